What follows belongs to an exercise in optimizing a design on an open flow for small area and few clock cycles per item; a production flow would make more cautious choices. Where RTL was checked, it was by simulation tests only, not by an equivalence proof against the original. The runs stand in the order in which they began. Some may have run side by side, so a run need not build on the results above it, and the first need not be the original design. Not every run is shown, and edits may drop behaviour that the tests do not exercise. Function not checked in runs 1 to 5, 19 and 32: the RTL went through the layout flow alone. Power is estimated from default activity; no workload was simulated.

**run.sh**
```bash
#!/bin/bash
# synth_recipe.tcl (not shown) runs the flow's synth.tcl, then flattens the netlist and writes it again
# the make line also repeats each setting of config.mk as NAME=value (left out here)
make -C /OpenROAD-flow-scripts/flow DESIGN_CONFIG=/design/flow/config.mk WORK_HOME=/design/flow/orfs CLKGATE_MAP_FILE= SYNTH_SCRIPT=/design/flow/synth_recipe.tcl finish
```
**config.mk**
```make
export PLATFORM = sky130hd
export DESIGN_NAME = s_expression_tokenizer_core
export DESIGN_NICKNAME = s_expression_tokenizer_core
export VERILOG_FILES = /design/flow/design.v
export SDC_FILE = /design/flow/constraint.sdc
export NUM_CORES = 4
export LEC_CHECK = 0
export CAP_MARGIN = 20
export CORE_MARGIN = 2
export CORE_UTILIZATION = 40
export SLEW_MARGIN = 20
```
**constraint.sdc**
```tcl
create_clock -name core_clock -period 5.0 [get_ports {clk_i}]
set_input_delay 1.0000 -clock core_clock [delete_from_list [all_inputs] [get_ports {clk_i}]]
set_output_delay 1.0000 -clock core_clock [all_outputs]
set_load 0.01 [all_outputs]
```
**design.v**
```verilog
`timescale 1ns / 1ps
package sexl_pkg;
  localparam logic [1:0] OP_CHAR  = 2'd0;
  localparam logic [1:0] OP_FLUSH = 2'd1;
  localparam logic [1:0] OP_CLEAR = 2'd2;
  localparam logic [3:0] TOK_UINT   = 4'd0;
  localparam logic [3:0] TOK_INT    = 4'd1;
  localparam logic [3:0] TOK_FLOAT  = 4'd2;
  localparam logic [3:0] TOK_SYMBOL = 4'd3;
  localparam logic [3:0] TOK_STRING = 4'd4;
  localparam logic [3:0] TOK_LPAREN = 4'd5;
  localparam logic [3:0] TOK_RPAREN = 4'd6;
  localparam logic [3:0] TOK_LBRACK = 4'd7;
  localparam logic [3:0] TOK_RBRACK = 4'd8;
  localparam logic [3:0] TOK_QUOTE  = 4'd9;
  localparam logic KIND_TEXT   = 1'b0;
  localparam logic KIND_RECORD = 1'b1;
  localparam logic [2:0] NC_EMPTY = 3'd0;
  localparam logic [2:0] NC_SIGN  = 3'd1;
  localparam logic [2:0] NC_UDIG  = 3'd2;
  localparam logic [2:0] NC_DOT   = 3'd3;
  localparam logic [2:0] NC_FRAC  = 3'd4;
  localparam logic [2:0] NC_SYM   = 3'd5;
  localparam logic [2:0] NC_SDIG  = 3'd6;
  localparam logic [15:0] CH_NUL    = 16'h0000;
  localparam logic [15:0] CH_TAB    = 16'h0009;
  localparam logic [15:0] CH_NL     = 16'h000A;
  localparam logic [15:0] CH_SPACE  = 16'h0020;
  localparam logic [15:0] CH_DQUOTE = 16'h0022;
  localparam logic [15:0] CH_HASH   = 16'h0023;
  localparam logic [15:0] CH_SQUOTE = 16'h0027;
  localparam logic [15:0] CH_LPAREN = 16'h0028;
  localparam logic [15:0] CH_RPAREN = 16'h0029;
  localparam logic [15:0] CH_PLUS   = 16'h002B;
  localparam logic [15:0] CH_MINUS  = 16'h002D;
  localparam logic [15:0] CH_DOT    = 16'h002E;
  localparam logic [15:0] CH_ZERO   = 16'h0030;
  localparam logic [15:0] CH_NINE   = 16'h0039;
  localparam logic [15:0] CH_LBRACK = 16'h005B;
  localparam logic [15:0] CH_BSLASH = 16'h005C;
  localparam logic [15:0] CH_RBRACK = 16'h005D;
  localparam int unsigned LINE_OUT_W = 20;
  localparam int unsigned COL_OUT_W  = 16;
  localparam int unsigned LEN_W      = 16;
  typedef struct packed {
    logic                  kind;
    logic [15:0]           text_char;
    logic [3:0]            token_type;
    logic [LINE_OUT_W-1:0] line_number;
    logic [COL_OUT_W-1:0]  column;
    logic [LEN_W-1:0]      length;
    logic                  last;
  } res_t;
  localparam int unsigned RES_W = 1 + 16 + 4 + LINE_OUT_W + COL_OUT_W + LEN_W + 1;
  typedef struct packed {
    logic [1:0] cnt;
    res_t       r0;
    res_t       r1;
  } push_t;
endpackage
`timescale 1ns / 1ps
import sexl_pkg::*;
module sexl_lexer
#(
  parameter int unsigned LINE_BITS   = 20,
  parameter int unsigned COLUMN_BITS = 16
) (
  input  logic        clk_i,
  input  logic        rst_ni,
  input  logic        in_valid_i,
  output logic        in_stall_o,
  input  logic [1:0]  op_i,
  input  logic [15:0] ch_i,
  input  logic        room_i,
  output sexl_pkg::push_t push_o
);
  logic                   stg_v_q;
  logic [1:0]             op_q;
  logic [15:0]            ch_q;
  logic                   go;
  logic [LINE_BITS-1:0]   line_q, line_d;
  logic [COLUMN_BITS-1:0] col_q, col_d;
  logic [LEN_W-1:0]       plen_q, plen_d;
  logic                   in_str_q, in_str_d;
  logic                   in_cmt_q, in_cmt_d;
  logic                   bslash_q, bslash_d;
  logic [2:0]             nc_q, nc_d;
  logic [31:0]            line_w;
  logic [COLUMN_BITS-1:0] word_col, str_col, col_inc;
  logic [31:0]            word_col_w, str_col_w, cur_col_w;
  sexl_pkg::res_t                   word_rec, text_rec, str_rec, single_rec;
  logic                   word_hit;
  logic [3:0]             single_type;
  sexl_pkg::push_t                  push;
  function automatic logic [2:0] classify_next(input logic [2:0] s, input logic [15:0] c);
    logic digit;
    logic [2:0] nxt;
    digit = (c >= CH_ZERO) && (c <= CH_NINE);
    case (s)
      NC_EMPTY: begin
        if (c == CH_PLUS || c == CH_MINUS) nxt = NC_SIGN;
        else nxt = digit ? NC_UDIG : NC_SYM;
      end
      NC_SIGN: nxt = digit ? NC_SDIG : NC_SYM;
      NC_UDIG, NC_SDIG: begin
        if (digit) nxt = s;
        else nxt = (c == CH_DOT) ? NC_DOT : NC_SYM;
      end
      NC_DOT, NC_FRAC: nxt = digit ? NC_FRAC : NC_SYM;
      default: nxt = NC_SYM;
    endcase
    classify_next = nxt;
  endfunction
  function automatic logic [3:0] word_type(input logic [2:0] s);
    logic [3:0] t;
    case (s)
      NC_UDIG: t = TOK_UINT;
      NC_SDIG: t = TOK_INT;
      NC_FRAC: t = TOK_FLOAT;
      default: t = TOK_SYMBOL;
    endcase
    word_type = t;
  endfunction
  assign go         = stg_v_q && room_i;
  assign in_stall_o = stg_v_q && !room_i;
  always_ff @(posedge clk_i or negedge rst_ni) begin
    if (!rst_ni) begin
      stg_v_q <= 1'b0;
    end else if (in_valid_i && !in_stall_o) begin
      stg_v_q <= 1'b1;
    end else if (go) begin
      stg_v_q <= 1'b0;
    end
  end
  always_ff @(posedge clk_i) begin
    if (in_valid_i && !in_stall_o) begin
      op_q <= op_i;
      ch_q <= ch_i;
    end
  end
  assign col_inc    = col_q + COLUMN_BITS'(1);
  assign line_w     = 32'(line_q);
  assign word_col   = col_q - COLUMN_BITS'(plen_q);
  assign str_col    = col_inc - COLUMN_BITS'(plen_q) - COLUMN_BITS'(2);
  assign word_col_w = 32'(word_col);
  assign str_col_w  = 32'(str_col);
  assign cur_col_w  = 32'(col_q);
  assign word_hit   = (nc_q != NC_EMPTY);
  always_comb begin
    case (ch_q)
      CH_LPAREN: single_type = TOK_LPAREN;
      CH_RPAREN: single_type = TOK_RPAREN;
      CH_LBRACK: single_type = TOK_LBRACK;
      CH_RBRACK: single_type = TOK_RBRACK;
      default:   single_type = TOK_QUOTE;
    endcase
  end
  always_comb begin
    word_rec             = '0;
    word_rec.kind        = KIND_RECORD;
    word_rec.token_type  = word_type(nc_q);
    word_rec.line_number = line_w[LINE_OUT_W-1:0];
    word_rec.column      = word_col_w[COL_OUT_W-1:0];
    word_rec.length      = plen_q;
    text_rec           = '0;
    text_rec.kind      = KIND_TEXT;
    text_rec.text_char = ch_q;
    str_rec             = '0;
    str_rec.kind        = KIND_RECORD;
    str_rec.token_type  = TOK_STRING;
    str_rec.line_number = line_w[LINE_OUT_W-1:0];
    str_rec.column      = str_col_w[COL_OUT_W-1:0];
    str_rec.length      = plen_q;
    single_rec             = '0;
    single_rec.kind        = KIND_RECORD;
    single_rec.token_type  = single_type;
    single_rec.line_number = line_w[LINE_OUT_W-1:0];
    single_rec.column      = cur_col_w[COL_OUT_W-1:0];
  end
  always_comb begin
    line_d   = line_q;
    col_d    = col_q;
    plen_d   = plen_q;
    in_str_d = in_str_q;
    in_cmt_d = in_cmt_q;
    bslash_d = bslash_q;
    nc_d     = nc_q;
    push     = '0;
    case (op_q)
      OP_FLUSH: begin
        if (word_hit) begin
          push.cnt = 2'd1;
          push.r0  = word_rec;
        end
        nc_d     = NC_EMPTY;
        plen_d   = '0;
        in_str_d = 1'b0;
        in_cmt_d = 1'b0;
        bslash_d = 1'b0;
      end
      OP_CLEAR: begin
        line_d = LINE_BITS'(1);
        col_d  = COLUMN_BITS'(1);
      end
      OP_CHAR: begin
        if (in_cmt_q) begin
          if (ch_q == CH_NL || ch_q == CH_NUL) begin
            in_cmt_d = 1'b0;
            line_d   = line_q + LINE_BITS'(1);
            col_d    = COLUMN_BITS'(1);
          end
        end else if (in_str_q) begin
          if (ch_q == CH_DQUOTE && !bslash_q) begin
            col_d    = col_inc;
            push.cnt = 2'd1;
            push.r0  = str_rec;
            plen_d   = '0;
            in_str_d = 1'b0;
            bslash_d = 1'b0;
          end else if (ch_q == CH_NL) begin
            line_d   = line_q + LINE_BITS'(1);
            col_d    = COLUMN_BITS'(1);
            bslash_d = 1'b0;
          end else begin
            push.cnt = 2'd1;
            push.r0  = text_rec;
            plen_d   = plen_q + LEN_W'(1);
            col_d    = col_inc;
            bslash_d = (ch_q == CH_BSLASH);
          end
        end else begin
          case (ch_q)
            CH_HASH, CH_DQUOTE, CH_LPAREN, CH_RPAREN, CH_LBRACK, CH_RBRACK,
            CH_SQUOTE, CH_NL, CH_NUL, CH_TAB, CH_SPACE: begin
              if (word_hit) begin
                push.cnt = 2'd1;
                push.r0  = word_rec;
              end
              nc_d   = NC_EMPTY;
              plen_d = '0;
            end
            default: ;
          endcase
          case (ch_q)
            CH_HASH: in_cmt_d = 1'b1;
            CH_DQUOTE: begin
              col_d    = col_inc;
              in_str_d = 1'b1;
              bslash_d = 1'b0;
            end
            CH_LPAREN, CH_RPAREN, CH_LBRACK, CH_RBRACK, CH_SQUOTE: begin
              if (word_hit) begin
                push.cnt = 2'd2;
                push.r1  = single_rec;
              end else begin
                push.cnt = 2'd1;
                push.r0  = single_rec;
              end
              col_d = col_inc;
            end
            CH_NL: begin
              line_d = line_q + LINE_BITS'(1);
              col_d  = COLUMN_BITS'(1);
            end
            CH_NUL, CH_TAB, CH_SPACE: col_d = col_inc;
            default: begin
              push.cnt = 2'd1;
              push.r0  = text_rec;
              nc_d     = classify_next(nc_q, ch_q);
              plen_d   = plen_q + LEN_W'(1);
              col_d    = col_inc;
            end
          endcase
        end
      end
      default: ;
    endcase
    if (push.cnt == 2'd2) begin
      push.r1.last = 1'b1;
    end else if (push.cnt == 2'd1) begin
      push.r0.last = 1'b1;
    end
    if (!go) begin
      push.cnt = 2'd0;
    end
  end
  assign push_o = push;
  always_ff @(posedge clk_i or negedge rst_ni) begin
    if (!rst_ni) begin
      line_q   <= LINE_BITS'(1);
      col_q    <= COLUMN_BITS'(1);
      plen_q   <= '0;
      in_str_q <= 1'b0;
      in_cmt_q <= 1'b0;
      bslash_q <= 1'b0;
      nc_q     <= NC_EMPTY;
    end else if (go) begin
      line_q   <= line_d;
      col_q    <= col_d;
      plen_q   <= plen_d;
      in_str_q <= in_str_d;
      in_cmt_q <= in_cmt_d;
      bslash_q <= bslash_d;
      nc_q     <= nc_d;
    end
  end
endmodule
`timescale 1ns / 1ps
import sexl_pkg::*;
module sexl_rqueue
(
  input  logic  clk_i,
  input  logic  rst_ni,
  input  sexl_pkg::push_t push_i,
  output logic  room_o,
  output logic  out_valid_o,
  input  logic  out_stall_i,
  output sexl_pkg::res_t  head_o
);
  localparam int unsigned DEPTH = 4;
  localparam int unsigned PTR_W = $clog2(DEPTH);
  localparam int unsigned CNT_W = $clog2(DEPTH + 1);
  logic [RES_W-1:0] mem_q [DEPTH];
  logic [PTR_W-1:0] wr_q, rd_q, wr_nxt;
  logic [CNT_W-1:0] cnt_q;
  logic             pop;
  assign out_valid_o = (cnt_q != '0);
  assign pop         = out_valid_o && !out_stall_i;
  assign room_o      = (cnt_q <= CNT_W'(DEPTH - 2));
  assign head_o      = mem_q[rd_q];
  assign wr_nxt      = wr_q + PTR_W'(1);
  always_ff @(posedge clk_i) begin
    if (push_i.cnt != 2'd0) begin
      mem_q[wr_q] <= push_i.r0;
    end
    if (push_i.cnt == 2'd2) begin
      mem_q[wr_nxt] <= push_i.r1;
    end
  end
  always_ff @(posedge clk_i or negedge rst_ni) begin
    if (!rst_ni) begin
      wr_q  <= '0;
      rd_q  <= '0;
      cnt_q <= '0;
    end else begin
      wr_q  <= wr_q + PTR_W'(push_i.cnt);
      if (pop) begin
        rd_q <= rd_q + PTR_W'(1);
      end
      cnt_q <= cnt_q + CNT_W'(push_i.cnt) - CNT_W'(pop);
    end
  end
endmodule
`timescale 1ns / 1ps
import sexl_pkg::*;
module s_expression_tokenizer_core
#(
  parameter int unsigned LINE_BITS   = 20,
  parameter int unsigned COLUMN_BITS = 16
) (
  input  logic        clk_i,
  input  logic        rst_ni,
  input  logic        in_valid_i,
  output logic        in_stall_o,
  input  logic [1:0]  op_i,
  input  logic [15:0] ch_i,
  output logic        out_valid_o,
  input  logic        out_stall_i,
  output logic        kind_o,
  output logic [15:0] text_char_o,
  output logic [3:0]  token_type_o,
  output logic [19:0] line_number_o,
  output logic [15:0] column_o,
  output logic [15:0] length_o,
  output logic        last_o
);
  sexl_pkg::push_t push;
  logic  room;
  sexl_pkg::res_t  head;
  sexl_lexer #(
    .LINE_BITS  (LINE_BITS),
    .COLUMN_BITS(COLUMN_BITS)
  ) u_lexer (
    .clk_i     (clk_i),
    .rst_ni    (rst_ni),
    .in_valid_i(in_valid_i),
    .in_stall_o(in_stall_o),
    .op_i      (op_i),
    .ch_i      (ch_i),
    .room_i    (room),
    .push_o    (push)
  );
  sexl_rqueue u_rqueue (
    .clk_i      (clk_i),
    .rst_ni     (rst_ni),
    .push_i     (push),
    .room_o     (room),
    .out_valid_o(out_valid_o),
    .out_stall_i(out_stall_i),
    .head_o     (head)
  );
  assign kind_o        = head.kind;
  assign text_char_o   = head.text_char;
  assign token_type_o  = head.token_type;
  assign line_number_o = head.line_number;
  assign column_o      = head.column;
  assign length_o      = head.length;
  assign last_o        = head.last;
endmodule
```
==> out/results.tsv, run 1 <==
metric	value	unit
detail_route.first_pass.iterations	5	
netlist.top_cell.by_area	sky130_fd_sc_hd__edfxtp_1	
period_needed	4.485	ns
chipWidth	223.7	um
h-tree-depth	2	
fin_setup_tns	0	ns
tritoncts	done	
insertion_delay	0.56	ns
timing_max_transition_violations_final	0	
clkSinkCount	380	
critPathRequiredTime	5.27	ns
worstSetupStartpoint	u_lexer.col_q[0]$_DFFE_PN1P_	
setup_viol_count_final	0	
grt_pass1_wl	88240	um
crit_path_max_fanout	7	
rr_startpoint	u_lexer.col_q[0]$_DFFE_PN1P_	
vias_in_the_first_global_route	14528	
critical_path.startpoint_type	register	
hold_buffers	0	
asyncSetResetFlopFracSynth	17.37	%
leakagePower	7.965	nW
track_usage	23.09	%
syn_to_final_growth	15.80	%
mappedNetlistArea	19300	sq um
fillers	4354	
clock-skew-final	0.01544	ns
std_cell_rows	80	
antenna-diode-count	0	
post_synth_edffs	186	
syn_inst	1756	
fp.dieH	223.7	um
drt-initial-drc-count	1397	
worst_pin_slew	1.138	ns
min_period_over_period	89.70	%
r2r_cells	15	
max_clock_freq	223.0	MHz
synth.area.top_cells	sky130_fd_sc_hd__edfxtp_1 29%, sky130_fd_sc_hd__dfxtp_1 13%, sky130_fd_sc_hd__mux4_2 8.6%	
ios	98	
floorplan.die_area	50030	sq um
post_synthesis_register_bit_count	380	
num_vias	14558	
timing.rr.end	u_rqueue.mem_q[0][32]$_DFFE_PP_	
cts.path.max_buffers	3	
antenna_found_initial	0	
post-dp-hpwl	39540	um
maxSlewHeadroom	24.08	%
port-buffer-count	97	
synth_most_common_cell	sky130_fd_sc_hd__edfxtp_1	
rsz_0062_raised_after_global_routing	false	
cts_inserted_buffers	42	
worst_hold_slack	0.4478	ns
hold_path.class	reg -> reg	
netlist_top_cells_count	186 x sky130_fd_sc_hd__edfxtp_1, 156 x sky130_fd_sc_hd__nand2_1, 134 x sky130_fd_sc_hd__nor2_1, 128 x sky130_fd_sc_hd__dfxtp_1, 116 x sky130_fd_sc_hd__o21ai_0	
largest_net_degree_at_the_start_of_global_routing	67	
r2r_slack	0.51	ns
post_drt_wl_per_cell	23.32	um
timing_worst_setup_path_type	reg -> reg	
outcome	timing/DRC/antenna clean	
synthesis.yosys.warnings	2	
gr-total-overflow	0	
core_area	47650	sq um
postRouteWirelength	57690	um
critical_path.endpoint	u_rqueue.mem_q[0][32]$_DFFE_PP_	
synthesis.area_per_instance	10.99	sq um
postRouteAntennaNets	0	
via_per_inst	5.884	
crit_path_end_kind	register	
initial_utilization	40.51	%
drive_gt1_share	13.02	%
vdd.ir_drop.worst	0.2585	mV
drv_cap	0	
clock_pin_slew_on_the_worst_setup_and_hold_paths	0.06	ns
cts_resized	0	
clock_tree.root_cell	sky130_fd_sc_hd__clkbuf_16	
setup_fix_bufs_post_cts	0	
synth_sequential_area_ratio	50.78	%
remaining_drc_errors	0	
finish.net_count	1905	
most_instantiated_flip_flop_cell_in_the_synthesis_netlist	sky130_fd_sc_hd__edfxtp_1	
synthesis.nets	1832	
yosys.cell_types.count	90	
synth.top_cell.area_share	28.94	%
worst_ep_arrival_time	4.76	ns
routabilityCongestion	0.9103	
power.density_cell_area	490.3	nW/um^2
final_hold_viol_count	0	
==> cell type report <==
class                      count  area [sq um]  share of cell area [%]
clock buffer                  59          1217                   5.447
clock inverter                15         146.4                  0.6549
inverter                      66         247.7                   1.108
multi-input combinational   1196          8797                   39.36
sequential                   380          9809                   43.89
tap                          615         769.5                   3.443
timing repair buffer         143          1364                   6.102
==> cells in the final DEF, fill, tap and decap left out, drive strengths merged, types with 21 or more instances in the layout <==
cell type	instances
o22ai	21
ha	51
a22o	95
nand2	157
mux4	74
dfrtp	64
nor2	147
nor3	26
xnor2	40
nand3	60
inv	68
a22oi	22
dfxtp	128
buf	47
edfxtp	186
xor2	25
clkdlybuf4s50	96
a21oi	77
o21ai	120
clkbuf	59
nor2b	81
==> sequential cells by signal (all words and copies together), names as in the netlist <==
| signal | flops |
|---|---|
| u_rqueue.mem_q | 296 |
| u_lexer.line_q | 20 |
| u_lexer.ch_q | 16 |
| u_lexer.col_q | 16 |
| u_lexer.plen_q | 16 |
| u_lexer.nc_q | 3 |
| u_rqueue.cnt_q | 3 |
| u_lexer.op_q | 2 |
| u_rqueue.rd_q | 2 |
| u_rqueue.wr_q | 2 |
| u_lexer.bslash_q | 1 |
| u_lexer.in_cmt_q | 1 |
| u_lexer.in_str_q | 1 |
| u_lexer.stg_v_q | 1 |
==> metrics by stage <==
stage	cell area [sq um]	util, %	total power [mW]	setup WS, ns	cells
6_report	22350	46.91	10.96	0.5150	2474
3_5_place_dp	20990	44.05	7.953	0.5050	2400
2_1_floorplan	19300	-	6.344	1.121	1756
4_1_cts	22350	46.91	11.04	0.4823	2474
3_3_place_gp	20990	44.05	7.919	0.6351	2400
5_1_grt	22350	46.91	11.48	0.1485	2474
==> metal layers <==
layer,part of all wire (%),track usage (%),routed length (um)
met4,2.9,7.011,1658
met5,0,0,0
met2,48,38.10,27540
met1,43,31.02,24830
met3,6.3,4.250,3657
==> cell families (layout without fill, tap and decap cells) <==
kind of cell	count (synthesis)	after routing	synth area share, %
AO/OA/AOI/OAI	430	430	15.44
XOR/XNOR	65	65	2.949
adder cells (fa/ha/maj)	54	54	3.617
buffers and inverters	180	283	3.773
flip-flops	380	380	50.78
multiplexers	75	75	8.686
AND/OR/NAND/NOR	572	572	14.75
==> critical path, cell delays in order (launching register included) <==
cell and delay [ns]:
sky130_fd_sc_hd__dfstp_2 0.58, sky130_fd_sc_hd__inv_1 0.14, sky130_fd_sc_hd__nor2_1 0.42, sky130_fd_sc_hd__and3_1 0.25, sky130_fd_sc_hd__nand3_1 0.17, sky130_fd_sc_hd__nor2_1 0.17, sky130_fd_sc_hd__xnor2_1 0.10, sky130_fd_sc_hd__ha_1 0.30
sky130_fd_sc_hd__inv_1 0.04, sky130_fd_sc_hd__ha_1 0.22, sky130_fd_sc_hd__or3_1 0.39, sky130_fd_sc_hd__a221o_1 0.28, sky130_fd_sc_hd__a31oi_1 0.29, sky130_fd_sc_hd__xnor2_1 0.12, sky130_fd_sc_hd__a221oi_1 0.53, sky130_fd_sc_hd__o22ai_1 0.18
==> worst min path at each step <==
| stage | startpoint | to | slack [ns] | depth (start not counted) |
|---|---|---|---|---|
| global placement | u_rqueue.mem_q[3][59]$_SDFFE_PP0P_ | u_rqueue.mem_q[3][59]$_SDFFE_PP0P_ | 0.44 | 2 |
| global route | u_rqueue.mem_q[3][63]$_SDFFE_PP0P_ | u_rqueue.mem_q[3][63]$_SDFFE_PP0P_ | 0.48 | 2 |
| detailed placement | u_rqueue.mem_q[3][57]$_SDFFE_PP0P_ | u_rqueue.mem_q[3][57]$_SDFFE_PP0P_ | 0.45 | 2 |
| finish | u_rqueue.mem_q[3][57]$_SDFFE_PP0P_ | u_rqueue.mem_q[3][57]$_SDFFE_PP0P_ | 0.45 | 2 |
| floorplan | u_rqueue.mem_q[3][63]$_SDFFE_PP0P_ | u_rqueue.mem_q[3][63]$_SDFFE_PP0P_ | 0.43 | 2 |
| CTS | u_rqueue.mem_q[3][57]$_SDFFE_PP0P_ | u_rqueue.mem_q[3][57]$_SDFFE_PP0P_ | 0.45 | 2 |
==> report_power, final <==
| part | switching (mW) | internal (mW) |
|---|---|---|
| registers | 0.406 | 3.67 |
| clock network | 1.28 | 1.81 |
| logic | 2.05 | 1.75 |
| total | 3.74 | 7.22 |
==> inputs of run 2 (changes only) <==
==> design.v (replaced) <==
`timescale 1ns / 1ps
package sexl_pkg;
  localparam logic [1:0] OP_CHAR  = 2'd0;
  localparam logic [1:0] OP_FLUSH = 2'd1;
  localparam logic [1:0] OP_CLEAR = 2'd2;
  localparam logic [3:0] TOK_UINT   = 4'd0;
  localparam logic [3:0] TOK_INT    = 4'd1;
  localparam logic [3:0] TOK_FLOAT  = 4'd2;
  localparam logic [3:0] TOK_SYMBOL = 4'd3;
  localparam logic [3:0] TOK_STRING = 4'd4;
  localparam logic [3:0] TOK_LPAREN = 4'd5;
  localparam logic [3:0] TOK_RPAREN = 4'd6;
  localparam logic [3:0] TOK_LBRACK = 4'd7;
  localparam logic [3:0] TOK_RBRACK = 4'd8;
  localparam logic [3:0] TOK_QUOTE  = 4'd9;
  localparam logic KIND_TEXT   = 1'b0;
  localparam logic KIND_RECORD = 1'b1;
  localparam logic [2:0] NC_EMPTY = 3'd0;
  localparam logic [2:0] NC_SIGN  = 3'd1;
  localparam logic [2:0] NC_UDIG  = 3'd2;
  localparam logic [2:0] NC_DOT   = 3'd3;
  localparam logic [2:0] NC_FRAC  = 3'd4;
  localparam logic [2:0] NC_SYM   = 3'd5;
  localparam logic [2:0] NC_SDIG  = 3'd6;
  localparam logic [15:0] CH_NUL    = 16'h0000;
  localparam logic [15:0] CH_TAB    = 16'h0009;
  localparam logic [15:0] CH_NL     = 16'h000A;
  localparam logic [15:0] CH_SPACE  = 16'h0020;
  localparam logic [15:0] CH_DQUOTE = 16'h0022;
  localparam logic [15:0] CH_HASH   = 16'h0023;
  localparam logic [15:0] CH_SQUOTE = 16'h0027;
  localparam logic [15:0] CH_LPAREN = 16'h0028;
  localparam logic [15:0] CH_RPAREN = 16'h0029;
  localparam logic [15:0] CH_PLUS   = 16'h002B;
  localparam logic [15:0] CH_MINUS  = 16'h002D;
  localparam logic [15:0] CH_DOT    = 16'h002E;
  localparam logic [15:0] CH_ZERO   = 16'h0030;
  localparam logic [15:0] CH_NINE   = 16'h0039;
  localparam logic [15:0] CH_LBRACK = 16'h005B;
  localparam logic [15:0] CH_BSLASH = 16'h005C;
  localparam logic [15:0] CH_RBRACK = 16'h005D;
endpackage
`timescale 1ns / 1ps
import sexl_pkg::*;
module sexl_lexer
#(
  parameter bit DIRECT = 1'b0
) (
  input  logic        clk_i,
  input  logic        rst_ni,
  input  logic        item_v_i,
  input  logic [1:0]  op_i,
  input  logic [15:0] ch_i,
  output logic        item_take_o,
  output logic        item_ready_o,
  output logic        out_valid_o,
  input  logic        out_stall_i,
  output logic        kind_o,
  output logic [15:0] text_char_o,
  output logic [3:0]  token_type_o,
  output logic [19:0] line_number_o,
  output logic [15:0] column_o,
  output logic [15:0] length_o,
  output logic        last_o
);
  logic [19:0] line_q;
  logic [15:0] col_q;
  logic [15:0] len_q;
  logic        in_str_q, in_cmt_q, bslash_q;
  logic [2:0]  nc_q;
  logic        pend_q;
  logic [3:0]  ptype_q;
  logic is_char, is_flush, is_clear;
  logic c_nl, c_nul, c_dq, c_hash, c_bs, c_single, c_ws, c_digit, c_sign, c_dot, c_sep;
  logic word_hit;
  logic [3:0] single_type;
  assign is_char  = (op_i == OP_CHAR);
  assign is_flush = (op_i == OP_FLUSH);
  assign is_clear = (op_i == OP_CLEAR);
  assign c_nl     = (ch_i == CH_NL);
  assign c_nul    = (ch_i == CH_NUL);
  assign c_dq     = (ch_i == CH_DQUOTE);
  assign c_hash   = (ch_i == CH_HASH);
  assign c_bs     = (ch_i == CH_BSLASH);
  assign c_single = (ch_i == CH_LPAREN) || (ch_i == CH_RPAREN) || (ch_i == CH_LBRACK) ||
                    (ch_i == CH_RBRACK) || (ch_i == CH_SQUOTE);
  assign c_ws     = c_nul || (ch_i == CH_TAB) || (ch_i == CH_SPACE);
  assign c_digit  = (ch_i >= CH_ZERO) && (ch_i <= CH_NINE);
  assign c_sign   = (ch_i == CH_PLUS) || (ch_i == CH_MINUS);
  assign c_dot    = (ch_i == CH_DOT);
  assign c_sep    = c_hash || c_dq || c_single || c_nl || c_ws;
  assign word_hit = (nc_q != NC_EMPTY);
  always_comb begin
    case (ch_i)
      CH_LPAREN: single_type = TOK_LPAREN;
      CH_RPAREN: single_type = TOK_RPAREN;
      CH_LBRACK: single_type = TOK_LBRACK;
      CH_RBRACK: single_type = TOK_RBRACK;
      default:   single_type = TOK_QUOTE;
    endcase
  end
  logic r_text, r_word, r_str, r_single, r_any, two;
  logic normal;
  assign normal   = is_char && !in_cmt_q && !in_str_q;
  assign r_text   = is_char && !in_cmt_q && (in_str_q ? !(c_dq && !bslash_q) && !c_nl : !c_sep);
  assign r_str    = is_char && !in_cmt_q && in_str_q && c_dq && !bslash_q;
  assign r_word   = word_hit && (is_flush || (normal && c_sep));
  assign r_single = normal && c_single && !word_hit;
  assign two      = normal && c_single && word_hit;
  assign r_any    = r_text || r_str || r_word || r_single;
  logic take, pop;
  assign item_ready_o = !pend_q && !(r_any && out_stall_i);
  assign take         = item_v_i && item_ready_o;
  assign item_take_o  = take;
  assign pop          = pend_q && !out_stall_i;
  if (DIRECT) begin : g_direct
    assign out_valid_o = pend_q || (item_v_i && r_any && !out_stall_i);
  end else begin : g_queued
    assign out_valid_o = pend_q || (item_v_i && r_any);
  end
  logic [15:0] rec_col;
  logic [3:0]  word_type;
  assign rec_col = col_q + ~len_q + {15'd0, !in_str_q};
  always_comb begin
    case (nc_q)
      NC_UDIG: word_type = TOK_UINT;
      NC_SDIG: word_type = TOK_INT;
      NC_FRAC: word_type = TOK_FLOAT;
      default: word_type = TOK_SYMBOL;
    endcase
  end
  logic show_single, show_span, show_text;
  assign show_single = pend_q || r_single;
  assign show_span   = !pend_q && (r_word || r_str);
  assign show_text   = !pend_q && r_text;
  assign kind_o        = !show_text;
  assign text_char_o   = show_text ? ch_i : 16'd0;
  assign token_type_o  = pend_q ? ptype_q :
                         r_single ? single_type :
                         r_str ? TOK_STRING :
                         r_word ? word_type : 4'd0;
  assign line_number_o = show_text ? 20'd0 : line_q;
  assign column_o      = show_single ? col_q : show_span ? rec_col : 16'd0;
  assign length_o      = show_span ? len_q : 16'd0;
  assign last_o        = pend_q || !two;
  logic [2:0] nc_next;
  always_comb begin
    case (nc_q)
      NC_EMPTY: nc_next = c_sign ? NC_SIGN : c_digit ? NC_UDIG : NC_SYM;
      NC_SIGN:  nc_next = c_digit ? NC_SDIG : NC_SYM;
      NC_UDIG, NC_SDIG: nc_next = c_digit ? nc_q : c_dot ? NC_DOT : NC_SYM;
      NC_DOT, NC_FRAC:  nc_next = c_digit ? NC_FRAC : NC_SYM;
      default: nc_next = NC_SYM;
    endcase
  end
  logic [19:0] line_d;
  logic [15:0] col_d, len_d;
  logic        in_str_d, in_cmt_d, bslash_d, pend_d;
  logic [2:0]  nc_d;
  logic [3:0]  ptype_d;
  always_comb begin
    line_d   = line_q;
    col_d    = col_q;
    len_d    = len_q;
    in_str_d = in_str_q;
    in_cmt_d = in_cmt_q;
    bslash_d = bslash_q;
    nc_d     = nc_q;
    pend_d   = pend_q;
    ptype_d  = ptype_q;
    if (pend_q) begin
      if (pop) begin
        pend_d = 1'b0;
        col_d  = col_q + 16'd1;
      end
    end else if (take) begin
      if (is_flush) begin
        nc_d     = NC_EMPTY;
        len_d    = '0;
        in_str_d = 1'b0;
        in_cmt_d = 1'b0;
        bslash_d = 1'b0;
      end else if (is_clear) begin
        line_d = 20'd1;
        col_d  = 16'd1;
      end else if (is_char) begin
        if (in_cmt_q) begin
          if (c_nl || c_nul) begin
            in_cmt_d = 1'b0;
            line_d   = line_q + 20'd1;
            col_d    = 16'd1;
          end
        end else if (in_str_q) begin
          if (c_dq && !bslash_q) begin
            col_d    = col_q + 16'd1;
            len_d    = '0;
            in_str_d = 1'b0;
            bslash_d = 1'b0;
          end else if (c_nl) begin
            line_d   = line_q + 20'd1;
            col_d    = 16'd1;
            bslash_d = 1'b0;
          end else begin
            len_d    = len_q + 16'd1;
            col_d    = col_q + 16'd1;
            bslash_d = c_bs;
          end
        end else if (c_sep) begin
          nc_d  = NC_EMPTY;
          len_d = '0;
          if (c_hash) begin
            in_cmt_d = 1'b1;
          end else if (c_dq) begin
            col_d    = col_q + 16'd1;
            in_str_d = 1'b1;
            bslash_d = 1'b0;
          end else if (c_nl) begin
            line_d = line_q + 20'd1;
            col_d  = 16'd1;
          end else if (c_single && word_hit) begin
            pend_d  = 1'b1;
            ptype_d = single_type;
          end else begin
            col_d = col_q + 16'd1;
          end
        end else begin
          nc_d  = nc_next;
          len_d = len_q + 16'd1;
          col_d = col_q + 16'd1;
        end
      end
    end
  end
  always_ff @(posedge clk_i or negedge rst_ni) begin
    if (!rst_ni) begin
      line_q   <= 20'd1;
      col_q    <= 16'd1;
      len_q    <= '0;
      in_str_q <= 1'b0;
      in_cmt_q <= 1'b0;
      bslash_q <= 1'b0;
      nc_q     <= NC_EMPTY;
      pend_q   <= 1'b0;
    end else begin
      line_q   <= line_d;
      col_q    <= col_d;
      len_q    <= len_d;
      in_str_q <= in_str_d;
      in_cmt_q <= in_cmt_d;
      bslash_q <= bslash_d;
      nc_q     <= nc_d;
      pend_q   <= pend_d;
    end
  end
  always_ff @(posedge clk_i) begin
    ptype_q <= ptype_d;
  end
endmodule
`timescale 1ns / 1ps
import sexl_pkg::*;
module sexl_rqueue
#(
  parameter int unsigned DEPTH = 0
) (
  input  logic        clk_i,
  input  logic        rst_ni,
  input  logic        in_valid_i,
  output logic        in_stall_o,
  input  logic [1:0]  op_i,
  input  logic [15:0] ch_i,
  output logic        item_v_o,
  output logic [1:0]  op_o,
  output logic [15:0] ch_o,
  input  logic        item_take_i,
  input  logic        item_ready_i
);
  if (DEPTH == 0) begin : g_pass
    assign item_v_o   = in_valid_i;
    assign op_o       = op_i;
    assign ch_o       = ch_i;
    assign in_stall_o = !item_ready_i;
  end else begin : g_fifo
    localparam int unsigned PTR_W = (DEPTH > 1) ? $clog2(DEPTH) : 1;
    localparam int unsigned CNT_W = $clog2(DEPTH + 1);
    logic [17:0]      mem_q [DEPTH];
    logic [PTR_W-1:0] wr_q, rd_q;
    logic [CNT_W-1:0] cnt_q;
    logic             full, push;
    assign full       = (cnt_q == CNT_W'(DEPTH));
    assign in_stall_o = full && !item_take_i;
    assign push       = in_valid_i && !in_stall_o;
    assign item_v_o   = (cnt_q != '0);
    assign {op_o, ch_o} = mem_q[rd_q];
    always_ff @(posedge clk_i) begin
      if (push) mem_q[wr_q] <= {op_i, ch_i};
    end
    always_ff @(posedge clk_i or negedge rst_ni) begin
      if (!rst_ni) begin
        wr_q  <= '0;
        rd_q  <= '0;
        cnt_q <= '0;
      end else begin
        if (push) wr_q <= (wr_q == PTR_W'(DEPTH - 1)) ? '0 : wr_q + PTR_W'(1);
        if (item_take_i) rd_q <= (rd_q == PTR_W'(DEPTH - 1)) ? '0 : rd_q + PTR_W'(1);
        cnt_q <= cnt_q + CNT_W'(push) - CNT_W'(item_take_i);
      end
    end
  end
endmodule
`timescale 1ns / 1ps
import sexl_pkg::*;
module s_expression_tokenizer_core
#(
  parameter int unsigned LINE_BITS   = 20,
  parameter int unsigned COLUMN_BITS = 16,
  parameter int unsigned QDEPTH      = 0
) (
  input  logic        clk_i,
  input  logic        rst_ni,
  input  logic        in_valid_i,
  output logic        in_stall_o,
  input  logic [1:0]  op_i,
  input  logic [15:0] ch_i,
  output logic        out_valid_o,
  input  logic        out_stall_i,
  output logic        kind_o,
  output logic [15:0] text_char_o,
  output logic [3:0]  token_type_o,
  output logic [19:0] line_number_o,
  output logic [15:0] column_o,
  output logic [15:0] length_o,
  output logic        last_o
);
  logic        item_v, item_take, item_ready;
  logic [1:0]  item_op;
  logic [15:0] item_ch;
  sexl_rqueue #(
    .DEPTH(QDEPTH)
  ) u_queue (
    .clk_i       (clk_i),
    .rst_ni      (rst_ni),
    .in_valid_i  (in_valid_i),
    .in_stall_o  (in_stall_o),
    .op_i        (op_i),
    .ch_i        (ch_i),
    .item_v_o    (item_v),
    .op_o        (item_op),
    .ch_o        (item_ch),
    .item_take_i (item_take),
    .item_ready_i(item_ready)
  );
  sexl_lexer #(
    .DIRECT(QDEPTH == 0)
  ) u_lexer (
    .clk_i        (clk_i),
    .rst_ni       (rst_ni),
    .item_v_i     (item_v),
    .op_i         (item_op),
    .ch_i         (item_ch),
    .item_take_o  (item_take),
    .item_ready_o (item_ready),
    .out_valid_o  (out_valid_o),
    .out_stall_i  (out_stall_i),
    .kind_o       (kind_o),
    .text_char_o  (text_char_o),
    .token_type_o (token_type_o),
    .line_number_o(line_number_o),
    .column_o     (column_o),
    .length_o     (length_o),
    .last_o       (last_o)
  );
endmodule
==> out/results.tsv, run 2 <==
metric	value	unit	change
outcome	timing/DRC/antenna clean		unchanged
std_cell_rows	41		was 80
synthesis.nets	716		was 1832
syn_to_final_growth	33.48	%	was 15.80%
synth_mux_area_share	0.5975	%	was 8.686%
largest_registers	u_lexer.line_q x20, u_lexer.col_q x16, u_lexer.len_q x16		was u_rqueue.mem_q x296, u_lexer.line_q x20
drive_gt1_share	11.55	%	was 13.02%
gr-total-overflow	0		unchanged
critical_path.startpoint_type	input port		was register
vdd.ir_drop.worst	0.1981	mV	was 0.2585 mV
h-tree-depth	3		was 2
final_cell_mix	88 x sky130_fd_sc_hd__clkdlybuf4s50_1, 58 x sky130_fd_sc_hd__nand2_1, 55 x sky130_fd_sc_hd__dfrtp_1		was 186 x sky130_fd_sc_hd__edfxtp_1, 155 x sky130_fd_sc_hd__nand2_1, 134 x sky130_fd_sc_hd__nor2_1
clkSinkCount	63		was 380
hold_path.class	reg -> reg		unchanged
placement.setup.worst_slack	-0.04808	ns	was 0.5050 ns
worst_hold_slack	0.5274	ns	was 0.4478 ns
vias_in_the_first_global_route	5181		was 14528
final_hold_viol_count	0		unchanged
num_vias	5580		was 14558
critPathRequiredTime	4.00	ns	was 5.27 ns
setup_viol_count_final	0		unchanged
post-dp-hpwl	12150	um	was 39540 um
synthesis.area_per_instance	7.756	sq um	was 10.99 sq um
post_synthesis_register_bit_count	63		was 380
max_clock_freq	202.9	MHz	was 223.0 MHz
largest_register_ff_count	20		was 296
post_synth_edffs	4		was 186
netlist_top_cells_count	58 x sky130_fd_sc_hd__nand2_1, 57 x sky130_fd_sc_hd__dfrtp_1, 56 x sky130_fd_sc_hd__nor2_1, 47 x sky130_fd_sc_hd__a21oi_1, 42 x sky130_fd_sc_hd__o21ai_0		was 186 x sky130_fd_sc_hd__edfxtp_1, 156 x sky130_fd_sc_hd__nand2_1, 134 x sky130_fd_sc_hd__nor2_1, 128 x sky130_fd_sc_hd__dfxtp_1, 116 x sky130_fd_sc_hd__o21ai_0
core_area	12720	sq um	was 47650 sq um
tritoncts	done		unchanged
insertion_delay	0.34	ns	was 0.56 ns
netlist.top_cell.by_area	sky130_fd_sc_hd__dfrtp_1		was sky130_fd_sc_hd__edfxtp_1
track_usage	23.33	%	was 23.09%
floorplan.die_area	14020	sq um	was 50030 sq um
leakagePower	2.761	nW	was 7.965 nW
synth_most_common_cell	sky130_fd_sc_hd__nand2_1		was sky130_fd_sc_hd__edfxtp_1
antenna-diode-count	0		unchanged
yosys.cell_types.count	68		was 90
postPlaceCellArea	6550	sq um	was 20990 sq um
grt_pass1_wl	26660	um	was 88240 um
min_period_over_period	98.58	%	was 89.70%
detail_route.first_pass.iterations	5		unchanged
chipWidth	118.4	um	was 223.7 um
most_flops_register	u_lexer.line_q		was u_rqueue.mem_q
timing_worst_setup_path_type	in -> out		was reg -> reg
clock_pin_slew_on_the_worst_setup_and_hold_paths	0.05	ns	was 0.06 ns
synth.area.top_cells	sky130_fd_sc_hd__dfrtp_1 27%, sky130_fd_sc_hd__o31ai_1 4.6%, sky130_fd_sc_hd__a21oi_1 4.5%		was sky130_fd_sc_hd__edfxtp_1 29%, sky130_fd_sc_hd__dfxtp_1 13%, sky130_fd_sc_hd__mux4_2 8.6%
largest_net_degree_at_the_start_of_global_routing	38		was 67
postRouteAntennaNets	0		unchanged
finish.net_count	825		was 1905
drt-initial-drc-count	355		was 1397
postRouteWirelength	16440	um	was 57690 um
syn_inst	675		was 1756
crit_path_max_fanout	6		was 7
synth_sequential_area_ratio	30.54	%	was 50.78%
crit_path_end_kind	output port		was register
layout.cells.non_filler	960		was 2474
place.detailed.instances	944		was 2400
power.density_cell_area	283.8	nW/um^2	was 490.3 nW/um^2
drv_cap	0		unchanged
worst_ep_arrival_time	3.93	ns	was 4.76 ns
clock_tree.root_cell	sky130_fd_sc_hd__clkbuf_16		unchanged
antenna_found_initial	0		unchanged
fraction_of_the_mapped_netlist_area_in_adder_cells	4.828	%	was 3.617%
finish.instance_area	6988	sq um	was 22350 sq um
synth_compound_gate_area_share	26.10	%	was 15.44%
worst_pin_slew	0.8973	ns	was 1.138 ns
synth-simple-area-share	28.97	%	was 14.75%
ios	98		unchanged
port-buffer-count	97		unchanged
timing_max_transition_violations_final	0		unchanged
layout_commonest_cell	sky130_fd_sc_hd__clkdlybuf4s50_1		was sky130_fd_sc_hd__edfxtp_1
via_per_inst	5.813		was 5.884
synth.top_cell.area_share	27.25	%	was 28.94%
synth_comb_area_leader	simple AND/OR/NAND/NOR gates		was compound AO/OA/AOI/OAI gates
cts.path.max_buffers	2		was 3
routabilityCongestion	0.9230		was 0.9103
layout_setup_ws	0.07112	ns	was 0.5150 ns
most_instantiated_flip_flop_cell_in_the_synthesis_netlist	sky130_fd_sc_hd__dfrtp_1		was sky130_fd_sc_hd__edfxtp_1
synthesis.yosys.warnings	1		was 2
remaining_drc_errors	0		unchanged
period_needed	4.929	ns	was 4.485 ns
rsz_0062_raised_after_global_routing	true		was false
fin_util	54.93	%	was 46.91%
post_drt_wl_per_cell	17.13	um	was 23.32 um
mappedNetlistArea	5235	sq um	was 19300 sq um
cts_inserted_buffers	9		was 42
fp.dieH	118.4	um	was 223.7 um
clock-skew-final	0.007133	ns	was 0.01544 ns
maxSlewHeadroom	39.72	%	was 24.08%
asyncSetResetFlopFracSynth	93.65	%	was 17.37%
initial_utilization	41.15	%	was 40.51%
xor_xnor_fraction_of_synth_area	3.179	%	was 2.949%
run 2: logic make-up (layout without fill, tap and decap cells):
kind of cell,count (synthesis),in the layout
and+or+nand+nor,288,288
AOI/OAI and AO/OA,207,207
buffers and inverters,76,189
DFF,63,63
adders and majority gates,19,19
xor gates and xnor gates,19,19
muxes,3,3
run 2: final timing paths:
path,end,start,depth (start not counted),slack (ns)
min in group asynchronous,u_lexer.col_q[10]$_DFFE_PN0P_,rst_ni,1,0.74
setup reg to reg,u_lexer.line_q[13]$_DFFE_PN0P_,u_lexer.nc_q[1]$_DFFE_PN0P_,8,1.69
hold / removal,u_lexer.line_q[0]$_DFFE_PN1P_,u_lexer.line_q[0]$_DFFE_PN1P_,2,0.53
setup / recovery,column_o[1],ch_i[3],11,0.07
max in group asynchronous,u_lexer.col_q[0]$_DFFE_PN1P_,rst_ni,2,3.35
hold reg to reg,u_lexer.line_q[0]$_DFFE_PN1P_,u_lexer.line_q[0]$_DFFE_PN1P_,2,0.53
run 2: layout make-up:
type,instances,area (sq um)
Tap cell,172,215.2
Sequential cell,63,1602
Timing Repair Buffer,134,1276
Clock buffer,13,271.5
Multi-Input combinational cell,536,3433
Clock inverter,2,37.54
Fill cell,1249,5734
Inverter,40,152.6
run 2: what timing repair did:
item                       CTS  global route
setup buffers                0             1
hold endpoints to repair     0             0
gates resized for setup      3            30
pin swaps                    0             4
hold buffers                 0             0
setup endpoints to repair   13            72
run 2: stage by stage:
stage	total power [mW]	TNS (ns)
4_1_cts	1.985	0
6_report	1.983	0
3_5_place_dp	1.313	-0.05735
2_1_floorplan	1.049	0
3_3_place_gp	1.306	-0.2432
5_1_grt	2.101	-0.04724
run 2: power breakdown:
part           internal (mW)  total [mW]  leakage, nW  switching (mW)
clock                  0.427       0.658        0.147           0.231
sequential             0.561       0.627        0.828          0.0663
combinational          0.320       0.698         1.79           0.378
total                   1.31        1.98         2.76           0.675
run 2: routing by layer:
| metal | global-route usage (%) | share of wire (%) | up-vias |
|---|---|---|---|
| met2 | 37.46 | 47 | 157 |
| met4 | 7.440 | 1.8 | 0 |
| met1 | 32.03 | 46 | 2682 |
| li1 | - | - | 2717 |
| met3 | 3.861 | 4.5 | 24 |
| met5 | 0 | 0 | - |
run 2: critical path, stage by stage:
cell	delay, ns
sky130_fd_sc_hd__clkdlybuf4s50_1	0.47
sky130_fd_sc_hd__or3b_2	0.47
sky130_fd_sc_hd__a21boi_1	0.16
sky130_fd_sc_hd__a2bb2oi_2	0.19
sky130_fd_sc_hd__a2111oi_2	0.35
sky130_fd_sc_hd__a311oi_2	0.12
sky130_fd_sc_hd__a21oi_4	0.23
sky130_fd_sc_hd__buf_4	0.17
sky130_fd_sc_hd__buf_4	0.10
sky130_fd_sc_hd__a22o_1	0.13
sky130_fd_sc_hd__clkdlybuf4s50_1	0.55
==> inputs of run 3 (changes only) <==
--- a/design.v
+++ b/design.v
@@ -119,7 +119,32 @@
     assign out_valid_o = pend_q || (item_v_i && r_any);
   end
+  function automatic logic [19:0] inc20(input logic [19:0] a, input logic ci);
+    logic c;
+    c = ci;
+    for (int i = 0; i < 20; i++) begin
+      inc20[i] = a[i] ^ c;
+      c        = c & a[i];
+    end
+  endfunction
+  function automatic logic [15:0] inc16(input logic [15:0] a, input logic ci);
+    logic c;
+    c = ci;
+    for (int i = 0; i < 16; i++) begin
+      inc16[i] = a[i] ^ c;
+      c        = c & a[i];
+    end
+  endfunction
+  function automatic logic [15:0] sub16(input logic [15:0] a, input logic [15:0] b,
+                                        input logic ci);
+    logic c;
+    c = ci;
+    for (int i = 0; i < 16; i++) begin
+      sub16[i] = a[i] ^ ~b[i] ^ c;
+      c        = (a[i] & ~b[i]) | (c & (a[i] ^ ~b[i]));
+    end
+  endfunction
   logic [15:0] rec_col;
   logic [3:0]  word_type;
-  assign rec_col = col_q + ~len_q + {15'd0, !in_str_q};
+  assign rec_col = sub16(col_q, len_q, !in_str_q);
   always_comb begin
     case (nc_q)
@@ -154,4 +179,13 @@
     endcase
   end
+  logic nl_ev, line_rst, line_step, col_rst, col_step, len_rst, len_step;
+  assign nl_ev     = is_char && (c_nl || (in_cmt_q && c_nul));
+  assign line_rst  = take && is_clear;
+  assign line_step = take && nl_ev;
+  assign col_rst   = take && (is_clear || nl_ev);
+  assign col_step  = pop || (take && is_char && !in_cmt_q && !c_nl &&
+                             (in_str_q || !(c_hash || (c_single && word_hit))));
+  assign len_rst   = take && (is_flush || r_str || (normal && c_sep));
+  assign len_step  = take && r_text;
   logic [19:0] line_d;
   logic [15:0] col_d, len_d;
@@ -159,8 +193,8 @@
   logic [2:0]  nc_d;
   logic [3:0]  ptype_d;
+  assign line_d = line_rst ? 20'd1 : inc20(line_q, line_step);
+  assign col_d  = col_rst ? 16'd1 : inc16(col_q, col_step);
+  assign len_d  = len_rst ? 16'd0 : inc16(len_q, len_step);
   always_comb begin
-    line_d   = line_q;
-    col_d    = col_q;
-    len_d    = len_q;
     in_str_d = in_str_q;
     in_cmt_d = in_cmt_q;
@@ -170,62 +204,36 @@
     ptype_d  = ptype_q;
     if (pend_q) begin
-      if (pop) begin
-        pend_d = 1'b0;
-        col_d  = col_q + 16'd1;
-      end
+      if (pop) pend_d = 1'b0;
     end else if (take) begin
       if (is_flush) begin
         nc_d     = NC_EMPTY;
-        len_d    = '0;
         in_str_d = 1'b0;
         in_cmt_d = 1'b0;
         bslash_d = 1'b0;
-      end else if (is_clear) begin
-        line_d = 20'd1;
-        col_d  = 16'd1;
       end else if (is_char) begin
         if (in_cmt_q) begin
-          if (c_nl || c_nul) begin
-            in_cmt_d = 1'b0;
-            line_d   = line_q + 20'd1;
-            col_d    = 16'd1;
-          end
+          if (c_nl || c_nul) in_cmt_d = 1'b0;
         end else if (in_str_q) begin
           if (c_dq && !bslash_q) begin
-            col_d    = col_q + 16'd1;
-            len_d    = '0;
             in_str_d = 1'b0;
             bslash_d = 1'b0;
           end else if (c_nl) begin
-            line_d   = line_q + 20'd1;
-            col_d    = 16'd1;
             bslash_d = 1'b0;
           end else begin
-            len_d    = len_q + 16'd1;
-            col_d    = col_q + 16'd1;
             bslash_d = c_bs;
           end
         end else if (c_sep) begin
-          nc_d  = NC_EMPTY;
-          len_d = '0;
+          nc_d = NC_EMPTY;
           if (c_hash) begin
             in_cmt_d = 1'b1;
           end else if (c_dq) begin
-            col_d    = col_q + 16'd1;
             in_str_d = 1'b1;
             bslash_d = 1'b0;
-          end else if (c_nl) begin
-            line_d = line_q + 20'd1;
-            col_d  = 16'd1;
           end else if (c_single && word_hit) begin
             pend_d  = 1'b1;
             ptype_d = single_type;
-          end else begin
-            col_d = col_q + 16'd1;
           end
         end else begin
-          nc_d  = nc_next;
-          len_d = len_q + 16'd1;
-          col_d = col_q + 16'd1;
+          nc_d = nc_next;
         end
       end
==> out/results.tsv, run 3 <==
metric	value	unit	change
most_flops_register	u_lexer.line_q		unchanged
floorplan.die_area	12210	sq um	was 14020 sq um
synthesis.nets	572		was 716
synthesis.area_per_instance	9.335	sq um	was 7.756 sq um
timing_worst_setup_path_type	reg -> out		was in -> out
xor_xnor_fraction_of_synth_area	1.158	%	was 3.179%
gr-total-overflow	0		unchanged
core_area	10940	sq um	was 12720 sq um
critical_path.startpoint_type	register		was input port
chipWidth	110.5	um	was 118.4 um
post-dp-hpwl	9529	um	was 12150 um
clock_pin_slew_on_the_worst_setup_and_hold_paths	0.05	ns	about the same
max_clock_freq	129.3	MHz	was 202.9 MHz
clkSinkCount	63		unchanged
antenna_found_initial	0		unchanged
finish.instance_area	7621	sq um	was 6988 sq um
postRouteWirelength	13380	um	was 16440 um
synth_compound_gate_area_share	9.432	%	was 26.10%
cts_inserted_buffers	9		unchanged
mappedNetlistArea	4537	sq um	was 5235 sq um
drive_gt1_share	40.78	%	was 11.55%
critPathRequiredTime	4.00	ns	about the same
cts.path.max_buffers	2		unchanged
post_synthesis_register_bit_count	63		unchanged
worst_pin_slew	0.8792	ns	was 0.8973 ns
ios	98		unchanged
vdd.ir_drop.worst	0.1812	mV	was 0.1981 mV
vias_in_the_first_global_route	4455		was 5181
largest_registers	u_lexer.line_q x20, u_lexer.col_q x16, u_lexer.len_q x16		unchanged
most_instantiated_flip_flop_cell_in_the_synthesis_netlist	sky130_fd_sc_hd__dfrtp_1		unchanged
largest_register_ff_count	20		unchanged
layout_setup_ws	-2.735	ns	was 0.07112 ns
clock-skew-final	0.006037	ns	was 0.007133 ns
final_hold_viol_count	0		unchanged
track_usage	22.70	%	was 23.33%
synth-simple-area-share	29.65	%	was 28.97%
via_per_inst	5.089		was 5.813
fraction_of_the_mapped_netlist_area_in_adder_cells	20.13	%	was 4.828%
postPlaceCellArea	7018	sq um	was 6550 sq um
hold_buffers	0		unchanged
outcome	failed layout checks		was timing/DRC/antenna clean
post_synth_edffs	4		unchanged
synth.area.top_cells	sky130_fd_sc_hd__dfrtp_1 31%, sky130_fd_sc_hd__ha_1 14%, sky130_fd_sc_hd__nor2b_1 9.1%		was sky130_fd_sc_hd__dfrtp_1 27%, sky130_fd_sc_hd__o31ai_1 4.6%, sky130_fd_sc_hd__a21oi_1 4.5%
worst_hold_slack	0.5627	ns	was 0.5274 ns
crit_path_end_kind	output port		unchanged
asyncSetResetFlopFracSynth	93.65	%	unchanged
fin_util	69.69	%	was 54.93%
finalPower	1.960	mW	was 1.983 mW
fp.dieH	110.5	um	was 118.4 um
period_needed	7.735	ns	was 4.929 ns
synth_mux_area_share	0.2206	%	was 0.5975%
h-tree-depth	3		unchanged
tritoncts	done		unchanged
power.density_cell_area	257.1	nW/um^2	was 283.8 nW/um^2
drt-initial-drc-count	202		was 355
setup_viol_count_final	24		was 0
syn_to_final_growth	67.98	%	was 33.48%
layout_commonest_cell	sky130_fd_sc_hd__buf_4		was sky130_fd_sc_hd__clkdlybuf4s50_1
synth_comb_area_leader	simple AND/OR/NAND/NOR gates		unchanged
final_cell_mix	107 x sky130_fd_sc_hd__buf_4, 66 x sky130_fd_sc_hd__clkdlybuf4s50_1, 58 x sky130_fd_sc_hd__nor2b_1		was 88 x sky130_fd_sc_hd__clkdlybuf4s50_1, 58 x sky130_fd_sc_hd__nand2_1, 55 x sky130_fd_sc_hd__dfrtp_1
fin_setup_tns	-18.81	ns	was 0 ns
largest_net_degree_at_the_start_of_global_routing	47		was 38
initial_utilization	41.49	%	was 41.15%
num_vias	4219		was 5580
leakagePower	3.320	nW	was 2.761 nW
netlist_top_cells_count	66 x sky130_fd_sc_hd__nor2b_1, 57 x sky130_fd_sc_hd__dfrtp_1, 50 x sky130_fd_sc_hd__nand2_1, 49 x sky130_fd_sc_hd__ha_1		was 58 x sky130_fd_sc_hd__nand2_1, 57 x sky130_fd_sc_hd__dfrtp_1, 56 x sky130_fd_sc_hd__nor2_1, 47 x sky130_fd_sc_hd__a21oi_1, 42 x sky130_fd_sc_hd__o21ai_0
crit_path_max_fanout	2		was 6
yosys.cell_types.count	58		was 68
fillers	843		was 1249
rsz_0062_raised_after_global_routing	true		unchanged
maxSlewHeadroom	41.20	%	was 39.72%
port-buffer-count	97		unchanged
antenna-diode-count	0		unchanged
drv_cap	0		unchanged
netlist.top_cell.by_area	sky130_fd_sc_hd__dfrtp_1		unchanged
synthesis.yosys.warnings	1		unchanged
finish.net_count	770		was 825
insertion_delay	0.33	ns	was 0.34 ns
hold_path.class	reg -> reg		unchanged
std_cell_rows	38		was 41
check.faults	negative setup slack		
postRouteAntennaNets	0		unchanged
worst_ep_arrival_time	6.73	ns	was 3.93 ns
remaining_drc_errors	0		unchanged
synth.top_cell.area_share	31.44	%	was 27.25%
synth_most_common_cell	sky130_fd_sc_hd__nor2b_1		was sky130_fd_sc_hd__nand2_1
min_period_over_period	154.7	%	was 98.58%
detail_route.first_pass.iterations	4		was 5
grt_pass1_wl	22290	um	was 26660 um
post_drt_wl_per_cell	16.14	um	was 17.13 um
syn_inst	486		was 675
clock_tree.root_cell	sky130_fd_sc_hd__clkbuf_16		unchanged
routabilityCongestion	0.8931		was 0.9230
timing_max_transition_violations_final	0		unchanged
synth_sequential_area_ratio	35.25	%	was 30.54%
==> run 3: cell types whose count changed in the layout (fill, tap and decap cells not counted), sizes merged, moves of 13 or more <==
cell	before	now
buf	38	133
ha	17	49
clkdlybuf4s50	88	66
a21oi	49	5
nand4	18	2
nand3	26	5
fa	2	15
o31ai	32	4
o21ai	46	29
nor2	56	29
inv	39	25
nor2b	25	66
a211oi	16	0
==> run 3: critical path: stages, from the launching register on <==
cell and delay, ns:
sky130_fd_sc_hd__dfrtp_1 0.37, sky130_fd_sc_hd__inv_2 0.06, sky130_fd_sc_hd__fa_2 0.35, sky130_fd_sc_hd__fa_2 0.35, sky130_fd_sc_hd__fa_2 0.35, sky130_fd_sc_hd__fa_2 0.34, sky130_fd_sc_hd__fa_2 0.35, sky130_fd_sc_hd__fa_2 0.34
sky130_fd_sc_hd__fa_2 0.36, sky130_fd_sc_hd__fa_2 0.35, sky130_fd_sc_hd__fa_2 0.36, sky130_fd_sc_hd__fa_2 0.39, sky130_fd_sc_hd__fa_2 0.39, sky130_fd_sc_hd__fa_2 0.39, sky130_fd_sc_hd__fa_2 0.41, sky130_fd_sc_hd__inv_2 0.07
sky130_fd_sc_hd__fa_2 0.20, sky130_fd_sc_hd__fa_1 0.39, sky130_fd_sc_hd__or3_4 0.40, sky130_fd_sc_hd__o21ai_2 0.05, sky130_fd_sc_hd__buf_2 0.13
==> run 3: area by class of cell <==
class                   instances  area, sq um  area share [%]
inverters                      25        96.34           1.264
well taps                     140        175.2           2.298
clock buffers                  13        250.2           3.284
clock inverters                 3        42.54          0.5582
repair buffers                210         1799           23.61
multi-input cells             375         3659           48.01
flip-flops and latches         63         1599           20.98
==> run 3: path summary, 6_finish.rpt <==
kind / from / end / slack [ns] / cells after the start
setup / recovery: u_lexer.len_q[0]$_DFF_PN0_ / column_o[14] / -2.73 / 20
hold / removal: u_lexer.line_q[19]$_DFF_PN0_ / u_lexer.line_q[19]$_DFF_PN0_ / 0.56 / 2
setup reg to reg: u_lexer.in_str_q$_DFFE_PN0P_ / u_lexer.line_q[19]$_DFF_PN0_ / -0.04 / 30
hold reg to reg: u_lexer.line_q[19]$_DFF_PN0_ / u_lexer.line_q[19]$_DFF_PN0_ / 0.56 / 2
max in group asynchronous: rst_ni / u_lexer.len_q[2]$_DFF_PN0_ / 3.45 / 2
min in group asynchronous: rst_ni / u_lexer.nc_q[1]$_DFFE_PN0P_ / 0.58 / 1
==> run 3: logic make-up after synthesis <==
logic type / after synthesis
compound gates: 61
xor+xnor: 6
fa+ha+maj: 64
simple gates: 243
flops: 63
mux: 1
buf+inv: 48
==> run 3: per-stage QoR <==
step	setup WS (ns)	cells
after detailed placement	-2.913	796
after floorplan	-2.258	486
after global placement	-2.847	796
final	-2.735	829
after global routing	-2.962	829
after CTS	-2.861	833
==> run 3: layer usage <==
layer / wire length (um) / GRT usage, %
met2: 6757 / 38.85
met5: 0 / 0
met4: 240 / 7.500
met1: 5984 / 29.25
met3: 396 / 3.732
==> run 3: repair_timing <==
action                     4_1_cts  5_1_grt
pin swaps                       39       38
setup buffers                   21        4
gates cloned                     1        0
gates resized for setup        115       47
setup endpoints to repair       75       39
==> run 3: power by group <==
group | switching [mW] | leakage, nW | internal [mW]
sequential | 0.0304 | 0.853 | 0.547
clock | 0.225 | 0.140 | 0.399
combinational | 0.365 | 2.33 | 0.393
==> inputs of run 4 (changes only) <==
--- a/design.v
+++ b/design.v
@@ -70,9 +70,10 @@
   logic [2:0]  nc_q;
   logic        pend_q;
-  logic [3:0]  ptype_q;
+  logic [2:0]  ptype_q;
   logic is_char, is_flush, is_clear;
   logic c_nl, c_nul, c_dq, c_hash, c_bs, c_single, c_ws, c_digit, c_sign, c_dot, c_sep;
   logic word_hit;
   logic [3:0] single_type;
+  logic [2:0] single_sel;
   assign is_char  = (op_i == OP_CHAR);
   assign is_flush = (op_i == OP_FLUSH);
@@ -91,11 +92,12 @@
   assign c_sep    = c_hash || c_dq || c_single || c_nl || c_ws;
   assign word_hit = (nc_q != NC_EMPTY);
+  assign single_sel = pend_q ? ptype_q : ch_i[2:0];
   always_comb begin
-    case (ch_i)
-      CH_LPAREN: single_type = TOK_LPAREN;
-      CH_RPAREN: single_type = TOK_RPAREN;
-      CH_LBRACK: single_type = TOK_LBRACK;
-      CH_RBRACK: single_type = TOK_RBRACK;
-      default:   single_type = TOK_QUOTE;
+    case (single_sel)
+      CH_LPAREN[2:0]: single_type = TOK_LPAREN;
+      CH_RPAREN[2:0]: single_type = TOK_RPAREN;
+      CH_LBRACK[2:0]: single_type = TOK_LBRACK;
+      CH_RBRACK[2:0]: single_type = TOK_RBRACK;
+      default:        single_type = TOK_QUOTE;
     endcase
   end
@@ -120,27 +122,34 @@
   end
   function automatic logic [19:0] inc20(input logic [19:0] a, input logic ci);
-    logic c;
-    c = ci;
     for (int i = 0; i < 20; i++) begin
-      inc20[i] = a[i] ^ c;
-      c        = c & a[i];
+      inc20[i] = a[i] ^ (ci & ((a | (20'hFFFFF << i)) == 20'hFFFFF));
     end
   endfunction
   function automatic logic [15:0] inc16(input logic [15:0] a, input logic ci);
-    logic c;
-    c = ci;
     for (int i = 0; i < 16; i++) begin
-      inc16[i] = a[i] ^ c;
-      c        = c & a[i];
+      inc16[i] = a[i] ^ (ci & ((a | (16'hFFFF << i)) == 16'hFFFF));
     end
   endfunction
   function automatic logic [15:0] sub16(input logic [15:0] a, input logic [15:0] b,
                                         input logic ci);
-    logic c;
-    c = ci;
-    for (int i = 0; i < 16; i++) begin
-      sub16[i] = a[i] ^ ~b[i] ^ c;
-      c        = (a[i] & ~b[i]) | (c & (a[i] ^ ~b[i]));
+    logic [15:0] p, g, pp, gg;
+    p  = a ^ ~b;
+    g  = a & ~b;
+    pp = p;
+    gg = g;
+    gg[0] = g[0] | (p[0] & ci);
+    for (int l = 1; l <= 4; l++) begin
+      for (int j = (1 << l) - 1; j < 16; j += (1 << l)) begin
+        gg[j] = gg[j] | (pp[j] & gg[j - (1 << (l - 1))]);
+        pp[j] = pp[j] & pp[j - (1 << (l - 1))];
+      end
+    end
+    for (int l = 3; l >= 1; l--) begin
+      for (int j = (1 << l) + (1 << (l - 1)) - 1; j < 16; j += (1 << l)) begin
+        gg[j] = gg[j] | (pp[j] & gg[j - (1 << (l - 1))]);
+        pp[j] = pp[j] & pp[j - (1 << (l - 1))];
+      end
     end
+    sub16 = p ^ {gg[14:0], ci};
   endfunction
   logic [15:0] rec_col;
@@ -161,6 +170,5 @@
   assign kind_o        = !show_text;
   assign text_char_o   = show_text ? ch_i : 16'd0;
-  assign token_type_o  = pend_q ? ptype_q :
-                         r_single ? single_type :
+  assign token_type_o  = show_single ? single_type :
                          r_str ? TOK_STRING :
                          r_word ? word_type : 4'd0;
@@ -192,5 +200,5 @@
   logic        in_str_d, in_cmt_d, bslash_d, pend_d;
   logic [2:0]  nc_d;
-  logic [3:0]  ptype_d;
+  logic [2:0]  ptype_d;
   assign line_d = line_rst ? 20'd1 : inc20(line_q, line_step);
   assign col_d  = col_rst ? 16'd1 : inc16(col_q, col_step);
@@ -232,5 +240,5 @@
           end else if (c_single && word_hit) begin
             pend_d  = 1'b1;
-            ptype_d = single_type;
+            ptype_d = ch_i[2:0];
           end
         end else begin
==> out/results.tsv, run 4 <==
metric	value	unit	change
outcome	timing/DRC/antenna clean		was failed layout checks
synth.area.top_cells	sky130_fd_sc_hd__dfrtp_1 29%, sky130_fd_sc_hd__nor2_1 6.4%, sky130_fd_sc_hd__xnor2_1 4.5%		was sky130_fd_sc_hd__dfrtp_1 31%, sky130_fd_sc_hd__ha_1 14%, sky130_fd_sc_hd__nor2b_1 9.1%
gr-total-overflow	0		unchanged
power.switching	670.0	uW	was 620.7 uW
drive_gt1_share	18.22	%	was 40.78%
post_drt_wl_per_cell	16.34	um	was 16.14 um
layout.cells.non_filler	888		was 829
min_period_over_period	97.24	%	was 154.7%
placement.setup.worst_slack	-0.1419	ns	was -2.913 ns
asyncSetResetFlopFracSynth	95.16	%	was 93.65%
drt-initial-drc-count	353		was 202
post_synthesis_register_bit_count	62		was 63
fp.dieH	114.2	um	was 110.5 um
crit_path_end_kind	output port		unchanged
power.density_cell_area	288.5	nW/um^2	was 257.1 nW/um^2
worst_ep_arrival_time	3.86	ns	was 6.73 ns
pwr-share-seq	29.7	%	was 29.5%
r2r_cells	12		was 30
rr_startpoint	u_lexer.in_str_q$_DFFE_PN0P_		unchanged
grt_util_met1	33.02	%	was 29.25%
remaining_drc_errors	0		unchanged
clock_tree.root_cell	sky130_fd_sc_hd__clkbuf_16		unchanged
mappedNetlistArea	4855	sq um	was 4537 sq um
synth_sequential_area_ratio	32.32	%	was 35.25%
largest_net_degree_at_the_start_of_global_routing	32		was 47
most_instantiated_flip_flop_cell_in_the_synthesis_netlist	sky130_fd_sc_hd__dfrtp_1		unchanged
whs_path_depth	2		unchanged
chipWidth	114.2	um	was 110.5 um
grt_pass1_wl	23730	um	was 22290 um
finalPower	1.993	mW	was 1.960 mW
syn_to_final_growth	42.29	%	was 67.98%
largest_registers	u_lexer.line_q x20, u_lexer.col_q x16, u_lexer.len_q x16		unchanged
place.detailed.instances	864		was 796
crit_path_max_fanout	8		was 2
h-tree-depth	3		unchanged
setup_viol_count_final	0		was 24
via_per_inst	5.453		was 5.089
num_vias	4842		was 4219
vdd.ir_drop.worst	0.1373	mV	was 0.1812 mV
synthesis.area_per_instance	8.341	sq um	was 9.335 sq um
hold_path.class	reg -> reg		unchanged
cts_inserted_buffers	9		unchanged
post-dp-hpwl	11080	um	was 9529 um
critPathRequiredTime	4.00	ns	about the same
use_met3	3.812	%	was 3.732%
synth_most_common_cell	sky130_fd_sc_hd__nor2_1		was sky130_fd_sc_hd__nor2b_1
core_area	11910	sq um	was 10940 sq um
port-buffer-count	97		unchanged
number_of_buffer_and_inverter_instances_along_the_worst_setup_path	4		was 3
power.share.clock	32.2	%	was 31.8%
syn_inst	582		was 486
worst-path-stages	11		was 20
post_synth_edffs	3		was 4
clock-skew-final	0.008032	ns	was 0.006037 ns
critical_path.max_stage_delay	0.61	ns	was 0.41 ns
floorplan.die_area	13030	sq um	was 12210 sq um
insertion_delay	0.34	ns	was 0.33 ns
leakagePower	2.984	nW	was 3.320 nW
r2r_slack	2.03	ns	was -0.04 ns
worst_path_max_delay_cell	sky130_fd_sc_hd__or4_4		was sky130_fd_sc_hd__fa_2
gr-usage-met2	35.20	%	was 38.85%
largest_register_ff_count	20		unchanged
synth.top_cell.area_share	29.38	%	was 31.44%
hold_buffers	0		unchanged
tritoncts	done		unchanged
max_clock_freq	205.7	MHz	was 129.3 MHz
switching_share	33.62	%	was 31.67%
layout_setup_ws	0.1380	ns	was -2.735 ns
timing_max_transition_violations_final	0		unchanged
antenna_found_initial	0		unchanged
worst_hold_slack	0.5451	ns	was 0.5627 ns
fin_setup_tns	0	ns	was -18.81 ns
initial_utilization	40.76	%	was 41.49%
std_cell_rows	40		was 38
clock_pin_slew_on_the_worst_setup_and_hold_paths	0.05	ns	about the same
vias_in_the_first_global_route	4586		was 4455
fin_util	57.99	%	was 69.69%
routabilityCongestion	0.8928		was 0.8931
clkSinkCount	62		was 63
postRouteWirelength	14510	um	was 13380 um
synthesis.nets	628		was 572
worst_pin_slew	0.8886	ns	was 0.8792 ns
track_usage	22.86	%	was 22.70%
top_usage_layer	met2		unchanged
timing.critical_path.cells	clkdlybuf4s50_1 > or4_4 > nor2_4 > a21oi_1 > a211oi_2 > buf_4 > nor2_1 > nor2_1 > buf_4 > a22o_1 > clkdlybuf4s50_1		was inv_2 > fa_2 > fa_2 > fa_2 > fa_2 > fa_2 > fa_2 > fa_2 > fa_2 > fa_2 > fa_2 > fa_2 > fa_2 > fa_2 > inv_2 > fa_2 > fa_1 > or3_4 > o21ai_2 > buf_2
synthesis.yosys.warnings	1		unchanged
ios	98		unchanged
cts.path.max_buffers	2		unchanged
postRouteAntennaNets	0		unchanged
worstSetupStartpoint	ch_i[12]		was u_lexer.len_q[0]$_DFF_PN0_
timing_worst_setup_path_type	in -> out		was reg -> out
detail_route.first_pass.iterations	5		was 4
critPathTopFamily	buffers and inverters		was adder cells
critical_path.startpoint_type	input port		was register
power_report.internal_total	1.323	mW	was 1.339 mW
antenna-diode-count	0		unchanged
finish.instance_area	6908	sq um	was 7621 sq um
final_cell_mix	80 x sky130_fd_sc_hd__nor2_1, 80 x sky130_fd_sc_hd__clkdlybuf4s50_1, 69 x sky130_fd_sc_hd__buf_4		was 107 x sky130_fd_sc_hd__buf_4, 66 x sky130_fd_sc_hd__clkdlybuf4s50_1, 58 x sky130_fd_sc_hd__nor2b_1
postPlaceCellArea	6402	sq um	was 7018 sq um
critical_path.endpoint	column_o[6]		was column_o[14]
drv_cap	0		unchanged
yosys.cell_types.count	67		was 58
final_hold_viol_count	0		unchanged
comb_power_share	38.0	%	was 38.7%
netlist_top_cells_count	83 x sky130_fd_sc_hd__nor2_1, 57 x sky130_fd_sc_hd__dfrtp_1, 39 x sky130_fd_sc_hd__nand2_1, 32 x sky130_fd_sc_hd__inv_1, 25 x sky130_fd_sc_hd__xnor2_1		was 66 x sky130_fd_sc_hd__nor2b_1, 57 x sky130_fd_sc_hd__dfrtp_1, 50 x sky130_fd_sc_hd__nand2_1, 49 x sky130_fd_sc_hd__ha_1
most_flops_register	u_lexer.line_q		unchanged
timing.rr.end	u_lexer.line_q[17]$_DFF_PN0_		was u_lexer.line_q[19]$_DFF_PN0_
maxSlewHeadroom	39.23	%	was 41.20%
finish.net_count	782		was 770
period_needed	4.862	ns	was 7.735 ns
netlist.top_cell.by_area	sky130_fd_sc_hd__dfrtp_1		unchanged
## run 4: cell count changes in the layout (fill, tap and decap cells not counted), moves of 17 or more
cell                      previous run  this run
sky130_fd_sc_hd__nor2_1             25        80
sky130_fd_sc_hd__ha_4               47         0
sky130_fd_sc_hd__buf_4             107        69
sky130_fd_sc_hd__nor2b_1            58        20
sky130_fd_sc_hd__xnor2_1             0        24
sky130_fd_sc_hd__xor2_1              2        21
sky130_fd_sc_hd__nand3_1             4        21
sky130_fd_sc_hd__nand4_1             2        19
## run 4: metal layers
metal / wire [um] / vias to the layer above
met1: 7113 / 2366
met5: 0 / -
met3: 476 / 14
met2: 6743 / 102
li1: - / 2360
met4: 175 / 0
## run 4: cells by family after synthesis
logic type | count (synthesis) | share of synthesized area [%]
adder cells (fa/ha/maj) | 24 | 7.577
AND/OR/NAND/NOR | 291 | 32.99
multiplexers | 1 | 0.2062
XOR/XNOR | 46 | 8.299
AO/OA/AOI/OAI | 100 | 13.89
buffers and inverters | 58 | 4.717
flip-flops | 62 | 32.32
## run 4: worst register-to-register path: cells and delay by family (launching register included)
family | cells | cell delay [ns]
and+or+nand+nor | 4 | 1.25
buffers and inverters | 5 | 0.85
AOI/OAI and AO/OA | 3 | 0.42
DFF | 1 | 0.40
## run 4: layout make-up
type	instances	area [sq um]
clock inverters	7	80.08
flip-flops and latches	62	1569
fillers	1090	5004
multi-input cells	462	3196
clock buffers	9	225.2
repair buffers	168	1530
well taps	147	183.9
inverters	33	123.9
## run 4: how the worst min path moves through the flow
stage | start | endpoint
finish | u_lexer.len_q[2]$_DFF_PN0_ | u_lexer.len_q[2]$_DFF_PN0_
global route | u_lexer.len_q[2]$_DFF_PN0_ | u_lexer.len_q[2]$_DFF_PN0_
CTS | u_lexer.line_q[18]$_DFF_PN0_ | u_lexer.line_q[18]$_DFF_PN0_
detailed placement | u_lexer.len_q[2]$_DFF_PN0_ | u_lexer.len_q[2]$_DFF_PN0_
global placement | u_lexer.line_q[18]$_DFF_PN0_ | u_lexer.line_q[18]$_DFF_PN0_
floorplan | u_lexer.line_q[18]$_DFF_PN0_ | u_lexer.line_q[18]$_DFF_PN0_
## run 4: power groups by stage
stage               clock, mW  combinational, mW  sequential (mW)
finish                  0.642              0.758            0.593
global route            0.681              0.844            0.600
CTS                     0.654              0.715            0.592
detailed placement          0              0.661            0.600
global placement            0              0.646            0.599
floorplan                   0              0.410            0.594
## run 4: what timing repair did
action / 4_1_cts / 5_1_grt
setup endpoints to repair: 28 / 33
pin swaps: 5 / 14
gates resized for setup: 25 / 23
gates cloned: 0 / 0
setup buffers: 4 / 4
==> inputs of run 5 (changes only) <==
==> flow/run.sh (new file) <==
#!/bin/bash
# The standard layout, with plain buf_1 cells as the port buffers.
set -euo pipefail
export BUFFER_PORTS_ARGS="-buffer_cell sky130_fd_sc_hd__buf_1"
bash standard.sh > standard_flow.log 2>&1
==> standard.sh (new file) <==
#!/bin/bash
# synth_recipe.tcl (not shown) runs the flow's synth.tcl, then flattens the netlist and writes it again
# the make line also repeats each setting of config.mk as NAME=value (left out here)
make -C /OpenROAD-flow-scripts/flow DESIGN_CONFIG=/design/flow/config.mk WORK_HOME=/design/flow/orfs CLKGATE_MAP_FILE= SYNTH_SCRIPT=/design/flow/synth_recipe.tcl "${@:-finish}"
removed: run.sh
==> out/results.tsv, run 5 <==
metric	value	unit	change
outcome	timing/DRC/antenna clean		unchanged
synth_sequential_area_ratio	32.32	%	unchanged
ios	98		unchanged
post-dp-hpwl	10250	um	was 11080 um
cts.path.max_buffers	2		unchanged
crit_path_max_fanout	4		was 8
post_synthesis_register_bit_count	62		unchanged
rr_startpoint	u_lexer.in_str_q$_DFFE_PN0P_		unchanged
synth_most_common_cell	sky130_fd_sc_hd__nor2_1		unchanged
critPathRequiredTime	4.00	ns	about the same
track_usage	21.75	%	was 22.86%
largest_register_ff_count	20		unchanged
clkSinkCount	62		unchanged
insertion_delay	0.34	ns	about the same
drt-initial-drc-count	324		was 353
hold_path.class	reg -> reg		unchanged
remaining_drc_errors	0		unchanged
clock_pin_slew_on_the_worst_setup_and_hold_paths	0.05	ns	about the same
post_synth_edffs	3		unchanged
detail_route.first_pass.iterations	5		unchanged
vias_in_the_first_global_route	4346		was 4586
timing.rr.end	u_lexer.len_q[12]$_DFF_PN0_		was u_lexer.line_q[17]$_DFF_PN0_
fin_util	48.71	%	was 57.99%
finalPower	1.866	mW	was 1.993 mW
floorplan.die_area	13030	sq um	unchanged
whs_path_depth	2		unchanged
synthesis.area_per_instance	8.341	sq um	unchanged
clock_tree.root_cell	sky130_fd_sc_hd__clkbuf_16		unchanged
routabilityCongestion	0.8806		was 0.8928
post_drt_wl_per_cell	16.46	um	was 16.34 um
min_period_over_period	98.46	%	was 97.24%
setup_viol_count_final	0		unchanged
cts_inserted_buffers	9		unchanged
hold_path_startpoint	u_lexer.len_q[2]$_DFF_PN0_		unchanged
core_area	11910	sq um	unchanged
worst_path_max_delay_cell	sky130_fd_sc_hd__fa_1		was sky130_fd_sc_hd__or4_4
port-buffer-count	97		unchanged
most_instantiated_flip_flop_cell_in_the_synthesis_netlist	sky130_fd_sc_hd__dfrtp_1		unchanged
period_needed	4.923	ns	was 4.862 ns
initial_utilization	40.76	%	unchanged
tritoncts	done		unchanged
mappedNetlistArea	4855	sq um	unchanged
placement.setup.worst_slack	0.1998	ns	was -0.1419 ns
worst_ep_arrival_time	3.92	ns	was 3.86 ns
critical_path.max_stage_delay	0.46	ns	was 0.61 ns
finish.instance_area	5802	sq um	was 6908 sq um
postRouteWirelength	13780	um	was 14510 um
postPlaceCellArea	5459	sq um	was 6402 sq um
synthesis.nets	628		unchanged
h-tree-depth	3		unchanged
leakagePower	2.355	nW	was 2.984 nW
critical_path.startpoint_type	register		was input port
fp.dieH	114.2	um	unchanged
timing_worst_setup_path_type	reg -> out		was in -> out
layout_setup_ws	0.07684	ns	was 0.1380 ns
synth.top_cell.area_share	29.38	%	unchanged
netlist.top_cell.by_area	sky130_fd_sc_hd__dfrtp_1		unchanged
netlist_top_cells_count	83 x sky130_fd_sc_hd__nor2_1, 57 x sky130_fd_sc_hd__dfrtp_1, 39 x sky130_fd_sc_hd__nand2_1, 32 x sky130_fd_sc_hd__inv_1, 25 x sky130_fd_sc_hd__xnor2_1		unchanged
largest_registers	u_lexer.line_q x20, u_lexer.col_q x16, u_lexer.len_q x16		unchanged
num_vias	4608		was 4842
drv_cap	0		unchanged
drive_gt1_share	9.130	%	was 18.22%
std_cell_rows	40		unchanged
via_per_inst	5.505		was 5.453
chipWidth	114.2	um	unchanged
worstHoldEndpoint	u_lexer.len_q[2]$_DFF_PN0_		unchanged
most_flops_register	u_lexer.line_q		unchanged
critPathTopFamily	compound AO/OA/AOI/OAI gates		was buffers and inverters
synth.area.top_cells	sky130_fd_sc_hd__dfrtp_1 29%, sky130_fd_sc_hd__nor2_1 6.4%, sky130_fd_sc_hd__xnor2_1 4.5%		unchanged
power.density_cell_area	321.6	nW/um^2	was 288.5 nW/um^2
rsz_0062_raised_after_global_routing	true		
finish.net_count	731		was 782
asyncSetResetFlopFracSynth	95.16	%	unchanged
syn_inst	582		unchanged
clock-skew-final	0.008384	ns	was 0.008032 ns
antenna-diode-count	0		unchanged
maxSlewHeadroom	33.81	%	was 39.23%
crit_top_cell	sky130_fd_sc_hd__fa_1		
worst_pin_slew	0.9679	ns	was 0.8886 ns
vdd.ir_drop.worst	0.2000	mV	was 0.1373 mV
grt_pass1_wl	22320	um	was 23730 um
largest_net_degree_at_the_start_of_global_routing	60		was 32
number_of_buffer_and_inverter_instances_along_the_worst_setup_path	3		was 4
setup_fix_bufs_post_cts	0		was 4
r2r_cells	7		was 12
layout_commonest_cell	sky130_fd_sc_hd__buf_1		
max_clock_freq	203.1	MHz	was 205.7 MHz
synthesis.yosys.warnings	1		unchanged
r2r_slack	2.02	ns	was 2.03 ns
final_cell_mix	96 x sky130_fd_sc_hd__buf_1, 82 x sky130_fd_sc_hd__nor2_1, 56 x sky130_fd_sc_hd__dfrtp_1		was 80 x sky130_fd_sc_hd__nor2_1, 80 x sky130_fd_sc_hd__clkdlybuf4s50_1, 69 x sky130_fd_sc_hd__buf_4
crit_path_end_kind	output port		unchanged
final_hold_viol_count	0		unchanged
timing.critical_path.cells	inv_1 > fa_1 > inv_1 > fa_1 > a21o_1 > a21oi_1 > o21bai_1 > a31o_2 > a211oi_1 > nor2_1 > nor4_2 > o41ai_2 > fa_1 > xnor2_1 > o21ai_0 > o2bb2ai_1 > buf_1		was clkdlybuf4s50_1 > or4_4 > nor2_4 > a21oi_1 > a211oi_2 > buf_4 > nor2_1 > nor2_1 > buf_4 > a22o_1 > clkdlybuf4s50_1
timing_max_transition_violations_final	0		unchanged
syn_to_final_growth	19.51	%	was 42.29%
yosys.cell_types.count	67		unchanged
postRouteAntennaNets	0		unchanged
antenna_found_initial	0		unchanged
gr-total-overflow	0		unchanged
==> run 5: changes by cell type in the layout (fill, tap and decap cells not counted), sizes merged, moves of 2 or more <==
cell / previous run / this run
clkdlybuf4s50: 80 / 0
buf: 73 / 116
dlymetal6s2s: 9 / 0
dlygate4sd2: 5 / 0
clkbuf: 9 / 11
inv: 35 / 33
==> run 5: routing by layer <==
layer  vias to the layer above  global-route usage, %  routed length (um)
met4                         0                  5.285                 139
met1                      2234                  30.82                6627
li1                       2256                      -                   -
met3                         8                  4.288                 586
met2                       110                  34.29                6427
met5                         -                      0                   0
==> run 5: power by group <==
| group | internal [mW] | switching, mW |
|---|---|---|
| clock network | 0.448 | 0.238 |
| registers | 0.550 | 0.0511 |
| logic | 0.249 | 0.331 |
==> run 5: logic make-up after synthesis <==
kind of cell / count (synthesis) / synth area share [%]
multiplexers: 1 / 0.2062
adder cells (fa/ha/maj): 24 / 7.577
AO/OA/AOI/OAI: 100 / 13.89
AND/OR/NAND/NOR: 291 / 32.99
XOR/XNOR: 46 / 8.299
flip-flops: 62 / 32.32
buffers and inverters: 58 / 4.717
==> run 5: worst max-delay path by stage <==
| stage | from | endpoint | slack (ns) | depth (start not counted) |
|---|---|---|---|---|
| 2_1_floorplan | u_lexer.col_q[0]$_DFF_PN1_ | column_o[15] | 0.62 | 16 |
| 3_3_place_gp | ch_i[1] | line_number_o[11] | 0.33 | 10 |
| 3_5_place_dp | ch_i[1] | line_number_o[13] | 0.20 | 10 |
| 4_1_cts | u_lexer.len_q[0]$_DFF_PN0_ | column_o[15] | 0.09 | 16 |
| 5_1_grt | u_lexer.col_q[0]$_DFF_PN1_ | column_o[15] | -0.11 | 17 |
| 6_report | u_lexer.col_q[0]$_DFF_PN1_ | column_o[15] | 0.08 | 17 |
==> run 5: cell type report <==
type | count | area [sq um]
Clock buffer | 10 | 239.0
Clock inverter | 6 | 83.83
Fill cell | 1208 | 6110
Inverter | 33 | 123.9
Multi-Input combinational cell | 462 | 3085
Sequential cell | 62 | 1570
Tap cell | 147 | 183.9
Timing Repair Buffer | 117 | 515.5
==> run 5: stage by stage <==
stage | instances | hold slack, ns | TNS [ns]
final | 837 | 0.5435 | 0
after global routing | 837 | 0.5679 | -0.1103
after CTS | 837 | 0.5477 | 0
after detailed placement | 821 | 0.5341 | 0
after global placement | 821 | 0.5252 | 0
after floorplan | 582 | 0.5026 | 0
==> run 5: timing repair <==
action	4_1_cts	5_1_grt
gates resized for setup	1	3
setup endpoints to repair	1	19
hold buffers	0	0
==> run 5: worst reg2reg max path, stage by stage, from the launching register on <==
cell	delay [ns]
sky130_fd_sc_hd__dfrtp_1	0.40
sky130_fd_sc_hd__buf_4	0.18
sky130_fd_sc_hd__nor4_1	0.54
sky130_fd_sc_hd__nand4_1	0.38
sky130_fd_sc_hd__a2111oi_0	0.94
sky130_fd_sc_hd__nand3_1	0.19
sky130_fd_sc_hd__xnor2_1	0.18
sky130_fd_sc_hd__nor2_1	0.05
==> inputs of run 6 (changes only) <==
--- a/design.v
+++ b/design.v
@@ -64,14 +64,24 @@
   output logic        last_o
 );
+  localparam logic [3:0] M_EMPTY = {1'b0, NC_EMPTY};
+  localparam logic [3:0] M_CMT   = 4'b0111;
+  localparam logic [3:0] M_STR   = 4'b1010;
+  localparam logic [3:0] M_STRBS = 4'b1110;
   logic [19:0] line_q;
   logic [15:0] col_q;
   logic [15:0] len_q;
-  logic        in_str_q, in_cmt_q, bslash_q;
-  logic [2:0]  nc_q;
-  logic        pend_q;
-  logic [2:0]  ptype_q;
+  logic [3:0]  mode_q;
+  logic        word_ci_q;    
+  logic in_str, in_cmt, normal_st, pend, bslash, word_hit;
+  logic [2:0] nc;
+  assign in_str    = mode_q[3] && mode_q[1] && !mode_q[0];
+  assign pend      = mode_q[3] && !(mode_q[1] && !mode_q[0]);
+  assign in_cmt    = (mode_q == M_CMT);
+  assign normal_st = !mode_q[3] && !in_cmt;
+  assign bslash    = mode_q[2];
+  assign nc        = mode_q[2:0];
+  assign word_hit  = normal_st && (nc != NC_EMPTY);
   logic is_char, is_flush, is_clear;
   logic c_nl, c_nul, c_dq, c_hash, c_bs, c_single, c_ws, c_digit, c_sign, c_dot, c_sep;
-  logic word_hit;
   logic [3:0] single_type;
   logic [2:0] single_sel;
@@ -91,6 +101,5 @@
   assign c_dot    = (ch_i == CH_DOT);
   assign c_sep    = c_hash || c_dq || c_single || c_nl || c_ws;
-  assign word_hit = (nc_q != NC_EMPTY);
-  assign single_sel = pend_q ? ptype_q : ch_i[2:0];
+  assign single_sel = pend ? mode_q[2:0] : ch_i[2:0];
   always_comb begin
     case (single_sel)
@@ -102,22 +111,22 @@
     endcase
   end
-  logic r_text, r_word, r_str, r_single, r_any, two;
-  logic normal;
-  assign normal   = is_char && !in_cmt_q && !in_str_q;
-  assign r_text   = is_char && !in_cmt_q && (in_str_q ? !(c_dq && !bslash_q) && !c_nl : !c_sep);
-  assign r_str    = is_char && !in_cmt_q && in_str_q && c_dq && !bslash_q;
-  assign r_word   = word_hit && (is_flush || (normal && c_sep));
+  logic normal, str_end, r_text, r_word, r_str, r_single, r_any, two;
+  assign normal   = is_char && normal_st;
+  assign str_end  = c_dq && !bslash;
+  assign r_text   = is_char && (in_str ? !str_end && !c_nl : normal_st && !c_sep);
+  assign r_str    = is_char && in_str && str_end;
+  assign r_word   = word_hit && (is_flush || (is_char && c_sep));
   assign r_single = normal && c_single && !word_hit;
-  assign two      = normal && c_single && word_hit;
+  assign two      = word_hit && is_char && c_single;
   assign r_any    = r_text || r_str || r_word || r_single;
   logic take, pop;
-  assign item_ready_o = !pend_q && !(r_any && out_stall_i);
+  assign item_ready_o = !pend && !(r_any && out_stall_i);
   assign take         = item_v_i && item_ready_o;
   assign item_take_o  = take;
-  assign pop          = pend_q && !out_stall_i;
+  assign pop          = pend && !out_stall_i;
   if (DIRECT) begin : g_direct
-    assign out_valid_o = pend_q || (item_v_i && r_any && !out_stall_i);
+    assign out_valid_o = pend || (item_v_i && r_any && !out_stall_i);
   end else begin : g_queued
-    assign out_valid_o = pend_q || (item_v_i && r_any);
+    assign out_valid_o = pend || (item_v_i && r_any);
   end
   function automatic logic [19:0] inc20(input logic [19:0] a, input logic ci);
@@ -155,7 +164,7 @@
   logic [15:0] rec_col;
   logic [3:0]  word_type;
-  assign rec_col = sub16(col_q, len_q, !in_str_q);
+  assign rec_col = sub16(col_q, len_q, word_ci_q);
   always_comb begin
-    case (nc_q)
+    case (nc)
       NC_UDIG: word_type = TOK_UINT;
       NC_SDIG: word_type = TOK_INT;
@@ -164,23 +173,21 @@
     endcase
   end
-  logic show_single, show_span, show_text;
-  assign show_single = pend_q || r_single;
-  assign show_span   = !pend_q && (r_word || r_str);
-  assign show_text   = !pend_q && r_text;
+  logic show_text;
+  assign show_text = !pend && r_text;
   assign kind_o        = !show_text;
   assign text_char_o   = show_text ? ch_i : 16'd0;
-  assign token_type_o  = show_single ? single_type :
+  assign token_type_o  = (pend || r_single) ? single_type :
                          r_str ? TOK_STRING :
                          r_word ? word_type : 4'd0;
   assign line_number_o = show_text ? 20'd0 : line_q;
-  assign column_o      = show_single ? col_q : show_span ? rec_col : 16'd0;
-  assign length_o      = show_span ? len_q : 16'd0;
-  assign last_o        = pend_q || !two;
+  assign column_o      = show_text ? 16'd0 : rec_col;
+  assign length_o      = show_text ? 16'd0 : len_q;
+  assign last_o        = pend || !two;
   logic [2:0] nc_next;
   always_comb begin
-    case (nc_q)
+    case (nc)
       NC_EMPTY: nc_next = c_sign ? NC_SIGN : c_digit ? NC_UDIG : NC_SYM;
       NC_SIGN:  nc_next = c_digit ? NC_SDIG : NC_SYM;
-      NC_UDIG, NC_SDIG: nc_next = c_digit ? nc_q : c_dot ? NC_DOT : NC_SYM;
+      NC_UDIG, NC_SDIG: nc_next = c_digit ? nc : c_dot ? NC_DOT : NC_SYM;
       NC_DOT, NC_FRAC:  nc_next = c_digit ? NC_FRAC : NC_SYM;
       default: nc_next = NC_SYM;
@@ -188,60 +195,42 @@
   end
   logic nl_ev, line_rst, line_step, col_rst, col_step, len_rst, len_step;
-  assign nl_ev     = is_char && (c_nl || (in_cmt_q && c_nul));
+  assign nl_ev     = is_char && (c_nl || (in_cmt && c_nul));
   assign line_rst  = take && is_clear;
   assign line_step = take && nl_ev;
   assign col_rst   = take && (is_clear || nl_ev);
-  assign col_step  = pop || (take && is_char && !in_cmt_q && !c_nl &&
-                             (in_str_q || !(c_hash || (c_single && word_hit))));
+  assign col_step  = pop || (take && is_char && !in_cmt && !c_nl &&
+                             (in_str || !(c_hash || two)));
   assign len_rst   = take && (is_flush || r_str || (normal && c_sep));
   assign len_step  = take && r_text;
   logic [19:0] line_d;
   logic [15:0] col_d, len_d;
-  logic        in_str_d, in_cmt_d, bslash_d, pend_d;
-  logic [2:0]  nc_d;
-  logic [2:0]  ptype_d;
+  logic [3:0]  mode_d;
   assign line_d = line_rst ? 20'd1 : inc20(line_q, line_step);
   assign col_d  = col_rst ? 16'd1 : inc16(col_q, col_step);
   assign len_d  = len_rst ? 16'd0 : inc16(len_q, len_step);
   always_comb begin
-    in_str_d = in_str_q;
-    in_cmt_d = in_cmt_q;
-    bslash_d = bslash_q;
-    nc_d     = nc_q;
-    pend_d   = pend_q;
-    ptype_d  = ptype_q;
-    if (pend_q) begin
-      if (pop) pend_d = 1'b0;
+    mode_d = mode_q;
+    if (pend) begin
+      if (pop) mode_d = M_EMPTY;
     end else if (take) begin
       if (is_flush) begin
-        nc_d     = NC_EMPTY;
-        in_str_d = 1'b0;
-        in_cmt_d = 1'b0;
-        bslash_d = 1'b0;
+        mode_d = M_EMPTY;
       end else if (is_char) begin
-        if (in_cmt_q) begin
-          if (c_nl || c_nul) in_cmt_d = 1'b0;
-        end else if (in_str_q) begin
-          if (c_dq && !bslash_q) begin
-            in_str_d = 1'b0;
-            bslash_d = 1'b0;
-          end else if (c_nl) begin
-            bslash_d = 1'b0;
-          end else begin
-            bslash_d = c_bs;
-          end
+        if (in_cmt) begin
+          if (c_nl || c_nul) mode_d = M_EMPTY;
+        end else if (in_str) begin
+          if (str_end) mode_d = M_EMPTY;
+          else if (c_nl) mode_d = M_STR;
+          else mode_d = c_bs ? M_STRBS : M_STR;
+        end else if (c_hash) begin
+          mode_d = M_CMT;
+        end else if (c_dq) begin
+          mode_d = M_STR;
+        end else if (two) begin
+          mode_d = {1'b1, ch_i[2:0]};
         end else if (c_sep) begin
-          nc_d = NC_EMPTY;
-          if (c_hash) begin
-            in_cmt_d = 1'b1;
-          end else if (c_dq) begin
-            in_str_d = 1'b1;
-            bslash_d = 1'b0;
-          end else if (c_single && word_hit) begin
-            pend_d  = 1'b1;
-            ptype_d = ch_i[2:0];
-          end
+          mode_d = M_EMPTY;
         end else begin
-          nc_d = nc_next;
+          mode_d = {1'b0, nc_next};
         end
       end
@@ -250,26 +239,17 @@
   always_ff @(posedge clk_i or negedge rst_ni) begin
     if (!rst_ni) begin
-      line_q   <= 20'd1;
-      col_q    <= 16'd1;
-      len_q    <= '0;
-      in_str_q <= 1'b0;
-      in_cmt_q <= 1'b0;
-      bslash_q <= 1'b0;
-      nc_q     <= NC_EMPTY;
-      pend_q   <= 1'b0;
+      line_q <= 20'd1;
+      col_q  <= 16'd1;
+      len_q  <= '0;
+      mode_q <= M_EMPTY;
+      word_ci_q <= 1'b1;
     end else begin
-      line_q   <= line_d;
-      col_q    <= col_d;
-      len_q    <= len_d;
-      in_str_q <= in_str_d;
-      in_cmt_q <= in_cmt_d;
-      bslash_q <= bslash_d;
-      nc_q     <= nc_d;
-      pend_q   <= pend_d;
+      line_q <= line_d;
+      col_q  <= col_d;
+      len_q  <= len_d;
+      mode_q <= mode_d;
+      word_ci_q <= !(mode_d[3] && mode_d[1] && !mode_d[0]);
     end
   end
-  always_ff @(posedge clk_i) begin
-    ptype_q <= ptype_d;
-  end
 endmodule
 `timescale 1ns / 1ps
==> flow/run.sh (replaced) <==
#!/bin/bash
# The standard layout, with plain buf_1 cells as the port buffers and no
# dummy loads in the clock tree.
set -euo pipefail
export BUFFER_PORTS_ARGS="-buffer_cell sky130_fd_sc_hd__buf_1"
export CTS_ARGS="-sink_clustering_enable -repair_clock_nets -dont_use_dummy_load"
bash standard.sh > standard_flow.log 2>&1
==> out/results.tsv, run 6 <==
metric	value	unit	change
outcome	timing/DRC/antenna clean		unchanged
largest_registers	u_lexer.line_q x20, u_lexer.col_q x16, u_lexer.len_q x16		unchanged
netlist.top_cell.by_area	sky130_fd_sc_hd__dfrtp_1		unchanged
grt_pass1_wl	22490	um	was 22320 um
drt-initial-drc-count	274		was 324
clock-skew-final	0.01771	ns	was 0.008384 ns
clock_pin_slew_on_the_worst_setup_and_hold_paths	0.04	ns	was 0.05 ns
r2r_cells	10		was 7
place.detailed.instances	818		was 821
max_clock_freq	212.4	MHz	was 203.1 MHz
critical_path.startpoint_type	register		unchanged
num_vias	4670		was 4608
critPathRequiredTime	4.00	ns	about the same
synth_sequential_area_ratio	29.90	%	was 32.32%
period_needed	4.707	ns	was 4.923 ns
synthesis.yosys.warnings	1		unchanged
synth_most_common_cell	sky130_fd_sc_hd__nor2_1		unchanged
post-dp-hpwl	10180	um	was 10250 um
finish.net_count	732		was 731
syn_to_final_growth	16.45	%	was 19.51%
setup_viol_count_final	0		unchanged
crit_path_end_kind	output port		unchanged
netlist_top_cells_count	77 x sky130_fd_sc_hd__nor2_1, 54 x sky130_fd_sc_hd__dfrtp_1, 38 x sky130_fd_sc_hd__o21ai_0, 36 x sky130_fd_sc_hd__and2_1, 35 x sky130_fd_sc_hd__nand2_1		was 83 x sky130_fd_sc_hd__nor2_1, 57 x sky130_fd_sc_hd__dfrtp_1, 39 x sky130_fd_sc_hd__nand2_1, 32 x sky130_fd_sc_hd__inv_1, 25 x sky130_fd_sc_hd__xnor2_1
std_cell_rows	39		was 40
fp.dieH	113.4	um	was 114.2 um
whs_path_depth	1		was 2
power.density_cell_area	289.8	nW/um^2	was 321.6 nW/um^2
worst_ep_arrival_time	3.71	ns	was 3.92 ns
ios	98		unchanged
top_usage_layer	met2		unchanged
insertion_delay	0.34	ns	about the same
clock_tree.root_cell	sky130_fd_sc_hd__clkbuf_16		unchanged
most_flops_register	u_lexer.line_q		unchanged
mappedNetlistArea	4783	sq um	was 4855 sq um
synth.area.top_cells	sky130_fd_sc_hd__dfrtp_1 28%, sky130_fd_sc_hd__nor2_1 6.0%, sky130_fd_sc_hd__xnor2_1 6.0%		was sky130_fd_sc_hd__dfrtp_1 29%, sky130_fd_sc_hd__nor2_1 6.4%, sky130_fd_sc_hd__xnor2_1 4.5%
clkSinkCount	57		was 62
leakagePower	2.356	nW	was 2.355 nW
synth.top_cell.area_share	28.25	%	was 29.38%
cts.path.max_buffers	2		unchanged
gr-usage-met2	35.61	%	was 34.29%
via_per_inst	5.647		was 5.505
drv_cap	0		unchanged
h-tree-depth	3		unchanged
worst_pin_slew	0.8858	ns	was 0.9679 ns
post_synth_edffs	0		was 3
crit_path_max_fanout	5		was 4
asyncSetResetFlopFracSynth	100.0	%	was 95.16%
final_cell_mix	96 x sky130_fd_sc_hd__buf_1, 77 x sky130_fd_sc_hd__nor2_1, 53 x sky130_fd_sc_hd__dfrtp_1		was 96 x sky130_fd_sc_hd__buf_1, 82 x sky130_fd_sc_hd__nor2_1, 56 x sky130_fd_sc_hd__dfrtp_1
worst_path_max_delay_cell	sky130_fd_sc_hd__fa_1		unchanged
syn_inst	592		was 582
min_period_over_period	94.15	%	was 98.46%
timing_worst_setup_path_type	reg -> out		unchanged
layout_commonest_cell	sky130_fd_sc_hd__buf_1		unchanged
antenna-diode-count	0		unchanged
grt_util_met1	29.62	%	was 30.82%
chipWidth	113.4	um	was 114.2 um
yosys.cell_types.count	63		was 67
most_instantiated_flip_flop_cell_in_the_synthesis_netlist	sky130_fd_sc_hd__dfrtp_1		unchanged
postRouteWirelength	13420	um	was 13780 um
floorplan.die_area	12850	sq um	was 13030 sq um
track_usage	21.80	%	was 21.75%
cts_inserted_buffers	9		unchanged
maxSlewHeadroom	40.49	%	was 33.81%
port-buffer-count	97		unchanged
synthesis.nets	638		was 628
timing_max_transition_violations_final	0		unchanged
core_area	11560	sq um	was 11910 sq um
layout.cells.non_filler	827		was 837
critical_path.max_stage_delay	0.47	ns	was 0.46 ns
routabilityCongestion	0.9783		was 0.8806
timing.critical_path.cells	inv_1 > fa_1 > inv_1 > fa_1 > a21o_1 > a21oi_2 > o21bai_1 > a31o_2 > a211oi_2 > nor2_1 > nor4_2 > o41ai_2 > fa_1 > xnor2_1 > nor2_1 > buf_1		was inv_1 > fa_1 > inv_1 > fa_1 > a21o_1 > a21oi_1 > o21bai_1 > a31o_2 > a211oi_1 > nor2_1 > nor4_2 > o41ai_2 > fa_1 > xnor2_1 > o21ai_0 > o2bb2ai_1 > buf_1
antenna_found_initial	0		unchanged
fin_util	48.17	%	was 48.71%
hold_path.class	reg -> reg		unchanged
gr-total-overflow	0		unchanged
use_met3	4.392	%	was 4.288%
tritoncts	done		unchanged
vdd.ir_drop.worst	0.2415	mV	was 0.2000 mV
worst_hold_slack	0.5221	ns	was 0.5435 ns
largest_register_ff_count	20		unchanged
detail_route.first_pass.iterations	4		was 5
remaining_drc_errors	0		unchanged
post_synthesis_register_bit_count	57		was 62
post_drt_wl_per_cell	16.23	um	was 16.46 um
crit_top_cell	sky130_fd_sc_hd__fa_1		unchanged
postRouteAntennaNets	0		unchanged
synthesis.area_per_instance	8.080	sq um	was 8.341 sq um
largest_net_degree_at_the_start_of_global_routing	58		was 60
drive_gt1_share	8.626	%	was 9.130%
initial_utilization	41.36	%	was 40.76%
final_hold_viol_count	0		unchanged
hold_buffers	0		unchanged
vias_in_the_first_global_route	4434		was 4346
## run 6: path summary, 6_finish.rpt
check                                       startpoint                            end  slack [ns]
hold / removal              u_lexer.col_q[7]$_DFF_PN0_     u_lexer.col_q[7]$_DFF_PN0_        0.52
max in group asynchronous                       rst_ni     u_lexer.len_q[0]$_DFF_PN0_        3.64
setup reg to reg           u_lexer.mode_q[1]$_DFF_PN0_     u_lexer.col_q[0]$_DFF_PN1_        1.54
hold reg to reg             u_lexer.col_q[7]$_DFF_PN0_     u_lexer.col_q[7]$_DFF_PN0_        0.52
setup / recovery            u_lexer.col_q[0]$_DFF_PN1_                   column_o[15]        0.29
min in group asynchronous                       rst_ni  u_lexer.mode_q[2]$_DFFE_PN0P_        0.82
## run 6: layer usage
| layer | vias to the layer above | share of wire [%] | routed length (um) |
|---|---|---|---|
| met5 | - | 0 | 0 |
| li1 | 2248 | - | - |
| met1 | 2241 | 46 | 6129 |
| met4 | 0 | 1.3 | 181 |
| met3 | 15 | 5.7 | 769 |
| met2 | 166 | 47 | 6342 |
## run 6: per-stage QoR
step,instance area (sq um),setup WS [ns],TNS (ns),power [mW]
detailed placement,5321,0.4554,0,1.108
global placement,5321,0.4901,0,1.097
CTS,5547,0.1064,0,1.618
floorplan,4783,0.7512,0,0.9153
global route,5570,-0.01025,-0.01172,1.732
finish,5570,0.2926,0,1.614
## run 6: final cells by class
| cell class | instances | area (sq um) |
|---|---|---|
| clock buffer | 9 | 225.2 |
| fill | 1142 | 5995 |
| inverter | 30 | 112.6 |
| multi-input combinational | 476 | 3132 |
| sequential | 57 | 1431 |
| tap | 143 | 178.9 |
| timing repair buffer | 112 | 490.5 |
## run 6: logic make-up (layout without fill, tap and decap cells)
| family | count (synthesis) | after routing | synth area share, % |
|---|---|---|---|
| adders and majority gates | 24 | 24 | 7.690 |
| buffers and inverters | 59 | 151 | 5.101 |
| AOI/OAI and AO/OA | 113 | 113 | 14.94 |
| DFF | 57 | 57 | 29.90 |
| xor gates and xnor gates | 37 | 37 | 6.775 |
| muxes | 18 | 18 | 3.767 |
| and+or+nand+nor | 284 | 284 | 31.83 |
## run 6: what timing repair did
item	CTS	global route
endpoints found under the setup margin	0	6
resized for setup	0	5
setup buffers	0	0
## run 6: where the power goes
part	internal [mW]	switching, mW
Combinational	0.248	0.346
Clock	0.312	0.183
Sequential	0.487	0.0379
Total	1.05	0.567
## run 6: worst max-delay path: cells and delay by family, from the launching register on
family | cells | cell delay (ns)
buffers and inverters | 3 | 0.28
adder cells (fa/ha/maj) | 3 | 1.07
flip-flops | 1 | 0.38
AO/OA/AOI/OAI | 6 | 1.14
AND/OR/NAND/NOR | 3 | 0.38
XOR/XNOR | 1 | 0.14
Testbench counts for the RTL of run 6, summed over its fixed seeds: cycles 40,481, items 32,013.
==> inputs of run 7 (changes only) <==
==> flow/run.sh (replaced) <==
#!/bin/bash
# The standard layout, with plain buf_1 cells as the port buffers and a
# smaller clock tree with no dummy loads.
set -euo pipefail
export BUFFER_PORTS_ARGS="-buffer_cell sky130_fd_sc_hd__buf_1"
export CTS_ARGS="-sink_clustering_enable -repair_clock_nets -dont_use_dummy_load -sink_clustering_size 30 -sink_clustering_max_diameter 100 -buf_list {sky130_fd_sc_hd__clkbuf_4 sky130_fd_sc_hd__clkbuf_8}"
bash standard.sh > standard_flow.log 2>&1
==> out/results.tsv, run 7 <==
metric	value	unit	change
outcome	timing/DRC/antenna clean		unchanged
drv_cap	0		unchanged
critPathRequiredTime	4.00	ns	about the same
worst_ep_arrival_time	3.74	ns	was 3.71 ns
h-tree-depth	3		unchanged
most_instantiated_flip_flop_cell_in_the_synthesis_netlist	sky130_fd_sc_hd__dfrtp_1		unchanged
ios	98		unchanged
setup_fix_bufs_post_cts	0		unchanged
r2r_slack	1.56	ns	was 1.54 ns
leakagePower	2.310	nW	was 2.356 nW
post_synth_edffs	0		unchanged
power.switching	548.8	uW	was 567.1 uW
drt-initial-drc-count	303		was 274
gr-total-overflow	0		unchanged
critical_path.max_stage_delay	0.47	ns	about the same
crit_path_max_fanout	5		unchanged
worst_path_max_delay_cell	sky130_fd_sc_hd__fa_1		unchanged
fp.dieH	113.4	um	unchanged
synthesis.nets	638		unchanged
critical_path.endpoint	column_o[15]		unchanged
via_per_inst	5.609		was 5.647
postRouteWirelength	13420	um	about the same
crit_path_end_kind	output port		unchanged
std_cell_rows	39		unchanged
period_needed	4.742	ns	was 4.707 ns
critPathTopFamily	compound AO/OA/AOI/OAI gates		unchanged
worstSetupStartpoint	u_lexer.col_q[0]$_DFF_PN1_		unchanged
critical_path.startpoint_type	register		unchanged
grt_pass1_wl	22450	um	was 22490 um
layout_commonest_cell	sky130_fd_sc_hd__buf_1		unchanged
mappedNetlistArea	4783	sq um	unchanged
pwr-share-seq	36.3	%	was 32.5%
initial_utilization	41.36	%	unchanged
netlist.top_cell.by_area	sky130_fd_sc_hd__dfrtp_1		unchanged
yosys.cell_types.count	63		unchanged
hold_path.class	reg -> reg		unchanged
power_report.internal_total	893.7	uW	was 1.047 mW
crit_top_cell	sky130_fd_sc_hd__fa_1		unchanged
drive_gt1_share	8.626	%	unchanged
clock-skew-final	0.02589	ns	was 0.01771 ns
power.share.clock	22.5	%	was 30.7%
timing_worst_setup_path_type	reg -> out		unchanged
floorplan.die_area	12850	sq um	unchanged
clock_pin_slew_on_the_worst_setup_and_hold_paths	0.06	ns	was 0.04 ns
synth.top_cell.area_share	28.25	%	unchanged
finish.net_count	732		unchanged
clkSinkCount	57		unchanged
finalPower	1.443	mW	was 1.614 mW
worst-path-stages	16		unchanged
post_drt_wl_per_cell	16.23	um	about the same
worst_pin_slew	0.9154	ns	was 0.8858 ns
timing_max_transition_violations_final	0		unchanged
tritoncts	done		unchanged
final_cell_mix	96 x sky130_fd_sc_hd__buf_1, 77 x sky130_fd_sc_hd__nor2_1, 53 x sky130_fd_sc_hd__dfrtp_1		unchanged
power.density_cell_area	263.8	nW/um^2	was 289.8 nW/um^2
post-dp-hpwl	10180	um	unchanged
synth_most_common_cell	sky130_fd_sc_hd__nor2_1		unchanged
r2r_cells	10		unchanged
vias_in_the_first_global_route	4422		was 4434
maxSlewHeadroom	38.50	%	was 40.49%
antenna-diode-count	0		unchanged
timing.rr.end	u_lexer.col_q[0]$_DFF_PN1_		unchanged
largest_register_ff_count	20		unchanged
asyncSetResetFlopFracSynth	100.0	%	unchanged
postRouteAntennaNets	0		unchanged
min_period_over_period	94.83	%	was 94.15%
fin_util	47.29	%	was 48.17%
antenna_found_initial	0		unchanged
largest_registers	u_lexer.line_q x20, u_lexer.col_q x16, u_lexer.len_q x16		unchanged
core_area	11560	sq um	unchanged
insertion_delay	0.36	ns	was 0.34 ns
largest_net_degree_at_the_start_of_global_routing	58		unchanged
remaining_drc_errors	0		unchanged
setup_viol_count_final	0		unchanged
max_clock_freq	210.9	MHz	was 212.4 MHz
synth_sequential_area_ratio	29.90	%	unchanged
fin_setup_tns	0	ns	unchanged
syn_to_final_growth	14.33	%	was 16.45%
netlist_top_cells_count	77 x sky130_fd_sc_hd__nor2_1, 54 x sky130_fd_sc_hd__dfrtp_1, 38 x sky130_fd_sc_hd__o21ai_0, 36 x sky130_fd_sc_hd__and2_1, 35 x sky130_fd_sc_hd__nand2_1		unchanged
post_synthesis_register_bit_count	57		unchanged
most_flops_register	u_lexer.line_q		unchanged
timing.critical_path.cells	inv_1 > fa_1 > inv_1 > fa_1 > a21o_1 > a21oi_2 > o21bai_1 > a31o_2 > a211oi_2 > nor2_1 > nor4_2 > o41ai_2 > fa_1 > xnor2_1 > nor2_1 > buf_1		unchanged
syn_inst	592		unchanged
port-buffer-count	97		unchanged
track_usage	21.64	%	was 21.80%
hold_buffers	0		unchanged
synthesis.yosys.warnings	1		unchanged
detail_route.first_pass.iterations	5		was 4
cts_inserted_buffers	9		unchanged
routabilityCongestion	0.9783		unchanged
cts.path.max_buffers	2		unchanged
chipWidth	113.4	um	unchanged
synth.area.top_cells	sky130_fd_sc_hd__dfrtp_1 28%, sky130_fd_sc_hd__nor2_1 6.0%, sky130_fd_sc_hd__xnor2_1 6.0%		unchanged
synthesis.area_per_instance	8.080	sq um	unchanged
number_of_buffer_and_inverter_instances_along_the_worst_setup_path	3		unchanged
clock_tree.root_cell	sky130_fd_sc_hd__clkbuf_8		was sky130_fd_sc_hd__clkbuf_16
switching_share	38.05	%	was 35.12%
num_vias	4639		was 4670
comb_power_share	41.2	%	was 36.8%
final_hold_viol_count	0		unchanged
rr_startpoint	u_lexer.mode_q[1]$_DFF_PN0_		unchanged
vdd.ir_drop.worst	0.2391	mV	was 0.2415 mV
==> run 7: worst min-delay path by stage <==
stage / start / end / slack, ns / cells after the start
floorplan: u_lexer.col_q[7]$_DFF_PN0_ / u_lexer.col_q[7]$_DFF_PN0_ / 0.46 / 1
global placement: u_lexer.col_q[7]$_DFF_PN0_ / u_lexer.col_q[7]$_DFF_PN0_ / 0.51 / 1
detailed placement: u_lexer.col_q[7]$_DFF_PN0_ / u_lexer.col_q[7]$_DFF_PN0_ / 0.52 / 1
CTS: u_lexer.col_q[7]$_DFF_PN0_ / u_lexer.col_q[7]$_DFF_PN0_ / 0.52 / 1
global route: u_lexer.col_q[7]$_DFF_PN0_ / u_lexer.col_q[7]$_DFF_PN0_ / 0.55 / 1
finish: u_lexer.col_q[7]$_DFF_PN0_ / u_lexer.col_q[7]$_DFF_PN0_ / 0.52 / 1
==> run 7: logic make-up (layout without fill, tap and decap cells) <==
family | Yosys count | after routing | synth area share, %
and+or+nand+nor | 284 | 284 | 31.83
AOI/OAI and AO/OA | 113 | 113 | 14.94
buffers and inverters | 59 | 151 | 5.101
DFF | 57 | 57 | 29.90
xor gates and xnor gates | 37 | 37 | 6.775
adders and majority gates | 24 | 24 | 7.690
muxes | 18 | 18 | 3.767
==> run 7: metrics by stage <==
step	area, sq um	hold WS, ns	setup slack [ns]	cells
6_report	5469	0.5222	0.2584	827
5_1_grt	5469	0.5506	-0.03220	827
4_1_cts	5445	0.5230	0.08870	827
3_5_place_dp	5321	0.5151	0.4554	818
3_3_place_gp	5321	0.5117	0.4901	818
2_1_floorplan	4783	0.4578	0.7512	592
==> run 7: timing repair <==
item                       CTS  global route
resized for setup            0             5
setup endpoints to repair    0             6
hold endpoints to repair     0             0
==> run 7: power groups by stage <==
stage	clock network, mW	registers (mW)	logic [mW]
6_report	0.325	0.523	0.595
2_1_floorplan	0	0.511	0.404
3_3_place_gp	0	0.529	0.568
5_1_grt	0.351	0.528	0.672
4_1_cts	0.333	0.522	0.584
3_5_place_dp	0	0.530	0.577
==> run 7: final cells by class <==
cell class                 count  area, sq um
fill                        1155         6096
multi-input combinational    476         3132
sequential                    57         1431
timing repair buffer         112        490.5
tap                          143        178.9
clock buffer                   9        123.9
inverter                      30        112.6
==> run 7: worst reg2reg max path, cell delays in order (launching register included) <==
cell                      delay (ns)
sky130_fd_sc_hd__dfrtp_1        0.54
sky130_fd_sc_hd__nor2b_1        0.25
sky130_fd_sc_hd__and2_1         0.26
sky130_fd_sc_hd__a21oi_1        0.11
sky130_fd_sc_hd__or3_2          0.47
sky130_fd_sc_hd__nor2_2         0.12
sky130_fd_sc_hd__buf_4          0.32
sky130_fd_sc_hd__o31a_1         0.41
sky130_fd_sc_hd__buf_4          0.37
sky130_fd_sc_hd__nor2_1         0.20
sky130_fd_sc_hd__or2_2          0.32
==> run 7: per-layer routing <==
layer / vias up / track usage (%) / wire length (um)
met5: - / 0 / 0
met4: 0 / 4.797 / 156
met3: 10 / 4.231 / 825
met2: 165 / 35.65 / 6341
met1: 2211 / 29.62 / 6101
li1: 2253 / - / -
==> inputs of run 8 (changes only) <==
--- a/flow/run.sh
+++ b/flow/run.sh
@@ -5,3 +5,4 @@
 export BUFFER_PORTS_ARGS="-buffer_cell sky130_fd_sc_hd__buf_1"
 export CTS_ARGS="-sink_clustering_enable -repair_clock_nets -dont_use_dummy_load -sink_clustering_size 30 -sink_clustering_max_diameter 100 -buf_list {sky130_fd_sc_hd__clkbuf_4 sky130_fd_sc_hd__clkbuf_8}"
+export RECOVER_POWER=100
 bash standard.sh > standard_flow.log 2>&1
==> out/results.tsv, run 8 <==
metric	value	unit	change
outcome	failed layout checks		was timing/DRC/antenna clean
check.faults	max-capacitance violations, max-slew violations		
max_clock_freq	211.1	MHz	was 210.9 MHz
clock_tree.root_cell	sky130_fd_sc_hd__clkbuf_8		unchanged
post_synth_edffs	0		unchanged
final_hold_viol_count	0		unchanged
num_vias	4643		was 4639
finish.instance_area	5423	sq um	was 5469 sq um
worst_ep_arrival_time	3.74	ns	about the same
timing_max_transition_violations_final	58		was 0
finish.net_count	732		unchanged
grt_pass1_wl	22450	um	unchanged
ios	98		unchanged
crit_path_max_fanout	5		unchanged
layout_setup_ws	0.2636	ns	was 0.2584 ns
synth_sequential_area_ratio	29.90	%	unchanged
vdd.ir_drop.worst	0.2376	mV	was 0.2391 mV
synthesis.area_per_instance	8.080	sq um	unchanged
initial_utilization	41.36	%	unchanged
post_synthesis_register_bit_count	57		unchanged
drive_gt1_share	7.456	%	was 8.626%
layout_commonest_cell	sky130_fd_sc_hd__buf_1		unchanged
placement.setup.worst_slack	0.4554	ns	unchanged
fp.dieH	113.4	um	unchanged
worst_hold_slack	0.5227	ns	was 0.5222 ns
drv_cap	1		was 0
asyncSetResetFlopFracSynth	100.0	%	unchanged
chipWidth	113.4	um	unchanged
timing.critical_path.cells	inv_1 > fa_1 > inv_1 > fa_1 > a21o_1 > a21oi_2 > o21bai_1 > a31o_2 > a211oi_2 > nor2_1 > nor4_2 > o41ai_2 > fa_1 > xnor2_1 > nor2_1 > buf_1		unchanged
vias_in_the_first_global_route	4422		unchanged
antenna_found_initial	0		unchanged
cts_inserted_buffers	9		unchanged
clock_pin_slew_on_the_worst_setup_and_hold_paths	0.06	ns	about the same
crit_path_end_kind	output port		unchanged
insertion_delay	0.35	ns	was 0.36 ns
clock-skew-final	0.02554	ns	was 0.02589 ns
critical_path.max_stage_delay	0.47	ns	about the same
timing_worst_setup_path_type	reg -> out		unchanged
synthesis.nets	638		unchanged
track_usage	21.64	%	unchanged
synthesis.yosys.warnings	1		unchanged
most_instantiated_flip_flop_cell_in_the_synthesis_netlist	sky130_fd_sc_hd__dfrtp_1		unchanged
fillers	1168		was 1155
synth_most_common_cell	sky130_fd_sc_hd__nor2_1		unchanged
final_cell_mix	93 x sky130_fd_sc_hd__buf_1, 78 x sky130_fd_sc_hd__nor2_1, 53 x sky130_fd_sc_hd__dfrtp_1		was 96 x sky130_fd_sc_hd__buf_1, 77 x sky130_fd_sc_hd__nor2_1, 53 x sky130_fd_sc_hd__dfrtp_1
tritoncts	done		unchanged
setup_fix_bufs_post_cts	0		unchanged
remaining_drc_errors	0		unchanged
mappedNetlistArea	4783	sq um	unchanged
postRouteWirelength	13420	um	about the same
postPlaceCellArea	5321	sq um	unchanged
min_period_over_period	94.73	%	was 94.83%
floorplan.die_area	12850	sq um	unchanged
clkSinkCount	57		unchanged
h-tree-depth	3		unchanged
cts.path.max_buffers	2		unchanged
power.density_cell_area	265.2	nW/um^2	was 263.8 nW/um^2
crit_top_cell	sky130_fd_sc_hd__fa_1		unchanged
multi_input_comb_area	3118	sq um	was 3132 sq um
worst_path_max_delay_cell	sky130_fd_sc_hd__fa_1		unchanged
most_flops_register	u_lexer.line_q		unchanged
worst_pin_slew	3.118	ns	was 0.9154 ns
drt-initial-drc-count	257		was 303
largest_net_degree_at_the_start_of_global_routing	58		unchanged
via_per_inst	5.614		was 5.609
leakagePower	2.277	nW	was 2.310 nW
finalPower	1.438	mW	was 1.443 mW
hold_path.class	reg -> reg		unchanged
synth.area.top_cells	sky130_fd_sc_hd__dfrtp_1 28%, sky130_fd_sc_hd__nor2_1 6.0%, sky130_fd_sc_hd__xnor2_1 6.0%		unchanged
largest_register_ff_count	20		unchanged
syn_inst	592		unchanged
critical_path.startpoint_type	register		unchanged
maxSlewHeadroom	-107.9	%	was 38.50%
seqCellArea	1431	sq um	unchanged
setup_viol_count_final	0		unchanged
post-dp-hpwl	10180	um	unchanged
routabilityCongestion	0.9783		unchanged
largest_registers	u_lexer.line_q x20, u_lexer.col_q x16, u_lexer.len_q x16		unchanged
port-buffer-count	97		unchanged
core_area	11560	sq um	unchanged
detail_route.first_pass.iterations	5		unchanged
synth.top_cell.area_share	28.25	%	unchanged
netlist.top_cell.by_area	sky130_fd_sc_hd__dfrtp_1		unchanged
std_cell_rows	39		unchanged
antenna-diode-count	0		unchanged
postRouteAntennaNets	0		unchanged
period_needed	4.736	ns	was 4.742 ns
gr-total-overflow	0		unchanged
syn_to_final_growth	13.37	%	was 14.33%
critPathRequiredTime	4.00	ns	about the same
post_drt_wl_per_cell	16.23	um	about the same
yosys.cell_types.count	63		unchanged
netlist_top_cells_count	77 x sky130_fd_sc_hd__nor2_1, 54 x sky130_fd_sc_hd__dfrtp_1, 38 x sky130_fd_sc_hd__o21ai_0, 36 x sky130_fd_sc_hd__and2_1, 35 x sky130_fd_sc_hd__nand2_1		unchanged
fin_util	46.89	%	was 47.29%
[run 8: cell counts after synthesis]
Identical to the previous run, type by type.
[run 8: report_power, final]
part	internal (mW)	switching (mW)	leakage, nW	total, mW
registers	0.486	0.0375	0.778	0.523
clock network	0.160	0.165	0.0647	0.325
logic	0.243	0.347	1.44	0.590
[run 8: critical path: cells and delay by family (launching register included)]
family,cells,cell delay (ns)
AO/OA/AOI/OAI,6,1.14
XOR/XNOR,1,0.14
adder cells (fa/ha/maj),3,1.07
buffers and inverters,3,0.28
flip-flops,1,0.39
AND/OR/NAND/NOR,3,0.38
[run 8: cells by family after synthesis]
family	count (synthesis)	synth area share, %
fa+ha+maj	24	7.690
buf+inv	59	5.101
flops	57	29.90
compound gates	113	14.94
xor+xnor	37	6.775
simple gates	284	31.83
mux	18	3.767
[run 8: what timing repair did]
action | 4_1_cts | 5_1_grt
hold buffers | 0 | 0
endpoints found under the hold margin | 0 | 0
setup endpoints to repair | 0 | 6
resized for setup | 0 | 5
[run 8: worst paths after layout]
check	slack, ns	start	cells past startpoint	end
min in group asynchronous	1.78	rst_ni	2	u_lexer.line_q[14]$_DFF_PN0_
setup / recovery	0.26	u_lexer.col_q[0]$_DFF_PN1_	16	column_o[15]
setup reg to reg	1.28	u_lexer.mode_q[1]$_DFF_PN0_	10	u_lexer.col_q[0]$_DFF_PN1_
max in group asynchronous	1.21	rst_ni	2	u_lexer.len_q[0]$_DFF_PN0_
hold reg to reg	0.52	u_lexer.col_q[7]$_DFF_PN0_	1	u_lexer.col_q[7]$_DFF_PN0_
hold / removal	0.52	u_lexer.col_q[7]$_DFF_PN0_	1	u_lexer.col_q[7]$_DFF_PN0_
[run 8: cell type report]
cell class | instances | share of cell area [%]
clock buffer | 9 | 2.284
multi-input combinational | 476 | 57.50
tap | 143 | 3.300
sequential | 57 | 26.40
inverter | 30 | 2.077
timing repair buffer | 112 | 8.445
[run 8: layer usage]
metal | track usage (%) | share of wire, % | vias to the layer above
li1 | - | - | 2248
met1 | 29.62 | 46 | 2229
met2 | 35.65 | 47 | 156
met3 | 4.231 | 5.9 | 10
met4 | 4.797 | 1.2 | 0
met5 | 0 | 0 | -
[run 8: stage by stage]
step	setup TNS (ns)	instances
after floorplan	0	592
after global placement	0	818
after detailed placement	0	818
after CTS	0	827
after global routing	-0.08964	827
final	0	827
==> inputs of run 9 (changes only) <==
--- a/config.mk
+++ b/config.mk
@@ -8,4 +8,4 @@
 export CAP_MARGIN = 20
 export CORE_MARGIN = 2
-export CORE_UTILIZATION = 40
+export CORE_UTILIZATION = 65
 export SLEW_MARGIN = 20
==> out/results.tsv, run 9 <==
metric	value	unit	change
routabilityCongestion	0.9861		was 0.9783
clock_tree.root_cell	sky130_fd_sc_hd__clkbuf_8		unchanged
cts_inserted_buffers	9		unchanged
synth_compound_gate_area_share	14.94	%	unchanged
crit_path_end_kind	output port		unchanged
antenna-diode-count	0		unchanged
leakagePower	2.253	nW	was 2.277 nW
syn_inst	592		unchanged
h-tree-depth	3		unchanged
core_area	7176	sq um	was 11560 sq um
synth_mux_area_share	3.767	%	unchanged
postRouteAntennaNets	0		unchanged
tritoncts	done		unchanged
final_hold_viol_count	0		unchanged
hold_path.class	reg -> reg		unchanged
worst_pin_slew	3.121	ns	was 3.118 ns
synthesis.nets	638		unchanged
post_synthesis_register_bit_count	57		unchanged
power.density_cell_area	266.6	nW/um^2	was 265.2 nW/um^2
most_instantiated_flip_flop_cell_in_the_synthesis_netlist	sky130_fd_sc_hd__dfrtp_1		unchanged
drive_gt1_share	6.891	%	was 7.456%
gr-total-overflow	0		unchanged
insertion_delay	0.34	ns	was 0.35 ns
r2r_slack	1.39	ns	was 1.28 ns
std_cell_rows	31		was 39
synth_most_common_cell	sky130_fd_sc_hd__nor2_1		unchanged
port-buffer-count	97		unchanged
post_synth_edffs	0		unchanged
critical_path.endpoint	column_o[12]		was column_o[15]
num_vias	4700		was 4643
synth-simple-area-share	31.83	%	unchanged
clock_pin_slew_on_the_worst_setup_and_hold_paths	0.05	ns	was 0.06 ns
most_flops_register	u_lexer.line_q		unchanged
outcome	failed layout checks		unchanged
critical_path.startpoint_type	input port		was register
worst_path_max_delay_cell	sky130_fd_sc_hd__or4_1		was sky130_fd_sc_hd__fa_1
maxSlewHeadroom	-108.0	%	was -107.9%
min_period_over_period	95.15	%	was 94.73%
synth_comb_area_leader	simple AND/OR/NAND/NOR gates		unchanged
setup_fix_bufs_post_cts	0		unchanged
synthesis.area_per_instance	8.080	sq um	unchanged
drv_cap	1		unchanged
grt_pass1_wl	21270	um	was 22450 um
floorplan.die_area	8061	sq um	was 12850 sq um
rr_startpoint	u_lexer.mode_q[1]$_DFF_PN0_		unchanged
track_usage	31.79	%	was 21.64%
asyncSetResetFlopFracSynth	100.0	%	unchanged
largest_net_degree_at_the_start_of_global_routing	58		unchanged
mappedNetlistArea	4783	sq um	unchanged
cts.path.max_buffers	2		unchanged
layout_setup_ws	0.2425	ns	was 0.2636 ns
post_drt_wl_per_cell	16.08	um	was 16.23 um
synthesis.yosys.warnings	1		unchanged
timing.critical_path.cells	clkbuf_1 > or4_1 > or4b_1 > a21oi_1 > or3_2 > nor2_1 > inv_1 > clkbuf_4 > and2_0 > buf_1		was inv_1 > fa_1 > inv_1 > fa_1 > a21o_1 > a21oi_2 > o21bai_1 > a31o_2 > a211oi_2 > nor2_1 > nor4_2 > o41ai_2 > fa_1 > xnor2_1 > nor2_1 > buf_1
synth.area.top_cells	sky130_fd_sc_hd__dfrtp_1 28%, sky130_fd_sc_hd__nor2_1 6.0%, sky130_fd_sc_hd__xnor2_1 6.0%		unchanged
finish.net_count	730		was 732
critPathRequiredTime	4.00	ns	about the same
netlist.top_cell.by_area	sky130_fd_sc_hd__dfrtp_1		unchanged
drt-initial-drc-count	400		was 257
remaining_drc_errors	0		unchanged
syn_to_final_growth	11.77	%	was 13.37%
clkSinkCount	57		unchanged
r2r_cells	10		unchanged
fraction_of_the_mapped_netlist_area_in_adder_cells	7.690	%	unchanged
timing.rr.end	u_lexer.col_q[0]$_DFF_PN1_		unchanged
vdd.ir_drop.worst	0.3333	mV	was 0.2376 mV
setup_viol_count_final	0		unchanged
fp.dieH	89.79	um	was 113.4 um
crit_path_max_fanout	31		was 5
detail_route.first_pass.iterations	5		unchanged
clock-skew-final	0.03778	ns	was 0.02554 ns
finish.instance_area	5346	sq um	was 5423 sq um
chipWidth	89.79	um	was 113.4 um
synth_sequential_area_ratio	29.90	%	unchanged
fin_setup_tns	0	ns	unchanged
check.faults	max-capacitance violations, max-slew violations		unchanged
hold_buffers	0		unchanged
yosys.cell_types.count	63		unchanged
postRouteWirelength	12560	um	was 13420 um
placement.setup.worst_slack	0.4565	ns	was 0.4554 ns
antenna_found_initial	0		unchanged
worst_ep_arrival_time	3.76	ns	was 3.74 ns
worstSetupStartpoint	ch_i[2]		was u_lexer.col_q[0]$_DFF_PN1_
largest_registers	u_lexer.line_q x20, u_lexer.col_q x16, u_lexer.len_q x16		unchanged
ios	98		unchanged
initial_utilization	66.66	%	was 41.36%
netlist_top_cells_count	77 x sky130_fd_sc_hd__nor2_1, 54 x sky130_fd_sc_hd__dfrtp_1, 38 x sky130_fd_sc_hd__o21ai_0, 36 x sky130_fd_sc_hd__and2_1, 35 x sky130_fd_sc_hd__nand2_1		unchanged
xor_xnor_fraction_of_synth_area	6.775	%	unchanged
layout_commonest_cell	sky130_fd_sc_hd__buf_1		unchanged
cts_resized	0		unchanged
max_clock_freq	210.2	MHz	was 211.1 MHz
largest_register_ff_count	20		unchanged
final_cell_mix	94 x sky130_fd_sc_hd__buf_1, 78 x sky130_fd_sc_hd__nor2_1, 53 x sky130_fd_sc_hd__dfrtp_1		was 93 x sky130_fd_sc_hd__buf_1, 78 x sky130_fd_sc_hd__nor2_1, 53 x sky130_fd_sc_hd__dfrtp_1
via_per_inst	6.018		was 5.614
vias_in_the_first_global_route	4375		was 4422
post-dp-hpwl	9286	um	was 10180 um
timing_max_transition_violations_final	58		unchanged
critical_path.max_stage_delay	0.65	ns	was 0.47 ns
period_needed	4.757	ns	was 4.736 ns
postPlaceCellArea	5251	sq um	was 5321 sq um
synth.top_cell.area_share	28.25	%	unchanged
timing_worst_setup_path_type	in -> out		was reg -> out
[run 9: cell counts after synthesis]
No cell type changed its count.
[run 9: metal layers]
metal | track usage [%] | share of wire (%)
met2 | 51.26 | 48
met5 | 0 | 0
met3 | 4.526 | 7.4
met1 | 44.92 | 43
met4 | 9.615 | 1.9
[run 9: worst max-delay path, delay by kind of cell]
family | cells | cell delay (ns)
and+or+nand+nor | 5 | 1.65
buffers and inverters | 4 | 0.87
AOI/OAI and AO/OA | 1 | 0.23
[run 9: how the worst min path moves through the flow]
stage | start | slack (ns) | cells past startpoint | endpoint
after floorplan | u_lexer.col_q[7]$_DFF_PN0_ | 0.46 | 1 | u_lexer.col_q[7]$_DFF_PN0_
after global placement | u_lexer.col_q[15]$_DFF_PN0_ | 0.48 | 1 | u_lexer.col_q[15]$_DFF_PN0_
after detailed placement | u_lexer.col_q[15]$_DFF_PN0_ | 0.49 | 1 | u_lexer.col_q[15]$_DFF_PN0_
after CTS | u_lexer.col_q[15]$_DFF_PN0_ | 0.50 | 1 | u_lexer.col_q[15]$_DFF_PN0_
after global routing | u_lexer.col_q[15]$_DFF_PN0_ | 0.52 | 1 | u_lexer.col_q[15]$_DFF_PN0_
final | u_lexer.col_q[15]$_DFF_PN0_ | 0.49 | 1 | u_lexer.col_q[15]$_DFF_PN0_
[run 9: logic make-up after synthesis]
group                      Yosys count
buffers and inverters               59
AOI/OAI and AO/OA                  113
DFF                                 57
xor gates and xnor gates            37
muxes                               18
and+or+nand+nor                    284
adders and majority gates           24
[run 9: metrics by stage]
stage	util, %	instances	hold WS, ns	power, mW
final	74.51	781	0.4933	1.425
after global routing	74.51	781	0.5212	1.523
after CTS	74.91	781	0.4971	1.416
after detailed placement	73.18	772	0.4891	1.090
after global placement	73.18	772	0.4839	1.074
after floorplan	-	592	0.4578	0.9153
[run 9: cell type report]
class                           count  area, sq um
Multi-Input combinational cell    476         3110
Sequential cell                    57         1431
Timing Repair Buffer              110        444.2
Fill cell                         591         1829
Tap cell                           99        123.9
Inverter                           30        112.6
Clock buffer                        9        123.9
[run 9: power breakdown]
| group | total (mW) | switching, mW | internal (mW) | leakage [nW] |
|---|---|---|---|---|
| clock | 0.321 | 0.161 | 0.160 | 0.0647 |
| combinational | 0.582 | 0.341 | 0.241 | 1.41 |
| sequential | 0.523 | 0.0372 | 0.486 | 0.778 |
| total | 1.43 | 0.539 | 0.886 | 2.25 |
==> inputs of run 10 (changes only) <==
==> flow/run.sh (replaced) <==
#!/bin/bash
# The standard layout with three changes:
#  - synthesis maps with an area-only ABC script (flow/abc_area_map.script
#    in place of ORFS's abc_speed.script; nothing else in synthesis changes)
#  - plain buf_1 cells as the port buffers
#  - a clock tree of clkbuf_4/clkbuf_8 cells with no dummy loads
set -euo pipefail
here=$(pwd)
rm -rf "$here/orfs_scripts"
cp -r "$FLOW_HOME/scripts" "$here/orfs_scripts"
cp "$here/flow/abc_area_map.script" "$here/orfs_scripts/abc_speed.script"
export SCRIPTS_DIR="$here/orfs_scripts"
export BUFFER_PORTS_ARGS="-buffer_cell sky130_fd_sc_hd__buf_1"
export CTS_ARGS="-sink_clustering_enable -repair_clock_nets -dont_use_dummy_load -sink_clustering_size 30 -sink_clustering_max_diameter 100 -buf_list {sky130_fd_sc_hd__clkbuf_4 sky130_fd_sc_hd__clkbuf_8}"
bash standard.sh > standard_flow.log 2>&1
==> flow/abc_area_map.script (new file) <==
strash
dch
map -a
topo
stime -c
--- a/config.mk
+++ b/config.mk
@@ -8,4 +8,4 @@
 export CAP_MARGIN = 20
 export CORE_MARGIN = 2
-export CORE_UTILIZATION = 65
+export CORE_UTILIZATION = 40
 export SLEW_MARGIN = 20
==> out/results.tsv, run 10 <==
metric	value	unit	change
timing.critical_path.cells	clkinv_1 > fa_1 > clkinv_1 > fa_2 > a21o_2 > a21oi_4 > o21ai_2 > a21o_2 > a21oi_4 > o21ai_1 > a31oi_1 > o21ai_1 > fa_2 > xnor2_2 > xor2_1 > nor2_1 > clkbuf_2		was clkbuf_1 > or4_1 > or4b_1 > a21oi_1 > or3_2 > nor2_1 > inv_1 > clkbuf_4 > and2_0 > buf_1
final_hold_viol_count	0		unchanged
worst_path_max_delay_cell	sky130_fd_sc_hd__fa_2		was sky130_fd_sc_hd__or4_1
post-dp-hpwl	8180	um	was 9286 um
insertion_delay	0.33	ns	was 0.34 ns
drv_cap	0		was 1
remaining_drc_errors	0		unchanged
rsz_0062_raised_after_global_routing	false		
critPathTopFamily	compound AO/OA/AOI/OAI gates		was simple AND/OR/NAND/NOR gates
fin_setup_tns	0	ns	unchanged
drt-initial-drc-count	186		was 400
fillers	1060		was 591
placement.setup.worst_slack	0.1216	ns	was 0.4565 ns
most_flops_register	u_lexer.line_q		unchanged
clock-skew-final	0.02604	ns	was 0.03778 ns
fp.dieH	105.2	um	was 89.79 um
drive_gt1_share	6.575	%	was 6.891%
clock_pin_slew_on_the_worst_setup_and_hold_paths	0.07	ns	was 0.05 ns
number_of_buffer_and_inverter_instances_along_the_worst_setup_path	3		was 4
vias_in_the_first_global_route	3809		was 4375
multi_input_comb_area	2270	sq um	was 3110 sq um
worst_ep_arrival_time	3.69	ns	was 3.76 ns
seqCellArea	1430	sq um	was 1431 sq um
timing_worst_setup_path_type	reg -> out		was in -> out
outcome	timing/DRC/antenna clean		was failed layout checks
yosys.cell_types.count	28		was 63
critPathRequiredTime	4.00	ns	about the same
synth_sequential_area_ratio	34.92	%	was 29.90%
setup_viol_count_final	0		unchanged
power.density_cell_area	302.4	nW/um^2	was 266.6 nW/um^2
largest_register_ff_count	20		unchanged
post_synth_edffs	0		unchanged
cts.path.max_buffers	2		unchanged
initial_utilization	41.51	%	was 66.66%
ios	98		unchanged
finish.net_count	778		was 730
postRouteAntennaNets	0		unchanged
gr-total-overflow	0		unchanged
track_usage	19.27	%	was 31.79%
core_area	9864	sq um	was 7176 sq um
hold_path.class	reg -> reg		unchanged
chipWidth	105.2	um	was 89.79 um
antenna_found_initial	0		unchanged
rr_startpoint	u_lexer.mode_q[1]$_DFF_PN0_		unchanged
syn_to_final_growth	20.59	%	was 11.77%
largest_net_degree_at_the_start_of_global_routing	58		unchanged
vdd.ir_drop.worst	0.1891	mV	was 0.3333 mV
crit_path_max_fanout	5		was 31
tritoncts	done		unchanged
most_instantiated_flip_flop_cell_in_the_synthesis_netlist	sky130_fd_sc_hd__dfrtp_1		unchanged
postRouteWirelength	10470	um	was 12560 um
maxSlewHeadroom	50.36	%	was -108.0%
crit_path_end_kind	output port		unchanged
worst_pin_slew	0.7445	ns	was 3.121 ns
routabilityCongestion	0.8880		was 0.9861
cts_inserted_buffers	9		unchanged
min_period_over_period	93.88	%	was 95.15%
synthesis.yosys.warnings	1		unchanged
synthesis.area_per_instance	6.758	sq um	was 8.080 sq um
syn_inst	606		was 592
critical_path.startpoint_type	register		was input port
period_needed	4.694	ns	was 4.757 ns
std_cell_rows	36		was 31
largest_registers	u_lexer.line_q x20, u_lexer.col_q x16, u_lexer.len_q x16		unchanged
port-buffer-count	97		unchanged
h-tree-depth	3		unchanged
detail_route.first_pass.iterations	5		unchanged
worstSetupStartpoint	u_lexer.col_q[0]$_DFF_PN1_		was ch_i[2]
final_cell_mix	187 x sky130_fd_sc_hd__nor2_1, 119 x sky130_fd_sc_hd__clkinv_1, 95 x sky130_fd_sc_hd__buf_1		was 94 x sky130_fd_sc_hd__buf_1, 78 x sky130_fd_sc_hd__nor2_1, 53 x sky130_fd_sc_hd__dfrtp_1
clkSinkCount	57		unchanged
floorplan.die_area	11060	sq um	was 8061 sq um
hold_path_startpoint	u_lexer.len_q[15]$_DFF_PN0_		was u_lexer.col_q[15]$_DFF_PN0_
leakagePower	2.002	nW	was 2.253 nW
layout_setup_ws	0.3059	ns	was 0.2425 ns
synth.area.top_cells	sky130_fd_sc_hd__dfrtp_1 33%, sky130_fd_sc_hd__nor2_1 17%, sky130_fd_sc_hd__clkinv_1 11%		was sky130_fd_sc_hd__dfrtp_1 28%, sky130_fd_sc_hd__nor2_1 6.0%, sky130_fd_sc_hd__xnor2_1 6.0%
asyncSetResetFlopFracSynth	100.0	%	unchanged
num_vias	4215		was 4700
synth.top_cell.area_share	33.00	%	was 28.25%
critical_path.max_stage_delay	0.42	ns	was 0.65 ns
clock_tree.root_cell	sky130_fd_sc_hd__clkbuf_8		unchanged
timing_max_transition_violations_final	0		was 58
layout_commonest_cell	sky130_fd_sc_hd__nor2_1		was sky130_fd_sc_hd__buf_1
setup_fix_bufs_post_cts	0		unchanged
post_drt_wl_per_cell	12.13	um	was 16.08 um
antenna-diode-count	0		unchanged
netlist.top_cell.by_area	sky130_fd_sc_hd__dfrtp_1		unchanged
synthesis.nets	652		was 638
max_clock_freq	213.0	MHz	was 210.2 MHz
mappedNetlistArea	4095	sq um	was 4783 sq um
grt_pass1_wl	17640	um	was 21270 um
post_synthesis_register_bit_count	57		unchanged
netlist_top_cells_count	188 x sky130_fd_sc_hd__nor2_1, 119 x sky130_fd_sc_hd__clkinv_1, 54 x sky130_fd_sc_hd__dfrtp_1, 50 x sky130_fd_sc_hd__nand2_1, 48 x sky130_fd_sc_hd__nor3_1		was 77 x sky130_fd_sc_hd__nor2_1, 54 x sky130_fd_sc_hd__dfrtp_1, 38 x sky130_fd_sc_hd__o21ai_0, 36 x sky130_fd_sc_hd__and2_1, 35 x sky130_fd_sc_hd__nand2_1
synth_most_common_cell	sky130_fd_sc_hd__nor2_1		unchanged
via_per_inst	4.884		was 6.018
## run 10: cell types whose count changed in the layout (fill, tap and decap cells not counted), sizes merged, moves of 12 or more
cell,change
o21bai,-13
nor3,+27
buf,+12
and3,-24
and2,-36
clkinv,+119
nand2,+15
inv,-30
nor2,+100
xnor2,-25
mux2i,-18
## run 10: cells by family after synthesis
| group | synth area share (%) |
|---|---|
| and+or+nand+nor | 32.54 |
| buffers and inverters | 10.91 |
| AOI/OAI and AO/OA | 10.30 |
| DFF | 34.92 |
| adders and majority gates | 8.983 |
| xor gates and xnor gates | 2.353 |
## run 10: worst register-to-register path, delay by kind of cell (launching register included)
family | cells | cell delay [ns]
AND/OR/NAND/NOR | 18 | 2.89
buffers and inverters | 5 | 0.82
flip-flops | 1 | 0.41
## run 10: final cells by class
| cell class | instances | share of cell area, % |
|---|---|---|
| Sequential cell | 57 | 28.96 |
| Tap cell | 133 | 3.370 |
| Inverter | 119 | 9.045 |
| Clock buffer | 9 | 2.508 |
| Multi-Input combinational cell | 430 | 45.96 |
| Timing Repair Buffer | 115 | 10.16 |
## run 10: metrics by stage
stage / hold WS [ns] / std cells / util, % / instance area [sq um] / total power [mW]
global route: 0.4925 / 863 / 50.06 / 4938 / 1.610
CTS: 0.4780 / 863 / 49.61 / 4893 / 1.486
finish: 0.4724 / 863 / 50.06 / 4938 / 1.493
global placement: 0.4660 / 854 / 48.28 / 4762 / 1.128
detailed placement: 0.4698 / 854 / 48.28 / 4762 / 1.139
floorplan: 0.4427 / 606 / - / 4095 / 0.9472
## run 10: path summary, 6_finish.rpt
| check | endpoint | slack (ns) | cells past startpoint |
|---|---|---|---|
| max | column_o[15] | 0.31 | 17 |
| min | u_lexer.len_q[15]$_DFF_PN0_ | 0.47 | 1 |
| max in group asynchronous | u_lexer.line_q[4]$_DFF_PN0_ | 3.66 | 2 |
| min reg2reg | u_lexer.len_q[15]$_DFF_PN0_ | 0.47 | 1 |
| max reg2reg | u_lexer.line_q[19]$_DFF_PN0_ | 0.80 | 23 |
| min in group asynchronous | u_lexer.len_q[13]$_DFF_PN0_ | 0.82 | 2 |
## run 10: repair_timing
item,CTS,global route
hold buffers,0,0
gates resized for setup,5,11
hold endpoints to repair,0,0
endpoints found under the setup margin,4,5
pin swaps,1,2
## run 10: layer usage
| metal | up-vias | GRT usage (%) | part of all wire [%] |
|---|---|---|---|
| met1 | 1926 | 27.86 | 50 |
| met5 | - | 0 | 0 |
| met4 | 0 | 5.048 | 0.68 |
| met3 | 5 | 2.994 | 4.6 |
| met2 | 94 | 29.95 | 45 |
| li1 | 2190 | - | - |
## run 10: report_power, final
group,switching (mW),total (mW),internal [mW]
Combinational,0.377,0.654,0.277
Clock,0.162,0.322,0.160
Sequential,0.0294,0.517,0.488
Total,0.568,1.49,0.925
==> inputs of run 11 (changes only) <==
--- a/flow/run.sh
+++ b/flow/run.sh
@@ -1,5 +1,5 @@
 #!/bin/bash
 # The standard layout with three changes:
-#  - synthesis maps with an area-only ABC script (flow/abc_area_map.script
+#  - synthesis maps with an area-oriented ABC script (&nf with delay relaxed) (flow/abc_area_map.script
 #    in place of ORFS's abc_speed.script; nothing else in synthesis changes)
 #  - plain buf_1 cells as the port buffers
==> flow/abc_area_map.script (replaced) <==
&get -n
&st
&dch
&nf -R 1000
&put
topo
stime -c
==> out/results.tsv, run 11 <==
metric	value	unit	change
outcome	timing/DRC/antenna clean		unchanged
h-tree-depth	3		unchanged
ios	98		unchanged
setup_viol_count_final	0		unchanged
top_usage_layer	met2		unchanged
min_period_over_period	94.69	%	was 93.88%
postRouteWirelength	10450	um	was 10470 um
fillers	943		was 1060
via_per_inst	5.230		was 4.884
worst_pin_slew	0.7079	ns	was 0.7445 ns
crit_path_end_kind	output port		unchanged
synth.area.top_cells	sky130_fd_sc_hd__dfrtp_1 34%, sky130_fd_sc_hd__and2_0 7.9%, sky130_fd_sc_hd__nor2_1 7.5%		was sky130_fd_sc_hd__dfrtp_1 33%, sky130_fd_sc_hd__nor2_1 17%, sky130_fd_sc_hd__clkinv_1 11%
most_instantiated_flip_flop_cell_in_the_synthesis_netlist	sky130_fd_sc_hd__dfrtp_1		unchanged
r2r_cells	17		was 23
initial_utilization	40.74	%	was 41.51%
post_synth_edffs	0		unchanged
max_clock_freq	211.2	MHz	was 213.0 MHz
post_synthesis_register_bit_count	57		unchanged
timing_max_transition_violations_final	0		unchanged
synthesis.yosys.warnings	1		unchanged
fp.dieH	103.3	um	was 105.2 um
vias_in_the_first_global_route	3483		was 3809
r2r_slack	0.79	ns	was 0.80 ns
asyncSetResetFlopFracSynth	100.0	%	unchanged
layout.cells.non_filler	752		was 863
setup_fix_bufs_post_cts	0		unchanged
drt-initial-drc-count	161		was 186
cts_inserted_buffers	9		unchanged
grt_pass1_wl	16810	um	was 17640 um
layout_setup_ws	0.2655	ns	was 0.3059 ns
use_met3	3.965	%	was 2.994%
layout_commonest_cell	sky130_fd_sc_hd__buf_1		was sky130_fd_sc_hd__nor2_1
period_needed	4.735	ns	was 4.694 ns
finish.net_count	667		was 778
drv_cap	0		unchanged
antenna-diode-count	0		unchanged
multi_input_comb_area	2574	sq um	was 2270 sq um
clock_pin_slew_on_the_worst_setup_and_hold_paths	0.07	ns	about the same
whs_path_depth	1		unchanged
yosys.cell_types.count	42		was 28
synthesis.area_per_instance	8.134	sq um	was 6.758 sq um
port-buffer-count	97		unchanged
fin_setup_tns	0	ns	unchanged
hold_path_startpoint	u_lexer.line_q[19]$_DFF_PN0_		was u_lexer.len_q[15]$_DFF_PN0_
worst_hold_slack	0.5095	ns	was 0.4724 ns
insertion_delay	0.34	ns	was 0.33 ns
hold_path.class	reg -> reg		unchanged
finish.instance_area	4977	sq um	was 4938 sq um
clock-skew-final	0.02819	ns	was 0.02604 ns
num_vias	3933		was 4215
critPathRequiredTime	4.00	ns	about the same
track_usage	20.18	%	was 19.27%
floorplan.die_area	10670	sq um	was 11060 sq um
placement.setup.worst_slack	0.004584	ns	was 0.1216 ns
clock_tree.root_cell	sky130_fd_sc_hd__clkbuf_8		unchanged
core_area	9684	sq um	was 9864 sq um
grt_util_met1	28.50	%	was 27.86%
largest_register_ff_count	20		unchanged
routabilityCongestion	0.9932		was 0.8880
rr_startpoint	u_lexer.mode_q[3]$_DFF_PN0_		was u_lexer.mode_q[1]$_DFF_PN0_
remaining_drc_errors	0		unchanged
power.density_cell_area	303.8	nW/um^2	was 302.4 nW/um^2
place.detailed.instances	743		was 854
final_cell_mix	95 x sky130_fd_sc_hd__buf_1, 74 x sky130_fd_sc_hd__nor2_1, 54 x sky130_fd_sc_hd__dfrtp_1		was 187 x sky130_fd_sc_hd__nor2_1, 119 x sky130_fd_sc_hd__clkinv_1, 95 x sky130_fd_sc_hd__buf_1
final_hold_viol_count	0		unchanged
rsz_0062_raised_after_global_routing	false		unchanged
gr-total-overflow	0		unchanged
postPlaceCellArea	4823	sq um	was 4762 sq um
finalPower	1.512	mW	was 1.493 mW
synth.top_cell.area_share	34.25	%	was 33.00%
fin_util	51.40	%	was 50.06%
clkSinkCount	57		unchanged
synth_most_common_cell	sky130_fd_sc_hd__nor2_1		unchanged
maxSlewHeadroom	52.81	%	was 50.36%
timing.rr.end	u_lexer.len_q[15]$_DFF_PN0_		was u_lexer.line_q[19]$_DFF_PN0_
detail_route.first_pass.iterations	4		was 5
most_flops_register	u_lexer.line_q		unchanged
tritoncts	done		unchanged
vdd.ir_drop.worst	0.1970	mV	was 0.1891 mV
critical_path.startpoint_type	register		unchanged
syn_inst	485		was 606
chipWidth	103.3	um	was 105.2 um
post_drt_wl_per_cell	13.89	um	was 12.13 um
worst_ep_arrival_time	3.73	ns	was 3.69 ns
post-dp-hpwl	7879	um	was 8180 um
crit_path_max_fanout	2		was 5
netlist.top_cell.by_area	sky130_fd_sc_hd__dfrtp_1		unchanged
timing_worst_setup_path_type	reg -> out		unchanged
largest_registers	u_lexer.line_q x20, u_lexer.col_q x16, u_lexer.len_q x16		unchanged
synth_sequential_area_ratio	36.25	%	was 34.92%
std_cell_rows	36		unchanged
largest_net_degree_at_the_start_of_global_routing	58		unchanged
worstHoldEndpoint	u_lexer.line_q[19]$_DFF_PN0_		was u_lexer.len_q[15]$_DFF_PN0_
drive_gt1_share	11.79	%	was 6.575%
gr-usage-met2	32.02	%	was 29.95%
seqCellArea	1430	sq um	unchanged
cts.path.max_buffers	2		unchanged
mappedNetlistArea	3945	sq um	was 4095 sq um
synthesis.nets	531		was 652
antenna_found_initial	0		unchanged
leakagePower	2.049	nW	was 2.002 nW
postRouteAntennaNets	0		unchanged
netlist_top_cells_count	79 x sky130_fd_sc_hd__nor2_1, 54 x sky130_fd_sc_hd__dfrtp_1, 50 x sky130_fd_sc_hd__and2_0, 40 x sky130_fd_sc_hd__nor3_1, 35 x sky130_fd_sc_hd__a21oi_1		was 188 x sky130_fd_sc_hd__nor2_1, 119 x sky130_fd_sc_hd__clkinv_1, 54 x sky130_fd_sc_hd__dfrtp_1, 50 x sky130_fd_sc_hd__nand2_1, 48 x sky130_fd_sc_hd__nor3_1
syn_to_final_growth	26.17	%	was 20.59%
==> run 11: worst max-delay path, cell delays in order (launching register included) <==
cell,delay [ns]
sky130_fd_sc_hd__dfstp_2,0.38
sky130_fd_sc_hd__clkinv_1,0.06
sky130_fd_sc_hd__fa_1,0.16
sky130_fd_sc_hd__clkinv_1,0.09
sky130_fd_sc_hd__fa_2,0.43
sky130_fd_sc_hd__a21o_1,0.22
sky130_fd_sc_hd__a21oi_4,0.17
sky130_fd_sc_hd__o21ai_2,0.11
sky130_fd_sc_hd__a21o_1,0.20
sky130_fd_sc_hd__a21oi_2,0.17
sky130_fd_sc_hd__o21ai_1,0.11
sky130_fd_sc_hd__nand3_1,0.09
sky130_fd_sc_hd__nand2_1,0.10
sky130_fd_sc_hd__nand3_1,0.10
sky130_fd_sc_hd__nand2_1,0.08
sky130_fd_sc_hd__fa_1,0.43
sky130_fd_sc_hd__xnor2_1,0.19
sky130_fd_sc_hd__xnor2_1,0.13
sky130_fd_sc_hd__nor2_1,0.05
sky130_fd_sc_hd__clkbuf_2,0.13
==> run 11: cell families (layout without fill, tap and decap cells) <==
| kind of cell | count (synthesis) | count (layout) | share of synthesized area, % |
|---|---|---|---|
| AO/OA/AOI/OAI | 91 | 91 | 13.73 |
| multiplexers | 1 | 1 | 0.2537 |
| XOR/XNOR | 12 | 12 | 2.664 |
| AND/OR/NAND/NOR | 275 | 275 | 35.39 |
| flip-flops | 57 | 57 | 36.25 |
| adder cells (fa/ha/maj) | 24 | 24 | 9.324 |
| buffers and inverters | 25 | 159 | 2.379 |
==> run 11: layer usage <==
metal / routed length, um / part of all wire [%]
met1: 5084 / 49
met5: 0 / 0
met3: 500 / 4.8
met4: 74 / 0.71
met2: 4789 / 46
==> run 11: repair_timing <==
action,4_1_cts,5_1_grt
hold buffers,0,0
pin swaps,0,1
endpoints found under the hold margin,0,0
setup endpoints to repair,2,27
resized for setup,3,7
==> run 11: area by class of cell <==
type                    instances  share of cell area (%)
clock buffers                   9                   2.489
inverters                      25                   2.061
multi-input cells             403                   51.71
flip-flops and latches         57                   28.73
well taps                     133                   3.343
repair buffers                125                   11.66
==> run 11: power by group <==
group,switching [mW],internal (mW)
clock,0.161,0.159
sequential,0.0401,0.490
combinational,0.369,0.292
total,0.570,0.942
==> run 11: how the worst max path moves through the flow <==
stage / from / end / slack [ns] / cells past startpoint
finish: u_lexer.word_ci_q$_DFF_PN1_ / column_o[15] / 0.27 / 19
global route: u_lexer.word_ci_q$_DFF_PN1_ / column_o[15] / 0.003 / 19
CTS: u_lexer.word_ci_q$_DFF_PN1_ / column_o[15] / 0.02 / 19
detailed placement: ch_i[9] / u_lexer.len_q[15]$_DFF_PN0_ / 0.005 / 20
global placement: ch_i[9] / u_lexer.len_q[15]$_DFF_PN0_ / 0.10 / 20
floorplan: ch_i[9] / u_lexer.len_q[15]$_DFF_PN0_ / -0.03 / 19
==> inputs of run 12 (changes only) <==
--- a/flow/run.sh
+++ b/flow/run.sh
@@ -1,5 +1,5 @@
 #!/bin/bash
 # The standard layout with three changes:
-#  - synthesis maps with an area-oriented ABC script (&nf with delay relaxed) (flow/abc_area_map.script
+#  - synthesis maps with an area-only ABC script (flow/abc_area_map.script
 #    in place of ORFS's abc_speed.script; nothing else in synthesis changes)
 #  - plain buf_1 cells as the port buffers
==> flow/abc_area_map.script (replaced) <==
strash
dch
map -a
topo
stime -c
--- a/config.mk
+++ b/config.mk
@@ -9,3 +9,4 @@
 export CORE_MARGIN = 2
 export CORE_UTILIZATION = 40
+export GPL_TIMING_DRIVEN = 0
 export SLEW_MARGIN = 20
==> out/results.tsv, run 12 <==
metric	value	unit	change
vdd.ir_drop.worst	0.1600	mV	was 0.1970 mV
cts_inserted_buffers	9		unchanged
crit_path_end_kind	output port		unchanged
place.detailed.instances	839		was 743
cts.path.max_buffers	2		unchanged
fin_setup_tns	0	ns	unchanged
final_cell_mix	182 x sky130_fd_sc_hd__nor2_1, 118 x sky130_fd_sc_hd__clkinv_1, 95 x sky130_fd_sc_hd__buf_1		was 95 x sky130_fd_sc_hd__buf_1, 74 x sky130_fd_sc_hd__nor2_1, 54 x sky130_fd_sc_hd__dfrtp_1
leakagePower	1.972	nW	was 2.049 nW
most_flops_register	u_lexer.line_q		unchanged
routabilityCongestion	0.8903		was 0.9932
critical_path.max_stage_delay	0.44	ns	was 0.43 ns
post_synth_edffs	0		unchanged
post-dp-hpwl	8075	um	was 7879 um
clock-skew-final	0.02092	ns	was 0.02819 ns
core_area	9864	sq um	was 9684 sq um
worst_path_max_delay_cell	sky130_fd_sc_hd__fa_1		was sky130_fd_sc_hd__fa_2
clkSinkCount	57		unchanged
finish.net_count	766		was 667
setup_viol_count_final	0		unchanged
antenna_found_initial	0		unchanged
worst_pin_slew	0.8641	ns	was 0.7079 ns
worst_ep_arrival_time	3.74	ns	was 3.73 ns
r2r_cells	22		was 17
initial_utilization	41.51	%	was 40.74%
post_drt_wl_per_cell	12.49	um	was 13.89 um
rsz_0062_raised_after_global_routing	true		was false
syn_to_final_growth	20.50	%	was 26.17%
via_per_inst	4.984		was 5.230
synthesis.yosys.warnings	1		unchanged
ios	98		unchanged
clock_tree.root_cell	sky130_fd_sc_hd__clkbuf_8		unchanged
maxSlewHeadroom	42.18	%	was 52.81%
synth_sequential_area_ratio	34.92	%	was 36.25%
outcome	timing/DRC/antenna clean		unchanged
grt_pass1_wl	17250	um	was 16810 um
largest_registers	u_lexer.line_q x20, u_lexer.col_q x16, u_lexer.len_q x16		unchanged
synthesis.area_per_instance	6.758	sq um	was 8.134 sq um
asyncSetResetFlopFracSynth	100.0	%	unchanged
period_needed	4.735	ns	about the same
timing_worst_setup_path_type	reg -> out		unchanged
timing.critical_path.cells	clkinv_1 > fa_1 > clkinv_1 > fa_2 > a21o_2 > a21oi_4 > o21ai_2 > a21o_2 > a21oi_4 > o21ai_2 > a31oi_2 > o21ai_1 > fa_1 > xnor2_1 > xor2_1 > nor2_1 > buf_1		was clkinv_1 > fa_1 > clkinv_1 > fa_2 > a21o_1 > a21oi_4 > o21ai_2 > a21o_1 > a21oi_2 > o21ai_1 > nand3_1 > nand2_1 > nand3_1 > nand2_1 > fa_1 > xnor2_1 > xnor2_1 > nor2_1 > clkbuf_2
insertion_delay	0.34	ns	about the same
synth.top_cell.area_share	33.00	%	was 34.25%
hold_path_startpoint	u_lexer.len_q[15]$_DFF_PN0_		was u_lexer.line_q[19]$_DFF_PN0_
worst_hold_slack	0.4790	ns	was 0.5095 ns
gr-total-overflow	0		unchanged
layout_commonest_cell	sky130_fd_sc_hd__nor2_1		was sky130_fd_sc_hd__buf_1
r2r_slack	0.71	ns	was 0.79 ns
min_period_over_period	94.70	%	was 94.69%
post_synthesis_register_bit_count	57		unchanged
crit_path_max_fanout	5		was 2
drv_cap	0		unchanged
netlist.top_cell.by_area	sky130_fd_sc_hd__dfrtp_1		unchanged
drive_gt1_share	6.546	%	was 11.79%
largest_net_degree_at_the_start_of_global_routing	53		was 58
h-tree-depth	3		unchanged
hold_path.class	reg -> reg		unchanged
postRouteWirelength	10630	um	was 10450 um
num_vias	4241		was 3933
track_usage	18.97	%	was 20.18%
max_clock_freq	211.2	MHz	about the same
whs_path_depth	1		unchanged
synth.area.top_cells	sky130_fd_sc_hd__dfrtp_1 33%, sky130_fd_sc_hd__nor2_1 17%, sky130_fd_sc_hd__clkinv_1 11%		was sky130_fd_sc_hd__dfrtp_1 34%, sky130_fd_sc_hd__and2_0 7.9%, sky130_fd_sc_hd__nor2_1 7.5%
critical_path.startpoint_type	register		unchanged
mappedNetlistArea	4095	sq um	was 3945 sq um
largest_register_ff_count	20		unchanged
final_hold_viol_count	0		unchanged
layout.cells.non_filler	851		was 752
std_cell_rows	36		unchanged
drt-initial-drc-count	231		was 161
remaining_drc_errors	0		unchanged
yosys.cell_types.count	28		was 42
timing.rr.end	u_lexer.len_q[15]$_DFF_PN0_		unchanged
synthesis.nets	652		was 531
antenna-diode-count	0		unchanged
fin_util	50.03	%	was 51.40%
netlist_top_cells_count	188 x sky130_fd_sc_hd__nor2_1, 119 x sky130_fd_sc_hd__clkinv_1, 54 x sky130_fd_sc_hd__dfrtp_1, 50 x sky130_fd_sc_hd__nand2_1, 48 x sky130_fd_sc_hd__nor3_1		was 79 x sky130_fd_sc_hd__nor2_1, 54 x sky130_fd_sc_hd__dfrtp_1, 50 x sky130_fd_sc_hd__and2_0, 40 x sky130_fd_sc_hd__nor3_1, 35 x sky130_fd_sc_hd__a21oi_1
syn_inst	606		was 485
detail_route.first_pass.iterations	4		unchanged
chipWidth	105.2	um	was 103.3 um
tritoncts	done		unchanged
power.density_cell_area	302.4	nW/um^2	was 303.8 nW/um^2
timing_max_transition_violations_final	0		unchanged
worstHoldEndpoint	u_lexer.len_q[15]$_DFF_PN0_		was u_lexer.line_q[19]$_DFF_PN0_
vias_in_the_first_global_route	3727		was 3483
critPathRequiredTime	4.00	ns	about the same
port-buffer-count	97		unchanged
most_instantiated_flip_flop_cell_in_the_synthesis_netlist	sky130_fd_sc_hd__dfrtp_1		unchanged
floorplan.die_area	11060	sq um	was 10670 sq um
clock_pin_slew_on_the_worst_setup_and_hold_paths	0.07	ns	about the same
synth_most_common_cell	sky130_fd_sc_hd__nor2_1		unchanged
rr_startpoint	u_lexer.mode_q[1]$_DFF_PN0_		was u_lexer.mode_q[3]$_DFF_PN0_
postRouteAntennaNets	0		unchanged
fp.dieH	105.2	um	was 103.3 um
## run 12: cell types whose count changed in the layout (fill, tap and decap cells not counted), moves of 10 or more
| cell | delta |
|---|---|
| sky130_fd_sc_hd__a211oi_1 | -10 |
| sky130_fd_sc_hd__a21oi_1 | -13 |
| sky130_fd_sc_hd__and2_0 | -48 |
| sky130_fd_sc_hd__and3_1 | -11 |
| sky130_fd_sc_hd__buf_4 | -24 |
| sky130_fd_sc_hd__clkinv_1 | +95 |
| sky130_fd_sc_hd__nand2_1 | +19 |
| sky130_fd_sc_hd__nor2_1 | +108 |
| sky130_fd_sc_hd__o21ai_0 | +13 |
## run 12: layout make-up
class	instances	area (sq um)
Fill cell	1031	4930
Clock buffer	9	123.9
Tap cell	133	166.4
Sequential cell	57	1430
Timing Repair Buffer	102	436.7
Inverter	119	449.2
Multi-Input combinational cell	431	2328
## run 12: how the worst max path moves through the flow
stage / from / to / slack (ns)
global placement: ch_i[13] / u_lexer.col_q[10]$_DFF_PN0_ / -1.07
floorplan: ch_i[9] / column_o[0] / 0.15
global route: ch_i[12] / u_lexer.len_q[15]$_DFF_PN0_ / -0.07
detailed placement: ch_i[13] / u_lexer.len_q[15]$_DFF_PN0_ / -0.97
CTS: ch_i[13] / u_lexer.len_q[15]$_DFF_PN0_ / 0.02
finish: u_lexer.col_q[0]$_DFF_PN1_ / column_o[15] / 0.26
## run 12: worst max-delay path, delay by kind of cell (launching register included)
kind            cells  cell delay, ns
fa+ha+maj           3            1.02
flops               1            0.40
simple gates        1            0.06
xor+xnor            2            0.38
buf+inv             3            0.29
compound gates      8            1.25
## run 12: cell families after synthesis
group / count (synthesis) / synth area share, %
fa+ha+maj: 24 / 8.983
simple gates: 321 / 32.54
compound gates: 74 / 10.30
flops: 57 / 34.92
buf+inv: 119 / 10.91
xor+xnor: 11 / 2.353
## run 12: routing by layer
metal | GRT usage [%] | share of wire, % | wire [um]
met2 | 29.26 | 45 | 4751
met5 | 0 | 0 | 0
met1 | 26.95 | 47 | 5042
met3 | 4.180 | 6.7 | 714
met4 | 4.762 | 1.1 | 119
## run 12: where the power goes
part,total [mW],internal (mW),switching [mW]
Combinational,0.651,0.277,0.374
Sequential,0.520,0.488,0.0322
Clock,0.321,0.159,0.162
## run 12: through the flow
| step | worst slack (ns) | power (mW) | area (sq um) |
|---|---|---|---|
| after global routing | -0.07235 | 1.619 | 4935 |
| after CTS | 0.01589 | 1.500 | 4860 |
| final | 0.2649 | 1.492 | 4935 |
| after floorplan | 0.1483 | 0.9472 | 4095 |
| after detailed placement | -0.9654 | 1.127 | 4688 |
| after global placement | -1.074 | 1.117 | 4626 |
## run 12: repair_timing
| item | in CTS | in global routing |
|---|---|---|
| resized for setup | 12 | 16 |
| hold buffers | 0 | 0 |
| setup endpoints to repair | 62 | 74 |
| setup buffers | 1 | 1 |
| gates cloned | 0 | 1 |
| pin swaps | 1 | 1 |
==> inputs of run 13 (changes only) <==
==> flow/run.sh (replaced) <==
#!/bin/bash
# The standard layout with three changes:
#  - synthesis maps with an area-only ABC script (flow/abc_area_map.script
#    in place of ORFS's abc_speed.script; nothing else in synthesis changes)
#  - plain buf_1 cells as the port buffers
#  - a clock tree of clkbuf_4 cells with no dummy loads
set -euo pipefail
here=$(pwd)
rm -rf "$here/orfs_scripts"
cp -r "$FLOW_HOME/scripts" "$here/orfs_scripts"
cp "$here/flow/abc_area_map.script" "$here/orfs_scripts/abc_speed.script"
export SCRIPTS_DIR="$here/orfs_scripts"
export BUFFER_PORTS_ARGS="-buffer_cell sky130_fd_sc_hd__buf_1"
export CTS_ARGS="-sink_clustering_enable -repair_clock_nets -dont_use_dummy_load -sink_clustering_size 30 -sink_clustering_max_diameter 100 -buf_list {sky130_fd_sc_hd__clkbuf_4}"
bash standard.sh > standard_flow.log 2>&1
==> out/results.tsv, run 13 <==
metric	value	unit	change
finish.instance_area	4966	sq um	was 4935 sq um
via_per_inst	5.012		was 4.984
post_drt_wl_per_cell	12.51	um	was 12.49 um
postPlaceCellArea	4688	sq um	unchanged
layout.cells.non_filler	858		was 851
vdd.ir_drop.worst	0.1659	mV	was 0.1600 mV
seqCellArea	1430	sq um	unchanged
core_area	9864	sq um	unchanged
std_cell_rows	36		unchanged
critical_path.startpoint_type	register		unchanged
largest_net_degree_at_the_start_of_global_routing	53		unchanged
finish.net_count	773		was 766
final_hold_viol_count	0		unchanged
initial_utilization	41.51	%	unchanged
post_synth_edffs	0		unchanged
critPathTopFamily	compound AO/OA/AOI/OAI gates		unchanged
leakagePower	1.990	nW	was 1.972 nW
pwr-share-seq	36.5	%	was 34.9%
critPathRequiredTime	4.00	ns	about the same
drive_gt1_share	8.000	%	was 6.546%
synth.top_cell.area_share	33.00	%	unchanged
vias_in_the_first_global_route	3728		was 3727
antenna_found_initial	0		unchanged
final_cell_mix	181 x sky130_fd_sc_hd__nor2_1, 118 x sky130_fd_sc_hd__clkinv_1, 94 x sky130_fd_sc_hd__buf_1		was 182 x sky130_fd_sc_hd__nor2_1, 118 x sky130_fd_sc_hd__clkinv_1, 95 x sky130_fd_sc_hd__buf_1
clkSinkCount	57		unchanged
switching_share	39.62	%	was 38.06%
worst_pin_slew	0.8651	ns	was 0.8641 ns
maxSlewHeadroom	42.11	%	was 42.18%
power.density_cell_area	286.4	nW/um^2	was 302.4 nW/um^2
syn_inst	606		unchanged
clock_tree.root_cell	sky130_fd_sc_hd__clkbuf_4		was sky130_fd_sc_hd__clkbuf_8
most_flops_register	u_lexer.line_q		unchanged
worst_ep_arrival_time	3.72	ns	was 3.74 ns
synthesis.nets	652		unchanged
timing_worst_setup_path_type	reg -> out		unchanged
antenna-diode-count	0		unchanged
min_period_over_period	94.41	%	was 94.70%
crit_top_cell	sky130_fd_sc_hd__o21ai_2		
timing_max_transition_violations_final	0		unchanged
largest_registers	u_lexer.line_q x20, u_lexer.col_q x16, u_lexer.len_q x16		unchanged
grt_pass1_wl	17190	um	was 17250 um
floorplan.die_area	11060	sq um	unchanged
synth_most_common_cell	sky130_fd_sc_hd__nor2_1		unchanged
setup_viol_count_final	0		unchanged
critical_path.max_stage_delay	0.43	ns	was 0.44 ns
number_of_buffer_and_inverter_instances_along_the_worst_setup_path	3		unchanged
fillers	1038		was 1031
power.share.clock	16.4	%	was 21.5%
cts_inserted_buffers	9		unchanged
rsz_0062_raised_after_global_routing	true		unchanged
synthesis.area_per_instance	6.758	sq um	unchanged
tritoncts	done		unchanged
detail_route.first_pass.iterations	5		was 4
port-buffer-count	97		unchanged
asyncSetResetFlopFracSynth	100.0	%	unchanged
power_report.internal_total	858.9	uW	was 924.5 uW
post-dp-hpwl	8075	um	unchanged
clock-skew-final	0.03691	ns	was 0.02092 ns
cts.path.max_buffers	2		unchanged
layout_commonest_cell	sky130_fd_sc_hd__nor2_1		unchanged
mappedNetlistArea	4095	sq um	unchanged
most_instantiated_flip_flop_cell_in_the_synthesis_netlist	sky130_fd_sc_hd__dfrtp_1		unchanged
remaining_drc_errors	0		unchanged
postRouteWirelength	10730	um	was 10630 um
synthesis.yosys.warnings	1		unchanged
drv_cap	0		unchanged
worst_path_max_delay_cell	sky130_fd_sc_hd__fa_1		unchanged
track_usage	18.89	%	was 18.97%
insertion_delay	0.40	ns	was 0.34 ns
postRouteAntennaNets	0		unchanged
hold_path.class	in -> async		was reg -> reg
period_needed	4.721	ns	was 4.735 ns
place.detailed.instances	839		unchanged
num_vias	4300		was 4241
chipWidth	105.2	um	unchanged
gr-total-overflow	0		unchanged
netlist.top_cell.by_area	sky130_fd_sc_hd__dfrtp_1		unchanged
synth_sequential_area_ratio	34.92	%	unchanged
clock_pin_slew_on_the_worst_setup_and_hold_paths	0.11	ns	was 0.07 ns
comb_power_share	47.1	%	was 43.6%
fp.dieH	105.2	um	unchanged
power.switching	563.5	uW	was 568.0 uW
crit_path_end_kind	output port		unchanged
crit_path_max_fanout	5		unchanged
post_synthesis_register_bit_count	57		unchanged
syn_to_final_growth	21.26	%	was 20.50%
netlist_top_cells_count	188 x sky130_fd_sc_hd__nor2_1, 119 x sky130_fd_sc_hd__clkinv_1, 54 x sky130_fd_sc_hd__dfrtp_1, 50 x sky130_fd_sc_hd__nand2_1, 48 x sky130_fd_sc_hd__nor3_1		unchanged
largest_register_ff_count	20		unchanged
routabilityCongestion	0.8903		unchanged
synth.area.top_cells	sky130_fd_sc_hd__dfrtp_1 33%, sky130_fd_sc_hd__nor2_1 17%, sky130_fd_sc_hd__clkinv_1 11%		unchanged
h-tree-depth	3		unchanged
ios	98		unchanged
yosys.cell_types.count	28		unchanged
drt-initial-drc-count	188		was 231
max_clock_freq	211.8	MHz	was 211.2 MHz
multi_input_comb_area	2362	sq um	was 2328 sq um
outcome	timing/DRC/antenna clean		unchanged
finalPower	1.422	mW	was 1.492 mW
hold_buffers	0		unchanged
timing.critical_path.cells	clkinv_1 > fa_1 > clkinv_1 > fa_2 > a21o_2 > a21oi_4 > o21ai_2 > a21o_2 > a21oi_4 > o21ai_2 > a31oi_4 > o21ai_2 > fa_1 > xnor2_1 > xor2_1 > nor2_1 > buf_1		was clkinv_1 > fa_1 > clkinv_1 > fa_2 > a21o_2 > a21oi_4 > o21ai_2 > a21o_2 > a21oi_4 > o21ai_2 > a31oi_2 > o21ai_1 > fa_1 > xnor2_1 > xor2_1 > nor2_1 > buf_1
[run 13: path summary, 6_finish.rpt]
kind,slack [ns],start,depth (start not counted),endpoint
max in group asynchronous,3.78,rst_ni,3,u_lexer.line_q[0]$_DFF_PN1_
min in group core_clock,0.48,u_lexer.len_q[15]$_DFF_PN0_,1,u_lexer.len_q[15]$_DFF_PN0_
max,0.28,u_lexer.col_q[0]$_DFF_PN1_,17,column_o[15]
max reg2reg,0.58,u_lexer.mode_q[1]$_DFF_PN0_,23,u_lexer.len_q[15]$_DFF_PN0_
min reg2reg,0.48,u_lexer.len_q[15]$_DFF_PN0_,1,u_lexer.len_q[15]$_DFF_PN0_
min,0.47,rst_ni,1,u_lexer.len_q[10]$_DFF_PN0_
[run 13: what timing repair did]
item                                    CTS  global route
gates resized for setup                  12            23
setup buffers                             1             8
gates cloned                              0             1
endpoints found under the setup margin   61            68
pin swaps                                 1             7
[run 13: per-stage QoR]
| step | setup TNS, ns | hold slack (ns) | worst slack (ns) | utilization, % |
|---|---|---|---|---|
| 3_5_place_dp | -30.26 | 0.4751 | -0.9654 | 47.53 |
| 3_3_place_gp | -82.61 | 0.4635 | -1.074 | 46.89 |
| 4_1_cts | 0 | 0.4604 | 0.003264 | 48.69 |
| 6_report | 0 | 0.4748 | 0.2793 | 50.34 |
| 2_1_floorplan | 0 | 0.4427 | 0.1483 | - |
| 5_1_grt | -0.1177 | 0.4671 | -0.05094 | 50.34 |
[run 13: per-layer routing]
metal  part of all wire, %  global-route usage (%)  wire length, um  up-vias
li1                      -                       -                -     2196
met1                    48                   26.87             5150     1947
met2                    45                   29.22             4784      141
met3                   6.3                   3.431              677       16
met4                   1.1                   5.619              123        0
met5                     0                       0                0        -
[run 13: cells by family after synthesis]
| group | share of synthesized area, % |
|---|---|
| adder cells (fa/ha/maj) | 8.983 |
| buffers and inverters | 10.91 |
| flip-flops | 34.92 |
| XOR/XNOR | 2.353 |
| AO/OA/AOI/OAI | 10.30 |
| AND/OR/NAND/NOR | 32.54 |
[run 13: area by class of cell]
class / count / share of cell area [%]
well taps: 133 / 3.351
flip-flops and latches: 57 / 28.80
repair buffers: 109 / 9.877
clock buffers: 9 / 1.361
inverters: 119 / 9.045
multi-input cells: 431 / 47.57
[run 13: power by group through the flow]
stage	clock [mW]	combinational [mW]	sequential, mW
finish	0.234	0.669	0.519
global route	0.262	0.761	0.523
CTS	0.243	0.647	0.519
detailed placement	0	0.599	0.528
global placement	0	0.592	0.525
floorplan	0	0.429	0.518
==> inputs of run 14 (changes only) <==
==> flow/run.sh (replaced) <==
#!/bin/bash
# The standard layout with three changes:
#  - synthesis maps with an area-only ABC script (flow/abc_area_map.script
#    in place of ORFS's abc_speed.script; nothing else in synthesis changes)
#  - plain buf_1 cells as the port buffers
#  - a clock tree of clkbuf_4/clkbuf_8 cells with no dummy loads
set -euo pipefail
here=$(pwd)
rm -rf "$here/orfs_scripts"
cp -r "$FLOW_HOME/scripts" "$here/orfs_scripts"
cp "$here/flow/abc_area_map.script" "$here/orfs_scripts/abc_speed.script"
export SCRIPTS_DIR="$here/orfs_scripts"
export BUFFER_PORTS_ARGS="-buffer_cell sky130_fd_sc_hd__buf_1"
export CTS_ARGS="-sink_clustering_enable -repair_clock_nets -dont_use_dummy_load -sink_clustering_size 30 -sink_clustering_max_diameter 100 -buf_list {sky130_fd_sc_hd__clkbuf_4 sky130_fd_sc_hd__clkbuf_8}"
bash standard.sh > standard_flow.log 2>&1
==> flow/abc_area_map.script (replaced) <==
strash
dch
map -D 2500
topo
stime -c
==> out/results.tsv, run 14 <==
metric	value	unit	change
netlist.top_cell.by_area	sky130_fd_sc_hd__dfrtp_1		unchanged
final_cell_mix	161 x sky130_fd_sc_hd__nor2_1, 109 x sky130_fd_sc_hd__clkinv_1, 94 x sky130_fd_sc_hd__buf_1		was 181 x sky130_fd_sc_hd__nor2_1, 118 x sky130_fd_sc_hd__clkinv_1, 94 x sky130_fd_sc_hd__buf_1
xor_xnor_fraction_of_synth_area	2.593	%	was 2.353%
critical_path.startpoint_type	register		unchanged
timing_max_transition_violations_final	0		unchanged
via_per_inst	4.990		was 5.012
worst_hold_slack	0.4791	ns	was 0.4748 ns
hold_buffers	0		unchanged
fp.dieH	104.7	um	was 105.2 um
most_instantiated_flip_flop_cell_in_the_synthesis_netlist	sky130_fd_sc_hd__dfrtp_1		unchanged
asyncSetResetFlopFracSynth	100.0	%	unchanged
fraction_of_the_mapped_netlist_area_in_adder_cells	9.074	%	was 8.983%
critPathTopFamily	compound AO/OA/AOI/OAI gates		unchanged
power.density_cell_area	293.3	nW/um^2	was 286.4 nW/um^2
remaining_drc_errors	0		unchanged
antenna-diode-count	0		unchanged
syn_inst	584		was 606
finish.net_count	743		was 773
port-buffer-count	97		unchanged
worst_path_max_delay_cell	sky130_fd_sc_hd__fa_1		unchanged
h-tree-depth	3		unchanged
chipWidth	104.7	um	was 105.2 um
worst_pin_slew	0.9251	ns	was 0.8651 ns
setup_viol_count_final	0		unchanged
antenna_found_initial	0		unchanged
yosys.cell_types.count	33		was 28
postRouteWirelength	10270	um	was 10730 um
cts_inserted_buffers	9		unchanged
clock_tree.root_cell	sky130_fd_sc_hd__clkbuf_8		was sky130_fd_sc_hd__clkbuf_4
core_area	9819	sq um	was 9864 sq um
post_synthesis_register_bit_count	57		unchanged
final_hold_viol_count	0		unchanged
netlist_top_cells_count	166 x sky130_fd_sc_hd__nor2_1, 111 x sky130_fd_sc_hd__clkinv_1, 54 x sky130_fd_sc_hd__dfrtp_1, 53 x sky130_fd_sc_hd__nand2_1, 46 x sky130_fd_sc_hd__nor3_1		was 188 x sky130_fd_sc_hd__nor2_1, 119 x sky130_fd_sc_hd__clkinv_1, 54 x sky130_fd_sc_hd__dfrtp_1, 50 x sky130_fd_sc_hd__nand2_1, 48 x sky130_fd_sc_hd__nor3_1
synth_sequential_area_ratio	35.28	%	was 34.92%
layout_commonest_cell	sky130_fd_sc_hd__nor2_1		unchanged
insertion_delay	0.34	ns	was 0.40 ns
post_drt_wl_per_cell	12.41	um	was 12.51 um
fin_util	50.56	%	was 50.34%
vias_in_the_first_global_route	3981		was 3728
post_synth_edffs	0		unchanged
synth_comb_area_leader	simple AND/OR/NAND/NOR gates		unchanged
vdd.ir_drop.worst	0.2121	mV	was 0.1659 mV
tritoncts	done		unchanged
detail_route.first_pass.iterations	5		unchanged
crit_path_end_kind	output port		unchanged
clock-skew-final	0.03470	ns	was 0.03691 ns
number_of_buffer_and_inverter_instances_along_the_worst_setup_path	3		unchanged
maxSlewHeadroom	38.10	%	was 42.11%
timing.critical_path.cells	clkinv_1 > fa_1 > clkinv_1 > fa_2 > a21o_2 > a21oi_4 > o21ai_1 > a21o_2 > a21oi_4 > o21ai_1 > a31oi_2 > o21ai_1 > fa_1 > xnor2_1 > xor2_1 > nor2_1 > clkbuf_2		was clkinv_1 > fa_1 > clkinv_1 > fa_2 > a21o_2 > a21oi_4 > o21ai_2 > a21o_2 > a21oi_4 > o21ai_2 > a31oi_4 > o21ai_2 > fa_1 > xnor2_1 > xor2_1 > nor2_1 > buf_1
period_needed	4.714	ns	was 4.721 ns
hold_path.class	reg -> reg		was in -> async
synth-simple-area-share	31.17	%	was 32.54%
synth_compound_gate_area_share	11.60	%	was 10.30%
largest_registers	u_lexer.line_q x20, u_lexer.col_q x16, u_lexer.len_q x16		unchanged
postRouteAntennaNets	0		unchanged
critPathRequiredTime	4.00	ns	about the same
most_flops_register	u_lexer.line_q		unchanged
post-dp-hpwl	8111	um	was 8075 um
drive_gt1_share	8.058	%	was 8.000%
synthesis.yosys.warnings	1		unchanged
rsz_0062_raised_after_global_routing	true		unchanged
gr-total-overflow	0		unchanged
syn_to_final_growth	22.47	%	was 21.26%
min_period_over_period	94.29	%	was 94.41%
drt-initial-drc-count	126		was 188
max_clock_freq	212.1	MHz	was 211.8 MHz
track_usage	19.50	%	was 18.89%
grt_pass1_wl	17780	um	was 17190 um
leakagePower	2.042	nW	was 1.990 nW
floorplan.die_area	10960	sq um	was 11060 sq um
crit_top_cell	sky130_fd_sc_hd__o21ai_1		was sky130_fd_sc_hd__o21ai_2
critical_path.max_stage_delay	0.44	ns	was 0.43 ns
synthesis.area_per_instance	6.942	sq um	was 6.758 sq um
synth.area.top_cells	sky130_fd_sc_hd__dfrtp_1 33%, sky130_fd_sc_hd__nor2_1 15%, sky130_fd_sc_hd__clkinv_1 10%		was sky130_fd_sc_hd__dfrtp_1 33%, sky130_fd_sc_hd__nor2_1 17%, sky130_fd_sc_hd__clkinv_1 11%
cts.path.max_buffers	2		unchanged
outcome	timing/DRC/antenna clean		unchanged
drv_cap	0		unchanged
largest_net_degree_at_the_start_of_global_routing	53		unchanged
ios	98		unchanged
std_cell_rows	36		unchanged
worst_ep_arrival_time	3.71	ns	was 3.72 ns
synth.top_cell.area_share	33.33	%	was 33.00%
synthesis.nets	630		was 652
mappedNetlistArea	4054	sq um	was 4095 sq um
crit_path_max_fanout	4		was 5
timing_worst_setup_path_type	reg -> out		unchanged
initial_utilization	41.28	%	was 41.51%
num_vias	4132		was 4300
routabilityCongestion	0.9095		was 0.8903
clkSinkCount	57		unchanged
largest_register_ff_count	20		unchanged
synth_most_common_cell	sky130_fd_sc_hd__nor2_1		unchanged
clock_pin_slew_on_the_worst_setup_and_hold_paths	0.06	ns	was 0.11 ns
synth_mux_area_share	0	%	unchanged
## run 14: power by group
part | internal, mW | leakage, nW | switching, mW | total [mW]
Combinational | 0.264 | 1.20 | 0.362 | 0.626
Sequential | 0.488 | 0.779 | 0.0288 | 0.517
Clock | 0.159 | 0.0647 | 0.154 | 0.313
Total | 0.911 | 2.04 | 0.545 | 1.46
## run 14: through the flow
step / setup TNS, ns / setup WS [ns] / instances / power, mW / cell area [sq um]
after floorplan: 0 / 0.1683 / 584 / 0.9370 / 4054
after global routing: -0.09963 / -0.06887 / 828 / 1.585 / 4965
final: 0 / 0.2857 / 828 / 1.456 / 4965
after global placement: -87.95 / -1.151 / 814 / 1.107 / 4584
after CTS: 0 / 0.01571 / 828 / 1.464 / 4852
after detailed placement: -43.58 / -1.216 / 817 / 1.118 / 4647
## run 14: logic make-up after synthesis
family                     Yosys count
and+or+nand+nor                    301
buffers and inverters              111
AOI/OAI and AO/OA                   79
DFF                                 57
adders and majority gates           24
xor gates and xnor gates            12
## run 14: final cells by class
cell class | count | area [sq um]
fill | 1059 | 4855
multi-input combinational | 416 | 2387
sequential | 57 | 1430
timing repair buffer | 102 | 437.9
inverter | 111 | 419.2
tap | 133 | 166.4
clock buffer | 9 | 123.9
## run 14: worst paths after layout
path / from / to / slack, ns / cells after the start
worst max register to register: u_lexer.mode_q[1]$_DFF_PN0_ / u_lexer.line_q[19]$_DFF_PN0_ / 0.56 / 22
worst min-delay path: u_lexer.len_q[15]$_DFF_PN0_ / u_lexer.len_q[15]$_DFF_PN0_ / 0.48 / 1
worst max-delay path: u_lexer.col_q[0]$_DFF_PN1_ / column_o[15] / 0.29 / 17
min in group asynchronous: rst_ni / u_lexer.len_q[7]$_DFF_PN0_ / 0.56 / 1
worst min register to register: u_lexer.len_q[15]$_DFF_PN0_ / u_lexer.len_q[15]$_DFF_PN0_ / 0.48 / 1
max in group asynchronous: rst_ni / u_lexer.line_q[0]$_DFF_PN1_ / 3.74 / 3
## run 14: repair_timing
item,CTS,global route
cloned,0,0
gates resized for setup,19,23
endpoints found under the setup margin,81,76
pin swaps,2,2
setup buffers,2,0
## run 14: metal layers
metal / global-route usage (%) / share of wire, % / vias up
met5: 0 / 0 / -
met4: 6.000 / 0.81 / 0
met3: 3.244 / 4.6 / 8
met2: 32.77 / 48 / 93
met1: 25.77 / 46 / 1900
li1: - / - / 2131
==> inputs of run 15 (changes only) <==
==> flow/abc_area_map.script (replaced) <==
strash
dch
map -D 2500
map -D 2500
topo
stime -c
==> out/results.tsv, run 15 <==
metric	value	unit	change
syn_to_final_growth	23.47	%	was 22.47%
post_drt_wl_per_cell	13.32	um	was 12.41 um
core_area	9774	sq um	was 9819 sq um
comb_power_share	44.3	%	was 43.0%
r2r_cells	20		was 22
crit_top_cell	sky130_fd_sc_hd__clkinv_1		was sky130_fd_sc_hd__o21ai_1
largest_net_degree_at_the_start_of_global_routing	53		unchanged
timing_max_transition_violations_final	0		unchanged
mappedNetlistArea	4030	sq um	was 4054 sq um
crit_path_max_fanout	3		was 4
synthesis.area_per_instance	7.108	sq um	was 6.942 sq um
drive_gt1_share	8.638	%	was 8.058%
antenna_found_initial	0		unchanged
postRouteWirelength	10870	um	was 10270 um
via_per_inst	5.163		was 4.990
tritoncts	done		unchanged
number_of_buffer_and_inverter_instances_along_the_worst_setup_path	6		was 3
drv_cap	0		unchanged
place.detailed.instances	799		was 817
timing.rr.end	u_lexer.len_q[15]$_DFF_PN0_		was u_lexer.line_q[19]$_DFF_PN0_
final_cell_mix	131 x sky130_fd_sc_hd__nor2_1, 116 x sky130_fd_sc_hd__clkinv_1, 94 x sky130_fd_sc_hd__buf_1		was 161 x sky130_fd_sc_hd__nor2_1, 109 x sky130_fd_sc_hd__clkinv_1, 94 x sky130_fd_sc_hd__buf_1
worstHoldEndpoint	u_lexer.len_q[15]$_DFF_PN0_		unchanged
asyncSetResetFlopFracSynth	100.0	%	unchanged
yosys.cell_types.count	31		was 33
port-buffer-count	97		unchanged
power.share.clock	21.3	%	was 21.5%
layout_commonest_cell	sky130_fd_sc_hd__nor2_1		unchanged
track_usage	19.89	%	was 19.50%
h-tree-depth	3		unchanged
outcome	timing/DRC/antenna clean		unchanged
leakagePower	2.026	nW	was 2.042 nW
whs_path_depth	1		unchanged
synth.top_cell.area_share	33.53	%	was 33.33%
period_needed	4.680	ns	was 4.714 ns
chipWidth	104.4	um	was 104.7 um
max_clock_freq	213.7	MHz	was 212.1 MHz
worst_path_max_delay_cell	sky130_fd_sc_hd__fa_1		unchanged
finish.net_count	731		was 743
antenna-diode-count	0		unchanged
fin_setup_tns	0	ns	unchanged
critical_path.startpoint_type	register		unchanged
cts.path.max_buffers	2		unchanged
timing_worst_setup_path_type	reg -> out		unchanged
critPathTopFamily	compound AO/OA/AOI/OAI gates		unchanged
num_vias	4213		was 4132
largest_register_ff_count	20		unchanged
netlist.top_cell.by_area	sky130_fd_sc_hd__dfrtp_1		unchanged
floorplan.die_area	10890	sq um	was 10960 sq um
clock-skew-final	0.02109	ns	was 0.03470 ns
critPathRequiredTime	4.00	ns	about the same
clkSinkCount	57		unchanged
synth_sequential_area_ratio	35.49	%	was 35.28%
post-dp-hpwl	8085	um	was 8111 um
power.density_cell_area	303.4	nW/um^2	was 293.3 nW/um^2
vdd.ir_drop.worst	0.1291	mV	was 0.2121 mV
post_synth_edffs	0		unchanged
postRouteAntennaNets	0		unchanged
switching_share	37.99	%	was 37.41%
worst_ep_arrival_time	3.68	ns	was 3.71 ns
ios	98		unchanged
layout.cells.non_filler	816		was 828
cts_inserted_buffers	9		unchanged
gr-total-overflow	0		unchanged
detail_route.first_pass.iterations	5		unchanged
min_period_over_period	93.60	%	was 94.29%
hold_path.class	reg -> reg		unchanged
routabilityCongestion	0.8958		was 0.9095
most_instantiated_flip_flop_cell_in_the_synthesis_netlist	sky130_fd_sc_hd__dfrtp_1		unchanged
drt-initial-drc-count	223		was 126
fp.dieH	104.4	um	was 104.7 um
synth.area.top_cells	sky130_fd_sc_hd__dfrtp_1 34%, sky130_fd_sc_hd__nor2_1 12%, sky130_fd_sc_hd__clkinv_1 11%		was sky130_fd_sc_hd__dfrtp_1 33%, sky130_fd_sc_hd__nor2_1 15%, sky130_fd_sc_hd__clkinv_1 10%
syn_inst	567		was 584
rsz_0062_raised_after_global_routing	false		was true
post_synthesis_register_bit_count	57		unchanged
final_hold_viol_count	0		unchanged
setup_viol_count_final	0		unchanged
grt_pass1_wl	17840	um	was 17780 um
r2r_slack	0.68	ns	was 0.56 ns
worst_pin_slew	0.9021	ns	was 0.9251 ns
hold_path_startpoint	u_lexer.len_q[15]$_DFF_PN0_		unchanged
worst_hold_slack	0.4766	ns	was 0.4791 ns
synthesis.nets	613		was 630
critical_path.max_stage_delay	0.43	ns	was 0.44 ns
most_flops_register	u_lexer.line_q		unchanged
std_cell_rows	36		unchanged
power_report.internal_total	936.2	uW	was 911.3 uW
largest_registers	u_lexer.line_q x20, u_lexer.col_q x16, u_lexer.len_q x16		unchanged
maxSlewHeadroom	38.30	%	was 38.10%
rr_startpoint	u_lexer.mode_q[1]$_DFF_PN0_		unchanged
timing.critical_path.cells	clkinv_1 > fa_1 > clkinv_1 > fa_2 > a21o_2 > a21oi_4 > o21ai_2 > a21o_2 > a21oi_4 > o21ai_2 > a31oi_4 > buf_4 > buf_4 > clkinv_1 > fa_1 > xnor2_1 > nor2_1 > buf_1		was clkinv_1 > fa_1 > clkinv_1 > fa_2 > a21o_2 > a21oi_4 > o21ai_1 > a21o_2 > a21oi_4 > o21ai_1 > a31oi_2 > o21ai_1 > fa_1 > xnor2_1 > xor2_1 > nor2_1 > clkbuf_2
initial_utilization	41.23	%	was 41.28%
insertion_delay	0.34	ns	about the same
crit_path_end_kind	output port		unchanged
synth_most_common_cell	sky130_fd_sc_hd__nor2_1		unchanged
power.switching	573.6	uW	was 544.6 uW
remaining_drc_errors	0		unchanged
vias_in_the_first_global_route	3940		was 3981
pwr-share-seq	34.4	%	was 35.5%
fin_util	50.91	%	was 50.56%
clock_tree.root_cell	sky130_fd_sc_hd__clkbuf_8		unchanged
netlist_top_cells_count	133 x sky130_fd_sc_hd__nor2_1, 118 x sky130_fd_sc_hd__clkinv_1, 55 x sky130_fd_sc_hd__nand2_1, 54 x sky130_fd_sc_hd__dfrtp_1, 37 x sky130_fd_sc_hd__nor3_1		was 166 x sky130_fd_sc_hd__nor2_1, 111 x sky130_fd_sc_hd__clkinv_1, 54 x sky130_fd_sc_hd__dfrtp_1, 53 x sky130_fd_sc_hd__nand2_1, 46 x sky130_fd_sc_hd__nor3_1
clock_pin_slew_on_the_worst_setup_and_hold_paths	0.06	ns	about the same
synthesis.yosys.warnings	1		unchanged
-- run 15: cell count changes in the layout (fill, tap and decap cells not counted), sizes merged, moves of 5 or more --
cell    change
a21oi       +8
a211oi      +6
o21ai       -7
nor2       -33
nor3        -9
clkinv      +6
buf         +5
a31oi       +5
-- run 15: final cells by class --
type                    count  area, sq um
repair buffers            106        451.7
well taps                 133        166.4
flip-flops and latches     57         1430
inverters                 118        451.7
clock buffers               9        123.9
fillers                  1049         4798
multi-input cells         393         2352
-- run 15: what timing repair did --
action	in CTS	in global routing
pin swaps	3	4
endpoints found under the hold margin	0	0
cloned	1	0
resized for setup	18	22
setup endpoints to repair	83	33
setup buffers	3	4
hold buffers	0	0
-- run 15: routing by layer --
metal / track usage, % / part of all wire [%] / vias to the layer above / wire length (um)
met5: 0 / 0 / - / 0
met4: 5.695 / 1.5 / 0 / 164
met1: 27.25 / 49 / 1956 / 5305
met2: 32.07 / 45 / 126 / 4881
li1: - / - / 2116 / -
met3: 3.697 / 4.7 / 15 / 514
-- run 15: worst max path at each step --
stage	end	depth (start not counted)	slack, ns	startpoint
finish	column_o[13]	18	0.32	u_lexer.col_q[0]$_DFF_PN1_
global route	column_o[12]	18	0.02	u_lexer.col_q[0]$_DFF_PN1_
CTS	u_lexer.col_q[14]$_DFF_PN0_	24	0.002	ch_i[7]
detailed placement	u_lexer.len_q[15]$_DFF_PN0_	22	-1.65	ch_i[9]
global placement	u_lexer.len_q[15]$_DFF_PN0_	22	-1.66	ch_i[9]
floorplan	u_lexer.len_q[15]$_DFF_PN0_	21	0.02	ch_i[9]
-- run 15: through the flow --
stage	power, mW	area (sq um)	setup slack (ns)
final	1.510	4976	0.3200
after global routing	1.645	4976	0.01890
after CTS	1.485	4822	0.001981
after detailed placement	1.115	4602	-1.651
after global placement	1.110	4564	-1.656
after floorplan	0.9367	4034	0.02194
-- run 15: power by group through the flow --
stage / logic [mW] / clock network (mW) / registers (mW)
2_1_floorplan: 0.418 / 0 / 0.518
3_3_place_gp: 0.585 / 0 / 0.525
3_5_place_dp: 0.589 / 0 / 0.526
4_1_cts: 0.637 / 0.330 / 0.518
5_1_grt: 0.767 / 0.355 / 0.524
6_report: 0.668 / 0.322 / 0.519
-- run 15: cells by family after synthesis --
family | after synthesis | synth area share (%)
flops | 57 | 35.49
xor+xnor | 11 | 2.391
buf+inv | 118 | 10.99
fa+ha+maj | 24 | 9.128
compound gates | 95 | 14.41
simple gates | 262 | 27.60
-- run 15: worst register-to-register path, delay by kind of cell (launching register included) --
kind,cells,cell delay (ns)
DFF,1,0.40
buffers and inverters,3,0.58
and+or+nand+nor,14,2.91
AOI/OAI and AO/OA,3,0.37
==> inputs of run 16 (changes only) <==
--- a/design.v
+++ b/design.v
@@ -64,20 +64,19 @@
   output logic        last_o
 );
-  localparam logic [3:0] M_EMPTY = {1'b0, NC_EMPTY};
-  localparam logic [3:0] M_CMT   = 4'b0111;
-  localparam logic [3:0] M_STR   = 4'b1010;
-  localparam logic [3:0] M_STRBS = 4'b1110;
+  localparam logic [4:0] M_EMPTY = {2'b00, NC_EMPTY};
+  localparam logic [4:0] M_CMT   = 5'b00111;
+  localparam logic [4:0] M_STR   = 5'b10000;
+  localparam logic [4:0] M_STRBS = 5'b10001;
   logic [19:0] line_q;
   logic [15:0] col_q;
   logic [15:0] len_q;
-  logic [3:0]  mode_q;
-  logic        word_ci_q;    
+  logic [4:0]  mode_q;
   logic in_str, in_cmt, normal_st, pend, bslash, word_hit;
   logic [2:0] nc;
-  assign in_str    = mode_q[3] && mode_q[1] && !mode_q[0];
-  assign pend      = mode_q[3] && !(mode_q[1] && !mode_q[0]);
+  assign in_str    = mode_q[4];
+  assign pend      = !mode_q[4] && mode_q[3];
   assign in_cmt    = (mode_q == M_CMT);
-  assign normal_st = !mode_q[3] && !in_cmt;
-  assign bslash    = mode_q[2];
+  assign normal_st = !mode_q[4] && !mode_q[3] && (mode_q[2:0] != 3'b111);
+  assign bslash    = mode_q[0];
   assign nc        = mode_q[2:0];
   assign word_hit  = normal_st && (nc != NC_EMPTY);
@@ -164,5 +163,5 @@
   logic [15:0] rec_col;
   logic [3:0]  word_type;
-  assign rec_col = sub16(col_q, len_q, word_ci_q);
+  assign rec_col = sub16(col_q, len_q, !in_str);
   always_comb begin
     case (nc)
@@ -205,5 +204,5 @@
   logic [19:0] line_d;
   logic [15:0] col_d, len_d;
-  logic [3:0]  mode_d;
+  logic [4:0]  mode_d;
   assign line_d = line_rst ? 20'd1 : inc20(line_q, line_step);
   assign col_d  = col_rst ? 16'd1 : inc16(col_q, col_step);
@@ -228,9 +227,9 @@
           mode_d = M_STR;
         end else if (two) begin
-          mode_d = {1'b1, ch_i[2:0]};
+          mode_d = {2'b01, ch_i[2:0]};
         end else if (c_sep) begin
           mode_d = M_EMPTY;
         end else begin
-          mode_d = {1'b0, nc_next};
+          mode_d = {2'b00, nc_next};
         end
       end
@@ -243,5 +242,4 @@
       len_q  <= '0;
       mode_q <= M_EMPTY;
-      word_ci_q <= 1'b1;
     end else begin
       line_q <= line_d;
@@ -249,5 +247,4 @@
       len_q  <= len_d;
       mode_q <= mode_d;
-      word_ci_q <= !(mode_d[3] && mode_d[1] && !mode_d[0]);
     end
   end
==> flow/abc_area_map.script (replaced) <==
strash
dch
map -a
topo
stime -c
--- a/config.mk
+++ b/config.mk
@@ -6,7 +6,7 @@
 export NUM_CORES = 4
 export LEC_CHECK = 0
-export CAP_MARGIN = 20
+export CAP_MARGIN = 5
 export CORE_MARGIN = 2
 export CORE_UTILIZATION = 40
 export GPL_TIMING_DRIVEN = 0
-export SLEW_MARGIN = 20
+export SLEW_MARGIN = 5
==> out/results.tsv, run 16 <==
metric	value	unit	change
postRouteWirelength	10210	um	was 10870 um
finish.net_count	751		was 731
crit_path_end_kind	output port		unchanged
clock_tree.root_cell	sky130_fd_sc_hd__clkbuf_8		unchanged
mappedNetlistArea	4039	sq um	was 4030 sq um
power.density_cell_area	311.9	nW/um^2	was 303.4 nW/um^2
power.share.clock	21.0	%	was 21.3%
postRouteAntennaNets	0		unchanged
yosys.cell_types.count	28		was 31
switching_share	38.63	%	was 37.99%
crit_path_max_fanout	35		was 3
post-dp-hpwl	7788	um	was 8085 um
drt-initial-drc-count	205		was 223
largest_net_degree_at_the_start_of_global_routing	37		was 53
crit_top_cell	sky130_fd_sc_hd__clkinv_1		unchanged
vias_in_the_first_global_route	3805		was 3940
drive_gt1_share	4.979	%	was 8.638%
initial_utilization	41.32	%	was 41.23%
antenna_found_initial	0		unchanged
drv_cap	0		unchanged
synthesis.area_per_instance	6.846	sq um	was 7.108 sq um
critPathRequiredTime	4.00	ns	about the same
cts.path.max_buffers	2		unchanged
asyncSetResetFlopFracSynth	100.0	%	unchanged
worst_hold_slack	0.5458	ns	was 0.4766 ns
synth_sequential_area_ratio	35.38	%	was 35.49%
chipWidth	104.5	um	was 104.4 um
detail_route.first_pass.iterations	4		was 5
largest_register_ff_count	20		unchanged
antenna-diode-count	0		unchanged
hold_path.class	reg -> reg		unchanged
synth_most_common_cell	sky130_fd_sc_hd__nor2_1		unchanged
placement.setup.worst_slack	-0.9038	ns	was -1.651 ns
layout_commonest_cell	sky130_fd_sc_hd__nor2_1		unchanged
fin_setup_tns	0	ns	unchanged
routabilityCongestion	0.8557		was 0.8958
synth.area.top_cells	sky130_fd_sc_hd__dfrtp_1 34%, sky130_fd_sc_hd__nor2_1 16%, sky130_fd_sc_hd__clkinv_1 12%		was sky130_fd_sc_hd__dfrtp_1 34%, sky130_fd_sc_hd__nor2_1 12%, sky130_fd_sc_hd__clkinv_1 11%
critical_path.max_stage_delay	0.36	ns	was 0.43 ns
syn_to_final_growth	19.92	%	was 23.47%
clock_pin_slew_on_the_worst_setup_and_hold_paths	0.05	ns	was 0.06 ns
final_cell_mix	164 x sky130_fd_sc_hd__nor2_1, 126 x sky130_fd_sc_hd__clkinv_1, 96 x sky130_fd_sc_hd__buf_1		was 131 x sky130_fd_sc_hd__nor2_1, 116 x sky130_fd_sc_hd__clkinv_1, 94 x sky130_fd_sc_hd__buf_1
comb_power_share	44.5	%	was 44.3%
clkSinkCount	57		unchanged
outcome	timing/DRC/antenna clean		unchanged
finish.instance_area	4843	sq um	was 4976 sq um
h-tree-depth	3		unchanged
most_flops_register	u_lexer.line_q		unchanged
fin_util	49.55	%	was 50.91%
period_needed	4.740	ns	was 4.680 ns
floorplan.die_area	10920	sq um	was 10890 sq um
vdd.ir_drop.worst	0.1959	mV	was 0.1291 mV
post_drt_wl_per_cell	12.21	um	was 13.32 um
synth.top_cell.area_share	34.08	%	was 33.53%
num_vias	4037		was 4213
pwr-share-seq	34.6	%	was 34.4%
remaining_drc_errors	0		unchanged
timing.critical_path.cells	buf_1 > nor4_1 > nand2_1 > clkinv_1 > nand4_1 > clkinv_1 > nor2_1 > clkinv_1 > a21oi_1 > nand3_2 > o21ai_0 > nand2_2 > buf_4 > inv_4 > buf_16 > nor2_1 > buf_1		was clkinv_1 > fa_1 > clkinv_1 > fa_2 > a21o_2 > a21oi_4 > o21ai_2 > a21o_2 > a21oi_4 > o21ai_2 > a31oi_4 > buf_4 > buf_4 > clkinv_1 > fa_1 > xnor2_1 > nor2_1 > buf_1
post_synth_edffs	0		unchanged
post_synthesis_register_bit_count	57		unchanged
worst_ep_arrival_time	3.74	ns	was 3.68 ns
final_hold_viol_count	0		unchanged
maxSlewHeadroom	16.52	%	was 38.30%
setup_viol_count_final	0		unchanged
clock-skew-final	0.02914	ns	was 0.02109 ns
synthesis.nets	636		was 613
netlist.top_cell.by_area	sky130_fd_sc_hd__dfrtp_1		unchanged
fp.dieH	104.5	um	was 104.4 um
largest_registers	u_lexer.line_q x20, u_lexer.col_q x16, u_lexer.len_q x16		unchanged
insertion_delay	0.33	ns	was 0.34 ns
max_clock_freq	211.0	MHz	was 213.7 MHz
layout_setup_ws	0.2600	ns	was 0.3200 ns
critical_path.startpoint_type	input port		was register
netlist_top_cells_count	167 x sky130_fd_sc_hd__nor2_1, 127 x sky130_fd_sc_hd__clkinv_1, 55 x sky130_fd_sc_hd__dfrtp_1, 46 x sky130_fd_sc_hd__nor3_1, 44 x sky130_fd_sc_hd__o21ai_0		was 133 x sky130_fd_sc_hd__nor2_1, 118 x sky130_fd_sc_hd__clkinv_1, 55 x sky130_fd_sc_hd__nand2_1, 54 x sky130_fd_sc_hd__dfrtp_1, 37 x sky130_fd_sc_hd__nor3_1
cts_inserted_buffers	9		unchanged
synthesis.yosys.warnings	1		unchanged
worst_pin_slew	1.248	ns	was 0.9021 ns
std_cell_rows	36		unchanged
tritoncts	done		unchanged
port-buffer-count	97		unchanged
grt_pass1_wl	17380	um	was 17840 um
most_instantiated_flip_flop_cell_in_the_synthesis_netlist	sky130_fd_sc_hd__dfrtp_1		unchanged
whs_path_depth	2		was 1
worst_path_max_delay_cell	sky130_fd_sc_hd__o21ai_0		was sky130_fd_sc_hd__fa_1
syn_inst	590		was 567
core_area	9774	sq um	unchanged
power.switching	583.6	uW	was 573.6 uW
track_usage	19.16	%	was 19.89%
r2r_cells	22		was 20
timing_worst_setup_path_type	in -> out		was reg -> out
power_report.internal_total	927.2	uW	was 936.2 uW
timing_max_transition_violations_final	0		unchanged
leakagePower	1.970	nW	was 2.026 nW
min_period_over_period	94.80	%	was 93.60%
hold_buffers	0		unchanged
ios	98		unchanged
postPlaceCellArea	4618	sq um	was 4602 sq um
via_per_inst	4.829		was 5.163
gr-total-overflow	0		unchanged
==> run 16: changes by cell type in the layout (fill, tap and decap cells not counted), moves of 6 or more <==
cell | previous run | this run
sky130_fd_sc_hd__nor2_1 | 131 | 164
sky130_fd_sc_hd__o21ai_0 | 20 | 44
sky130_fd_sc_hd__nor3_1 | 31 | 43
sky130_fd_sc_hd__clkinv_1 | 116 | 126
sky130_fd_sc_hd__nand2_1 | 53 | 43
sky130_fd_sc_hd__a21oi_1 | 31 | 22
sky130_fd_sc_hd__a211oi_1 | 6 | 0
==> run 16: routing by layer <==
layer | vias to the layer above | wire (um) | part of all wire (%) | GRT usage, %
met1 | 1827 | 4875 | 48 | 24.98
li1 | 2122 | - | - | -
met5 | - | 0 | 0 | 0
met3 | 7 | 457 | 4.5 | 4.511
met4 | 0 | 55 | 0.54 | 2.992
met2 | 81 | 4820 | 47 | 32.91
==> run 16: area by class of cell <==
class                           count  area [sq um]
Clock buffer                        9         123.9
Fill cell                        1046          4931
Inverter                          127         479.2
Multi-Input combinational cell    407          2201
Sequential cell                    57          1430
Tap cell                          133         166.4
Timing Repair Buffer              103         442.9
==> run 16: worst paths after layout <==
kind	to	slack [ns]	startpoint
min in group asynchronous	u_lexer.line_q[13]$_DFF_PN0_	0.65	rst_ni
max	column_o[0]	0.26	ch_i[8]
min	u_lexer.line_q[6]$_DFF_PN0_	0.55	u_lexer.line_q[6]$_DFF_PN0_
max reg2reg	u_lexer.line_q[19]$_DFF_PN0_	1.45	u_lexer.mode_q[0]$_DFFE_PN0P_
min reg2reg	u_lexer.line_q[6]$_DFF_PN0_	0.55	u_lexer.line_q[6]$_DFF_PN0_
max in group asynchronous	u_lexer.line_q[0]$_DFF_PN1_	3.68	rst_ni
==> run 16: per-stage QoR <==
stage / std cells / total power, mW
floorplan: 590 / 0.9882
global placement: 820 / 1.167
detailed placement: 822 / 1.182
CTS: 832 / 1.510
global route: 836 / 1.641
finish: 836 / 1.511
==> run 16: critical path: cells and delay by family <==
kind	cells	cell delay [ns]
AOI/OAI and AO/OA	2	0.52
and+or+nand+nor	7	0.91
buffers and inverters	8	1.28
==> run 16: power by group through the flow <==
| stage | sequential [mW] | clock [mW] | combinational [mW] |
|---|---|---|---|
| floorplan | 0.523 | 0 | 0.465 |
| global placement | 0.530 | 0 | 0.637 |
| detailed placement | 0.530 | 0 | 0.652 |
| CTS | 0.522 | 0.327 | 0.660 |
| global route | 0.526 | 0.348 | 0.767 |
| finish | 0.522 | 0.317 | 0.672 |
==> run 16: logic make-up (layout without fill, tap and decap cells) <==
| family | Yosys count | count (layout) | share of synthesized area, % |
|---|---|---|---|
| buf+inv | 127 | 239 | 11.80 |
| compound gates | 83 | 83 | 11.40 |
| simple gates | 287 | 288 | 29.71 |
| flops | 57 | 57 | 35.38 |
| xor+xnor | 12 | 12 | 2.602 |
| fa+ha+maj | 24 | 24 | 9.108 |
==> run 16: timing repair <==
item	4_1_cts	5_1_grt
endpoints found under the setup margin	72	88
cloned	1	0
pin swaps	1	2
setup buffers	0	4
resized for setup	6	11
Testbench counts for the RTL of run 16, summed over its fixed seeds: cycles 40,481, items 32,013.
==> inputs of run 17 (changes only) <==
--- a/config.mk
+++ b/config.mk
@@ -6,7 +6,7 @@
 export NUM_CORES = 4
 export LEC_CHECK = 0
-export CAP_MARGIN = 5
+export CAP_MARGIN = 20
 export CORE_MARGIN = 2
-export CORE_UTILIZATION = 40
+export CORE_UTILIZATION = 60
 export GPL_TIMING_DRIVEN = 0
-export SLEW_MARGIN = 5
+export SLEW_MARGIN = 20
==> out/results.tsv, run 17 <==
metric	value	unit	change
postRouteAntennaNets	0		unchanged
num_vias	4221		was 4037
drt-initial-drc-count	237		was 205
pwr-share-seq	34.4	%	was 34.6%
largest_registers	u_lexer.line_q x20, u_lexer.col_q x16, u_lexer.len_q x16		unchanged
multi_input_comb_area	2208	sq um	was 2201 sq um
final_hold_viol_count	0		unchanged
netlist_top_cells_count	167 x sky130_fd_sc_hd__nor2_1, 127 x sky130_fd_sc_hd__clkinv_1, 55 x sky130_fd_sc_hd__dfrtp_1, 46 x sky130_fd_sc_hd__nor3_1, 44 x sky130_fd_sc_hd__o21ai_0		unchanged
whs_path_depth	2		unchanged
min_period_over_period	95.11	%	was 94.80%
fillers	558		was 1046
critPathRequiredTime	4.00	ns	about the same
antenna_found_initial	0		unchanged
drv_cap	0		unchanged
post_drt_wl_per_cell	12.52	um	was 12.21 um
synth.top_cell.area_share	34.08	%	unchanged
largest_net_degree_at_the_start_of_global_routing	53		was 37
cts_inserted_buffers	9		unchanged
synthesis.yosys.warnings	1		unchanged
timing.rr.end	u_lexer.len_q[15]$_DFF_PN0_		was u_lexer.line_q[19]$_DFF_PN0_
maxSlewHeadroom	50.20	%	was 16.52%
timing_worst_setup_path_type	reg -> out		was in -> out
chipWidth	86.05	um	was 104.5 um
port-buffer-count	97		unchanged
synth_compound_gate_area_share	11.40	%	unchanged
r2r_cells	21		was 22
hold_path_startpoint	u_lexer.line_q[5]$_DFF_PN0_		was u_lexer.line_q[6]$_DFF_PN0_
wl_met2	4839	um	was 4820 um
yosys.cell_types.count	28		unchanged
synth_sequential_area_ratio	35.38	%	unchanged
most_instantiated_flip_flop_cell_in_the_synthesis_netlist	sky130_fd_sc_hd__dfrtp_1		unchanged
tritoncts	done		unchanged
largest_register_ff_count	20		unchanged
leakagePower	1.956	nW	was 1.970 nW
clock-skew-final	0.03197	ns	was 0.02914 ns
finish.instance_area	4761	sq um	was 4843 sq um
xor_xnor_fraction_of_synth_area	2.602	%	unchanged
cts.path.max_buffers	2		unchanged
timing_max_transition_violations_final	0		unchanged
fraction_of_the_mapped_netlist_area_in_adder_cells	9.108	%	unchanged
post-dp-hpwl	7391	um	was 7788 um
clock_pin_slew_on_the_worst_setup_and_hold_paths	0.06	ns	was 0.05 ns
power.share.clock	20.6	%	was 21.0%
postRouteWirelength	9762	um	was 10210 um
top_layer_used_by_detailed_routing	met4		unchanged
clkSinkCount	57		unchanged
most_flops_register	u_lexer.line_q		unchanged
clock_tree.root_cell	sky130_fd_sc_hd__clkbuf_8		unchanged
fin_setup_tns	0	ns	unchanged
synthesis.nets	636		unchanged
antenna-diode-count	0		unchanged
via_per_inst	5.412		was 4.829
total_routed_wire_length_on_the_met1_layer	4281	um	was 4875 um
power.switching	590.0	uW	was 583.6 uW
netlist.top_cell.by_area	sky130_fd_sc_hd__dfrtp_1		unchanged
initial_utilization	62.89	%	was 41.32%
outcome	timing/DRC/antenna clean		unchanged
r2r_slack	1.43	ns	was 1.45 ns
vdd.ir_drop.worst	0.2408	mV	was 0.1959 mV
fp.dieH	86.05	um	was 104.5 um
layout_commonest_cell	sky130_fd_sc_hd__nor2_1		unchanged
grt_pass1_wl	16620	um	was 17380 um
seqCellArea	1430	sq um	unchanged
synthesis.area_per_instance	6.846	sq um	unchanged
worst_ep_arrival_time	3.76	ns	was 3.74 ns
comb_power_share	45.0	%	was 44.5%
synth_most_common_cell	sky130_fd_sc_hd__nor2_1		unchanged
switching_share	38.82	%	was 38.63%
crit_path_max_fanout	9		was 35
std_cell_rows	29		was 36
routabilityCongestion	0.9961		was 0.8557
power_report.internal_total	929.8	uW	was 927.2 uW
crit_path_end_kind	output port		unchanged
insertion_delay	0.33	ns	about the same
drive_gt1_share	5.263	%	was 4.979%
core_area	6422	sq um	was 9774 sq um
critical_path.startpoint_type	register		was input port
ios	98		unchanged
detail_route.first_pass.iterations	5		was 4
finish.net_count	751		unchanged
post_synth_edffs	0		unchanged
remaining_drc_errors	0		unchanged
syn_to_final_growth	17.87	%	was 19.92%
asyncSetResetFlopFracSynth	100.0	%	unchanged
h-tree-depth	3		unchanged
hold_buffers	0		unchanged
track_usage	27.83	%	was 19.16%
hold_path.class	reg -> reg		unchanged
synth_comb_area_leader	simple AND/OR/NAND/NOR gates		unchanged
post_synthesis_register_bit_count	57		unchanged
period_needed	4.756	ns	was 4.740 ns
met3_length	496	um	was 457 um
final_cell_mix	163 x sky130_fd_sc_hd__nor2_1, 126 x sky130_fd_sc_hd__clkinv_1, 96 x sky130_fd_sc_hd__buf_1		was 164 x sky130_fd_sc_hd__nor2_1, 126 x sky130_fd_sc_hd__clkinv_1, 96 x sky130_fd_sc_hd__buf_1
rr_startpoint	u_lexer.mode_q[0]$_DFFE_PN0P_		unchanged
floorplan.die_area	7404	sq um	was 10920 sq um
syn_inst	590		unchanged
worst_pin_slew	0.7462	ns	was 1.248 ns
synth_mux_area_share	0	%	unchanged
max_clock_freq	210.3	MHz	was 211.0 MHz
vias_in_the_first_global_route	3870		was 3805
synth.area.top_cells	sky130_fd_sc_hd__dfrtp_1 34%, sky130_fd_sc_hd__nor2_1 16%, sky130_fd_sc_hd__clkinv_1 12%		unchanged
mappedNetlistArea	4039	sq um	unchanged
synth-simple-area-share	29.71	%	unchanged
worstHoldEndpoint	u_lexer.line_q[5]$_DFF_PN0_		was u_lexer.line_q[6]$_DFF_PN0_
power.density_cell_area	319.2	nW/um^2	was 311.9 nW/um^2
setup_viol_count_final	0		unchanged
postPlaceCellArea	4522	sq um	was 4618 sq um
gr-total-overflow	0		unchanged
run 17: per-layer routing:
metal	vias to the layer above	global-route usage (%)
li1	2118	-
met1	1944	35.85
met5	-	0
met3	18	4.331
met2	141	48.20
met4	0	8.658
run 17: cells by family after synthesis:
logic type	after synthesis
compound gates	83
xor+xnor	12
fa+ha+maj	24
buf+inv	127
flops	57
simple gates	287
run 17: power by group through the flow:
stage / clock network [mW] / logic (mW) / registers, mW
floorplan: 0 / 0.465 / 0.523
global placement: 0 / 0.628 / 0.529
detailed placement: 0 / 0.653 / 0.531
CTS: 0.323 / 0.658 / 0.523
global route: 0.339 / 0.779 / 0.527
finish: 0.313 / 0.683 / 0.523
run 17: critical path, cell delays in order (launching register included):
cell and delay [ns]:
sky130_fd_sc_hd__dfrtp_2 0.47, sky130_fd_sc_hd__fa_1 0.21, sky130_fd_sc_hd__clkinv_1 0.09, sky130_fd_sc_hd__fa_1 0.47, sky130_fd_sc_hd__a21o_2 0.23, sky130_fd_sc_hd__a21oi_2 0.22, sky130_fd_sc_hd__nor4_1 0.07, sky130_fd_sc_hd__nor2_1 0.22
sky130_fd_sc_hd__o31ai_2 0.11, sky130_fd_sc_hd__a21oi_1 0.18, sky130_fd_sc_hd__o21bai_2 0.10, sky130_fd_sc_hd__nand3_1 0.08, sky130_fd_sc_hd__nand2_1 0.08, sky130_fd_sc_hd__fa_1 0.54, sky130_fd_sc_hd__clkinv_1 0.07, sky130_fd_sc_hd__nor2_1 0.12
sky130_fd_sc_hd__buf_1 0.17
run 17: through the flow:
| step | total power, mW | utilization, % | worst slack [ns] | hold WS, ns | std cells |
|---|---|---|---|---|---|
| 2_1_floorplan | 0.9882 | - | 0.1909 | 0.5074 | 590 |
| 3_3_place_gp | 1.157 | 70.06 | -0.8653 | 0.5295 | 764 |
| 3_5_place_dp | 1.184 | 70.41 | -0.8022 | 0.5449 | 765 |
| 4_1_cts | 1.504 | 72.55 | 0.03933 | 0.5545 | 775 |
| 5_1_grt | 1.645 | 74.13 | -0.05024 | 0.5912 | 780 |
| 6_report | 1.520 | 74.13 | 0.2444 | 0.5537 | 780 |
run 17: repair_timing:
item / in CTS / in global routing
hold endpoints to repair: 0 / 0
pin swaps: 1 / 2
gates cloned: 1 / 0
endpoints found under the setup margin: 58 / 90
resized for setup: 3 / 14
setup buffers: 0 / 5
run 17: layout make-up:
type	count	area share [%]
inverters	127	10.07
flip-flops and latches	57	30.04
clock buffers	9	2.602
well taps	77	2.024
multi-input cells	407	46.39
repair buffers	103	8.883
run 17: how the worst max path moves through the flow:
stage | startpoint | slack, ns | depth (start not counted) | endpoint
floorplan | ch_i[7] | 0.19 | 13 | column_o[0]
global placement | ch_i[7] | -0.87 | 15 | column_o[0]
detailed placement | ch_i[7] | -0.80 | 24 | u_lexer.len_q[14]$_DFF_PN0_
CTS | ch_i[7] | 0.04 | 24 | u_lexer.len_q[14]$_DFF_PN0_
global route | ch_i[7] | -0.05 | 25 | u_lexer.len_q[15]$_DFF_PN0_
finish | u_lexer.mode_q[4]$_DFFE_PN0P_ | 0.24 | 16 | column_o[14]
==> inputs of run 18 (changes only) <==
--- a/config.mk
+++ b/config.mk
@@ -8,5 +8,5 @@
 export CAP_MARGIN = 20
 export CORE_MARGIN = 2
-export CORE_UTILIZATION = 60
+export CORE_UTILIZATION = 40
 export GPL_TIMING_DRIVEN = 0
 export SLEW_MARGIN = 20
==> out/results.tsv, run 18 <==
metric	value	unit	change
crit_path_max_fanout	3		was 9
remaining_drc_errors	0		unchanged
layout_commonest_cell	sky130_fd_sc_hd__nor2_1		unchanged
crit_path_end_kind	output port		unchanged
mappedNetlistArea	4039	sq um	unchanged
insertion_delay	0.33	ns	about the same
synth_sequential_area_ratio	35.38	%	unchanged
post-dp-hpwl	7770	um	was 7391 um
cts_inserted_buffers	9		unchanged
critPathTopFamily	adder cells		unchanged
via_per_inst	4.886		was 5.412
postRouteWirelength	10200	um	was 9762 um
synth_most_common_cell	sky130_fd_sc_hd__nor2_1		unchanged
max_clock_freq	213.4	MHz	was 210.3 MHz
crit_top_cell	sky130_fd_sc_hd__fa_1		unchanged
number_of_buffer_and_inverter_instances_along_the_worst_setup_path	3		unchanged
timing_max_transition_violations_final	0		unchanged
power.density_cell_area	309.7	nW/um^2	was 319.2 nW/um^2
gr-total-overflow	0		unchanged
worst_hold_slack	0.5184	ns	was 0.5537 ns
grt_pass1_wl	17480	um	was 16620 um
routabilityCongestion	0.8557		was 0.9961
critPathRequiredTime	4.00	ns	about the same
final_cell_mix	164 x sky130_fd_sc_hd__nor2_1, 126 x sky130_fd_sc_hd__clkinv_1, 96 x sky130_fd_sc_hd__buf_1		was 163 x sky130_fd_sc_hd__nor2_1, 126 x sky130_fd_sc_hd__clkinv_1, 96 x sky130_fd_sc_hd__buf_1
antenna_found_initial	0		unchanged
floorplan.die_area	10920	sq um	was 7404 sq um
track_usage	19.30	%	was 27.83%
r2r_slack	1.39	ns	was 1.43 ns
rsz_0062_raised_after_global_routing	true		
hold_path.class	in -> async		was reg -> reg
std_cell_rows	36		was 29
core_area	9774	sq um	was 6422 sq um
most_instantiated_flip_flop_cell_in_the_synthesis_netlist	sky130_fd_sc_hd__dfrtp_1		unchanged
postRouteAntennaNets	0		unchanged
yosys.cell_types.count	28		unchanged
clock_pin_slew_on_the_worst_setup_and_hold_paths	0.06	ns	about the same
critical_path.startpoint_type	register		unchanged
drv_cap	0		unchanged
setup_viol_count_final	0		unchanged
num_vias	4080		was 4221
largest_net_degree_at_the_start_of_global_routing	53		unchanged
worst_pin_slew	0.7759	ns	was 0.7462 ns
ios	98		unchanged
min_period_over_period	93.72	%	was 95.11%
asyncSetResetFlopFracSynth	100.0	%	unchanged
h-tree-depth	3		unchanged
synth.area.top_cells	sky130_fd_sc_hd__dfrtp_1 34%, sky130_fd_sc_hd__nor2_1 16%, sky130_fd_sc_hd__clkinv_1 12%		unchanged
initial_utilization	41.32	%	was 62.89%
port-buffer-count	97		unchanged
leakagePower	1.961	nW	was 1.956 nW
timing_worst_setup_path_type	reg -> out		unchanged
post_drt_wl_per_cell	12.21	um	was 12.52 um
fp.dieH	104.5	um	was 86.05 um
fin_setup_tns	0	ns	unchanged
antenna-diode-count	0		unchanged
largest_registers	u_lexer.line_q x20, u_lexer.col_q x16, u_lexer.len_q x16		unchanged
timing.critical_path.cells	fa_1 > clkinv_1 > fa_1 > a21o_2 > a21oi_2 > nor4_1 > nor2_1 > o31ai_2 > a21oi_1 > o21bai_1 > nand3_1 > nand2_1 > fa_1 > clkinv_1 > nor2_1 > buf_1		was fa_1 > clkinv_1 > fa_1 > a21o_2 > a21oi_2 > nor4_1 > nor2_1 > o31ai_2 > a21oi_1 > o21bai_2 > nand3_1 > nand2_1 > fa_1 > clkinv_1 > nor2_1 > buf_1
period_needed	4.686	ns	was 4.756 ns
outcome	timing/DRC/antenna clean		unchanged
detail_route.first_pass.iterations	4		was 5
finish.net_count	750		was 751
fillers	1029		was 558
clock-skew-final	0.01781	ns	was 0.03197 ns
final_hold_viol_count	0		unchanged
largest_register_ff_count	20		unchanged
syn_inst	590		unchanged
worst_ep_arrival_time	3.69	ns	was 3.76 ns
maxSlewHeadroom	48.22	%	was 50.20%
post_synth_edffs	0		unchanged
clock_tree.root_cell	sky130_fd_sc_hd__clkbuf_8		unchanged
finalPower	1.496	mW	was 1.520 mW
vias_in_the_first_global_route	3882		was 3870
netlist_top_cells_count	167 x sky130_fd_sc_hd__nor2_1, 127 x sky130_fd_sc_hd__clkinv_1, 55 x sky130_fd_sc_hd__dfrtp_1, 46 x sky130_fd_sc_hd__nor3_1, 44 x sky130_fd_sc_hd__o21ai_0		unchanged
worst_path_max_delay_cell	sky130_fd_sc_hd__fa_1		unchanged
post_synthesis_register_bit_count	57		unchanged
synthesis.yosys.warnings	1		unchanged
most_flops_register	u_lexer.line_q		unchanged
drt-initial-drc-count	205		was 237
critical_path.max_stage_delay	0.55	ns	was 0.54 ns
synthesis.area_per_instance	6.846	sq um	unchanged
chipWidth	104.5	um	was 86.05 um
fin_util	49.42	%	was 74.13%
tritoncts	done		unchanged
drive_gt1_share	4.843	%	was 5.263%
vdd.ir_drop.worst	0.1758	mV	was 0.2408 mV
clkSinkCount	57		unchanged
synthesis.nets	636		unchanged
postPlaceCellArea	4614	sq um	was 4522 sq um
synth.top_cell.area_share	34.08	%	unchanged
syn_to_final_growth	19.61	%	was 17.87%
cts.path.max_buffers	2		unchanged
finish.instance_area	4831	sq um	was 4761 sq um
netlist.top_cell.by_area	sky130_fd_sc_hd__dfrtp_1		unchanged
-- run 18: cell counts after synthesis --
Identical to the previous run, type by type.
-- run 18: kinds of logic after synthesis --
family | count (synthesis) | share of synthesized area, %
flops | 57 | 35.38
fa+ha+maj | 24 | 9.108
compound gates | 83 | 11.40
xor+xnor | 12 | 2.602
simple gates | 287 | 29.71
buf+inv | 127 | 11.80
-- run 18: final cells by class --
type	instances	area [sq um]	area share (%)
well taps	133	166.4	3.445
repair buffers	102	427.9	8.858
inverters	127	481.7	9.972
flip-flops and latches	57	1430	29.60
multi-input cells	407	2201	45.56
clock buffers	9	123.9	2.564
-- run 18: per-layer routing --
layer | track usage (%) | up-vias | part of all wire (%)
met5 | 0 | - | 0
met4 | 4.440 | 0 | 0.56
met3 | 4.010 | 8 | 4.8
met2 | 32.73 | 108 | 48
met1 | 25.26 | 1845 | 47
li1 | - | 2119 | -
-- run 18: repair_timing --
action / CTS / global route
setup endpoints to repair: 73 / 91
setup buffers: 0 / 3
cloned: 1 / 0
pin swaps: 1 / 2
gates resized for setup: 6 / 10
hold endpoints to repair: 0 / 0
hold buffers: 0 / 0
-- run 18: stage by stage --
stage	cells	setup slack (ns)
after floorplan	590	0.1909
after global placement	820	-1.106
after detailed placement	822	-0.9294
after CTS	832	0.07032
after global routing	835	0.002075
final	835	0.3140
-- run 18: worst paths after layout --
check | cells after the start | end | start
worst max-delay path | 16 | column_o[14] | u_lexer.len_q[0]$_DFF_PN0_
worst min-delay path | 1 | u_lexer.line_q[9]$_DFF_PN0_ | rst_ni
worst max register to register | 20 | u_lexer.len_q[14]$_DFF_PN0_ | u_lexer.mode_q[0]$_DFFE_PN0P_
worst min register to register | 2 | u_lexer.line_q[5]$_DFF_PN0_ | u_lexer.line_q[5]$_DFF_PN0_
max in group asynchronous | 3 | u_lexer.col_q[0]$_DFF_PN1_ | rst_ni
min in group core_clock | 2 | u_lexer.line_q[5]$_DFF_PN0_ | u_lexer.line_q[5]$_DFF_PN0_
-- run 18: power by group --
part,switching [mW],internal [mW]
sequential,0.0306,0.492
combinational,0.393,0.264
clock,0.157,0.159
==> inputs of run 19 (changes only) <==
--- a/design.v
+++ b/design.v
@@ -176,7 +176,7 @@
   assign kind_o        = !show_text;
   assign text_char_o   = show_text ? ch_i : 16'd0;
-  assign token_type_o  = (pend || r_single) ? single_type :
-                         r_str ? TOK_STRING :
-                         r_word ? word_type : 4'd0;
+  assign token_type_o  = show_text ? 4'd0 :
+                         in_str ? TOK_STRING :
+                         word_hit ? word_type : single_type;
   assign line_number_o = show_text ? 20'd0 : line_q;
   assign column_o      = show_text ? 16'd0 : rec_col;
==> flow/run.sh (replaced) <==
#!/bin/bash
# The standard layout with three changes:
#  - synthesis maps with an area-only ABC script (flow/abc_area_map.script
#    in place of ORFS's abc_speed.script; nothing else in synthesis changes)
#  - plain buf_1 cells as the port buffers
#  - a clock tree of clkbuf_4 cells with no dummy loads
set -euo pipefail
here=$(pwd)
rm -rf "$here/orfs_scripts"
cp -r "$FLOW_HOME/scripts" "$here/orfs_scripts"
cp "$here/flow/abc_area_map.script" "$here/orfs_scripts/abc_speed.script"
export SCRIPTS_DIR="$here/orfs_scripts"
export BUFFER_PORTS_ARGS="-buffer_cell sky130_fd_sc_hd__buf_1"
export CTS_ARGS="-sink_clustering_enable -repair_clock_nets -dont_use_dummy_load -sink_clustering_size 30 -sink_clustering_max_diameter 100 -buf_list {sky130_fd_sc_hd__clkbuf_4}"
bash standard.sh > standard_flow.log 2>&1
==> out/results.tsv, run 19 <==
metric	value	unit	change
outcome	timing/DRC/antenna clean		unchanged
hold_path_startpoint	u_lexer.line_q[19]$_DFF_PN0_		
core_area	9774	sq um	unchanged
num_vias	4083		was 4080
timing_worst_setup_path_type	reg -> out		unchanged
crit_path_max_fanout	3		unchanged
antenna_found_initial	0		unchanged
fillers	1032		was 1029
largest_net_degree_at_the_start_of_global_routing	56		was 53
port-buffer-count	97		unchanged
hold_buffers	0		unchanged
synthesis.area_per_instance	6.955	sq um	was 6.846 sq um
syn_to_final_growth	18.92	%	was 19.61%
vias_in_the_first_global_route	3879		was 3882
synth.top_cell.area_share	34.12	%	was 34.08%
netlist.top_cell.by_area	sky130_fd_sc_hd__dfrtp_1		unchanged
period_needed	4.724	ns	was 4.686 ns
hold_path.class	reg -> reg		was in -> async
most_instantiated_flip_flop_cell_in_the_synthesis_netlist	sky130_fd_sc_hd__dfrtp_1		unchanged
fp.dieH	104.4	um	was 104.5 um
seqCellArea	1430	sq um	unchanged
clock_pin_slew_on_the_worst_setup_and_hold_paths	0.09	ns	was 0.06 ns
mappedNetlistArea	4034	sq um	was 4039 sq um
worstSetupStartpoint	u_lexer.col_q[0]$_DFF_PN1_		was u_lexer.len_q[0]$_DFF_PN0_
layout_commonest_cell	sky130_fd_sc_hd__nor2_1		unchanged
grt_pass1_wl	17640	um	was 17480 um
timing_max_transition_violations_final	0		unchanged
ios	98		unchanged
clkSinkCount	57		unchanged
remaining_drc_errors	0		unchanged
yosys.cell_types.count	30		was 28
placement.setup.worst_slack	-0.7331	ns	was -0.9294 ns
maxSlewHeadroom	40.68	%	was 48.22%
worst_ep_arrival_time	3.72	ns	was 3.69 ns
routabilityCongestion	0.8912		was 0.8557
critical_path.startpoint_type	register		unchanged
final_cell_mix	157 x sky130_fd_sc_hd__nor2_1, 117 x sky130_fd_sc_hd__clkinv_1, 95 x sky130_fd_sc_hd__buf_1		was 164 x sky130_fd_sc_hd__nor2_1, 126 x sky130_fd_sc_hd__clkinv_1, 96 x sky130_fd_sc_hd__buf_1
h-tree-depth	3		unchanged
insertion_delay	0.38	ns	was 0.33 ns
tritoncts	done		unchanged
gr-total-overflow	0		unchanged
netlist_top_cells_count	162 x sky130_fd_sc_hd__nor2_1, 121 x sky130_fd_sc_hd__clkinv_1, 55 x sky130_fd_sc_hd__dfrtp_1, 48 x sky130_fd_sc_hd__nor3_1, 34 x sky130_fd_sc_hd__nand2_1		was 167 x sky130_fd_sc_hd__nor2_1, 127 x sky130_fd_sc_hd__clkinv_1, 55 x sky130_fd_sc_hd__dfrtp_1, 46 x sky130_fd_sc_hd__nor3_1, 44 x sky130_fd_sc_hd__o21ai_0
synthesis.nets	626		was 636
finish.instance_area	4797	sq um	was 4831 sq um
largest_register_ff_count	20		unchanged
drt-initial-drc-count	198		was 205
chipWidth	104.4	um	was 104.5 um
drive_gt1_share	6.241	%	was 4.843%
largest_registers	u_lexer.line_q x20, u_lexer.col_q x16, u_lexer.len_q x16		unchanged
initial_utilization	41.27	%	was 41.32%
synth_most_common_cell	sky130_fd_sc_hd__nor2_1		unchanged
postRouteAntennaNets	0		unchanged
synthesis.yosys.warnings	1		unchanged
cts_inserted_buffers	9		unchanged
synth.area.top_cells	sky130_fd_sc_hd__dfrtp_1 34%, sky130_fd_sc_hd__nor2_1 15%, sky130_fd_sc_hd__clkinv_1 11%		was sky130_fd_sc_hd__dfrtp_1 34%, sky130_fd_sc_hd__nor2_1 16%, sky130_fd_sc_hd__clkinv_1 12%
clock-skew-final	0.03132	ns	was 0.01781 ns
vdd.ir_drop.worst	0.1597	mV	was 0.1758 mV
worst_pin_slew	0.8876	ns	was 0.7759 ns
std_cell_rows	36		unchanged
setup_viol_count_final	0		unchanged
detail_route.first_pass.iterations	5		was 4
leakagePower	1.854	nW	was 1.961 nW
antenna-diode-count	0		unchanged
post_synth_edffs	0		unchanged
rsz_0062_raised_after_global_routing	true		unchanged
floorplan.die_area	10900	sq um	was 10920 sq um
postRouteWirelength	10280	um	was 10200 um
syn_inst	580		was 590
power.density_cell_area	315.5	nW/um^2	was 309.7 nW/um^2
clock_tree.root_cell	sky130_fd_sc_hd__clkbuf_4		was sky130_fd_sc_hd__clkbuf_8
rr_startpoint	u_lexer.mode_q[0]$_DFFE_PN0P_		unchanged
final_hold_viol_count	0		unchanged
min_period_over_period	94.49	%	was 93.72%
postPlaceCellArea	4626	sq um	was 4614 sq um
post_synthesis_register_bit_count	57		unchanged
synth_sequential_area_ratio	35.42	%	was 35.38%
finish.net_count	737		was 750
post-dp-hpwl	7875	um	was 7770 um
asyncSetResetFlopFracSynth	100.0	%	unchanged
multi_input_comb_area	2248	sq um	was 2201 sq um
post_drt_wl_per_cell	12.50	um	was 12.21 um
track_usage	19.45	%	was 19.30%
crit_path_end_kind	output port		unchanged
max_clock_freq	211.7	MHz	was 213.4 MHz
drv_cap	0		unchanged
layout_setup_ws	0.2756	ns	was 0.3140 ns
cts.path.max_buffers	2		unchanged
most_flops_register	u_lexer.line_q		unchanged
critPathRequiredTime	4.00	ns	about the same
via_per_inst	4.967		was 4.886
## run 19: worst paths after layout
path / end / slack (ns) / depth (start not counted)
min in group asynchronous: u_lexer.len_q[9]$_DFF_PN0_ / 0.55 / 1
setup / recovery: column_o[15] / 0.28 / 17
max in group asynchronous: u_lexer.line_q[5]$_DFF_PN0_ / 3.90 / 2
hold reg to reg: u_lexer.line_q[19]$_DFF_PN0_ / 0.48 / 1
hold / removal: u_lexer.line_q[19]$_DFF_PN0_ / 0.48 / 1
setup reg to reg: u_lexer.col_q[0]$_DFF_PN1_ / 1.06 / 19
## run 19: repair_timing
| item | 4_1_cts | 5_1_grt |
|---|---|---|
| pin swaps | 1 | 3 |
| setup endpoints to repair | 66 | 27 |
| setup buffers | 0 | 0 |
| resized for setup | 9 | 19 |
| endpoints found under the hold margin | 0 | 0 |
| gates cloned | 0 | 1 |
## run 19: critical path, stage by stage (launching register included)
cell and delay [ns]:
sky130_fd_sc_hd__dfstp_2 0.56, sky130_fd_sc_hd__inv_2 0.05, sky130_fd_sc_hd__fa_2 0.34, sky130_fd_sc_hd__fa_2 0.41, sky130_fd_sc_hd__o21bai_1 0.18, sky130_fd_sc_hd__a21oi_2 0.11, sky130_fd_sc_hd__clkinv_1 0.08, sky130_fd_sc_hd__a21oi_4 0.06
sky130_fd_sc_hd__clkinv_1 0.07, sky130_fd_sc_hd__a31oi_2 0.11, sky130_fd_sc_hd__o21bai_1 0.19, sky130_fd_sc_hd__a21oi_2 0.10, sky130_fd_sc_hd__nor2_2 0.13, sky130_fd_sc_hd__a211oi_2 0.06, sky130_fd_sc_hd__fa_1 0.44, sky130_fd_sc_hd__xor2_1 0.18
sky130_fd_sc_hd__nor2_1 0.11, sky130_fd_sc_hd__buf_2 0.15
## run 19: cell families (layout without fill, tap and decap cells)
group,count (synthesis),count (layout),synth area share [%]
AND/OR/NAND/NOR,286,287,30.15
adder cells (fa/ha/maj),24,24,9.119
flip-flops,57,57,35.42
AO/OA/AOI/OAI,81,81,11.66
buffers and inverters,121,229,11.26
XOR/XNOR,11,11,2.388
## run 19: final cells by class
cell class	instances	share of cell area (%)
Clock buffer	9	1.408
Multi-Input combinational cell	403	46.87
Timing Repair Buffer	99	8.790
Tap cell	133	3.469
Sequential cell	57	29.81
Inverter	121	9.650
## run 19: power by group
group	internal, mW	switching [mW]
combinational	0.294	0.458
sequential	0.491	0.0360
clock	0.0835	0.151
## run 19: stage by stage
step / TNS [ns] / hold slack [ns] / power, mW / utilization [%] / std cells
2_1_floorplan: 0 / 0.4413 / 1.017 / - / 580
3_3_place_gp: -19.89 / 0.4595 / 1.231 / 46.71 / 810
3_5_place_dp: -26.51 / 0.4770 / 1.245 / 47.32 / 812
4_1_cts: 0 / 0.4887 / 1.503 / 48.30 / 821
5_1_grt: -0.02701 / 0.5121 / 1.664 / 49.08 / 822
6_report: 0 / 0.4826 / 1.514 / 49.08 / 822
## run 19: routing by layer
layer	global-route usage (%)	vias up	part of all wire, %
met3	3.446	11	4.2
met2	32.73	87	48
li1	-	2109	-
met5	0	-	0
met1	25.46	1876	47
met4	5.985	0	1.1
==> inputs of run 20 (changes only) <==
--- a/design.v
+++ b/design.v
@@ -176,7 +176,7 @@
   assign kind_o        = !show_text;
   assign text_char_o   = show_text ? ch_i : 16'd0;
-  assign token_type_o  = show_text ? 4'd0 :
-                         in_str ? TOK_STRING :
-                         word_hit ? word_type : single_type;
+  assign token_type_o  = (pend || r_single) ? single_type :
+                         r_str ? TOK_STRING :
+                         r_word ? word_type : 4'd0;
   assign line_number_o = show_text ? 20'd0 : line_q;
   assign column_o      = show_text ? 16'd0 : rec_col;
==> out/results.tsv, run 20 <==
metric	value	unit	change
clock_pin_slew_on_the_worst_setup_and_hold_paths	0.09	ns	about the same
power.density_cell_area	298.0	nW/um^2	was 315.5 nW/um^2
critical_path.max_stage_delay	0.56	ns	about the same
h-tree-depth	3		unchanged
crit_path_end_kind	output port		unchanged
insertion_delay	0.39	ns	was 0.38 ns
outcome	timing/DRC/antenna clean		unchanged
drv_cap	0		unchanged
yosys.cell_types.count	28		was 30
via_per_inst	4.864		was 4.967
cts.path.max_buffers	2		unchanged
critPathTopFamily	adder cells		unchanged
num_vias	4066		was 4083
tritoncts	done		unchanged
syn_inst	590		was 580
syn_to_final_growth	18.56	%	was 18.92%
gr-total-overflow	0		unchanged
post_synthesis_register_bit_count	57		unchanged
critical_path.startpoint_type	register		unchanged
post-dp-hpwl	7770	um	was 7875 um
track_usage	19.34	%	was 19.45%
min_period_over_period	93.78	%	was 94.49%
worst_path_max_delay_cell	sky130_fd_sc_hd__dfstp_2		unchanged
maxSlewHeadroom	51.18	%	was 40.68%
remaining_drc_errors	0		unchanged
timing_worst_setup_path_type	reg -> out		unchanged
setup_viol_count_final	0		unchanged
fin_util	48.99	%	was 49.08%
timing_max_transition_violations_final	0		unchanged
timing.critical_path.cells	clkinv_1 > fa_1 > clkinv_1 > fa_1 > a21o_2 > a21oi_2 > nor4_1 > nor2_1 > buf_4 > o31ai_2 > a21oi_1 > o21bai_2 > nand3_1 > nand2_1 > fa_1 > clkinv_1 > nor2_1 > buf_1		was inv_2 > fa_2 > fa_2 > o21bai_1 > a21oi_2 > clkinv_1 > a21oi_4 > clkinv_1 > a31oi_2 > o21bai_1 > a21oi_2 > nor2_2 > a211oi_2 > fa_1 > xor2_1 > nor2_1 > buf_2
vdd.ir_drop.worst	0.1810	mV	was 0.1597 mV
floorplan.die_area	10920	sq um	was 10900 sq um
routabilityCongestion	0.8557		was 0.8912
largest_register_ff_count	20		unchanged
mappedNetlistArea	4039	sq um	was 4034 sq um
std_cell_rows	36		unchanged
leakagePower	1.947	nW	was 1.854 nW
synth_sequential_area_ratio	35.38	%	was 35.42%
rsz_0062_raised_after_global_routing	false		was true
grt_pass1_wl	17510	um	was 17640 um
drive_gt1_share	5.121	%	was 6.241%
post_synth_edffs	0		unchanged
final_hold_viol_count	0		unchanged
crit_path_max_fanout	3		unchanged
postRouteWirelength	10170	um	was 10280 um
number_of_buffer_and_inverter_instances_along_the_worst_setup_path	5		was 4
largest_registers	u_lexer.line_q x20, u_lexer.col_q x16, u_lexer.len_q x16		unchanged
synth.area.top_cells	sky130_fd_sc_hd__dfrtp_1 34%, sky130_fd_sc_hd__nor2_1 16%, sky130_fd_sc_hd__clkinv_1 12%		was sky130_fd_sc_hd__dfrtp_1 34%, sky130_fd_sc_hd__nor2_1 15%, sky130_fd_sc_hd__clkinv_1 11%
clkSinkCount	57		unchanged
worst_pin_slew	0.7315	ns	was 0.8876 ns
period_needed	4.689	ns	was 4.724 ns
core_area	9774	sq um	unchanged
layout_commonest_cell	sky130_fd_sc_hd__nor2_1		unchanged
synth.top_cell.area_share	34.08	%	was 34.12%
antenna_found_initial	0		unchanged
synth_most_common_cell	sky130_fd_sc_hd__nor2_1		unchanged
clock_tree.root_cell	sky130_fd_sc_hd__clkbuf_4		unchanged
port-buffer-count	97		unchanged
post_drt_wl_per_cell	12.16	um	was 12.50 um
critPathRequiredTime	4.00	ns	about the same
final_cell_mix	164 x sky130_fd_sc_hd__nor2_1, 126 x sky130_fd_sc_hd__clkinv_1, 96 x sky130_fd_sc_hd__buf_1		was 157 x sky130_fd_sc_hd__nor2_1, 117 x sky130_fd_sc_hd__clkinv_1, 95 x sky130_fd_sc_hd__buf_1
hold_buffers	0		unchanged
chipWidth	104.5	um	was 104.4 um
clock-skew-final	0.02469	ns	was 0.03132 ns
detail_route.first_pass.iterations	4		was 5
cts_inserted_buffers	9		unchanged
asyncSetResetFlopFracSynth	100.0	%	unchanged
worst_ep_arrival_time	3.69	ns	was 3.72 ns
postRouteAntennaNets	0		unchanged
most_flops_register	u_lexer.line_q		unchanged
finish.net_count	751		was 737
most_instantiated_flip_flop_cell_in_the_synthesis_netlist	sky130_fd_sc_hd__dfrtp_1		unchanged
netlist_top_cells_count	167 x sky130_fd_sc_hd__nor2_1, 127 x sky130_fd_sc_hd__clkinv_1, 55 x sky130_fd_sc_hd__dfrtp_1, 46 x sky130_fd_sc_hd__nor3_1, 44 x sky130_fd_sc_hd__o21ai_0		was 162 x sky130_fd_sc_hd__nor2_1, 121 x sky130_fd_sc_hd__clkinv_1, 55 x sky130_fd_sc_hd__dfrtp_1, 48 x sky130_fd_sc_hd__nor3_1, 34 x sky130_fd_sc_hd__nand2_1
synthesis.yosys.warnings	1		unchanged
synthesis.area_per_instance	6.846	sq um	was 6.955 sq um
vias_in_the_first_global_route	3867		was 3879
fp.dieH	104.5	um	was 104.4 um
antenna-diode-count	0		unchanged
drt-initial-drc-count	217		was 198
finalPower	1.427	mW	was 1.514 mW
initial_utilization	41.32	%	was 41.27%
synthesis.nets	636		was 626
ios	98		unchanged
largest_net_degree_at_the_start_of_global_routing	53		was 56
hold_path.class	in -> async		was reg -> reg
max_clock_freq	213.3	MHz	was 211.7 MHz
netlist.top_cell.by_area	sky130_fd_sc_hd__dfrtp_1		unchanged
[run 20: changes by cell type after synthesis, moves of 5 or more]
cell                       change
sky130_fd_sc_hd__o21ai_0      +15
sky130_fd_sc_hd__nand2_1       +9
sky130_fd_sc_hd__nand3_1       -7
sky130_fd_sc_hd__clkinv_1      +6
sky130_fd_sc_hd__a31oi_1       -5
sky130_fd_sc_hd__nor2_1        +5
sky130_fd_sc_hd__xnor2_1       +5
[run 20: cell families (layout without fill, tap and decap cells)]
family / Yosys count / in the layout / synth area share [%]
fa+ha+maj: 24 / 24 / 9.108
flops: 57 / 57 / 35.38
xor+xnor: 12 / 12 / 2.602
simple gates: 287 / 288 / 29.71
compound gates: 83 / 83 / 11.40
buf+inv: 127 / 239 / 11.80
[run 20: per-layer routing]
| metal | wire (um) | global-route usage [%] | vias up |
|---|---|---|---|
| li1 | - | - | 2123 |
| met5 | 0 | 0 | - |
| met1 | 4800 | 25.30 | 1841 |
| met4 | 70 | 4.730 | 0 |
| met2 | 4879 | 32.96 | 96 |
| met3 | 415 | 3.634 | 6 |
[run 20: metrics by stage]
stage / instance area, sq um / hold WS [ns] / setup slack (ns) / TNS [ns] / cells
6_report: 4788 / 0.4471 / 0.3108 / 0 / 836
5_1_grt: 4788 / 0.4237 / 0.04889 / 0 / 836
4_1_cts: 4702 / 0.4217 / 0.02468 / 0 / 832
3_5_place_dp: 4614 / 0.5326 / -0.9294 / -32.96 / 822
3_3_place_gp: 4569 / 0.5295 / -1.106 / -63.38 / 820
2_1_floorplan: 4039 / 0.5074 / 0.1909 / 0 / 590
[run 20: power by group]
part | total, mW | internal (mW) | switching (mW) | leakage [nW]
combinational | 0.674 | 0.277 | 0.397 | 1.13
clock | 0.231 | 0.0835 | 0.148 | 0.0414
sequential | 0.522 | 0.491 | 0.0306 | 0.780
total | 1.43 | 0.852 | 0.575 | 1.95
[run 20: worst reg2reg max path, stage by stage (launching register included)]
cell and delay (ns):
sky130_fd_sc_hd__dfrtp_1 0.44, sky130_fd_sc_hd__clkinv_1 0.18, sky130_fd_sc_hd__nor2_1 0.17, sky130_fd_sc_hd__nand2_1 0.10, sky130_fd_sc_hd__nand3_1 0.17, sky130_fd_sc_hd__clkinv_1 0.12
sky130_fd_sc_hd__nand2_1 0.11, sky130_fd_sc_hd__nor2_1 0.05, sky130_fd_sc_hd__o21ai_0 0.14, sky130_fd_sc_hd__nand3_1 0.16, sky130_fd_sc_hd__nand2_1 0.12, sky130_fd_sc_hd__nand3_2 0.16
sky130_fd_sc_hd__nor2_4 0.18, sky130_fd_sc_hd__clkinv_1 0.18, sky130_fd_sc_hd__nor4_4 0.22, sky130_fd_sc_hd__nand2_1 0.14, sky130_fd_sc_hd__nor2_1 0.20, sky130_fd_sc_hd__nand2_1 0.15
sky130_fd_sc_hd__nor3_2 0.22, sky130_fd_sc_hd__nand2_1 0.14, sky130_fd_sc_hd__nor3b_1 0.16
[run 20: final timing paths]
check / start / to / slack (ns) / depth (start not counted)
setup / recovery: u_lexer.col_q[0]$_DFF_PN1_ / column_o[14] / 0.31 / 18
hold / removal: rst_ni / u_lexer.line_q[9]$_DFF_PN0_ / 0.45 / 1
setup reg to reg: u_lexer.mode_q[0]$_DFFE_PN0P_ / u_lexer.len_q[14]$_DFF_PN0_ / 1.36 / 20
hold reg to reg: u_lexer.line_q[5]$_DFF_PN0_ / u_lexer.line_q[5]$_DFF_PN0_ / 0.55 / 2
max in group asynchronous: rst_ni / u_lexer.col_q[0]$_DFF_PN1_ / 3.87 / 3
min in group core_clock: u_lexer.line_q[5]$_DFF_PN0_ / u_lexer.line_q[5]$_DFF_PN0_ / 0.55 / 2
[run 20: layout make-up]
type | instances | area [sq um]
fill | 1026 | 4986
multi-input combinational | 407 | 2205
sequential | 57 | 1430
inverter | 127 | 484.2
timing repair buffer | 103 | 435.4
tap | 133 | 166.4
clock buffer | 9 | 67.56
[run 20: repair_timing]
item                                    4_1_cts  5_1_grt
setup buffers                                 0        4
pin swaps                                     1        2
endpoints found under the setup margin       71       89
gates resized for setup                       5       12
hold endpoints to repair                      0        0
gates cloned                                  1        0
Testbench counts for the RTL of run 20, summed over its fixed seeds: cycles 40,481, items 32,013.
==> inputs of run 21 (changes only) <==
--- a/flow/run.sh
+++ b/flow/run.sh
@@ -1,5 +1,5 @@
 #!/bin/bash
 # The standard layout with three changes:
-#  - synthesis maps with an area-only ABC script (flow/abc_area_map.script
+#  - synthesis maps with an area-oriented ABC script (amap) (flow/abc_area_map.script
 #    in place of ORFS's abc_speed.script; nothing else in synthesis changes)
 #  - plain buf_1 cells as the port buffers
==> flow/abc_area_map.script (replaced) <==
strash
dch
amap
topo
stime -c
==> out/results.tsv, run 21 <==
metric	value	unit	change
outcome	timing/DRC/antenna clean		unchanged
synth_sequential_area_ratio	36.95	%	was 35.38%
synth_most_common_cell	sky130_fd_sc_hd__nor2_1		unchanged
post_synthesis_register_bit_count	57		unchanged
ios	98		unchanged
clkSinkCount	57		unchanged
power.density_cell_area	314.6	nW/um^2	was 298.0 nW/um^2
clock-skew-final	0.04083	ns	was 0.02469 ns
synth.top_cell.area_share	35.59	%	was 34.08%
yosys.cell_types.count	37		was 28
synthesis.yosys.warnings	1		unchanged
critPathRequiredTime	4.00	ns	about the same
largest_register_ff_count	20		unchanged
finish.instance_area	4856	sq um	was 4788 sq um
insertion_delay	0.41	ns	was 0.39 ns
fin_setup_tns	0	ns	unchanged
post_drt_wl_per_cell	13.05	um	was 12.16 um
drt-initial-drc-count	121		was 217
hold_path.class	reg -> reg		was in -> async
num_vias	3914		was 4066
vdd.ir_drop.worst	0.1636	mV	was 0.1810 mV
synthesis.nets	561		was 636
floorplan.die_area	10470	sq um	was 10920 sq um
fin_util	52.06	%	was 48.99%
final_cell_mix	127 x sky130_fd_sc_hd__nor2_1, 95 x sky130_fd_sc_hd__buf_1, 80 x sky130_fd_sc_hd__clkinv_1		was 164 x sky130_fd_sc_hd__nor2_1, 126 x sky130_fd_sc_hd__clkinv_1, 96 x sky130_fd_sc_hd__buf_1
finalPower	1.528	mW	was 1.427 mW
gr-total-overflow	0		unchanged
worst_ep_arrival_time	3.71	ns	was 3.69 ns
min_period_over_period	94.11	%	was 93.78%
timing_worst_setup_path_type	reg -> out		unchanged
syn_inst	515		was 590
remaining_drc_errors	0		unchanged
crit_path_max_fanout	4		was 3
max_clock_freq	212.5	MHz	was 213.3 MHz
routabilityCongestion	0.9106		was 0.8557
clock_tree.root_cell	sky130_fd_sc_hd__clkbuf_4		unchanged
setup_viol_count_final	0		unchanged
track_usage	20.19	%	was 19.34%
cts_inserted_buffers	9		unchanged
fp.dieH	102.3	um	was 104.5 um
postPlaceCellArea	4541	sq um	was 4614 sq um
postRouteAntennaNets	0		unchanged
maxSlewHeadroom	52.05	%	was 51.18%
timing_max_transition_violations_final	0		unchanged
clock_pin_slew_on_the_worst_setup_and_hold_paths	0.09	ns	about the same
post_synth_edffs	0		unchanged
final_hold_viol_count	0		unchanged
netlist_top_cells_count	133 x sky130_fd_sc_hd__nor2_1, 87 x sky130_fd_sc_hd__clkinv_1, 55 x sky130_fd_sc_hd__dfrtp_1, 36 x sky130_fd_sc_hd__nor3_1, 33 x sky130_fd_sc_hd__nand2_1		was 167 x sky130_fd_sc_hd__nor2_1, 127 x sky130_fd_sc_hd__clkinv_1, 55 x sky130_fd_sc_hd__dfrtp_1, 46 x sky130_fd_sc_hd__nor3_1, 44 x sky130_fd_sc_hd__o21ai_0
chipWidth	102.3	um	was 104.5 um
most_instantiated_flip_flop_cell_in_the_synthesis_netlist	sky130_fd_sc_hd__dfrtp_1		unchanged
post-dp-hpwl	7479	um	was 7770 um
leakagePower	1.943	nW	was 1.947 nW
placement.setup.worst_slack	-1.078	ns	was -0.9294 ns
cts.path.max_buffers	2		unchanged
finish.net_count	686		was 751
mappedNetlistArea	3867	sq um	was 4039 sq um
port-buffer-count	97		unchanged
hold_buffers	0		unchanged
crit_path_end_kind	output port		unchanged
tritoncts	done		unchanged
critical_path.startpoint_type	register		unchanged
vias_in_the_first_global_route	3512		was 3867
drive_gt1_share	10.82	%	was 5.121%
initial_utilization	41.46	%	was 41.32%
via_per_inst	5.103		was 4.864
largest_registers	u_lexer.line_q x20, u_lexer.col_q x16, u_lexer.len_q x16		unchanged
asyncSetResetFlopFracSynth	100.0	%	unchanged
largest_net_degree_at_the_start_of_global_routing	53		unchanged
period_needed	4.705	ns	was 4.689 ns
syn_to_final_growth	25.56	%	was 18.56%
core_area	9328	sq um	was 9774 sq um
layout_commonest_cell	sky130_fd_sc_hd__nor2_1		unchanged
detail_route.first_pass.iterations	5		was 4
synth.area.top_cells	sky130_fd_sc_hd__dfrtp_1 36%, sky130_fd_sc_hd__nor2_1 13%, sky130_fd_sc_hd__clkinv_1 8.4%		was sky130_fd_sc_hd__dfrtp_1 34%, sky130_fd_sc_hd__nor2_1 16%, sky130_fd_sc_hd__clkinv_1 12%
synthesis.area_per_instance	7.510	sq um	was 6.846 sq um
layout_setup_ws	0.2947	ns	was 0.3108 ns
netlist.top_cell.by_area	sky130_fd_sc_hd__dfrtp_1		unchanged
drv_cap	0		unchanged
std_cell_rows	35		was 36
worst_pin_slew	0.7169	ns	was 0.7315 ns
antenna-diode-count	0		unchanged
grt_pass1_wl	16600	um	was 17510 um
postRouteWirelength	10010	um	was 10170 um
most_flops_register	u_lexer.line_q		unchanged
antenna_found_initial	0		unchanged
h-tree-depth	3		unchanged
[run 21: cell count changes after synthesis, moves of 10 or more]
cell                       change
sky130_fd_sc_hd__o21ai_0      -32
sky130_fd_sc_hd__nor3_1       -10
sky130_fd_sc_hd__nor2b_1      +15
sky130_fd_sc_hd__a211oi_1     +25
sky130_fd_sc_hd__nand2_1      -10
sky130_fd_sc_hd__clkinv_1     -40
sky130_fd_sc_hd__nor2_1       -34
[run 21: per-layer routing]
layer | global-route usage [%] | share of wire (%)
met5 | 0 | 0
met4 | 5.949 | 1.3
met3 | 4.514 | 4.5
met2 | 33.20 | 48
met1 | 26.78 | 46
[run 21: cells by family (layout without fill, tap and decap cells)]
kind of cell    Yosys count  count (layout)  share of synthesized area (%)
compound gates           84              85                          14.62
fa+ha+maj                24              24                          9.511
buf+inv                  87             209                          8.444
flops                    57              57                          36.95
simple gates            263             263                          30.48
[run 21: per-stage QoR]
stage	std cells	hold slack, ns
6_report	767	0.4704
5_1_grt	767	0.4846
4_1_cts	764	0.4725
3_5_place_dp	744	0.4588
3_3_place_gp	741	0.4570
2_1_floorplan	515	0.4387
[run 21: where the power goes]
part           switching, mW  internal [mW]
registers             0.0447          0.496
logic                  0.422          0.330
clock network          0.151         0.0836
total                  0.618          0.910
[run 21: cell type report]
class	count	area [sq um]
fillers	927	4472
multi-input cells	372	2323
flip-flops and latches	57	1431
repair buffers	113	530.5
inverters	87	341.6
well taps	129	161.4
clock buffers	9	67.56
[run 21: repair_timing]
item / 4_1_cts / 5_1_grt
pin swaps: 6 / 8
gates cloned: 1 / 0
setup endpoints to repair: 83 / 61
setup buffers: 10 / 3
gates resized for setup: 22 / 19
[run 21: worst paths after layout]
| path | from | to | slack, ns | depth (start not counted) |
|---|---|---|---|---|
| max | u_lexer.col_q[0]$_DFF_PN1_ | column_o[15] | 0.29 | 19 |
| min | u_lexer.line_q[19]$_DFF_PN0_ | u_lexer.line_q[19]$_DFF_PN0_ | 0.47 | 1 |
| max reg2reg | u_lexer.mode_q[4]$_DFFE_PN0P_ | u_lexer.line_q[19]$_DFF_PN0_ | 1.48 | 20 |
| min reg2reg | u_lexer.line_q[19]$_DFF_PN0_ | u_lexer.line_q[19]$_DFF_PN0_ | 0.47 | 1 |
| max in group asynchronous | rst_ni | u_lexer.line_q[0]$_DFF_PN1_ | 3.89 | 2 |
| min in group asynchronous | rst_ni | u_lexer.len_q[8]$_DFF_PN0_ | 0.52 | 1 |
[run 21: critical path, cell delays in order, from the launching register on]
cell and delay (ns):
sky130_fd_sc_hd__dfstp_2 0.40, sky130_fd_sc_hd__clkinv_1 0.05, sky130_fd_sc_hd__fa_1 0.16, sky130_fd_sc_hd__clkinv_1 0.08
sky130_fd_sc_hd__fa_2 0.37, sky130_fd_sc_hd__a21o_1 0.20, sky130_fd_sc_hd__a21oi_2 0.17, sky130_fd_sc_hd__o21ai_2 0.10
sky130_fd_sc_hd__a21o_1 0.20, sky130_fd_sc_hd__a21oi_2 0.17, sky130_fd_sc_hd__o21ai_2 0.11, sky130_fd_sc_hd__a21oi_2 0.14
sky130_fd_sc_hd__o21bai_2 0.10, sky130_fd_sc_hd__nand3_1 0.10, sky130_fd_sc_hd__nand2_1 0.08, sky130_fd_sc_hd__fa_1 0.42
sky130_fd_sc_hd__clkinv_1 0.06, sky130_fd_sc_hd__nor2_1 0.04, sky130_fd_sc_hd__a211oi_1 0.20, sky130_fd_sc_hd__buf_2 0.16
==> inputs of run 22 (changes only) <==
--- a/flow/run.sh
+++ b/flow/run.sh
@@ -1,5 +1,5 @@
 #!/bin/bash
 # The standard layout with three changes:
-#  - synthesis maps with an area-oriented ABC script (amap) (flow/abc_area_map.script
+#  - synthesis maps with an area-only ABC script (flow/abc_area_map.script
 #    in place of ORFS's abc_speed.script; nothing else in synthesis changes)
 #  - plain buf_1 cells as the port buffers
==> flow/abc_area_map.script (replaced) <==
&get -n
&st
&dch -f
&nf -R 1000 -p
&put
topo
stime -c
==> out/results.tsv, run 22 <==
metric	value	unit	change
outcome	timing/DRC/antenna clean		unchanged
chipWidth	103.0	um	was 102.3 um
hold_buffers	0		unchanged
drive_gt1_share	9.318	%	was 10.82%
max_clock_freq	209.2	MHz	was 212.5 MHz
largest_net_degree_at_the_start_of_global_routing	40		was 53
drt-initial-drc-count	114		was 121
synthesis.nets	523		was 561
post_synthesis_register_bit_count	57		unchanged
power.density_cell_area	379.1	nW/um^2	was 314.6 nW/um^2
largest_registers	u_lexer.line_q x20, u_lexer.col_q x16, u_lexer.len_q x16		unchanged
largest_register_ff_count	20		unchanged
post_synth_edffs	0		unchanged
synth.area.top_cells	sky130_fd_sc_hd__dfrtp_1 35%, sky130_fd_sc_hd__nor2_1 8.0%, sky130_fd_sc_hd__and2_0 7.8%		was sky130_fd_sc_hd__dfrtp_1 36%, sky130_fd_sc_hd__nor2_1 13%, sky130_fd_sc_hd__clkinv_1 8.4%
crit_top_cell	sky130_fd_sc_hd__and3_1		
layout_commonest_cell	sky130_fd_sc_hd__buf_1		was sky130_fd_sc_hd__nor2_1
clock_tree.root_cell	sky130_fd_sc_hd__clkbuf_4		unchanged
antenna-diode-count	0		unchanged
clock-skew-final	0.03848	ns	was 0.04083 ns
worst_hold_slack	0.5089	ns	was 0.4704 ns
grt_pass1_wl	15450	um	was 16600 um
post_drt_wl_per_cell	14.14	um	was 13.05 um
critical_path.max_stage_delay	0.56	ns	was 0.42 ns
rsz_0062_raised_after_global_routing	false		
remaining_drc_errors	0		unchanged
number_of_buffer_and_inverter_instances_along_the_worst_setup_path	2		was 4
worst_ep_arrival_time	5.07	ns	was 3.71 ns
asyncSetResetFlopFracSynth	100.0	%	unchanged
hold_path.class	reg -> reg		unchanged
floorplan.die_area	10620	sq um	was 10470 sq um
fillers	980		was 927
synth_compound_gate_area_share	13.11	%	was 14.62%
syn_inst	477		was 515
power.share.clock	12.4	%	was 15.4%
setup_viol_count_final	0		unchanged
min_period_over_period	95.61	%	was 94.11%
power.switching	812.9	uW	was 618.0 uW
finish.instance_area	4833	sq um	was 4856 sq um
fraction_of_the_mapped_netlist_area_in_adder_cells	9.375	%	was 9.511%
antenna_found_initial	0		unchanged
syn_to_final_growth	23.18	%	was 25.56%
power_report.internal_total	1.019	mW	was 909.7 uW
netlist.top_cell.by_area	sky130_fd_sc_hd__dfrtp_1		unchanged
track_usage	18.61	%	was 20.19%
synthesis.yosys.warnings	1		unchanged
num_vias	3826		was 3914
most_flops_register	u_lexer.line_q		unchanged
gr-total-overflow	0		unchanged
switching_share	44.37	%	was 40.45%
cts_inserted_buffers	9		unchanged
std_cell_rows	36		was 35
synth-simple-area-share	34.66	%	was 30.48%
yosys.cell_types.count	42		was 37
synth.top_cell.area_share	35.08	%	was 35.59%
critical_path.startpoint_type	input port		was register
h-tree-depth	3		unchanged
seqCellArea	1430	sq um	was 1431 sq um
vias_in_the_first_global_route	3209		was 3512
via_per_inst	5.213		was 5.103
clkSinkCount	57		unchanged
postRouteAntennaNets	0		unchanged
final_hold_viol_count	0		unchanged
drv_cap	0		unchanged
initial_utilization	40.71	%	was 41.46%
comb_power_share	56.0	%	was 49.3%
post-dp-hpwl	7227	um	was 7479 um
critPathTopFamily	simple AND/OR/NAND/NOR gates		was compound AO/OA/AOI/OAI gates
xor_xnor_fraction_of_synth_area	3.795	%	was 0%
routabilityCongestion	0.8510		was 0.9106
synth_mux_area_share	0.5421	%	was 0%
tritoncts	done		unchanged
core_area	9639	sq um	was 9328 sq um
timing.critical_path.cells	buf_1 > or4_1 > nor2_4 > and4_2 > a41oi_2 > nand4_1 > o21bai_1 > and3_4 > clkinv_8 > nand4b_1 > a21oi_4 > nand2_4 > o22a_2 > nor4_4 > and2_2 > and3_1 > and3_1 > xnor2_1 > nor2_1		was clkinv_1 > fa_1 > clkinv_1 > fa_2 > a21o_1 > a21oi_2 > o21ai_2 > a21o_1 > a21oi_2 > o21ai_2 > a21oi_2 > o21bai_2 > nand3_1 > nand2_1 > fa_1 > clkinv_1 > nor2_1 > a211oi_1 > buf_2
clock_pin_slew_on_the_worst_setup_and_hold_paths	0.10	ns	was 0.09 ns
crit_path_end_kind	register		was output port
leakagePower	2.011	nW	was 1.943 nW
insertion_delay	0.41	ns	about the same
postPlaceCellArea	4538	sq um	was 4541 sq um
pwr-share-seq	31.6	%	was 35.4%
synth_most_common_cell	sky130_fd_sc_hd__nor2_1		unchanged
fp.dieH	103.0	um	was 102.3 um
most_instantiated_flip_flop_cell_in_the_synthesis_netlist	sky130_fd_sc_hd__dfrtp_1		unchanged
crit_path_max_fanout	18		was 4
maxSlewHeadroom	50.04	%	was 52.05%
synth_comb_area_leader	simple AND/OR/NAND/NOR gates		unchanged
fin_setup_tns	0	ns	unchanged
synthesis.area_per_instance	8.226	sq um	was 7.510 sq um
final_cell_mix	94 x sky130_fd_sc_hd__buf_1, 83 x sky130_fd_sc_hd__nor2_1, 54 x sky130_fd_sc_hd__dfrtp_1		was 127 x sky130_fd_sc_hd__nor2_1, 95 x sky130_fd_sc_hd__buf_1, 80 x sky130_fd_sc_hd__clkinv_1
period_needed	4.781	ns	was 4.705 ns
timing_max_transition_violations_final	0		unchanged
netlist_top_cells_count	84 x sky130_fd_sc_hd__nor2_1, 55 x sky130_fd_sc_hd__dfrtp_1, 49 x sky130_fd_sc_hd__and2_0, 34 x sky130_fd_sc_hd__a21oi_1, 33 x sky130_fd_sc_hd__nor3_1		was 133 x sky130_fd_sc_hd__nor2_1, 87 x sky130_fd_sc_hd__clkinv_1, 55 x sky130_fd_sc_hd__dfrtp_1, 36 x sky130_fd_sc_hd__nor3_1, 33 x sky130_fd_sc_hd__nand2_1
synth_sequential_area_ratio	36.42	%	was 36.95%
mappedNetlistArea	3924	sq um	was 3867 sq um
postRouteWirelength	10380	um	was 10010 um
cts.path.max_buffers	2		unchanged
ios	98		unchanged
multi_input_comb_area	2565	sq um	was 2323 sq um
worst_pin_slew	0.7426	ns	was 0.7169 ns
port-buffer-count	97		unchanged
timing_worst_setup_path_type	in -> reg		was reg -> out
finalPower	1.832	mW	was 1.528 mW
worst_path_max_delay_cell	sky130_fd_sc_hd__or4_1		was sky130_fd_sc_hd__fa_1
critPathRequiredTime	5.29	ns	was 4.00 ns
vdd.ir_drop.worst	0.2419	mV	was 0.1636 mV
finish.net_count	649		was 686
detail_route.first_pass.iterations	4		was 5
run 22: per-stage QoR:
step | instances | worst slack (ns) | util, %
6_report | 734 | 0.2194 | 50.14
5_1_grt | 734 | 0.00009104 | 50.14
4_1_cts | 722 | 0.0004659 | 48.61
3_5_place_dp | 710 | -1.037 | 47.08
3_3_place_gp | 707 | -1.036 | 46.51
2_1_floorplan | 477 | -0.02987 | -
run 22: routing by layer:
layer  track usage, %  wire length, um  vias up
met5                0                0        -
met4            5.466              144        0
met3            4.746              459       13
met2            28.37             4777       98
met1            26.21             4999     1780
li1                 -                -     1935
run 22: power groups by stage:
stage | logic (mW) | registers, mW | clock network, mW
floorplan | 0.648 | 0.569 | 0
detailed placement | 0.916 | 0.590 | 0
global placement | 0.901 | 0.589 | 0
CTS | 0.958 | 0.579 | 0.238
finish | 1.03 | 0.579 | 0.227
global route | 1.16 | 0.589 | 0.261
run 22: logic make-up after synthesis:
kind of cell	count (synthesis)
adder cells (fa/ha/maj)	24
multiplexers	2
XOR/XNOR	17
AND/OR/NAND/NOR	269
flip-flops	57
AO/OA/AOI/OAI	86
buffers and inverters	22
run 22: worst paths after layout:
kind                                          startpoint                           end  slack (ns)  depth (start not counted)
min in group asynchronous                         rst_ni  u_lexer.line_q[15]$_DFF_PN0_        0.60                          1
max                                             ch_i[13]   u_lexer.col_q[15]$_DFF_PN0_        0.22                         19
max reg2reg                u_lexer.mode_q[0]$_DFFE_PN0P_   u_lexer.col_q[15]$_DFF_PN0_        1.34                         15
min                           u_lexer.len_q[6]$_DFF_PN0_    u_lexer.len_q[6]$_DFF_PN0_        0.51                          1
max in group asynchronous                         rst_ni    u_lexer.col_q[4]$_DFF_PN0_        3.80                          2
min reg2reg                   u_lexer.len_q[6]$_DFF_PN0_    u_lexer.len_q[6]$_DFF_PN0_        0.51                          1
run 22: cell type report:
class,instances,area share (%)
timing repair inverter,1,0.1812
sequential,57,29.59
clock buffer,9,1.398
timing repair buffer,112,10.35
multi-input combinational,400,53.07
tap,133,3.443
inverter,22,1.967
run 22: what timing repair did:
item / 4_1_cts / 5_1_grt
setup endpoints to repair: 39 / 32
gates resized for setup: 17 / 15
gates cloned: 0 / 3
hold endpoints to repair: 0 / 0
pin swaps: 2 / 7
setup buffers: 3 / 9
==> inputs of run 23 (changes only) <==
==> flow/abc_area_map.script (replaced) <==
&get -n
&st
&dch
&nf -R 1000
&put
topo
stime -c
==> out/results.tsv, run 23 <==
metric	value	unit	change
port-buffer-count	97		unchanged
most_instantiated_flip_flop_cell_in_the_synthesis_netlist	sky130_fd_sc_hd__dfrtp_1		unchanged
chipWidth	102.8	um	was 103.0 um
synth.top_cell.area_share	35.23	%	was 35.08%
largest_net_degree_at_the_start_of_global_routing	34		was 40
post_synth_edffs	0		unchanged
hold_buffers	0		unchanged
rsz_0062_raised_after_global_routing	true		was false
r2r_slack	1.02	ns	was 1.34 ns
vdd.ir_drop.worst	0.2248	mV	was 0.2419 mV
worstHoldEndpoint	u_lexer.line_q[19]$_DFF_PN0_		was u_lexer.len_q[6]$_DFF_PN0_
most_flops_register	u_lexer.line_q		unchanged
whs_path_depth	1		unchanged
synth_most_common_cell	sky130_fd_sc_hd__nor2_1		unchanged
gr-total-overflow	0		unchanged
timing.rr.end	u_lexer.col_q[15]$_DFF_PN0_		unchanged
final_cell_mix	94 x sky130_fd_sc_hd__buf_1, 78 x sky130_fd_sc_hd__nor2_1, 53 x sky130_fd_sc_hd__dfrtp_1		was 94 x sky130_fd_sc_hd__buf_1, 83 x sky130_fd_sc_hd__nor2_1, 54 x sky130_fd_sc_hd__dfrtp_1
max_clock_freq	211.0	MHz	was 209.2 MHz
mappedNetlistArea	3906	sq um	was 3924 sq um
timing_worst_setup_path_type	in -> reg		unchanged
clock_tree.root_cell	sky130_fd_sc_hd__clkbuf_4		unchanged
worst_hold_slack	0.4828	ns	was 0.5089 ns
crit_path_max_fanout	33		was 18
layout_commonest_cell	sky130_fd_sc_hd__buf_1		unchanged
track_usage	19.50	%	was 18.61%
cts.path.max_buffers	2		unchanged
drive_gt1_share	7.873	%	was 9.318%
core_area	9639	sq um	unchanged
worst_pin_slew	0.6749	ns	was 0.7426 ns
postRouteWirelength	10050	um	was 10380 um
ios	98		unchanged
postPlaceCellArea	4514	sq um	was 4538 sq um
netlist.top_cell.by_area	sky130_fd_sc_hd__dfrtp_1		unchanged
synthesis.area_per_instance	8.121	sq um	was 8.226 sq um
critPathRequiredTime	5.23	ns	was 5.29 ns
netlist_top_cells_count	81 x sky130_fd_sc_hd__nor2_1, 55 x sky130_fd_sc_hd__dfrtp_1, 49 x sky130_fd_sc_hd__and2_0, 42 x sky130_fd_sc_hd__nand2_1, 33 x sky130_fd_sc_hd__a21oi_1		was 84 x sky130_fd_sc_hd__nor2_1, 55 x sky130_fd_sc_hd__dfrtp_1, 49 x sky130_fd_sc_hd__and2_0, 34 x sky130_fd_sc_hd__a21oi_1, 33 x sky130_fd_sc_hd__nor3_1
drv_cap	0		unchanged
finalPower	1.502	mW	was 1.832 mW
tritoncts	done		unchanged
syn_to_final_growth	21.94	%	was 23.18%
synth.area.top_cells	sky130_fd_sc_hd__dfrtp_1 35%, sky130_fd_sc_hd__and2_0 7.8%, sky130_fd_sc_hd__nor2_1 7.8%		was sky130_fd_sc_hd__dfrtp_1 35%, sky130_fd_sc_hd__nor2_1 8.0%, sky130_fd_sc_hd__and2_0 7.8%
antenna-diode-count	0		unchanged
syn_inst	481		was 477
r2r_cells	16		was 15
seqCellArea	1431	sq um	was 1430 sq um
via_per_inst	5.237		was 5.213
min_period_over_period	94.80	%	was 95.61%
remaining_drc_errors	0		unchanged
num_vias	3823		was 3826
h-tree-depth	3		unchanged
final_hold_viol_count	0		unchanged
synthesis.nets	527		was 523
post-dp-hpwl	7377	um	was 7227 um
place.detailed.instances	715		was 710
setup_viol_count_final	0		unchanged
leakagePower	1.935	nW	was 2.011 nW
maxSlewHeadroom	55.00	%	was 50.04%
multi_input_comb_area	2532	sq um	was 2565 sq um
hold_path_startpoint	u_lexer.line_q[19]$_DFF_PN0_		was u_lexer.len_q[6]$_DFF_PN0_
rr_startpoint	u_lexer.mode_q[0]$_DFFE_PN0P_		unchanged
clock_pin_slew_on_the_worst_setup_and_hold_paths	0.10	ns	about the same
finish.net_count	645		was 649
hold_path.class	reg -> reg		unchanged
power.density_cell_area	315.2	nW/um^2	was 379.1 nW/um^2
finish.instance_area	4763	sq um	was 4833 sq um
std_cell_rows	36		unchanged
yosys.cell_types.count	38		was 42
largest_registers	u_lexer.line_q x20, u_lexer.col_q x16, u_lexer.len_q x16		unchanged
layout.cells.non_filler	730		was 734
drt-initial-drc-count	140		was 114
fillers	971		was 980
synth_sequential_area_ratio	36.58	%	was 36.42%
post_drt_wl_per_cell	13.77	um	was 14.14 um
detail_route.first_pass.iterations	5		was 4
clock-skew-final	0.02587	ns	was 0.03848 ns
largest_register_ff_count	20		unchanged
asyncSetResetFlopFracSynth	100.0	%	unchanged
post_synthesis_register_bit_count	57		unchanged
fp.dieH	102.8	um	was 103.0 um
critical_path.startpoint_type	input port		unchanged
outcome	timing/DRC/antenna clean		unchanged
grt_pass1_wl	16350	um	was 15450 um
postRouteAntennaNets	0		unchanged
vias_in_the_first_global_route	3437		was 3209
period_needed	4.740	ns	was 4.781 ns
crit_path_end_kind	register		unchanged
insertion_delay	0.39	ns	was 0.41 ns
synthesis.yosys.warnings	1		unchanged
routabilityCongestion	0.8789		was 0.8510
cts_inserted_buffers	9		unchanged
timing_max_transition_violations_final	0		unchanged
worst_ep_arrival_time	4.97	ns	was 5.07 ns
clkSinkCount	57		unchanged
antenna_found_initial	0		unchanged
floorplan.die_area	10570	sq um	was 10620 sq um
initial_utilization	40.52	%	was 40.71%
==> run 23: timing repair <==
action                                  in CTS  in global routing
pin swaps                                    4                  7
endpoints found under the setup margin      39                 44
setup buffers                                2                  4
hold endpoints to repair                     0                  0
resized for setup                           24                 10
==> run 23: cells by family (layout without fill, tap and decap cells) <==
logic type | after synthesis | after routing | synth area share (%)
AND/OR/NAND/NOR | 270 | 270 | 34.18
AO/OA/AOI/OAI | 90 | 90 | 13.97
flip-flops | 57 | 57 | 36.58
buffers and inverters | 25 | 141 | 2.402
adder cells (fa/ha/maj) | 24 | 24 | 9.417
XOR/XNOR | 13 | 13 | 2.915
multiplexers | 2 | 2 | 0.5445
==> run 23: layout make-up <==
class | count | share of cell area (%)
inverter | 25 | 2.075
sequential | 57 | 30.05
timing repair buffer | 107 | 9.798
tap | 133 | 3.494
multi-input combinational | 399 | 53.17
clock buffer | 9 | 1.418
==> run 23: worst max path at each step <==
stage	from	to	slack [ns]
after floorplan	ch_i[9]	u_lexer.col_q[15]$_DFF_PN0_	0.08
after global placement	ch_i[2]	u_lexer.len_q[15]$_DFF_PN0_	-1.48
after detailed placement	ch_i[13]	u_lexer.col_q[15]$_DFF_PN0_	-1.12
after CTS	u_lexer.col_q[0]$_DFF_PN1_	column_o[15]	0.02
after global routing	ch_i[13]	u_lexer.col_q[15]$_DFF_PN0_	-0.14
final	ch_i[4]	u_lexer.col_q[15]$_DFF_PN0_	0.26
==> run 23: per-layer routing <==
| layer | vias up | track usage (%) | wire (um) |
|---|---|---|---|
| met5 | - | 0 | 0 |
| met4 | 0 | 4.858 | 58 |
| met3 | 5 | 3.322 | 460 |
| met2 | 87 | 32.73 | 4880 |
| met1 | 1806 | 26.44 | 4649 |
| li1 | 1925 | - | - |
==> run 23: power by group <==
| group | internal, mW | switching [mW] |
|---|---|---|
| Clock | 0.0836 | 0.145 |
| Sequential | 0.491 | 0.0407 |
| Combinational | 0.340 | 0.401 |
| Total | 0.915 | 0.587 |
==> run 23: worst max-delay path, cell delays in order <==
cell                       delay (ns)
sky130_fd_sc_hd__buf_1           0.16
sky130_fd_sc_hd__nor4_4          0.37
sky130_fd_sc_hd__or3b_1          0.39
sky130_fd_sc_hd__a21oi_1         0.16
sky130_fd_sc_hd__nor3_1          0.08
sky130_fd_sc_hd__a31oi_1         0.24
sky130_fd_sc_hd__a211oi_4        0.08
sky130_fd_sc_hd__buf_6           0.16
sky130_fd_sc_hd__clkinv_4        0.19
sky130_fd_sc_hd__nand4_1         0.17
sky130_fd_sc_hd__a21oi_2         0.21
sky130_fd_sc_hd__nand2_1         0.17
sky130_fd_sc_hd__o32a_1          0.42
sky130_fd_sc_hd__nor4_4          0.25
sky130_fd_sc_hd__and2_1          0.25
sky130_fd_sc_hd__and3_1          0.26
sky130_fd_sc_hd__and3_1          0.21
sky130_fd_sc_hd__xnor2_1         0.13
sky130_fd_sc_hd__nor2_1          0.06
==> run 23: stage by stage <==
stage	utilization (%)	TNS [ns]	setup WS (ns)
2_1_floorplan	-	0	0.07633
4_1_cts	48.75	0	0.02163
6_report	49.42	0	0.2602
3_3_place_gp	46.17	-83.69	-1.481
5_1_grt	49.42	-0.1387	-0.1387
3_5_place_dp	46.83	-23.04	-1.115
==> inputs of run 24 (changes only) <==
==> flow/abc_area_map.script (replaced) <==
&get -n
&st
&dch
&nf -R 200
&put
topo
stime -c
==> out/results.tsv, run 24 <==
metric	value	unit	change
xor_xnor_fraction_of_synth_area	2.915	%	unchanged
track_usage	19.50	%	unchanged
r2r_slack	1.02	ns	about the same
worstSetupStartpoint	ch_i[4]		unchanged
finalPower	1.502	mW	unchanged
antenna-diode-count	0		unchanged
min_period_over_period	94.80	%	unchanged
synthesis.area_per_instance	8.121	sq um	unchanged
power.density_cell_area	315.2	nW/um^2	unchanged
layout_commonest_cell	sky130_fd_sc_hd__buf_1		unchanged
power.share.clock	15.2	%	about the same
post-dp-hpwl	7377	um	unchanged
antenna_found_initial	0		unchanged
clock-skew-final	0.02587	ns	unchanged
cts_inserted_buffers	9		unchanged
critPathRequiredTime	5.23	ns	about the same
h-tree-depth	3		unchanged
whs_path_depth	1		unchanged
asyncSetResetFlopFracSynth	100.0	%	unchanged
synth_mux_area_share	0.5445	%	unchanged
outcome	timing/DRC/antenna clean		unchanged
via_per_inst	5.237		unchanged
core_area	9639	sq um	unchanged
num_vias	3823		unchanged
cts.path.max_buffers	2		unchanged
worst-path-stages	19		unchanged
hold_path.class	reg -> reg		unchanged
synth_sequential_area_ratio	36.58	%	unchanged
synth_compound_gate_area_share	13.97	%	unchanged
setup_viol_count_final	0		unchanged
final_cell_mix	94 x sky130_fd_sc_hd__buf_1, 78 x sky130_fd_sc_hd__nor2_1, 53 x sky130_fd_sc_hd__dfrtp_1		unchanged
synthesis.nets	527		unchanged
max_clock_freq	211.0	MHz	unchanged
clkSinkCount	57		unchanged
maxSlewHeadroom	55.00	%	unchanged
synth-simple-area-share	34.18	%	unchanged
synth.top_cell.area_share	35.23	%	unchanged
synth.area.top_cells	sky130_fd_sc_hd__dfrtp_1 35%, sky130_fd_sc_hd__and2_0 7.8%, sky130_fd_sc_hd__nor2_1 7.8%		unchanged
power_report.internal_total	914.7	uW	unchanged
drive_gt1_share	7.873	%	unchanged
fillers	971		unchanged
postRouteWirelength	10050	um	unchanged
vias_in_the_first_global_route	3437		unchanged
fraction_of_the_mapped_netlist_area_in_adder_cells	9.417	%	unchanged
postRouteAntennaNets	0		unchanged
power.switching	586.8	uW	unchanged
post_synthesis_register_bit_count	57		unchanged
netlist.top_cell.by_area	sky130_fd_sc_hd__dfrtp_1		unchanged
std_cell_rows	36		unchanged
largest_net_degree_at_the_start_of_global_routing	34		unchanged
timing_worst_setup_path_type	in -> reg		unchanged
critical_path.endpoint	u_lexer.col_q[15]$_DFF_PN0_		unchanged
detail_route.first_pass.iterations	5		unchanged
drt-initial-drc-count	140		unchanged
ios	98		unchanged
most_instantiated_flip_flop_cell_in_the_synthesis_netlist	sky130_fd_sc_hd__dfrtp_1		unchanged
pwr-share-seq	35.4	%	about the same
critical_path.startpoint_type	input port		unchanged
clock_tree.root_cell	sky130_fd_sc_hd__clkbuf_4		unchanged
switching_share	39.08	%	unchanged
port-buffer-count	97		unchanged
largest_registers	u_lexer.line_q x20, u_lexer.col_q x16, u_lexer.len_q x16		unchanged
finish.net_count	645		unchanged
timing.critical_path.cells	buf_1 > nor4_4 > or3b_1 > a21oi_1 > nor3_1 > a31oi_1 > a211oi_4 > buf_6 > clkinv_4 > nand4_1 > a21oi_2 > nand2_1 > o32a_1 > nor4_4 > and2_1 > and3_1 > and3_1 > xnor2_1 > nor2_1		unchanged
remaining_drc_errors	0		unchanged
number_of_buffer_and_inverter_instances_along_the_worst_setup_path	3		unchanged
rr_startpoint	u_lexer.mode_q[0]$_DFFE_PN0P_		unchanged
most_flops_register	u_lexer.line_q		unchanged
chipWidth	102.8	um	unchanged
largest_register_ff_count	20		unchanged
synth_most_common_cell	sky130_fd_sc_hd__nor2_1		unchanged
grt_pass1_wl	16350	um	unchanged
post_synth_edffs	0		unchanged
fp.dieH	102.8	um	unchanged
tritoncts	done		unchanged
critPathTopFamily	simple AND/OR/NAND/NOR gates		unchanged
crit_path_max_fanout	33		unchanged
worst_pin_slew	0.6749	ns	unchanged
insertion_delay	0.39	ns	about the same
comb_power_share	49.3	%	about the same
netlist_top_cells_count	81 x sky130_fd_sc_hd__nor2_1, 55 x sky130_fd_sc_hd__dfrtp_1, 49 x sky130_fd_sc_hd__and2_0, 42 x sky130_fd_sc_hd__nand2_1, 33 x sky130_fd_sc_hd__a21oi_1		unchanged
syn_to_final_growth	21.94	%	unchanged
mappedNetlistArea	3906	sq um	unchanged
timing.rr.end	u_lexer.col_q[15]$_DFF_PN0_		unchanged
routabilityCongestion	0.8789		unchanged
postPlaceCellArea	4514	sq um	unchanged
worst_path_max_delay_cell	sky130_fd_sc_hd__o32a_1		unchanged
final_hold_viol_count	0		unchanged
worst_ep_arrival_time	4.97	ns	about the same
drv_cap	0		unchanged
rsz_0062_raised_after_global_routing	true		unchanged
crit_path_end_kind	register		unchanged
timing_max_transition_violations_final	0		unchanged
floorplan.die_area	10570	sq um	unchanged
period_needed	4.740	ns	unchanged
gr-total-overflow	0		unchanged
r2r_cells	16		unchanged
post_drt_wl_per_cell	13.77	um	unchanged
yosys.cell_types.count	38		unchanged
synthesis.yosys.warnings	1		unchanged
critical_path.max_stage_delay	0.42	ns	about the same
vdd.ir_drop.worst	0.2248	mV	unchanged
clock_pin_slew_on_the_worst_setup_and_hold_paths	0.10	ns	about the same
finish.instance_area	4763	sq um	unchanged
initial_utilization	40.52	%	unchanged
leakagePower	1.935	nW	unchanged
syn_inst	481		unchanged
synth_comb_area_leader	simple AND/OR/NAND/NOR gates		unchanged
[run 24: cell counts in the layout (fill, tap and decap cells not counted)]
Identical to the previous run, type by type.
[run 24: worst min-delay path by stage]
| stage | endpoint | from | slack, ns |
|---|---|---|---|
| floorplan | u_lexer.line_q[19]$_DFF_PN0_ | u_lexer.line_q[19]$_DFF_PN0_ | 0.44 |
| global placement | u_lexer.line_q[19]$_DFF_PN0_ | u_lexer.line_q[19]$_DFF_PN0_ | 0.46 |
| detailed placement | u_lexer.line_q[19]$_DFF_PN0_ | u_lexer.line_q[19]$_DFF_PN0_ | 0.47 |
| CTS | u_lexer.line_q[19]$_DFF_PN0_ | u_lexer.line_q[19]$_DFF_PN0_ | 0.49 |
| global route | u_lexer.line_q[19]$_DFF_PN0_ | u_lexer.line_q[19]$_DFF_PN0_ | 0.51 |
| finish | u_lexer.line_q[19]$_DFF_PN0_ | u_lexer.line_q[19]$_DFF_PN0_ | 0.48 |
[run 24: through the flow]
stage / TNS (ns) / utilization (%) / cells / setup WS [ns] / hold WS (ns)
2_1_floorplan: 0 / - / 481 / 0.07633 / 0.4405
3_3_place_gp: -83.69 / 46.17 / 711 / -1.481 / 0.4606
3_5_place_dp: -23.04 / 46.83 / 715 / -1.115 / 0.4714
4_1_cts: 0 / 48.75 / 726 / 0.02163 / 0.4859
5_1_grt: -0.1387 / 49.42 / 730 / -0.1387 / 0.5144
6_report: 0 / 49.42 / 730 / 0.2602 / 0.4828
[run 24: metal layers]
layer | track usage [%] | part of all wire [%]
met5 | 0 | 0
met4 | 4.858 | 0.58
met3 | 3.322 | 4.6
met2 | 32.73 | 49
met1 | 26.44 | 46
[run 24: worst reg2reg max path, delay by kind of cell, from the launching register on]
family	cells	cell delay, ns
AND/OR/NAND/NOR	9	1.77
AO/OA/AOI/OAI	4	0.99
flip-flops	1	0.58
buffers and inverters	2	0.35
XOR/XNOR	1	0.13
[run 24: final cells by class]
cell class              count  area [sq um]  share of cell area, %
multi-input cells         399          2532                  53.17
flip-flops and latches     57          1431                  30.05
repair buffers            107         466.7                  9.798
well taps                 133         166.4                  3.494
inverters                  25         98.84                  2.075
clock buffers               9         67.56                  1.418
[run 24: kinds of logic after synthesis]
family	after synthesis
and+or+nand+nor	270
AOI/OAI and AO/OA	90
DFF	57
buffers and inverters	25
adders and majority gates	24
xor gates and xnor gates	13
muxes	2
[run 24: what timing repair did]
action	4_1_cts	5_1_grt
setup buffers	2	4
pin swaps	4	7
gates resized for setup	24	10
setup endpoints to repair	39	44
hold buffers	0	0
[run 24: power groups by stage]
stage	sequential [mW]	clock [mW]	combinational (mW)
5_1_grt	0.539	0.257	0.850
4_1_cts	0.531	0.240	0.701
6_report	0.532	0.229	0.741
2_1_floorplan	0.532	0	0.456
3_5_place_dp	0.545	0	0.644
3_3_place_gp	0.544	0	0.626
==> inputs of run 25 (changes only) <==
==> flow/abc_area_map.script (replaced) <==
&get -n
&st
&dch
&nf -R 100
&put
topo
stime -c
==> out/results.tsv, run 25 <==
metric	value	unit	change
comb_power_share	49.2	%	was 49.3%
routabilityCongestion	0.8586		was 0.8789
postRouteAntennaNets	0		unchanged
chipWidth	102.8	um	about the same
post-dp-hpwl	7401	um	was 7377 um
cts_inserted_buffers	9		unchanged
finish.net_count	644		was 645
postPlaceCellArea	4513	sq um	was 4514 sq um
drt-initial-drc-count	190		was 140
layout_commonest_cell	sky130_fd_sc_hd__buf_1		unchanged
cts.path.max_buffers	2		unchanged
period_needed	4.771	ns	was 4.740 ns
crit_path_end_kind	register		unchanged
clock-skew-final	0.03161	ns	was 0.02587 ns
grt_pass1_wl	15910	um	was 16350 um
post_drt_wl_per_cell	13.80	um	was 13.77 um
largest_net_degree_at_the_start_of_global_routing	34		unchanged
drv_cap	0		unchanged
power.density_cell_area	315.4	nW/um^2	was 315.2 nW/um^2
clock_pin_slew_on_the_worst_setup_and_hold_paths	0.10	ns	about the same
antenna_found_initial	0		unchanged
layout.cells.non_filler	729		was 730
postRouteWirelength	10060	um	was 10050 um
finish.instance_area	4756	sq um	was 4763 sq um
critical_path.startpoint_type	input port		unchanged
maxSlewHeadroom	55.34	%	was 55.00%
setup_viol_count_final	0		unchanged
antenna-diode-count	0		unchanged
syn_to_final_growth	21.79	%	was 21.94%
netlist.top_cell.by_area	sky130_fd_sc_hd__dfrtp_1		unchanged
port-buffer-count	97		unchanged
gr-total-overflow	0		unchanged
ios	98		unchanged
initial_utilization	40.51	%	was 40.52%
most_flops_register	u_lexer.line_q		unchanged
min_period_over_period	95.42	%	was 94.80%
synth_sequential_area_ratio	36.59	%	was 36.58%
core_area	9639	sq um	unchanged
placement.setup.worst_slack	-1.117	ns	was -1.115 ns
timing_worst_setup_path_type	in -> reg		unchanged
hold_path.class	reg -> reg		unchanged
tritoncts	done		unchanged
syn_inst	480		was 481
fillers	974		was 971
floorplan.die_area	10570	sq um	about the same
fin_util	49.34	%	was 49.42%
vdd.ir_drop.worst	0.2225	mV	was 0.2248 mV
std_cell_rows	36		unchanged
max_clock_freq	209.6	MHz	was 211.0 MHz
h-tree-depth	3		unchanged
num_vias	3861		was 3823
worst_pin_slew	0.6699	ns	was 0.6749 ns
clkSinkCount	57		unchanged
largest_register_ff_count	20		unchanged
place.detailed.instances	714		was 715
switching_share	39.13	%	was 39.08%
worst_ep_arrival_time	5.00	ns	was 4.97 ns
rsz_0062_raised_after_global_routing	true		unchanged
final_hold_viol_count	0		unchanged
worst_hold_slack	0.4807	ns	was 0.4828 ns
insertion_delay	0.38	ns	was 0.39 ns
outcome	timing/DRC/antenna clean		unchanged
crit_path_max_fanout	33		unchanged
detail_route.first_pass.iterations	6		was 5
pwr-share-seq	35.6	%	was 35.4%
timing_max_transition_violations_final	0		unchanged
clock_tree.root_cell	sky130_fd_sc_hd__clkbuf_4		unchanged
netlist_top_cells_count	80 x sky130_fd_sc_hd__nor2_1, 55 x sky130_fd_sc_hd__dfrtp_1, 50 x sky130_fd_sc_hd__and2_0, 41 x sky130_fd_sc_hd__nand2_1, 33 x sky130_fd_sc_hd__a21oi_1		was 81 x sky130_fd_sc_hd__nor2_1, 55 x sky130_fd_sc_hd__dfrtp_1, 49 x sky130_fd_sc_hd__and2_0, 42 x sky130_fd_sc_hd__nand2_1, 33 x sky130_fd_sc_hd__a21oi_1
synth.top_cell.area_share	35.25	%	was 35.23%
synthesis.area_per_instance	8.135	sq um	was 8.121 sq um
leakagePower	1.933	nW	was 1.935 nW
fp.dieH	102.8	um	about the same
yosys.cell_types.count	38		unchanged
remaining_drc_errors	0		unchanged
most_instantiated_flip_flop_cell_in_the_synthesis_netlist	sky130_fd_sc_hd__dfrtp_1		unchanged
power_report.internal_total	912.9	uW	was 914.7 uW
synth_most_common_cell	sky130_fd_sc_hd__nor2_1		unchanged
power.share.clock	15.3	%	was 15.2%
synthesis.nets	526		was 527
final_cell_mix	94 x sky130_fd_sc_hd__buf_1, 78 x sky130_fd_sc_hd__nor2_1, 53 x sky130_fd_sc_hd__dfrtp_1		unchanged
finalPower	1.500	mW	was 1.502 mW
drive_gt1_share	7.550	%	was 7.873%
post_synthesis_register_bit_count	57		unchanged
synth.area.top_cells	sky130_fd_sc_hd__dfrtp_1 35%, sky130_fd_sc_hd__and2_0 8.0%, sky130_fd_sc_hd__nor2_1 7.7%		was sky130_fd_sc_hd__dfrtp_1 35%, sky130_fd_sc_hd__and2_0 7.8%, sky130_fd_sc_hd__nor2_1 7.8%
track_usage	19.01	%	was 19.50%
fin_setup_tns	0	ns	unchanged
largest_registers	u_lexer.line_q x20, u_lexer.col_q x16, u_lexer.len_q x16		unchanged
critPathRequiredTime	5.23	ns	about the same
post_synth_edffs	0		unchanged
asyncSetResetFlopFracSynth	100.0	%	unchanged
synthesis.yosys.warnings	1		unchanged
vias_in_the_first_global_route	3413		was 3437
mappedNetlistArea	3905	sq um	was 3906 sq um
via_per_inst	5.296		was 5.237
power.switching	586.9	uW	was 586.8 uW
layout_setup_ws	0.2290	ns	was 0.2602 ns
==> run 25: changes by cell type after synthesis <==
cell                      before  now
sky130_fd_sc_hd__nor2_1       81   80
sky130_fd_sc_hd__nor4_1        7    6
sky130_fd_sc_hd__nand2_1      42   41
sky130_fd_sc_hd__and3_1       14   15
sky130_fd_sc_hd__and2_0       49   50
==> run 25: routing by layer <==
layer  global-route usage [%]  wire length [um]  up-vias
met3                    2.915               423        9
met1                    25.76              4649     1830
met4                    4.960                93        0
met2                    32.08              4892      101
li1                         -                 -     1921
met5                        0                 0        -
==> run 25: logic make-up (layout without fill, tap and decap cells) <==
logic type / count (synthesis) / count (layout) / synth area share (%)
flip-flops: 57 / 57 / 36.59
AO/OA/AOI/OAI: 90 / 90 / 13.97
adder cells (fa/ha/maj): 24 / 24 / 9.420
multiplexers: 2 / 2 / 0.5447
buffers and inverters: 25 / 141 / 2.403
XOR/XNOR: 13 / 13 / 2.916
AND/OR/NAND/NOR: 269 / 269 / 34.16
==> run 25: worst paths after layout <==
kind / from / endpoint / slack (ns) / depth (start not counted)
hold reg to reg: u_lexer.line_q[19]$_DFF_PN0_ / u_lexer.line_q[19]$_DFF_PN0_ / 0.48 / 1
setup reg to reg: u_lexer.mode_q[0]$_DFFE_PN0P_ / u_lexer.col_q[15]$_DFF_PN0_ / 1.07 / 16
min in group asynchronous: rst_ni / u_lexer.line_q[7]$_DFF_PN0_ / 0.65 / 1
max in group asynchronous: rst_ni / u_lexer.col_q[0]$_DFF_PN1_ / 3.65 / 2
setup / recovery: ch_i[6] / u_lexer.col_q[15]$_DFF_PN0_ / 0.23 / 19
hold / removal: u_lexer.line_q[19]$_DFF_PN0_ / u_lexer.line_q[19]$_DFF_PN0_ / 0.48 / 1
==> run 25: timing repair <==
item,CTS,global route
resized for setup,23,8
setup endpoints to repair,37,24
pin swaps,4,7
hold buffers,0,0
cloned,0,0
setup buffers,2,4
==> run 25: critical path, cell delays in order <==
cell and delay [ns]:
sky130_fd_sc_hd__buf_1 0.16, sky130_fd_sc_hd__nor4_4 0.34, sky130_fd_sc_hd__or3b_1 0.37, sky130_fd_sc_hd__a21oi_1 0.18
sky130_fd_sc_hd__nor3_1 0.09, sky130_fd_sc_hd__a31oi_1 0.31, sky130_fd_sc_hd__a211oi_4 0.08, sky130_fd_sc_hd__buf_6 0.17
sky130_fd_sc_hd__clkinv_8 0.13, sky130_fd_sc_hd__nand4_1 0.14, sky130_fd_sc_hd__a21oi_2 0.24, sky130_fd_sc_hd__nand2_1 0.18
sky130_fd_sc_hd__o32a_1 0.42, sky130_fd_sc_hd__nor4_4 0.25, sky130_fd_sc_hd__and2_1 0.26, sky130_fd_sc_hd__and3_1 0.27
sky130_fd_sc_hd__and3_1 0.22, sky130_fd_sc_hd__xnor2_1 0.12, sky130_fd_sc_hd__nor2_1 0.06
==> run 25: power groups by stage <==
stage	Combinational [mW]	Clock, mW	Sequential (mW)
floorplan	0.456	0	0.532
global placement	0.626	0	0.544
detailed placement	0.642	0	0.547
CTS	0.694	0.240	0.534
global route	0.844	0.257	0.540
finish	0.737	0.229	0.533
==> run 25: final cells by class <==
cell class              count  area (sq um)  share of cell area [%]
clock buffers               9         67.56                   1.421
repair buffers            107         466.7                   9.813
well taps                 133         166.4                   3.499
flip-flops and latches     57          1431                   30.10
multi-input cells         398          2517                   52.93
inverters                  25         106.4                   2.236
==> inputs of run 26 (changes only) <==
--- a/flow/run.sh
+++ b/flow/run.sh
@@ -1,5 +1,5 @@
 #!/bin/bash
 # The standard layout with three changes:
-#  - synthesis maps with an area-only ABC script (flow/abc_area_map.script
+#  - synthesis maps with an area-oriented ABC script (&nf with the delay relaxed) (flow/abc_area_map.script
 #    in place of ORFS's abc_speed.script; nothing else in synthesis changes)
 #  - plain buf_1 cells as the port buffers
==> out/results.tsv, run 26 <==
metric	value	unit	change
port-buffer-count	97		unchanged
finish.net_count	644		unchanged
floorplan.die_area	10570	sq um	unchanged
power.switching	586.9	uW	unchanged
timing_max_transition_violations_final	0		unchanged
post_synthesis_register_bit_count	57		unchanged
synth.top_cell.area_share	35.25	%	unchanged
fin_util	49.34	%	unchanged
comb_power_share	49.2	%	about the same
power.share.clock	15.3	%	about the same
r2r_slack	1.07	ns	about the same
ios	98		unchanged
synth_most_common_cell	sky130_fd_sc_hd__nor2_1		unchanged
cts.path.max_buffers	2		unchanged
critPathRequiredTime	5.23	ns	about the same
power_report.internal_total	912.9	uW	unchanged
chipWidth	102.8	um	unchanged
vdd.ir_drop.worst	0.2225	mV	unchanged
fillers	974		unchanged
vias_in_the_first_global_route	3413		unchanged
most_instantiated_flip_flop_cell_in_the_synthesis_netlist	sky130_fd_sc_hd__dfrtp_1		unchanged
leakagePower	1.933	nW	unchanged
largest_registers	u_lexer.line_q x20, u_lexer.col_q x16, u_lexer.len_q x16		unchanged
period_needed	4.771	ns	unchanged
synth_sequential_area_ratio	36.59	%	unchanged
netlist.top_cell.by_area	sky130_fd_sc_hd__dfrtp_1		unchanged
insertion_delay	0.38	ns	about the same
rsz_0062_raised_after_global_routing	true		unchanged
clkSinkCount	57		unchanged
min_period_over_period	95.42	%	unchanged
routabilityCongestion	0.8586		unchanged
most_flops_register	u_lexer.line_q		unchanged
largest_register_ff_count	20		unchanged
critical_path.startpoint_type	input port		unchanged
postRouteWirelength	10060	um	unchanged
crit_path_max_fanout	33		unchanged
drt-initial-drc-count	190		unchanged
switching_share	39.13	%	unchanged
synth_mux_area_share	0.5447	%	unchanged
worst_ep_arrival_time	5.00	ns	about the same
netlist_top_cells_count	80 x sky130_fd_sc_hd__nor2_1, 55 x sky130_fd_sc_hd__dfrtp_1, 50 x sky130_fd_sc_hd__and2_0, 41 x sky130_fd_sc_hd__nand2_1, 33 x sky130_fd_sc_hd__a21oi_1		unchanged
crit_path_end_kind	register		unchanged
timing.rr.end	u_lexer.col_q[15]$_DFF_PN0_		unchanged
whs_path_depth	1		unchanged
setup_viol_count_final	0		unchanged
yosys.cell_types.count	38		unchanged
power.density_cell_area	315.4	nW/um^2	unchanged
clock-skew-final	0.03161	ns	unchanged
worstHoldEndpoint	u_lexer.line_q[19]$_DFF_PN0_		unchanged
antenna-diode-count	0		unchanged
h-tree-depth	3		unchanged
maxSlewHeadroom	55.34	%	unchanged
synthesis.area_per_instance	8.135	sq um	unchanged
syn_inst	480		unchanged
drv_cap	0		unchanged
fp.dieH	102.8	um	unchanged
postRouteAntennaNets	0		unchanged
final_hold_viol_count	0		unchanged
rr_startpoint	u_lexer.mode_q[0]$_DFFE_PN0P_		unchanged
max_clock_freq	209.6	MHz	unchanged
worst_pin_slew	0.6699	ns	unchanged
pwr-share-seq	35.6	%	about the same
post_synth_edffs	0		unchanged
synth.area.top_cells	sky130_fd_sc_hd__dfrtp_1 35%, sky130_fd_sc_hd__and2_0 8.0%, sky130_fd_sc_hd__nor2_1 7.7%		unchanged
outcome	timing/DRC/antenna clean		unchanged
synth_comb_area_leader	simple AND/OR/NAND/NOR gates		unchanged
hold_path_startpoint	u_lexer.line_q[19]$_DFF_PN0_		unchanged
core_area	9639	sq um	unchanged
hold_path.class	reg -> reg		unchanged
tritoncts	done		unchanged
syn_to_final_growth	21.79	%	unchanged
synth-simple-area-share	34.16	%	unchanged
synth_compound_gate_area_share	13.97	%	unchanged
initial_utilization	40.51	%	unchanged
layout_commonest_cell	sky130_fd_sc_hd__buf_1		unchanged
clock_tree.root_cell	sky130_fd_sc_hd__clkbuf_4		unchanged
gr-total-overflow	0		unchanged
drive_gt1_share	7.550	%	unchanged
final_cell_mix	94 x sky130_fd_sc_hd__buf_1, 78 x sky130_fd_sc_hd__nor2_1, 53 x sky130_fd_sc_hd__dfrtp_1		unchanged
antenna_found_initial	0		unchanged
num_vias	3861		unchanged
clock_pin_slew_on_the_worst_setup_and_hold_paths	0.10	ns	about the same
post_drt_wl_per_cell	13.80	um	unchanged
std_cell_rows	36		unchanged
cts_inserted_buffers	9		unchanged
r2r_cells	16		unchanged
track_usage	19.01	%	unchanged
synthesis.nets	526		unchanged
detail_route.first_pass.iterations	6		unchanged
via_per_inst	5.296		unchanged
asyncSetResetFlopFracSynth	100.0	%	unchanged
mappedNetlistArea	3905	sq um	unchanged
timing_worst_setup_path_type	in -> reg		unchanged
remaining_drc_errors	0		unchanged
synthesis.yosys.warnings	1		unchanged
fraction_of_the_mapped_netlist_area_in_adder_cells	9.420	%	unchanged
post-dp-hpwl	7401	um	unchanged
worst_hold_slack	0.4807	ns	unchanged
grt_pass1_wl	15910	um	unchanged
xor_xnor_fraction_of_synth_area	2.916	%	unchanged
largest_net_degree_at_the_start_of_global_routing	34		unchanged
[run 26: cell counts in the layout (fill, tap and decap cells not counted)]
No cell type changed its count.
[run 26: cells by family after synthesis]
kind of cell,count (synthesis)
AOI/OAI and AO/OA,90
xor gates and xnor gates,13
adders and majority gates,24
buffers and inverters,25
DFF,57
muxes,2
and+or+nand+nor,269
[run 26: how the worst max path moves through the flow]
stage / from / to / slack, ns / cells past startpoint
6_report: ch_i[6] / u_lexer.col_q[15]$_DFF_PN0_ / 0.23 / 19
4_1_cts: u_lexer.col_q[0]$_DFF_PN1_ / column_o[15] / 0.04 / 18
2_1_floorplan: ch_i[4] / u_lexer.col_q[15]$_DFF_PN0_ / 0.09 / 17
5_1_grt: ch_i[13] / u_lexer.col_q[15]$_DFF_PN0_ / -0.10 / 20
3_3_place_gp: ch_i[2] / u_lexer.len_q[15]$_DFF_PN0_ / -1.44 / 15
3_5_place_dp: ch_i[13] / u_lexer.col_q[15]$_DFF_PN0_ / -1.12 / 20
[run 26: per-stage QoR]
stage / worst slack [ns] / cell area [sq um] / TNS (ns) / std cells / total power [mW]
final: 0.2290 / 4756 / 0 / 729 / 1.500
after detailed placement: -1.117 / 4513 / -25.03 / 714 / 1.190
after global routing: -0.1001 / 4756 / -0.1382 / 729 / 1.642
after global placement: -1.437 / 4449 / -80.04 / 710 / 1.171
after CTS: 0.03758 / 4688 / 0 / 725 / 1.468
after floorplan: 0.08630 / 3919 / 0 / 480 / 0.9875
[run 26: critical path: stages]
cell                       delay (ns)
sky130_fd_sc_hd__buf_1           0.16
sky130_fd_sc_hd__nor4_4          0.34
sky130_fd_sc_hd__or3b_1          0.37
sky130_fd_sc_hd__a21oi_1         0.18
sky130_fd_sc_hd__nor3_1          0.09
sky130_fd_sc_hd__a31oi_1         0.31
sky130_fd_sc_hd__a211oi_4        0.08
sky130_fd_sc_hd__buf_6           0.17
sky130_fd_sc_hd__clkinv_8        0.13
sky130_fd_sc_hd__nand4_1         0.14
sky130_fd_sc_hd__a21oi_2         0.24
sky130_fd_sc_hd__nand2_1         0.18
sky130_fd_sc_hd__o32a_1          0.42
sky130_fd_sc_hd__nor4_4          0.25
sky130_fd_sc_hd__and2_1          0.26
sky130_fd_sc_hd__and3_1          0.27
sky130_fd_sc_hd__and3_1          0.22
sky130_fd_sc_hd__xnor2_1         0.12
sky130_fd_sc_hd__nor2_1          0.06
[run 26: what timing repair did]
| action | in CTS | in global routing |
|---|---|---|
| gates resized for setup | 23 | 8 |
| gates cloned | 0 | 0 |
| setup buffers | 2 | 4 |
| pin swaps | 4 | 7 |
| hold buffers | 0 | 0 |
| endpoints found under the setup margin | 37 | 24 |
[run 26: power groups by stage]
stage	registers (mW)	clock network, mW	logic [mW]
CTS	0.534	0.240	0.694
detailed placement	0.547	0	0.642
global placement	0.544	0	0.626
finish	0.533	0.229	0.737
floorplan	0.532	0	0.456
global route	0.540	0.257	0.844
[run 26: area by class of cell]
| class | instances | area, sq um | area share, % |
|---|---|---|---|
| clock buffer | 9 | 67.56 | 1.421 |
| inverter | 25 | 106.4 | 2.236 |
| multi-input combinational | 398 | 2517 | 52.93 |
| sequential | 57 | 1431 | 30.10 |
| tap | 133 | 166.4 | 3.499 |
| timing repair buffer | 107 | 466.7 | 9.813 |
[run 26: routing by layer]
metal / part of all wire [%] / global-route usage, % / vias to the layer above
met2: 49 / 32.08 / 101
met3: 4.2 / 2.915 / 9
met4: 0.92 / 4.960 / 0
met1: 46 / 25.76 / 1830
met5: 0 / 0 / -
li1: - / - / 1921
==> inputs of run 27 (changes only) <==
--- a/config.mk
+++ b/config.mk
@@ -8,5 +8,5 @@
 export CAP_MARGIN = 20
 export CORE_MARGIN = 2
-export CORE_UTILIZATION = 40
+export CORE_UTILIZATION = 55
 export GPL_TIMING_DRIVEN = 0
 export SLEW_MARGIN = 20
==> out/results.tsv, run 27 <==
metric	value	unit	change
outcome	timing/DRC/antenna clean		unchanged
via_per_inst	5.615		was 5.296
num_vias	3891		was 3861
hold_path.class	reg -> reg		unchanged
worst_path_max_delay_cell	sky130_fd_sc_hd__fa_1		was sky130_fd_sc_hd__o32a_1
drive_gt1_share	7.873	%	was 7.550%
ios	98		unchanged
maxSlewHeadroom	44.22	%	was 55.34%
power_report.internal_total	901.4	uW	was 912.9 uW
synthesis.nets	526		unchanged
final_hold_viol_count	0		unchanged
min_period_over_period	95.68	%	was 95.42%
chipWidth	88.26	um	was 102.8 um
max_clock_freq	209.0	MHz	was 209.6 MHz
final_cell_mix	93 x sky130_fd_sc_hd__buf_1, 79 x sky130_fd_sc_hd__nor2_1, 53 x sky130_fd_sc_hd__dfrtp_1		was 94 x sky130_fd_sc_hd__buf_1, 78 x sky130_fd_sc_hd__nor2_1, 53 x sky130_fd_sc_hd__dfrtp_1
synth.top_cell.area_share	35.25	%	unchanged
track_usage	26.68	%	was 19.01%
crit_path_end_kind	output port		was register
number_of_buffer_and_inverter_instances_along_the_worst_setup_path	3		unchanged
gr-total-overflow	0		unchanged
drt-initial-drc-count	223		was 190
yosys.cell_types.count	38		unchanged
layout_commonest_cell	sky130_fd_sc_hd__buf_1		unchanged
detail_route.first_pass.iterations	4		was 6
routabilityCongestion	0.8722		was 0.8586
insertion_delay	0.40	ns	was 0.38 ns
synth.area.top_cells	sky130_fd_sc_hd__dfrtp_1 35%, sky130_fd_sc_hd__and2_0 8.0%, sky130_fd_sc_hd__nor2_1 7.7%		unchanged
critPathTopFamily	compound AO/OA/AOI/OAI gates		was simple AND/OR/NAND/NOR gates
leakagePower	1.918	nW	was 1.933 nW
worst_hold_slack	0.4844	ns	was 0.4807 ns
fillers	602		was 974
worst_pin_slew	0.8340	ns	was 0.6699 ns
clock_tree.root_cell	sky130_fd_sc_hd__clkbuf_4		unchanged
whs_path_depth	1		unchanged
worst-path-stages	17		was 19
critical_path.max_stage_delay	0.53	ns	was 0.42 ns
clock_pin_slew_on_the_worst_setup_and_hold_paths	0.08	ns	was 0.10 ns
drv_cap	0		unchanged
post_synthesis_register_bit_count	57		unchanged
vdd.ir_drop.worst	0.2637	mV	was 0.2225 mV
grt_pass1_wl	16330	um	was 15910 um
floorplan.die_area	7790	sq um	was 10570 sq um
port-buffer-count	97		unchanged
post-dp-hpwl	7134	um	was 7401 um
core_area	6832	sq um	was 9639 sq um
worst_ep_arrival_time	3.78	ns	was 5.00 ns
finish.instance_area	4683	sq um	was 4756 sq um
postPlaceCellArea	4456	sq um	was 4513 sq um
largest_net_degree_at_the_start_of_global_routing	31		was 34
syn_to_final_growth	19.93	%	was 21.79%
post_synth_edffs	0		unchanged
h-tree-depth	3		unchanged
layout.cells.non_filler	693		was 729
power.density_cell_area	319.6	nW/um^2	was 315.4 nW/um^2
power.switching	595.2	uW	was 586.9 uW
seqCellArea	1431	sq um	unchanged
mappedNetlistArea	3905	sq um	unchanged
post_drt_wl_per_cell	14.32	um	was 13.80 um
synthesis.yosys.warnings	1		unchanged
critPathRequiredTime	4.00	ns	was 5.23 ns
switching_share	39.77	%	was 39.13%
largest_registers	u_lexer.line_q x20, u_lexer.col_q x16, u_lexer.len_q x16		unchanged
timing.critical_path.cells	clkinv_1 > fa_1 > clkinv_1 > fa_2 > a21o_1 > a21oi_2 > o21ai_2 > a21o_1 > a21oi_2 > o21ai_2 > a21o_1 > a21o_1 > nand3_1 > nand2_1 > fa_1 > and2_0 > buf_1		was buf_1 > nor4_4 > or3b_1 > a21oi_1 > nor3_1 > a31oi_1 > a211oi_4 > buf_6 > clkinv_8 > nand4_1 > a21oi_2 > nand2_1 > o32a_1 > nor4_4 > and2_1 > and3_1 > and3_1 > xnor2_1 > nor2_1
antenna-diode-count	0		unchanged
postRouteAntennaNets	0		unchanged
synth_sequential_area_ratio	36.59	%	unchanged
period_needed	4.784	ns	was 4.771 ns
asyncSetResetFlopFracSynth	100.0	%	unchanged
fp.dieH	88.26	um	was 102.8 um
r2r_cells	15		was 16
timing_worst_setup_path_type	reg -> out		was in -> reg
comb_power_share	48.7	%	was 49.2%
netlist_top_cells_count	80 x sky130_fd_sc_hd__nor2_1, 55 x sky130_fd_sc_hd__dfrtp_1, 50 x sky130_fd_sc_hd__and2_0, 41 x sky130_fd_sc_hd__nand2_1, 33 x sky130_fd_sc_hd__a21oi_1		unchanged
tritoncts	done		unchanged
setup_viol_count_final	0		unchanged
clkSinkCount	57		unchanged
most_flops_register	u_lexer.line_q		unchanged
finish.net_count	645		was 644
multi_input_comb_area	2496	sq um	was 2517 sq um
netlist.top_cell.by_area	sky130_fd_sc_hd__dfrtp_1		unchanged
postRouteWirelength	9921	um	was 10060 um
synthesis.area_per_instance	8.135	sq um	unchanged
timing_max_transition_violations_final	0		unchanged
remaining_drc_errors	0		unchanged
syn_inst	480		unchanged
cts_inserted_buffers	9		unchanged
place.detailed.instances	676		was 714
most_instantiated_flip_flop_cell_in_the_synthesis_netlist	sky130_fd_sc_hd__dfrtp_1		unchanged
vias_in_the_first_global_route	3545		was 3413
std_cell_rows	30		was 36
critical_path.startpoint_type	register		was input port
largest_register_ff_count	20		unchanged
clock-skew-final	0.02753	ns	was 0.03161 ns
finalPower	1.497	mW	was 1.500 mW
crit_path_max_fanout	4		was 33
initial_utilization	57.16	%	was 40.51%
antenna_found_initial	0		unchanged
crit_top_cell	sky130_fd_sc_hd__a21o_1		
synth_most_common_cell	sky130_fd_sc_hd__nor2_1		unchanged
power.share.clock	15.7	%	was 15.3%
pwr-share-seq	35.6	%	about the same
cts.path.max_buffers	2		unchanged
-- run 27: cell counts after synthesis --
No cell type changed its count.
-- run 27: cells by family (layout without fill, tap and decap cells) --
kind of cell / after synthesis / count (layout) / share of synthesized area (%)
flip-flops: 57 / 57 / 36.59
AO/OA/AOI/OAI: 90 / 90 / 13.97
buffers and inverters: 25 / 142 / 2.403
XOR/XNOR: 13 / 13 / 2.916
multiplexers: 2 / 2 / 0.5447
AND/OR/NAND/NOR: 269 / 269 / 34.16
adder cells (fa/ha/maj): 24 / 24 / 9.420
-- run 27: metrics by stage --
stage / setup slack, ns / util (%) / TNS [ns]
4_1_cts: 0.003994 / 67.23 / 0
3_5_place_dp: -1.000 / 65.22 / -13.72
2_1_floorplan: 0.08630 / - / 0
5_1_grt: -0.02436 / 68.55 / -0.07777
3_3_place_gp: -1.271 / 64.45 / -70.77
6_report: 0.2161 / 68.55 / 0
-- run 27: final cells by class --
| type | count | area share, % |
|---|---|---|
| clock buffers | 9 | 1.443 |
| inverters | 25 | 2.111 |
| multi-input cells | 398 | 53.30 |
| flip-flops and latches | 57 | 30.56 |
| well taps | 96 | 2.565 |
| repair buffers | 107 | 9.912 |
| repair inverters | 1 | 0.1069 |
-- run 27: repair_timing --
item,in CTS,in global routing
pin swaps,2,6
cloned,1,0
endpoints found under the setup margin,24,40
resized for setup,12,17
hold buffers,0,0
setup buffers,4,3
-- run 27: worst register-to-register path, cell delays in order (launching register included) --
cell and delay, ns:
sky130_fd_sc_hd__dfrtp_1 0.56, sky130_fd_sc_hd__nand3_1 0.19, sky130_fd_sc_hd__and2_0 0.20, sky130_fd_sc_hd__a31oi_1 0.28
sky130_fd_sc_hd__a211oi_4 0.13, sky130_fd_sc_hd__clkinv_4 0.16, sky130_fd_sc_hd__nand4_1 0.14, sky130_fd_sc_hd__a21oi_2 0.21
sky130_fd_sc_hd__nand2_1 0.17, sky130_fd_sc_hd__o32a_1 0.47, sky130_fd_sc_hd__nor4_4 0.26, sky130_fd_sc_hd__and2_2 0.25
sky130_fd_sc_hd__and3_1 0.26, sky130_fd_sc_hd__and3_1 0.21, sky130_fd_sc_hd__xnor2_1 0.12, sky130_fd_sc_hd__nor2_1 0.05
-- run 27: power groups by stage --
stage | combinational [mW] | sequential (mW) | clock, mW
after floorplan | 0.456 | 0.532 | 0
after global placement | 0.623 | 0.541 | 0
after detailed placement | 0.654 | 0.544 | 0
after CTS | 0.710 | 0.531 | 0.244
after global routing | 0.819 | 0.539 | 0.260
final | 0.729 | 0.532 | 0.235
-- run 27: metal layers --
layer	GRT usage, %	wire length (um)
met1	36.27	4458
met5	0	0
met4	7.300	86
met2	43.75	4778
met3	5.504	598
-- run 27: worst paths after layout --
check | from | end | slack [ns]
max | u_lexer.col_q[0]$_DFF_PN1_ | column_o[14] | 0.22
min | u_lexer.line_q[19]$_DFF_PN0_ | u_lexer.line_q[19]$_DFF_PN0_ | 0.48
max reg2reg | u_lexer.mode_q[0]$_DFFE_PN0P_ | u_lexer.col_q[15]$_DFF_PN0_ | 1.19
min reg2reg | u_lexer.line_q[19]$_DFF_PN0_ | u_lexer.line_q[19]$_DFF_PN0_ | 0.48
max in group asynchronous | rst_ni | u_lexer.line_q[0]$_DFF_PN1_ | 3.66
min in group asynchronous | rst_ni | u_lexer.len_q[6]$_DFF_PN0_ | 0.63
==> inputs of run 28 (changes only) <==
==> flow/abc_area_map.script (replaced) <==
&get -n
&st
&dch
&nf -R 50
&put
topo
stime -c
--- a/config.mk
+++ b/config.mk
@@ -8,5 +8,5 @@
 export CAP_MARGIN = 20
 export CORE_MARGIN = 2
-export CORE_UTILIZATION = 55
+export CORE_UTILIZATION = 40
 export GPL_TIMING_DRIVEN = 0
 export SLEW_MARGIN = 20
==> out/results.tsv, run 28 <==
metric	value	unit	change
outcome	timing/DRC/antenna clean		unchanged
clock_tree.root_cell	sky130_fd_sc_hd__clkbuf_4		unchanged
fp.dieH	103.0	um	was 88.26 um
synth_most_common_cell	sky130_fd_sc_hd__nor2_1		unchanged
drive_gt1_share	8.983	%	was 7.873%
initial_utilization	40.69	%	was 57.16%
drt-initial-drc-count	144		was 223
netlist.top_cell.by_area	sky130_fd_sc_hd__dfrtp_1		unchanged
timing_max_transition_violations_final	0		unchanged
post-dp-hpwl	7387	um	was 7134 um
crit_path_max_fanout	33		was 4
cts.path.max_buffers	2		unchanged
syn_to_final_growth	21.82	%	was 19.93%
timing.rr.end	u_lexer.col_q[15]$_DFF_PN0_		unchanged
synth_sequential_area_ratio	36.43	%	was 36.59%
synth.area.top_cells	sky130_fd_sc_hd__dfrtp_1 35%, sky130_fd_sc_hd__and2_0 7.8%, sky130_fd_sc_hd__nor2_1 7.4%		was sky130_fd_sc_hd__dfrtp_1 35%, sky130_fd_sc_hd__and2_0 8.0%, sky130_fd_sc_hd__nor2_1 7.7%
cts_inserted_buffers	9		unchanged
drv_cap	0		unchanged
crit_top_cell	sky130_fd_sc_hd__buf_1		was sky130_fd_sc_hd__a21o_1
largest_net_degree_at_the_start_of_global_routing	34		was 31
floorplan.die_area	10610	sq um	was 7790 sq um
postRouteWirelength	9838	um	was 9921 um
worst_pin_slew	0.8408	ns	was 0.8340 ns
worst_ep_arrival_time	3.77	ns	was 3.78 ns
max_clock_freq	209.9	MHz	was 209.0 MHz
mappedNetlistArea	3923	sq um	was 3905 sq um
crit_path_end_kind	output port		unchanged
leakagePower	1.946	nW	was 1.918 nW
grt_pass1_wl	16310	um	was 16330 um
critical_path.max_stage_delay	0.54	ns	was 0.53 ns
vdd.ir_drop.worst	0.3073	mV	was 0.2637 mV
track_usage	19.43	%	was 26.68%
final_cell_mix	91 x sky130_fd_sc_hd__buf_1, 76 x sky130_fd_sc_hd__nor2_1, 53 x sky130_fd_sc_hd__dfrtp_1		was 93 x sky130_fd_sc_hd__buf_1, 79 x sky130_fd_sc_hd__nor2_1, 53 x sky130_fd_sc_hd__dfrtp_1
fin_util	49.57	%	was 68.55%
largest_register_ff_count	20		unchanged
r2r_cells	15		unchanged
insertion_delay	0.40	ns	about the same
r2r_slack	1.55	ns	was 1.19 ns
post_synthesis_register_bit_count	57		unchanged
detail_route.first_pass.iterations	4		unchanged
timing_worst_setup_path_type	in -> out		was reg -> out
gr-total-overflow	0		unchanged
worst_path_max_delay_cell	sky130_fd_sc_hd__or4b_4		was sky130_fd_sc_hd__fa_1
yosys.cell_types.count	40		was 38
synthesis.yosys.warnings	1		unchanged
hold_path.class	in -> async		was reg -> reg
post_drt_wl_per_cell	13.61	um	was 14.32 um
syn_inst	474		was 480
critical_path.startpoint_type	input port		was register
antenna-diode-count	0		unchanged
postRouteAntennaNets	0		unchanged
maxSlewHeadroom	43.89	%	was 44.22%
synthesis.area_per_instance	8.275	sq um	was 8.135 sq um
routabilityCongestion	0.8482		was 0.8722
via_per_inst	5.216		was 5.615
antenna_found_initial	0		unchanged
std_cell_rows	36		was 30
largest_registers	u_lexer.line_q x20, u_lexer.col_q x16, u_lexer.len_q x16		unchanged
power.density_cell_area	314.3	nW/um^2	was 319.6 nW/um^2
final_hold_viol_count	0		unchanged
core_area	9639	sq um	was 6832 sq um
layout_commonest_cell	sky130_fd_sc_hd__buf_1		unchanged
asyncSetResetFlopFracSynth	100.0	%	unchanged
most_flops_register	u_lexer.line_q		unchanged
setup_viol_count_final	0		unchanged
clock-skew-final	0.02030	ns	was 0.02753 ns
synth.top_cell.area_share	35.09	%	was 35.25%
chipWidth	103.0	um	was 88.26 um
min_period_over_period	95.30	%	was 95.68%
num_vias	3771		was 3891
post_synth_edffs	0		unchanged
remaining_drc_errors	0		unchanged
h-tree-depth	3		unchanged
most_instantiated_flip_flop_cell_in_the_synthesis_netlist	sky130_fd_sc_hd__dfrtp_1		unchanged
critPathRequiredTime	4.00	ns	about the same
hold_buffers	0		unchanged
port-buffer-count	97		unchanged
vias_in_the_first_global_route	3387		was 3545
netlist_top_cells_count	77 x sky130_fd_sc_hd__nor2_1, 55 x sky130_fd_sc_hd__dfrtp_1, 49 x sky130_fd_sc_hd__and2_0, 34 x sky130_fd_sc_hd__a21oi_1, 31 x sky130_fd_sc_hd__nand2_1		was 80 x sky130_fd_sc_hd__nor2_1, 55 x sky130_fd_sc_hd__dfrtp_1, 50 x sky130_fd_sc_hd__and2_0, 41 x sky130_fd_sc_hd__nand2_1, 33 x sky130_fd_sc_hd__a21oi_1
period_needed	4.765	ns	was 4.784 ns
finalPower	1.502	mW	was 1.497 mW
timing.critical_path.cells	buf_1 > nor4bb_1 > and4_1 > a31oi_2 > or4b_4 > o21a_1 > a211oi_4 > clkinv_4 > a41o_1 > nand2_1 > buf_1		was clkinv_1 > fa_1 > clkinv_1 > fa_2 > a21o_1 > a21oi_2 > o21ai_2 > a21o_1 > a21oi_2 > o21ai_2 > a21o_1 > a21o_1 > nand3_1 > nand2_1 > fa_1 > and2_0 > buf_1
tritoncts	done		unchanged
rr_startpoint	u_lexer.mode_q[0]$_DFFE_PN0P_		unchanged
clkSinkCount	57		unchanged
ios	98		unchanged
synthesis.nets	520		was 526
finish.net_count	638		was 645
clock_pin_slew_on_the_worst_setup_and_hold_paths	0.10	ns	was 0.08 ns
## run 28: changes by cell type after synthesis, moves of 3 or more
cell,previous run,this run
sky130_fd_sc_hd__nor4bb_1,0,3
sky130_fd_sc_hd__and4b_1,0,3
sky130_fd_sc_hd__nand2_1,41,31
sky130_fd_sc_hd__nand2b_1,8,2
sky130_fd_sc_hd__nor4_1,6,9
sky130_fd_sc_hd__nor3_1,32,29
sky130_fd_sc_hd__nand4_1,12,9
sky130_fd_sc_hd__nor2_1,80,77
sky130_fd_sc_hd__o21ai_0,18,24
## run 28: worst max-delay path, delay by kind of cell
family | cells | cell delay, ns
simple gates | 4 | 1.04
compound gates | 4 | 1.09
buf+inv | 3 | 0.61
## run 28: routing by layer
layer  global-route usage [%]  vias to the layer above  routed length (um)
met5                        0                        -                   0
li1                         -                     1930                   -
met1                    27.42                     1743                4829
met3                    4.678                       10                 457
met4                    5.162                        0                  97
met2                    30.02                       88                4452
## run 28: power by group
part / internal, mW / total (mW) / switching, mW
combinational: 0.326 / 0.735 / 0.408
sequential: 0.492 / 0.528 / 0.0362
clock: 0.0836 / 0.240 / 0.156
## run 28: cells by family (layout without fill, tap and decap cells)
logic type | after synthesis | after routing | synth area share (%)
buffers and inverters | 26 | 142 | 2.488
AO/OA/AOI/OAI | 96 | 96 | 14.80
XOR/XNOR | 13 | 13 | 2.903
AND/OR/NAND/NOR | 257 | 257 | 33.72
multiplexers | 1 | 1 | 0.2871
adder cells (fa/ha/maj) | 24 | 24 | 9.378
flip-flops | 57 | 57 | 36.43
## run 28: metrics by stage
step	setup slack (ns)	setup TNS [ns]	std cells	hold WS (ns)	cell area, sq um
finish	0.2348	0	723	0.4759	4778
global route	-0.008868	-0.01097	723	0.4782	4778
CTS	0.01011	0	722	0.4639	4743
detailed placement	-0.5772	-18.56	709	0.4577	4631
global placement	-1.356	-103.26	704	0.4615	4532
floorplan	-0.02180	-0.02674	474	0.4405	4001
## run 28: cell type report
| class | instances | area [sq um] |
|---|---|---|
| flip-flops and latches | 57 | 1431 |
| well taps | 133 | 166.4 |
| clock buffers | 9 | 67.56 |
| multi-input cells | 391 | 2516 |
| fillers | 1000 | 4861 |
| inverters | 26 | 102.6 |
| repair buffers | 107 | 494.2 |
## run 28: repair_timing
| item | 4_1_cts | 5_1_grt |
|---|---|---|
| gates resized for setup | 8 | 11 |
| endpoints found under the setup margin | 44 | 31 |
| pin swaps | 2 | 4 |
| endpoints found under the hold margin | 0 | 0 |
| setup buffers | 4 | 1 |
## run 28: how the worst max path moves through the flow
stage / endpoint / cells after the start / from / slack, ns
2_1_floorplan: u_lexer.col_q[15]$_DFF_PN0_ / 16 / ch_i[3] / -0.02
3_3_place_gp: u_lexer.col_q[7]$_DFF_PN0_ / 14 / ch_i[2] / -1.36
3_5_place_dp: u_lexer.len_q[15]$_DFF_PN0_ / 14 / ch_i[2] / -0.58
4_1_cts: column_o[15] / 18 / u_lexer.col_q[0]$_DFF_PN1_ / 0.01
5_1_grt: column_o[14] / 17 / u_lexer.col_q[0]$_DFF_PN1_ / -0.009
6_report: in_stall_o / 11 / ch_i[3] / 0.23
==> inputs of run 29 (changes only) <==
==> flow/abc_area_map.script (replaced) <==
&get -n
&st
&dch
&nf -R 100
&put
topo
stime -c
--- a/config.mk
+++ b/config.mk
@@ -8,5 +8,5 @@
 export CAP_MARGIN = 20
 export CORE_MARGIN = 2
-export CORE_UTILIZATION = 40
+export CORE_UTILIZATION = 65
 export GPL_TIMING_DRIVEN = 0
 export SLEW_MARGIN = 20
==> out/results.tsv, run 29 <==
metric	value	unit	change
remaining_drc_errors	0		unchanged
synthesis.yosys.warnings	1		unchanged
finish.net_count	643		was 638
multi_input_comb_area	2487	sq um	was 2516 sq um
timing_worst_setup_path_type	in -> reg		was in -> out
std_cell_rows	28		was 36
hold_path_startpoint	u_lexer.line_q[19]$_DFF_PN0_		
fin_setup_tns	0	ns	unchanged
postRouteWirelength	9530	um	was 9838 um
critical_path.max_stage_delay	0.45	ns	was 0.54 ns
grt_pass1_wl	15120	um	was 16310 um
fillers	403		was 1000
leakagePower	1.912	nW	was 1.946 nW
most_instantiated_flip_flop_cell_in_the_synthesis_netlist	sky130_fd_sc_hd__dfrtp_1		unchanged
final_cell_mix	92 x sky130_fd_sc_hd__buf_1, 79 x sky130_fd_sc_hd__nor2_1, 53 x sky130_fd_sc_hd__dfrtp_1		was 91 x sky130_fd_sc_hd__buf_1, 76 x sky130_fd_sc_hd__nor2_1, 53 x sky130_fd_sc_hd__dfrtp_1
h-tree-depth	3		unchanged
post_synthesis_register_bit_count	57		unchanged
crit_path_end_kind	register		was output port
whs_path_depth	1		
final_hold_viol_count	0		unchanged
netlist_top_cells_count	80 x sky130_fd_sc_hd__nor2_1, 55 x sky130_fd_sc_hd__dfrtp_1, 50 x sky130_fd_sc_hd__and2_0, 41 x sky130_fd_sc_hd__nand2_1, 33 x sky130_fd_sc_hd__a21oi_1		was 77 x sky130_fd_sc_hd__nor2_1, 55 x sky130_fd_sc_hd__dfrtp_1, 49 x sky130_fd_sc_hd__and2_0, 34 x sky130_fd_sc_hd__a21oi_1, 31 x sky130_fd_sc_hd__nand2_1
antenna-diode-count	0		unchanged
crit_top_cell	sky130_fd_sc_hd__and3_1		was sky130_fd_sc_hd__buf_1
critPathRequiredTime	5.24	ns	was 4.00 ns
vdd.ir_drop.worst	0.2451	mV	was 0.3073 mV
synth_sequential_area_ratio	36.59	%	was 36.43%
detail_route.first_pass.iterations	5		was 4
floorplan.die_area	6644	sq um	was 10610 sq um
hold_path.class	reg -> reg		was in -> async
insertion_delay	0.40	ns	about the same
antenna_found_initial	0		unchanged
synth_most_common_cell	sky130_fd_sc_hd__nor2_1		unchanged
routabilityCongestion	0.9195		was 0.8482
ios	98		unchanged
crit_path_max_fanout	17		was 33
maxSlewHeadroom	44.94	%	was 43.89%
clock-skew-final	0.03295	ns	was 0.02030 ns
synthesis.nets	526		was 520
postRouteAntennaNets	0		unchanged
chipWidth	81.51	um	was 103.0 um
yosys.cell_types.count	38		was 40
mappedNetlistArea	3905	sq um	was 3923 sq um
core_area	5851	sq um	was 9639 sq um
clock_pin_slew_on_the_worst_setup_and_hold_paths	0.08	ns	was 0.10 ns
vias_in_the_first_global_route	3541		was 3387
worst_pin_slew	0.8250	ns	was 0.8408 ns
cts.path.max_buffers	2		unchanged
netlist.top_cell.by_area	sky130_fd_sc_hd__dfrtp_1		unchanged
syn_to_final_growth	18.68	%	was 21.82%
rr_startpoint	u_lexer.mode_q[0]$_DFFE_PN0P_		unchanged
track_usage	29.10	%	was 19.43%
initial_utilization	66.75	%	was 40.69%
fp.dieH	81.51	um	was 103.0 um
drt-initial-drc-count	223		was 144
timing.rr.end	u_lexer.col_q[15]$_DFF_PN0_		unchanged
port-buffer-count	97		unchanged
post_drt_wl_per_cell	14.22	um	was 13.61 um
cts_inserted_buffers	9		unchanged
power.density_cell_area	321.0	nW/um^2	was 314.3 nW/um^2
outcome	timing/DRC/antenna clean		unchanged
synth.area.top_cells	sky130_fd_sc_hd__dfrtp_1 35%, sky130_fd_sc_hd__and2_0 8.0%, sky130_fd_sc_hd__nor2_1 7.7%		was sky130_fd_sc_hd__dfrtp_1 35%, sky130_fd_sc_hd__and2_0 7.8%, sky130_fd_sc_hd__nor2_1 7.4%
critical_path.startpoint_type	input port		unchanged
timing.critical_path.cells	buf_1 > nor4_2 > or3b_1 > a21oi_1 > nor3_1 > a31oi_1 > a211oi_4 > clkinv_4 > nand4_1 > a21oi_2 > nand2_1 > o32a_1 > nor4_4 > and2_1 > and3_1 > and3_1 > xnor2_1 > nor2_1		was buf_1 > nor4bb_1 > and4_1 > a31oi_2 > or4b_4 > o21a_1 > a211oi_4 > clkinv_4 > a41o_1 > nand2_1 > buf_1
rsz_0062_raised_after_global_routing	false		
r2r_cells	15		unchanged
via_per_inst	5.876		was 5.216
max_clock_freq	211.1	MHz	was 209.9 MHz
drv_cap	0		unchanged
drive_gt1_share	7.899	%	was 8.983%
most_flops_register	u_lexer.line_q		unchanged
timing_max_transition_violations_final	0		unchanged
post-dp-hpwl	6883	um	was 7387 um
min_period_over_period	94.76	%	was 95.30%
largest_register_ff_count	20		unchanged
clock_tree.root_cell	sky130_fd_sc_hd__clkbuf_4		unchanged
post_synth_edffs	0		unchanged
asyncSetResetFlopFracSynth	100.0	%	unchanged
gr-total-overflow	0		unchanged
syn_inst	480		was 474
largest_registers	u_lexer.line_q x20, u_lexer.col_q x16, u_lexer.len_q x16		unchanged
worst_path_max_delay_cell	sky130_fd_sc_hd__nor4_2		was sky130_fd_sc_hd__or4b_4
worstHoldEndpoint	u_lexer.line_q[19]$_DFF_PN0_		
num_vias	3937		was 3771
seqCellArea	1431	sq um	unchanged
fin_util	79.21	%	was 49.57%
worst_hold_slack	0.4741	ns	was 0.4759 ns
tritoncts	done		unchanged
largest_net_degree_at_the_start_of_global_routing	32		was 34
r2r_slack	1.14	ns	was 1.55 ns
worst_ep_arrival_time	4.98	ns	was 3.77 ns
layout_commonest_cell	sky130_fd_sc_hd__buf_1		unchanged
clkSinkCount	57		unchanged
synth.top_cell.area_share	35.25	%	was 35.09%
setup_viol_count_final	0		unchanged
period_needed	4.738	ns	was 4.765 ns
synthesis.area_per_instance	8.135	sq um	was 8.275 sq um
[run 29: cell type report]
cell class	count	area share [%]
Clock buffer	9	1.458
Inverter	25	2.133
Multi-Input combinational cell	398	53.67
Sequential cell	57	30.89
Tap cell	75	2.025
Timing Repair Buffer	105	9.719
Timing Repair inverter	1	0.1080
[run 29: per-layer routing]
metal	global-route usage (%)	vias to the layer above	wire length [um]
met5	0	-	0
met4	12.54	0	180
met3	5.824	21	693
met2	46.56	163	4388
met1	38.57	1830	4267
li1	-	1923	-
[run 29: cells by family after synthesis]
family	after synthesis	share of synthesized area (%)
AO/OA/AOI/OAI	90	13.97
multiplexers	2	0.5447
flip-flops	57	36.59
AND/OR/NAND/NOR	269	34.16
buffers and inverters	25	2.403
adder cells (fa/ha/maj)	24	9.420
XOR/XNOR	13	2.916
[run 29: worst max path at each step]
| stage | start | endpoint | slack (ns) |
|---|---|---|---|
| after detailed placement | ch_i[13] | u_lexer.col_q[15]$_DFF_PN0_ | -0.91 |
| after global placement | ch_i[2] | u_lexer.col_q[15]$_DFF_PN0_ | -1.18 |
| final | ch_i[4] | u_lexer.col_q[15]$_DFF_PN0_ | 0.26 |
| after global routing | u_lexer.col_q[0]$_DFF_PN1_ | column_o[14] | 0.02 |
| after CTS | u_lexer.len_q[0]$_DFF_PN0_ | column_o[15] | 0.002 |
| after floorplan | ch_i[4] | u_lexer.col_q[15]$_DFF_PN0_ | 0.09 |
[run 29: what timing repair did]
action / CTS / global route
setup endpoints to repair: 48 / 23
setup buffers: 4 / 2
hold buffers: 0 / 0
pin swaps: 2 / 8
gates resized for setup: 11 / 17
gates cloned: 1 / 0
[run 29: through the flow]
step	instances	power, mW	cell area [sq um]	setup slack [ns]
floorplan	480	0.9875	3919	0.08630
global placement	652	1.154	4377	-1.178
detailed placement	654	1.181	4422	-0.9135
CTS	668	1.446	4557	0.001507
global route	670	1.600	4634	0.01548
finish	670	1.488	4634	0.2622
[run 29: power by group]
group          internal, mW  switching [mW]  leakage, nW
registers             0.491          0.0429        0.777
clock network        0.0836           0.151       0.0414
logic                 0.326           0.393         1.09
total                 0.901           0.587         1.91
[run 29: worst max-delay path, delay by kind of cell]
| family | cells | cell delay, ns |
|---|---|---|
| simple gates | 10 | 2.41 |
| buf+inv | 2 | 0.28 |
| xor+xnor | 1 | 0.12 |
| compound gates | 5 | 1.16 |
==> inputs of run 30 (changes only) <==
--- a/config.mk
+++ b/config.mk
@@ -8,5 +8,5 @@
 export CAP_MARGIN = 20
 export CORE_MARGIN = 2
-export CORE_UTILIZATION = 65
+export CORE_UTILIZATION = 75
 export GPL_TIMING_DRIVEN = 0
 export SLEW_MARGIN = 20
==> out/results.tsv, run 30 <==
metric	value	unit	change
outcome	timing/DRC/antenna clean		unchanged
synthesis.nets	526		unchanged
fp.dieH	76.16	um	was 81.51 um
synth_most_common_cell	sky130_fd_sc_hd__nor2_1		unchanged
ios	98		unchanged
largest_register_ff_count	20		unchanged
fin_setup_tns	0	ns	unchanged
netlist_top_cells_count	80 x sky130_fd_sc_hd__nor2_1, 55 x sky130_fd_sc_hd__dfrtp_1, 50 x sky130_fd_sc_hd__and2_0, 41 x sky130_fd_sc_hd__nand2_1, 33 x sky130_fd_sc_hd__a21oi_1		unchanged
post-dp-hpwl	7333	um	was 6883 um
final_hold_viol_count	0		unchanged
period_needed	4.815	ns	was 4.738 ns
remaining_drc_errors	0		unchanged
crit_top_cell	sky130_fd_sc_hd__a21o_1		was sky130_fd_sc_hd__and3_1
timing_worst_setup_path_type	reg -> out		was in -> reg
placement.setup.worst_slack	-0.9197	ns	was -0.9135 ns
gr-total-overflow	0		unchanged
netlist.top_cell.by_area	sky130_fd_sc_hd__dfrtp_1		unchanged
max_clock_freq	207.7	MHz	was 211.1 MHz
final_cell_mix	93 x sky130_fd_sc_hd__buf_1, 79 x sky130_fd_sc_hd__nor2_1, 53 x sky130_fd_sc_hd__dfrtp_1		was 92 x sky130_fd_sc_hd__buf_1, 79 x sky130_fd_sc_hd__nor2_1, 53 x sky130_fd_sc_hd__dfrtp_1
antenna_found_initial	0		unchanged
crit_path_end_kind	output port		was register
critical_path.startpoint_type	register		was input port
post_synth_edffs	0		unchanged
most_flops_register	u_lexer.line_q		unchanged
place.detailed.instances	649		was 654
leakagePower	1.913	nW	was 1.912 nW
layout.cells.non_filler	667		was 670
clkSinkCount	57		unchanged
via_per_inst	6.316		was 5.876
timing.critical_path.cells	clkinv_1 > fa_1 > clkinv_1 > fa_2 > a21o_1 > a21oi_2 > o21ai_2 > a21o_1 > a21oi_2 > o21ai_2 > a21o_1 > a21o_1 > nand3_1 > nand2_2 > fa_1 > xnor2_1 > nor2_1 > buf_2		was buf_1 > nor4_2 > or3b_1 > a21oi_1 > nor3_1 > a31oi_1 > a211oi_4 > clkinv_4 > nand4_1 > a21oi_2 > nand2_1 > o32a_1 > nor4_4 > and2_1 > and3_1 > and3_1 > xnor2_1 > nor2_1
maxSlewHeadroom	42.76	%	was 44.94%
setup_viol_count_final	0		unchanged
most_instantiated_flip_flop_cell_in_the_synthesis_netlist	sky130_fd_sc_hd__dfrtp_1		unchanged
hold_path.class	reg -> reg		unchanged
post_drt_wl_per_cell	16.70	um	was 14.22 um
num_vias	4213		was 3937
drt-initial-drc-count	490		was 223
fraction_of_the_mapped_netlist_area_in_adder_cells	9.420	%	unchanged
antenna-diode-count	0		unchanged
floorplan.die_area	5800	sq um	was 6644 sq um
cts_inserted_buffers	9		unchanged
h-tree-depth	3		unchanged
timing_max_transition_violations_final	0		unchanged
synth_comb_area_leader	simple AND/OR/NAND/NOR gates		unchanged
min_period_over_period	96.30	%	was 94.76%
clock-skew-final	0.03229	ns	was 0.03295 ns
layout_commonest_cell	sky130_fd_sc_hd__buf_1		unchanged
worst_pin_slew	0.8559	ns	was 0.8250 ns
worst_path_max_delay_cell	sky130_fd_sc_hd__fa_1		was sky130_fd_sc_hd__nor4_2
port-buffer-count	97		unchanged
chipWidth	76.16	um	was 81.51 um
syn_inst	480		unchanged
detail_route.first_pass.iterations	5		unchanged
finish.net_count	645		was 643
layout_setup_ws	0.1848	ns	was 0.2622 ns
drive_gt1_share	7.873	%	was 7.899%
postRouteAntennaNets	0		unchanged
synthesis.area_per_instance	8.135	sq um	unchanged
vdd.ir_drop.worst	0.3624	mV	was 0.2451 mV
insertion_delay	0.41	ns	was 0.40 ns
fillers	222		was 403
critPathRequiredTime	4.00	ns	was 5.24 ns
track_usage	38.28	%	was 29.10%
yosys.cell_types.count	38		unchanged
syn_to_final_growth	18.46	%	was 18.68%
critPathTopFamily	compound AO/OA/AOI/OAI gates		was simple AND/OR/NAND/NOR gates
power.density_cell_area	333.0	nW/um^2	was 321.0 nW/um^2
synth-simple-area-share	34.16	%	unchanged
cts.path.max_buffers	2		unchanged
tritoncts	done		unchanged
drv_cap	0		unchanged
finalPower	1.540	mW	was 1.488 mW
largest_registers	u_lexer.line_q x20, u_lexer.col_q x16, u_lexer.len_q x16		unchanged
synth_compound_gate_area_share	13.97	%	unchanged
initial_utilization	76.95	%	was 66.75%
clock_pin_slew_on_the_worst_setup_and_hold_paths	0.10	ns	was 0.08 ns
grt_pass1_wl	17940	um	was 15120 um
postRouteWirelength	11140	um	was 9530 um
number_of_buffer_and_inverter_instances_along_the_worst_setup_path	3		was 2
synth_sequential_area_ratio	36.59	%	unchanged
largest_net_degree_at_the_start_of_global_routing	30		was 32
std_cell_rows	26		was 28
synth.area.top_cells	sky130_fd_sc_hd__dfrtp_1 35%, sky130_fd_sc_hd__and2_0 8.0%, sky130_fd_sc_hd__nor2_1 7.7%		unchanged
vias_in_the_first_global_route	3936		was 3541
crit_path_max_fanout	4		was 17
clock_tree.root_cell	sky130_fd_sc_hd__clkbuf_4		unchanged
xor_xnor_fraction_of_synth_area	2.916	%	unchanged
core_area	5075	sq um	was 5851 sq um
asyncSetResetFlopFracSynth	100.0	%	unchanged
synth_mux_area_share	0.5447	%	unchanged
synth.top_cell.area_share	35.25	%	unchanged
fin_util	91.15	%	was 79.21%
critical_path.max_stage_delay	0.44	ns	was 0.45 ns
post_synthesis_register_bit_count	57		unchanged
mappedNetlistArea	3905	sq um	unchanged
hold_buffers	0		unchanged
routabilityCongestion	0.9226		was 0.9195
worst_ep_arrival_time	3.82	ns	was 4.98 ns
synthesis.yosys.warnings	1		unchanged
==> run 30: worst paths after layout <==
kind,start,endpoint,slack (ns),cells past startpoint
worst max-delay path,u_lexer.col_q[0]$_DFF_PN1_,column_o[15],0.18,18
worst min-delay path,u_lexer.line_q[19]$_DFF_PN0_,u_lexer.line_q[19]$_DFF_PN0_,0.50,1
worst max register to register,u_lexer.mode_q[0]$_DFFE_PN0P_,u_lexer.col_q[15]$_DFF_PN0_,1.01,15
worst min register to register,u_lexer.line_q[19]$_DFF_PN0_,u_lexer.line_q[19]$_DFF_PN0_,0.50,1
max in group asynchronous,rst_ni,u_lexer.line_q[0]$_DFF_PN1_,3.69,2
min in group asynchronous,rst_ni,u_lexer.len_q[5]$_DFF_PN0_,0.62,1
==> run 30: worst register-to-register path: stages, from the launching register on <==
cell                       delay (ns)
sky130_fd_sc_hd__dfrtp_1         0.57
sky130_fd_sc_hd__nand3_1         0.20
sky130_fd_sc_hd__and2_0          0.20
sky130_fd_sc_hd__a31oi_1         0.30
sky130_fd_sc_hd__a211oi_4        0.13
sky130_fd_sc_hd__clkinv_4        0.15
sky130_fd_sc_hd__nand4_1         0.14
sky130_fd_sc_hd__a21oi_2         0.23
sky130_fd_sc_hd__nand2_1         0.16
sky130_fd_sc_hd__o32a_1          0.48
sky130_fd_sc_hd__nor4_4          0.36
sky130_fd_sc_hd__and2_2          0.24
sky130_fd_sc_hd__and3_1          0.27
sky130_fd_sc_hd__and3_1          0.23
sky130_fd_sc_hd__xnor2_1         0.14
sky130_fd_sc_hd__nor2_1          0.06
==> run 30: logic make-up after synthesis <==
kind of cell,Yosys count
flops,57
xor+xnor,13
compound gates,90
buf+inv,25
fa+ha+maj,24
mux,2
simple gates,269
==> run 30: report_power, final <==
group | internal, mW | total (mW) | switching (mW)
sequential | 0.491 | 0.541 | 0.0497
clock | 0.0834 | 0.239 | 0.156
combinational | 0.344 | 0.760 | 0.416
==> run 30: metrics by stage <==
stage | hold WS, ns | area [sq um]
floorplan | 0.4405 | 3919
global placement | 0.4592 | 4370
detailed placement | 0.4867 | 4412
CTS | 0.4997 | 4543
global route | 0.5286 | 4626
finish | 0.4962 | 4626
==> run 30: cell type report <==
class | instances | area [sq um] | share of cell area [%]
timing repair buffer | 107 | 460.4 | 9.954
multi-input combinational | 398 | 2475 | 53.50
inverter | 25 | 98.84 | 2.137
tap | 70 | 87.58 | 1.893
sequential | 57 | 1431 | 30.94
timing repair inverter | 1 | 5.005 | 0.1082
clock buffer | 9 | 67.56 | 1.461
==> run 30: what timing repair did <==
item	4_1_cts	5_1_grt
pin swaps	5	5
gates resized for setup	13	16
cloned	1	0
endpoints found under the setup margin	31	24
setup buffers	4	4
==> run 30: layer usage <==
layer	wire, um	up-vias	track usage [%]
met1	4311	1960	45.97
met5	0	-	0
met4	408	0	18.91
met2	5523	275	65.36
li1	-	1927	-
met3	896	51	8.649
==> inputs of run 31 (changes only) <==
--- a/config.mk
+++ b/config.mk
@@ -8,5 +8,5 @@
 export CAP_MARGIN = 20
 export CORE_MARGIN = 2
-export CORE_UTILIZATION = 75
+export CORE_UTILIZATION = 85
 export GPL_TIMING_DRIVEN = 0
 export SLEW_MARGIN = 20
==> out/results.tsv, run 31 <==
metric	value	unit	change
outcome	aborted with a tool error		was timing/DRC/antenna clean
haltStage	3_1_place_gp_skip_io		
toolErrorMsg	[ERROR GPL-0301] Utilization 101.496 % exceeds 100%.		
asyncSetResetFlopFracSynth	100.0	%	unchanged
synth_compound_gate_area_share	13.97	%	unchanged
std_cell_rows	24		was 26
post_synthesis_register_bit_count	57		unchanged
synth.top_cell.area_share	35.25	%	unchanged
fraction_of_the_mapped_netlist_area_in_adder_cells	9.420	%	unchanged
mappedNetlistArea	3905	sq um	unchanged
synthesis.nets	526		unchanged
chipWidth	71.78	um	was 76.16 um
synth.area.top_cells	sky130_fd_sc_hd__dfrtp_1 35%, sky130_fd_sc_hd__and2_0 8.0%, sky130_fd_sc_hd__nor2_1 7.7%		unchanged
synth-simple-area-share	34.16	%	unchanged
initial_utilization	89.07	%	was 76.95%
post_synth_edffs	0		unchanged
synth_most_common_cell	sky130_fd_sc_hd__nor2_1		unchanged
yosys.cell_types.count	38		unchanged
xor_xnor_fraction_of_synth_area	2.916	%	unchanged
synthesis.area_per_instance	8.135	sq um	unchanged
netlist_top_cells_count	80 x sky130_fd_sc_hd__nor2_1, 55 x sky130_fd_sc_hd__dfrtp_1, 50 x sky130_fd_sc_hd__and2_0, 41 x sky130_fd_sc_hd__nand2_1, 33 x sky130_fd_sc_hd__a21oi_1		unchanged
synth_mux_area_share	0.5447	%	unchanged
fp.dieH	71.78	um	was 76.16 um
netlist.top_cell.by_area	sky130_fd_sc_hd__dfrtp_1		unchanged
synth_sequential_area_ratio	36.59	%	unchanged
synth_comb_area_leader	simple AND/OR/NAND/NOR gates		unchanged
most_instantiated_flip_flop_cell_in_the_synthesis_netlist	sky130_fd_sc_hd__dfrtp_1		unchanged
syn_inst	480		unchanged
synthesis.yosys.warnings	1		unchanged
-- run 31: cell families after synthesis --
family / Yosys count
muxes: 2
and+or+nand+nor: 269
xor gates and xnor gates: 13
adders and majority gates: 24
AOI/OAI and AO/OA: 90
DFF: 57
buffers and inverters: 25
==> inputs of run 32 (changes only) <==
--- a/design.v
+++ b/design.v
@@ -68,7 +68,10 @@
   localparam logic [4:0] M_STR   = 5'b10000;
   localparam logic [4:0] M_STRBS = 5'b10001;
-  logic [19:0] line_q;
-  logic [15:0] col_q;
-  logic [15:0] len_q;
+  logic [19:0] line_nq, line_q;
+  logic [15:0] col_nq, col_q;
+  logic [15:0] len_nq, len_q;
+  assign line_q = ~line_nq;
+  assign col_q  = ~col_nq;
+  assign len_q  = ~len_nq;
   logic [4:0]  mode_q;
   logic in_str, in_cmt, normal_st, pend, bslash, word_hit;
@@ -238,12 +241,12 @@
   always_ff @(posedge clk_i or negedge rst_ni) begin
     if (!rst_ni) begin
-      line_q <= 20'd1;
-      col_q  <= 16'd1;
-      len_q  <= '0;
+      line_nq <= ~20'd1;
+      col_nq  <= ~16'd1;
+      len_nq  <= '1;
       mode_q <= M_EMPTY;
     end else begin
-      line_q <= line_d;
-      col_q  <= col_d;
-      len_q  <= len_d;
+      line_nq <= ~line_d;
+      col_nq  <= ~col_d;
+      len_nq  <= ~len_d;
       mode_q <= mode_d;
     end
--- a/config.mk
+++ b/config.mk
@@ -8,5 +8,5 @@
 export CAP_MARGIN = 20
 export CORE_MARGIN = 2
-export CORE_UTILIZATION = 85
+export CORE_UTILIZATION = 75
 export GPL_TIMING_DRIVEN = 0
 export SLEW_MARGIN = 20
==> out/results.tsv, run 32 <==
metric	value	unit	change
placement.setup.worst_slack	-0.7860	ns	
port-buffer-count	97		
post_synth_edffs	0		unchanged
yosys.cell_types.count	44		was 38
h-tree-depth	3		
initial_utilization	77.00	%	was 89.07%
std_cell_rows	26		was 24
timing.grt.repair.worst_endpoint	u_lexer.len_nq[15]$_DFF_PN1_/D		
worst_endpoint_kind	sequential cell input		
synth_most_common_cell	sky130_fd_sc_hd__nor2_1		unchanged
largest_net_degree_at_the_start_of_global_routing	42		
haltStage	5_1_grt		was 3_1_place_gp_skip_io
cts.path.max_buffers	2		
fp.dieH	76.18	um	was 71.78 um
asyncSetResetFlopFracSynth	100.0	%	unchanged
hold_buffers	0		
synthesis.yosys.warnings	1		unchanged
clkSinkCount	57		
ios	98		
post-dp-hpwl	7823	um	
synth_sequential_area_ratio	38.10	%	was 36.59%
synth.top_cell.area_share	33.62	%	was 35.25%
routabilityCongestion	0.9504		
netlist.top_cell.by_area	sky130_fd_sc_hd__dfstp_2		was sky130_fd_sc_hd__dfrtp_1
synthesis.area_per_instance	8.296	sq um	was 8.135 sq um
syn_inst	471		was 480
synthesis.nets	517		was 526
outcome	aborted with a tool error		unchanged
netlist_top_cells_count	73 x sky130_fd_sc_hd__nor2_1, 65 x sky130_fd_sc_hd__nand2_1, 50 x sky130_fd_sc_hd__dfstp_2, 39 x sky130_fd_sc_hd__nand3_1, 31 x sky130_fd_sc_hd__o21ai_0		was 80 x sky130_fd_sc_hd__nor2_1, 55 x sky130_fd_sc_hd__dfrtp_1, 50 x sky130_fd_sc_hd__and2_0, 41 x sky130_fd_sc_hd__nand2_1, 33 x sky130_fd_sc_hd__a21oi_1
synth.area.top_cells	sky130_fd_sc_hd__dfstp_2 34%, sky130_fd_sc_hd__nor2_1 7.0%, sky130_fd_sc_hd__nand2_1 6.2%		was sky130_fd_sc_hd__dfrtp_1 35%, sky130_fd_sc_hd__and2_0 8.0%, sky130_fd_sc_hd__nor2_1 7.7%
cts_inserted_buffers	9		
post_synthesis_register_bit_count	57		unchanged
most_instantiated_flip_flop_cell_in_the_synthesis_netlist	sky130_fd_sc_hd__dfstp_2		was sky130_fd_sc_hd__dfrtp_1
mappedNetlistArea	3907	sq um	was 3905 sq um
gr-total-overflow	132		
track_usage	80.52	%	
postPlaceCellArea	4529	sq um	
toolErrorMsg	[ERROR GRT-0232] Routing congestion too high. Check the congestion heatmap in the GUI.		was [ERROR GPL-0301] Utilization 101.496 % exceeds 100%.
chipWidth	76.18	um	was 71.78 um
clock_tree.root_cell	sky130_fd_sc_hd__clkbuf_4		
[run 32: cell types whose count changed after synthesis, moves of 22 or more]
cell	before	now
sky130_fd_sc_hd__and2_0	50	18
sky130_fd_sc_hd__dfrtp_1	55	7
sky130_fd_sc_hd__dfstp_2	2	50
sky130_fd_sc_hd__nand2_1	41	65
sky130_fd_sc_hd__nand3_1	13	39
sky130_fd_sc_hd__nor3_1	32	10
[run 32: kinds of logic after synthesis]
logic type               after synthesis  share of synthesized area [%]
AO/OA/AOI/OAI                         81                          12.87
XOR/XNOR                              13                          2.914
buffers and inverters                 23                          2.209
adder cells (fa/ha/maj)               24                          9.414
flip-flops                            57                          38.10
AND/OR/NAND/NOR                      268                          33.11
multiplexers                           5                          1.377
[run 32: metrics by stage]
stage               std cells  setup TNS, ns
detailed placement        640         -5.465
global placement          638         -8.282
CTS                       659              0
floorplan                 471       -0.09731
[run 32: repair_timing]
item | in CTS
gates cloned | 1
resized for setup | 14
pin swaps | 10
setup buffers | 9
setup endpoints to repair | 12
endpoints found under the hold margin | 0
[run 32: worst max path at each step]
stage          startpoint                           end  cells after the start
2_1_floorplan     ch_i[8]  u_lexer.len_nq[15]$_DFF_PN1_                     17
3_3_place_gp      ch_i[0]  u_lexer.len_nq[15]$_DFF_PN1_                     17
3_5_place_dp      ch_i[0]  u_lexer.len_nq[15]$_DFF_PN1_                     18
4_1_cts           ch_i[9]  u_lexer.len_nq[15]$_DFF_PN1_                     20
[run 32: power groups by stage]
stage / combinational [mW] / clock [mW] / sequential, mW
4_1_cts: 0.948 / 0.234 / 0.570
3_5_place_dp: 0.859 / 0 / 0.579
3_3_place_gp: 0.795 / 0 / 0.576
2_1_floorplan: 0.600 / 0 / 0.564
[run 32: layer usage]
metal	GRT overflow	GRT usage, %
met3	0	51.90
met2	67	101.7
met4	65	95.82
met1	0	80.51
met5	0	8.182

==> separate check: timing with driven ports <==
How much do the figures lean on ideal ports? The routed layouts below were timed once more, with nothing changed but the port constraints.
Step 1: set_driving_cell puts a clkbuf_16 on clk_i and a buf_2 on each other input, an assumption about the parent block.
Step 2 adds t to the input delays and takes it off the output delays; t is the mean of the earliest and latest rising clock arrival at the registers after step 1. Input paths then give back, and output paths get back, about the clock's delay inside the block.
Three values: ideal ports, drivers, drivers and shift; two values: the first two.
run	t, ns	setup WS [ns]	hold slack, ns	worst setup path after step 2	slew at the worst register clock pin (ns)
run 1	0.609	0.515 / 0.515 / 0.515	0.448 / 0.448 / 0.448	register to register	0.06 / 0.06
run 2	0.373	0.071 / 0.049 / 0.049	0.527 / 0.527 / 0.527	input to output	0.06 / 0.06
run 3	0.367	-2.735 / -2.772 / -2.405	0.563 / 0.561 / 0.563	register to output	0.05 / 0.05
run 4	0.372	0.138 / 0.105 / 0.105	0.545 / 0.545 / 0.545	input to output	0.06 / 0.06
run 5	0.377	0.077 / 0.038 / 0.281	0.543 / 0.543 / 0.543	input to output	0.06 / 0.06
run 6	0.363	0.293 / 0.256 / 0.423	0.522 / 0.522 / 0.522	input to output	0.06 / 0.06
run 7	0.373	0.258 / 0.228 / 0.406	0.522 / 0.522 / 0.522	input to output	0.08 / 0.08
run 8	0.372	0.264 / 0.233 / 0.181	0.523 / 0.523 / 0.523	input to register	0.08 / 0.08
run 9	0.353	0.243 / 0.217 / 0.027	0.493 / 0.493 / 0.493	input to register	0.09 / 0.09
run 10	0.349	0.306 / 0.272 / 0.325	0.472 / 0.472 / 0.472	input to register	0.07 / 0.07
run 11	0.358	0.265 / 0.235 / -0.033	0.509 / 0.509 / 0.509	input to register	0.07 / 0.07
run 12	0.367	0.265 / 0.232 / 0.065	0.479 / 0.479 / 0.479	input to register	0.07 / 0.07
run 13	0.413	0.279 / 0.249 / -0.008	0.475 / 0.465 / 0.484	input to register	0.11 / 0.11
run 14	0.350	0.286 / 0.255 / 0.042	0.479 / 0.479 / 0.479	input to register	0.08 / 0.08
run 15	0.358	0.320 / 0.291 / 0.071	0.477 / 0.477 / 0.477	input to register	0.07 / 0.07
run 16	0.348	0.260 / 0.222 / 0.063	0.546 / 0.546 / 0.546	input to register	0.07 / 0.07
run 17	0.348	0.244 / 0.214 / 0.187	0.554 / 0.554 / 0.554	input to register	0.07 / 0.07
run 18	0.351	0.314 / 0.282 / 0.073	0.518 / 0.509 / 0.545	input to register	0.06 / 0.06
run 19	0.404	0.276 / 0.245 / 0.045	0.483 / 0.483 / 0.483	input to register	0.11 / 0.11
run 20	0.403	0.311 / 0.282 / 0.111	0.447 / 0.441 / 0.551	input to register	0.09 / 0.09
run 21	0.417	0.295 / 0.263 / -0.059	0.470 / 0.470 / 0.470	input to register	0.12 / 0.12
run 22	0.420	0.219 / 0.229 / -0.191	0.509 / 0.509 / 0.509	input to register	0.10 / 0.10
run 23	0.401	0.260 / 0.268 / -0.132	0.483 / 0.483 / 0.483	input to register	0.10 / 0.10
run 24	0.401	0.260 / 0.268 / -0.132	0.483 / 0.483 / 0.483	input to register	0.10 / 0.10
run 25	0.394	0.229 / 0.230 / -0.163	0.481 / 0.481 / 0.481	input to register	0.10 / 0.10
run 26	0.394	0.229 / 0.230 / -0.163	0.481 / 0.481 / 0.481	input to register	0.10 / 0.10
run 27	0.419	0.216 / 0.187 / -0.017	0.484 / 0.484 / 0.484	input to register	0.10 / 0.10
run 28	0.418	0.235 / 0.215 / 0.008	0.476 / 0.476 / 0.476	input to register	0.10 / 0.10
run 29	0.409	0.262 / 0.244 / -0.146	0.474 / 0.474 / 0.474	input to register	0.12 / 0.12
run 30	0.421	0.185 / 0.157 / -0.181	0.496 / 0.496 / 0.496	input to register	0.10 / 0.10
Met with ideal ports but missed after step 2: setup timing in 11 of these runs. For run 22, which loses most, drivers alone change the setup slack by +0.010 ns; drivers and shift together by -0.410 ns.
